This design comes from an exercise in tuning for small area and a short achievable clock period on the open sky130 flow, not from production work.
At most, simulation tests tie the RTL to the original design; equivalence was not proved.
The runs stand in the order in which they began. Some may have run side by side, so a run need not build on the results above it, and the first need not be the original design.
The series may have gaps, and a smaller design here may also do less where the tests do not look.
No functional check of the RTL was part of runs 4 to 6 and 9.

[design.v]
`timescale 1ns/1ps
module bbox_extent (
    input  logic [3*2*24-1:0] tri_in,
    output logic [4*24-1:0]   box
);
    localparam int W = 24;
    logic signed [W-1:0] vx [3];
    logic signed [W-1:0] vy [3];
    logic signed [W-1:0] llx, lly, urx, ury;
    always_comb begin
        for (int i = 0; i < 3; i++) begin
            vx[i] = tri_in[2*W*i+W +: W];
            vy[i] = tri_in[2*W*i   +: W];
        end
    end
    always_comb begin
        llx = vx[0];
        lly = vy[0];
        urx = vx[0];
        ury = vy[0];
        for (int i = 1; i < 3; i++) begin
            if (vx[i] < llx) llx = vx[i];
            if (vy[i] < lly) lly = vy[i];
            if (vx[i] > urx) urx = vx[i];
            if (vy[i] > ury) ury = vy[i];
        end
    end
    assign box = {llx, lly, urx, ury};
endmodule
`timescale 1ns/1ps
module bbox_snap (
    input  logic [4*24-1:0] box_in,
    input  logic [4-1:0]  ss_code,
    output logic [4*24-1:0] box_out
);
    logic [1:0]             keep_bits;
    logic [10-1:0] frac_mask;
    always_comb begin
        case (ss_code)
            4'b1000: keep_bits = 2'd0;
            4'b0100: keep_bits = 2'd1;
            4'b0010: keep_bits = 2'd2;
            4'b0001: keep_bits = 2'd3;
            default: keep_bits = 2'd0;
        endcase
        frac_mask = ~({10{1'b1}} >> keep_bits);
    end
    always_comb begin
        for (int i = 0; i < 4; i++) begin
            box_out[24*i +: 24] =
                {box_in[24*i+10 +: (24 - 10)],
                 box_in[24*i +: 10] & frac_mask};
        end
    end
endmodule
`timescale 1ns/1ps
module bbox_clip (
    input  logic [3*2*24-1:0]   tri_in,
    input  logic                          tri_valid,
    input  logic [4*24-1:0]     box_in,
    input  logic [2*24-1:0]     screen,
    output logic [(1 + 6*24 + 4*24)-1:0]    item
);
    localparam int W = 24;
    localparam int DIFF_W  = W + 1;
    localparam int CROSS_W = 2 * DIFF_W;
    logic signed [W-1:0] x0, y0, x1, y1, x2, y2;
    logic signed [W-1:0] llx, lly, urx, ury;
    logic signed [W-1:0] scr_w, scr_h;
    assign x0 = tri_in[0*2*W+W +: W];
    assign y0 = tri_in[0*2*W   +: W];
    assign x1 = tri_in[1*2*W+W +: W];
    assign y1 = tri_in[1*2*W   +: W];
    assign x2 = tri_in[2*2*W+W +: W];
    assign y2 = tri_in[2*2*W   +: W];
    assign {llx, lly, urx, ury} = box_in;
    assign {scr_w, scr_h}       = screen;
    logic signed [W:0]       dx10;
    logic signed [W:0]       dy21;
    logic signed [W:0]       dy10;
    logic signed [W:0]       dx21;
    logic signed [2*W+1:0]   cross_lhs;
    logic signed [2*W+1:0]   cross_rhs;
    logic                    back_face;
    logic signed [W-1:0]     cllx, clly, curx, cury;
    assign dx10 = DIFF_W'(x1) - DIFF_W'(x0);
    assign dy21 = DIFF_W'(y2) - DIFF_W'(y1);
    assign dy10 = DIFF_W'(y1) - DIFF_W'(y0);
    assign dx21 = DIFF_W'(x2) - DIFF_W'(x1);
    assign cross_lhs = CROSS_W'(dx10) * CROSS_W'(dy21);
    assign cross_rhs = CROSS_W'(dy10) * CROSS_W'(dx21);
    assign back_face = cross_lhs > cross_rhs;
    always_comb begin
        cllx = llx;
        clly = lly;
        curx = urx;
        cury = ury;
        if (urx > scr_w) curx = scr_w;
        if (ury > scr_h) cury = scr_h;
        if (llx < 0) cllx = '0;
        if (lly < 0) clly = '0;
    end
    assign item = {tri_valid & ~back_face, tri_in, cllx, clly, curx, cury};
endmodule
`timescale 1ns/1ps
module bbox_pipe (
    input  logic                       clk,
    input  logic                       rst_n,
    input  logic                       hold,
    input  logic [(1 + 6*24 + 4*24)-1:0] item_in,
    output logic [(1 + 6*24 + 4*24)-1:0] item_out
);
    localparam int DEPTH = 3;
    logic [(1 + 6*24 + 4*24)-1:0] stage [DEPTH];
    always_ff @(posedge clk or negedge rst_n) begin
        if (!rst_n) begin
            for (int i = 0; i < DEPTH; i++) begin
                stage[i] <= '0;
            end
        end else if (!hold) begin
            stage[0] <= item_in;
            for (int i = 1; i < DEPTH; i++) begin
                stage[i] <= stage[i-1];
            end
        end
    end
    assign item_out = stage[DEPTH-1];
endmodule
`timescale 1ns/1ps
module bbox_top (
    input  logic               clk,
    input  logic               rst_n,
    input  logic [143:0]       tri_in,
    input  logic               tri_valid,
    input  logic [47:0]        screen,
    input  logic [3:0]         ss_code,
    input  logic               hold,
    output logic [143:0]       out_tri,
    output logic [95:0]        out_box,
    output logic               out_valid
);
    logic [95:0]                raw_box;
    logic [95:0]                snap_box;
    logic [(1 + 6*24 + 4*24)-1:0] clip_item;
    logic [(1 + 6*24 + 4*24)-1:0] pipe_item;
    bbox_extent u_extent (
        .tri_in (tri_in),
        .box    (raw_box)
    );
    bbox_snap u_snap (
        .box_in  (raw_box),
        .ss_code (ss_code),
        .box_out (snap_box)
    );
    bbox_clip u_clip (
        .tri_in    (tri_in),
        .tri_valid (tri_valid),
        .box_in    (snap_box),
        .screen    (screen),
        .item      (clip_item)
    );
    bbox_pipe u_pipe (
        .clk      (clk),
        .rst_n    (rst_n),
        .hold     (hold),
        .item_in  (clip_item),
        .item_out (pipe_item)
    );
    assign {out_valid, out_tri, out_box} = pipe_item;
endmodule
[run.sh]
#!/bin/bash
# synth_recipe.tcl (not shown) runs the flow's synth.tcl, then flattens the netlist and writes it again
# the make line also repeats each setting of config.mk as NAME=value (left out here)
make -C /OpenROAD-flow-scripts/flow DESIGN_CONFIG=/design/flow/config.mk WORK_HOME=/design/flow/orfs CLKGATE_MAP_FILE= SYNTH_SCRIPT=/design/flow/synth_recipe.tcl finish
[config.mk]
export PLATFORM = sky130hd
export DESIGN_NAME = bbox_top
export DESIGN_NICKNAME = bbox_top
export VERILOG_FILES = /design/flow/design.v
export SDC_FILE = /design/flow/constraint.sdc
export NUM_CORES = 4
export LEC_CHECK = 0
export CAP_MARGIN = 20
export CORE_MARGIN = 2
export CORE_UTILIZATION = 40
export SLEW_MARGIN = 20
[constraint.sdc]
create_clock -name core_clock -period 15.0 [get_ports {clk}]
set_input_delay 3.0000 -clock core_clock [delete_from_list [all_inputs] [get_ports {clk}]]
set_output_delay 3.0000 -clock core_clock [all_outputs]
set_load 0.01 [all_outputs]
==> impl_metrics.py, run 1 <==
metrics = {
    "worst_setup_path": {
        "crit_fanout": 4,
        "critPathCaptureType": "flip-flop",
        "worst_r2r_endpoint": "u_pipe.stage[0][240]",
        "path_class": "input port to flip-flop",
        "r2r_slack_ns": 13.94,
        "timing.rr.start": "u_pipe.stage[0][240]",
        "worstPathArrival_ns": 14.94,
        "critPathSlowestCell": "fa_1",
        "crit_top_cell": "fa_1",
        "start_kind": "input port",
        "r2r_cells": 2,
        "cp.required_ns": 15.57,
        "max_stage_delay_ns": 0.57,
        "crit_path_start": "tri_in[48]",
    },
    "global_route": {
        "grt_start_max_net_pins": 214,
        "grt_overflow": 0,
        "grt_pass1_vias": 64200,
        "grt_pass1_wl_mm": 403,
        "grtUsageTotal_pct": 26.1,
        "antenna_found_initial": 12,
    },
    "sta": {
        "max_freq_ghz": 0.0696,
        "hold_viol": 0,
        "finalCriticalPeriod_ns": 14.37,
        "fin_ws_ns": 0.626,
        "final-setup-viol-count": 0,
        "fin_worst_skew_ns": 0.0255,
        "relSlewSlack_pct": 22.7,
        "min_period_over_period_pct": 95.8,
        "worst_pin_slew_ns": 1.16,
        "finalMaxSlewViolations": 0,
        "rsz0062_at_grt": "no",
    },
    "job": {
        "maxCapViolations": 0,
    },
    "run_status": {
        "status": "no timing/DRC/antenna violations",
    },
    "worst_hold_path": {
        "holdPathEnd": "u_pipe.stage[0][233]",
        "holdPathStages": 2,
        "hold_class": "flip-flop to flip-flop",
        "holdCritStartpoint": "u_pipe.stage[0][233]",
    },
    "drt": {
        "dr.pass1.iters": 12,
        "finalWirelength_mm": 264,
        "antenna_left": 0,
        "drtIter0Drc": 5214,
        "wl_per_cell_um": 23.2,
        "drc_errors": 0,
        "vias": 60900,
        "via_per_inst": 5.35,
    },
    "place": {
        "place_congestion": 0.982,
        "post-place-ws_ns": -0.0936,
        "port-buffer-count": 424,
        "hpwlAfterDp_mm": 218,
    },
    "floorplan": {
        "io_pins": 441,
        "chipHeight_um": 452,
        "die_area_um2": 205000,
        "die_width_um": 452,
        "floorplan.initialDensity_pct": 40.2,
        "core_area_um2": 200000,
        "rows": 164,
    },
    "clocking": {
        "clockBufferDepth": 3,
        "htreeDepth": 3,
        "clk_pin_slew_ns": 0.09,
        "postCtsHoldBufs": 0,
        "cts_tree": "done",
        "clk_latency_ns": 0.67,
        "cts_buffers": 66,
        "clock-sinks": 675,
        "clock-root-buffer": "clkbuf_16",
    },
    "finish": {
        "regMostFlops": "u_pipe.stage",
        "reg_top3": "u_pipe.stage x675",
        "layout.nets": 10800,
        "fill_cells": 19000,
        "syn_to_final_growth_pct": 14.4,
        "drive_gt1_share_pct": 11.3,
        "largest_reg_flops": 675,
    },
    "synth": {
        "yosysTopAreaCellShare_pct": 32.9,
        "ys.warnings.count": 7,
        "synthFlopType": "dfrtp_1",
        "syn_inst": 8178,
        "syn_avg_cell_area_um2": 9.83,
        "synth_cell_types": 84,
        "synth_edf_count": 0,
        "ys_seq_area_share_pct": 21.0,
        "synth_area_leader_cell": "fa_1",
        "async_flop_share_pct": 100,
        "synth_area_leaders": "fa_1, dfrtp_1, ha_1",
        "ys_ff_latch": 675,
        "synthesis.area_um2": 80400,
    },
}
layer usage:
metal  routed length [µm]  part of all wire (%)  vias to the layer above  track usage, %
li1                     -                     -                    26700               -
met1               106000                    40                    31200            34.0
met2               121000                    46                     2466            41.6
met3                19000                   7.2                      570            4.12
met4                17800                   6.7                        4            14.5
met5                   24                0.0091                        -               0
critical path, delay by kind of cell:
| kind | cells | cell delay [ns] |
|---|---|---|
| XOR/XNOR | 2 | 0.37 |
| buffers and inverters | 9 | 1.43 |
| adder cells (fa/ha/maj) | 11 | 4.82 |
| AND/OR/NAND/NOR | 4 | 0.61 |
| AO/OA/AOI/OAI | 22 | 4.68 |
logic make-up (layout without fill, tap and decap cells):
| kind of cell | count (synthesis) | count (layout) | share of synthesized area [%] |
|---|---|---|---|
| other | 1 | 26 | 0.00466 |
| multiplexers | 548 | 548 | 7.56 |
| adder cells (fa/ha/maj) | 1878 | 1878 | 41.5 |
| AND/OR/NAND/NOR | 2078 | 2078 | 11.1 |
| flip-flops | 675 | 675 | 21.0 |
| AO/OA/AOI/OAI | 957 | 957 | 7.53 |
| buffers and inverters | 1789 | 2331 | 8.46 |
| XOR/XNOR | 252 | 252 | 2.74 |
area by class of cell:
class,count,area (µm²),area share [%]
diodes,10,25.0,0.0272
repair buffers,759,6930,7.53
inverters,1453,5450,5.93
multi-input cells,5729,57200,62.1
well taps,2656,3320,3.61
flip-flops and latches,675,16900,18.4
clock inverters,25,377,0.409
clock buffers,94,1860,2.02
metrics by stage:
step / TNS, ns / hold WS [ns] / std cells / utilization (%) / instance area [µm²]
after floorplan: 0 / 0.446 / 8193 / - / 80500
after global placement: -0.0920 / 0.463 / 11300 / 44.9 / 89600
after detailed placement: -0.0936 / 0.470 / 11300 / 44.9 / 89700
after CTS: 0 / 0.485 / 11400 / 46.0 / 91900
after global routing: 0 / 0.502 / 11400 / 46.0 / 92000
final: 0 / 0.483 / 11400 / 46.0 / 92000
cells in the final DEF (no fill, tap or decap), types with 44 or more instances in the layout:
master | Yosys | routed
inv_1 | 1452 | 1451
fa_1 | 1320 | 1319
nand2_1 | 980 | 980
dfrtp_1 | 675 | 675
nor2_1 | 607 | 605
ha_1 | 558 | 558
mux2_2 | 472 | 472
clkdlybuf4s50_1 | 0 | 422
buf_4 | 16 | 323
o21ai_0 | 260 | 260
a21oi_1 | 257 | 254
a21o_1 | 153 | 153
xnor2_1 | 164 | 142
nand3_1 | 89 | 89
xor2_1 | 88 | 82
and2_1 | 77 | 77
mux2i_1 | 75 | 74
nand2b_1 | 68 | 68
clkbuf_16 | 0 | 66
nor2b_1 | 52 | 52
nand4_1 | 52 | 52
nor3_1 | 44 | 44
cell usage after synthesis (all sizes together), types with 25 or more instances:
cell and number:
nand2b 68, nor2b 52, buf 44, a21o 153
fa 1320, a21oi 257, xnor2 164, mux2 472
o21ai 263, nand2 980, nand3 89, mux2i 76
clkbuf 292, a211oi 25, and2 77, ha 558
dfrtp 675, nand4 52, nor2 607, nor3 44
inv 1452, a31oi 37, xor2 88, and3 25
timing repair:
item,4_1_cts,5_1_grt
resized for setup,0,3
setup endpoints to repair,0,1
endpoints found under the hold margin,0,0
setup buffers,0,0
how the worst max path moves through the flow:
| stage | depth (start not counted) | end | slack (ns) |
|---|---|---|---|
| finish | 48 | u_pipe.stage[0][240] | 0.63 |
| global route | 48 | u_pipe.stage[0][240] | 0.008 |
| CTS | 48 | u_pipe.stage[0][240] | 0.55 |
| detailed placement | 47 | u_pipe.stage[0][240] | -0.09 |
| global placement | 47 | u_pipe.stage[0][240] | -0.09 |
| floorplan | 47 | u_pipe.stage[0][240] | 1.26 |
Power of run 1 is left out: the tool's default activity adds up to more than one toggle a clock period on the data nets, which glitch-free logic cannot reach.
==> inputs of run 2 (changes only) <==
==> design.v (replaced) <==
`timescale 1ns/1ps
module bbox_extent (
    input  logic [143:0] tri_in,
    input  logic [47:0]  screen,
    input  logic [2:0]   keep,
    output logic [95:0]  box
);
    logic signed [23:0] vx [3];
    logic signed [23:0] vy [3];
    logic signed [23:0] llx, lly, urx, ury, scr_w, scr_h;
    logic [23:0] mask;
    always_comb begin
        for (int i = 0; i < 3; i++) begin
            vx[i] = tri_in[48*i+24 +: 24];
            vy[i] = tri_in[48*i    +: 24];
        end
    end
    assign {scr_w, scr_h} = screen;
    assign mask = {14'h3fff, keep, 7'h0};
    always_comb begin
        llx = vx[0];
        lly = vy[0];
        urx = vx[0];
        ury = vy[0];
        for (int i = 1; i < 3; i++) begin
            if (vx[i] < llx) llx = vx[i];
            if (vy[i] < lly) lly = vy[i];
            if (vx[i] > urx) urx = vx[i];
            if (vy[i] > ury) ury = vy[i];
        end
        llx = llx & mask;
        lly = lly & mask;
        urx = urx & mask;
        ury = ury & mask;
        if (urx > scr_w) urx = scr_w;
        if (ury > scr_h) ury = scr_h;
        if (llx < 0) llx = '0;
        if (lly < 0) lly = '0;
    end
    assign box = {llx, lly, urx, ury};
endmodule
`timescale 1ns/1ps
module bbox_snap (
    input  logic [3:0] ss_code,
    output logic [2:0] keep
);
    always_comb begin
        case (ss_code)
            4'b0100: keep = 3'b100;
            4'b0010: keep = 3'b110;
            4'b0001: keep = 3'b111;
            default: keep = 3'b000;
        endcase
    end
endmodule
`timescale 1ns/1ps
module bbox_clip (
    input  logic [24:0] dx10,
    input  logic [24:0] dy21,
    input  logic [24:0] dy10,
    input  logic [24:0] dx21,
    output logic        back_face
);
    localparam int NR = 13;    
    localparam int SW = 50;    
    localparam logic [SW-1:0] KSUM = 50'h2aaaaabffffff;
    logic [25:0] ma, mc;
    logic [26:0] rb, rd;       
    logic [SW-1:0] rows [2*NR];
    logic [SW-1:0] neg_ab, neg_cd;
    logic [SW-1:0] sum;
    assign ma = {dx10[24], dx10};
    assign mc = {dy10[24], dy10};
    assign rb = {dy21[24], dy21, 1'b0};
    assign rd = {dx21[24], dx21, 1'b0};
    genvar j;
    generate
        for (j = 0; j < NR; j = j + 1) begin : g_row
            logic        s1a, s2a, nga, s1c, s2c, ngc;
            logic [25:0] pa, pc;
            assign s1a = rb[2*j+1] ^ rb[2*j];
            assign s2a = (rb[2*j+2] & ~rb[2*j+1] & ~rb[2*j]) |
                         (~rb[2*j+2] & rb[2*j+1] & rb[2*j]);
            assign nga = rb[2*j+2];
            assign pa  = (({26{s1a}} & ma) | ({26{s2a}} & {ma[24:0], 1'b0})) ^ {26{nga}};
            assign s1c = rd[2*j+1] ^ rd[2*j];
            assign s2c = (rd[2*j+2] & ~rd[2*j+1] & ~rd[2*j]) |
                         (~rd[2*j+2] & rd[2*j+1] & rd[2*j]);
            assign ngc = ~rd[2*j+2];
            assign pc  = (({26{s1c}} & mc) | ({26{s2c}} & {mc[24:0], 1'b0})) ^ {26{ngc}};
            assign rows[j]      = {{(SW-26){1'b0}}, ~pa[25], pa[24:0]} << (2*j);
            assign rows[NR + j] = {{(SW-26){1'b0}}, ~pc[25], pc[24:0]} << (2*j);
            assign neg_ab[2*j]   = nga;
            assign neg_cd[2*j]   = ngc;
            assign neg_ab[2*j+1] = 1'b0;
            assign neg_cd[2*j+1] = 1'b0;
        end
    endgenerate
    assign neg_ab[SW-1:2*NR] = '0;
    assign neg_cd[SW-1:2*NR] = '0;
    always_comb begin
        sum = KSUM + neg_ab + neg_cd;
        for (int k = 0; k < 2*NR; k++) sum = sum + rows[k];
    end
    assign back_face = ~sum[SW-1];
endmodule
`timescale 1ns/1ps
module bbox_pipe (
    input  logic [143:0] tri_in,
    output logic [24:0]  dx10,
    output logic [24:0]  dy21,
    output logic [24:0]  dy10,
    output logic [24:0]  dx21
);
    logic signed [24:0] x0, y0, x1, y1, x2, y2;
    assign x0 = {tri_in[  47], tri_in[  24 +: 24]};
    assign y0 = {tri_in[  23], tri_in[   0 +: 24]};
    assign x1 = {tri_in[  95], tri_in[  72 +: 24]};
    assign y1 = {tri_in[  71], tri_in[  48 +: 24]};
    assign x2 = {tri_in[ 143], tri_in[ 120 +: 24]};
    assign y2 = {tri_in[ 119], tri_in[  96 +: 24]};
    assign dx10 = x1 - x0;
    assign dy21 = y2 - y1;
    assign dy10 = y1 - y0;
    assign dx21 = x2 - x1;
endmodule
`timescale 1ns/1ps
module bbox_top (
    input  logic               clk,
    input  logic               rst_n,
    input  logic [143:0]       tri_in,
    input  logic               tri_valid,
    input  logic [47:0]        screen,
    input  logic [3:0]         ss_code,
    input  logic               hold,
    output logic [143:0]       out_tri,
    output logic [95:0]        out_box,
    output logic               out_valid
);
    logic [47:0]  scr_r;
    logic [2:0]   keep_r, keep_d;
    logic [143:0] t1_q, t2_q, t3_q;
    logic         v1, v2, v3;
    logic [24:0]  dx10_d, dy21_d, dy10_d, dx21_d;
    logic [24:0]  dx10, dy21, dy10, dx21;
    logic [95:0]  box_d, box3;
    logic         back_face;
    bbox_snap u_snap (
        .ss_code (ss_code),
        .keep    (keep_d)
    );
    bbox_pipe u_diff (
        .tri_in (t1_q),
        .dx10   (dx10_d),
        .dy21   (dy21_d),
        .dy10   (dy10_d),
        .dx21   (dx21_d)
    );
    bbox_clip u_cull (
        .dx10      (dx10),
        .dy21      (dy21),
        .dy10      (dy10),
        .dx21      (dx21),
        .back_face (back_face)
    );
    bbox_extent u_extent (
        .tri_in (t2_q),
        .screen (scr_r),
        .keep   (keep_r),
        .box    (box_d)
    );
    always_ff @(posedge clk) begin
        scr_r  <= screen;
        keep_r <= keep_d;
    end
    always_ff @(posedge clk) begin
        if (!hold) begin
            t1_q <= tri_in;
            t2_q <= t1_q;
            t3_q <= t2_q;
            dx10 <= dx10_d;
            dy21 <= dy21_d;
            dy10 <= dy10_d;
            dx21 <= dx21_d;
            box3 <= box_d;
        end
    end
    always_ff @(posedge clk or negedge rst_n) begin
        if (!rst_n) begin
            v1 <= 1'b0;
            v2 <= 1'b0;
            v3 <= 1'b0;
        end else if (!hold) begin
            v1 <= tri_valid;
            v2 <= v1;
            v3 <= v2 & ~back_face;
        end
    end
    assign out_tri   = t3_q;
    assign out_box   = box3;
    assign out_valid = v3;
endmodule
==> impl_metrics.py, run 2 <==
metrics = {
    "synth": {
        "synth_edf_count": 614,
        "ys.warnings.count": 7,
        "async_flop_share_pct": 0.449,
        "synth_area_leader_cell": "edfxtp_1",
        "ys_seq_area_share_pct": 28.0,
        "synth_commonest_cells": "inv_1, nand2_1, a21oi_1",
        "syn_inst": 7694,
        "syn_avg_cell_area_um2": 9.06,
        "synth_cell_types": 84,
        "yosysMostFrequentCell": "inv_1",
        "synthFlopType": "edfxtp_1",
        "yosysTopAreaCellShare_pct": 26.5,
        "synth_area_leaders": "edfxtp_1, fa_1, ha_1",
        "ys_ff_latch": 668,
        "synthesis.area_um2": 69700,
    },
    "place": {
        "place_congestion": 0.969,
        "port-buffer-count": 426,
        "hpwlAfterDp_mm": 180,
    },
    "clocking": {
        "cts_buffers": 70,
        "clk_latency_ns": 0.70,
        "postCtsHoldBufs": 0,
        "post_cts_buffers": 0,
        "htreeDepth": 3,
        "clock-root-buffer": "clkbuf_16",
        "cts_tree": "done",
        "clockBufferDepth": 3,
        "ctsResizeCount": 0,
        "clk_pin_slew_ns": 0.06,
        "clock-sinks": 668,
    },
    "sta": {
        "worst_pin_slew_ns": 1.26,
        "final-setup-viol-count": 0,
        "finalMaxSlewViolations": 0,
        "hold_slack_ns": 0.412,
        "fin_setup_tns_ns": 0,
        "finalCriticalPeriod_ns": 9.23,
        "min_period_over_period_pct": 61.5,
        "hold_viol": 0,
        "max_freq_ghz": 0.108,
        "rsz0062_at_grt": "no",
        "fin_worst_skew_ns": 0.0810,
        "relSlewSlack_pct": 15.6,
    },
    "floorplan": {
        "core_area_um2": 173000,
        "chipHeight_um": 421,
        "floorplan.initialDensity_pct": 40.2,
        "rows": 153,
        "die_width_um": 421,
        "io_pins": 441,
        "die_area_um2": 178000,
    },
    "worst_setup_path": {
        "crit_top_cell": "a21o_1",
        "crit_buf_inv": 4,
        "cp.required_ns": 15.37,
        "path_class": "flip-flop to flip-flop",
        "critPathSlowestCell": "ha_1",
        "max_stage_delay_ns": 0.57,
        "crit_fanout": 45,
        "crit_family": "compound AO/OA/AOI/OAI gates",
        "critPathCaptureType": "flip-flop",
        "worstPathArrival_ns": 9.60,
        "start_kind": "flip-flop",
    },
    "drt": {
        "wl_per_cell_um": 25.0,
        "via_per_inst": 5.97,
        "drc_errors": 0,
        "vias": 59800,
        "finalWirelength_mm": 250,
        "antenna_left": 0,
        "dr.pass1.iters": 8,
        "drtIter0Drc": 8277,
    },
    "global_route": {
        "antenna_found_initial": 10,
        "grtUsageTotal_pct": 27.3,
        "grt_pass1_vias": 57100,
        "grt_pass1_wl_mm": 373,
        "grt_start_max_net_pins": 175,
        "grt_overflow": 0,
    },
    "worst_hold_path": {
        "hold_class": "flip-flop to flip-flop",
    },
    "finish": {
        "drive_gt1_share_pct": 4.96,
        "reg_top3": "t1_q x144, t2_q x144, t3_q x144",
        "final_cell_mix": "inv_1, nand2_1, a21oi_1",
        "layout.nets": 8950,
        "layout_commonest_cell": "inv_1",
        "final_util_pct": 44.9,
        "syn_to_final_growth_pct": 11.6,
    },
    "run_status": {
        "status": "no timing/DRC/antenna violations",
    },
    "job": {
        "maxCapViolations": 0,
    },
}
-- run 2: cell types whose count changed after synthesis, moves of 106 or more --
cell / delta
a21oi_1: +415
clkbuf_1: +322
inv_1: -595
fa_1: -714
a221oi_1: +208
buf_1: +106
nand2_1: -292
a22oi_1: +253
mux2_2: -430
dfrtp_1: -672
o22ai_1: +295
edfxtp_1: +614
-- run 2: metrics by stage --
step	instance area (µm²)	setup WS, ns	std cells
2_1_floorplan	69800	2.50	7709
3_3_place_gp	75400	5.83	9879
3_5_place_dp	75400	5.67	9879
4_1_cts	77800	5.61	10000
5_1_grt	77800	5.33	10000
6_report	77800	5.77	10000
-- run 2: kinds of logic after synthesis --
logic type | count (synthesis) | share of synthesized area [%]
adders and majority gates | 1213 | 28.0
and+or+nand+nor | 1663 | 10.1
buffers and inverters | 1621 | 8.91
xor gates and xnor gates | 131 | 1.67
other | 1 | 0.00538
muxes | 206 | 3.07
AOI/OAI and AO/OA | 2191 | 20.2
DFF | 668 | 28.0
-- run 2: worst paths after layout --
path | start | endpoint | slack, ns | cells past startpoint
min | t1_q[12] | t2_q[12] | 0.41 | 0
max | t2_q[71] | box3[14] | 5.77 | 32
min reg2reg | t1_q[12] | t2_q[12] | 0.41 | 0
max reg2reg | t2_q[71] | box3[14] | 5.77 | 32
min in group asynchronous | rst_n | v2 | 2.53 | 1
max in group asynchronous | rst_n | v1 | 12.23 | 1
-- run 2: area by class of cell --
type	instances	area (µm²)
well taps	2325	2910
multi-input cells	5420	44100
fillers	16600	95600
inverters	862	3240
clock buffers	78	1800
diodes	9	22.5
clock inverters	47	573
flip-flops and latches	668	19500
repair buffers	605	5640
-- run 2: metal layers --
metal	routed length, µm	track usage [%]	share of wire [%]	up-vias
li1	-	-	-	26700
met1	103000	38.4	41	29000
met2	110000	41.9	44	3563
met3	28000	6.06	11	446
met4	8470	8.52	3.4	2
met5	13	0	0.0052	-
Power of run 2 is left out for the same reason.
==> inputs of run 3 (changes only) <==
--- a/config.mk
+++ b/config.mk
@@ -5,6 +5,7 @@
 export SDC_FILE = /design/flow/constraint.sdc
 export NUM_CORES = 4
 export LEC_CHECK = 0
+export ABC_AREA = 1
 export CAP_MARGIN = 20
 export CORE_MARGIN = 2
 export CORE_UTILIZATION = 40
==> impl_metrics.py, run 3 <==
metrics = {
    "clocking": {
        "clock-root-buffer": "clkbuf_16",
        "htreeDepth": 3,
        "cts_tree": "done",
        "post_cts_buffers": 0,
        "clock-sinks": 668,
        "clk_pin_slew_ns": 0.07,
        "cts_buffers": 66,
        "clockBufferDepth": 3,
        "postCtsHoldBufs": 0,
        "clk_latency_ns": 0.65,
        "ctsResizeCount": 0,
    },
    "finish": {
        "drive_gt1_share_pct": 5.43,
        "layout.nets": 7660,
        "fin_cells": 8405,
        "reg_top3": "t1_q x144, t2_q x144, t3_q x144",
        "layout_commonest_cell": "inv_1",
        "syn_to_final_growth_pct": 14.7,
        "fill_cells": 14200,
        "final_cell_mix": "inv_1, xor2_1, nand2_1",
    },
    "synth": {
        "synth_edf_count": 614,
        "syn_avg_cell_area_um2": 10.1,
        "synth_cell_types": 59,
        "async_flop_share_pct": 0.449,
        "synth_area_leader_cell": "edfxtp_1",
        "syn_inst": 6014,
        "synth_area_leaders": "edfxtp_1, fa_1, ha_1",
        "synth_commonest_cells": "inv_1, xor2_1, nand2_1",
        "ys_ff_latch": 668,
        "ys_seq_area_share_pct": 32.3,
        "synthesis.area_um2": 60500,
        "yosysMostFrequentCell": "inv_1",
        "yosysTopAreaCellShare_pct": 30.5,
        "ys.warnings.count": 7,
        "synthFlopType": "edfxtp_1",
    },
    "place": {
        "place_congestion": 0.950,
        "hpwlAfterDp_mm": 157,
        "placed_cells": 8284,
        "port-buffer-count": 426,
    },
    "run_status": {
        "status": "no timing/DRC/antenna violations",
    },
    "drt": {
        "antenna_left": 0,
        "via_per_inst": 5.59,
        "vias": 47000,
        "wl_per_cell_um": 25.4,
        "drc_errors": 0,
        "drtIter0Drc": 4939,
        "finalWirelength_mm": 213,
        "dr.pass1.iters": 6,
    },
    "sta": {
        "max_freq_ghz": 0.104,
        "worst_pin_slew_ns": 1.13,
        "hold_viol": 0,
        "finalCriticalPeriod_ns": 9.58,
        "final-setup-viol-count": 0,
        "fin_worst_skew_ns": 0.0283,
        "rsz0062_at_grt": "no",
        "finalMaxSlewViolations": 0,
        "fin_setup_tns_ns": 0,
        "relSlewSlack_pct": 24.0,
        "min_period_over_period_pct": 63.9,
    },
    "worst_setup_path": {
        "crit_fanout": 18,
        "cp.required_ns": 15.53,
        "critPathCaptureType": "flip-flop",
        "path_class": "flip-flop to flip-flop",
        "start_kind": "flip-flop",
        "worstPathArrival_ns": 10.11,
        "r2r_slack_ns": 5.42,
    },
    "floorplan": {
        "io_pins": 441,
        "die_area_um2": 154000,
        "core_area_um2": 150000,
        "floorplan.initialDensity_pct": 40.3,
        "rows": 142,
        "chipHeight_um": 393,
        "die_width_um": 393,
    },
    "global_route": {
        "grt_overflow": 0,
        "grt_start_max_net_pins": 182,
        "antenna_found_initial": 7,
        "grt_pass1_wl_mm": 312,
        "grtUsageTotal_pct": 27.5,
        "grt_pass1_vias": 47600,
    },
    "worst_hold_path": {
        "hold_class": "flip-flop to flip-flop",
    },
    "job": {
        "maxCapViolations": 0,
    },
}
-- run 3: logic make-up (layout without fill, tap and decap cells) --
| group | after synthesis | count (layout) | synth area share, % |
|---|---|---|---|
| AOI/OAI and AO/OA | 1150 | 1150 | 11.2 |
| xor gates and xnor gates | 692 | 692 | 10.0 |
| adders and majority gates | 1123 | 1123 | 30.7 |
| buffers and inverters | 1412 | 1769 | 8.94 |
| DFF | 668 | 668 | 32.3 |
| other | 1 | 19 | 0.00619 |
| and+or+nand+nor | 968 | 968 | 6.90 |
-- run 3: worst paths after layout --
| kind | depth (start not counted) | startpoint | endpoint |
|---|---|---|---|
| worst max-delay path | 25 | dx21[15] | v3 |
| worst min-delay path | 0 | t2_q[6] | t3_q[6] |
| worst max register to register | 25 | dx21[15] | v3 |
| worst min register to register | 0 | t2_q[6] | t3_q[6] |
| max in group asynchronous | 1 | rst_n | v1 |
| min in group asynchronous | 1 | rst_n | v2 |
-- run 3: layer usage --
| layer | global-route usage (%) | wire length, µm |
|---|---|---|
| met3 | 5.82 | 20500 |
| met5 | 0 | 26 |
| met4 | 13.3 | 11700 |
| met2 | 43.3 | 97400 |
| met1 | 35.9 | 83800 |
-- run 3: through the flow --
stage          hold WS (ns)  setup WS (ns)  cell area [µm²]  util [%]
2_1_floorplan         0.426           2.47            60600         -
3_3_place_gp          0.433           5.65            67100      44.7
3_5_place_dp          0.432           5.52            67200      44.7
4_1_cts               0.430           5.47            69400      46.2
5_1_grt               0.444           5.02            69400      46.2
6_report              0.432           5.42            69400      46.2
-- run 3: cell type report --
class / instances / area (µm²) / area share (%)
Clock buffer: 84 / 1800 / 2.60
Tap cell: 2016 / 2520 / 3.63
Antenna cell: 3 / 7.51 / 0.0108
Timing Repair Buffer: 567 / 5360 / 7.72
Sequential cell: 668 / 19500 / 28.1
Multi-Input combinational cell: 3949 / 35700 / 51.4
Clock inverter: 33 / 419 / 0.604
Inverter: 1085 / 4080 / 5.87
-- run 3: critical path, stage by stage, from the launching register on --
cell      delay [ns]
edfxtp_1        0.99
clkinv_1        0.96
o21ai_1         0.79
buf_4           0.37
o22ai_1         0.12
xor2_1          0.25
fa_1            0.49
fa_1            0.55
inv_1           0.08
fa_1            0.51
inv_1           0.06
fa_1            0.52
inv_1           0.05
fa_1            0.47
inv_1           0.05
fa_1            0.51
fa_1            0.44
ha_1            0.29
ha_1            0.27
nand4_1         0.10
nor4b_1         0.90
nand4_1         0.21
nand3_1         0.25
nand2_1         0.08
nand3_1         0.08
o21ai_0         0.09
Power of run 3 is left out for the same reason.
## Run 4: large edit since run 3, in outline
design.v: 202 -> 1741 lines; modules unchanged: 1
  bbox_axis: new, 26 lines
  bbox_extent: edited, 40 -> 20 lines
  bbox_cull_a: new, 1400 lines, shown in part
  bbox_cull_b: new, 163 lines
  bbox_pipe: edited, 19 -> 23 lines
  bbox_top: edited, 75 -> 91 lines
  removed: bbox_clip
==> module bbox_axis as of run 4 <==
module bbox_axis (
    input  logic [23:0] v0,
    input  logic [23:0] v1,
    input  logic [23:0] v2,
    input  logic        l01,
    input  logic        l12,
    input  logic        l02,
    input  logic [23:0] lim,
    input  logic [2:0]  keep,
    output logic [23:0] lo,
    output logic [23:0] hi
);
    logic        m0, m1, m2, h0, h1, h2;
    logic [23:0] mn, mx, mask;
    assign m0 = ~l01 & ~l02;
    assign m1 = l01 & ~l12;
    assign m2 = ~m0 & ~m1;
    assign h2 = ~l12 & ~l02;
    assign h1 = ~h2 & ~l01;
    assign h0 = ~h2 & l01;
    assign mask = {14'h3fff, keep, 7'h0};
    assign mn = (({24{m0}} & v0) | ({24{m1}} & v1) | ({24{m2}} & v2)) & mask;
    assign mx = (({24{h0}} & v0) | ({24{h1}} & v1) | ({24{h2}} & v2)) & mask;
    assign lo = mn[23] ? 24'h0 : mn;
    assign hi = ($signed(mx) > $signed(lim)) ? lim : mx;
endmodule
==> module bbox_extent as of run 4 <==
module bbox_extent (
    input  logic [143:0] tri_in,
    input  logic [5:0]   order,      
    input  logic [47:0]  screen,
    input  logic [2:0]   keep,
    output logic [95:0]  box
);
    logic [23:0] llx, lly, urx, ury;
    bbox_axis u_x (
        .v0 (tri_in[24 +: 24]), .v1 (tri_in[72 +: 24]), .v2 (tri_in[120 +: 24]),
        .l01 (order[5]), .l12 (order[4]), .l02 (order[3]),
        .lim (screen[47:24]), .keep (keep), .lo (llx), .hi (urx)
    );
    bbox_axis u_y (
        .v0 (tri_in[0 +: 24]), .v1 (tri_in[48 +: 24]), .v2 (tri_in[96 +: 24]),
        .l01 (order[2]), .l12 (order[1]), .l02 (order[0]),
        .lim (screen[23:0]), .keep (keep), .lo (lly), .hi (ury)
    );
    assign box = {llx, lly, urx, ury};
endmodule
==> module bbox_cull_a as of run 4, first 36 of 1400 lines <==
module bbox_cull_a (
    input  logic [24:0] dx10,
    input  logic [24:0] dy21,
    input  logic [24:0] dy10,
    input  logic [24:0] dx21,
    output logic [139:0] m
);
    wire [25:0] ax = {dx10[24], dx10};
    wire [25:0] cx = {dy10[24], dy10};
    wire [26:0] bx = {dy21[24], dy21, 1'b0};
    wire [26:0] dx = {dx21[24], dx21, 1'b0};
    wire pc0_s1 = dx[1] ^ dx[0];
    wire pc0_s2 = (dx[2] & ~dx[1] & ~dx[0]) | (~dx[2] & dx[1] & dx[0]);
    wire pc0_ng = dx[2];
    wire [25:0] pc0_pp = (({26{pc0_s1}} & cx) | ({26{pc0_s2}} & {cx[24:0], 1'b0})) ^ {26{pc0_ng}};
    wire pc1_s1 = dx[3] ^ dx[2];
    wire pc1_s2 = (dx[4] & ~dx[3] & ~dx[2]) | (~dx[4] & dx[3] & dx[2]);
    wire pc1_ng = dx[4];
    wire [25:0] pc1_pp = (({26{pc1_s1}} & cx) | ({26{pc1_s2}} & {cx[24:0], 1'b0})) ^ {26{pc1_ng}};
    wire pc2_s1 = dx[5] ^ dx[4];
    wire pc2_s2 = (dx[6] & ~dx[5] & ~dx[4]) | (~dx[6] & dx[5] & dx[4]);
    wire pc2_ng = dx[6];
    wire [25:0] pc2_pp = (({26{pc2_s1}} & cx) | ({26{pc2_s2}} & {cx[24:0], 1'b0})) ^ {26{pc2_ng}};
    wire pc3_s1 = dx[7] ^ dx[6];
    wire pc3_s2 = (dx[8] & ~dx[7] & ~dx[6]) | (~dx[8] & dx[7] & dx[6]);
    wire pc3_ng = dx[8];
    wire [25:0] pc3_pp = (({26{pc3_s1}} & cx) | ({26{pc3_s2}} & {cx[24:0], 1'b0})) ^ {26{pc3_ng}};
    wire pc4_s1 = dx[9] ^ dx[8];
    wire pc4_s2 = (dx[10] & ~dx[9] & ~dx[8]) | (~dx[10] & dx[9] & dx[8]);
    wire pc4_ng = dx[10];
    wire [25:0] pc4_pp = (({26{pc4_s1}} & cx) | ({26{pc4_s2}} & {cx[24:0], 1'b0})) ^ {26{pc4_ng}};
    wire pc5_s1 = dx[11] ^ dx[10];
    wire pc5_s2 = (dx[12] & ~dx[11] & ~dx[10]) | (~dx[12] & dx[11] & dx[10]);
    wire pc5_ng = dx[12];
    wire [25:0] pc5_pp = (({26{pc5_s1}} & cx) | ({26{pc5_s2}} & {cx[24:0], 1'b0})) ^ {26{pc5_ng}};
    wire pc6_s1 = dx[13] ^ dx[12];
==> module bbox_cull_b as of run 4 <==
module bbox_cull_b (
    input  logic [139:0] m,
    output logic        back_face
);
    wire b1147 = m[47] ^ m[48];
    wire b1148 = m[47] & m[48];
    wire b1149 = m[52] ^ m[53];
    wire b1150 = m[52] & m[53];
    wire b1151 = m[56] ^ m[57];
    wire b1152 = m[56] & m[57];
    wire b1153 = m[60] ^ m[61];
    wire b1154 = m[60] & m[61];
    wire b1155 = m[64] ^ m[65];
    wire b1156 = m[64] & m[65];
    wire b1157 = m[68] ^ m[69] ^ m[70];
    wire b1158 = (m[68] & m[69]) | (m[68] & m[70]) | (m[69] & m[70]);
    wire b1159 = m[73] ^ m[74];
    wire b1160 = m[73] & m[74];
    wire b1161 = m[77] ^ m[78] ^ m[79];
    wire b1162 = (m[77] & m[78]) | (m[77] & m[79]) | (m[78] & m[79]);
    wire b1163 = m[82] ^ m[83];
    wire b1164 = m[82] & m[83];
    wire b1165 = m[86] ^ m[87] ^ m[88];
    wire b1166 = (m[86] & m[87]) | (m[86] & m[88]) | (m[87] & m[88]);
    wire b1167 = m[91] ^ m[92];
    wire b1168 = m[91] & m[92];
    wire b1169 = m[25] ^ m[26];
    wire b1170 = m[25] & m[26];
    wire b1171 = m[29] ^ m[30];
    wire b1172 = m[29] & m[30];
    wire b1173 = m[32] ^ m[33];
    wire b1174 = m[32] & m[33];
    wire b1175 = m[35] ^ m[36];
    wire b1176 = m[35] & m[36];
    wire b1177 = m[38] ^ m[39];
    wire b1178 = m[38] & m[39];
    wire b1179 = m[41] ^ m[42];
    wire b1180 = m[41] & m[42];
    wire b1181 = m[44] ^ m[45];
    wire b1182 = m[44] & m[45];
    wire b1183 = m[49] ^ m[50] ^ m[51];
    wire b1184 = (m[49] & m[50]) | (m[49] & m[51]) | (m[50] & m[51]);
    wire b1185 = m[54] ^ m[55] ^ b1149;
    wire b1186 = (m[54] & m[55]) | (m[54] & b1149) | (m[55] & b1149);
    wire b1187 = m[58] ^ m[59] ^ b1151;
    wire b1188 = (m[58] & m[59]) | (m[58] & b1151) | (m[59] & b1151);
    wire b1189 = m[62] ^ m[63] ^ b1153;
    wire b1190 = (m[62] & m[63]) | (m[62] & b1153) | (m[63] & b1153);
    wire b1191 = m[66] ^ m[67] ^ b1155;
    wire b1192 = (m[66] & m[67]) | (m[66] & b1155) | (m[67] & b1155);
    wire b1193 = m[71] ^ m[72] ^ b1157;
    wire b1194 = (m[71] & m[72]) | (m[71] & b1157) | (m[72] & b1157);
    wire b1195 = m[75] ^ m[76] ^ b1159;
    wire b1196 = (m[75] & m[76]) | (m[75] & b1159) | (m[76] & b1159);
    wire b1197 = m[80] ^ m[81] ^ b1161;
    wire b1198 = (m[80] & m[81]) | (m[80] & b1161) | (m[81] & b1161);
    wire b1199 = m[84] ^ m[85] ^ b1163;
    wire b1200 = (m[84] & m[85]) | (m[84] & b1163) | (m[85] & b1163);
    wire b1201 = m[89] ^ m[90] ^ b1165;
    wire b1202 = (m[89] & m[90]) | (m[89] & b1165) | (m[90] & b1165);
    wire b1203 = m[93] ^ m[94] ^ b1167;
    wire b1204 = (m[93] & m[94]) | (m[93] & b1167) | (m[94] & b1167);
    wire b1205 = m[95] ^ m[96] ^ m[97];
    wire b1206 = (m[95] & m[96]) | (m[95] & m[97]) | (m[96] & m[97]);
    wire b1207 = m[98] ^ m[99];
    wire b1208 = m[98] & m[99];
    wire b1209 = m[101] ^ m[102] ^ m[103];
    wire b1210 = (m[101] & m[102]) | (m[101] & m[103]) | (m[102] & m[103]);
    wire b1211 = m[105] ^ m[106];
    wire b1212 = m[105] & m[106];
    wire b1213 = m[108] ^ m[109] ^ m[110];
    wire b1214 = (m[108] & m[109]) | (m[108] & m[110]) | (m[109] & m[110]);
    wire b1215 = m[112] ^ m[113];
    wire b1216 = m[112] & m[113];
    wire b1217 = m[6] ^ m[7];
    wire b1218 = m[6] & m[7];
    wire b1219 = m[9] ^ m[10];
    wire b1220 = m[9] & m[10];
    wire b1221 = m[11] ^ m[12];
    wire b1222 = m[11] & m[12];
    wire b1223 = m[13] ^ m[14];
    wire b1224 = m[13] & m[14];
    wire b1225 = m[15] ^ m[16];
    wire b1226 = m[15] & m[16];
    wire b1227 = m[17] ^ m[18];
    wire b1228 = m[17] & m[18];
    wire b1229 = m[19] ^ m[20];
    wire b1230 = m[19] & m[20];
    wire b1231 = m[21] ^ m[22];
    wire b1232 = m[21] & m[22];
    wire b1233 = m[23] ^ m[24];
    wire b1234 = m[23] & m[24];
    wire b1235 = m[27] ^ m[28] ^ b1169;
    wire b1236 = (m[27] & m[28]) | (m[27] & b1169) | (m[28] & b1169);
    wire b1237 = m[31] ^ b1171 ^ b1170;
    wire b1238 = (m[31] & b1171) | (m[31] & b1170) | (b1171 & b1170);
    wire b1239 = m[34] ^ b1173 ^ b1172;
    wire b1240 = (m[34] & b1173) | (m[34] & b1172) | (b1173 & b1172);
    wire b1241 = m[37] ^ b1175 ^ b1174;
    wire b1242 = (m[37] & b1175) | (m[37] & b1174) | (b1175 & b1174);
    wire b1243 = m[40] ^ b1177 ^ b1176;
    wire b1244 = (m[40] & b1177) | (m[40] & b1176) | (b1177 & b1176);
    wire b1245 = m[43] ^ b1179 ^ b1178;
    wire b1246 = (m[43] & b1179) | (m[43] & b1178) | (b1179 & b1178);
    wire b1247 = m[46] ^ b1181 ^ b1180;
    wire b1248 = (m[46] & b1181) | (m[46] & b1180) | (b1181 & b1180);
    wire b1249 = b1147 ^ b1183 ^ b1182;
    wire b1250 = (b1147 & b1183) | (b1147 & b1182) | (b1183 & b1182);
    wire b1251 = b1148 ^ b1185 ^ b1184;
    wire b1252 = (b1148 & b1185) | (b1148 & b1184) | (b1185 & b1184);
    wire b1253 = b1150 ^ b1187 ^ b1186;
    wire b1254 = (b1150 & b1187) | (b1150 & b1186) | (b1187 & b1186);
    wire b1255 = b1152 ^ b1189 ^ b1188;
    wire b1256 = (b1152 & b1189) | (b1152 & b1188) | (b1189 & b1188);
    wire b1257 = b1154 ^ b1191 ^ b1190;
    wire b1258 = (b1154 & b1191) | (b1154 & b1190) | (b1191 & b1190);
    wire b1259 = b1156 ^ b1193 ^ b1192;
    wire b1260 = (b1156 & b1193) | (b1156 & b1192) | (b1193 & b1192);
    wire b1261 = b1158 ^ b1195 ^ b1194;
    wire b1262 = (b1158 & b1195) | (b1158 & b1194) | (b1195 & b1194);
    wire b1263 = b1160 ^ b1197 ^ b1196;
    wire b1264 = (b1160 & b1197) | (b1160 & b1196) | (b1197 & b1196);
    wire b1265 = b1162 ^ b1199 ^ b1198;
    wire b1266 = (b1162 & b1199) | (b1162 & b1198) | (b1199 & b1198);
    wire b1267 = b1164 ^ b1201 ^ b1200;
    wire b1268 = (b1164 & b1201) | (b1164 & b1200) | (b1201 & b1200);
    wire b1269 = b1166 ^ b1203 ^ b1202;
    wire b1270 = (b1166 & b1203) | (b1166 & b1202) | (b1203 & b1202);
    wire b1271 = b1168 ^ b1205 ^ b1204;
    wire b1272 = (b1168 & b1205) | (b1168 & b1204) | (b1205 & b1204);
    wire b1273 = m[100] ^ b1207 ^ b1206;
    wire b1274 = (m[100] & b1207) | (m[100] & b1206) | (b1207 & b1206);
    wire b1275 = m[104] ^ b1209 ^ b1208;
    wire b1276 = (m[104] & b1209) | (m[104] & b1208) | (b1209 & b1208);
    wire b1277 = m[107] ^ b1211 ^ b1210;
    wire b1278 = (m[107] & b1211) | (m[107] & b1210) | (b1211 & b1210);
    wire b1279 = m[111] ^ b1213 ^ b1212;
    wire b1280 = (m[111] & b1213) | (m[111] & b1212) | (b1213 & b1212);
    wire b1281 = m[114] ^ b1215 ^ b1214;
    wire b1282 = (m[114] & b1215) | (m[114] & b1214) | (b1215 & b1214);
    wire b1283 = m[115] ^ m[116] ^ b1216;
    wire b1284 = (m[115] & m[116]) | (m[115] & b1216) | (m[116] & b1216);
    wire b1285 = m[117] ^ m[118];
    wire b1286 = m[117] & m[118];
    wire b1287 = m[119] ^ m[120] ^ m[121];
    wire b1288 = (m[119] & m[120]) | (m[119] & m[121]) | (m[120] & m[121]);
    wire b1289 = m[122] ^ m[123];
    wire b1290 = m[122] & m[123];
    wire b1291 = m[124] ^ m[125] ^ m[126];
    wire b1292 = (m[124] & m[125]) | (m[124] & m[126]) | (m[125] & m[126]);
    wire b1293 = m[127] ^ m[128];
    wire b1294 = m[127] & m[128];
    wire b1295 = m[129] ^ m[130] ^ m[131];
    wire b1296 = (m[129] & m[130]) | (m[129] & m[131]) | (m[130] & m[131]);
    wire b1297 = m[132] ^ m[133];
    wire b1298 = m[132] & m[133];
    wire b1299 = m[135] ^ m[136];
    wire b1300 = m[135] & m[136];
    wire [49:0] ra = {m[139], m[138], m[137], m[134], b1297, b1295, b1293, b1291, b1289, b1287, b1285, b1283, b1281, b1279, b1277, b1275, b1273, b1271, b1269, b1267, b1265, b1263, b1261, b1259, b1257, b1255, b1253, b1251, b1249, b1247, b1245, b1243, b1241, b1239, b1237, b1235, b1233, b1231, b1229, b1227, b1225, b1223, b1221, b1219, m[8], m[5], m[4], m[3], m[2], m[0]};
    wire [49:0] rb = {1'b0, b1300, b1299, b1298, b1296, b1294, b1292, b1290, b1288, b1286, b1284, b1282, b1280, b1278, b1276, b1274, b1272, b1270, b1268, b1266, b1264, b1262, b1260, b1258, b1256, b1254, b1252, b1250, b1248, b1246, b1244, b1242, b1240, b1238, b1236, b1234, b1232, b1230, b1228, b1226, b1224, b1222, b1220, b1218, b1217, 1'b0, 1'b0, 1'b0, 1'b0, m[1]};
    wire [49:0] fsum = ra + rb;
    assign back_face = fsum[49];
endmodule
==> module bbox_pipe, changes in run 4 <==
@@ -3,7 +3,9 @@
     output logic [24:0]  dx10,
     output logic [24:0]  dy21,
     output logic [24:0]  dy10,
-    output logic [24:0]  dx21
+    output logic [24:0]  dx21,
+    output logic         x2lt0,
+    output logic         y2lt0
 );
     logic signed [24:0] x0, y0, x1, y1, x2, y2;
     assign x0 = {tri_in[  47], tri_in[  24 +: 24]};
@@ -16,4 +18,6 @@
     assign dy21 = y2 - y1;
     assign dy10 = y1 - y0;
     assign dx21 = x2 - x1;
+    assign x2lt0 = x2 < x0;
+    assign y2lt0 = y2 < y0;
 endmodule
==> module bbox_top as of run 4 <==
module bbox_top (
    input  logic               clk,
    input  logic               rst_n,
    input  logic [143:0]       tri_in,
    input  logic               tri_valid,
    input  logic [47:0]        screen,
    input  logic [3:0]         ss_code,
    input  logic               hold,
    output logic [143:0]       out_tri,
    output logic [95:0]        out_box,
    output logic               out_valid
);
    localparam int NM = 140;
    logic [47:0]   scr_r;
    logic [2:0]    keep_r, keep_d;
    logic [143:0]  t1_q, t2_q, t3_q;
    logic          v1, v2, v3;
    logic [24:0]   dx10_d, dy21_d, dy10_d, dx21_d;
    logic [24:0]   dx10, dy21, dy10, dx21;
    logic          x2lt0_d, y2lt0_d, x2lt0, y2lt0;
    logic [5:0]    ord_d, ord2;
    logic [NM-1:0] mid_d, mid2;
    logic [95:0]   box_d, box3;
    logic          back_face;
    bbox_snap u_snap (
        .ss_code (ss_code),
        .keep    (keep_d)
    );
    bbox_pipe u_diff (
        .tri_in (tri_in),
        .dx10   (dx10_d),
        .dy21   (dy21_d),
        .dy10   (dy10_d),
        .dx21   (dx21_d),
        .x2lt0  (x2lt0_d),
        .y2lt0  (y2lt0_d)
    );
    bbox_cull_a u_cull_a (
        .dx10 (dx10),
        .dy21 (dy21),
        .dy10 (dy10),
        .dx21 (dx21),
        .m    (mid_d)
    );
    assign ord_d = {dx10[24], dx21[24], x2lt0, dy10[24], dy21[24], y2lt0};
    bbox_cull_b u_cull_b (
        .m         (mid2),
        .back_face (back_face)
    );
    bbox_extent u_extent (
        .tri_in (t2_q),
        .order  (ord2),
        .screen (scr_r),
        .keep   (keep_r),
        .box    (box_d)
    );
    always_ff @(posedge clk) begin
        scr_r  <= screen;
        keep_r <= keep_d;
    end
    always_ff @(posedge clk) begin
        if (!hold) begin
            t1_q  <= tri_in;
            dx10  <= dx10_d;
            dy21  <= dy21_d;
            dy10  <= dy10_d;
            dx21  <= dx21_d;
            x2lt0 <= x2lt0_d;
            y2lt0 <= y2lt0_d;
            t2_q  <= t1_q;
            mid2  <= mid_d;
            ord2  <= ord_d;
            t3_q  <= t2_q;
            box3  <= box_d;
        end
    end
    always_ff @(posedge clk or negedge rst_n) begin
        if (!rst_n) begin
            v1 <= 1'b0;
            v2 <= 1'b0;
            v3 <= 1'b0;
        end else if (!hold) begin
            v1 <= tri_valid;
            v2 <= v1;
            v3 <= v2 & ~back_face;
        end
    end
    assign out_tri   = t3_q;
    assign out_box   = box3;
    assign out_valid = v3;
endmodule
--- a/config.mk
+++ b/config.mk
@@ -9,4 +9,6 @@
 export CAP_MARGIN = 20
 export CORE_MARGIN = 2
 export CORE_UTILIZATION = 40
-export SLEW_MARGIN = 20
+export SETUP_SLACK_MARGIN = 5
+export SLEW_MARGIN = 40
+export TNS_END_PERCENT = 100
==> impl_metrics.py, run 4 <==
metrics = {
    "run_status": {
        "status": "no timing/DRC/antenna violations",
    },
    "drt": {
        "dr.pass1.iters": 8,
        "antenna_left": 0,
        "wl_per_cell_um": 24.5,
        "finalWirelength_mm": 205,
        "via_per_inst": 5.44,
        "vias": 45700,
        "drc_errors": 0,
        "drtIter0Drc": 4921,
    },
    "sta": {
        "min_period_over_period_pct": 39.0,
        "finalMaxSlewViolations": 0,
        "fin_setup_tns_ns": 0,
        "worst_pin_slew_ns": 0.967,
        "fin_worst_skew_ns": 0.0574,
        "relSlewSlack_pct": 35.3,
        "max_freq_ghz": 0.171,
        "hold_viol": 0,
        "rsz0062_at_grt": "no",
        "finalCriticalPeriod_ns": 5.85,
        "final-setup-viol-count": 0,
    },
    "synth": {
        "syn_inst": 5944,
        "synthFlopType": "edfxtp_1",
        "synth_area_leaders": "edfxtp_1, fa_1, xor2_1",
        "ys_ff_latch": 813,
        "async_flop_share_pct": 0.369,
        "synthesis.area_um2": 61900,
        "synth_area_leader_cell": "edfxtp_1",
        "yosysMostFrequentCell": "inv_1",
        "synth_edf_count": 759,
        "yosysTopAreaCellShare_pct": 36.8,
        "ys.warnings.count": 2,
        "ys_seq_area_share_pct": 38.6,
        "synth_commonest_cells": "inv_1, edfxtp_1, nand2_1",
        "syn_avg_cell_area_um2": 10.4,
        "synth_cell_types": 59,
    },
    "floorplan": {
        "floorplan.initialDensity_pct": 40.2,
        "chipHeight_um": 397,
        "rows": 144,
        "die_width_um": 397,
        "io_pins": 441,
        "die_area_um2": 158000,
        "core_area_um2": 154000,
    },
    "worst_setup_path": {
        "start_kind": "input port",
        "cp.required_ns": 15.34,
        "crit_fanout": 140,
        "path_class": "input port to flip-flop",
        "worstPathArrival_ns": 6.20,
        "critPathCaptureType": "flip-flop",
    },
    "place": {
        "place_congestion": 0.947,
        "port-buffer-count": 424,
        "placed_cells": 8213,
        "place_area_um2": 68100,
        "hpwlAfterDp_mm": 154,
    },
    "worst_hold_path": {
        "hold_class": "flip-flop to flip-flop",
    },
    "finish": {
        "layout.nets": 7320,
        "syn_to_final_growth_pct": 15.1,
        "final_cell_mix": "inv_1, edfxtp_1, nand2_1",
        "drive_gt1_share_pct": 5.82,
        "final_util_pct": 46.3,
        "fin_cells": 8386,
        "layout_commonest_cell": "inv_1",
        "fill_cells": 14400,
        "reg_top3": "t1_q x144, t2_q x144, t3_q x144",
        "final_area_um2": 71200,
    },
    "global_route": {
        "grtUsageTotal_pct": 25.8,
        "antenna_found_initial": 9,
        "grt_pass1_wl_mm": 302,
        "grt_pass1_vias": 45500,
        "grt_overflow": 0,
        "grt_start_max_net_pins": 167,
    },
    "clocking": {
        "clk_pin_slew_ns": 0.06,
        "clock-sinks": 813,
        "ctsResizeCount": 0,
        "clockBufferDepth": 3,
        "clk_latency_ns": 0.73,
        "cts_tree": "done",
        "clock-root-buffer": "clkbuf_16",
        "cts_buffers": 90,
        "post_cts_buffers": 0,
        "postCtsHoldBufs": 0,
        "htreeDepth": 3,
    },
    "job": {
        "maxCapViolations": 0,
    },
}
==> run 4: cell types whose count changed in the layout (fill, tap and decap cells not counted), sizes merged, moves of 36 or more <==
cell / delta
buf: -36
ha: -250
clkbuf: +36
nor2: +89
nand2: +65
inv: -69
nand3: +47
edfxtp: +145
o21ai: -130
==> run 4: worst max-delay path, cell delays in order <==
cell and delay [ns]:
clkdlybuf4s50_1 0.51, clkinvlp_4 0.42, buf_12 0.55, buf_6 0.57, buf_12 0.49, buf_16 0.35
==> run 4: layout make-up <==
| type | instances | area (µm²) | share of cell area, % |
|---|---|---|---|
| Antenna cell | 6 | 15.0 | 0.0211 |
| Clock inverter | 46 | 609 | 0.855 |
| Timing Repair Buffer | 529 | 5100 | 7.16 |
| Sequential cell | 813 | 23900 | 33.5 |
| Inverter | 1016 | 3820 | 5.36 |
| Tap cell | 2044 | 2560 | 3.59 |
| Clock buffer | 120 | 2520 | 3.53 |
| Multi-Input combinational cell | 3812 | 32700 | 46.0 |
==> run 4: cell families after synthesis <==
| logic type | synth area share (%) |
|---|---|
| flip-flops | 38.6 |
| multiplexers | 0.0162 |
| other | 0.00606 |
| adder cells (fa/ha/maj) | 24.5 |
| XOR/XNOR | 9.81 |
| AO/OA/AOI/OAI | 10.3 |
| AND/OR/NAND/NOR | 8.06 |
| buffers and inverters | 8.71 |
==> run 4: metrics by stage <==
stage                     worst slack [ns]  hold slack [ns]
final                                 9.15            0.369
after CTS                             9.03            0.370
after floorplan                      0.312            0.400
after global routing                  8.91            0.384
after detailed placement              8.29            0.405
after global placement                8.35            0.401
==> run 4: worst paths after layout <==
| check | slack, ns | depth (start not counted) | endpoint | startpoint |
|---|---|---|---|---|
| setup / recovery | 9.15 | 6 | t2_q[130] | hold |
| hold / removal | 0.37 | 0 | ord2[3] | x2lt0 |
| setup reg to reg | 9.40 | 14 | mid2[46] | dy21[3] |
| hold reg to reg | 0.37 | 0 | ord2[3] | x2lt0 |
| max in group asynchronous | 12.35 | 1 | v1 | rst_n |
| min in group asynchronous | 2.50 | 1 | v3 | rst_n |
==> run 4: routing by layer <==
metal	vias to the layer above	routed length (µm)	global-route usage, %
met1	22600	84400	34.5
met5	-	34	0
li1	20300	-	-
met4	4	7350	8.56
met3	426	21600	7.93
met2	2328	91900	39.8
Power of run 4 is left out for the same reason.
==> inputs of run 5 (changes only) <==
--- a/design.v
+++ b/design.v
@@ -1633,19 +1633,482 @@
     output logic         x2lt0,
     output logic         y2lt0
 );
-    logic signed [24:0] x0, y0, x1, y1, x2, y2;
-    assign x0 = {tri_in[  47], tri_in[  24 +: 24]};
-    assign y0 = {tri_in[  23], tri_in[   0 +: 24]};
-    assign x1 = {tri_in[  95], tri_in[  72 +: 24]};
-    assign y1 = {tri_in[  71], tri_in[  48 +: 24]};
-    assign x2 = {tri_in[ 143], tri_in[ 120 +: 24]};
-    assign y2 = {tri_in[ 119], tri_in[  96 +: 24]};
-    assign dx10 = x1 - x0;
-    assign dy21 = y2 - y1;
-    assign dy10 = y1 - y0;
-    assign dx21 = x2 - x1;
-    assign x2lt0 = x2 < x0;
-    assign y2lt0 = y2 < y0;
+    wire [24:0] x0 = {tri_in[  47], tri_in[  24 +: 24]};
+    wire [24:0] y0 = {tri_in[  23], tri_in[   0 +: 24]};
+    wire [24:0] x1 = {tri_in[  95], tri_in[  72 +: 24]};
+    wire [24:0] y1 = {tri_in[  71], tri_in[  48 +: 24]};
+    wire [24:0] x2 = {tri_in[ 143], tri_in[ 120 +: 24]};
+    wire [24:0] y2 = {tri_in[ 119], tri_in[  96 +: 24]};
+    wire [24:0] dx10_g = x1 & ~x0;
+    wire [24:0] dx10_p = ~(x1 ^ x0);
+    wire dx10_ug1 = dx10_g[0] | (dx10_p[0] & 1'b1);
+    wire dx10_up1 = dx10_p[0] & 1'b0;
+    wire dx10_ug2 = dx10_g[2] | (dx10_p[2] & dx10_g[1]);
+    wire dx10_up2 = dx10_p[2] & dx10_p[1];
+    wire dx10_ug3 = dx10_g[4] | (dx10_p[4] & dx10_g[3]);
+    wire dx10_up3 = dx10_p[4] & dx10_p[3];
+    wire dx10_ug4 = dx10_g[6] | (dx10_p[6] & dx10_g[5]);
+    wire dx10_up4 = dx10_p[6] & dx10_p[5];
+    wire dx10_ug5 = dx10_g[8] | (dx10_p[8] & dx10_g[7]);
+    wire dx10_up5 = dx10_p[8] & dx10_p[7];
+    wire dx10_ug6 = dx10_g[10] | (dx10_p[10] & dx10_g[9]);
+    wire dx10_up6 = dx10_p[10] & dx10_p[9];
+    wire dx10_ug7 = dx10_g[12] | (dx10_p[12] & dx10_g[11]);
+    wire dx10_up7 = dx10_p[12] & dx10_p[11];
+    wire dx10_ug8 = dx10_g[14] | (dx10_p[14] & dx10_g[13]);
+    wire dx10_up8 = dx10_p[14] & dx10_p[13];
+    wire dx10_ug9 = dx10_g[16] | (dx10_p[16] & dx10_g[15]);
+    wire dx10_up9 = dx10_p[16] & dx10_p[15];
+    wire dx10_ug10 = dx10_g[18] | (dx10_p[18] & dx10_g[17]);
+    wire dx10_up10 = dx10_p[18] & dx10_p[17];
+    wire dx10_ug11 = dx10_g[20] | (dx10_p[20] & dx10_g[19]);
+    wire dx10_up11 = dx10_p[20] & dx10_p[19];
+    wire dx10_ug12 = dx10_g[22] | (dx10_p[22] & dx10_g[21]);
+    wire dx10_up12 = dx10_p[22] & dx10_p[21];
+    wire dx10_ug13 = dx10_g[24] | (dx10_p[24] & dx10_g[23]);
+    wire dx10_up13 = dx10_p[24] & dx10_p[23];
+    wire dx10_ug14 = dx10_ug2 | (dx10_up2 & dx10_ug1);
+    wire dx10_up14 = dx10_up2 & dx10_up1;
+    wire dx10_ug15 = dx10_ug4 | (dx10_up4 & dx10_ug3);
+    wire dx10_up15 = dx10_up4 & dx10_up3;
+    wire dx10_ug16 = dx10_ug6 | (dx10_up6 & dx10_ug5);
+    wire dx10_up16 = dx10_up6 & dx10_up5;
+    wire dx10_ug17 = dx10_ug8 | (dx10_up8 & dx10_ug7);
+    wire dx10_up17 = dx10_up8 & dx10_up7;
+    wire dx10_ug18 = dx10_ug10 | (dx10_up10 & dx10_ug9);
+    wire dx10_up18 = dx10_up10 & dx10_up9;
+    wire dx10_ug19 = dx10_ug12 | (dx10_up12 & dx10_ug11);
+    wire dx10_up19 = dx10_up12 & dx10_up11;
+    wire dx10_ug20 = dx10_ug15 | (dx10_up15 & dx10_ug14);
+    wire dx10_up20 = dx10_up15 & dx10_up14;
+    wire dx10_ug21 = dx10_ug17 | (dx10_up17 & dx10_ug16);
+    wire dx10_up21 = dx10_up17 & dx10_up16;
+    wire dx10_ug22 = dx10_ug19 | (dx10_up19 & dx10_ug18);
+    wire dx10_up22 = dx10_up19 & dx10_up18;
+    wire dx10_ug23 = dx10_ug21 | (dx10_up21 & dx10_ug20);
+    wire dx10_up23 = dx10_up21 & dx10_up20;
+    wire dx10_dg24 = dx10_ug22 | (dx10_up22 & dx10_ug23);
+    wire dx10_dp24 = dx10_up22 & dx10_up23;
+    wire dx10_dg25 = dx10_ug16 | (dx10_up16 & dx10_ug20);
+    wire dx10_dp25 = dx10_up16 & dx10_up20;
+    wire dx10_dg26 = dx10_ug18 | (dx10_up18 & dx10_ug23);
+    wire dx10_dp26 = dx10_up18 & dx10_up23;
+    wire dx10_dg27 = dx10_ug3 | (dx10_up3 & dx10_ug14);
+    wire dx10_dp27 = dx10_up3 & dx10_up14;
+    wire dx10_dg28 = dx10_ug5 | (dx10_up5 & dx10_ug20);
+    wire dx10_dp28 = dx10_up5 & dx10_up20;
+    wire dx10_dg29 = dx10_ug7 | (dx10_up7 & dx10_dg25);
+    wire dx10_dp29 = dx10_up7 & dx10_dp25;
+    wire dx10_dg30 = dx10_ug9 | (dx10_up9 & dx10_ug23);
+    wire dx10_dp30 = dx10_up9 & dx10_up23;
+    wire dx10_dg31 = dx10_ug11 | (dx10_up11 & dx10_dg26);
+    wire dx10_dp31 = dx10_up11 & dx10_dp26;
+    wire dx10_dg32 = dx10_ug13 | (dx10_up13 & dx10_dg24);
+    wire dx10_dp32 = dx10_up13 & dx10_dp24;
+    wire dx10_dg33 = dx10_g[1] | (dx10_p[1] & dx10_ug1);
+    wire dx10_dp33 = dx10_p[1] & dx10_up1;
+    wire dx10_dg34 = dx10_g[3] | (dx10_p[3] & dx10_ug14);
+    wire dx10_dp34 = dx10_p[3] & dx10_up14;
+    wire dx10_dg35 = dx10_g[5] | (dx10_p[5] & dx10_dg27);
+    wire dx10_dp35 = dx10_p[5] & dx10_dp27;
+    wire dx10_dg36 = dx10_g[7] | (dx10_p[7] & dx10_ug20);
+    wire dx10_dp36 = dx10_p[7] & dx10_up20;
+    wire dx10_dg37 = dx10_g[9] | (dx10_p[9] & dx10_dg28);
+    wire dx10_dp37 = dx10_p[9] & dx10_dp28;
+    wire dx10_dg38 = dx10_g[11] | (dx10_p[11] & dx10_dg25);
+    wire dx10_dp38 = dx10_p[11] & dx10_dp25;
+    wire dx10_dg39 = dx10_g[13] | (dx10_p[13] & dx10_dg29);
+    wire dx10_dp39 = dx10_p[13] & dx10_dp29;
+    wire dx10_dg40 = dx10_g[15] | (dx10_p[15] & dx10_ug23);
+    wire dx10_dp40 = dx10_p[15] & dx10_up23;
+    wire dx10_dg41 = dx10_g[17] | (dx10_p[17] & dx10_dg30);
+    wire dx10_dp41 = dx10_p[17] & dx10_dp30;
+    wire dx10_dg42 = dx10_g[19] | (dx10_p[19] & dx10_dg26);
+    wire dx10_dp42 = dx10_p[19] & dx10_dp26;
+    wire dx10_dg43 = dx10_g[21] | (dx10_p[21] & dx10_dg31);
+    wire dx10_dp43 = dx10_p[21] & dx10_dp31;
+    wire dx10_dg44 = dx10_g[23] | (dx10_p[23] & dx10_dg24);
+    wire dx10_dp44 = dx10_p[23] & dx10_dp24;
+    wire [24:0] dx10_c = {dx10_dg44, dx10_dg24, dx10_dg43, dx10_dg31, dx10_dg42, dx10_dg26, dx10_dg41, dx10_dg30, dx10_dg40, dx10_ug23, dx10_dg39, dx10_dg29, dx10_dg38, dx10_dg25, dx10_dg37, dx10_dg28, dx10_dg36, dx10_ug20, dx10_dg35, dx10_dg27, dx10_dg34, dx10_ug14, dx10_dg33, dx10_ug1, 1'b1};
+    assign dx10 = dx10_p ^ dx10_c;
+    wire [24:0] dy21_g = y2 & ~y1;
+    wire [24:0] dy21_p = ~(y2 ^ y1);
+    wire dy21_ug1 = dy21_g[0] | (dy21_p[0] & 1'b1);
+    wire dy21_up1 = dy21_p[0] & 1'b0;
+    wire dy21_ug2 = dy21_g[2] | (dy21_p[2] & dy21_g[1]);
+    wire dy21_up2 = dy21_p[2] & dy21_p[1];
+    wire dy21_ug3 = dy21_g[4] | (dy21_p[4] & dy21_g[3]);
+    wire dy21_up3 = dy21_p[4] & dy21_p[3];
+    wire dy21_ug4 = dy21_g[6] | (dy21_p[6] & dy21_g[5]);
+    wire dy21_up4 = dy21_p[6] & dy21_p[5];
+    wire dy21_ug5 = dy21_g[8] | (dy21_p[8] & dy21_g[7]);
+    wire dy21_up5 = dy21_p[8] & dy21_p[7];
+    wire dy21_ug6 = dy21_g[10] | (dy21_p[10] & dy21_g[9]);
+    wire dy21_up6 = dy21_p[10] & dy21_p[9];
+    wire dy21_ug7 = dy21_g[12] | (dy21_p[12] & dy21_g[11]);
+    wire dy21_up7 = dy21_p[12] & dy21_p[11];
+    wire dy21_ug8 = dy21_g[14] | (dy21_p[14] & dy21_g[13]);
+    wire dy21_up8 = dy21_p[14] & dy21_p[13];
+    wire dy21_ug9 = dy21_g[16] | (dy21_p[16] & dy21_g[15]);
+    wire dy21_up9 = dy21_p[16] & dy21_p[15];
+    wire dy21_ug10 = dy21_g[18] | (dy21_p[18] & dy21_g[17]);
+    wire dy21_up10 = dy21_p[18] & dy21_p[17];
+    wire dy21_ug11 = dy21_g[20] | (dy21_p[20] & dy21_g[19]);
+    wire dy21_up11 = dy21_p[20] & dy21_p[19];
+    wire dy21_ug12 = dy21_g[22] | (dy21_p[22] & dy21_g[21]);
+    wire dy21_up12 = dy21_p[22] & dy21_p[21];
+    wire dy21_ug13 = dy21_g[24] | (dy21_p[24] & dy21_g[23]);
+    wire dy21_up13 = dy21_p[24] & dy21_p[23];
+    wire dy21_ug14 = dy21_ug2 | (dy21_up2 & dy21_ug1);
+    wire dy21_up14 = dy21_up2 & dy21_up1;
+    wire dy21_ug15 = dy21_ug4 | (dy21_up4 & dy21_ug3);
+    wire dy21_up15 = dy21_up4 & dy21_up3;
+    wire dy21_ug16 = dy21_ug6 | (dy21_up6 & dy21_ug5);
+    wire dy21_up16 = dy21_up6 & dy21_up5;
+    wire dy21_ug17 = dy21_ug8 | (dy21_up8 & dy21_ug7);
+    wire dy21_up17 = dy21_up8 & dy21_up7;
+    wire dy21_ug18 = dy21_ug10 | (dy21_up10 & dy21_ug9);
+    wire dy21_up18 = dy21_up10 & dy21_up9;
+    wire dy21_ug19 = dy21_ug12 | (dy21_up12 & dy21_ug11);
+    wire dy21_up19 = dy21_up12 & dy21_up11;
+    wire dy21_ug20 = dy21_ug15 | (dy21_up15 & dy21_ug14);
+    wire dy21_up20 = dy21_up15 & dy21_up14;
+    wire dy21_ug21 = dy21_ug17 | (dy21_up17 & dy21_ug16);
+    wire dy21_up21 = dy21_up17 & dy21_up16;
+    wire dy21_ug22 = dy21_ug19 | (dy21_up19 & dy21_ug18);
+    wire dy21_up22 = dy21_up19 & dy21_up18;
+    wire dy21_ug23 = dy21_ug21 | (dy21_up21 & dy21_ug20);
+    wire dy21_up23 = dy21_up21 & dy21_up20;
+    wire dy21_dg24 = dy21_ug22 | (dy21_up22 & dy21_ug23);
+    wire dy21_dp24 = dy21_up22 & dy21_up23;
+    wire dy21_dg25 = dy21_ug16 | (dy21_up16 & dy21_ug20);
+    wire dy21_dp25 = dy21_up16 & dy21_up20;
+    wire dy21_dg26 = dy21_ug18 | (dy21_up18 & dy21_ug23);
+    wire dy21_dp26 = dy21_up18 & dy21_up23;
+    wire dy21_dg27 = dy21_ug3 | (dy21_up3 & dy21_ug14);
+    wire dy21_dp27 = dy21_up3 & dy21_up14;
+    wire dy21_dg28 = dy21_ug5 | (dy21_up5 & dy21_ug20);
+    wire dy21_dp28 = dy21_up5 & dy21_up20;
+    wire dy21_dg29 = dy21_ug7 | (dy21_up7 & dy21_dg25);
+    wire dy21_dp29 = dy21_up7 & dy21_dp25;
+    wire dy21_dg30 = dy21_ug9 | (dy21_up9 & dy21_ug23);
+    wire dy21_dp30 = dy21_up9 & dy21_up23;
+    wire dy21_dg31 = dy21_ug11 | (dy21_up11 & dy21_dg26);
+    wire dy21_dp31 = dy21_up11 & dy21_dp26;
+    wire dy21_dg32 = dy21_ug13 | (dy21_up13 & dy21_dg24);
+    wire dy21_dp32 = dy21_up13 & dy21_dp24;
+    wire dy21_dg33 = dy21_g[1] | (dy21_p[1] & dy21_ug1);
+    wire dy21_dp33 = dy21_p[1] & dy21_up1;
+    wire dy21_dg34 = dy21_g[3] | (dy21_p[3] & dy21_ug14);
+    wire dy21_dp34 = dy21_p[3] & dy21_up14;
+    wire dy21_dg35 = dy21_g[5] | (dy21_p[5] & dy21_dg27);
+    wire dy21_dp35 = dy21_p[5] & dy21_dp27;
+    wire dy21_dg36 = dy21_g[7] | (dy21_p[7] & dy21_ug20);
+    wire dy21_dp36 = dy21_p[7] & dy21_up20;
+    wire dy21_dg37 = dy21_g[9] | (dy21_p[9] & dy21_dg28);
+    wire dy21_dp37 = dy21_p[9] & dy21_dp28;
+    wire dy21_dg38 = dy21_g[11] | (dy21_p[11] & dy21_dg25);
+    wire dy21_dp38 = dy21_p[11] & dy21_dp25;
+    wire dy21_dg39 = dy21_g[13] | (dy21_p[13] & dy21_dg29);
+    wire dy21_dp39 = dy21_p[13] & dy21_dp29;
+    wire dy21_dg40 = dy21_g[15] | (dy21_p[15] & dy21_ug23);
+    wire dy21_dp40 = dy21_p[15] & dy21_up23;
+    wire dy21_dg41 = dy21_g[17] | (dy21_p[17] & dy21_dg30);
+    wire dy21_dp41 = dy21_p[17] & dy21_dp30;
+    wire dy21_dg42 = dy21_g[19] | (dy21_p[19] & dy21_dg26);
+    wire dy21_dp42 = dy21_p[19] & dy21_dp26;
+    wire dy21_dg43 = dy21_g[21] | (dy21_p[21] & dy21_dg31);
+    wire dy21_dp43 = dy21_p[21] & dy21_dp31;
+    wire dy21_dg44 = dy21_g[23] | (dy21_p[23] & dy21_dg24);
+    wire dy21_dp44 = dy21_p[23] & dy21_dp24;
+    wire [24:0] dy21_c = {dy21_dg44, dy21_dg24, dy21_dg43, dy21_dg31, dy21_dg42, dy21_dg26, dy21_dg41, dy21_dg30, dy21_dg40, dy21_ug23, dy21_dg39, dy21_dg29, dy21_dg38, dy21_dg25, dy21_dg37, dy21_dg28, dy21_dg36, dy21_ug20, dy21_dg35, dy21_dg27, dy21_dg34, dy21_ug14, dy21_dg33, dy21_ug1, 1'b1};
+    assign dy21 = dy21_p ^ dy21_c;
+    wire [24:0] dy10_g = y1 & ~y0;
+    wire [24:0] dy10_p = ~(y1 ^ y0);
+    wire dy10_ug1 = dy10_g[0] | (dy10_p[0] & 1'b1);
+    wire dy10_up1 = dy10_p[0] & 1'b0;
+    wire dy10_ug2 = dy10_g[2] | (dy10_p[2] & dy10_g[1]);
+    wire dy10_up2 = dy10_p[2] & dy10_p[1];
+    wire dy10_ug3 = dy10_g[4] | (dy10_p[4] & dy10_g[3]);
+    wire dy10_up3 = dy10_p[4] & dy10_p[3];
+    wire dy10_ug4 = dy10_g[6] | (dy10_p[6] & dy10_g[5]);
+    wire dy10_up4 = dy10_p[6] & dy10_p[5];
+    wire dy10_ug5 = dy10_g[8] | (dy10_p[8] & dy10_g[7]);
+    wire dy10_up5 = dy10_p[8] & dy10_p[7];
+    wire dy10_ug6 = dy10_g[10] | (dy10_p[10] & dy10_g[9]);
+    wire dy10_up6 = dy10_p[10] & dy10_p[9];
+    wire dy10_ug7 = dy10_g[12] | (dy10_p[12] & dy10_g[11]);
+    wire dy10_up7 = dy10_p[12] & dy10_p[11];
+    wire dy10_ug8 = dy10_g[14] | (dy10_p[14] & dy10_g[13]);
+    wire dy10_up8 = dy10_p[14] & dy10_p[13];
+    wire dy10_ug9 = dy10_g[16] | (dy10_p[16] & dy10_g[15]);
+    wire dy10_up9 = dy10_p[16] & dy10_p[15];
+    wire dy10_ug10 = dy10_g[18] | (dy10_p[18] & dy10_g[17]);
+    wire dy10_up10 = dy10_p[18] & dy10_p[17];
+    wire dy10_ug11 = dy10_g[20] | (dy10_p[20] & dy10_g[19]);
+    wire dy10_up11 = dy10_p[20] & dy10_p[19];
+    wire dy10_ug12 = dy10_g[22] | (dy10_p[22] & dy10_g[21]);
+    wire dy10_up12 = dy10_p[22] & dy10_p[21];
+    wire dy10_ug13 = dy10_g[24] | (dy10_p[24] & dy10_g[23]);
+    wire dy10_up13 = dy10_p[24] & dy10_p[23];
+    wire dy10_ug14 = dy10_ug2 | (dy10_up2 & dy10_ug1);
+    wire dy10_up14 = dy10_up2 & dy10_up1;
+    wire dy10_ug15 = dy10_ug4 | (dy10_up4 & dy10_ug3);
+    wire dy10_up15 = dy10_up4 & dy10_up3;
+    wire dy10_ug16 = dy10_ug6 | (dy10_up6 & dy10_ug5);
+    wire dy10_up16 = dy10_up6 & dy10_up5;
+    wire dy10_ug17 = dy10_ug8 | (dy10_up8 & dy10_ug7);
+    wire dy10_up17 = dy10_up8 & dy10_up7;
+    wire dy10_ug18 = dy10_ug10 | (dy10_up10 & dy10_ug9);
+    wire dy10_up18 = dy10_up10 & dy10_up9;
+    wire dy10_ug19 = dy10_ug12 | (dy10_up12 & dy10_ug11);
+    wire dy10_up19 = dy10_up12 & dy10_up11;
+    wire dy10_ug20 = dy10_ug15 | (dy10_up15 & dy10_ug14);
+    wire dy10_up20 = dy10_up15 & dy10_up14;
+    wire dy10_ug21 = dy10_ug17 | (dy10_up17 & dy10_ug16);
+    wire dy10_up21 = dy10_up17 & dy10_up16;
+    wire dy10_ug22 = dy10_ug19 | (dy10_up19 & dy10_ug18);
+    wire dy10_up22 = dy10_up19 & dy10_up18;
+    wire dy10_ug23 = dy10_ug21 | (dy10_up21 & dy10_ug20);
+    wire dy10_up23 = dy10_up21 & dy10_up20;
+    wire dy10_dg24 = dy10_ug22 | (dy10_up22 & dy10_ug23);
+    wire dy10_dp24 = dy10_up22 & dy10_up23;
+    wire dy10_dg25 = dy10_ug16 | (dy10_up16 & dy10_ug20);
+    wire dy10_dp25 = dy10_up16 & dy10_up20;
+    wire dy10_dg26 = dy10_ug18 | (dy10_up18 & dy10_ug23);
+    wire dy10_dp26 = dy10_up18 & dy10_up23;
+    wire dy10_dg27 = dy10_ug3 | (dy10_up3 & dy10_ug14);
+    wire dy10_dp27 = dy10_up3 & dy10_up14;
+    wire dy10_dg28 = dy10_ug5 | (dy10_up5 & dy10_ug20);
+    wire dy10_dp28 = dy10_up5 & dy10_up20;
+    wire dy10_dg29 = dy10_ug7 | (dy10_up7 & dy10_dg25);
+    wire dy10_dp29 = dy10_up7 & dy10_dp25;
+    wire dy10_dg30 = dy10_ug9 | (dy10_up9 & dy10_ug23);
+    wire dy10_dp30 = dy10_up9 & dy10_up23;
+    wire dy10_dg31 = dy10_ug11 | (dy10_up11 & dy10_dg26);
+    wire dy10_dp31 = dy10_up11 & dy10_dp26;
+    wire dy10_dg32 = dy10_ug13 | (dy10_up13 & dy10_dg24);
+    wire dy10_dp32 = dy10_up13 & dy10_dp24;
+    wire dy10_dg33 = dy10_g[1] | (dy10_p[1] & dy10_ug1);
+    wire dy10_dp33 = dy10_p[1] & dy10_up1;
+    wire dy10_dg34 = dy10_g[3] | (dy10_p[3] & dy10_ug14);
+    wire dy10_dp34 = dy10_p[3] & dy10_up14;
+    wire dy10_dg35 = dy10_g[5] | (dy10_p[5] & dy10_dg27);
+    wire dy10_dp35 = dy10_p[5] & dy10_dp27;
+    wire dy10_dg36 = dy10_g[7] | (dy10_p[7] & dy10_ug20);
+    wire dy10_dp36 = dy10_p[7] & dy10_up20;
+    wire dy10_dg37 = dy10_g[9] | (dy10_p[9] & dy10_dg28);
+    wire dy10_dp37 = dy10_p[9] & dy10_dp28;
+    wire dy10_dg38 = dy10_g[11] | (dy10_p[11] & dy10_dg25);
+    wire dy10_dp38 = dy10_p[11] & dy10_dp25;
+    wire dy10_dg39 = dy10_g[13] | (dy10_p[13] & dy10_dg29);
+    wire dy10_dp39 = dy10_p[13] & dy10_dp29;
+    wire dy10_dg40 = dy10_g[15] | (dy10_p[15] & dy10_ug23);
+    wire dy10_dp40 = dy10_p[15] & dy10_up23;
+    wire dy10_dg41 = dy10_g[17] | (dy10_p[17] & dy10_dg30);
+    wire dy10_dp41 = dy10_p[17] & dy10_dp30;
+    wire dy10_dg42 = dy10_g[19] | (dy10_p[19] & dy10_dg26);
+    wire dy10_dp42 = dy10_p[19] & dy10_dp26;
+    wire dy10_dg43 = dy10_g[21] | (dy10_p[21] & dy10_dg31);
+    wire dy10_dp43 = dy10_p[21] & dy10_dp31;
+    wire dy10_dg44 = dy10_g[23] | (dy10_p[23] & dy10_dg24);
+    wire dy10_dp44 = dy10_p[23] & dy10_dp24;
+    wire [24:0] dy10_c = {dy10_dg44, dy10_dg24, dy10_dg43, dy10_dg31, dy10_dg42, dy10_dg26, dy10_dg41, dy10_dg30, dy10_dg40, dy10_ug23, dy10_dg39, dy10_dg29, dy10_dg38, dy10_dg25, dy10_dg37, dy10_dg28, dy10_dg36, dy10_ug20, dy10_dg35, dy10_dg27, dy10_dg34, dy10_ug14, dy10_dg33, dy10_ug1, 1'b1};
+    assign dy10 = dy10_p ^ dy10_c;
+    wire [24:0] dx21_g = x2 & ~x1;
+    wire [24:0] dx21_p = ~(x2 ^ x1);
+    wire dx21_ug1 = dx21_g[0] | (dx21_p[0] & 1'b1);
+    wire dx21_up1 = dx21_p[0] & 1'b0;
+    wire dx21_ug2 = dx21_g[2] | (dx21_p[2] & dx21_g[1]);
+    wire dx21_up2 = dx21_p[2] & dx21_p[1];
+    wire dx21_ug3 = dx21_g[4] | (dx21_p[4] & dx21_g[3]);
+    wire dx21_up3 = dx21_p[4] & dx21_p[3];
+    wire dx21_ug4 = dx21_g[6] | (dx21_p[6] & dx21_g[5]);
+    wire dx21_up4 = dx21_p[6] & dx21_p[5];
+    wire dx21_ug5 = dx21_g[8] | (dx21_p[8] & dx21_g[7]);
+    wire dx21_up5 = dx21_p[8] & dx21_p[7];
+    wire dx21_ug6 = dx21_g[10] | (dx21_p[10] & dx21_g[9]);
+    wire dx21_up6 = dx21_p[10] & dx21_p[9];
+    wire dx21_ug7 = dx21_g[12] | (dx21_p[12] & dx21_g[11]);
+    wire dx21_up7 = dx21_p[12] & dx21_p[11];
+    wire dx21_ug8 = dx21_g[14] | (dx21_p[14] & dx21_g[13]);
+    wire dx21_up8 = dx21_p[14] & dx21_p[13];
+    wire dx21_ug9 = dx21_g[16] | (dx21_p[16] & dx21_g[15]);
+    wire dx21_up9 = dx21_p[16] & dx21_p[15];
+    wire dx21_ug10 = dx21_g[18] | (dx21_p[18] & dx21_g[17]);
+    wire dx21_up10 = dx21_p[18] & dx21_p[17];
+    wire dx21_ug11 = dx21_g[20] | (dx21_p[20] & dx21_g[19]);
+    wire dx21_up11 = dx21_p[20] & dx21_p[19];
+    wire dx21_ug12 = dx21_g[22] | (dx21_p[22] & dx21_g[21]);
+    wire dx21_up12 = dx21_p[22] & dx21_p[21];
+    wire dx21_ug13 = dx21_g[24] | (dx21_p[24] & dx21_g[23]);
+    wire dx21_up13 = dx21_p[24] & dx21_p[23];
+    wire dx21_ug14 = dx21_ug2 | (dx21_up2 & dx21_ug1);
+    wire dx21_up14 = dx21_up2 & dx21_up1;
+    wire dx21_ug15 = dx21_ug4 | (dx21_up4 & dx21_ug3);
+    wire dx21_up15 = dx21_up4 & dx21_up3;
+    wire dx21_ug16 = dx21_ug6 | (dx21_up6 & dx21_ug5);
+    wire dx21_up16 = dx21_up6 & dx21_up5;
+    wire dx21_ug17 = dx21_ug8 | (dx21_up8 & dx21_ug7);
+    wire dx21_up17 = dx21_up8 & dx21_up7;
+    wire dx21_ug18 = dx21_ug10 | (dx21_up10 & dx21_ug9);
+    wire dx21_up18 = dx21_up10 & dx21_up9;
+    wire dx21_ug19 = dx21_ug12 | (dx21_up12 & dx21_ug11);
+    wire dx21_up19 = dx21_up12 & dx21_up11;
+    wire dx21_ug20 = dx21_ug15 | (dx21_up15 & dx21_ug14);
+    wire dx21_up20 = dx21_up15 & dx21_up14;
+    wire dx21_ug21 = dx21_ug17 | (dx21_up17 & dx21_ug16);
+    wire dx21_up21 = dx21_up17 & dx21_up16;
+    wire dx21_ug22 = dx21_ug19 | (dx21_up19 & dx21_ug18);
+    wire dx21_up22 = dx21_up19 & dx21_up18;
+    wire dx21_ug23 = dx21_ug21 | (dx21_up21 & dx21_ug20);
+    wire dx21_up23 = dx21_up21 & dx21_up20;
+    wire dx21_dg24 = dx21_ug22 | (dx21_up22 & dx21_ug23);
+    wire dx21_dp24 = dx21_up22 & dx21_up23;
+    wire dx21_dg25 = dx21_ug16 | (dx21_up16 & dx21_ug20);
+    wire dx21_dp25 = dx21_up16 & dx21_up20;
+    wire dx21_dg26 = dx21_ug18 | (dx21_up18 & dx21_ug23);
+    wire dx21_dp26 = dx21_up18 & dx21_up23;
+    wire dx21_dg27 = dx21_ug3 | (dx21_up3 & dx21_ug14);
+    wire dx21_dp27 = dx21_up3 & dx21_up14;
+    wire dx21_dg28 = dx21_ug5 | (dx21_up5 & dx21_ug20);
+    wire dx21_dp28 = dx21_up5 & dx21_up20;
+    wire dx21_dg29 = dx21_ug7 | (dx21_up7 & dx21_dg25);
+    wire dx21_dp29 = dx21_up7 & dx21_dp25;
+    wire dx21_dg30 = dx21_ug9 | (dx21_up9 & dx21_ug23);
+    wire dx21_dp30 = dx21_up9 & dx21_up23;
+    wire dx21_dg31 = dx21_ug11 | (dx21_up11 & dx21_dg26);
+    wire dx21_dp31 = dx21_up11 & dx21_dp26;
+    wire dx21_dg32 = dx21_ug13 | (dx21_up13 & dx21_dg24);
+    wire dx21_dp32 = dx21_up13 & dx21_dp24;
+    wire dx21_dg33 = dx21_g[1] | (dx21_p[1] & dx21_ug1);
+    wire dx21_dp33 = dx21_p[1] & dx21_up1;
+    wire dx21_dg34 = dx21_g[3] | (dx21_p[3] & dx21_ug14);
+    wire dx21_dp34 = dx21_p[3] & dx21_up14;
+    wire dx21_dg35 = dx21_g[5] | (dx21_p[5] & dx21_dg27);
+    wire dx21_dp35 = dx21_p[5] & dx21_dp27;
+    wire dx21_dg36 = dx21_g[7] | (dx21_p[7] & dx21_ug20);
+    wire dx21_dp36 = dx21_p[7] & dx21_up20;
+    wire dx21_dg37 = dx21_g[9] | (dx21_p[9] & dx21_dg28);
+    wire dx21_dp37 = dx21_p[9] & dx21_dp28;
+    wire dx21_dg38 = dx21_g[11] | (dx21_p[11] & dx21_dg25);
+    wire dx21_dp38 = dx21_p[11] & dx21_dp25;
+    wire dx21_dg39 = dx21_g[13] | (dx21_p[13] & dx21_dg29);
+    wire dx21_dp39 = dx21_p[13] & dx21_dp29;
+    wire dx21_dg40 = dx21_g[15] | (dx21_p[15] & dx21_ug23);
+    wire dx21_dp40 = dx21_p[15] & dx21_up23;
+    wire dx21_dg41 = dx21_g[17] | (dx21_p[17] & dx21_dg30);
+    wire dx21_dp41 = dx21_p[17] & dx21_dp30;
+    wire dx21_dg42 = dx21_g[19] | (dx21_p[19] & dx21_dg26);
+    wire dx21_dp42 = dx21_p[19] & dx21_dp26;
+    wire dx21_dg43 = dx21_g[21] | (dx21_p[21] & dx21_dg31);
+    wire dx21_dp43 = dx21_p[21] & dx21_dp31;
+    wire dx21_dg44 = dx21_g[23] | (dx21_p[23] & dx21_dg24);
+    wire dx21_dp44 = dx21_p[23] & dx21_dp24;
+    wire [24:0] dx21_c = {dx21_dg44, dx21_dg24, dx21_dg43, dx21_dg31, dx21_dg42, dx21_dg26, dx21_dg41, dx21_dg30, dx21_dg40, dx21_ug23, dx21_dg39, dx21_dg29, dx21_dg38, dx21_dg25, dx21_dg37, dx21_dg28, dx21_dg36, dx21_ug20, dx21_dg35, dx21_dg27, dx21_dg34, dx21_ug14, dx21_dg33, dx21_ug1, 1'b1};
+    assign dx21 = dx21_p ^ dx21_c;
+    wire [24:0] x2lt0_g = x2 & ~x0;
+    wire [24:0] x2lt0_p = ~(x2 ^ x0);
+    wire x2lt0_tg1 = x2lt0_g[0] | (x2lt0_p[0] & 1'b1);
+    wire x2lt0_tp1 = x2lt0_p[0] & 1'b0;
+    wire x2lt0_tg2 = x2lt0_g[2] | (x2lt0_p[2] & x2lt0_g[1]);
+    wire x2lt0_tp2 = x2lt0_p[2] & x2lt0_p[1];
+    wire x2lt0_tg3 = x2lt0_g[4] | (x2lt0_p[4] & x2lt0_g[3]);
+    wire x2lt0_tp3 = x2lt0_p[4] & x2lt0_p[3];
+    wire x2lt0_tg4 = x2lt0_g[6] | (x2lt0_p[6] & x2lt0_g[5]);
+    wire x2lt0_tp4 = x2lt0_p[6] & x2lt0_p[5];
+    wire x2lt0_tg5 = x2lt0_g[8] | (x2lt0_p[8] & x2lt0_g[7]);
+    wire x2lt0_tp5 = x2lt0_p[8] & x2lt0_p[7];
+    wire x2lt0_tg6 = x2lt0_g[10] | (x2lt0_p[10] & x2lt0_g[9]);
+    wire x2lt0_tp6 = x2lt0_p[10] & x2lt0_p[9];
+    wire x2lt0_tg7 = x2lt0_g[12] | (x2lt0_p[12] & x2lt0_g[11]);
+    wire x2lt0_tp7 = x2lt0_p[12] & x2lt0_p[11];
+    wire x2lt0_tg8 = x2lt0_g[14] | (x2lt0_p[14] & x2lt0_g[13]);
+    wire x2lt0_tp8 = x2lt0_p[14] & x2lt0_p[13];
+    wire x2lt0_tg9 = x2lt0_g[16] | (x2lt0_p[16] & x2lt0_g[15]);
+    wire x2lt0_tp9 = x2lt0_p[16] & x2lt0_p[15];
+    wire x2lt0_tg10 = x2lt0_g[18] | (x2lt0_p[18] & x2lt0_g[17]);
+    wire x2lt0_tp10 = x2lt0_p[18] & x2lt0_p[17];
+    wire x2lt0_tg11 = x2lt0_g[20] | (x2lt0_p[20] & x2lt0_g[19]);
+    wire x2lt0_tp11 = x2lt0_p[20] & x2lt0_p[19];
+    wire x2lt0_tg12 = x2lt0_g[22] | (x2lt0_p[22] & x2lt0_g[21]);
+    wire x2lt0_tp12 = x2lt0_p[22] & x2lt0_p[21];
+    wire x2lt0_tg13 = x2lt0_tg2 | (x2lt0_tp2 & x2lt0_tg1);
+    wire x2lt0_tp13 = x2lt0_tp2 & x2lt0_tp1;
+    wire x2lt0_tg14 = x2lt0_tg4 | (x2lt0_tp4 & x2lt0_tg3);
+    wire x2lt0_tp14 = x2lt0_tp4 & x2lt0_tp3;
+    wire x2lt0_tg15 = x2lt0_tg6 | (x2lt0_tp6 & x2lt0_tg5);
+    wire x2lt0_tp15 = x2lt0_tp6 & x2lt0_tp5;
+    wire x2lt0_tg16 = x2lt0_tg8 | (x2lt0_tp8 & x2lt0_tg7);
+    wire x2lt0_tp16 = x2lt0_tp8 & x2lt0_tp7;
+    wire x2lt0_tg17 = x2lt0_tg10 | (x2lt0_tp10 & x2lt0_tg9);
+    wire x2lt0_tp17 = x2lt0_tp10 & x2lt0_tp9;
+    wire x2lt0_tg18 = x2lt0_tg12 | (x2lt0_tp12 & x2lt0_tg11);
+    wire x2lt0_tp18 = x2lt0_tp12 & x2lt0_tp11;
+    wire x2lt0_tg19 = x2lt0_tg14 | (x2lt0_tp14 & x2lt0_tg13);
+    wire x2lt0_tp19 = x2lt0_tp14 & x2lt0_tp13;
+    wire x2lt0_tg20 = x2lt0_tg16 | (x2lt0_tp16 & x2lt0_tg15);
+    wire x2lt0_tp20 = x2lt0_tp16 & x2lt0_tp15;
+    wire x2lt0_tg21 = x2lt0_tg18 | (x2lt0_tp18 & x2lt0_tg17);
+    wire x2lt0_tp21 = x2lt0_tp18 & x2lt0_tp17;
+    wire x2lt0_tg22 = x2lt0_tg20 | (x2lt0_tp20 & x2lt0_tg19);
+    wire x2lt0_tp22 = x2lt0_tp20 & x2lt0_tp19;
+    wire x2lt0_tg23 = x2lt0_g[23] | (x2lt0_p[23] & x2lt0_tg21);
+    wire x2lt0_tp23 = x2lt0_p[23] & x2lt0_tp21;
+    wire x2lt0_tg24 = x2lt0_tg23 | (x2lt0_tp23 & x2lt0_tg22);
+    wire x2lt0_tp24 = x2lt0_tp23 & x2lt0_tp22;
+    assign x2lt0 = x2lt0_p[24] ^ x2lt0_tg24;
+    wire [24:0] y2lt0_g = y2 & ~y0;
+    wire [24:0] y2lt0_p = ~(y2 ^ y0);
+    wire y2lt0_tg1 = y2lt0_g[0] | (y2lt0_p[0] & 1'b1);
+    wire y2lt0_tp1 = y2lt0_p[0] & 1'b0;
+    wire y2lt0_tg2 = y2lt0_g[2] | (y2lt0_p[2] & y2lt0_g[1]);
+    wire y2lt0_tp2 = y2lt0_p[2] & y2lt0_p[1];
+    wire y2lt0_tg3 = y2lt0_g[4] | (y2lt0_p[4] & y2lt0_g[3]);
+    wire y2lt0_tp3 = y2lt0_p[4] & y2lt0_p[3];
+    wire y2lt0_tg4 = y2lt0_g[6] | (y2lt0_p[6] & y2lt0_g[5]);
+    wire y2lt0_tp4 = y2lt0_p[6] & y2lt0_p[5];
+    wire y2lt0_tg5 = y2lt0_g[8] | (y2lt0_p[8] & y2lt0_g[7]);
+    wire y2lt0_tp5 = y2lt0_p[8] & y2lt0_p[7];
+    wire y2lt0_tg6 = y2lt0_g[10] | (y2lt0_p[10] & y2lt0_g[9]);
+    wire y2lt0_tp6 = y2lt0_p[10] & y2lt0_p[9];
+    wire y2lt0_tg7 = y2lt0_g[12] | (y2lt0_p[12] & y2lt0_g[11]);
+    wire y2lt0_tp7 = y2lt0_p[12] & y2lt0_p[11];
+    wire y2lt0_tg8 = y2lt0_g[14] | (y2lt0_p[14] & y2lt0_g[13]);
+    wire y2lt0_tp8 = y2lt0_p[14] & y2lt0_p[13];
+    wire y2lt0_tg9 = y2lt0_g[16] | (y2lt0_p[16] & y2lt0_g[15]);
+    wire y2lt0_tp9 = y2lt0_p[16] & y2lt0_p[15];
+    wire y2lt0_tg10 = y2lt0_g[18] | (y2lt0_p[18] & y2lt0_g[17]);
+    wire y2lt0_tp10 = y2lt0_p[18] & y2lt0_p[17];
+    wire y2lt0_tg11 = y2lt0_g[20] | (y2lt0_p[20] & y2lt0_g[19]);
+    wire y2lt0_tp11 = y2lt0_p[20] & y2lt0_p[19];
+    wire y2lt0_tg12 = y2lt0_g[22] | (y2lt0_p[22] & y2lt0_g[21]);
+    wire y2lt0_tp12 = y2lt0_p[22] & y2lt0_p[21];
+    wire y2lt0_tg13 = y2lt0_tg2 | (y2lt0_tp2 & y2lt0_tg1);
+    wire y2lt0_tp13 = y2lt0_tp2 & y2lt0_tp1;
+    wire y2lt0_tg14 = y2lt0_tg4 | (y2lt0_tp4 & y2lt0_tg3);
+    wire y2lt0_tp14 = y2lt0_tp4 & y2lt0_tp3;
+    wire y2lt0_tg15 = y2lt0_tg6 | (y2lt0_tp6 & y2lt0_tg5);
+    wire y2lt0_tp15 = y2lt0_tp6 & y2lt0_tp5;
+    wire y2lt0_tg16 = y2lt0_tg8 | (y2lt0_tp8 & y2lt0_tg7);
+    wire y2lt0_tp16 = y2lt0_tp8 & y2lt0_tp7;
+    wire y2lt0_tg17 = y2lt0_tg10 | (y2lt0_tp10 & y2lt0_tg9);
+    wire y2lt0_tp17 = y2lt0_tp10 & y2lt0_tp9;
+    wire y2lt0_tg18 = y2lt0_tg12 | (y2lt0_tp12 & y2lt0_tg11);
+    wire y2lt0_tp18 = y2lt0_tp12 & y2lt0_tp11;
+    wire y2lt0_tg19 = y2lt0_tg14 | (y2lt0_tp14 & y2lt0_tg13);
+    wire y2lt0_tp19 = y2lt0_tp14 & y2lt0_tp13;
+    wire y2lt0_tg20 = y2lt0_tg16 | (y2lt0_tp16 & y2lt0_tg15);
+    wire y2lt0_tp20 = y2lt0_tp16 & y2lt0_tp15;
+    wire y2lt0_tg21 = y2lt0_tg18 | (y2lt0_tp18 & y2lt0_tg17);
+    wire y2lt0_tp21 = y2lt0_tp18 & y2lt0_tp17;
+    wire y2lt0_tg22 = y2lt0_tg20 | (y2lt0_tp20 & y2lt0_tg19);
+    wire y2lt0_tp22 = y2lt0_tp20 & y2lt0_tp19;
+    wire y2lt0_tg23 = y2lt0_g[23] | (y2lt0_p[23] & y2lt0_tg21);
+    wire y2lt0_tp23 = y2lt0_p[23] & y2lt0_tp21;
+    wire y2lt0_tg24 = y2lt0_tg23 | (y2lt0_tp23 & y2lt0_tg22);
+    wire y2lt0_tp24 = y2lt0_tp23 & y2lt0_tp22;
+    assign y2lt0 = y2lt0_p[24] ^ y2lt0_tg24;
 endmodule
 `timescale 1ns/1ps
 module bbox_top (
==> flow/run.sh (new file) <==
#!/bin/bash
set -euo pipefail
bash standard.sh SETUP_SLACK_MARGIN=10.5 finish > make.log 2>&1
==> standard.sh (new file) <==
#!/bin/bash
# synth_recipe.tcl (not shown) runs the flow's synth.tcl, then flattens the netlist and writes it again
# the make line also repeats each setting of config.mk as NAME=value (left out here)
make -C /OpenROAD-flow-scripts/flow DESIGN_CONFIG=/design/flow/config.mk WORK_HOME=/design/flow/orfs CLKGATE_MAP_FILE= SYNTH_SCRIPT=/design/flow/synth_recipe.tcl "${@:-finish}"
--- a/config.mk
+++ b/config.mk
@@ -9,6 +9,5 @@
 export CAP_MARGIN = 20
 export CORE_MARGIN = 2
 export CORE_UTILIZATION = 40
-export SETUP_SLACK_MARGIN = 5
 export SLEW_MARGIN = 40
 export TNS_END_PERCENT = 100
removed: run.sh
==> impl_metrics.py, run 5 <==
metrics = {
    "sta": {
        "fin_setup_tns_ns": 0,
        "final-setup-viol-count": 0,
        "fin_worst_skew_ns": 0.0729,
        "finalMaxSlewViolations": 0,
        "finalCriticalPeriod_ns": 4.61,
        "relSlewSlack_pct": 42.2,
        "hold_viol": 0,
        "min_period_over_period_pct": 30.7,
        "max_freq_ghz": 0.217,
        "worst_pin_slew_ns": 0.864,
        "rsz0062_at_grt": "yes",
    },
    "worst_setup_path": {
        "critPathCaptureType": "flip-flop",
        "path_class": "flip-flop to flip-flop",
        "crit_top_cell": "fa_2",
        "cp.required_ns": 15.45,
        "critPathSlowestCell": "o21ai_1",
        "crit_buf_inv": 7,
        "path_cells": "buf_6 > buf_6 > buf_16 > clkinv_8 > buf_4 > o21ai_1 > fa_1 > fa_1 > inv_1 > fa_2 > inv_1 > fa_2 > fa_2",
        "max_stage_delay_ns": 0.62,
        "worstPathArrival_ns": 5.06,
        "start_kind": "flip-flop",
        "crit_fanout": 12,
        "crit_family": "adder cells",
    },
    "clocking": {
        "postCtsHoldBufs": 0,
        "clockBufferDepth": 3,
        "clk_pin_slew_ns": 0.06,
        "htreeDepth": 3,
        "cts_tree": "done",
        "clock-sinks": 813,
        "clock-root-buffer": "clkbuf_16",
        "cts_buffers": 91,
        "clk_latency_ns": 0.75,
    },
    "synth": {
        "syn_inst": 5398,
        "synthesis.area_um2": 59900,
        "yosysTopAreaCellShare_pct": 38.1,
        "ys.warnings.count": 2,
        "async_flop_share_pct": 0.369,
        "synth_cell_types": 53,
        "ys_seq_area_share_pct": 39.9,
        "synth_edf_count": 759,
        "yosysMostFrequentCell": "inv_1",
        "ys_ff_latch": 813,
        "synth_area_leader_cell": "edfxtp_1",
        "synthFlopType": "edfxtp_1",
        "synth_area_leaders": "edfxtp_1, fa_1, xor2_1",
        "synth_commonest_cells": "inv_1, edfxtp_1, xor2_1",
        "syn_avg_cell_area_um2": 11.1,
    },
    "global_route": {
        "met2_usage_pct": 43.5,
        "grt_overflow": 0,
        "grt_start_max_net_pins": 85,
        "gr-max-usage-layer": "met2",
        "grtUsageMet3_pct": 11.2,
        "grt_pass1_vias": 45500,
        "grt_pass1_wl_mm": 324,
        "grtUsageTotal_pct": 29.5,
        "antenna_found_initial": 16,
        "grt_util_met1_pct": 37.2,
    },
    "job": {
        "maxCapViolations": 0,
    },
    "finish": {
        "syn_to_final_growth_pct": 26.2,
        "drive_gt1_share_pct": 19.2,
        "layout.nets": 7073,
        "final_cell_mix": "inv_1, edfxtp_1, xor2_1",
        "reg_top3": "t1_q x144, t2_q x144, t3_q x144",
        "fill_cells": 12900,
        "layout_commonest_cell": "inv_1",
    },
    "drt": {
        "wl_per_cell_um": 29.4,
        "dr.pass1.iters": 9,
        "drc_errors": 0,
        "vias": 46500,
        "finalWirelength_mm": 235,
        "antenna_left": 0,
        "via_per_inst": 5.82,
        "drtIter0Drc": 6275,
    },
    "floorplan": {
        "io_pins": 441,
        "floorplan.initialDensity_pct": 40.4,
        "core_area_um2": 148000,
        "rows": 141,
        "die_area_um2": 153000,
        "chipHeight_um": 391,
        "die_width_um": 391,
    },
    "worst_hold_path": {
        "hold_class": "flip-flop to flip-flop",
    },
    "run_status": {
        "status": "no timing/DRC/antenna violations",
    },
    "place": {
        "place_congestion": 0.973,
        "port-buffer-count": 424,
        "hpwlAfterDp_mm": 149,
    },
}
[run 5: changes by cell type after synthesis, moves of 27 or more]
cell / change
o21ai_0: -40
nor2_1: -104
nand2_1: -175
xnor2_1: -27
inv_1: -54
a21oi_1: -80
fa_1: +44
[run 5: stage by stage]
stage / hold WS [ns] / util [%] / setup slack (ns) / cell area [µm²] / std cells
finish: 0.410 / 51.0 / 10.39 / 75600 / 7987
global route: 0.419 / 51.0 / 10.33 / 75600 / 7980
CTS: 0.412 / 49.4 / 10.45 / 73100 / 7859
detailed placement: 0.405 / 45.0 / 8.73 / 66700 / 7546
global placement: 0.400 / 44.9 / 8.10 / 66500 / 7538
floorplan: 0.400 / - / 0.312 / 60700 / 5413
[run 5: layer usage]
metal,up-vias,part of all wire [%]
met4,6,7.7
met5,-,0.070
met2,3417,42
met1,22900,36
li1,19100,-
met3,1067,14
[run 5: layout make-up]
type | instances | area [µm²] | area share (%)
sequential | 813 | 23900 | 31.6
timing repair buffer | 767 | 8270 | 10.9
inverter | 964 | 3970 | 5.25
clock buffer | 122 | 2500 | 3.30
multi-input combinational | 3337 | 34000 | 45.0
tap | 1930 | 2410 | 3.20
clock inverter | 40 | 495 | 0.656
timing repair inverter | 1 | 7.51 | 0.00993
antenna | 13 | 32.5 | 0.0430
[run 5: cell families after synthesis]
kind of cell    share of synthesized area (%)
compound gates                           9.40
other cells                           0.00626
fa+ha+maj                                26.7
flops                                    39.9
xor+xnor                                 9.51
buf+inv                                  8.57
simple gates                             5.89
[run 5: worst register-to-register path, stage by stage (launching register included)]
cell      delay [ns]
edfxtp_1        0.49
buf_6           0.15
buf_6           0.11
buf_16          0.13
clkinv_8        0.06
buf_4           0.27
o21ai_1         0.63
fa_1            0.55
fa_1            0.52
inv_1           0.06
fa_2            0.53
inv_1           0.06
fa_2            0.34
fa_2            0.42
[run 5: path summary, 6_finish.rpt]
path / from / endpoint / slack (ns) / cells past startpoint
max: dy21[7] / mid2[96] / 10.39 / 13
min: t2_q[122] / t3_q[122] / 0.41 / 0
max reg2reg: dy21[7] / mid2[96] / 10.39 / 13
min reg2reg: t2_q[122] / t3_q[122] / 0.41 / 0
max in group asynchronous: rst_n / v1 / 12.34 / 1
min in group asynchronous: rst_n / v3 / 2.51 / 1
[run 5: repair_timing]
| action | in CTS | in global routing |
|---|---|---|
| endpoints found under the setup margin | 937 | 374 |
| setup buffers | 106 | 95 |
| gates cloned | 45 | 18 |
| resized for setup | 927 | 435 |
| pin swaps | 70 | 167 |
Power of run 5 is left out for the same reason.
==> inputs of run 6 (changes only) <==
==> flow/run.sh (replaced) <==
#!/bin/bash
set -euo pipefail
bash standard.sh SETUP_SLACK_MARGIN=10.5 MATCH_CELL_FOOTPRINT=0 \
  "BUFFER_PORTS_ARGS=-buffer_cell sky130_fd_sc_hd__buf_4" finish > make.log 2>&1
==> impl_metrics.py, run 6 <==
metrics = {
    "run_status": {
        "status": "no timing/DRC/antenna violations",
    },
    "drt": {
        "drc_errors": 0,
        "wl_per_cell_um": 27.9,
        "drtIter0Drc": 5712,
        "finalWirelength_mm": 222,
        "dr_wl_met3_mm": 28.4,
        "antenna_left": 0,
        "top_layer": "met5",
        "wl_met2_mm": 94.7,
        "met1_length_mm": 83.2,
        "vias": 45500,
        "via_per_inst": 5.72,
        "dr.pass1.iters": 15,
    },
    "finish": {
        "reg_top3": "t1_q x144, t2_q x144, t3_q x144",
        "drive_gt1_share_pct": 23.0,
        "layout.nets": 7043,
        "multiInputGateArea_um2": 33400,
        "fill_cells": 12900,
        "regArea_um2": 23900,
        "layout_commonest_cell": "inv_1",
        "final_cell_mix": "inv_1, edfxtp_1, xor2_1",
        "syn_to_final_growth_pct": 24.0,
    },
    "synth": {
        "synthFlopType": "edfxtp_1",
        "synth_comb_area_leader": "adder cells",
        "ys_ff_latch": 813,
        "yosysMostFrequentCell": "inv_1",
        "syn_inst": 5398,
        "ys.warnings.count": 2,
        "async_flop_share_pct": 0.369,
        "synth_edf_count": 759,
        "yosys.area_share.xor_xnor_pct": 9.51,
        "synth_cell_types": 53,
        "ys_seq_area_share_pct": 39.9,
        "syn_avg_cell_area_um2": 11.1,
        "synth_area_leader_cell": "edfxtp_1",
        "synth_compound_area_share_pct": 9.40,
        "synth_commonest_cells": "inv_1, edfxtp_1, xor2_1",
        "yosysTopAreaCellShare_pct": 38.1,
        "synth_fa_ha_area_share_pct": 26.7,
        "synth_area_leaders": "edfxtp_1, fa_1, xor2_1",
        "synthesis.area_um2": 59900,
        "synthMuxAreaShare_pct": 0,
        "synthSimpleGateAreaFrac_pct": 5.89,
    },
    "sta": {
        "worst_pin_slew_ns": 0.902,
        "final-setup-viol-count": 0,
        "fin_setup_tns_ns": 0,
        "min_period_over_period_pct": 31.0,
        "finalMaxSlewViolations": 0,
        "relSlewSlack_pct": 39.9,
        "hold_viol": 0,
        "fin_worst_skew_ns": 0.0694,
        "finalCriticalPeriod_ns": 4.66,
        "rsz0062_at_grt": "yes",
        "max_freq_ghz": 0.215,
    },
    "worst_setup_path": {
        "crit_family": "adder cells",
        "start_kind": "flip-flop",
        "max_stage_delay_ns": 0.60,
        "crit_fanout": 13,
        "critPathCaptureType": "flip-flop",
        "worstPathArrival_ns": 5.13,
        "cp.required_ns": 15.47,
        "crit_path_start": "dy21[7]",
        "crit_buf_inv": 6,
        "timing.rr.start": "dy21[7]",
        "crit_top_cell": "fa_1",
        "critPathSlowestCell": "fa_1",
        "path_class": "flip-flop to flip-flop",
        "path_cells": "buf_12 > nor2_4 > inv_1 > nand2_2 > buf_12 > o22ai_2 > xor2_1 > fa_1 > inv_1 > fa_1 > inv_2 > fa_2 > fa_1 > inv_2 > fa_1",
    },
    "worst_hold_path": {
        "holdCritStartpoint": "t2_q[101]",
        "hold_class": "flip-flop to flip-flop",
    },
    "global_route": {
        "antenna_found_initial": 10,
        "grt_start_max_net_pins": 164,
        "grtUsageTotal_pct": 26.9,
        "grt_pass1_wl_mm": 300,
        "grt_overflow": 0,
        "grt_pass1_vias": 44200,
    },
    "floorplan": {
        "chipHeight_um": 391,
        "core_area_um2": 148000,
        "floorplan.initialDensity_pct": 40.4,
        "die_width_um": 391,
        "die_area_um2": 153000,
        "io_pins": 441,
        "rows": 141,
    },
    "clocking": {
        "htreeDepth": 3,
        "cts_buffers": 91,
        "clk_pin_slew_ns": 0.07,
        "clk_latency_ns": 0.76,
        "clock-sinks": 813,
        "clock-root-buffer": "clkbuf_16",
        "cts_tree": "done",
        "clockBufferDepth": 3,
    },
    "job": {
        "maxCapViolations": 0,
    },
    "place": {
        "hpwlAfterDp_mm": 141,
        "port-buffer-count": 424,
        "place_congestion": 0.943,
    },
}
==> run 6: cell counts after synthesis <==
No cell type changed its count.
==> run 6: cells by family (layout without fill, tap and decap cells) <==
logic type / count (synthesis) / count (layout)
buf+inv: 1279 / 1875
compound gates: 913 / 913
fa+ha+maj: 898 / 898
simple gates: 844 / 857
flops: 813 / 813
xor+xnor: 650 / 650
other cells: 1 / 24
==> run 6: routing by layer <==
metal  vias up  GRT usage [%]
met5         -              0
met4         6           12.2
met3       912           8.96
met2      3142           40.3
met1     22400           35.4
li1      19000              -
==> run 6: final cells by class <==
class                   instances  share of cell area (%)
well taps                    1930                    3.25
inverters                     964                    5.20
clock buffers                 118                    3.37
repair inverters                3                  0.0270
diodes                          8                  0.0270
clock inverters                52                   0.975
flip-flops and latches        813                    32.2
repair buffers                738                    9.99
multi-input cells            3334                    45.0
==> run 6: per-stage QoR <==
| stage | utilization [%] | hold WS [ns] | worst slack [ns] | area, µm² | instances |
|---|---|---|---|---|---|
| floorplan | - | 0.400 | 0.312 | 60700 | 5413 |
| detailed placement | 44.4 | 0.405 | 8.76 | 65700 | 7570 |
| finish | 50.1 | 0.378 | 10.34 | 74300 | 7960 |
| global placement | 44.3 | 0.400 | 8.78 | 65700 | 7570 |
| CTS | 47.9 | 0.373 | 10.45 | 71000 | 7812 |
| global route | 50.1 | 0.386 | 10.29 | 74300 | 7959 |
==> run 6: final timing paths <==
| kind | slack (ns) | depth (start not counted) | endpoint |
|---|---|---|---|
| worst min-delay path | 0.38 | 0 | t3_q[101] |
| worst min register to register | 0.38 | 0 | t3_q[101] |
| worst max register to register | 10.34 | 15 | mid2[84] |
| worst max-delay path | 10.34 | 15 | mid2[84] |
| max in group asynchronous | 12.83 | 1 | v3 |
| min in group asynchronous | 2.07 | 1 | v1 |
==> run 6: worst reg2reg max path: cells and delay by family, from the launching register on <==
| kind | cells | cell delay, ns |
|---|---|---|
| flops | 1 | 0.44 |
| simple gates | 2 | 0.47 |
| fa+ha+maj | 5 | 2.52 |
| xor+xnor | 1 | 0.17 |
| buf+inv | 6 | 0.68 |
| compound gates | 1 | 0.10 |
==> run 6: repair_timing <==
action | in CTS | in global routing
setup buffers | 45 | 99
endpoints found under the setup margin | 647 | 396
resized for setup | 347 | 350
pin swaps | 29 | 125
hold buffers | 0 | 0
cloned | 27 | 39
Power of run 6 is left out for the same reason.
==> inputs of run 7 (changes only) <==
--- a/design.v
+++ b/design.v
@@ -12,7 +12,8 @@
     output logic [23:0] hi
 );
     logic        m0, m1, m2, h0, h1, h2;
-    logic [23:0] mn, mx, mask;
+    logic [23:0] mn, mask;
+    logic signed [23:0] mx, lim_s;
     assign m0 = ~l01 & ~l02;
     assign m1 = l01 & ~l12;
     assign m2 = ~m0 & ~m1;
@@ -23,7 +24,8 @@
     assign mn = (({24{m0}} & v0) | ({24{m1}} & v1) | ({24{m2}} & v2)) & mask;
     assign mx = (({24{h0}} & v0) | ({24{h1}} & v1) | ({24{h2}} & v2)) & mask;
     assign lo = mn[23] ? 24'h0 : mn;
-    assign hi = ($signed(mx) > $signed(lim)) ? lim : mx;
+    assign lim_s = lim;
+    assign hi = (mx > lim_s) ? lim : mx;
 endmodule
 module bbox_extent (
     input  logic [143:0] tri_in,
==> flow/run.sh (replaced) <==
#!/bin/bash
set -euo pipefail
bash standard.sh SETUP_SLACK_MARGIN=10.5 finish > make.log 2>&1
==> impl_metrics.py, run 7 <==
metrics = {
    "sta": {
        "final-setup-viol-count": 0,
        "rsz0062_at_grt": "yes",
        "fin_setup_tns_ns": 0,
        "relSlewSlack_pct": 42.2,
        "finalMaxSlewViolations": 0,
        "finalCriticalPeriod_ns": 4.61,
        "min_period_over_period_pct": 30.7,
        "worst_pin_slew_ns": 0.864,
        "max_freq_ghz": 0.217,
        "fin_worst_skew_ns": 0.0729,
        "hold_viol": 0,
    },
    "synth": {
        "syn_avg_cell_area_um2": 11.1,
        "synthesis.area_um2": 59900,
        "synth_compound_area_share_pct": 9.40,
        "yosysTopAreaCellShare_pct": 38.1,
        "async_flop_share_pct": 0.369,
        "synth_fa_ha_area_share_pct": 26.7,
        "yosysMostFrequentCell": "inv_1",
        "synth_commonest_cells": "inv_1, edfxtp_1, xor2_1",
        "synthFlopType": "edfxtp_1",
        "syn_inst": 5398,
        "synth_area_leader_cell": "edfxtp_1",
        "synth_area_leaders": "edfxtp_1, fa_1, xor2_1",
        "ys_seq_area_share_pct": 39.9,
        "ys.warnings.count": 2,
        "yosys.area_share.xor_xnor_pct": 9.51,
        "ys_ff_latch": 813,
        "synthMuxAreaShare_pct": 0,
        "synth_comb_area_leader": "adder cells",
        "synth_cell_types": 53,
        "synthSimpleGateAreaFrac_pct": 5.89,
        "synth_edf_count": 759,
    },
    "finish": {
        "fin_cells": 7987,
        "layout.nets": 7073,
        "drive_gt1_share_pct": 19.2,
        "layout_commonest_cell": "inv_1",
        "fill_cells": 12900,
        "syn_to_final_growth_pct": 26.2,
        "reg_top3": "t1_q x144, t2_q x144, t3_q x144",
        "final_cell_mix": "inv_1, edfxtp_1, xor2_1",
    },
    "global_route": {
        "met2_usage_pct": 43.5,
        "grtUsageTotal_pct": 29.5,
        "grt_start_max_net_pins": 85,
        "grt_util_met1_pct": 37.2,
        "antenna_found_initial": 16,
        "grtUsageMet3_pct": 11.2,
        "grt_pass1_vias": 45500,
        "grt_overflow": 0,
        "gr-max-usage-layer": "met2",
        "grt_pass1_wl_mm": 324,
    },
    "floorplan": {
        "floorplan.initialDensity_pct": 40.4,
        "core_area_um2": 148000,
        "chipHeight_um": 391,
        "rows": 141,
        "io_pins": 441,
        "die_area_um2": 153000,
        "die_width_um": 391,
    },
    "worst_setup_path": {
        "path_class": "flip-flop to flip-flop",
        "max_stage_delay_ns": 0.62,
        "start_kind": "flip-flop",
        "crit_buf_inv": 7,
        "worst_r2r_endpoint": "mid2[96]",
        "crit_top_cell": "fa_2",
        "cp.required_ns": 15.45,
        "crit_fanout": 12,
        "r2r_cells": 13,
        "path_cells": "buf_6 > buf_6 > buf_16 > clkinv_8 > buf_4 > o21ai_1 > fa_1 > fa_1 > inv_1 > fa_2 > inv_1 > fa_2 > fa_2",
        "timing.rr.start": "dy21[7]",
        "worstPathArrival_ns": 5.06,
        "critPathSlowestCell": "o21ai_1",
        "r2r_slack_ns": 10.39,
        "crit_family": "adder cells",
        "critPathCaptureType": "flip-flop",
    },
    "drt": {
        "dr.pass1.iters": 9,
        "drc_errors": 0,
        "wl_per_cell_um": 29.4,
        "via_per_inst": 5.82,
        "finalWirelength_mm": 235,
        "vias": 46500,
        "drtIter0Drc": 6275,
        "antenna_left": 0,
    },
    "worst_hold_path": {
        "holdCritStartpoint": "t2_q[122]",
        "hold_class": "flip-flop to flip-flop",
        "holdPathEnd": "t3_q[122]",
        "holdPathStages": 0,
    },
    "clocking": {
        "clock-root-buffer": "clkbuf_16",
        "clk_pin_slew_ns": 0.06,
        "cts_tree": "done",
        "htreeDepth": 3,
        "clock-sinks": 813,
        "postCtsHoldBufs": 0,
        "clockBufferDepth": 3,
        "cts_buffers": 91,
        "clk_latency_ns": 0.75,
    },
    "run_status": {
        "status": "no timing/DRC/antenna violations",
    },
    "place": {
        "place_congestion": 0.973,
        "port-buffer-count": 424,
        "placed_cells": 7546,
        "hpwlAfterDp_mm": 149,
    },
    "job": {
        "maxCapViolations": 0,
    },
}
[run 7: timing repair]
| item | CTS | global route |
|---|---|---|
| resized for setup | 927 | 435 |
| gates cloned | 45 | 18 |
| setup endpoints to repair | 937 | 374 |
| endpoints found under the hold margin | 0 | 0 |
| setup buffers | 106 | 95 |
| pin swaps | 70 | 167 |
[run 7: cell families (layout without fill, tap and decap cells)]
| kind of cell | after synthesis | after routing |
|---|---|---|
| buffers and inverters | 1279 | 1894 |
| xor gates and xnor gates | 650 | 650 |
| AOI/OAI and AO/OA | 913 | 914 |
| DFF | 813 | 813 |
| other | 1 | 29 |
| adders and majority gates | 898 | 898 |
| and+or+nand+nor | 844 | 859 |
[run 7: worst max path at each step]
stage	startpoint	end	slack, ns	depth (start not counted)
2_1_floorplan	hold	box3[0]	0.31	1
3_3_place_gp	dx21[15]	mid2[46]	8.10	11
3_5_place_dp	tri_in[5]	y2lt0	8.73	13
4_1_cts	hold	t1_q[143]	10.45	6
5_1_grt	dy21[7]	mid2[46]	10.33	16
6_report	dy21[7]	mid2[96]	10.39	13
[run 7: cell type report]
type                    count  area [µm²]  share of cell area [%]
repair buffers            767        8270                    10.9
repair inverters            1        7.51                 0.00993
inverters                 964        3970                    5.25
flip-flops and latches    813       23900                    31.6
clock inverters            40         495                   0.656
diodes                     13        32.5                  0.0430
clock buffers             122        2500                    3.30
well taps                1930        2410                    3.20
multi-input cells        3337       34000                    45.0
[run 7: metal layers]
layer  up-vias  part of all wire (%)
met5         -                 0.070
met4         6                   7.7
met3      1067                    14
met2      3417                    42
met1     22900                    36
li1      19100                     -
[run 7: worst register-to-register path: cells and delay by family, from the launching register on]
kind	cells	cell delay, ns
compound gates	1	0.63
buf+inv	7	0.84
flops	1	0.49
fa+ha+maj	5	2.36
[run 7: metrics by stage]
step	util (%)	instance area, µm²	worst slack [ns]	hold slack [ns]
2_1_floorplan	-	60700	0.312	0.400
3_3_place_gp	44.9	66500	8.10	0.400
3_5_place_dp	45.0	66700	8.73	0.405
4_1_cts	49.4	73100	10.45	0.412
5_1_grt	51.0	75600	10.33	0.419
6_report	51.0	75600	10.39	0.410
Power of run 7 is left out for the same reason.
==> inputs of run 8 (changes only) <==
--- a/design.v
+++ b/design.v
@@ -2126,7 +2126,6 @@
     output logic               out_valid
 );
     localparam int NM = 140;
-    logic [47:0]   scr_r;
     logic [2:0]    keep_r, keep_d;
     logic [143:0]  t1_q, t2_q, t3_q;
     logic          v1, v2, v3;
@@ -2165,12 +2164,11 @@
     bbox_extent u_extent (
         .tri_in (t2_q),
         .order  (ord2),
-        .screen (scr_r),
+        .screen (screen),
         .keep   (keep_r),
         .box    (box_d)
     );
     always_ff @(posedge clk) begin
-        scr_r  <= screen;
         keep_r <= keep_d;
     end
     always_ff @(posedge clk) begin
==> flow/run.sh (replaced) <==
#!/bin/bash
set -euo pipefail
bash standard.sh SETUP_SLACK_MARGIN=10.5 MATCH_CELL_FOOTPRINT=0 \
  "BUFFER_PORTS_ARGS=-buffer_cell sky130_fd_sc_hd__buf_2" finish > make.log 2>&1
--- a/config.mk
+++ b/config.mk
@@ -8,6 +8,6 @@
 export ABC_AREA = 1
 export CAP_MARGIN = 20
 export CORE_MARGIN = 2
-export CORE_UTILIZATION = 40
+export CORE_UTILIZATION = 55
 export SLEW_MARGIN = 40
 export TNS_END_PERCENT = 100
==> impl_metrics.py, run 8 <==
metrics = {
    "synth": {
        "syn_avg_cell_area_um2": 11.0,
        "synthFlopType": "edfxtp_1",
        "synth_cell_types": 56,
        "synth_edf_count": 759,
        "ys_ff_latch": 765,
        "syn_inst": 5347,
        "async_flop_share_pct": 0.392,
        "yosysMostFrequentCell": "inv_1",
        "synthesis.area_um2": 59100,
        "synth_commonest_cells": "inv_1, edfxtp_1, xor2_1",
        "synth_area_leaders": "edfxtp_1, fa_1, xor2_1",
        "synth_area_leader_cell": "edfxtp_1",
        "ys_seq_area_share_pct": 38.8,
        "yosysTopAreaCellShare_pct": 38.6,
        "ys.warnings.count": 2,
    },
    "finish": {
        "layout.nets": 7004,
        "syn_to_final_growth_pct": 20.1,
        "drive_gt1_share_pct": 23.0,
        "reg_top3": "t1_q x144, t2_q x144, t3_q x144",
        "final_cell_mix": "inv_1, edfxtp_1, xor2_1",
        "layout_commonest_cell": "inv_1",
    },
    "clocking": {
        "clock-root-buffer": "clkbuf_16",
        "clk_pin_slew_ns": 0.06,
        "htreeDepth": 3,
        "clockBufferDepth": 3,
        "clock-sinks": 765,
        "clk_latency_ns": 0.74,
        "cts_tree": "done",
        "cts_buffers": 83,
    },
    "worst_hold_path": {
        "hold_class": "flip-flop to flip-flop",
        "holdCritStartpoint": "t1_q[121]",
        "holdPathStages": 0,
        "holdPathEnd": "t2_q[121]",
    },
    "floorplan": {
        "rows": 120,
        "floorplan.initialDensity_pct": 55.3,
        "die_area_um2": 110000,
        "core_area_um2": 107000,
        "chipHeight_um": 332,
        "io_pins": 441,
        "die_width_um": 332,
    },
    "drt": {
        "finalWirelength_mm": 212,
        "drc_errors": 0,
        "top_layer": "met5",
        "dr.pass1.iters": 12,
        "via_per_inst": 6.14,
        "wl_met2_mm": 88.4,
        "antenna_left": 0,
        "drtIter0Drc": 6233,
        "wl_per_cell_um": 28.7,
        "dr_wl_met3_mm": 32.0,
        "vias": 45300,
        "met1_length_mm": 77.7,
    },
    "sta": {
        "worst_pin_slew_ns": 0.905,
        "finalCriticalPeriod_ns": 4.57,
        "finalMaxSlewViolations": 0,
        "min_period_over_period_pct": 30.5,
        "final-setup-viol-count": 0,
        "max_freq_ghz": 0.219,
        "relSlewSlack_pct": 39.0,
        "fin_worst_skew_ns": 0.0571,
        "fin_setup_tns_ns": 0,
        "rsz0062_at_grt": "yes",
        "hold_viol": 0,
    },
    "run_status": {
        "status": "no timing/DRC/antenna violations",
    },
    "worst_setup_path": {
        "r2r_cells": 15,
        "start_kind": "flip-flop",
        "cp.required_ns": 15.47,
        "worst_r2r_endpoint": "mid2[46]",
        "crit_fanout": 12,
        "r2r_slack_ns": 10.43,
        "path_class": "flip-flop to flip-flop",
        "timing.rr.start": "dy21[11]",
        "critPathCaptureType": "flip-flop",
        "worstPathArrival_ns": 5.04,
    },
    "global_route": {
        "grt_pass1_wl_mm": 287,
        "grt_pass1_vias": 42800,
        "antenna_found_initial": 9,
        "grt_start_max_net_pins": 85,
        "grt_overflow": 0,
        "grtUsageTotal_pct": 35.6,
    },
    "place": {
        "place_congestion": 1.01,
        "hpwlAfterDp_mm": 136,
        "port-buffer-count": 424,
    },
    "job": {
        "maxCapViolations": 0,
    },
}
==> run 8: timing repair <==
action                     in CTS  in global routing
hold buffers                    0                  0
pin swaps                      23                118
setup buffers                  38                151
resized for setup             290                345
cloned                         20                 41
setup endpoints to repair     596                101
==> run 8: layer usage <==
| layer | vias up | global-route usage [%] |
|---|---|---|
| li1 | 18900 | - |
| met1 | 22100 | 48.2 |
| met2 | 3406 | 52.4 |
| met3 | 958 | 13.5 |
| met4 | 30 | 13.3 |
| met5 | - | 0.261 |
==> run 8: worst max-delay path by stage <==
| stage | startpoint | to | slack [ns] | depth (start not counted) |
|---|---|---|---|---|
| final | dy21[11] | mid2[46] | 10.43 | 15 |
| after global routing | tri_in[74] | dx10[20] | 10.39 | 13 |
| after CTS | dy10[6] | mid2[24] | 10.46 | 12 |
| after detailed placement | hold | t3_q[59] | 9.24 | 5 |
| after global placement | hold | t3_q[130] | 8.94 | 5 |
| after floorplan | hold | box3[0] | 0.31 | 1 |
==> run 8: critical path: stages (launching register included) <==
cell and delay [ns]:
edfxtp_1 0.44, buf_12 0.20, inv_8 0.15, nand2_1 0.13, o21ai_4 0.14, buf_12 0.19, o22ai_1 0.11, xor2_1 0.22
fa_1 0.60, inv_1 0.08, fa_1 0.52, inv_1 0.07, fa_1 0.45, fa_1 0.49, inv_1 0.06, fa_1 0.46
==> run 8: cells by family (layout without fill, tap and decap cells) <==
kind of cell | Yosys count | in the layout | synth area share, %
buf+inv | 1269 | 1870 | 8.71
compound gates | 907 | 907 | 9.53
fa+ha+maj | 898 | 898 | 27.1
simple gates | 857 | 868 | 6.20
flops | 765 | 765 | 38.8
xor+xnor | 650 | 650 | 9.67
other cells | 1 | 21 | 0.00635
==> run 8: final cells by class <==
class | instances | area [µm²]
timing repair buffer | 762 | 6390
fill | 8225 | 35800
inverter | 953 | 3840
antenna | 5 | 12.5
tap | 1403 | 1760
timing repair inverter | 2 | 12.5
multi-input combinational | 3339 | 33200
clock buffer | 96 | 2140
clock inverter | 57 | 673
sequential | 765 | 22900
==> run 8: per-stage QoR <==
step                      area (µm²)  hold slack [ns]  utilization (%)  std cells  setup slack [ns]
final                          71000            0.381             66.5       7382             10.43
after global routing           71000            0.385             66.5       7378             10.39
after CTS                      67600            0.378             63.3       7185             10.46
after detailed placement       63100            0.405             59.1       6974              9.24
after global placement         63000            0.400             59.0       6973              8.94
after floorplan                59900            0.400                -       5362             0.312
Power of run 8 is left out for the same reason.
==> inputs of run 9 (changes only) <==
--- a/design.v
+++ b/design.v
@@ -67,7 +67,7 @@
     input  logic [24:0] dy21,
     input  logic [24:0] dy10,
     input  logic [24:0] dx21,
-    output logic [139:0] m
+    output logic [182:0] m
 );
     wire [25:0] ax = {dx10[24], dx10};
     wire [25:0] cx = {dy10[24], dy10};
@@ -1238,390 +1238,433 @@
     wire a1060 = (a928 & a929) | (a928 & 1'b1) | (a929 & 1'b1);
     wire a1061 = a934 ^ a734 ^ a735;
     wire a1062 = (a934 & a734) | (a934 & a735) | (a734 & a735);
-    wire a1063 = a936 ^ a739 ^ pa2_ng;
-    wire a1064 = (a936 & a739) | (a936 & pa2_ng) | (a739 & pa2_ng);
-    wire a1065 = a942 ^ a943 ^ a469;
-    wire a1066 = (a942 & a943) | (a942 & a469) | (a943 & a469);
-    wire a1067 = a944 ^ a945 ^ a55;
-    wire a1068 = (a944 & a945) | (a944 & a55) | (a945 & a55);
-    wire a1069 = a946 ^ a947 ^ a761;
-    wire a1070 = (a946 & a947) | (a946 & a761) | (a947 & a761);
-    wire a1071 = a948 ^ a949 ^ a951;
-    wire a1072 = (a948 & a949) | (a948 & a951) | (a949 & a951);
-    wire a1073 = a950 ^ a952 ^ a953;
-    wire a1074 = (a950 & a952) | (a950 & a953) | (a952 & a953);
-    wire a1075 = a954 ^ a955 ^ a773;
-    wire a1076 = (a954 & a955) | (a954 & a773) | (a955 & a773);
-    wire a1077 = a956 ^ a957 ^ a777;
-    wire a1078 = (a956 & a957) | (a956 & a777) | (a957 & a777);
-    wire a1079 = a958 ^ a959 ^ a961;
-    wire a1080 = (a958 & a959) | (a958 & a961) | (a959 & a961);
-    wire a1081 = a960 ^ a962 ^ a963;
-    wire a1082 = (a960 & a962) | (a960 & a963) | (a962 & a963);
-    wire a1083 = a964 ^ a966 ^ a967;
-    wire a1084 = (a964 & a966) | (a964 & a967) | (a966 & a967);
-    wire a1085 = a968 ^ a970 ^ a971;
-    wire a1086 = (a968 & a970) | (a968 & a971) | (a970 & a971);
-    wire a1087 = a973 ^ a159 ^ a161;
-    wire a1088 = (a973 & a159) | (a973 & a161) | (a159 & a161);
-    wire a1089 = a972 ^ a974 ^ a975;
-    wire a1090 = (a972 & a974) | (a972 & a975) | (a974 & a975);
-    wire a1091 = a976 ^ a978 ^ a979;
-    wire a1092 = (a976 & a978) | (a976 & a979) | (a978 & a979);
-    wire a1093 = a980 ^ a982 ^ a983;
-    wire a1094 = (a980 & a982) | (a980 & a983) | (a982 & a983);
-    wire a1095 = a984 ^ a986 ^ a988;
-    wire a1096 = (a984 & a986) | (a984 & a988) | (a986 & a988);
-    wire a1097 = a989 ^ a991 ^ a583;
-    wire a1098 = (a989 & a991) | (a989 & a583) | (a991 & a583);
-    wire a1099 = a990 ^ a992 ^ a993;
-    wire a1100 = (a990 & a992) | (a990 & a993) | (a992 & a993);
-    wire a1101 = a995 ^ a835 ^ pa12_pp[1];
-    wire a1102 = (a995 & a835) | (a995 & pa12_pp[1]) | (a835 & pa12_pp[1]);
-    wire a1103 = a994 ^ a996 ^ a997;
-    wire a1104 = (a994 & a996) | (a994 & a997) | (a996 & a997);
-    wire a1105 = a998 ^ a1000 ^ a1002;
-    wire a1106 = (a998 & a1000) | (a998 & a1002) | (a1000 & a1002);
-    wire a1107 = a1003 ^ a1005 ^ a849;
-    wire a1108 = (a1003 & a1005) | (a1003 & a849) | (a1005 & a849);
-    wire a1109 = a1004 ^ a1006 ^ a1007;
-    wire a1110 = (a1004 & a1006) | (a1004 & a1007) | (a1006 & a1007);
-    wire a1111 = a1008 ^ a1010 ^ a1012;
-    wire a1112 = (a1008 & a1010) | (a1008 & a1012) | (a1010 & a1012);
-    wire a1113 = a1013 ^ a1015 ^ a637;
-    wire a1114 = (a1013 & a1015) | (a1013 & a637) | (a1015 & a637);
-    wire a1115 = a1014 ^ a1016 ^ a1017;
-    wire a1116 = (a1014 & a1016) | (a1014 & a1017) | (a1016 & a1017);
-    wire a1117 = a1018 ^ a1020 ^ a1021;
-    wire a1118 = (a1018 & a1020) | (a1018 & a1021) | (a1020 & a1021);
-    wire a1119 = a1022 ^ a1024 ^ a1025;
-    wire a1120 = (a1022 & a1024) | (a1022 & a1025) | (a1024 & a1025);
-    wire a1121 = a1026 ^ a1028 ^ a1029;
-    wire a1122 = (a1026 & a1028) | (a1026 & a1029) | (a1028 & a1029);
-    wire a1123 = a1030 ^ a1032 ^ a1033;
-    wire a1124 = (a1030 & a1032) | (a1030 & a1033) | (a1032 & a1033);
-    wire a1125 = a1034 ^ a1036 ^ a1037;
-    wire a1126 = (a1034 & a1036) | (a1034 & a1037) | (a1036 & a1037);
-    wire a1127 = a1038 ^ a1040 ^ a1041;
-    wire a1128 = (a1038 & a1040) | (a1038 & a1041) | (a1040 & a1041);
-    wire a1129 = a1042 ^ a1043 ^ a903;
-    wire a1130 = (a1042 & a1043) | (a1042 & a903) | (a1043 & a903);
-    wire a1131 = a1044 ^ a1045 ^ a909;
-    wire a1132 = (a1044 & a1045) | (a1044 & a909) | (a1045 & a909);
-    wire a1133 = a1046 ^ a1047 ^ a913;
-    wire a1134 = (a1046 & a1047) | (a1046 & a913) | (a1047 & a913);
-    wire a1135 = a1048 ^ a1049 ^ a917;
-    wire a1136 = (a1048 & a1049) | (a1048 & a917) | (a1049 & a917);
-    wire a1137 = a1050 ^ a1051 ^ a921;
-    wire a1138 = (a1050 & a1051) | (a1050 & a921) | (a1051 & a921);
-    wire a1139 = a1052 ^ a1053 ^ a723;
-    wire a1140 = (a1052 & a1053) | (a1052 & a723) | (a1053 & a723);
-    wire a1141 = a1054 ^ a1055 ^ a427;
-    wire a1142 = (a1054 & a1055) | (a1054 & a427) | (a1055 & a427);
-    wire a1143 = a1060 ^ a930 ^ a931;
-    wire a1144 = (a1060 & a930) | (a1060 & a931) | (a930 & a931);
-    wire a1145 = a1062 ^ a736 ^ a441;
     assign m[0] = a1;
     assign m[1] = pa0_ng;
     assign m[2] = a443;
     assign m[3] = a737;
     assign m[4] = a935;
-    assign m[5] = a1063;
-    assign m[6] = a1064;
-    assign m[7] = a740;
-    assign m[8] = a741;
-    assign m[9] = a742;
-    assign m[10] = a743;
-    assign m[11] = a937;
-    assign m[12] = pa3_pp[1];
-    assign m[13] = a938;
-    assign m[14] = a939;
-    assign m[15] = a940;
-    assign m[16] = a941;
-    assign m[17] = a1065;
-    assign m[18] = a471;
-    assign m[19] = a1066;
-    assign m[20] = a1067;
-    assign m[21] = a1068;
-    assign m[22] = a1069;
-    assign m[23] = a1070;
-    assign m[24] = a1071;
-    assign m[25] = a1072;
-    assign m[26] = a1073;
-    assign m[27] = a769;
-    assign m[28] = a85;
-    assign m[29] = a1074;
-    assign m[30] = a1075;
-    assign m[31] = a501;
-    assign m[32] = a1076;
-    assign m[33] = a1077;
-    assign m[34] = a779;
-    assign m[35] = a1078;
-    assign m[36] = a1079;
-    assign m[37] = a517;
-    assign m[38] = a1080;
-    assign m[39] = a1081;
-    assign m[40] = a965;
-    assign m[41] = a1082;
-    assign m[42] = a1083;
-    assign m[43] = a969;
-    assign m[44] = a1084;
-    assign m[45] = a1085;
-    assign m[46] = a1087;
-    assign m[47] = a1086;
-    assign m[48] = a1088;
-    assign m[49] = a1089;
-    assign m[50] = a977;
-    assign m[51] = pa10_pp[1];
-    assign m[52] = a1090;
-    assign m[53] = a1091;
-    assign m[54] = a981;
-    assign m[55] = a815;
-    assign m[56] = a1092;
-    assign m[57] = a1093;
-    assign m[58] = a985;
-    assign m[59] = a987;
-    assign m[60] = a1094;
-    assign m[61] = a1095;
-    assign m[62] = a1097;
-    assign m[63] = a585;
-    assign m[64] = a1096;
-    assign m[65] = a1098;
-    assign m[66] = a1099;
-    assign m[67] = a1101;
-    assign m[68] = a1100;
-    assign m[69] = a1102;
-    assign m[70] = a1103;
-    assign m[71] = a999;
-    assign m[72] = a1001;
-    assign m[73] = a1104;
-    assign m[74] = a1105;
-    assign m[75] = a1107;
-    assign m[76] = a851;
-    assign m[77] = a1106;
-    assign m[78] = a1108;
-    assign m[79] = a1109;
-    assign m[80] = a1009;
-    assign m[81] = a1011;
-    assign m[82] = a1110;
-    assign m[83] = a1111;
-    assign m[84] = a1113;
-    assign m[85] = 1'b1;
-    assign m[86] = a1112;
-    assign m[87] = a1114;
-    assign m[88] = a1115;
-    assign m[89] = a1019;
-    assign m[90] = a647;
-    assign m[91] = a1116;
-    assign m[92] = a1117;
-    assign m[93] = a1023;
-    assign m[94] = a327;
-    assign m[95] = a1118;
-    assign m[96] = a1119;
-    assign m[97] = a1027;
-    assign m[98] = a1120;
-    assign m[99] = a1121;
-    assign m[100] = a1031;
-    assign m[101] = a1122;
-    assign m[102] = a1123;
-    assign m[103] = a1035;
-    assign m[104] = a679;
-    assign m[105] = a1124;
-    assign m[106] = a1125;
-    assign m[107] = a1039;
-    assign m[108] = a1126;
-    assign m[109] = a1127;
-    assign m[110] = a899;
-    assign m[111] = a901;
-    assign m[112] = a1128;
-    assign m[113] = a1129;
-    assign m[114] = a905;
-    assign m[115] = a1130;
-    assign m[116] = a1131;
-    assign m[117] = a1132;
-    assign m[118] = a1133;
-    assign m[119] = a1134;
-    assign m[120] = a1135;
-    assign m[121] = pa12_pp[16];
-    assign m[122] = a1136;
-    assign m[123] = a1137;
-    assign m[124] = a1138;
-    assign m[125] = a1139;
-    assign m[126] = pa12_pp[18];
-    assign m[127] = a1140;
-    assign m[128] = a1141;
-    assign m[129] = a1142;
-    assign m[130] = a1056;
-    assign m[131] = a1057;
-    assign m[132] = a1058;
-    assign m[133] = a1059;
-    assign m[134] = a1143;
-    assign m[135] = a1144;
-    assign m[136] = a932;
-    assign m[137] = a933;
-    assign m[138] = a1061;
-    assign m[139] = a1145;
+    assign m[5] = a936;
+    assign m[6] = a739;
+    assign m[7] = pa2_ng;
+    assign m[8] = a740;
+    assign m[9] = a741;
+    assign m[10] = a742;
+    assign m[11] = a743;
+    assign m[12] = a937;
+    assign m[13] = pa3_pp[1];
+    assign m[14] = a938;
+    assign m[15] = a939;
+    assign m[16] = a940;
+    assign m[17] = a941;
+    assign m[18] = a942;
+    assign m[19] = a943;
+    assign m[20] = a469;
+    assign m[21] = a471;
+    assign m[22] = a944;
+    assign m[23] = a945;
+    assign m[24] = a55;
+    assign m[25] = a946;
+    assign m[26] = a947;
+    assign m[27] = a761;
+    assign m[28] = a948;
+    assign m[29] = a949;
+    assign m[30] = a951;
+    assign m[31] = a950;
+    assign m[32] = a952;
+    assign m[33] = a953;
+    assign m[34] = a769;
+    assign m[35] = a85;
+    assign m[36] = a954;
+    assign m[37] = a955;
+    assign m[38] = a773;
+    assign m[39] = a501;
+    assign m[40] = a956;
+    assign m[41] = a957;
+    assign m[42] = a777;
+    assign m[43] = a779;
+    assign m[44] = a958;
+    assign m[45] = a959;
+    assign m[46] = a961;
+    assign m[47] = a517;
+    assign m[48] = a960;
+    assign m[49] = a962;
+    assign m[50] = a963;
+    assign m[51] = a965;
+    assign m[52] = a964;
+    assign m[53] = a966;
+    assign m[54] = a967;
+    assign m[55] = a969;
+    assign m[56] = a968;
+    assign m[57] = a970;
+    assign m[58] = a971;
+    assign m[59] = a973;
+    assign m[60] = a159;
+    assign m[61] = a161;
+    assign m[62] = a972;
+    assign m[63] = a974;
+    assign m[64] = a975;
+    assign m[65] = a977;
+    assign m[66] = pa10_pp[1];
+    assign m[67] = a976;
+    assign m[68] = a978;
+    assign m[69] = a979;
+    assign m[70] = a981;
+    assign m[71] = a815;
+    assign m[72] = a980;
+    assign m[73] = a982;
+    assign m[74] = a983;
+    assign m[75] = a985;
+    assign m[76] = a987;
+    assign m[77] = a984;
+    assign m[78] = a986;
+    assign m[79] = a988;
+    assign m[80] = a989;
+    assign m[81] = a991;
+    assign m[82] = a583;
+    assign m[83] = a585;
+    assign m[84] = a990;
+    assign m[85] = a992;
+    assign m[86] = a993;
+    assign m[87] = a995;
+    assign m[88] = a835;
+    assign m[89] = pa12_pp[1];
+    assign m[90] = a994;
+    assign m[91] = a996;
+    assign m[92] = a997;
+    assign m[93] = a999;
+    assign m[94] = a1001;
+    assign m[95] = a998;
+    assign m[96] = a1000;
+    assign m[97] = a1002;
+    assign m[98] = a1003;
+    assign m[99] = a1005;
+    assign m[100] = a849;
+    assign m[101] = a851;
+    assign m[102] = a1004;
+    assign m[103] = a1006;
+    assign m[104] = a1007;
+    assign m[105] = a1009;
+    assign m[106] = a1011;
+    assign m[107] = a1008;
+    assign m[108] = a1010;
+    assign m[109] = a1012;
+    assign m[110] = a1013;
+    assign m[111] = a1015;
+    assign m[112] = a637;
+    assign m[113] = 1'b1;
+    assign m[114] = a1014;
+    assign m[115] = a1016;
+    assign m[116] = a1017;
+    assign m[117] = a1019;
+    assign m[118] = a647;
+    assign m[119] = a1018;
+    assign m[120] = a1020;
+    assign m[121] = a1021;
+    assign m[122] = a1023;
+    assign m[123] = a327;
+    assign m[124] = a1022;
+    assign m[125] = a1024;
+    assign m[126] = a1025;
+    assign m[127] = a1027;
+    assign m[128] = a1026;
+    assign m[129] = a1028;
+    assign m[130] = a1029;
+    assign m[131] = a1031;
+    assign m[132] = a1030;
+    assign m[133] = a1032;
+    assign m[134] = a1033;
+    assign m[135] = a1035;
+    assign m[136] = a679;
+    assign m[137] = a1034;
+    assign m[138] = a1036;
+    assign m[139] = a1037;
+    assign m[140] = a1039;
+    assign m[141] = a1038;
+    assign m[142] = a1040;
+    assign m[143] = a1041;
+    assign m[144] = a899;
+    assign m[145] = a901;
+    assign m[146] = a1042;
+    assign m[147] = a1043;
+    assign m[148] = a903;
+    assign m[149] = a905;
+    assign m[150] = a1044;
+    assign m[151] = a1045;
+    assign m[152] = a909;
+    assign m[153] = a1046;
+    assign m[154] = a1047;
+    assign m[155] = a913;
+    assign m[156] = a1048;
+    assign m[157] = a1049;
+    assign m[158] = a917;
+    assign m[159] = pa12_pp[16];
+    assign m[160] = a1050;
+    assign m[161] = a1051;
+    assign m[162] = a921;
+    assign m[163] = a1052;
+    assign m[164] = a1053;
+    assign m[165] = a723;
+    assign m[166] = pa12_pp[18];
+    assign m[167] = a1054;
+    assign m[168] = a1055;
+    assign m[169] = a427;
+    assign m[170] = a1056;
+    assign m[171] = a1057;
+    assign m[172] = a1058;
+    assign m[173] = a1059;
+    assign m[174] = a1060;
+    assign m[175] = a930;
+    assign m[176] = a931;
+    assign m[177] = a932;
+    assign m[178] = a933;
+    assign m[179] = a1061;
+    assign m[180] = a1062;
+    assign m[181] = a736;
+    assign m[182] = a441;
 endmodule
 module bbox_cull_b (
-    input  logic [139:0] m,
+    input  logic [182:0] m,
     output logic        back_face
 );
-    wire b1147 = m[47] ^ m[48];
-    wire b1148 = m[47] & m[48];
-    wire b1149 = m[52] ^ m[53];
-    wire b1150 = m[52] & m[53];
-    wire b1151 = m[56] ^ m[57];
-    wire b1152 = m[56] & m[57];
-    wire b1153 = m[60] ^ m[61];
-    wire b1154 = m[60] & m[61];
-    wire b1155 = m[64] ^ m[65];
-    wire b1156 = m[64] & m[65];
-    wire b1157 = m[68] ^ m[69] ^ m[70];
-    wire b1158 = (m[68] & m[69]) | (m[68] & m[70]) | (m[69] & m[70]);
-    wire b1159 = m[73] ^ m[74];
-    wire b1160 = m[73] & m[74];
-    wire b1161 = m[77] ^ m[78] ^ m[79];
-    wire b1162 = (m[77] & m[78]) | (m[77] & m[79]) | (m[78] & m[79]);
-    wire b1163 = m[82] ^ m[83];
-    wire b1164 = m[82] & m[83];
-    wire b1165 = m[86] ^ m[87] ^ m[88];
-    wire b1166 = (m[86] & m[87]) | (m[86] & m[88]) | (m[87] & m[88]);
-    wire b1167 = m[91] ^ m[92];
-    wire b1168 = m[91] & m[92];
-    wire b1169 = m[25] ^ m[26];
-    wire b1170 = m[25] & m[26];
-    wire b1171 = m[29] ^ m[30];
-    wire b1172 = m[29] & m[30];
-    wire b1173 = m[32] ^ m[33];
-    wire b1174 = m[32] & m[33];
-    wire b1175 = m[35] ^ m[36];
-    wire b1176 = m[35] & m[36];
-    wire b1177 = m[38] ^ m[39];
-    wire b1178 = m[38] & m[39];
-    wire b1179 = m[41] ^ m[42];
-    wire b1180 = m[41] & m[42];
-    wire b1181 = m[44] ^ m[45];
-    wire b1182 = m[44] & m[45];
-    wire b1183 = m[49] ^ m[50] ^ m[51];
-    wire b1184 = (m[49] & m[50]) | (m[49] & m[51]) | (m[50] & m[51]);
-    wire b1185 = m[54] ^ m[55] ^ b1149;
-    wire b1186 = (m[54] & m[55]) | (m[54] & b1149) | (m[55] & b1149);
-    wire b1187 = m[58] ^ m[59] ^ b1151;
-    wire b1188 = (m[58] & m[59]) | (m[58] & b1151) | (m[59] & b1151);
-    wire b1189 = m[62] ^ m[63] ^ b1153;
-    wire b1190 = (m[62] & m[63]) | (m[62] & b1153) | (m[63] & b1153);
-    wire b1191 = m[66] ^ m[67] ^ b1155;
-    wire b1192 = (m[66] & m[67]) | (m[66] & b1155) | (m[67] & b1155);
-    wire b1193 = m[71] ^ m[72] ^ b1157;
-    wire b1194 = (m[71] & m[72]) | (m[71] & b1157) | (m[72] & b1157);
-    wire b1195 = m[75] ^ m[76] ^ b1159;
-    wire b1196 = (m[75] & m[76]) | (m[75] & b1159) | (m[76] & b1159);
-    wire b1197 = m[80] ^ m[81] ^ b1161;
-    wire b1198 = (m[80] & m[81]) | (m[80] & b1161) | (m[81] & b1161);
-    wire b1199 = m[84] ^ m[85] ^ b1163;
-    wire b1200 = (m[84] & m[85]) | (m[84] & b1163) | (m[85] & b1163);
-    wire b1201 = m[89] ^ m[90] ^ b1165;
-    wire b1202 = (m[89] & m[90]) | (m[89] & b1165) | (m[90] & b1165);
-    wire b1203 = m[93] ^ m[94] ^ b1167;
-    wire b1204 = (m[93] & m[94]) | (m[93] & b1167) | (m[94] & b1167);
-    wire b1205 = m[95] ^ m[96] ^ m[97];
-    wire b1206 = (m[95] & m[96]) | (m[95] & m[97]) | (m[96] & m[97]);
-    wire b1207 = m[98] ^ m[99];
-    wire b1208 = m[98] & m[99];
-    wire b1209 = m[101] ^ m[102] ^ m[103];
-    wire b1210 = (m[101] & m[102]) | (m[101] & m[103]) | (m[102] & m[103]);
-    wire b1211 = m[105] ^ m[106];
-    wire b1212 = m[105] & m[106];
-    wire b1213 = m[108] ^ m[109] ^ m[110];
-    wire b1214 = (m[108] & m[109]) | (m[108] & m[110]) | (m[109] & m[110]);
-    wire b1215 = m[112] ^ m[113];
-    wire b1216 = m[112] & m[113];
-    wire b1217 = m[6] ^ m[7];
-    wire b1218 = m[6] & m[7];
-    wire b1219 = m[9] ^ m[10];
-    wire b1220 = m[9] & m[10];
-    wire b1221 = m[11] ^ m[12];
-    wire b1222 = m[11] & m[12];
-    wire b1223 = m[13] ^ m[14];
-    wire b1224 = m[13] & m[14];
-    wire b1225 = m[15] ^ m[16];
-    wire b1226 = m[15] & m[16];
-    wire b1227 = m[17] ^ m[18];
-    wire b1228 = m[17] & m[18];
-    wire b1229 = m[19] ^ m[20];
-    wire b1230 = m[19] & m[20];
-    wire b1231 = m[21] ^ m[22];
-    wire b1232 = m[21] & m[22];
-    wire b1233 = m[23] ^ m[24];
-    wire b1234 = m[23] & m[24];
-    wire b1235 = m[27] ^ m[28] ^ b1169;
-    wire b1236 = (m[27] & m[28]) | (m[27] & b1169) | (m[28] & b1169);
-    wire b1237 = m[31] ^ b1171 ^ b1170;
-    wire b1238 = (m[31] & b1171) | (m[31] & b1170) | (b1171 & b1170);
-    wire b1239 = m[34] ^ b1173 ^ b1172;
-    wire b1240 = (m[34] & b1173) | (m[34] & b1172) | (b1173 & b1172);
-    wire b1241 = m[37] ^ b1175 ^ b1174;
-    wire b1242 = (m[37] & b1175) | (m[37] & b1174) | (b1175 & b1174);
-    wire b1243 = m[40] ^ b1177 ^ b1176;
-    wire b1244 = (m[40] & b1177) | (m[40] & b1176) | (b1177 & b1176);
-    wire b1245 = m[43] ^ b1179 ^ b1178;
-    wire b1246 = (m[43] & b1179) | (m[43] & b1178) | (b1179 & b1178);
-    wire b1247 = m[46] ^ b1181 ^ b1180;
-    wire b1248 = (m[46] & b1181) | (m[46] & b1180) | (b1181 & b1180);
-    wire b1249 = b1147 ^ b1183 ^ b1182;
-    wire b1250 = (b1147 & b1183) | (b1147 & b1182) | (b1183 & b1182);
-    wire b1251 = b1148 ^ b1185 ^ b1184;
-    wire b1252 = (b1148 & b1185) | (b1148 & b1184) | (b1185 & b1184);
-    wire b1253 = b1150 ^ b1187 ^ b1186;
-    wire b1254 = (b1150 & b1187) | (b1150 & b1186) | (b1187 & b1186);
-    wire b1255 = b1152 ^ b1189 ^ b1188;
-    wire b1256 = (b1152 & b1189) | (b1152 & b1188) | (b1189 & b1188);
-    wire b1257 = b1154 ^ b1191 ^ b1190;
-    wire b1258 = (b1154 & b1191) | (b1154 & b1190) | (b1191 & b1190);
-    wire b1259 = b1156 ^ b1193 ^ b1192;
-    wire b1260 = (b1156 & b1193) | (b1156 & b1192) | (b1193 & b1192);
-    wire b1261 = b1158 ^ b1195 ^ b1194;
-    wire b1262 = (b1158 & b1195) | (b1158 & b1194) | (b1195 & b1194);
-    wire b1263 = b1160 ^ b1197 ^ b1196;
-    wire b1264 = (b1160 & b1197) | (b1160 & b1196) | (b1197 & b1196);
-    wire b1265 = b1162 ^ b1199 ^ b1198;
-    wire b1266 = (b1162 & b1199) | (b1162 & b1198) | (b1199 & b1198);
-    wire b1267 = b1164 ^ b1201 ^ b1200;
-    wire b1268 = (b1164 & b1201) | (b1164 & b1200) | (b1201 & b1200);
-    wire b1269 = b1166 ^ b1203 ^ b1202;
-    wire b1270 = (b1166 & b1203) | (b1166 & b1202) | (b1203 & b1202);
-    wire b1271 = b1168 ^ b1205 ^ b1204;
-    wire b1272 = (b1168 & b1205) | (b1168 & b1204) | (b1205 & b1204);
-    wire b1273 = m[100] ^ b1207 ^ b1206;
-    wire b1274 = (m[100] & b1207) | (m[100] & b1206) | (b1207 & b1206);
-    wire b1275 = m[104] ^ b1209 ^ b1208;
-    wire b1276 = (m[104] & b1209) | (m[104] & b1208) | (b1209 & b1208);
-    wire b1277 = m[107] ^ b1211 ^ b1210;
-    wire b1278 = (m[107] & b1211) | (m[107] & b1210) | (b1211 & b1210);
-    wire b1279 = m[111] ^ b1213 ^ b1212;
-    wire b1280 = (m[111] & b1213) | (m[111] & b1212) | (b1213 & b1212);
-    wire b1281 = m[114] ^ b1215 ^ b1214;
-    wire b1282 = (m[114] & b1215) | (m[114] & b1214) | (b1215 & b1214);
-    wire b1283 = m[115] ^ m[116] ^ b1216;
-    wire b1284 = (m[115] & m[116]) | (m[115] & b1216) | (m[116] & b1216);
-    wire b1285 = m[117] ^ m[118];
-    wire b1286 = m[117] & m[118];
-    wire b1287 = m[119] ^ m[120] ^ m[121];
-    wire b1288 = (m[119] & m[120]) | (m[119] & m[121]) | (m[120] & m[121]);
-    wire b1289 = m[122] ^ m[123];
-    wire b1290 = m[122] & m[123];
-    wire b1291 = m[124] ^ m[125] ^ m[126];
-    wire b1292 = (m[124] & m[125]) | (m[124] & m[126]) | (m[125] & m[126]);
-    wire b1293 = m[127] ^ m[128];
-    wire b1294 = m[127] & m[128];
-    wire b1295 = m[129] ^ m[130] ^ m[131];
-    wire b1296 = (m[129] & m[130]) | (m[129] & m[131]) | (m[130] & m[131]);
-    wire b1297 = m[132] ^ m[133];
-    wire b1298 = m[132] & m[133];
-    wire b1299 = m[135] ^ m[136];
-    wire b1300 = m[135] & m[136];
-    wire [49:0] ra = {m[139], m[138], m[137], m[134], b1297, b1295, b1293, b1291, b1289, b1287, b1285, b1283, b1281, b1279, b1277, b1275, b1273, b1271, b1269, b1267, b1265, b1263, b1261, b1259, b1257, b1255, b1253, b1251, b1249, b1247, b1245, b1243, b1241, b1239, b1237, b1235, b1233, b1231, b1229, b1227, b1225, b1223, b1221, b1219, m[8], m[5], m[4], m[3], m[2], m[0]};
-    wire [49:0] rb = {1'b0, b1300, b1299, b1298, b1296, b1294, b1292, b1290, b1288, b1286, b1284, b1282, b1280, b1278, b1276, b1274, b1272, b1270, b1268, b1266, b1264, b1262, b1260, b1258, b1256, b1254, b1252, b1250, b1248, b1246, b1244, b1242, b1240, b1238, b1236, b1234, b1232, b1230, b1228, b1226, b1224, b1222, b1220, b1218, b1217, 1'b0, 1'b0, 1'b0, 1'b0, m[1]};
+    wire b1063 = m[77] ^ m[78];
+    wire b1064 = m[77] & m[78];
+    wire b1065 = m[84] ^ m[85];
+    wire b1066 = m[84] & m[85];
+    wire b1067 = m[95] ^ m[96];
+    wire b1068 = m[95] & m[96];
+    wire b1069 = m[107] ^ m[108];
+    wire b1070 = m[107] & m[108];
+    wire b1071 = m[31] ^ m[32];
+    wire b1072 = m[31] & m[32];
+    wire b1073 = m[36] ^ m[37];
+    wire b1074 = m[36] & m[37];
+    wire b1075 = m[40] ^ m[41];
+    wire b1076 = m[40] & m[41];
+    wire b1077 = m[44] ^ m[45];
+    wire b1078 = m[44] & m[45];
+    wire b1079 = m[48] ^ m[49];
+    wire b1080 = m[48] & m[49];
+    wire b1081 = m[52] ^ m[53];
+    wire b1082 = m[52] & m[53];
+    wire b1083 = m[56] ^ m[57] ^ m[58];
+    wire b1084 = (m[56] & m[57]) | (m[56] & m[58]) | (m[57] & m[58]);
+    wire b1085 = m[59] ^ m[60];
+    wire b1086 = m[59] & m[60];
+    wire b1087 = m[62] ^ m[63] ^ m[64];
+    wire b1088 = (m[62] & m[63]) | (m[62] & m[64]) | (m[63] & m[64]);
+    wire b1089 = m[65] ^ m[66];
+    wire b1090 = m[65] & m[66];
+    wire b1091 = m[67] ^ m[68] ^ m[69];
+    wire b1092 = (m[67] & m[68]) | (m[67] & m[69]) | (m[68] & m[69]);
+    wire b1093 = m[70] ^ m[71];
+    wire b1094 = m[70] & m[71];
+    wire b1095 = m[72] ^ m[73] ^ m[74];
+    wire b1096 = (m[72] & m[73]) | (m[72] & m[74]) | (m[73] & m[74]);
+    wire b1097 = m[75] ^ m[76];
+    wire b1098 = m[75] & m[76];
+    wire b1099 = m[79] ^ m[80] ^ m[81];
+    wire b1100 = (m[79] & m[80]) | (m[79] & m[81]) | (m[80] & m[81]);
+    wire b1101 = m[82] ^ m[83] ^ b1063;
+    wire b1102 = (m[82] & m[83]) | (m[82] & b1063) | (m[83] & b1063);
+    wire b1103 = m[86] ^ m[87] ^ m[88];
+    wire b1104 = (m[86] & m[87]) | (m[86] & m[88]) | (m[87] & m[88]);
+    wire b1105 = m[89] ^ b1065 ^ b1064;
+    wire b1106 = (m[89] & b1065) | (m[89] & b1064) | (b1065 & b1064);
+    wire b1107 = m[90] ^ m[91] ^ m[92];
+    wire b1108 = (m[90] & m[91]) | (m[90] & m[92]) | (m[91] & m[92]);
+    wire b1109 = m[93] ^ m[94] ^ b1066;
+    wire b1110 = (m[93] & m[94]) | (m[93] & b1066) | (m[94] & b1066);
+    wire b1111 = m[97] ^ m[98] ^ m[99];
+    wire b1112 = (m[97] & m[98]) | (m[97] & m[99]) | (m[98] & m[99]);
+    wire b1113 = m[100] ^ m[101] ^ b1067;
+    wire b1114 = (m[100] & m[101]) | (m[100] & b1067) | (m[101] & b1067);
+    wire b1115 = m[102] ^ m[103] ^ m[104];
+    wire b1116 = (m[102] & m[103]) | (m[102] & m[104]) | (m[103] & m[104]);
+    wire b1117 = m[105] ^ m[106] ^ b1068;
+    wire b1118 = (m[105] & m[106]) | (m[105] & b1068) | (m[106] & b1068);
+    wire b1119 = m[109] ^ m[110] ^ m[111];
+    wire b1120 = (m[109] & m[110]) | (m[109] & m[111]) | (m[110] & m[111]);
+    wire b1121 = m[112] ^ m[113] ^ b1069;
+    wire b1122 = (m[112] & m[113]) | (m[112] & b1069) | (m[113] & b1069);
+    wire b1123 = m[114] ^ m[115] ^ m[116];
+    wire b1124 = (m[114] & m[115]) | (m[114] & m[116]) | (m[115] & m[116]);
+    wire b1125 = m[117] ^ m[118] ^ b1070;
+    wire b1126 = (m[117] & m[118]) | (m[117] & b1070) | (m[118] & b1070);
+    wire b1127 = m[119] ^ m[120] ^ m[121];
+    wire b1128 = (m[119] & m[120]) | (m[119] & m[121]) | (m[120] & m[121]);
+    wire b1129 = m[122] ^ m[123];
+    wire b1130 = m[122] & m[123];
+    wire b1131 = m[124] ^ m[125] ^ m[126];
+    wire b1132 = (m[124] & m[125]) | (m[124] & m[126]) | (m[125] & m[126]);
+    wire b1133 = m[128] ^ m[129];
+    wire b1134 = m[128] & m[129];
+    wire b1135 = m[132] ^ m[133] ^ m[134];
+    wire b1136 = (m[132] & m[133]) | (m[132] & m[134]) | (m[133] & m[134]);
+    wire b1137 = m[137] ^ m[138];
+    wire b1138 = m[137] & m[138];
+    wire b1139 = m[141] ^ m[142] ^ m[143];
+    wire b1140 = (m[141] & m[142]) | (m[141] & m[143]) | (m[142] & m[143]);
+    wire b1141 = m[146] ^ m[147];
+    wire b1142 = m[146] & m[147];
+    wire b1143 = m[18] ^ m[19];
+    wire b1144 = m[18] & m[19];
+    wire b1145 = m[22] ^ m[23];
+    wire b1146 = m[22] & m[23];
+    wire b1147 = m[25] ^ m[26];
+    wire b1148 = m[25] & m[26];
+    wire b1149 = m[28] ^ m[29];
+    wire b1150 = m[28] & m[29];
+    wire b1151 = m[33] ^ m[34] ^ m[35];
+    wire b1152 = (m[33] & m[34]) | (m[33] & m[35]) | (m[34] & m[35]);
+    wire b1153 = m[38] ^ m[39] ^ b1073;
+    wire b1154 = (m[38] & m[39]) | (m[38] & b1073) | (m[39] & b1073);
+    wire b1155 = m[42] ^ m[43] ^ b1075;
+    wire b1156 = (m[42] & m[43]) | (m[42] & b1075) | (m[43] & b1075);
+    wire b1157 = m[46] ^ m[47] ^ b1077;
+    wire b1158 = (m[46] & m[47]) | (m[46] & b1077) | (m[47] & b1077);
+    wire b1159 = m[50] ^ m[51] ^ b1079;
+    wire b1160 = (m[50] & m[51]) | (m[50] & b1079) | (m[51] & b1079);
+    wire b1161 = m[54] ^ m[55] ^ b1081;
+    wire b1162 = (m[54] & m[55]) | (m[54] & b1081) | (m[55] & b1081);
+    wire b1163 = m[61] ^ b1083 ^ b1085;
+    wire b1164 = (m[61] & b1083) | (m[61] & b1085) | (b1083 & b1085);
+    wire b1165 = b1087 ^ b1089 ^ b1084;
+    wire b1166 = (b1087 & b1089) | (b1087 & b1084) | (b1089 & b1084);
+    wire b1167 = b1091 ^ b1093 ^ b1088;
+    wire b1168 = (b1091 & b1093) | (b1091 & b1088) | (b1093 & b1088);
+    wire b1169 = b1095 ^ b1097 ^ b1092;
+    wire b1170 = (b1095 & b1097) | (b1095 & b1092) | (b1097 & b1092);
+    wire b1171 = b1099 ^ b1101 ^ b1096;
+    wire b1172 = (b1099 & b1101) | (b1099 & b1096) | (b1101 & b1096);
+    wire b1173 = b1103 ^ b1105 ^ b1100;
+    wire b1174 = (b1103 & b1105) | (b1103 & b1100) | (b1105 & b1100);
+    wire b1175 = b1107 ^ b1109 ^ b1104;
+    wire b1176 = (b1107 & b1109) | (b1107 & b1104) | (b1109 & b1104);
+    wire b1177 = b1111 ^ b1113 ^ b1108;
+    wire b1178 = (b1111 & b1113) | (b1111 & b1108) | (b1113 & b1108);
+    wire b1179 = b1115 ^ b1117 ^ b1112;
+    wire b1180 = (b1115 & b1117) | (b1115 & b1112) | (b1117 & b1112);
+    wire b1181 = b1119 ^ b1121 ^ b1116;
+    wire b1182 = (b1119 & b1121) | (b1119 & b1116) | (b1121 & b1116);
+    wire b1183 = b1123 ^ b1125 ^ b1120;
+    wire b1184 = (b1123 & b1125) | (b1123 & b1120) | (b1125 & b1120);
+    wire b1185 = b1127 ^ b1129 ^ b1124;
+    wire b1186 = (b1127 & b1129) | (b1127 & b1124) | (b1129 & b1124);
+    wire b1187 = m[127] ^ b1131 ^ b1128;
+    wire b1188 = (m[127] & b1131) | (m[127] & b1128) | (b1131 & b1128);
+    wire b1189 = m[130] ^ m[131] ^ b1133;
+    wire b1190 = (m[130] & m[131]) | (m[130] & b1133) | (m[131] & b1133);
+    wire b1191 = m[135] ^ m[136] ^ b1135;
+    wire b1192 = (m[135] & m[136]) | (m[135] & b1135) | (m[136] & b1135);
+    wire b1193 = m[139] ^ m[140] ^ b1137;
+    wire b1194 = (m[139] & m[140]) | (m[139] & b1137) | (m[140] & b1137);
+    wire b1195 = m[144] ^ m[145] ^ b1139;
+    wire b1196 = (m[144] & m[145]) | (m[144] & b1139) | (m[145] & b1139);
+    wire b1197 = m[148] ^ m[149] ^ b1141;
+    wire b1198 = (m[148] & m[149]) | (m[148] & b1141) | (m[149] & b1141);
+    wire b1199 = m[150] ^ m[151] ^ m[152];
+    wire b1200 = (m[150] & m[151]) | (m[150] & m[152]) | (m[151] & m[152]);
+    wire b1201 = m[153] ^ m[154];
+    wire b1202 = m[153] & m[154];
+    wire b1203 = m[156] ^ m[157] ^ m[158];
+    wire b1204 = (m[156] & m[157]) | (m[156] & m[158]) | (m[157] & m[158]);
+    wire b1205 = m[160] ^ m[161];
+    wire b1206 = m[160] & m[161];
+    wire b1207 = m[163] ^ m[164] ^ m[165];
+    wire b1208 = (m[163] & m[164]) | (m[163] & m[165]) | (m[164] & m[165]);
+    wire b1209 = m[167] ^ m[168];
+    wire b1210 = m[167] & m[168];
+    wire b1211 = m[5] ^ m[6];
+    wire b1212 = m[5] & m[6];
+    wire b1213 = m[8] ^ m[9];
+    wire b1214 = m[8] & m[9];
+    wire b1215 = m[10] ^ m[11];
+    wire b1216 = m[10] & m[11];
+    wire b1217 = m[12] ^ m[13];
+    wire b1218 = m[12] & m[13];
+    wire b1219 = m[14] ^ m[15];
+    wire b1220 = m[14] & m[15];
+    wire b1221 = m[16] ^ m[17];
+    wire b1222 = m[16] & m[17];
+    wire b1223 = m[20] ^ m[21] ^ b1143;
+    wire b1224 = (m[20] & m[21]) | (m[20] & b1143) | (m[21] & b1143);
+    wire b1225 = m[24] ^ b1145 ^ b1144;
+    wire b1226 = (m[24] & b1145) | (m[24] & b1144) | (b1145 & b1144);
+    wire b1227 = m[27] ^ b1147 ^ b1146;
+    wire b1228 = (m[27] & b1147) | (m[27] & b1146) | (b1147 & b1146);
+    wire b1229 = m[30] ^ b1149 ^ b1148;
+    wire b1230 = (m[30] & b1149) | (m[30] & b1148) | (b1149 & b1148);
+    wire b1231 = b1071 ^ b1151 ^ b1150;
+    wire b1232 = (b1071 & b1151) | (b1071 & b1150) | (b1151 & b1150);
+    wire b1233 = b1072 ^ b1153 ^ b1152;
+    wire b1234 = (b1072 & b1153) | (b1072 & b1152) | (b1153 & b1152);
+    wire b1235 = b1074 ^ b1155 ^ b1154;
+    wire b1236 = (b1074 & b1155) | (b1074 & b1154) | (b1155 & b1154);
+    wire b1237 = b1076 ^ b1157 ^ b1156;
+    wire b1238 = (b1076 & b1157) | (b1076 & b1156) | (b1157 & b1156);
+    wire b1239 = b1078 ^ b1159 ^ b1158;
+    wire b1240 = (b1078 & b1159) | (b1078 & b1158) | (b1159 & b1158);
+    wire b1241 = b1080 ^ b1161 ^ b1160;
+    wire b1242 = (b1080 & b1161) | (b1080 & b1160) | (b1161 & b1160);
+    wire b1243 = b1082 ^ b1163 ^ b1162;
+    wire b1244 = (b1082 & b1163) | (b1082 & b1162) | (b1163 & b1162);
+    wire b1245 = b1086 ^ b1165 ^ b1164;
+    wire b1246 = (b1086 & b1165) | (b1086 & b1164) | (b1165 & b1164);
+    wire b1247 = b1090 ^ b1167 ^ b1166;
+    wire b1248 = (b1090 & b1167) | (b1090 & b1166) | (b1167 & b1166);
+    wire b1249 = b1094 ^ b1169 ^ b1168;
+    wire b1250 = (b1094 & b1169) | (b1094 & b1168) | (b1169 & b1168);
+    wire b1251 = b1098 ^ b1171 ^ b1170;
+    wire b1252 = (b1098 & b1171) | (b1098 & b1170) | (b1171 & b1170);
+    wire b1253 = b1102 ^ b1173 ^ b1172;
+    wire b1254 = (b1102 & b1173) | (b1102 & b1172) | (b1173 & b1172);
+    wire b1255 = b1106 ^ b1175 ^ b1174;
+    wire b1256 = (b1106 & b1175) | (b1106 & b1174) | (b1175 & b1174);
+    wire b1257 = b1110 ^ b1177 ^ b1176;
+    wire b1258 = (b1110 & b1177) | (b1110 & b1176) | (b1177 & b1176);
+    wire b1259 = b1114 ^ b1179 ^ b1178;
+    wire b1260 = (b1114 & b1179) | (b1114 & b1178) | (b1179 & b1178);
+    wire b1261 = b1118 ^ b1181 ^ b1180;
+    wire b1262 = (b1118 & b1181) | (b1118 & b1180) | (b1181 & b1180);
+    wire b1263 = b1122 ^ b1183 ^ b1182;
+    wire b1264 = (b1122 & b1183) | (b1122 & b1182) | (b1183 & b1182);
+    wire b1265 = b1126 ^ b1185 ^ b1184;
+    wire b1266 = (b1126 & b1185) | (b1126 & b1184) | (b1185 & b1184);
+    wire b1267 = b1130 ^ b1187 ^ b1186;
+    wire b1268 = (b1130 & b1187) | (b1130 & b1186) | (b1187 & b1186);
+    wire b1269 = b1132 ^ b1189 ^ b1188;
+    wire b1270 = (b1132 & b1189) | (b1132 & b1188) | (b1189 & b1188);
+    wire b1271 = b1134 ^ b1191 ^ b1190;
+    wire b1272 = (b1134 & b1191) | (b1134 & b1190) | (b1191 & b1190);
+    wire b1273 = b1136 ^ b1193 ^ b1192;
+    wire b1274 = (b1136 & b1193) | (b1136 & b1192) | (b1193 & b1192);
+    wire b1275 = b1138 ^ b1195 ^ b1194;
+    wire b1276 = (b1138 & b1195) | (b1138 & b1194) | (b1195 & b1194);
+    wire b1277 = b1140 ^ b1197 ^ b1196;
+    wire b1278 = (b1140 & b1197) | (b1140 & b1196) | (b1197 & b1196);
+    wire b1279 = b1142 ^ b1199 ^ b1198;
+    wire b1280 = (b1142 & b1199) | (b1142 & b1198) | (b1199 & b1198);
+    wire b1281 = m[155] ^ b1201 ^ b1200;
+    wire b1282 = (m[155] & b1201) | (m[155] & b1200) | (b1201 & b1200);
+    wire b1283 = m[159] ^ b1203 ^ b1202;
+    wire b1284 = (m[159] & b1203) | (m[159] & b1202) | (b1203 & b1202);
+    wire b1285 = m[162] ^ b1205 ^ b1204;
+    wire b1286 = (m[162] & b1205) | (m[162] & b1204) | (b1205 & b1204);
+    wire b1287 = m[166] ^ b1207 ^ b1206;
+    wire b1288 = (m[166] & b1207) | (m[166] & b1206) | (b1207 & b1206);
+    wire b1289 = m[169] ^ b1209 ^ b1208;
+    wire b1290 = (m[169] & b1209) | (m[169] & b1208) | (b1209 & b1208);
+    wire b1291 = m[170] ^ m[171] ^ b1210;
+    wire b1292 = (m[170] & m[171]) | (m[170] & b1210) | (m[171] & b1210);
+    wire b1293 = m[172] ^ m[173];
+    wire b1294 = m[172] & m[173];
+    wire b1295 = m[174] ^ m[175] ^ m[176];
+    wire b1296 = (m[174] & m[175]) | (m[174] & m[176]) | (m[175] & m[176]);
+    wire b1297 = m[177] ^ m[178];
+    wire b1298 = m[177] & m[178];
+    wire b1299 = m[180] ^ m[181];
+    wire [49:0] ra = {m[182], m[179], b1297, b1295, b1293, b1291, b1289, b1287, b1285, b1283, b1281, b1279, b1277, b1275, b1273, b1271, b1269, b1267, b1265, b1263, b1261, b1259, b1257, b1255, b1253, b1251, b1249, b1247, b1245, b1243, b1241, b1239, b1237, b1235, b1233, b1231, b1229, b1227, b1225, b1223, b1221, b1219, b1217, b1215, b1213, m[7], m[4], m[3], m[2], m[0]};
+    wire [49:0] rb = {b1299, b1298, b1296, b1294, b1292, b1290, b1288, b1286, b1284, b1282, b1280, b1278, b1276, b1274, b1272, b1270, b1268, b1266, b1264, b1262, b1260, b1258, b1256, b1254, b1252, b1250, b1248, b1246, b1244, b1242, b1240, b1238, b1236, b1234, b1232, b1230, b1228, b1226, b1224, b1222, b1220, b1218, b1216, b1214, b1212, b1211, 1'b0, 1'b0, 1'b0, m[1]};
     wire [49:0] fsum = ra + rb;
     assign back_face = fsum[49];
 endmodule
@@ -2125,7 +2168,7 @@
     output logic [95:0]        out_box,
     output logic               out_valid
 );
-    localparam int NM = 140;
+    localparam int NM = 183;
     logic [2:0]    keep_r, keep_d;
     logic [143:0]  t1_q, t2_q, t3_q;
     logic          v1, v2, v3;
==> flow/run.sh (replaced) <==
#!/bin/bash
set -euo pipefail
bash standard.sh SETUP_SLACK_MARGIN=10.5 MATCH_CELL_FOOTPRINT=0 \
  "BUFFER_PORTS_ARGS=-buffer_cell sky130_fd_sc_hd__buf_1" finish > make.log 2>&1
--- a/config.mk
+++ b/config.mk
@@ -10,4 +10,4 @@
 export CORE_MARGIN = 2
 export CORE_UTILIZATION = 55
 export SLEW_MARGIN = 40
-export TNS_END_PERCENT = 100
+export TNS_END_PERCENT = 10
==> impl_metrics.py, run 9 <==
metrics = {
    "run_status": {
        "status": "no timing/DRC/antenna violations",
    },
    "clocking": {
        "clk_pin_slew_ns": 0.06,
        "clock-root-buffer": "clkbuf_16",
        "htreeDepth": 3,
        "cts_tree": "done",
        "cts_buffers": 87,
        "postCtsHoldBufs": 0,
        "clockBufferDepth": 3,
        "clock-sinks": 808,
        "clk_latency_ns": 0.70,
    },
    "drt": {
        "finalWirelength_mm": 187,
        "drtIter0Drc": 4565,
        "vias": 42900,
        "dr.pass1.iters": 8,
        "drc_errors": 0,
        "via_per_inst": 5.90,
        "wl_per_cell_um": 25.7,
        "antenna_left": 0,
    },
    "global_route": {
        "grtUsageTotal_pct": 33.2,
        "grt_pass1_wl_mm": 273,
        "grt_overflow": 0,
        "grt_start_max_net_pins": 93,
        "antenna_found_initial": 6,
        "grt_pass1_vias": 42200,
    },
    "synth": {
        "synth_cell_types": 53,
        "synth_edf_count": 802,
        "synth_area_leader_cell": "edfxtp_1",
        "async_flop_share_pct": 0.371,
        "syn_avg_cell_area_um2": 11.1,
        "yosysTopAreaCellShare_pct": 40.0,
        "syn_inst": 5412,
        "ys.warnings.count": 2,
        "synthFlopType": "edfxtp_1",
        "synth_area_leaders": "edfxtp_1, fa_1, xor2_1",
        "ys_ff_latch": 808,
        "yosysMostFrequentCell": "inv_1",
        "synthesis.area_um2": 60200,
        "synth_commonest_cells": "inv_1, edfxtp_1, fa_1",
        "ys_seq_area_share_pct": 40.2,
    },
    "sta": {
        "min_period_over_period_pct": 30.3,
        "max_freq_ghz": 0.220,
        "relSlewSlack_pct": 44.3,
        "final-setup-viol-count": 0,
        "worst_pin_slew_ns": 0.830,
        "finalCriticalPeriod_ns": 4.55,
        "hold_viol": 0,
        "finalMaxSlewViolations": 0,
        "fin_worst_skew_ns": 0.0390,
        "rsz0062_at_grt": "yes",
    },
    "worst_setup_path": {
        "crit_fanout": 2,
        "worst_r2r_endpoint": "mid2[122]",
        "r2r_cells": 12,
        "path_class": "input port to flip-flop",
        "crit_end": "x2lt0",
        "crit_top_cell": "nand2_1",
        "critPathSlowestCell": "o21ai_1",
        "max_stage_delay_ns": 0.50,
        "cp.required_ns": 15.45,
        "crit_path_start": "tri_in[29]",
        "start_kind": "input port",
        "path_cells": "clkbuf_2 > inv_2 > buf_4 > ha_1 > nand2_1 > o21ai_1 > o21ai_0 > o2111ai_1 > nand2_1 > nand2_1 > nand2_1",
        "critPathCaptureType": "flip-flop",
        "worstPathArrival_ns": 5.00,
        "timing.rr.start": "dx21[13]",
        "r2r_slack_ns": 10.53,
    },
    "finish": {
        "final_util_pct": 62.0,
        "layout_commonest_cell": "inv_1",
        "drive_gt1_share_pct": 10.1,
        "final_cell_mix": "inv_1, edfxtp_1, xor2_1",
        "layout.nets": 6886,
        "regMostFlops": "mid2",
        "largest_reg_flops": 182,
        "syn_to_final_growth_pct": 12.1,
        "final_area_um2": 67400,
        "fill_cells": 8951,
    },
    "floorplan": {
        "die_area_um2": 112000,
        "die_width_um": 335,
        "chipHeight_um": 335,
        "rows": 121,
        "core_area_um2": 109000,
        "floorplan.initialDensity_pct": 55.4,
        "io_pins": 441,
    },
    "place": {
        "place_congestion": 0.980,
        "port-buffer-count": 424,
        "hpwlAfterDp_mm": 134,
        "place_area_um2": 63100,
    },
    "worst_hold_path": {
        "hold_class": "flip-flop to flip-flop",
        "holdPathStages": 0,
    },
    "job": {
        "maxCapViolations": 0,
    },
}
==> run 9: changes by cell type after synthesis, moves of 12 or more <==
cell | previous run | this run
o211ai_1 | 19 | 7
buf_2 | 127 | 112
edfxtp_1 | 759 | 802
inv_1 | 930 | 974
nor2_2 | 25 | 10
clkbuf_1 | 85 | 100
buf_1 | 59 | 75
nand3_1 | 101 | 115
a221oi_1 | 18 | 4
nand2_1 | 553 | 536
o21ai_0 | 96 | 110
==> run 9: worst min path at each step <==
stage | endpoint | start
3_5_place_dp | t2_q[119] | t1_q[119]
4_1_cts | t3_q[120] | t2_q[120]
6_report | t2_q[60] | t1_q[60]
3_3_place_gp | t2_q[46] | t1_q[46]
2_1_floorplan | ord2[0] | y2lt0
5_1_grt | t3_q[120] | t2_q[120]
==> run 9: cell type report <==
class / instances / area, µm² / area share (%)
multi-input cells: 3308 / 31600 / 46.9
flip-flops and latches: 808 / 24200 / 35.9
inverters: 997 / 3800 / 5.63
repair buffers: 582 / 3220 / 4.77
clock buffers: 101 / 2250 / 3.34
well taps: 1414 / 1770 / 2.62
clock inverters: 54 / 520 / 0.772
repair inverters: 3 / 17.5 / 0.0260
diodes: 6 / 15.0 / 0.0223
==> run 9: kinds of logic (layout without fill, tap and decap cells) <==
| family | count (synthesis) | count (layout) | share of synthesized area [%] |
|---|---|---|---|
| compound gates | 917 | 918 | 9.34 |
| xor+xnor | 646 | 646 | 9.40 |
| fa+ha+maj | 899 | 899 | 26.6 |
| buf+inv | 1313 | 1737 | 8.64 |
| flops | 808 | 808 | 40.2 |
| other cells | 1 | 22 | 0.00623 |
| simple gates | 828 | 829 | 5.73 |
==> run 9: what timing repair did <==
action | CTS | global route
setup endpoints to repair | 779 | 507
pin swaps | 16 | 33
setup buffers | 21 | 33
gates cloned | 6 | 3
gates resized for setup | 121 | 193
==> run 9: through the flow <==
stage                     TNS [ns]  hold slack, ns  cells  setup WS, ns
after floorplan            -265.78           0.400   5427        -0.331
after global placement           0           0.401   7046          9.05
after detailed placement         0           0.405   7049          9.06
after CTS                        0           0.405   7231         10.39
after global routing             0           0.407   7270         10.39
final                            0           0.404   7273         10.45
==> run 9: worst max-delay path, delay by kind of cell <==
family	cells	cell delay, ns
buf+inv	3	0.28
fa+ha+maj	1	0.27
compound gates	3	1.18
simple gates	4	0.26
==> run 9: metal layers <==
layer	wire (µm)	GRT usage, %	up-vias
li1	-	-	18700
met1	74100	45.2	21100
met2	81500	49.3	2544
met3	24000	12.1	509
met4	7460	11.6	6
met5	75	0.347	-
Power of run 9 is not shown: the default activity estimate is doubtful for this run.
==> inputs of run 10 (changes only) <==
--- a/design.v
+++ b/design.v
@@ -1686,371 +1686,475 @@
     wire [24:0] y2 = {tri_in[ 119], tri_in[  96 +: 24]};
     wire [24:0] dx10_g = x1 & ~x0;
     wire [24:0] dx10_p = ~(x1 ^ x0);
-    wire dx10_ug1 = dx10_g[0] | (dx10_p[0] & 1'b1);
-    wire dx10_up1 = dx10_p[0] & 1'b0;
-    wire dx10_ug2 = dx10_g[2] | (dx10_p[2] & dx10_g[1]);
-    wire dx10_up2 = dx10_p[2] & dx10_p[1];
-    wire dx10_ug3 = dx10_g[4] | (dx10_p[4] & dx10_g[3]);
-    wire dx10_up3 = dx10_p[4] & dx10_p[3];
-    wire dx10_ug4 = dx10_g[6] | (dx10_p[6] & dx10_g[5]);
-    wire dx10_up4 = dx10_p[6] & dx10_p[5];
-    wire dx10_ug5 = dx10_g[8] | (dx10_p[8] & dx10_g[7]);
-    wire dx10_up5 = dx10_p[8] & dx10_p[7];
-    wire dx10_ug6 = dx10_g[10] | (dx10_p[10] & dx10_g[9]);
-    wire dx10_up6 = dx10_p[10] & dx10_p[9];
-    wire dx10_ug7 = dx10_g[12] | (dx10_p[12] & dx10_g[11]);
-    wire dx10_up7 = dx10_p[12] & dx10_p[11];
-    wire dx10_ug8 = dx10_g[14] | (dx10_p[14] & dx10_g[13]);
-    wire dx10_up8 = dx10_p[14] & dx10_p[13];
-    wire dx10_ug9 = dx10_g[16] | (dx10_p[16] & dx10_g[15]);
-    wire dx10_up9 = dx10_p[16] & dx10_p[15];
-    wire dx10_ug10 = dx10_g[18] | (dx10_p[18] & dx10_g[17]);
-    wire dx10_up10 = dx10_p[18] & dx10_p[17];
-    wire dx10_ug11 = dx10_g[20] | (dx10_p[20] & dx10_g[19]);
-    wire dx10_up11 = dx10_p[20] & dx10_p[19];
-    wire dx10_ug12 = dx10_g[22] | (dx10_p[22] & dx10_g[21]);
-    wire dx10_up12 = dx10_p[22] & dx10_p[21];
-    wire dx10_ug13 = dx10_g[24] | (dx10_p[24] & dx10_g[23]);
-    wire dx10_up13 = dx10_p[24] & dx10_p[23];
-    wire dx10_ug14 = dx10_ug2 | (dx10_up2 & dx10_ug1);
-    wire dx10_up14 = dx10_up2 & dx10_up1;
-    wire dx10_ug15 = dx10_ug4 | (dx10_up4 & dx10_ug3);
-    wire dx10_up15 = dx10_up4 & dx10_up3;
-    wire dx10_ug16 = dx10_ug6 | (dx10_up6 & dx10_ug5);
-    wire dx10_up16 = dx10_up6 & dx10_up5;
-    wire dx10_ug17 = dx10_ug8 | (dx10_up8 & dx10_ug7);
-    wire dx10_up17 = dx10_up8 & dx10_up7;
-    wire dx10_ug18 = dx10_ug10 | (dx10_up10 & dx10_ug9);
-    wire dx10_up18 = dx10_up10 & dx10_up9;
-    wire dx10_ug19 = dx10_ug12 | (dx10_up12 & dx10_ug11);
-    wire dx10_up19 = dx10_up12 & dx10_up11;
-    wire dx10_ug20 = dx10_ug15 | (dx10_up15 & dx10_ug14);
-    wire dx10_up20 = dx10_up15 & dx10_up14;
-    wire dx10_ug21 = dx10_ug17 | (dx10_up17 & dx10_ug16);
-    wire dx10_up21 = dx10_up17 & dx10_up16;
-    wire dx10_ug22 = dx10_ug19 | (dx10_up19 & dx10_ug18);
-    wire dx10_up22 = dx10_up19 & dx10_up18;
-    wire dx10_ug23 = dx10_ug21 | (dx10_up21 & dx10_ug20);
-    wire dx10_up23 = dx10_up21 & dx10_up20;
-    wire dx10_dg24 = dx10_ug22 | (dx10_up22 & dx10_ug23);
-    wire dx10_dp24 = dx10_up22 & dx10_up23;
-    wire dx10_dg25 = dx10_ug16 | (dx10_up16 & dx10_ug20);
-    wire dx10_dp25 = dx10_up16 & dx10_up20;
-    wire dx10_dg26 = dx10_ug18 | (dx10_up18 & dx10_ug23);
-    wire dx10_dp26 = dx10_up18 & dx10_up23;
-    wire dx10_dg27 = dx10_ug3 | (dx10_up3 & dx10_ug14);
-    wire dx10_dp27 = dx10_up3 & dx10_up14;
-    wire dx10_dg28 = dx10_ug5 | (dx10_up5 & dx10_ug20);
-    wire dx10_dp28 = dx10_up5 & dx10_up20;
-    wire dx10_dg29 = dx10_ug7 | (dx10_up7 & dx10_dg25);
-    wire dx10_dp29 = dx10_up7 & dx10_dp25;
-    wire dx10_dg30 = dx10_ug9 | (dx10_up9 & dx10_ug23);
-    wire dx10_dp30 = dx10_up9 & dx10_up23;
-    wire dx10_dg31 = dx10_ug11 | (dx10_up11 & dx10_dg26);
-    wire dx10_dp31 = dx10_up11 & dx10_dp26;
-    wire dx10_dg32 = dx10_ug13 | (dx10_up13 & dx10_dg24);
-    wire dx10_dp32 = dx10_up13 & dx10_dp24;
-    wire dx10_dg33 = dx10_g[1] | (dx10_p[1] & dx10_ug1);
-    wire dx10_dp33 = dx10_p[1] & dx10_up1;
-    wire dx10_dg34 = dx10_g[3] | (dx10_p[3] & dx10_ug14);
-    wire dx10_dp34 = dx10_p[3] & dx10_up14;
-    wire dx10_dg35 = dx10_g[5] | (dx10_p[5] & dx10_dg27);
-    wire dx10_dp35 = dx10_p[5] & dx10_dp27;
-    wire dx10_dg36 = dx10_g[7] | (dx10_p[7] & dx10_ug20);
-    wire dx10_dp36 = dx10_p[7] & dx10_up20;
-    wire dx10_dg37 = dx10_g[9] | (dx10_p[9] & dx10_dg28);
-    wire dx10_dp37 = dx10_p[9] & dx10_dp28;
-    wire dx10_dg38 = dx10_g[11] | (dx10_p[11] & dx10_dg25);
-    wire dx10_dp38 = dx10_p[11] & dx10_dp25;
-    wire dx10_dg39 = dx10_g[13] | (dx10_p[13] & dx10_dg29);
-    wire dx10_dp39 = dx10_p[13] & dx10_dp29;
-    wire dx10_dg40 = dx10_g[15] | (dx10_p[15] & dx10_ug23);
-    wire dx10_dp40 = dx10_p[15] & dx10_up23;
-    wire dx10_dg41 = dx10_g[17] | (dx10_p[17] & dx10_dg30);
-    wire dx10_dp41 = dx10_p[17] & dx10_dp30;
-    wire dx10_dg42 = dx10_g[19] | (dx10_p[19] & dx10_dg26);
-    wire dx10_dp42 = dx10_p[19] & dx10_dp26;
-    wire dx10_dg43 = dx10_g[21] | (dx10_p[21] & dx10_dg31);
-    wire dx10_dp43 = dx10_p[21] & dx10_dp31;
-    wire dx10_dg44 = dx10_g[23] | (dx10_p[23] & dx10_dg24);
-    wire dx10_dp44 = dx10_p[23] & dx10_dp24;
-    wire [24:0] dx10_c = {dx10_dg44, dx10_dg24, dx10_dg43, dx10_dg31, dx10_dg42, dx10_dg26, dx10_dg41, dx10_dg30, dx10_dg40, dx10_ug23, dx10_dg39, dx10_dg29, dx10_dg38, dx10_dg25, dx10_dg37, dx10_dg28, dx10_dg36, dx10_ug20, dx10_dg35, dx10_dg27, dx10_dg34, dx10_ug14, dx10_dg33, dx10_ug1, 1'b1};
+    wire dx10_sg1 = dx10_g[0] | (dx10_p[0] & 1'b1);
+    wire dx10_sp1 = dx10_p[0] & 1'b0;
+    wire dx10_sg2 = dx10_g[2] | (dx10_p[2] & dx10_g[1]);
+    wire dx10_sp2 = dx10_p[2] & dx10_p[1];
+    wire dx10_sg3 = dx10_g[4] | (dx10_p[4] & dx10_g[3]);
+    wire dx10_sp3 = dx10_p[4] & dx10_p[3];
+    wire dx10_sg4 = dx10_g[6] | (dx10_p[6] & dx10_g[5]);
+    wire dx10_sp4 = dx10_p[6] & dx10_p[5];
+    wire dx10_sg5 = dx10_g[8] | (dx10_p[8] & dx10_g[7]);
+    wire dx10_sp5 = dx10_p[8] & dx10_p[7];
+    wire dx10_sg6 = dx10_g[10] | (dx10_p[10] & dx10_g[9]);
+    wire dx10_sp6 = dx10_p[10] & dx10_p[9];
+    wire dx10_sg7 = dx10_g[12] | (dx10_p[12] & dx10_g[11]);
+    wire dx10_sp7 = dx10_p[12] & dx10_p[11];
+    wire dx10_sg8 = dx10_g[14] | (dx10_p[14] & dx10_g[13]);
+    wire dx10_sp8 = dx10_p[14] & dx10_p[13];
+    wire dx10_sg9 = dx10_g[16] | (dx10_p[16] & dx10_g[15]);
+    wire dx10_sp9 = dx10_p[16] & dx10_p[15];
+    wire dx10_sg10 = dx10_g[18] | (dx10_p[18] & dx10_g[17]);
+    wire dx10_sp10 = dx10_p[18] & dx10_p[17];
+    wire dx10_sg11 = dx10_g[20] | (dx10_p[20] & dx10_g[19]);
+    wire dx10_sp11 = dx10_p[20] & dx10_p[19];
+    wire dx10_sg12 = dx10_g[22] | (dx10_p[22] & dx10_g[21]);
+    wire dx10_sp12 = dx10_p[22] & dx10_p[21];
+    wire dx10_sg13 = dx10_g[24] | (dx10_p[24] & dx10_g[23]);
+    wire dx10_sp13 = dx10_p[24] & dx10_p[23];
+    wire dx10_sg14 = dx10_g[1] | (dx10_p[1] & dx10_sg1);
+    wire dx10_sp14 = dx10_p[1] & dx10_sp1;
+    wire dx10_sg15 = dx10_sg2 | (dx10_sp2 & dx10_sg1);
+    wire dx10_sp15 = dx10_sp2 & dx10_sp1;
+    wire dx10_sg16 = dx10_g[5] | (dx10_p[5] & dx10_sg3);
+    wire dx10_sp16 = dx10_p[5] & dx10_sp3;
+    wire dx10_sg17 = dx10_sg4 | (dx10_sp4 & dx10_sg3);
+    wire dx10_sp17 = dx10_sp4 & dx10_sp3;
+    wire dx10_sg18 = dx10_g[9] | (dx10_p[9] & dx10_sg5);
+    wire dx10_sp18 = dx10_p[9] & dx10_sp5;
+    wire dx10_sg19 = dx10_sg6 | (dx10_sp6 & dx10_sg5);
+    wire dx10_sp19 = dx10_sp6 & dx10_sp5;
+    wire dx10_sg20 = dx10_g[13] | (dx10_p[13] & dx10_sg7);
+    wire dx10_sp20 = dx10_p[13] & dx10_sp7;
+    wire dx10_sg21 = dx10_sg8 | (dx10_sp8 & dx10_sg7);
+    wire dx10_sp21 = dx10_sp8 & dx10_sp7;
+    wire dx10_sg22 = dx10_g[17] | (dx10_p[17] & dx10_sg9);
+    wire dx10_sp22 = dx10_p[17] & dx10_sp9;
+    wire dx10_sg23 = dx10_sg10 | (dx10_sp10 & dx10_sg9);
+    wire dx10_sp23 = dx10_sp10 & dx10_sp9;
+    wire dx10_sg24 = dx10_g[21] | (dx10_p[21] & dx10_sg11);
+    wire dx10_sp24 = dx10_p[21] & dx10_sp11;
+    wire dx10_sg25 = dx10_sg12 | (dx10_sp12 & dx10_sg11);
+    wire dx10_sp25 = dx10_sp12 & dx10_sp11;
+    wire dx10_sg26 = dx10_g[3] | (dx10_p[3] & dx10_sg15);
+    wire dx10_sp26 = dx10_p[3] & dx10_sp15;
+    wire dx10_sg27 = dx10_sg3 | (dx10_sp3 & dx10_sg15);
+    wire dx10_sp27 = dx10_sp3 & dx10_sp15;
+    wire dx10_sg28 = dx10_sg16 | (dx10_sp16 & dx10_sg15);
+    wire dx10_sp28 = dx10_sp16 & dx10_sp15;
+    wire dx10_sg29 = dx10_sg17 | (dx10_sp17 & dx10_sg15);
+    wire dx10_sp29 = dx10_sp17 & dx10_sp15;
+    wire dx10_sg30 = dx10_g[11] | (dx10_p[11] & dx10_sg19);
+    wire dx10_sp30 = dx10_p[11] & dx10_sp19;
+    wire dx10_sg31 = dx10_sg7 | (dx10_sp7 & dx10_sg19);
+    wire dx10_sp31 = dx10_sp7 & dx10_sp19;
+    wire dx10_sg32 = dx10_sg20 | (dx10_sp20 & dx10_sg19);
+    wire dx10_sp32 = dx10_sp20 & dx10_sp19;
+    wire dx10_sg33 = dx10_sg21 | (dx10_sp21 & dx10_sg19);
+    wire dx10_sp33 = dx10_sp21 & dx10_sp19;
+    wire dx10_sg34 = dx10_g[19] | (dx10_p[19] & dx10_sg23);
+    wire dx10_sp34 = dx10_p[19] & dx10_sp23;
+    wire dx10_sg35 = dx10_sg11 | (dx10_sp11 & dx10_sg23);
+    wire dx10_sp35 = dx10_sp11 & dx10_sp23;
+    wire dx10_sg36 = dx10_sg24 | (dx10_sp24 & dx10_sg23);
+    wire dx10_sp36 = dx10_sp24 & dx10_sp23;
+    wire dx10_sg37 = dx10_sg25 | (dx10_sp25 & dx10_sg23);
+    wire dx10_sp37 = dx10_sp25 & dx10_sp23;
+    wire dx10_sg38 = dx10_g[7] | (dx10_p[7] & dx10_sg29);
+    wire dx10_sp38 = dx10_p[7] & dx10_sp29;
+    wire dx10_sg39 = dx10_sg5 | (dx10_sp5 & dx10_sg29);
+    wire dx10_sp39 = dx10_sp5 & dx10_sp29;
+    wire dx10_sg40 = dx10_sg18 | (dx10_sp18 & dx10_sg29);
+    wire dx10_sp40 = dx10_sp18 & dx10_sp29;
+    wire dx10_sg41 = dx10_sg19 | (dx10_sp19 & dx10_sg29);
+    wire dx10_sp41 = dx10_sp19 & dx10_sp29;
+    wire dx10_sg42 = dx10_sg30 | (dx10_sp30 & dx10_sg29);
+    wire dx10_sp42 = dx10_sp30 & dx10_sp29;
+    wire dx10_sg43 = dx10_sg31 | (dx10_sp31 & dx10_sg29);
+    wire dx10_sp43 = dx10_sp31 & dx10_sp29;
+    wire dx10_sg44 = dx10_sg32 | (dx10_sp32 & dx10_sg29);
+    wire dx10_sp44 = dx10_sp32 & dx10_sp29;
+    wire dx10_sg45 = dx10_sg33 | (dx10_sp33 & dx10_sg29);
+    wire dx10_sp45 = dx10_sp33 & dx10_sp29;
+    wire dx10_sg46 = dx10_g[23] | (dx10_p[23] & dx10_sg37);
+    wire dx10_sp46 = dx10_p[23] & dx10_sp37;
+    wire dx10_sg47 = dx10_sg13 | (dx10_sp13 & dx10_sg37);
+    wire dx10_sp47 = dx10_sp13 & dx10_sp37;
+    wire dx10_sg48 = dx10_g[15] | (dx10_p[15] & dx10_sg45);
+    wire dx10_sp48 = dx10_p[15] & dx10_sp45;
+    wire dx10_sg49 = dx10_sg9 | (dx10_sp9 & dx10_sg45);
+    wire dx10_sp49 = dx10_sp9 & dx10_sp45;
+    wire dx10_sg50 = dx10_sg22 | (dx10_sp22 & dx10_sg45);
+    wire dx10_sp50 = dx10_sp22 & dx10_sp45;
+    wire dx10_sg51 = dx10_sg23 | (dx10_sp23 & dx10_sg45);
+    wire dx10_sp51 = dx10_sp23 & dx10_sp45;
+    wire dx10_sg52 = dx10_sg34 | (dx10_sp34 & dx10_sg45);
+    wire dx10_sp52 = dx10_sp34 & dx10_sp45;
+    wire dx10_sg53 = dx10_sg35 | (dx10_sp35 & dx10_sg45);
+    wire dx10_sp53 = dx10_sp35 & dx10_sp45;
+    wire dx10_sg54 = dx10_sg36 | (dx10_sp36 & dx10_sg45);
+    wire dx10_sp54 = dx10_sp36 & dx10_sp45;
+    wire dx10_sg55 = dx10_sg37 | (dx10_sp37 & dx10_sg45);
+    wire dx10_sp55 = dx10_sp37 & dx10_sp45;
+    wire dx10_sg56 = dx10_sg46 | (dx10_sp46 & dx10_sg45);
+    wire dx10_sp56 = dx10_sp46 & dx10_sp45;
+    wire dx10_sg57 = dx10_sg47 | (dx10_sp47 & dx10_sg45);
+    wire dx10_sp57 = dx10_sp47 & dx10_sp45;
+    wire [24:0] dx10_c = {dx10_sg56, dx10_sg55, dx10_sg54, dx10_sg53, dx10_sg52, dx10_sg51, dx10_sg50, dx10_sg49, dx10_sg48, dx10_sg45, dx10_sg44, dx10_sg43, dx10_sg42, dx10_sg41, dx10_sg40, dx10_sg39, dx10_sg38, dx10_sg29, dx10_sg28, dx10_sg27, dx10_sg26, dx10_sg15, dx10_sg14, dx10_sg1, 1'b1};
     assign dx10 = dx10_p ^ dx10_c;
     wire [24:0] dy21_g = y2 & ~y1;
     wire [24:0] dy21_p = ~(y2 ^ y1);
-    wire dy21_ug1 = dy21_g[0] | (dy21_p[0] & 1'b1);
-    wire dy21_up1 = dy21_p[0] & 1'b0;
-    wire dy21_ug2 = dy21_g[2] | (dy21_p[2] & dy21_g[1]);
-    wire dy21_up2 = dy21_p[2] & dy21_p[1];
-    wire dy21_ug3 = dy21_g[4] | (dy21_p[4] & dy21_g[3]);
-    wire dy21_up3 = dy21_p[4] & dy21_p[3];
-    wire dy21_ug4 = dy21_g[6] | (dy21_p[6] & dy21_g[5]);
-    wire dy21_up4 = dy21_p[6] & dy21_p[5];
-    wire dy21_ug5 = dy21_g[8] | (dy21_p[8] & dy21_g[7]);
-    wire dy21_up5 = dy21_p[8] & dy21_p[7];
-    wire dy21_ug6 = dy21_g[10] | (dy21_p[10] & dy21_g[9]);
-    wire dy21_up6 = dy21_p[10] & dy21_p[9];
-    wire dy21_ug7 = dy21_g[12] | (dy21_p[12] & dy21_g[11]);
-    wire dy21_up7 = dy21_p[12] & dy21_p[11];
-    wire dy21_ug8 = dy21_g[14] | (dy21_p[14] & dy21_g[13]);
-    wire dy21_up8 = dy21_p[14] & dy21_p[13];
-    wire dy21_ug9 = dy21_g[16] | (dy21_p[16] & dy21_g[15]);
-    wire dy21_up9 = dy21_p[16] & dy21_p[15];
-    wire dy21_ug10 = dy21_g[18] | (dy21_p[18] & dy21_g[17]);
-    wire dy21_up10 = dy21_p[18] & dy21_p[17];
-    wire dy21_ug11 = dy21_g[20] | (dy21_p[20] & dy21_g[19]);
-    wire dy21_up11 = dy21_p[20] & dy21_p[19];
-    wire dy21_ug12 = dy21_g[22] | (dy21_p[22] & dy21_g[21]);
-    wire dy21_up12 = dy21_p[22] & dy21_p[21];
-    wire dy21_ug13 = dy21_g[24] | (dy21_p[24] & dy21_g[23]);
-    wire dy21_up13 = dy21_p[24] & dy21_p[23];
-    wire dy21_ug14 = dy21_ug2 | (dy21_up2 & dy21_ug1);
-    wire dy21_up14 = dy21_up2 & dy21_up1;
-    wire dy21_ug15 = dy21_ug4 | (dy21_up4 & dy21_ug3);
-    wire dy21_up15 = dy21_up4 & dy21_up3;
-    wire dy21_ug16 = dy21_ug6 | (dy21_up6 & dy21_ug5);
-    wire dy21_up16 = dy21_up6 & dy21_up5;
-    wire dy21_ug17 = dy21_ug8 | (dy21_up8 & dy21_ug7);
-    wire dy21_up17 = dy21_up8 & dy21_up7;
-    wire dy21_ug18 = dy21_ug10 | (dy21_up10 & dy21_ug9);
-    wire dy21_up18 = dy21_up10 & dy21_up9;
-    wire dy21_ug19 = dy21_ug12 | (dy21_up12 & dy21_ug11);
-    wire dy21_up19 = dy21_up12 & dy21_up11;
-    wire dy21_ug20 = dy21_ug15 | (dy21_up15 & dy21_ug14);
-    wire dy21_up20 = dy21_up15 & dy21_up14;
-    wire dy21_ug21 = dy21_ug17 | (dy21_up17 & dy21_ug16);
-    wire dy21_up21 = dy21_up17 & dy21_up16;
-    wire dy21_ug22 = dy21_ug19 | (dy21_up19 & dy21_ug18);
-    wire dy21_up22 = dy21_up19 & dy21_up18;
-    wire dy21_ug23 = dy21_ug21 | (dy21_up21 & dy21_ug20);
-    wire dy21_up23 = dy21_up21 & dy21_up20;
-    wire dy21_dg24 = dy21_ug22 | (dy21_up22 & dy21_ug23);
-    wire dy21_dp24 = dy21_up22 & dy21_up23;
-    wire dy21_dg25 = dy21_ug16 | (dy21_up16 & dy21_ug20);
-    wire dy21_dp25 = dy21_up16 & dy21_up20;
-    wire dy21_dg26 = dy21_ug18 | (dy21_up18 & dy21_ug23);
-    wire dy21_dp26 = dy21_up18 & dy21_up23;
-    wire dy21_dg27 = dy21_ug3 | (dy21_up3 & dy21_ug14);
-    wire dy21_dp27 = dy21_up3 & dy21_up14;
-    wire dy21_dg28 = dy21_ug5 | (dy21_up5 & dy21_ug20);
-    wire dy21_dp28 = dy21_up5 & dy21_up20;
-    wire dy21_dg29 = dy21_ug7 | (dy21_up7 & dy21_dg25);
-    wire dy21_dp29 = dy21_up7 & dy21_dp25;
-    wire dy21_dg30 = dy21_ug9 | (dy21_up9 & dy21_ug23);
-    wire dy21_dp30 = dy21_up9 & dy21_up23;
-    wire dy21_dg31 = dy21_ug11 | (dy21_up11 & dy21_dg26);
-    wire dy21_dp31 = dy21_up11 & dy21_dp26;
-    wire dy21_dg32 = dy21_ug13 | (dy21_up13 & dy21_dg24);
-    wire dy21_dp32 = dy21_up13 & dy21_dp24;
-    wire dy21_dg33 = dy21_g[1] | (dy21_p[1] & dy21_ug1);
-    wire dy21_dp33 = dy21_p[1] & dy21_up1;
-    wire dy21_dg34 = dy21_g[3] | (dy21_p[3] & dy21_ug14);
-    wire dy21_dp34 = dy21_p[3] & dy21_up14;
-    wire dy21_dg35 = dy21_g[5] | (dy21_p[5] & dy21_dg27);
-    wire dy21_dp35 = dy21_p[5] & dy21_dp27;
-    wire dy21_dg36 = dy21_g[7] | (dy21_p[7] & dy21_ug20);
-    wire dy21_dp36 = dy21_p[7] & dy21_up20;
-    wire dy21_dg37 = dy21_g[9] | (dy21_p[9] & dy21_dg28);
-    wire dy21_dp37 = dy21_p[9] & dy21_dp28;
-    wire dy21_dg38 = dy21_g[11] | (dy21_p[11] & dy21_dg25);
-    wire dy21_dp38 = dy21_p[11] & dy21_dp25;
-    wire dy21_dg39 = dy21_g[13] | (dy21_p[13] & dy21_dg29);
-    wire dy21_dp39 = dy21_p[13] & dy21_dp29;
-    wire dy21_dg40 = dy21_g[15] | (dy21_p[15] & dy21_ug23);
-    wire dy21_dp40 = dy21_p[15] & dy21_up23;
-    wire dy21_dg41 = dy21_g[17] | (dy21_p[17] & dy21_dg30);
-    wire dy21_dp41 = dy21_p[17] & dy21_dp30;
-    wire dy21_dg42 = dy21_g[19] | (dy21_p[19] & dy21_dg26);
-    wire dy21_dp42 = dy21_p[19] & dy21_dp26;
-    wire dy21_dg43 = dy21_g[21] | (dy21_p[21] & dy21_dg31);
-    wire dy21_dp43 = dy21_p[21] & dy21_dp31;
-    wire dy21_dg44 = dy21_g[23] | (dy21_p[23] & dy21_dg24);
-    wire dy21_dp44 = dy21_p[23] & dy21_dp24;
-    wire [24:0] dy21_c = {dy21_dg44, dy21_dg24, dy21_dg43, dy21_dg31, dy21_dg42, dy21_dg26, dy21_dg41, dy21_dg30, dy21_dg40, dy21_ug23, dy21_dg39, dy21_dg29, dy21_dg38, dy21_dg25, dy21_dg37, dy21_dg28, dy21_dg36, dy21_ug20, dy21_dg35, dy21_dg27, dy21_dg34, dy21_ug14, dy21_dg33, dy21_ug1, 1'b1};
+    wire dy21_sg1 = dy21_g[0] | (dy21_p[0] & 1'b1);
+    wire dy21_sp1 = dy21_p[0] & 1'b0;
+    wire dy21_sg2 = dy21_g[2] | (dy21_p[2] & dy21_g[1]);
+    wire dy21_sp2 = dy21_p[2] & dy21_p[1];
+    wire dy21_sg3 = dy21_g[4] | (dy21_p[4] & dy21_g[3]);
+    wire dy21_sp3 = dy21_p[4] & dy21_p[3];
+    wire dy21_sg4 = dy21_g[6] | (dy21_p[6] & dy21_g[5]);
+    wire dy21_sp4 = dy21_p[6] & dy21_p[5];
+    wire dy21_sg5 = dy21_g[8] | (dy21_p[8] & dy21_g[7]);
+    wire dy21_sp5 = dy21_p[8] & dy21_p[7];
+    wire dy21_sg6 = dy21_g[10] | (dy21_p[10] & dy21_g[9]);
+    wire dy21_sp6 = dy21_p[10] & dy21_p[9];
+    wire dy21_sg7 = dy21_g[12] | (dy21_p[12] & dy21_g[11]);
+    wire dy21_sp7 = dy21_p[12] & dy21_p[11];
+    wire dy21_sg8 = dy21_g[14] | (dy21_p[14] & dy21_g[13]);
+    wire dy21_sp8 = dy21_p[14] & dy21_p[13];
+    wire dy21_sg9 = dy21_g[16] | (dy21_p[16] & dy21_g[15]);
+    wire dy21_sp9 = dy21_p[16] & dy21_p[15];
+    wire dy21_sg10 = dy21_g[18] | (dy21_p[18] & dy21_g[17]);
+    wire dy21_sp10 = dy21_p[18] & dy21_p[17];
+    wire dy21_sg11 = dy21_g[20] | (dy21_p[20] & dy21_g[19]);
+    wire dy21_sp11 = dy21_p[20] & dy21_p[19];
+    wire dy21_sg12 = dy21_g[22] | (dy21_p[22] & dy21_g[21]);
+    wire dy21_sp12 = dy21_p[22] & dy21_p[21];
+    wire dy21_sg13 = dy21_g[24] | (dy21_p[24] & dy21_g[23]);
+    wire dy21_sp13 = dy21_p[24] & dy21_p[23];
+    wire dy21_sg14 = dy21_g[1] | (dy21_p[1] & dy21_sg1);
+    wire dy21_sp14 = dy21_p[1] & dy21_sp1;
+    wire dy21_sg15 = dy21_sg2 | (dy21_sp2 & dy21_sg1);
+    wire dy21_sp15 = dy21_sp2 & dy21_sp1;
+    wire dy21_sg16 = dy21_g[5] | (dy21_p[5] & dy21_sg3);
+    wire dy21_sp16 = dy21_p[5] & dy21_sp3;
+    wire dy21_sg17 = dy21_sg4 | (dy21_sp4 & dy21_sg3);
+    wire dy21_sp17 = dy21_sp4 & dy21_sp3;
+    wire dy21_sg18 = dy21_g[9] | (dy21_p[9] & dy21_sg5);
+    wire dy21_sp18 = dy21_p[9] & dy21_sp5;
+    wire dy21_sg19 = dy21_sg6 | (dy21_sp6 & dy21_sg5);
+    wire dy21_sp19 = dy21_sp6 & dy21_sp5;
+    wire dy21_sg20 = dy21_g[13] | (dy21_p[13] & dy21_sg7);
+    wire dy21_sp20 = dy21_p[13] & dy21_sp7;
+    wire dy21_sg21 = dy21_sg8 | (dy21_sp8 & dy21_sg7);
+    wire dy21_sp21 = dy21_sp8 & dy21_sp7;
+    wire dy21_sg22 = dy21_g[17] | (dy21_p[17] & dy21_sg9);
+    wire dy21_sp22 = dy21_p[17] & dy21_sp9;
+    wire dy21_sg23 = dy21_sg10 | (dy21_sp10 & dy21_sg9);
+    wire dy21_sp23 = dy21_sp10 & dy21_sp9;
+    wire dy21_sg24 = dy21_g[21] | (dy21_p[21] & dy21_sg11);
+    wire dy21_sp24 = dy21_p[21] & dy21_sp11;
+    wire dy21_sg25 = dy21_sg12 | (dy21_sp12 & dy21_sg11);
+    wire dy21_sp25 = dy21_sp12 & dy21_sp11;
+    wire dy21_sg26 = dy21_g[3] | (dy21_p[3] & dy21_sg15);
+    wire dy21_sp26 = dy21_p[3] & dy21_sp15;
+    wire dy21_sg27 = dy21_sg3 | (dy21_sp3 & dy21_sg15);
+    wire dy21_sp27 = dy21_sp3 & dy21_sp15;
+    wire dy21_sg28 = dy21_sg16 | (dy21_sp16 & dy21_sg15);
+    wire dy21_sp28 = dy21_sp16 & dy21_sp15;
+    wire dy21_sg29 = dy21_sg17 | (dy21_sp17 & dy21_sg15);
+    wire dy21_sp29 = dy21_sp17 & dy21_sp15;
+    wire dy21_sg30 = dy21_g[11] | (dy21_p[11] & dy21_sg19);
+    wire dy21_sp30 = dy21_p[11] & dy21_sp19;
+    wire dy21_sg31 = dy21_sg7 | (dy21_sp7 & dy21_sg19);
+    wire dy21_sp31 = dy21_sp7 & dy21_sp19;
+    wire dy21_sg32 = dy21_sg20 | (dy21_sp20 & dy21_sg19);
+    wire dy21_sp32 = dy21_sp20 & dy21_sp19;
+    wire dy21_sg33 = dy21_sg21 | (dy21_sp21 & dy21_sg19);
+    wire dy21_sp33 = dy21_sp21 & dy21_sp19;
+    wire dy21_sg34 = dy21_g[19] | (dy21_p[19] & dy21_sg23);
+    wire dy21_sp34 = dy21_p[19] & dy21_sp23;
+    wire dy21_sg35 = dy21_sg11 | (dy21_sp11 & dy21_sg23);
+    wire dy21_sp35 = dy21_sp11 & dy21_sp23;
+    wire dy21_sg36 = dy21_sg24 | (dy21_sp24 & dy21_sg23);
+    wire dy21_sp36 = dy21_sp24 & dy21_sp23;
+    wire dy21_sg37 = dy21_sg25 | (dy21_sp25 & dy21_sg23);
+    wire dy21_sp37 = dy21_sp25 & dy21_sp23;
+    wire dy21_sg38 = dy21_g[7] | (dy21_p[7] & dy21_sg29);
+    wire dy21_sp38 = dy21_p[7] & dy21_sp29;
+    wire dy21_sg39 = dy21_sg5 | (dy21_sp5 & dy21_sg29);
+    wire dy21_sp39 = dy21_sp5 & dy21_sp29;
+    wire dy21_sg40 = dy21_sg18 | (dy21_sp18 & dy21_sg29);
+    wire dy21_sp40 = dy21_sp18 & dy21_sp29;
+    wire dy21_sg41 = dy21_sg19 | (dy21_sp19 & dy21_sg29);
+    wire dy21_sp41 = dy21_sp19 & dy21_sp29;
+    wire dy21_sg42 = dy21_sg30 | (dy21_sp30 & dy21_sg29);
+    wire dy21_sp42 = dy21_sp30 & dy21_sp29;
+    wire dy21_sg43 = dy21_sg31 | (dy21_sp31 & dy21_sg29);
+    wire dy21_sp43 = dy21_sp31 & dy21_sp29;
+    wire dy21_sg44 = dy21_sg32 | (dy21_sp32 & dy21_sg29);
+    wire dy21_sp44 = dy21_sp32 & dy21_sp29;
+    wire dy21_sg45 = dy21_sg33 | (dy21_sp33 & dy21_sg29);
+    wire dy21_sp45 = dy21_sp33 & dy21_sp29;
+    wire dy21_sg46 = dy21_g[23] | (dy21_p[23] & dy21_sg37);
+    wire dy21_sp46 = dy21_p[23] & dy21_sp37;
+    wire dy21_sg47 = dy21_sg13 | (dy21_sp13 & dy21_sg37);
+    wire dy21_sp47 = dy21_sp13 & dy21_sp37;
+    wire dy21_sg48 = dy21_g[15] | (dy21_p[15] & dy21_sg45);
+    wire dy21_sp48 = dy21_p[15] & dy21_sp45;
+    wire dy21_sg49 = dy21_sg9 | (dy21_sp9 & dy21_sg45);
+    wire dy21_sp49 = dy21_sp9 & dy21_sp45;
+    wire dy21_sg50 = dy21_sg22 | (dy21_sp22 & dy21_sg45);
+    wire dy21_sp50 = dy21_sp22 & dy21_sp45;
+    wire dy21_sg51 = dy21_sg23 | (dy21_sp23 & dy21_sg45);
+    wire dy21_sp51 = dy21_sp23 & dy21_sp45;
+    wire dy21_sg52 = dy21_sg34 | (dy21_sp34 & dy21_sg45);
+    wire dy21_sp52 = dy21_sp34 & dy21_sp45;
+    wire dy21_sg53 = dy21_sg35 | (dy21_sp35 & dy21_sg45);
+    wire dy21_sp53 = dy21_sp35 & dy21_sp45;
+    wire dy21_sg54 = dy21_sg36 | (dy21_sp36 & dy21_sg45);
+    wire dy21_sp54 = dy21_sp36 & dy21_sp45;
+    wire dy21_sg55 = dy21_sg37 | (dy21_sp37 & dy21_sg45);
+    wire dy21_sp55 = dy21_sp37 & dy21_sp45;
+    wire dy21_sg56 = dy21_sg46 | (dy21_sp46 & dy21_sg45);
+    wire dy21_sp56 = dy21_sp46 & dy21_sp45;
+    wire dy21_sg57 = dy21_sg47 | (dy21_sp47 & dy21_sg45);
+    wire dy21_sp57 = dy21_sp47 & dy21_sp45;
+    wire [24:0] dy21_c = {dy21_sg56, dy21_sg55, dy21_sg54, dy21_sg53, dy21_sg52, dy21_sg51, dy21_sg50, dy21_sg49, dy21_sg48, dy21_sg45, dy21_sg44, dy21_sg43, dy21_sg42, dy21_sg41, dy21_sg40, dy21_sg39, dy21_sg38, dy21_sg29, dy21_sg28, dy21_sg27, dy21_sg26, dy21_sg15, dy21_sg14, dy21_sg1, 1'b1};
     assign dy21 = dy21_p ^ dy21_c;
     wire [24:0] dy10_g = y1 & ~y0;
     wire [24:0] dy10_p = ~(y1 ^ y0);
-    wire dy10_ug1 = dy10_g[0] | (dy10_p[0] & 1'b1);
-    wire dy10_up1 = dy10_p[0] & 1'b0;
-    wire dy10_ug2 = dy10_g[2] | (dy10_p[2] & dy10_g[1]);
-    wire dy10_up2 = dy10_p[2] & dy10_p[1];
-    wire dy10_ug3 = dy10_g[4] | (dy10_p[4] & dy10_g[3]);
-    wire dy10_up3 = dy10_p[4] & dy10_p[3];
-    wire dy10_ug4 = dy10_g[6] | (dy10_p[6] & dy10_g[5]);
-    wire dy10_up4 = dy10_p[6] & dy10_p[5];
-    wire dy10_ug5 = dy10_g[8] | (dy10_p[8] & dy10_g[7]);
-    wire dy10_up5 = dy10_p[8] & dy10_p[7];
-    wire dy10_ug6 = dy10_g[10] | (dy10_p[10] & dy10_g[9]);
-    wire dy10_up6 = dy10_p[10] & dy10_p[9];
-    wire dy10_ug7 = dy10_g[12] | (dy10_p[12] & dy10_g[11]);
-    wire dy10_up7 = dy10_p[12] & dy10_p[11];
-    wire dy10_ug8 = dy10_g[14] | (dy10_p[14] & dy10_g[13]);
-    wire dy10_up8 = dy10_p[14] & dy10_p[13];
-    wire dy10_ug9 = dy10_g[16] | (dy10_p[16] & dy10_g[15]);
-    wire dy10_up9 = dy10_p[16] & dy10_p[15];
-    wire dy10_ug10 = dy10_g[18] | (dy10_p[18] & dy10_g[17]);
-    wire dy10_up10 = dy10_p[18] & dy10_p[17];
-    wire dy10_ug11 = dy10_g[20] | (dy10_p[20] & dy10_g[19]);
-    wire dy10_up11 = dy10_p[20] & dy10_p[19];
-    wire dy10_ug12 = dy10_g[22] | (dy10_p[22] & dy10_g[21]);
-    wire dy10_up12 = dy10_p[22] & dy10_p[21];
-    wire dy10_ug13 = dy10_g[24] | (dy10_p[24] & dy10_g[23]);
-    wire dy10_up13 = dy10_p[24] & dy10_p[23];
-    wire dy10_ug14 = dy10_ug2 | (dy10_up2 & dy10_ug1);
-    wire dy10_up14 = dy10_up2 & dy10_up1;
-    wire dy10_ug15 = dy10_ug4 | (dy10_up4 & dy10_ug3);
-    wire dy10_up15 = dy10_up4 & dy10_up3;
-    wire dy10_ug16 = dy10_ug6 | (dy10_up6 & dy10_ug5);
-    wire dy10_up16 = dy10_up6 & dy10_up5;
-    wire dy10_ug17 = dy10_ug8 | (dy10_up8 & dy10_ug7);
-    wire dy10_up17 = dy10_up8 & dy10_up7;
-    wire dy10_ug18 = dy10_ug10 | (dy10_up10 & dy10_ug9);
-    wire dy10_up18 = dy10_up10 & dy10_up9;
-    wire dy10_ug19 = dy10_ug12 | (dy10_up12 & dy10_ug11);
-    wire dy10_up19 = dy10_up12 & dy10_up11;
-    wire dy10_ug20 = dy10_ug15 | (dy10_up15 & dy10_ug14);
-    wire dy10_up20 = dy10_up15 & dy10_up14;
-    wire dy10_ug21 = dy10_ug17 | (dy10_up17 & dy10_ug16);
-    wire dy10_up21 = dy10_up17 & dy10_up16;
-    wire dy10_ug22 = dy10_ug19 | (dy10_up19 & dy10_ug18);
-    wire dy10_up22 = dy10_up19 & dy10_up18;
-    wire dy10_ug23 = dy10_ug21 | (dy10_up21 & dy10_ug20);
-    wire dy10_up23 = dy10_up21 & dy10_up20;
-    wire dy10_dg24 = dy10_ug22 | (dy10_up22 & dy10_ug23);
-    wire dy10_dp24 = dy10_up22 & dy10_up23;
-    wire dy10_dg25 = dy10_ug16 | (dy10_up16 & dy10_ug20);
-    wire dy10_dp25 = dy10_up16 & dy10_up20;
-    wire dy10_dg26 = dy10_ug18 | (dy10_up18 & dy10_ug23);
-    wire dy10_dp26 = dy10_up18 & dy10_up23;
-    wire dy10_dg27 = dy10_ug3 | (dy10_up3 & dy10_ug14);
-    wire dy10_dp27 = dy10_up3 & dy10_up14;
-    wire dy10_dg28 = dy10_ug5 | (dy10_up5 & dy10_ug20);
-    wire dy10_dp28 = dy10_up5 & dy10_up20;
-    wire dy10_dg29 = dy10_ug7 | (dy10_up7 & dy10_dg25);
-    wire dy10_dp29 = dy10_up7 & dy10_dp25;
-    wire dy10_dg30 = dy10_ug9 | (dy10_up9 & dy10_ug23);
-    wire dy10_dp30 = dy10_up9 & dy10_up23;
-    wire dy10_dg31 = dy10_ug11 | (dy10_up11 & dy10_dg26);
-    wire dy10_dp31 = dy10_up11 & dy10_dp26;
-    wire dy10_dg32 = dy10_ug13 | (dy10_up13 & dy10_dg24);
-    wire dy10_dp32 = dy10_up13 & dy10_dp24;
-    wire dy10_dg33 = dy10_g[1] | (dy10_p[1] & dy10_ug1);
-    wire dy10_dp33 = dy10_p[1] & dy10_up1;
-    wire dy10_dg34 = dy10_g[3] | (dy10_p[3] & dy10_ug14);
-    wire dy10_dp34 = dy10_p[3] & dy10_up14;
-    wire dy10_dg35 = dy10_g[5] | (dy10_p[5] & dy10_dg27);
-    wire dy10_dp35 = dy10_p[5] & dy10_dp27;
-    wire dy10_dg36 = dy10_g[7] | (dy10_p[7] & dy10_ug20);
-    wire dy10_dp36 = dy10_p[7] & dy10_up20;
-    wire dy10_dg37 = dy10_g[9] | (dy10_p[9] & dy10_dg28);
-    wire dy10_dp37 = dy10_p[9] & dy10_dp28;
-    wire dy10_dg38 = dy10_g[11] | (dy10_p[11] & dy10_dg25);
-    wire dy10_dp38 = dy10_p[11] & dy10_dp25;
-    wire dy10_dg39 = dy10_g[13] | (dy10_p[13] & dy10_dg29);
-    wire dy10_dp39 = dy10_p[13] & dy10_dp29;
-    wire dy10_dg40 = dy10_g[15] | (dy10_p[15] & dy10_ug23);
-    wire dy10_dp40 = dy10_p[15] & dy10_up23;
-    wire dy10_dg41 = dy10_g[17] | (dy10_p[17] & dy10_dg30);
-    wire dy10_dp41 = dy10_p[17] & dy10_dp30;
-    wire dy10_dg42 = dy10_g[19] | (dy10_p[19] & dy10_dg26);
-    wire dy10_dp42 = dy10_p[19] & dy10_dp26;
-    wire dy10_dg43 = dy10_g[21] | (dy10_p[21] & dy10_dg31);
-    wire dy10_dp43 = dy10_p[21] & dy10_dp31;
-    wire dy10_dg44 = dy10_g[23] | (dy10_p[23] & dy10_dg24);
-    wire dy10_dp44 = dy10_p[23] & dy10_dp24;
-    wire [24:0] dy10_c = {dy10_dg44, dy10_dg24, dy10_dg43, dy10_dg31, dy10_dg42, dy10_dg26, dy10_dg41, dy10_dg30, dy10_dg40, dy10_ug23, dy10_dg39, dy10_dg29, dy10_dg38, dy10_dg25, dy10_dg37, dy10_dg28, dy10_dg36, dy10_ug20, dy10_dg35, dy10_dg27, dy10_dg34, dy10_ug14, dy10_dg33, dy10_ug1, 1'b1};
+    wire dy10_sg1 = dy10_g[0] | (dy10_p[0] & 1'b1);
+    wire dy10_sp1 = dy10_p[0] & 1'b0;
+    wire dy10_sg2 = dy10_g[2] | (dy10_p[2] & dy10_g[1]);
+    wire dy10_sp2 = dy10_p[2] & dy10_p[1];
+    wire dy10_sg3 = dy10_g[4] | (dy10_p[4] & dy10_g[3]);
+    wire dy10_sp3 = dy10_p[4] & dy10_p[3];
+    wire dy10_sg4 = dy10_g[6] | (dy10_p[6] & dy10_g[5]);
+    wire dy10_sp4 = dy10_p[6] & dy10_p[5];
+    wire dy10_sg5 = dy10_g[8] | (dy10_p[8] & dy10_g[7]);
+    wire dy10_sp5 = dy10_p[8] & dy10_p[7];
+    wire dy10_sg6 = dy10_g[10] | (dy10_p[10] & dy10_g[9]);
+    wire dy10_sp6 = dy10_p[10] & dy10_p[9];
+    wire dy10_sg7 = dy10_g[12] | (dy10_p[12] & dy10_g[11]);
+    wire dy10_sp7 = dy10_p[12] & dy10_p[11];
+    wire dy10_sg8 = dy10_g[14] | (dy10_p[14] & dy10_g[13]);
+    wire dy10_sp8 = dy10_p[14] & dy10_p[13];
+    wire dy10_sg9 = dy10_g[16] | (dy10_p[16] & dy10_g[15]);
+    wire dy10_sp9 = dy10_p[16] & dy10_p[15];
+    wire dy10_sg10 = dy10_g[18] | (dy10_p[18] & dy10_g[17]);
+    wire dy10_sp10 = dy10_p[18] & dy10_p[17];
+    wire dy10_sg11 = dy10_g[20] | (dy10_p[20] & dy10_g[19]);
+    wire dy10_sp11 = dy10_p[20] & dy10_p[19];
+    wire dy10_sg12 = dy10_g[22] | (dy10_p[22] & dy10_g[21]);
+    wire dy10_sp12 = dy10_p[22] & dy10_p[21];
+    wire dy10_sg13 = dy10_g[24] | (dy10_p[24] & dy10_g[23]);
+    wire dy10_sp13 = dy10_p[24] & dy10_p[23];
+    wire dy10_sg14 = dy10_g[1] | (dy10_p[1] & dy10_sg1);
+    wire dy10_sp14 = dy10_p[1] & dy10_sp1;
+    wire dy10_sg15 = dy10_sg2 | (dy10_sp2 & dy10_sg1);
+    wire dy10_sp15 = dy10_sp2 & dy10_sp1;
+    wire dy10_sg16 = dy10_g[5] | (dy10_p[5] & dy10_sg3);
+    wire dy10_sp16 = dy10_p[5] & dy10_sp3;
+    wire dy10_sg17 = dy10_sg4 | (dy10_sp4 & dy10_sg3);
+    wire dy10_sp17 = dy10_sp4 & dy10_sp3;
+    wire dy10_sg18 = dy10_g[9] | (dy10_p[9] & dy10_sg5);
+    wire dy10_sp18 = dy10_p[9] & dy10_sp5;
+    wire dy10_sg19 = dy10_sg6 | (dy10_sp6 & dy10_sg5);
+    wire dy10_sp19 = dy10_sp6 & dy10_sp5;
+    wire dy10_sg20 = dy10_g[13] | (dy10_p[13] & dy10_sg7);
+    wire dy10_sp20 = dy10_p[13] & dy10_sp7;
+    wire dy10_sg21 = dy10_sg8 | (dy10_sp8 & dy10_sg7);
+    wire dy10_sp21 = dy10_sp8 & dy10_sp7;
+    wire dy10_sg22 = dy10_g[17] | (dy10_p[17] & dy10_sg9);
+    wire dy10_sp22 = dy10_p[17] & dy10_sp9;
+    wire dy10_sg23 = dy10_sg10 | (dy10_sp10 & dy10_sg9);
+    wire dy10_sp23 = dy10_sp10 & dy10_sp9;
+    wire dy10_sg24 = dy10_g[21] | (dy10_p[21] & dy10_sg11);
+    wire dy10_sp24 = dy10_p[21] & dy10_sp11;
+    wire dy10_sg25 = dy10_sg12 | (dy10_sp12 & dy10_sg11);
+    wire dy10_sp25 = dy10_sp12 & dy10_sp11;
+    wire dy10_sg26 = dy10_g[3] | (dy10_p[3] & dy10_sg15);
+    wire dy10_sp26 = dy10_p[3] & dy10_sp15;
+    wire dy10_sg27 = dy10_sg3 | (dy10_sp3 & dy10_sg15);
+    wire dy10_sp27 = dy10_sp3 & dy10_sp15;
+    wire dy10_sg28 = dy10_sg16 | (dy10_sp16 & dy10_sg15);
+    wire dy10_sp28 = dy10_sp16 & dy10_sp15;
+    wire dy10_sg29 = dy10_sg17 | (dy10_sp17 & dy10_sg15);
+    wire dy10_sp29 = dy10_sp17 & dy10_sp15;
+    wire dy10_sg30 = dy10_g[11] | (dy10_p[11] & dy10_sg19);
+    wire dy10_sp30 = dy10_p[11] & dy10_sp19;
+    wire dy10_sg31 = dy10_sg7 | (dy10_sp7 & dy10_sg19);
+    wire dy10_sp31 = dy10_sp7 & dy10_sp19;
+    wire dy10_sg32 = dy10_sg20 | (dy10_sp20 & dy10_sg19);
+    wire dy10_sp32 = dy10_sp20 & dy10_sp19;
+    wire dy10_sg33 = dy10_sg21 | (dy10_sp21 & dy10_sg19);
+    wire dy10_sp33 = dy10_sp21 & dy10_sp19;
+    wire dy10_sg34 = dy10_g[19] | (dy10_p[19] & dy10_sg23);
+    wire dy10_sp34 = dy10_p[19] & dy10_sp23;
+    wire dy10_sg35 = dy10_sg11 | (dy10_sp11 & dy10_sg23);
+    wire dy10_sp35 = dy10_sp11 & dy10_sp23;
+    wire dy10_sg36 = dy10_sg24 | (dy10_sp24 & dy10_sg23);
+    wire dy10_sp36 = dy10_sp24 & dy10_sp23;
+    wire dy10_sg37 = dy10_sg25 | (dy10_sp25 & dy10_sg23);
+    wire dy10_sp37 = dy10_sp25 & dy10_sp23;
+    wire dy10_sg38 = dy10_g[7] | (dy10_p[7] & dy10_sg29);
+    wire dy10_sp38 = dy10_p[7] & dy10_sp29;
+    wire dy10_sg39 = dy10_sg5 | (dy10_sp5 & dy10_sg29);
+    wire dy10_sp39 = dy10_sp5 & dy10_sp29;
+    wire dy10_sg40 = dy10_sg18 | (dy10_sp18 & dy10_sg29);
+    wire dy10_sp40 = dy10_sp18 & dy10_sp29;
+    wire dy10_sg41 = dy10_sg19 | (dy10_sp19 & dy10_sg29);
+    wire dy10_sp41 = dy10_sp19 & dy10_sp29;
+    wire dy10_sg42 = dy10_sg30 | (dy10_sp30 & dy10_sg29);
+    wire dy10_sp42 = dy10_sp30 & dy10_sp29;
+    wire dy10_sg43 = dy10_sg31 | (dy10_sp31 & dy10_sg29);
+    wire dy10_sp43 = dy10_sp31 & dy10_sp29;
+    wire dy10_sg44 = dy10_sg32 | (dy10_sp32 & dy10_sg29);
+    wire dy10_sp44 = dy10_sp32 & dy10_sp29;
+    wire dy10_sg45 = dy10_sg33 | (dy10_sp33 & dy10_sg29);
+    wire dy10_sp45 = dy10_sp33 & dy10_sp29;
+    wire dy10_sg46 = dy10_g[23] | (dy10_p[23] & dy10_sg37);
+    wire dy10_sp46 = dy10_p[23] & dy10_sp37;
+    wire dy10_sg47 = dy10_sg13 | (dy10_sp13 & dy10_sg37);
+    wire dy10_sp47 = dy10_sp13 & dy10_sp37;
+    wire dy10_sg48 = dy10_g[15] | (dy10_p[15] & dy10_sg45);
+    wire dy10_sp48 = dy10_p[15] & dy10_sp45;
+    wire dy10_sg49 = dy10_sg9 | (dy10_sp9 & dy10_sg45);
+    wire dy10_sp49 = dy10_sp9 & dy10_sp45;
+    wire dy10_sg50 = dy10_sg22 | (dy10_sp22 & dy10_sg45);
+    wire dy10_sp50 = dy10_sp22 & dy10_sp45;
+    wire dy10_sg51 = dy10_sg23 | (dy10_sp23 & dy10_sg45);
+    wire dy10_sp51 = dy10_sp23 & dy10_sp45;
+    wire dy10_sg52 = dy10_sg34 | (dy10_sp34 & dy10_sg45);
+    wire dy10_sp52 = dy10_sp34 & dy10_sp45;
+    wire dy10_sg53 = dy10_sg35 | (dy10_sp35 & dy10_sg45);
+    wire dy10_sp53 = dy10_sp35 & dy10_sp45;
+    wire dy10_sg54 = dy10_sg36 | (dy10_sp36 & dy10_sg45);
+    wire dy10_sp54 = dy10_sp36 & dy10_sp45;
+    wire dy10_sg55 = dy10_sg37 | (dy10_sp37 & dy10_sg45);
+    wire dy10_sp55 = dy10_sp37 & dy10_sp45;
+    wire dy10_sg56 = dy10_sg46 | (dy10_sp46 & dy10_sg45);
+    wire dy10_sp56 = dy10_sp46 & dy10_sp45;
+    wire dy10_sg57 = dy10_sg47 | (dy10_sp47 & dy10_sg45);
+    wire dy10_sp57 = dy10_sp47 & dy10_sp45;
+    wire [24:0] dy10_c = {dy10_sg56, dy10_sg55, dy10_sg54, dy10_sg53, dy10_sg52, dy10_sg51, dy10_sg50, dy10_sg49, dy10_sg48, dy10_sg45, dy10_sg44, dy10_sg43, dy10_sg42, dy10_sg41, dy10_sg40, dy10_sg39, dy10_sg38, dy10_sg29, dy10_sg28, dy10_sg27, dy10_sg26, dy10_sg15, dy10_sg14, dy10_sg1, 1'b1};
     assign dy10 = dy10_p ^ dy10_c;
     wire [24:0] dx21_g = x2 & ~x1;
     wire [24:0] dx21_p = ~(x2 ^ x1);
-    wire dx21_ug1 = dx21_g[0] | (dx21_p[0] & 1'b1);
-    wire dx21_up1 = dx21_p[0] & 1'b0;
-    wire dx21_ug2 = dx21_g[2] | (dx21_p[2] & dx21_g[1]);
-    wire dx21_up2 = dx21_p[2] & dx21_p[1];
-    wire dx21_ug3 = dx21_g[4] | (dx21_p[4] & dx21_g[3]);
-    wire dx21_up3 = dx21_p[4] & dx21_p[3];
-    wire dx21_ug4 = dx21_g[6] | (dx21_p[6] & dx21_g[5]);
-    wire dx21_up4 = dx21_p[6] & dx21_p[5];
-    wire dx21_ug5 = dx21_g[8] | (dx21_p[8] & dx21_g[7]);
-    wire dx21_up5 = dx21_p[8] & dx21_p[7];
-    wire dx21_ug6 = dx21_g[10] | (dx21_p[10] & dx21_g[9]);
-    wire dx21_up6 = dx21_p[10] & dx21_p[9];
-    wire dx21_ug7 = dx21_g[12] | (dx21_p[12] & dx21_g[11]);
-    wire dx21_up7 = dx21_p[12] & dx21_p[11];
-    wire dx21_ug8 = dx21_g[14] | (dx21_p[14] & dx21_g[13]);
-    wire dx21_up8 = dx21_p[14] & dx21_p[13];
-    wire dx21_ug9 = dx21_g[16] | (dx21_p[16] & dx21_g[15]);
-    wire dx21_up9 = dx21_p[16] & dx21_p[15];
-    wire dx21_ug10 = dx21_g[18] | (dx21_p[18] & dx21_g[17]);
-    wire dx21_up10 = dx21_p[18] & dx21_p[17];
-    wire dx21_ug11 = dx21_g[20] | (dx21_p[20] & dx21_g[19]);
-    wire dx21_up11 = dx21_p[20] & dx21_p[19];
-    wire dx21_ug12 = dx21_g[22] | (dx21_p[22] & dx21_g[21]);
-    wire dx21_up12 = dx21_p[22] & dx21_p[21];
-    wire dx21_ug13 = dx21_g[24] | (dx21_p[24] & dx21_g[23]);
-    wire dx21_up13 = dx21_p[24] & dx21_p[23];
-    wire dx21_ug14 = dx21_ug2 | (dx21_up2 & dx21_ug1);
-    wire dx21_up14 = dx21_up2 & dx21_up1;
-    wire dx21_ug15 = dx21_ug4 | (dx21_up4 & dx21_ug3);
-    wire dx21_up15 = dx21_up4 & dx21_up3;
-    wire dx21_ug16 = dx21_ug6 | (dx21_up6 & dx21_ug5);
-    wire dx21_up16 = dx21_up6 & dx21_up5;
-    wire dx21_ug17 = dx21_ug8 | (dx21_up8 & dx21_ug7);
-    wire dx21_up17 = dx21_up8 & dx21_up7;
-    wire dx21_ug18 = dx21_ug10 | (dx21_up10 & dx21_ug9);
-    wire dx21_up18 = dx21_up10 & dx21_up9;
-    wire dx21_ug19 = dx21_ug12 | (dx21_up12 & dx21_ug11);
-    wire dx21_up19 = dx21_up12 & dx21_up11;
-    wire dx21_ug20 = dx21_ug15 | (dx21_up15 & dx21_ug14);
-    wire dx21_up20 = dx21_up15 & dx21_up14;
-    wire dx21_ug21 = dx21_ug17 | (dx21_up17 & dx21_ug16);
-    wire dx21_up21 = dx21_up17 & dx21_up16;
-    wire dx21_ug22 = dx21_ug19 | (dx21_up19 & dx21_ug18);
-    wire dx21_up22 = dx21_up19 & dx21_up18;
-    wire dx21_ug23 = dx21_ug21 | (dx21_up21 & dx21_ug20);
-    wire dx21_up23 = dx21_up21 & dx21_up20;
-    wire dx21_dg24 = dx21_ug22 | (dx21_up22 & dx21_ug23);
-    wire dx21_dp24 = dx21_up22 & dx21_up23;
-    wire dx21_dg25 = dx21_ug16 | (dx21_up16 & dx21_ug20);
-    wire dx21_dp25 = dx21_up16 & dx21_up20;
-    wire dx21_dg26 = dx21_ug18 | (dx21_up18 & dx21_ug23);
-    wire dx21_dp26 = dx21_up18 & dx21_up23;
-    wire dx21_dg27 = dx21_ug3 | (dx21_up3 & dx21_ug14);
-    wire dx21_dp27 = dx21_up3 & dx21_up14;
-    wire dx21_dg28 = dx21_ug5 | (dx21_up5 & dx21_ug20);
-    wire dx21_dp28 = dx21_up5 & dx21_up20;
-    wire dx21_dg29 = dx21_ug7 | (dx21_up7 & dx21_dg25);
-    wire dx21_dp29 = dx21_up7 & dx21_dp25;
-    wire dx21_dg30 = dx21_ug9 | (dx21_up9 & dx21_ug23);
-    wire dx21_dp30 = dx21_up9 & dx21_up23;
-    wire dx21_dg31 = dx21_ug11 | (dx21_up11 & dx21_dg26);
-    wire dx21_dp31 = dx21_up11 & dx21_dp26;
-    wire dx21_dg32 = dx21_ug13 | (dx21_up13 & dx21_dg24);
-    wire dx21_dp32 = dx21_up13 & dx21_dp24;
-    wire dx21_dg33 = dx21_g[1] | (dx21_p[1] & dx21_ug1);
-    wire dx21_dp33 = dx21_p[1] & dx21_up1;
-    wire dx21_dg34 = dx21_g[3] | (dx21_p[3] & dx21_ug14);
-    wire dx21_dp34 = dx21_p[3] & dx21_up14;
-    wire dx21_dg35 = dx21_g[5] | (dx21_p[5] & dx21_dg27);
-    wire dx21_dp35 = dx21_p[5] & dx21_dp27;
-    wire dx21_dg36 = dx21_g[7] | (dx21_p[7] & dx21_ug20);
-    wire dx21_dp36 = dx21_p[7] & dx21_up20;
-    wire dx21_dg37 = dx21_g[9] | (dx21_p[9] & dx21_dg28);
-    wire dx21_dp37 = dx21_p[9] & dx21_dp28;
-    wire dx21_dg38 = dx21_g[11] | (dx21_p[11] & dx21_dg25);
-    wire dx21_dp38 = dx21_p[11] & dx21_dp25;
-    wire dx21_dg39 = dx21_g[13] | (dx21_p[13] & dx21_dg29);
-    wire dx21_dp39 = dx21_p[13] & dx21_dp29;
-    wire dx21_dg40 = dx21_g[15] | (dx21_p[15] & dx21_ug23);
-    wire dx21_dp40 = dx21_p[15] & dx21_up23;
-    wire dx21_dg41 = dx21_g[17] | (dx21_p[17] & dx21_dg30);
-    wire dx21_dp41 = dx21_p[17] & dx21_dp30;
-    wire dx21_dg42 = dx21_g[19] | (dx21_p[19] & dx21_dg26);
-    wire dx21_dp42 = dx21_p[19] & dx21_dp26;
-    wire dx21_dg43 = dx21_g[21] | (dx21_p[21] & dx21_dg31);
-    wire dx21_dp43 = dx21_p[21] & dx21_dp31;
-    wire dx21_dg44 = dx21_g[23] | (dx21_p[23] & dx21_dg24);
-    wire dx21_dp44 = dx21_p[23] & dx21_dp24;
-    wire [24:0] dx21_c = {dx21_dg44, dx21_dg24, dx21_dg43, dx21_dg31, dx21_dg42, dx21_dg26, dx21_dg41, dx21_dg30, dx21_dg40, dx21_ug23, dx21_dg39, dx21_dg29, dx21_dg38, dx21_dg25, dx21_dg37, dx21_dg28, dx21_dg36, dx21_ug20, dx21_dg35, dx21_dg27, dx21_dg34, dx21_ug14, dx21_dg33, dx21_ug1, 1'b1};
+    wire dx21_sg1 = dx21_g[0] | (dx21_p[0] & 1'b1);
+    wire dx21_sp1 = dx21_p[0] & 1'b0;
+    wire dx21_sg2 = dx21_g[2] | (dx21_p[2] & dx21_g[1]);
+    wire dx21_sp2 = dx21_p[2] & dx21_p[1];
+    wire dx21_sg3 = dx21_g[4] | (dx21_p[4] & dx21_g[3]);
+    wire dx21_sp3 = dx21_p[4] & dx21_p[3];
+    wire dx21_sg4 = dx21_g[6] | (dx21_p[6] & dx21_g[5]);
+    wire dx21_sp4 = dx21_p[6] & dx21_p[5];
+    wire dx21_sg5 = dx21_g[8] | (dx21_p[8] & dx21_g[7]);
+    wire dx21_sp5 = dx21_p[8] & dx21_p[7];
+    wire dx21_sg6 = dx21_g[10] | (dx21_p[10] & dx21_g[9]);
+    wire dx21_sp6 = dx21_p[10] & dx21_p[9];
+    wire dx21_sg7 = dx21_g[12] | (dx21_p[12] & dx21_g[11]);
+    wire dx21_sp7 = dx21_p[12] & dx21_p[11];
+    wire dx21_sg8 = dx21_g[14] | (dx21_p[14] & dx21_g[13]);
+    wire dx21_sp8 = dx21_p[14] & dx21_p[13];
+    wire dx21_sg9 = dx21_g[16] | (dx21_p[16] & dx21_g[15]);
+    wire dx21_sp9 = dx21_p[16] & dx21_p[15];
+    wire dx21_sg10 = dx21_g[18] | (dx21_p[18] & dx21_g[17]);
+    wire dx21_sp10 = dx21_p[18] & dx21_p[17];
+    wire dx21_sg11 = dx21_g[20] | (dx21_p[20] & dx21_g[19]);
+    wire dx21_sp11 = dx21_p[20] & dx21_p[19];
+    wire dx21_sg12 = dx21_g[22] | (dx21_p[22] & dx21_g[21]);
+    wire dx21_sp12 = dx21_p[22] & dx21_p[21];
+    wire dx21_sg13 = dx21_g[24] | (dx21_p[24] & dx21_g[23]);
+    wire dx21_sp13 = dx21_p[24] & dx21_p[23];
+    wire dx21_sg14 = dx21_g[1] | (dx21_p[1] & dx21_sg1);
+    wire dx21_sp14 = dx21_p[1] & dx21_sp1;
+    wire dx21_sg15 = dx21_sg2 | (dx21_sp2 & dx21_sg1);
+    wire dx21_sp15 = dx21_sp2 & dx21_sp1;
+    wire dx21_sg16 = dx21_g[5] | (dx21_p[5] & dx21_sg3);
+    wire dx21_sp16 = dx21_p[5] & dx21_sp3;
+    wire dx21_sg17 = dx21_sg4 | (dx21_sp4 & dx21_sg3);
+    wire dx21_sp17 = dx21_sp4 & dx21_sp3;
+    wire dx21_sg18 = dx21_g[9] | (dx21_p[9] & dx21_sg5);
+    wire dx21_sp18 = dx21_p[9] & dx21_sp5;
+    wire dx21_sg19 = dx21_sg6 | (dx21_sp6 & dx21_sg5);
+    wire dx21_sp19 = dx21_sp6 & dx21_sp5;
+    wire dx21_sg20 = dx21_g[13] | (dx21_p[13] & dx21_sg7);
+    wire dx21_sp20 = dx21_p[13] & dx21_sp7;
+    wire dx21_sg21 = dx21_sg8 | (dx21_sp8 & dx21_sg7);
+    wire dx21_sp21 = dx21_sp8 & dx21_sp7;
+    wire dx21_sg22 = dx21_g[17] | (dx21_p[17] & dx21_sg9);
+    wire dx21_sp22 = dx21_p[17] & dx21_sp9;
+    wire dx21_sg23 = dx21_sg10 | (dx21_sp10 & dx21_sg9);
+    wire dx21_sp23 = dx21_sp10 & dx21_sp9;
+    wire dx21_sg24 = dx21_g[21] | (dx21_p[21] & dx21_sg11);
+    wire dx21_sp24 = dx21_p[21] & dx21_sp11;
+    wire dx21_sg25 = dx21_sg12 | (dx21_sp12 & dx21_sg11);
+    wire dx21_sp25 = dx21_sp12 & dx21_sp11;
+    wire dx21_sg26 = dx21_g[3] | (dx21_p[3] & dx21_sg15);
+    wire dx21_sp26 = dx21_p[3] & dx21_sp15;
+    wire dx21_sg27 = dx21_sg3 | (dx21_sp3 & dx21_sg15);
+    wire dx21_sp27 = dx21_sp3 & dx21_sp15;
+    wire dx21_sg28 = dx21_sg16 | (dx21_sp16 & dx21_sg15);
+    wire dx21_sp28 = dx21_sp16 & dx21_sp15;
+    wire dx21_sg29 = dx21_sg17 | (dx21_sp17 & dx21_sg15);
+    wire dx21_sp29 = dx21_sp17 & dx21_sp15;
+    wire dx21_sg30 = dx21_g[11] | (dx21_p[11] & dx21_sg19);
+    wire dx21_sp30 = dx21_p[11] & dx21_sp19;
+    wire dx21_sg31 = dx21_sg7 | (dx21_sp7 & dx21_sg19);
+    wire dx21_sp31 = dx21_sp7 & dx21_sp19;
+    wire dx21_sg32 = dx21_sg20 | (dx21_sp20 & dx21_sg19);
+    wire dx21_sp32 = dx21_sp20 & dx21_sp19;
+    wire dx21_sg33 = dx21_sg21 | (dx21_sp21 & dx21_sg19);
+    wire dx21_sp33 = dx21_sp21 & dx21_sp19;
+    wire dx21_sg34 = dx21_g[19] | (dx21_p[19] & dx21_sg23);
+    wire dx21_sp34 = dx21_p[19] & dx21_sp23;
+    wire dx21_sg35 = dx21_sg11 | (dx21_sp11 & dx21_sg23);
+    wire dx21_sp35 = dx21_sp11 & dx21_sp23;
+    wire dx21_sg36 = dx21_sg24 | (dx21_sp24 & dx21_sg23);
+    wire dx21_sp36 = dx21_sp24 & dx21_sp23;
+    wire dx21_sg37 = dx21_sg25 | (dx21_sp25 & dx21_sg23);
+    wire dx21_sp37 = dx21_sp25 & dx21_sp23;
+    wire dx21_sg38 = dx21_g[7] | (dx21_p[7] & dx21_sg29);
+    wire dx21_sp38 = dx21_p[7] & dx21_sp29;
+    wire dx21_sg39 = dx21_sg5 | (dx21_sp5 & dx21_sg29);
+    wire dx21_sp39 = dx21_sp5 & dx21_sp29;
+    wire dx21_sg40 = dx21_sg18 | (dx21_sp18 & dx21_sg29);
+    wire dx21_sp40 = dx21_sp18 & dx21_sp29;
+    wire dx21_sg41 = dx21_sg19 | (dx21_sp19 & dx21_sg29);
+    wire dx21_sp41 = dx21_sp19 & dx21_sp29;
+    wire dx21_sg42 = dx21_sg30 | (dx21_sp30 & dx21_sg29);
+    wire dx21_sp42 = dx21_sp30 & dx21_sp29;
+    wire dx21_sg43 = dx21_sg31 | (dx21_sp31 & dx21_sg29);
+    wire dx21_sp43 = dx21_sp31 & dx21_sp29;
+    wire dx21_sg44 = dx21_sg32 | (dx21_sp32 & dx21_sg29);
+    wire dx21_sp44 = dx21_sp32 & dx21_sp29;
+    wire dx21_sg45 = dx21_sg33 | (dx21_sp33 & dx21_sg29);
+    wire dx21_sp45 = dx21_sp33 & dx21_sp29;
+    wire dx21_sg46 = dx21_g[23] | (dx21_p[23] & dx21_sg37);
+    wire dx21_sp46 = dx21_p[23] & dx21_sp37;
+    wire dx21_sg47 = dx21_sg13 | (dx21_sp13 & dx21_sg37);
+    wire dx21_sp47 = dx21_sp13 & dx21_sp37;
+    wire dx21_sg48 = dx21_g[15] | (dx21_p[15] & dx21_sg45);
+    wire dx21_sp48 = dx21_p[15] & dx21_sp45;
+    wire dx21_sg49 = dx21_sg9 | (dx21_sp9 & dx21_sg45);
+    wire dx21_sp49 = dx21_sp9 & dx21_sp45;
+    wire dx21_sg50 = dx21_sg22 | (dx21_sp22 & dx21_sg45);
+    wire dx21_sp50 = dx21_sp22 & dx21_sp45;
+    wire dx21_sg51 = dx21_sg23 | (dx21_sp23 & dx21_sg45);
+    wire dx21_sp51 = dx21_sp23 & dx21_sp45;
+    wire dx21_sg52 = dx21_sg34 | (dx21_sp34 & dx21_sg45);
+    wire dx21_sp52 = dx21_sp34 & dx21_sp45;
+    wire dx21_sg53 = dx21_sg35 | (dx21_sp35 & dx21_sg45);
+    wire dx21_sp53 = dx21_sp35 & dx21_sp45;
+    wire dx21_sg54 = dx21_sg36 | (dx21_sp36 & dx21_sg45);
+    wire dx21_sp54 = dx21_sp36 & dx21_sp45;
+    wire dx21_sg55 = dx21_sg37 | (dx21_sp37 & dx21_sg45);
+    wire dx21_sp55 = dx21_sp37 & dx21_sp45;
+    wire dx21_sg56 = dx21_sg46 | (dx21_sp46 & dx21_sg45);
+    wire dx21_sp56 = dx21_sp46 & dx21_sp45;
+    wire dx21_sg57 = dx21_sg47 | (dx21_sp47 & dx21_sg45);
+    wire dx21_sp57 = dx21_sp47 & dx21_sp45;
+    wire [24:0] dx21_c = {dx21_sg56, dx21_sg55, dx21_sg54, dx21_sg53, dx21_sg52, dx21_sg51, dx21_sg50, dx21_sg49, dx21_sg48, dx21_sg45, dx21_sg44, dx21_sg43, dx21_sg42, dx21_sg41, dx21_sg40, dx21_sg39, dx21_sg38, dx21_sg29, dx21_sg28, dx21_sg27, dx21_sg26, dx21_sg15, dx21_sg14, dx21_sg1, 1'b1};
     assign dx21 = dx21_p ^ dx21_c;
     wire [24:0] x2lt0_g = x2 & ~x0;
     wire [24:0] x2lt0_p = ~(x2 ^ x0);
==> impl_metrics.py, run 10 <==
metrics = {
    "run_status": {
        "status": "no timing/DRC/antenna violations",
    },
    "synth": {
        "syn_avg_cell_area_um2": 10.7,
        "synth_commonest_cells": "inv_1, edfxtp_1, nand2_1",
        "synthSimpleGateAreaFrac_pct": 7.07,
        "yosys.area_share.xor_xnor_pct": 9.34,
        "synthFlopType": "edfxtp_1",
        "synth_edf_count": 802,
        "yosysMostFrequentCell": "inv_1",
        "syn_inst": 5681,
        "ys_ff_latch": 808,
        "synth_area_leader_cell": "edfxtp_1",
        "synth_cell_types": 54,
        "yosysTopAreaCellShare_pct": 39.7,
        "synthMuxAreaShare_pct": 0,
        "synth_comb_area_leader": "adder cells",
        "synth_area_leaders": "edfxtp_1, fa_1, xor2_1",
        "synthesis.area_um2": 60700,
        "synth_fa_ha_area_share_pct": 25.4,
        "synth_compound_area_share_pct": 9.45,
        "ys.warnings.count": 2,
        "async_flop_share_pct": 0.371,
        "ys_seq_area_share_pct": 39.9,
    },
    "worst_setup_path": {
        "crit_family": "adder cells",
        "path_cells": "buf_1 > inv_1 > ha_1 > a21oi_1 > o21ai_1 > a21oi_1 > nand2_4 > fa_1 > xor2_1",
        "cp.required_ns": 15.42,
        "critPathCaptureType": "flip-flop",
        "crit_buf_inv": 2,
        "crit_top_cell": "a21oi_1",
        "critPathSlowestCell": "fa_1",
        "crit_fanout": 9,
        "path_class": "input port to flip-flop",
        "max_stage_delay_ns": 0.40,
        "start_kind": "input port",
        "worstPathArrival_ns": 4.96,
    },
    "worst_hold_path": {
        "hold_class": "flip-flop to flip-flop",
    },
    "clocking": {
        "clk_pin_slew_ns": 0.06,
        "cts_buffers": 86,
        "clock-root-buffer": "clkbuf_16",
        "cts_tree": "done",
        "postCtsHoldBufs": 0,
        "htreeDepth": 3,
        "clockBufferDepth": 3,
        "clk_latency_ns": 0.71,
        "clock-sinks": 808,
    },
    "finish": {
        "final_util_pct": 61.5,
        "final_cell_mix": "inv_1, edfxtp_1, nand2_1",
        "drive_gt1_share_pct": 6.55,
        "layout.nets": 7097,
        "regMostFlops": "mid2",
        "layout_commonest_cell": "inv_1",
        "fill_cells": 9063,
        "largest_reg_flops": 182,
        "syn_to_final_growth_pct": 10.6,
    },
    "drt": {
        "vias": 44000,
        "finalWirelength_mm": 190,
        "antenna_left": 0,
        "drc_errors": 0,
        "dr.pass1.iters": 6,
        "via_per_inst": 5.80,
        "wl_per_cell_um": 25.0,
        "drtIter0Drc": 4763,
    },
    "floorplan": {
        "die_width_um": 336,
        "floorplan.initialDensity_pct": 55.6,
        "chipHeight_um": 336,
        "io_pins": 441,
        "rows": 121,
        "core_area_um2": 109000,
        "die_area_um2": 113000,
    },
    "sta": {
        "fin_worst_skew_ns": 0.0473,
        "finalCriticalPeriod_ns": 4.53,
        "finalMaxSlewViolations": 0,
        "min_period_over_period_pct": 30.2,
        "max_freq_ghz": 0.221,
        "final-setup-viol-count": 0,
        "worst_pin_slew_ns": 0.897,
        "hold_slack_ns": 0.394,
        "relSlewSlack_pct": 39.9,
        "rsz0062_at_grt": "yes",
        "hold_viol": 0,
    },
    "job": {
        "maxCapViolations": 0,
    },
    "global_route": {
        "antenna_found_initial": 6,
        "grt_start_max_net_pins": 85,
        "met2_usage_pct": 49.4,
        "grt_overflow": 0,
        "grt_pass1_wl_mm": 279,
        "grt_util_met1_pct": 45.8,
        "grt_pass1_vias": 43600,
        "gr-max-usage-layer": "met2",
        "grtUsageMet3_pct": 12.7,
        "grtUsageTotal_pct": 33.7,
    },
    "place": {
        "port-buffer-count": 424,
        "place_congestion": 0.973,
        "hpwlAfterDp_mm": 136,
    },
}
-- run 10: final timing paths --
| path | startpoint | to | slack (ns) | depth (start not counted) |
|---|---|---|---|---|
| worst min-delay path | t1_q[132] | t2_q[132] | 0.39 | 0 |
| min in group asynchronous | rst_n | v1 | 2.09 | 1 |
| max in group asynchronous | rst_n | v3 | 12.76 | 1 |
| worst min register to register | t1_q[132] | t2_q[132] | 0.39 | 0 |
| worst max-delay path | tri_in[32] | dx10[16] | 10.47 | 9 |
| worst max register to register | dx21[0] | mid2[23] | 10.50 | 11 |
-- run 10: per-stage QoR --
| stage | setup slack (ns) | TNS (ns) | cells | instance area, µm² |
|---|---|---|---|---|
| finish | 10.47 | 0 | 7573 | 67200 |
| global route | 10.38 | 0 | 7573 | 67200 |
| CTS | 10.42 | 0 | 7551 | 66800 |
| detailed placement | 9.13 | 0 | 7376 | 63700 |
| global placement | 8.10 | 0 | 7374 | 63600 |
| floorplan | -0.331 | -265.78 | 5696 | 60800 |
-- run 10: cell type report --
type / instances / area, µm² / area share [%]
Multi-Input combinational cell: 3518 / 31500 / 46.9
Sequential cell: 808 / 24200 / 36.1
Inverter: 1058 / 4020 / 5.99
Timing Repair Buffer: 553 / 2790 / 4.15
Clock buffer: 100 / 2230 / 3.31
Tap cell: 1476 / 1850 / 2.75
Clock inverter: 57 / 538 / 0.801
Timing Repair inverter: 1 / 7.51 / 0.0112
Antenna cell: 2 / 5.00 / 0.00745
-- run 10: cell families after synthesis --
kind of cell    count (synthesis)
buf+inv                      1372
simple gates                 1036
compound gates                945
fa+ha+maj                     871
flops                         808
xor+xnor                      648
other cells                     1
-- run 10: timing repair --
| action | CTS | global route |
|---|---|---|
| gates cloned | 5 | 1 |
| setup buffers | 13 | 19 |
| endpoints found under the setup margin | 532 | 382 |
| pin swaps | 7 | 4 |
| gates resized for setup | 51 | 64 |
-- run 10: metal layers --
layer / wire [µm] / share of wire [%]
met5: 42 / 0.022
met4: 8110 / 4.3
met3: 25000 / 13
met2: 81000 / 43
met1: 75500 / 40
Power of run 10 is not shown: the default activity estimate is doubtful for this run.
==> inputs of run 11 (changes only) <==
--- a/design.v
+++ b/design.v
@@ -1674,9 +1674,7 @@
     output logic [24:0]  dx10,
     output logic [24:0]  dy21,
     output logic [24:0]  dy10,
-    output logic [24:0]  dx21,
-    output logic         x2lt0,
-    output logic         y2lt0
+    output logic [24:0]  dx21
 );
     wire [24:0] x0 = {tri_in[  47], tri_in[  24 +: 24]};
     wire [24:0] y0 = {tri_in[  23], tri_in[   0 +: 24]};
@@ -2156,6 +2154,18 @@
     wire dx21_sp57 = dx21_sp47 & dx21_sp45;
     wire [24:0] dx21_c = {dx21_sg56, dx21_sg55, dx21_sg54, dx21_sg53, dx21_sg52, dx21_sg51, dx21_sg50, dx21_sg49, dx21_sg48, dx21_sg45, dx21_sg44, dx21_sg43, dx21_sg42, dx21_sg41, dx21_sg40, dx21_sg39, dx21_sg38, dx21_sg29, dx21_sg28, dx21_sg27, dx21_sg26, dx21_sg15, dx21_sg14, dx21_sg1, 1'b1};
     assign dx21 = dx21_p ^ dx21_c;
+endmodule
+module bbox_order (
+    input  logic [143:0] tri_in,
+    output logic         x2lt0,
+    output logic         y2lt0
+);
+    wire [24:0] x0 = {tri_in[  47], tri_in[  24 +: 24]};
+    wire [24:0] y0 = {tri_in[  23], tri_in[   0 +: 24]};
+    wire [24:0] x1 = {tri_in[  95], tri_in[  72 +: 24]};
+    wire [24:0] y1 = {tri_in[  71], tri_in[  48 +: 24]};
+    wire [24:0] x2 = {tri_in[ 143], tri_in[ 120 +: 24]};
+    wire [24:0] y2 = {tri_in[ 119], tri_in[  96 +: 24]};
     wire [24:0] x2lt0_g = x2 & ~x0;
     wire [24:0] x2lt0_p = ~(x2 ^ x0);
     wire x2lt0_tg1 = x2lt0_g[0] | (x2lt0_p[0] & 1'b1);
@@ -2278,7 +2288,7 @@
     logic          v1, v2, v3;
     logic [24:0]   dx10_d, dy21_d, dy10_d, dx21_d;
     logic [24:0]   dx10, dy21, dy10, dx21;
-    logic          x2lt0_d, y2lt0_d, x2lt0, y2lt0;
+    logic          x2lt0, y2lt0;
     logic [5:0]    ord_d, ord2;
     logic [NM-1:0] mid_d, mid2;
     logic [95:0]   box_d, box3;
@@ -2292,9 +2302,12 @@
         .dx10   (dx10_d),
         .dy21   (dy21_d),
         .dy10   (dy10_d),
-        .dx21   (dx21_d),
-        .x2lt0  (x2lt0_d),
-        .y2lt0  (y2lt0_d)
+        .dx21   (dx21_d)
+    );
+    bbox_order u_order (
+        .tri_in (t1_q),
+        .x2lt0  (x2lt0),
+        .y2lt0  (y2lt0)
     );
     bbox_cull_a u_cull_a (
         .dx10 (dx10),
@@ -2325,8 +2338,6 @@
             dy21  <= dy21_d;
             dy10  <= dy10_d;
             dx21  <= dx21_d;
-            x2lt0 <= x2lt0_d;
-            y2lt0 <= y2lt0_d;
             t2_q  <= t1_q;
             mid2  <= mid_d;
             ord2  <= ord_d;
==> impl_metrics.py, run 11 <==
metrics = {
    "place": {
        "port-buffer-count": 424,
        "placed_cells": 7451,
        "hpwlAfterDp_mm": 136,
        "place_area_um2": 63800,
        "place_congestion": 0.980,
    },
    "global_route": {
        "antenna_found_initial": 5,
        "grt_util_met1_pct": 45.7,
        "grt_start_max_net_pins": 86,
        "met2_usage_pct": 48.7,
        "grtUsageTotal_pct": 33.3,
        "grt_pass1_vias": 43300,
        "gr-max-usage-layer": "met2",
        "grtUsageMet3_pct": 12.0,
        "grt_pass1_wl_mm": 277,
        "grt_overflow": 0,
    },
    "finish": {
        "largest_reg_flops": 182,
        "final_util_pct": 61.1,
        "final_cell_mix": "inv_1, edfxtp_1, nand2_1",
        "layout.nets": 7148,
        "syn_to_final_growth_pct": 10.7,
        "fin_cells": 7642,
        "final_area_um2": 67400,
        "drive_gt1_share_pct": 6.23,
        "regMostFlops": "mid2",
        "layout_commonest_cell": "inv_1",
    },
    "drt": {
        "drtIter0Drc": 4897,
        "vias": 44200,
        "antenna_left": 0,
        "via_per_inst": 5.78,
        "wl_per_cell_um": 24.7,
        "finalWirelength_mm": 189,
        "drc_errors": 0,
        "dr.pass1.iters": 6,
    },
    "worst_hold_path": {
        "holdPathEnd": "t3_q[24]",
        "holdCritStartpoint": "t2_q[24]",
        "holdPathStages": 0,
        "hold_class": "flip-flop to flip-flop",
    },
    "synth": {
        "synth_cell_types": 49,
        "synthesis.area_um2": 60900,
        "synth_edf_count": 800,
        "ys_ff_latch": 806,
        "yosysTopAreaCellShare_pct": 39.5,
        "synth_commonest_cells": "inv_1, edfxtp_1, nand2_1",
        "syn_avg_cell_area_um2": 10.6,
        "async_flop_share_pct": 0.372,
        "synth_area_leader_cell": "edfxtp_1",
        "ys.warnings.count": 2,
        "ys_seq_area_share_pct": 39.7,
        "synth_area_leaders": "edfxtp_1, fa_1, xor2_1",
        "yosysMostFrequentCell": "inv_1",
        "synthFlopType": "edfxtp_1",
        "syn_inst": 5744,
    },
    "job": {
        "maxCapViolations": 0,
    },
    "worst_setup_path": {
        "timing.rr.start": "dy21[9]",
        "path_class": "flip-flop to flip-flop",
        "critPathCaptureType": "flip-flop",
        "r2r_slack_ns": 10.36,
        "r2r_cells": 12,
        "worst_r2r_endpoint": "mid2[122]",
        "worstPathArrival_ns": 5.07,
        "cp.required_ns": 15.43,
        "start_kind": "flip-flop",
        "crit_fanout": 24,
    },
    "floorplan": {
        "core_area_um2": 110000,
        "floorplan.initialDensity_pct": 55.2,
        "die_area_um2": 113000,
        "io_pins": 441,
        "rows": 122,
        "chipHeight_um": 337,
        "die_width_um": 337,
    },
    "clocking": {
        "cts_tree": "done",
        "htreeDepth": 3,
        "clk_pin_slew_ns": 0.06,
        "clock-root-buffer": "clkbuf_16",
        "cts_buffers": 87,
        "clk_latency_ns": 0.71,
        "clock-sinks": 806,
        "clockBufferDepth": 3,
    },
    "sta": {
        "max_freq_ghz": 0.216,
        "relSlewSlack_pct": 40.0,
        "worst_pin_slew_ns": 0.899,
        "finalMaxSlewViolations": 0,
        "hold_viol": 0,
        "rsz0062_at_grt": "yes",
        "final-setup-viol-count": 0,
        "finalCriticalPeriod_ns": 4.64,
        "fin_worst_skew_ns": 0.0426,
        "min_period_over_period_pct": 30.9,
    },
    "run_status": {
        "status": "no timing/DRC/antenna violations",
    },
}
==> run 11: cell count changes after synthesis, sizes merged, moves of 7 or more <==
cell    before   now
inv       1049  1098
nand2      686   716
clkbuf     121   110
a21oi      135   126
buf        193   208
o22ai      588   581
==> run 11: layout make-up <==
cell class | instances | area [µm²]
fillers | 9331 | 42800
inverters | 1101 | 4180
clock buffers | 101 | 2280
repair buffers | 546 | 2760
repair inverters | 1 | 7.51
flip-flops and latches | 806 | 24200
diodes | 6 | 15.0
clock inverters | 59 | 706
multi-input cells | 3534 | 31400
well taps | 1488 | 1860
==> run 11: critical path, cell delays in order, from the launching register on <==
cell and delay, ns:
edfxtp_1 0.34, buf_6 0.34, inv_2 0.31, o21ai_1 0.20, buf_4 0.44, o22ai_1 0.29
xor2_1 0.22, fa_1 0.62, fa_1 0.58, inv_1 0.05, fa_1 0.47, inv_1 0.05
fa_1 0.44
==> run 11: worst max path at each step <==
stage,from,slack (ns),end,depth (start not counted)
floorplan,hold,-0.30,box3[0],1
CTS,dy21[0],10.41,mid2[59],11
global placement,hold,8.61,box3[1],5
global route,screen[39],10.34,box3[34],14
finish,dy21[9],10.36,mid2[122],12
detailed placement,hold,8.84,box3[5],5
==> run 11: kinds of logic (layout without fill, tap and decap cells) <==
logic type,Yosys count,after routing,synth area share (%)
fa+ha+maj,871,871,25.3
flops,806,806,39.7
xor+xnor,645,645,9.28
simple gates,1070,1070,7.18
compound gates,932,932,9.29
other cells,1,22,0.00616
buf+inv,1419,1808,9.22
==> run 11: metal layers <==
| layer | part of all wire [%] | vias to the layer above |
|---|---|---|
| li1 | - | 19500 |
| met1 | 40 | 21600 |
| met2 | 43 | 2617 |
| met3 | 13 | 458 |
| met4 | 3.9 | 4 |
| met5 | 0.068 | - |
==> run 11: per-stage QoR <==
step / TNS [ns] / hold slack (ns) / worst slack [ns]
floorplan: -241.18 / 0.400 / -0.301
global placement: 0 / 0.400 / 8.61
detailed placement: 0 / 0.405 / 8.84
CTS: 0 / 0.376 / 10.41
global route: 0 / 0.393 / 10.34
finish: 0 / 0.384 / 10.36
==> run 11: repair_timing <==
item / in CTS / in global routing
setup endpoints to repair: 631 / 335
pin swaps: 0 / 4
setup buffers: 10 / 10
hold buffers: 0 / 0
gates resized for setup: 32 / 66
gates cloned: 2 / 2
Power of run 11 is not shown: the default activity estimate is doubtful for this run.
==> inputs of run 12 (changes only) <==
--- a/config.mk
+++ b/config.mk
@@ -10,4 +10,4 @@
 export CORE_MARGIN = 2
 export CORE_UTILIZATION = 55
 export SLEW_MARGIN = 40
-export TNS_END_PERCENT = 10
+export TNS_END_PERCENT = 0
==> impl_metrics.py, run 12 <==
metrics = {
    "finish": {
        "layout_commonest_cell": "inv_1",
        "syn_to_final_growth_pct": 10.4,
        "largest_reg_flops": 182,
        "drive_gt1_share_pct": 5.94,
        "final_cell_mix": "inv_1, edfxtp_1, nand2_1",
        "regMostFlops": "mid2",
        "layout.nets": 7144,
        "final_area_um2": 67200,
    },
    "sta": {
        "rsz0062_at_grt": "yes",
        "hold_slack_ns": 0.385,
        "worst_pin_slew_ns": 0.915,
        "fin_worst_skew_ns": 0.0412,
        "finalMaxSlewViolations": 0,
        "min_period_over_period_pct": 30.9,
        "finalCriticalPeriod_ns": 4.63,
        "hold_viol": 0,
        "final-setup-viol-count": 0,
        "relSlewSlack_pct": 39.0,
        "max_freq_ghz": 0.216,
    },
    "synth": {
        "synth_cell_types": 49,
        "yosysTopAreaCellShare_pct": 39.5,
        "synth_commonest_cells": "inv_1, edfxtp_1, nand2_1",
        "synthesis.area_um2": 60900,
        "synth_area_leader_cell": "edfxtp_1",
        "yosysMostFrequentCell": "inv_1",
        "ys_seq_area_share_pct": 39.7,
        "async_flop_share_pct": 0.372,
        "synth_area_leaders": "edfxtp_1, fa_1, xor2_1",
        "syn_inst": 5744,
        "synthFlopType": "edfxtp_1",
        "ys_ff_latch": 806,
        "ys.warnings.count": 2,
        "synth_edf_count": 800,
        "syn_avg_cell_area_um2": 10.6,
    },
    "worst_hold_path": {
        "holdCritStartpoint": "t2_q[24]",
        "hold_class": "flip-flop to flip-flop",
        "holdPathStages": 0,
        "holdPathEnd": "t3_q[24]",
    },
    "clocking": {
        "clk_pin_slew_ns": 0.06,
        "clockBufferDepth": 3,
        "clk_latency_ns": 0.71,
        "clock-root-buffer": "clkbuf_16",
        "cts_tree": "done",
        "postCtsHoldBufs": 0,
        "clock-sinks": 806,
        "cts_buffers": 87,
        "htreeDepth": 3,
    },
    "global_route": {
        "grt_start_max_net_pins": 86,
        "grt_pass1_wl_mm": 277,
        "met2_usage_pct": 48.7,
        "grt_util_met1_pct": 45.7,
        "grt_pass1_vias": 43300,
        "antenna_found_initial": 5,
        "gr-max-usage-layer": "met2",
        "grtUsageTotal_pct": 33.3,
        "grt_overflow": 0,
        "grtUsageMet3_pct": 12.0,
    },
    "floorplan": {
        "floorplan.initialDensity_pct": 55.2,
        "die_area_um2": 113000,
        "rows": 122,
        "chipHeight_um": 337,
        "die_width_um": 337,
        "io_pins": 441,
        "core_area_um2": 110000,
    },
    "worst_setup_path": {
        "timing.rr.start": "dy21[15]",
        "start_kind": "flip-flop",
        "crit_buf_inv": 5,
        "crit_family": "adder cells",
        "critPathCaptureType": "flip-flop",
        "cp.required_ns": 15.44,
        "critPathSlowestCell": "fa_1",
        "max_stage_delay_ns": 0.56,
        "r2r_cells": 12,
        "worst_r2r_endpoint": "mid2[106]",
        "worstPathArrival_ns": 5.07,
        "path_cells": "buf_4 > clkinvlp_4 > buf_4 > o21ai_1 > buf_4 > o22ai_1 > xor2_1 > fa_1 > fa_1 > inv_1 > fa_1 > fa_1",
        "r2r_slack_ns": 10.37,
        "crit_top_cell": "fa_1",
        "path_class": "flip-flop to flip-flop",
        "crit_fanout": 26,
        "crit_path_start": "dy21[15]",
    },
    "drt": {
        "finalWirelength_mm": 188,
        "antenna_left": 0,
        "dr.pass1.iters": 6,
        "drc_errors": 0,
        "via_per_inst": 5.77,
        "vias": 44100,
        "drtIter0Drc": 4900,
        "wl_per_cell_um": 24.7,
    },
    "job": {
        "maxCapViolations": 0,
    },
    "place": {
        "port-buffer-count": 424,
        "place_congestion": 0.980,
        "place_area_um2": 63800,
        "hpwlAfterDp_mm": 136,
    },
    "run_status": {
        "status": "no timing/DRC/antenna violations",
    },
}
[run 12: cell counts after synthesis]
Identical to the previous run, type by type.
[run 12: worst max-delay path by stage]
stage / endpoint / slack, ns / depth (start not counted)
6_report: mid2[106] / 10.37 / 12
5_1_grt: mid2[127] / 10.32 / 14
4_1_cts: mid2[59] / 10.41 / 11
3_5_place_dp: box3[5] / 8.84 / 5
3_3_place_gp: box3[1] / 8.61 / 5
2_1_floorplan: box3[0] / -0.30 / 1
[run 12: worst register-to-register path: cells and delay by family, from the launching register on]
kind            cells  cell delay [ns]
compound gates      2             0.34
flops               1             0.32
fa+ha+maj           4             2.10
buf+inv             5             1.43
xor+xnor            1             0.19
[run 12: final cells by class]
| cell class | instances | area (µm²) |
|---|---|---|
| antenna | 6 | 15.0 |
| clock buffer | 101 | 2280 |
| clock inverter | 59 | 706 |
| fill | 9344 | 43000 |
| inverter | 1101 | 4170 |
| multi-input combinational | 3534 | 31300 |
| sequential | 806 | 24200 |
| tap | 1488 | 1860 |
| timing repair buffer | 542 | 2680 |
| timing repair inverter | 1 | 7.51 |
[run 12: metal layers]
metal,vias up,part of all wire (%)
met5,-,0.061
li1,19500,-
met4,4,4.0
met3,454,13
met1,21500,40
met2,2560,43
[run 12: logic make-up (layout without fill, tap and decap cells)]
group           count (synthesis)  count (layout)  share of synthesized area, %
xor+xnor                      645             645                          9.28
simple gates                 1070            1070                          7.18
other cells                     1              22                       0.00616
flops                         806             806                          39.7
buf+inv                      1419            1804                          9.22
fa+ha+maj                     871             871                          25.3
compound gates                932             932                          9.29
[run 12: metrics by stage]
step | utilization (%) | setup WS, ns | TNS [ns] | instances
final | 61.0 | 10.37 | 0 | 7638
after global routing | 61.0 | 10.32 | 0 | 7636
after CTS | 60.8 | 10.41 | 0 | 7623
after detailed placement | 57.9 | 8.84 | 0 | 7451
after global placement | 57.8 | 8.61 | 0 | 7446
after floorplan | - | -0.301 | -241.18 | 5759
[run 12: repair_timing]
action | CTS | global route
resized for setup | 31 | 21
pin swaps | 0 | 1
endpoints found under the setup margin | 631 | 335
setup buffers | 10 | 6
gates cloned | 2 | 2
Power of run 12 is not shown: the default activity estimate is doubtful for this run.
==> inputs of run 13 (changes only) <==
--- a/design.v
+++ b/design.v
@@ -1674,7 +1674,9 @@
     output logic [24:0]  dx10,
     output logic [24:0]  dy21,
     output logic [24:0]  dy10,
-    output logic [24:0]  dx21
+    output logic [24:0]  dx21,
+    output logic         x2lt0,
+    output logic         y2lt0
 );
     wire [24:0] x0 = {tri_in[  47], tri_in[  24 +: 24]};
     wire [24:0] y0 = {tri_in[  23], tri_in[   0 +: 24]};
@@ -2154,18 +2156,6 @@
     wire dx21_sp57 = dx21_sp47 & dx21_sp45;
     wire [24:0] dx21_c = {dx21_sg56, dx21_sg55, dx21_sg54, dx21_sg53, dx21_sg52, dx21_sg51, dx21_sg50, dx21_sg49, dx21_sg48, dx21_sg45, dx21_sg44, dx21_sg43, dx21_sg42, dx21_sg41, dx21_sg40, dx21_sg39, dx21_sg38, dx21_sg29, dx21_sg28, dx21_sg27, dx21_sg26, dx21_sg15, dx21_sg14, dx21_sg1, 1'b1};
     assign dx21 = dx21_p ^ dx21_c;
-endmodule
-module bbox_order (
-    input  logic [143:0] tri_in,
-    output logic         x2lt0,
-    output logic         y2lt0
-);
-    wire [24:0] x0 = {tri_in[  47], tri_in[  24 +: 24]};
-    wire [24:0] y0 = {tri_in[  23], tri_in[   0 +: 24]};
-    wire [24:0] x1 = {tri_in[  95], tri_in[  72 +: 24]};
-    wire [24:0] y1 = {tri_in[  71], tri_in[  48 +: 24]};
-    wire [24:0] x2 = {tri_in[ 143], tri_in[ 120 +: 24]};
-    wire [24:0] y2 = {tri_in[ 119], tri_in[  96 +: 24]};
     wire [24:0] x2lt0_g = x2 & ~x0;
     wire [24:0] x2lt0_p = ~(x2 ^ x0);
     wire x2lt0_tg1 = x2lt0_g[0] | (x2lt0_p[0] & 1'b1);
@@ -2288,7 +2278,7 @@
     logic          v1, v2, v3;
     logic [24:0]   dx10_d, dy21_d, dy10_d, dx21_d;
     logic [24:0]   dx10, dy21, dy10, dx21;
-    logic          x2lt0, y2lt0;
+    logic          x2lt0_d, y2lt0_d, x2lt0, y2lt0;
     logic [5:0]    ord_d, ord2;
     logic [NM-1:0] mid_d, mid2;
     logic [95:0]   box_d, box3;
@@ -2302,12 +2292,9 @@
         .dx10   (dx10_d),
         .dy21   (dy21_d),
         .dy10   (dy10_d),
-        .dx21   (dx21_d)
-    );
-    bbox_order u_order (
-        .tri_in (t1_q),
-        .x2lt0  (x2lt0),
-        .y2lt0  (y2lt0)
+        .dx21   (dx21_d),
+        .x2lt0  (x2lt0_d),
+        .y2lt0  (y2lt0_d)
     );
     bbox_cull_a u_cull_a (
         .dx10 (dx10),
@@ -2338,6 +2325,8 @@
             dy21  <= dy21_d;
             dy10  <= dy10_d;
             dx21  <= dx21_d;
+            x2lt0 <= x2lt0_d;
+            y2lt0 <= y2lt0_d;
             t2_q  <= t1_q;
             mid2  <= mid_d;
             ord2  <= ord_d;
==> flow/run.sh (replaced) <==
#!/bin/bash
set -euo pipefail
bash standard.sh SETUP_SLACK_MARGIN=10.8 MATCH_CELL_FOOTPRINT=0 \
  "BUFFER_PORTS_ARGS=-buffer_cell sky130_fd_sc_hd__buf_1" finish > make.log 2>&1
--- a/config.mk
+++ b/config.mk
@@ -10,4 +10,4 @@
 export CORE_MARGIN = 2
 export CORE_UTILIZATION = 55
 export SLEW_MARGIN = 40
-export TNS_END_PERCENT = 0
+export TNS_END_PERCENT = 10
==> impl_metrics.py, run 13 <==
metrics = {
    "worst_setup_path": {
        "crit_fanout": 3,
        "path_class": "input port to flip-flop",
        "cp.required_ns": 15.44,
        "start_kind": "input port",
        "r2r_slack_ns": 10.77,
        "timing.rr.start": "dy21[5]",
        "worst_r2r_endpoint": "mid2[30]",
        "r2r_cells": 13,
        "critPathCaptureType": "flip-flop",
        "worstPathArrival_ns": 4.74,
    },
    "clocking": {
        "htreeDepth": 3,
        "clockBufferDepth": 3,
        "clk_latency_ns": 0.71,
        "clock-root-buffer": "clkbuf_16",
        "cts_buffers": 86,
        "cts_tree": "done",
        "postCtsHoldBufs": 0,
        "clk_pin_slew_ns": 0.06,
        "clock-sinks": 808,
    },
    "place": {
        "port-buffer-count": 424,
        "hpwlAfterDp_mm": 136,
        "place_congestion": 0.973,
    },
    "sta": {
        "finalMaxSlewViolations": 0,
        "final-setup-viol-count": 0,
        "worst_pin_slew_ns": 0.849,
        "fin_setup_tns_ns": 0,
        "hold_viol": 0,
        "rsz0062_at_grt": "yes",
        "finalCriticalPeriod_ns": 4.31,
        "max_freq_ghz": 0.232,
        "relSlewSlack_pct": 43.3,
        "min_period_over_period_pct": 28.7,
        "hold_slack_ns": 0.398,
        "fin_worst_skew_ns": 0.0462,
    },
    "synth": {
        "async_flop_share_pct": 0.371,
        "synthesis.area_um2": 60700,
        "synth_cell_types": 54,
        "ys_ff_latch": 808,
        "synthFlopType": "edfxtp_1",
        "synth_area_leaders": "edfxtp_1, fa_1, xor2_1",
        "syn_avg_cell_area_um2": 10.7,
        "ys_seq_area_share_pct": 39.9,
        "syn_inst": 5681,
        "yosysTopAreaCellShare_pct": 39.7,
        "synth_commonest_cells": "inv_1, edfxtp_1, nand2_1",
        "ys.warnings.count": 2,
        "yosysMostFrequentCell": "inv_1",
        "synth_area_leader_cell": "edfxtp_1",
        "synth_edf_count": 802,
    },
    "drt": {
        "vias": 45000,
        "via_per_inst": 5.88,
        "dr.pass1.iters": 8,
        "drc_errors": 0,
        "finalWirelength_mm": 199,
        "antenna_left": 0,
        "drtIter0Drc": 5331,
        "wl_per_cell_um": 26.0,
    },
    "finish": {
        "final_cell_mix": "inv_1, edfxtp_1, xor2_1",
        "layout.nets": 7173,
        "syn_to_final_growth_pct": 14.7,
        "layout_commonest_cell": "inv_1",
        "drive_gt1_share_pct": 11.2,
        "regMostFlops": "mid2",
        "largest_reg_flops": 182,
    },
    "job": {
        "maxCapViolations": 0,
    },
    "floorplan": {
        "floorplan.initialDensity_pct": 55.6,
        "core_area_um2": 109000,
        "rows": 121,
        "chipHeight_um": 336,
        "die_area_um2": 113000,
        "die_width_um": 336,
        "io_pins": 441,
    },
    "global_route": {
        "grt_pass1_vias": 44000,
        "antenna_found_initial": 3,
        "grt_pass1_wl_mm": 282,
        "grtUsageTotal_pct": 34.1,
        "grt_start_max_net_pins": 85,
        "grt_overflow": 0,
    },
    "worst_hold_path": {
        "holdCritStartpoint": "t1_q[45]",
        "holdPathStages": 0,
        "holdPathEnd": "t2_q[45]",
        "hold_class": "flip-flop to flip-flop",
    },
    "run_status": {
        "status": "no timing/DRC/antenna violations",
    },
}
[run 13: changes by cell type in the layout (fill, tap and decap cells not counted), moves of 24 or more]
cell      before  now
buf_1        421  371
ha_4           0   32
nand2_1      688  628
nor2_1       143  119
nand3_1      160  132
ha_1         267  233
inv_1       1045  969
buf_6          8   34
clkbuf_2       3   38
[run 13: layout make-up]
type / instances / area [µm²]
Antenna cell: 2 / 5.00
Multi-Input combinational cell: 3528 / 32700
Clock buffer: 100 / 2230
Timing Repair inverter: 2 / 12.5
Inverter: 1058 / 4100
Fill cell: 8791 / 39500
Timing Repair Buffer: 618 / 4040
Sequential cell: 808 / 24200
Clock inverter: 57 / 538
Tap cell: 1476 / 1850
[run 13: cells by family (layout without fill, tap and decap cells)]
logic type	count (synthesis)	in the layout	share of synthesized area (%)
and+or+nand+nor	1036	1046	7.07
AOI/OAI and AO/OA	945	947	9.45
other	1	18	0.00617
buffers and inverters	1372	1835	8.85
adders and majority gates	871	871	25.4
DFF	808	808	39.9
xor gates and xnor gates	648	648	9.34
[run 13: critical path: stages]
cell     delay, ns
buf_1         0.14
inv_1         0.13
ha_1          0.31
nand2_1       0.08
nor3_4        0.48
o21ai_2       0.12
buf_6         0.17
nand2_4       0.08
nand4_1       0.08
nand3_1       0.08
nand2_1       0.05
[run 13: worst max path at each step]
stage	start	cells past startpoint	end	slack (ns)
finish	tri_in[31]	11	x2lt0	10.69
detailed placement	tri_in[73]	11	dx21[16]	9.13
global placement	tri_in[38]	12	x2lt0	8.10
CTS	box3[64]	1	out_box[64]	10.67
global route	screen[41]	13	box3[41]	10.63
floorplan	hold	1	box3[0]	-0.33
[run 13: stage by stage]
stage	utilization (%)	instance area [µm²]	worst slack [ns]	cells
floorplan	-	60800	-0.331	5696
global placement	58.2	63600	8.10	7374
detailed placement	58.3	63700	9.13	7376
CTS	61.9	67600	10.67	7574
global route	63.8	69700	10.63	7649
finish	63.8	69700	10.69	7649
[run 13: metal layers]
metal,track usage (%),up-vias,share of wire [%]
met1,46.5,22000,39
met5,0.638,-,0.071
met4,12.9,6,4.8
li1,-,19600,-
met3,12.4,609,13
met2,49.8,2788,43
[run 13: repair_timing]
action | CTS | global route
endpoints found under the setup margin | 1136 | 686
resized for setup | 214 | 326
setup buffers | 31 | 50
cloned | 10 | 23
pin swaps | 30 | 77
hold endpoints to repair | 0 | 0
Power of run 13 is not shown: the default activity estimate is doubtful for this run.
==> inputs of run 14 (changes only) <==
==> flow/run.sh (replaced) <==
#!/bin/bash
set -euo pipefail
bash standard.sh SETUP_SLACK_MARGIN=10.5 MATCH_CELL_FOOTPRINT=0 \
  "BUFFER_PORTS_ARGS=-buffer_cell sky130_fd_sc_hd__buf_1" finish > make.log 2>&1
--- a/config.mk
+++ b/config.mk
@@ -8,6 +8,6 @@
 export ABC_AREA = 1
 export CAP_MARGIN = 20
 export CORE_MARGIN = 2
-export CORE_UTILIZATION = 55
+export CORE_UTILIZATION = 65
 export SLEW_MARGIN = 40
 export TNS_END_PERCENT = 10
==> impl_metrics.py, run 14 <==
metrics = {
    "run_status": {
        "status": "no timing/DRC/antenna violations",
    },
    "finish": {
        "layout.nets": 7098,
        "regMostFlops": "mid2",
        "final_util_pct": 72.4,
        "syn_to_final_growth_pct": 10.8,
        "layout_commonest_cell": "inv_1",
        "largest_reg_flops": 182,
        "final_cell_mix": "inv_1, edfxtp_1, nand2_1",
        "drive_gt1_share_pct": 6.72,
    },
    "worst_hold_path": {
        "holdPathStages": 0,
        "holdCritStartpoint": "t2_q[25]",
        "hold_class": "flip-flop to flip-flop",
    },
    "clocking": {
        "cts_tree": "done",
        "htreeDepth": 3,
        "clk_latency_ns": 0.70,
        "postCtsHoldBufs": 0,
        "clock-sinks": 808,
        "cts_buffers": 86,
        "clockBufferDepth": 3,
        "clock-root-buffer": "clkbuf_16",
        "clk_pin_slew_ns": 0.06,
    },
    "global_route": {
        "grtUsageTotal_pct": 38.5,
        "grt_start_max_net_pins": 72,
        "grt_pass1_wl_mm": 270,
        "antenna_found_initial": 7,
        "grt_pass1_vias": 43900,
        "grt_overflow": 0,
    },
    "worst_setup_path": {
        "path_class": "input port to flip-flop",
        "crit_fanout": 9,
        "start_kind": "input port",
        "cp.required_ns": 15.42,
        "worstPathArrival_ns": 5.04,
        "critPathCaptureType": "flip-flop",
        "timing.rr.start": "dy21[15]",
        "r2r_slack_ns": 10.50,
        "crit_path_start": "tri_in[32]",
        "r2r_cells": 14,
    },
    "job": {
        "maxCapViolations": 0,
    },
    "floorplan": {
        "die_area_um2": 95900,
        "chipHeight_um": 310,
        "die_width_um": 310,
        "io_pins": 441,
        "rows": 112,
        "core_area_um2": 92900,
        "floorplan.initialDensity_pct": 65.4,
    },
    "drt": {
        "drc_errors": 0,
        "drtIter0Drc": 5576,
        "antenna_left": 0,
        "wl_per_cell_um": 25.1,
        "finalWirelength_mm": 185,
        "dr.pass1.iters": 9,
        "via_per_inst": 6.11,
        "vias": 44900,
    },
    "synth": {
        "yosysTopAreaCellShare_pct": 39.7,
        "synth_area_leader_cell": "edfxtp_1",
        "synth_edf_count": 802,
        "synth_area_leaders": "edfxtp_1, fa_1, xor2_1",
        "ys_seq_area_share_pct": 39.9,
        "ys_ff_latch": 808,
        "async_flop_share_pct": 0.371,
        "synth_commonest_cells": "inv_1, edfxtp_1, nand2_1",
        "synth_cell_types": 54,
        "synthFlopType": "edfxtp_1",
        "syn_avg_cell_area_um2": 10.7,
        "syn_inst": 5681,
        "yosysMostFrequentCell": "inv_1",
        "ys.warnings.count": 2,
        "synthesis.area_um2": 60700,
    },
    "sta": {
        "final-setup-viol-count": 0,
        "fin_worst_skew_ns": 0.0415,
        "finalCriticalPeriod_ns": 4.62,
        "relSlewSlack_pct": 38.0,
        "min_period_over_period_pct": 30.8,
        "rsz0062_at_grt": "yes",
        "finalMaxSlewViolations": 0,
        "hold_viol": 0,
        "fin_setup_tns_ns": 0,
        "worst_pin_slew_ns": 0.924,
        "max_freq_ghz": 0.216,
    },
    "place": {
        "place_congestion": 1.01,
        "hpwlAfterDp_mm": 132,
        "port-buffer-count": 424,
    },
}
## run 14: cell families (layout without fill, tap and decap cells)
logic type | count (synthesis) | in the layout | share of synthesized area (%)
buffers and inverters | 1372 | 1771 | 8.85
AND/OR/NAND/NOR | 1036 | 1036 | 7.07
AO/OA/AOI/OAI | 945 | 947 | 9.45
XOR/XNOR | 648 | 648 | 9.34
adder cells (fa/ha/maj) | 871 | 871 | 25.4
other | 1 | 20 | 0.00617
flip-flops | 808 | 808 | 39.9
## run 14: layout make-up
type / instances / area (µm²)
antenna: 4 / 10.0
clock buffer: 100 / 2230
clock inverter: 58 / 679
fill: 6781 / 25600
inverter: 1058 / 4040
multi-input combinational: 3518 / 31600
sequential: 808 / 24200
tap: 1254 / 1570
timing repair buffer: 554 / 2980
timing repair inverter: 1 / 7.51
## run 14: final timing paths
kind	to
max in group asynchronous	v1
worst max register to register	mid2[154]
worst min register to register	t3_q[25]
worst min-delay path	t3_q[25]
min in group asynchronous	v2
worst max-delay path	dx10[16]
## run 14: repair_timing
item / 4_1_cts / 5_1_grt
resized for setup: 53 / 77
setup endpoints to repair: 632 / 440
setup buffers: 17 / 18
gates cloned: 12 / 2
pin swaps: 3 / 9
## run 14: worst max-delay path, cell delays in order
cell and delay [ns]:
buf_1 0.16, inv_1 0.10, ha_1 0.34, a21oi_1 0.20
o21ai_0 0.22, a21oi_1 0.30, nand2_4 0.15, fa_1 0.40
xor2_1 0.17
## run 14: layer usage
| layer | share of wire (%) | routed length [µm] | global-route usage (%) |
|---|---|---|---|
| met5 | 0.052 | 97 | 0.708 |
| met4 | 4.3 | 7970 | 14.7 |
| met3 | 14 | 26700 | 15.7 |
| met2 | 44 | 81100 | 57.1 |
| met1 | 37 | 69100 | 50.8 |
## run 14: through the flow
stage	cell area, µm²	instances	hold WS, ns	worst slack (ns)
3_3_place_gp	63200	7139	0.400	8.80
2_1_floorplan	60800	5696	0.400	-0.331
5_1_grt	67300	7354	0.399	10.33
4_1_cts	66800	7331	0.397	10.42
6_report	67300	7355	0.397	10.38
3_5_place_dp	63400	7144	0.405	8.75
Power of run 14 is not shown: the default activity estimate is doubtful for this run.

## port drivers added, routing unchanged
The flow's constraints put no driver on any port. The routed layouts listed below were extracted and timed again, unchanged, in two steps. Step 1, drivers: a clkbuf_16 drives clk and a buf_2 each remaining input, both assumed. Step 2 also shifts input and output timing later by t, the mid clock arrival at the registers, as if the neighbouring blocks saw the same clock. Slacks: ideal / step 1 / step 2; pairs: ideal / step 1.
run	t, ns	setup WS [ns]	worst register clock-pin slew, ns	pins driven straight from the clock port
run 1	0.722	0.626 / 0.636 / -0.086	0.09 / 0.09	1
run 2	0.714	5.771 / 5.771 / 5.771	0.08 / 0.08	1
run 3	0.703	5.418 / 5.418 / 5.418	0.07 / 0.07	1
run 4	0.788	9.146 / 9.197 / 8.409	0.07 / 0.07	1
run 5	0.803	10.391 / 10.391 / 9.715	0.07 / 0.07	1
run 6	0.811	10.343 / 10.343 / 9.740	0.07 / 0.07	1
run 7	0.803	10.391 / 10.391 / 9.715	0.07 / 0.07	1
run 8	0.781	10.428 / 10.428 / 9.734	0.08 / 0.08	1
run 9	0.758	10.451 / 10.483 / 9.726	0.07 / 0.07	1
run 10	0.755	10.467 / 10.501 / 9.761	0.07 / 0.07	1
run 11	0.766	10.365 / 10.365 / 9.766	0.07 / 0.07	1
run 12	0.767	10.365 / 10.365 / 9.753	0.07 / 0.07	1
run 13	0.756	10.695 / 10.628 / 9.981	0.07 / 0.07	1
run 14	0.752	10.378 / 10.429 / 9.677	0.07 / 0.07	1
With both steps, setup timing fails in run 1, where it was met with ideal ports. The setup slack of run 4, which loses most, moves by +0.051 ns with the drivers and by -0.737 ns with both steps.
